This design comes from an exercise in tuning for small area, a short achievable clock period and few clock cycles per item on the open sky130 flow, not from production work.
The RTL was checked by simulation tests, not by an equivalence proof against the original design.
The runs stand in the order in which they began. Some may have run side by side, so a run need not build on the results above it, and the first need not be the original design.
The series may have gaps, and a smaller design here may also do less where the tests do not look.
No activity file was given, so power comes from the tool's default toggle rates.

--- flow/design.v ---
package ssps_pkg;
    localparam int CFG_W       = 6;
    localparam int SUM_CNT_W   = 7;
    localparam int PROD_CNT_W  = 11;
    localparam int OUT_TDATA_W = 24;
    localparam int OUT_PAD_W   = OUT_TDATA_W - SUM_CNT_W - PROD_CNT_W;
    localparam int WORD_W     = 64;
    localparam int WORD_BIT_W = 6;
    typedef enum logic [2:0] {
        ST_IDLE,
        ST_SCAN,
        ST_READ,
        ST_UPDATE,
        ST_DONE
    } state_t;
endpackage
module ssps_ram #(
    parameter int WIDTH = 64,
    parameter int DEPTH = 63
) (
    input  logic                                    clk,
    input  logic                                    we,
    input  logic [((DEPTH > 1) ? $clog2(DEPTH) : 1)-1:0] waddr,
    input  logic [WIDTH-1:0]                        wdata,
    input  logic [((DEPTH > 1) ? $clog2(DEPTH) : 1)-1:0] raddr,
    output logic [WIDTH-1:0]                        rdata
);
    logic [WIDTH-1:0] mem [DEPTH];
    always_ff @(posedge clk)
    begin
        if (we)
        begin
            mem[waddr] <= wdata;
        end
        rdata <= mem[raddr];
    end
endmodule
module sumset_productset_size #(
    parameter int MAX_N = 63
) (
    input  logic                                clk,
    input  logic                                rst_n,
    input  logic [((MAX_N + 7) / 8) * 8 - 1:0]  s_tdata,
    input  logic                                s_tvalid,
    output logic                                s_tready,
    output logic [ssps_pkg::OUT_TDATA_W-1:0]    m_tdata,
    output logic                                m_tvalid,
    input  logic                                m_tready,
    input  logic                                cfg_we,
    input  logic [ssps_pkg::CFG_W-1:0]          cfg_wdata
);
    logic [5:0]  max_n_reg;
    logic [62:0] keep;
    logic [62:0] m;            
    logic [62:0] m_r;          
    logic        acc, take;
    logic [3:0] v;
    logic [2:0] cnt_reg;
    logic        s_tready_reg;
    logic        m_tvalid_reg;
    logic [17:0] out_reg;
    logic [17:0] q_mem [5];
    logic [2:0] q_rd, q_wr;
    logic [2:0] q_cnt;
    logic [17:0] res;
    logic        res_v;
    logic mb1;
    logic mb2;
    logic mb3;
    logic mb4;
    logic mb5;
    logic mb6;
    logic mb7;
    logic mb8;
    logic mb9;
    logic mb10;
    logic mb11;
    logic mb12;
    logic mb13;
    logic mb14;
    logic mb15;
    logic mb16;
    logic mb17;
    logic mb18;
    logic mb19;
    logic mb20;
    logic mb21;
    logic mb22;
    logic mb23;
    logic mb24;
    logic mb25;
    logic mb26;
    logic mb27;
    logic mb28;
    logic mb29;
    logic mb30;
    logic mb31;
    logic mb32;
    logic mb33;
    logic mb34;
    logic mb35;
    logic mb36;
    logic mb37;
    logic mb38;
    logic mb39;
    logic mb40;
    logic mb41;
    logic mb42;
    logic mb43;
    logic mb44;
    logic mb45;
    logic mb46;
    logic mb47;
    logic mb48;
    logic mb49;
    logic mb50;
    logic mb51;
    logic mb52;
    logic mb53;
    logic mb54;
    logic mb55;
    logic mb56;
    logic mb57;
    logic mb58;
    logic mb59;
    logic mb60;
    logic mb61;
    logic mb62;
    logic mb63;
    logic t1;
    logic t2;
    logic o3;
    logic t4;
    logic t5;
    logic o6;
    logic t7;
    logic t8;
    logic o9;
    logic t10;
    logic t11;
    logic t12;
    logic o13;
    logic t14;
    logic t15;
    logic t16;
    logic o17;
    logic t18;
    logic t19;
    logic t20;
    logic t21;
    logic o22;
    logic t23;
    logic t24;
    logic t25;
    logic t26;
    logic o27;
    logic t28;
    logic t29;
    logic t30;
    logic t31;
    logic t32;
    logic o33;
    logic t34;
    logic t35;
    logic t36;
    logic t37;
    logic t38;
    logic o39;
    logic t40;
    logic t41;
    logic t42;
    logic t43;
    logic t44;
    logic t45;
    logic o46;
    logic t47;
    logic t48;
    logic t49;
    logic t50;
    logic t51;
    logic t52;
    logic o53;
    logic t54;
    logic t55;
    logic t56;
    logic t57;
    logic t58;
    logic t59;
    logic t60;
    logic o61;
    logic t62;
    logic t63;
    logic t64;
    logic t65;
    logic t66;
    logic t67;
    logic t68;
    logic o69;
    logic t70;
    logic t71;
    logic t72;
    logic t73;
    logic t74;
    logic t75;
    logic t76;
    logic t77;
    logic o78;
    logic t79;
    logic t80;
    logic t81;
    logic t82;
    logic t83;
    logic t84;
    logic t85;
    logic t86;
    logic o87;
    logic t88;
    logic t89;
    logic t90;
    logic t91;
    logic t92;
    logic t93;
    logic t94;
    logic t95;
    logic t96;
    logic o97;
    logic t98;
    logic t99;
    logic t100;
    logic t101;
    logic t102;
    logic t103;
    logic t104;
    logic t105;
    logic t106;
    logic o107;
    logic t108;
    logic t109;
    logic t110;
    logic t111;
    logic t112;
    logic t113;
    logic t114;
    logic t115;
    logic t116;
    logic t117;
    logic o118;
    logic t119;
    logic t120;
    logic t121;
    logic t122;
    logic t123;
    logic t124;
    logic t125;
    logic t126;
    logic t127;
    logic t128;
    logic o129;
    logic t130;
    logic t131;
    logic t132;
    logic t133;
    logic t134;
    logic t135;
    logic t136;
    logic t137;
    logic t138;
    logic t139;
    logic t140;
    logic o141;
    logic t142;
    logic t143;
    logic t144;
    logic t145;
    logic t146;
    logic t147;
    logic t148;
    logic t149;
    logic t150;
    logic t151;
    logic t152;
    logic o153;
    logic t154;
    logic t155;
    logic t156;
    logic t157;
    logic t158;
    logic t159;
    logic t160;
    logic t161;
    logic t162;
    logic t163;
    logic t164;
    logic t165;
    logic o166;
    logic t167;
    logic t168;
    logic t169;
    logic t170;
    logic t171;
    logic t172;
    logic t173;
    logic t174;
    logic t175;
    logic t176;
    logic t177;
    logic t178;
    logic o179;
    logic t180;
    logic t181;
    logic t182;
    logic t183;
    logic t184;
    logic t185;
    logic t186;
    logic t187;
    logic t188;
    logic t189;
    logic t190;
    logic t191;
    logic t192;
    logic o193;
    logic t194;
    logic t195;
    logic t196;
    logic t197;
    logic t198;
    logic t199;
    logic t200;
    logic t201;
    logic t202;
    logic t203;
    logic t204;
    logic t205;
    logic t206;
    logic o207;
    logic t208;
    logic t209;
    logic t210;
    logic t211;
    logic t212;
    logic t213;
    logic t214;
    logic t215;
    logic t216;
    logic t217;
    logic t218;
    logic t219;
    logic t220;
    logic t221;
    logic o222;
    logic t223;
    logic t224;
    logic t225;
    logic t226;
    logic t227;
    logic t228;
    logic t229;
    logic t230;
    logic t231;
    logic t232;
    logic t233;
    logic t234;
    logic t235;
    logic t236;
    logic o237;
    logic t238;
    logic t239;
    logic t240;
    logic t241;
    logic t242;
    logic t243;
    logic t244;
    logic t245;
    logic t246;
    logic t247;
    logic t248;
    logic t249;
    logic t250;
    logic t251;
    logic t252;
    logic o253;
    logic t254;
    logic t255;
    logic t256;
    logic t257;
    logic t258;
    logic t259;
    logic t260;
    logic t261;
    logic t262;
    logic t263;
    logic t264;
    logic t265;
    logic t266;
    logic t267;
    logic t268;
    logic o269;
    logic t270;
    logic t271;
    logic t272;
    logic t273;
    logic t274;
    logic t275;
    logic t276;
    logic t277;
    logic t278;
    logic t279;
    logic t280;
    logic t281;
    logic t282;
    logic t283;
    logic t284;
    logic t285;
    logic o286;
    logic t287;
    logic t288;
    logic t289;
    logic t290;
    logic t291;
    logic t292;
    logic t293;
    logic t294;
    logic t295;
    logic t296;
    logic t297;
    logic t298;
    logic t299;
    logic t300;
    logic t301;
    logic t302;
    logic o303;
    logic t304;
    logic t305;
    logic t306;
    logic t307;
    logic t308;
    logic t309;
    logic t310;
    logic t311;
    logic t312;
    logic t313;
    logic t314;
    logic t315;
    logic t316;
    logic t317;
    logic t318;
    logic t319;
    logic t320;
    logic o321;
    logic t322;
    logic t323;
    logic t324;
    logic t325;
    logic t326;
    logic t327;
    logic t328;
    logic t329;
    logic t330;
    logic t331;
    logic t332;
    logic t333;
    logic t334;
    logic t335;
    logic t336;
    logic t337;
    logic t338;
    logic o339;
    logic t340;
    logic t341;
    logic t342;
    logic t343;
    logic t344;
    logic t345;
    logic t346;
    logic t347;
    logic t348;
    logic t349;
    logic t350;
    logic t351;
    logic t352;
    logic t353;
    logic t354;
    logic t355;
    logic t356;
    logic t357;
    logic o358;
    logic t359;
    logic t360;
    logic t361;
    logic t362;
    logic t363;
    logic t364;
    logic t365;
    logic t366;
    logic t367;
    logic t368;
    logic t369;
    logic t370;
    logic t371;
    logic t372;
    logic t373;
    logic t374;
    logic t375;
    logic t376;
    logic o377;
    logic t378;
    logic t379;
    logic t380;
    logic t381;
    logic t382;
    logic t383;
    logic t384;
    logic t385;
    logic t386;
    logic t387;
    logic t388;
    logic t389;
    logic t390;
    logic t391;
    logic t392;
    logic t393;
    logic t394;
    logic t395;
    logic t396;
    logic o397;
    logic t398;
    logic t399;
    logic t400;
    logic t401;
    logic t402;
    logic t403;
    logic t404;
    logic t405;
    logic t406;
    logic t407;
    logic t408;
    logic t409;
    logic t410;
    logic t411;
    logic t412;
    logic t413;
    logic t414;
    logic t415;
    logic t416;
    logic o417;
    logic t418;
    logic t419;
    logic t420;
    logic t421;
    logic t422;
    logic t423;
    logic t424;
    logic t425;
    logic t426;
    logic t427;
    logic t428;
    logic t429;
    logic t430;
    logic t431;
    logic t432;
    logic t433;
    logic t434;
    logic t435;
    logic t436;
    logic t437;
    logic o438;
    logic t439;
    logic t440;
    logic t441;
    logic t442;
    logic t443;
    logic t444;
    logic t445;
    logic t446;
    logic t447;
    logic t448;
    logic t449;
    logic t450;
    logic t451;
    logic t452;
    logic t453;
    logic t454;
    logic t455;
    logic t456;
    logic t457;
    logic t458;
    logic o459;
    logic t460;
    logic t461;
    logic t462;
    logic t463;
    logic t464;
    logic t465;
    logic t466;
    logic t467;
    logic t468;
    logic t469;
    logic t470;
    logic t471;
    logic t472;
    logic t473;
    logic t474;
    logic t475;
    logic t476;
    logic t477;
    logic t478;
    logic t479;
    logic t480;
    logic o481;
    logic t482;
    logic t483;
    logic t484;
    logic t485;
    logic t486;
    logic t487;
    logic t488;
    logic t489;
    logic t490;
    logic t491;
    logic t492;
    logic t493;
    logic t494;
    logic t495;
    logic t496;
    logic t497;
    logic t498;
    logic t499;
    logic t500;
    logic t501;
    logic t502;
    logic o503;
    logic t504;
    logic t505;
    logic t506;
    logic t507;
    logic t508;
    logic t509;
    logic t510;
    logic t511;
    logic t512;
    logic t513;
    logic t514;
    logic t515;
    logic t516;
    logic t517;
    logic t518;
    logic t519;
    logic t520;
    logic t521;
    logic t522;
    logic t523;
    logic t524;
    logic t525;
    logic o526;
    logic t527;
    logic t528;
    logic t529;
    logic t530;
    logic t531;
    logic t532;
    logic t533;
    logic t534;
    logic t535;
    logic t536;
    logic t537;
    logic t538;
    logic t539;
    logic t540;
    logic t541;
    logic t542;
    logic t543;
    logic t544;
    logic t545;
    logic t546;
    logic t547;
    logic t548;
    logic o549;
    logic t550;
    logic t551;
    logic t552;
    logic t553;
    logic t554;
    logic t555;
    logic t556;
    logic t557;
    logic t558;
    logic t559;
    logic t560;
    logic t561;
    logic t562;
    logic t563;
    logic t564;
    logic t565;
    logic t566;
    logic t567;
    logic t568;
    logic t569;
    logic t570;
    logic t571;
    logic t572;
    logic o573;
    logic t574;
    logic t575;
    logic t576;
    logic t577;
    logic t578;
    logic t579;
    logic t580;
    logic t581;
    logic t582;
    logic t583;
    logic t584;
    logic t585;
    logic t586;
    logic t587;
    logic t588;
    logic t589;
    logic t590;
    logic t591;
    logic t592;
    logic t593;
    logic t594;
    logic t595;
    logic t596;
    logic o597;
    logic t598;
    logic t599;
    logic t600;
    logic t601;
    logic t602;
    logic t603;
    logic t604;
    logic t605;
    logic t606;
    logic t607;
    logic t608;
    logic t609;
    logic t610;
    logic t611;
    logic t612;
    logic t613;
    logic t614;
    logic t615;
    logic t616;
    logic t617;
    logic t618;
    logic t619;
    logic t620;
    logic t621;
    logic o622;
    logic t623;
    logic t624;
    logic t625;
    logic t626;
    logic t627;
    logic t628;
    logic t629;
    logic t630;
    logic t631;
    logic t632;
    logic t633;
    logic t634;
    logic t635;
    logic t636;
    logic t637;
    logic t638;
    logic t639;
    logic t640;
    logic t641;
    logic t642;
    logic t643;
    logic t644;
    logic t645;
    logic t646;
    logic o647;
    logic t648;
    logic t649;
    logic t650;
    logic t651;
    logic t652;
    logic t653;
    logic t654;
    logic t655;
    logic t656;
    logic t657;
    logic t658;
    logic t659;
    logic t660;
    logic t661;
    logic t662;
    logic t663;
    logic t664;
    logic t665;
    logic t666;
    logic t667;
    logic t668;
    logic t669;
    logic t670;
    logic t671;
    logic t672;
    logic o673;
    logic t674;
    logic t675;
    logic t676;
    logic t677;
    logic t678;
    logic t679;
    logic t680;
    logic t681;
    logic t682;
    logic t683;
    logic t684;
    logic t685;
    logic t686;
    logic t687;
    logic t688;
    logic t689;
    logic t690;
    logic t691;
    logic t692;
    logic t693;
    logic t694;
    logic t695;
    logic t696;
    logic t697;
    logic t698;
    logic o699;
    logic t700;
    logic t701;
    logic t702;
    logic t703;
    logic t704;
    logic t705;
    logic t706;
    logic t707;
    logic t708;
    logic t709;
    logic t710;
    logic t711;
    logic t712;
    logic t713;
    logic t714;
    logic t715;
    logic t716;
    logic t717;
    logic t718;
    logic t719;
    logic t720;
    logic t721;
    logic t722;
    logic t723;
    logic t724;
    logic t725;
    logic o726;
    logic t727;
    logic t728;
    logic t729;
    logic t730;
    logic t731;
    logic t732;
    logic t733;
    logic t734;
    logic t735;
    logic t736;
    logic t737;
    logic t738;
    logic t739;
    logic t740;
    logic t741;
    logic t742;
    logic t743;
    logic t744;
    logic t745;
    logic t746;
    logic t747;
    logic t748;
    logic t749;
    logic t750;
    logic t751;
    logic t752;
    logic o753;
    logic t754;
    logic t755;
    logic t756;
    logic t757;
    logic t758;
    logic t759;
    logic t760;
    logic t761;
    logic t762;
    logic t763;
    logic t764;
    logic t765;
    logic t766;
    logic t767;
    logic t768;
    logic t769;
    logic t770;
    logic t771;
    logic t772;
    logic t773;
    logic t774;
    logic t775;
    logic t776;
    logic t777;
    logic t778;
    logic t779;
    logic t780;
    logic o781;
    logic t782;
    logic t783;
    logic t784;
    logic t785;
    logic t786;
    logic t787;
    logic t788;
    logic t789;
    logic t790;
    logic t791;
    logic t792;
    logic t793;
    logic t794;
    logic t795;
    logic t796;
    logic t797;
    logic t798;
    logic t799;
    logic t800;
    logic t801;
    logic t802;
    logic t803;
    logic t804;
    logic t805;
    logic t806;
    logic t807;
    logic t808;
    logic o809;
    logic t810;
    logic t811;
    logic t812;
    logic t813;
    logic t814;
    logic t815;
    logic t816;
    logic t817;
    logic t818;
    logic t819;
    logic t820;
    logic t821;
    logic t822;
    logic t823;
    logic t824;
    logic t825;
    logic t826;
    logic t827;
    logic t828;
    logic t829;
    logic t830;
    logic t831;
    logic t832;
    logic t833;
    logic t834;
    logic t835;
    logic t836;
    logic t837;
    logic o838;
    logic t839;
    logic t840;
    logic t841;
    logic t842;
    logic t843;
    logic t844;
    logic t845;
    logic t846;
    logic t847;
    logic t848;
    logic t849;
    logic t850;
    logic t851;
    logic t852;
    logic t853;
    logic t854;
    logic t855;
    logic t856;
    logic t857;
    logic t858;
    logic t859;
    logic t860;
    logic t861;
    logic t862;
    logic t863;
    logic t864;
    logic t865;
    logic t866;
    logic o867;
    logic t868;
    logic t869;
    logic t870;
    logic t871;
    logic t872;
    logic t873;
    logic t874;
    logic t875;
    logic t876;
    logic t877;
    logic t878;
    logic t879;
    logic t880;
    logic t881;
    logic t882;
    logic t883;
    logic t884;
    logic t885;
    logic t886;
    logic t887;
    logic t888;
    logic t889;
    logic t890;
    logic t891;
    logic t892;
    logic t893;
    logic t894;
    logic t895;
    logic t896;
    logic o897;
    logic t898;
    logic t899;
    logic t900;
    logic t901;
    logic t902;
    logic t903;
    logic t904;
    logic t905;
    logic t906;
    logic t907;
    logic t908;
    logic t909;
    logic t910;
    logic t911;
    logic t912;
    logic t913;
    logic t914;
    logic t915;
    logic t916;
    logic t917;
    logic t918;
    logic t919;
    logic t920;
    logic t921;
    logic t922;
    logic t923;
    logic t924;
    logic t925;
    logic t926;
    logic o927;
    logic t928;
    logic t929;
    logic t930;
    logic t931;
    logic t932;
    logic t933;
    logic t934;
    logic t935;
    logic t936;
    logic t937;
    logic t938;
    logic t939;
    logic t940;
    logic t941;
    logic t942;
    logic t943;
    logic t944;
    logic t945;
    logic t946;
    logic t947;
    logic t948;
    logic t949;
    logic t950;
    logic t951;
    logic t952;
    logic t953;
    logic t954;
    logic t955;
    logic t956;
    logic t957;
    logic o958;
    logic t959;
    logic t960;
    logic t961;
    logic t962;
    logic t963;
    logic t964;
    logic t965;
    logic t966;
    logic t967;
    logic t968;
    logic t969;
    logic t970;
    logic t971;
    logic t972;
    logic t973;
    logic t974;
    logic t975;
    logic t976;
    logic t977;
    logic t978;
    logic t979;
    logic t980;
    logic t981;
    logic t982;
    logic t983;
    logic t984;
    logic t985;
    logic t986;
    logic t987;
    logic t988;
    logic o989;
    logic t990;
    logic t991;
    logic t992;
    logic t993;
    logic t994;
    logic t995;
    logic t996;
    logic t997;
    logic t998;
    logic t999;
    logic t1000;
    logic t1001;
    logic t1002;
    logic t1003;
    logic t1004;
    logic t1005;
    logic t1006;
    logic t1007;
    logic t1008;
    logic t1009;
    logic t1010;
    logic t1011;
    logic t1012;
    logic t1013;
    logic t1014;
    logic t1015;
    logic t1016;
    logic t1017;
    logic t1018;
    logic t1019;
    logic t1020;
    logic o1021;
    logic t1022;
    logic t1023;
    logic t1024;
    logic t1025;
    logic t1026;
    logic t1027;
    logic t1028;
    logic t1029;
    logic t1030;
    logic t1031;
    logic t1032;
    logic t1033;
    logic t1034;
    logic t1035;
    logic t1036;
    logic t1037;
    logic t1038;
    logic t1039;
    logic t1040;
    logic t1041;
    logic t1042;
    logic t1043;
    logic t1044;
    logic t1045;
    logic t1046;
    logic t1047;
    logic t1048;
    logic t1049;
    logic t1050;
    logic t1051;
    logic t1052;
    logic o1053;
    logic t1054;
    logic t1055;
    logic t1056;
    logic t1057;
    logic t1058;
    logic t1059;
    logic t1060;
    logic t1061;
    logic t1062;
    logic t1063;
    logic t1064;
    logic t1065;
    logic t1066;
    logic t1067;
    logic t1068;
    logic t1069;
    logic t1070;
    logic t1071;
    logic t1072;
    logic t1073;
    logic t1074;
    logic t1075;
    logic t1076;
    logic t1077;
    logic t1078;
    logic t1079;
    logic t1080;
    logic t1081;
    logic t1082;
    logic t1083;
    logic t1084;
    logic o1085;
    logic t1086;
    logic t1087;
    logic t1088;
    logic t1089;
    logic t1090;
    logic t1091;
    logic t1092;
    logic t1093;
    logic t1094;
    logic t1095;
    logic t1096;
    logic t1097;
    logic t1098;
    logic t1099;
    logic t1100;
    logic t1101;
    logic t1102;
    logic t1103;
    logic t1104;
    logic t1105;
    logic t1106;
    logic t1107;
    logic t1108;
    logic t1109;
    logic t1110;
    logic t1111;
    logic t1112;
    logic t1113;
    logic t1114;
    logic t1115;
    logic o1116;
    logic t1117;
    logic t1118;
    logic t1119;
    logic t1120;
    logic t1121;
    logic t1122;
    logic t1123;
    logic t1124;
    logic t1125;
    logic t1126;
    logic t1127;
    logic t1128;
    logic t1129;
    logic t1130;
    logic t1131;
    logic t1132;
    logic t1133;
    logic t1134;
    logic t1135;
    logic t1136;
    logic t1137;
    logic t1138;
    logic t1139;
    logic t1140;
    logic t1141;
    logic t1142;
    logic t1143;
    logic t1144;
    logic t1145;
    logic t1146;
    logic o1147;
    logic t1148;
    logic t1149;
    logic t1150;
    logic t1151;
    logic t1152;
    logic t1153;
    logic t1154;
    logic t1155;
    logic t1156;
    logic t1157;
    logic t1158;
    logic t1159;
    logic t1160;
    logic t1161;
    logic t1162;
    logic t1163;
    logic t1164;
    logic t1165;
    logic t1166;
    logic t1167;
    logic t1168;
    logic t1169;
    logic t1170;
    logic t1171;
    logic t1172;
    logic t1173;
    logic t1174;
    logic t1175;
    logic t1176;
    logic o1177;
    logic t1178;
    logic t1179;
    logic t1180;
    logic t1181;
    logic t1182;
    logic t1183;
    logic t1184;
    logic t1185;
    logic t1186;
    logic t1187;
    logic t1188;
    logic t1189;
    logic t1190;
    logic t1191;
    logic t1192;
    logic t1193;
    logic t1194;
    logic t1195;
    logic t1196;
    logic t1197;
    logic t1198;
    logic t1199;
    logic t1200;
    logic t1201;
    logic t1202;
    logic t1203;
    logic t1204;
    logic t1205;
    logic t1206;
    logic o1207;
    logic t1208;
    logic t1209;
    logic t1210;
    logic t1211;
    logic t1212;
    logic t1213;
    logic t1214;
    logic t1215;
    logic t1216;
    logic t1217;
    logic t1218;
    logic t1219;
    logic t1220;
    logic t1221;
    logic t1222;
    logic t1223;
    logic t1224;
    logic t1225;
    logic t1226;
    logic t1227;
    logic t1228;
    logic t1229;
    logic t1230;
    logic t1231;
    logic t1232;
    logic t1233;
    logic t1234;
    logic t1235;
    logic o1236;
    logic t1237;
    logic t1238;
    logic t1239;
    logic t1240;
    logic t1241;
    logic t1242;
    logic t1243;
    logic t1244;
    logic t1245;
    logic t1246;
    logic t1247;
    logic t1248;
    logic t1249;
    logic t1250;
    logic t1251;
    logic t1252;
    logic t1253;
    logic t1254;
    logic t1255;
    logic t1256;
    logic t1257;
    logic t1258;
    logic t1259;
    logic t1260;
    logic t1261;
    logic t1262;
    logic t1263;
    logic t1264;
    logic o1265;
    logic t1266;
    logic t1267;
    logic t1268;
    logic t1269;
    logic t1270;
    logic t1271;
    logic t1272;
    logic t1273;
    logic t1274;
    logic t1275;
    logic t1276;
    logic t1277;
    logic t1278;
    logic t1279;
    logic t1280;
    logic t1281;
    logic t1282;
    logic t1283;
    logic t1284;
    logic t1285;
    logic t1286;
    logic t1287;
    logic t1288;
    logic t1289;
    logic t1290;
    logic t1291;
    logic t1292;
    logic o1293;
    logic t1294;
    logic t1295;
    logic t1296;
    logic t1297;
    logic t1298;
    logic t1299;
    logic t1300;
    logic t1301;
    logic t1302;
    logic t1303;
    logic t1304;
    logic t1305;
    logic t1306;
    logic t1307;
    logic t1308;
    logic t1309;
    logic t1310;
    logic t1311;
    logic t1312;
    logic t1313;
    logic t1314;
    logic t1315;
    logic t1316;
    logic t1317;
    logic t1318;
    logic t1319;
    logic t1320;
    logic o1321;
    logic t1322;
    logic t1323;
    logic t1324;
    logic t1325;
    logic t1326;
    logic t1327;
    logic t1328;
    logic t1329;
    logic t1330;
    logic t1331;
    logic t1332;
    logic t1333;
    logic t1334;
    logic t1335;
    logic t1336;
    logic t1337;
    logic t1338;
    logic t1339;
    logic t1340;
    logic t1341;
    logic t1342;
    logic t1343;
    logic t1344;
    logic t1345;
    logic t1346;
    logic t1347;
    logic o1348;
    logic t1349;
    logic t1350;
    logic t1351;
    logic t1352;
    logic t1353;
    logic t1354;
    logic t1355;
    logic t1356;
    logic t1357;
    logic t1358;
    logic t1359;
    logic t1360;
    logic t1361;
    logic t1362;
    logic t1363;
    logic t1364;
    logic t1365;
    logic t1366;
    logic t1367;
    logic t1368;
    logic t1369;
    logic t1370;
    logic t1371;
    logic t1372;
    logic t1373;
    logic t1374;
    logic o1375;
    logic t1376;
    logic t1377;
    logic t1378;
    logic t1379;
    logic t1380;
    logic t1381;
    logic t1382;
    logic t1383;
    logic t1384;
    logic t1385;
    logic t1386;
    logic t1387;
    logic t1388;
    logic t1389;
    logic t1390;
    logic t1391;
    logic t1392;
    logic t1393;
    logic t1394;
    logic t1395;
    logic t1396;
    logic t1397;
    logic t1398;
    logic t1399;
    logic t1400;
    logic o1401;
    logic t1402;
    logic t1403;
    logic t1404;
    logic t1405;
    logic t1406;
    logic t1407;
    logic t1408;
    logic t1409;
    logic t1410;
    logic t1411;
    logic t1412;
    logic t1413;
    logic t1414;
    logic t1415;
    logic t1416;
    logic t1417;
    logic t1418;
    logic t1419;
    logic t1420;
    logic t1421;
    logic t1422;
    logic t1423;
    logic t1424;
    logic t1425;
    logic t1426;
    logic o1427;
    logic t1428;
    logic t1429;
    logic t1430;
    logic t1431;
    logic t1432;
    logic t1433;
    logic t1434;
    logic t1435;
    logic t1436;
    logic t1437;
    logic t1438;
    logic t1439;
    logic t1440;
    logic t1441;
    logic t1442;
    logic t1443;
    logic t1444;
    logic t1445;
    logic t1446;
    logic t1447;
    logic t1448;
    logic t1449;
    logic t1450;
    logic t1451;
    logic o1452;
    logic t1453;
    logic t1454;
    logic t1455;
    logic t1456;
    logic t1457;
    logic t1458;
    logic t1459;
    logic t1460;
    logic t1461;
    logic t1462;
    logic t1463;
    logic t1464;
    logic t1465;
    logic t1466;
    logic t1467;
    logic t1468;
    logic t1469;
    logic t1470;
    logic t1471;
    logic t1472;
    logic t1473;
    logic t1474;
    logic t1475;
    logic t1476;
    logic o1477;
    logic t1478;
    logic t1479;
    logic t1480;
    logic t1481;
    logic t1482;
    logic t1483;
    logic t1484;
    logic t1485;
    logic t1486;
    logic t1487;
    logic t1488;
    logic t1489;
    logic t1490;
    logic t1491;
    logic t1492;
    logic t1493;
    logic t1494;
    logic t1495;
    logic t1496;
    logic t1497;
    logic t1498;
    logic t1499;
    logic t1500;
    logic o1501;
    logic t1502;
    logic t1503;
    logic t1504;
    logic t1505;
    logic t1506;
    logic t1507;
    logic t1508;
    logic t1509;
    logic t1510;
    logic t1511;
    logic t1512;
    logic t1513;
    logic t1514;
    logic t1515;
    logic t1516;
    logic t1517;
    logic t1518;
    logic t1519;
    logic t1520;
    logic t1521;
    logic t1522;
    logic t1523;
    logic t1524;
    logic o1525;
    logic t1526;
    logic t1527;
    logic t1528;
    logic t1529;
    logic t1530;
    logic t1531;
    logic t1532;
    logic t1533;
    logic t1534;
    logic t1535;
    logic t1536;
    logic t1537;
    logic t1538;
    logic t1539;
    logic t1540;
    logic t1541;
    logic t1542;
    logic t1543;
    logic t1544;
    logic t1545;
    logic t1546;
    logic t1547;
    logic o1548;
    logic t1549;
    logic t1550;
    logic t1551;
    logic t1552;
    logic t1553;
    logic t1554;
    logic t1555;
    logic t1556;
    logic t1557;
    logic t1558;
    logic t1559;
    logic t1560;
    logic t1561;
    logic t1562;
    logic t1563;
    logic t1564;
    logic t1565;
    logic t1566;
    logic t1567;
    logic t1568;
    logic t1569;
    logic t1570;
    logic o1571;
    logic t1572;
    logic t1573;
    logic t1574;
    logic t1575;
    logic t1576;
    logic t1577;
    logic t1578;
    logic t1579;
    logic t1580;
    logic t1581;
    logic t1582;
    logic t1583;
    logic t1584;
    logic t1585;
    logic t1586;
    logic t1587;
    logic t1588;
    logic t1589;
    logic t1590;
    logic t1591;
    logic t1592;
    logic o1593;
    logic t1594;
    logic t1595;
    logic t1596;
    logic t1597;
    logic t1598;
    logic t1599;
    logic t1600;
    logic t1601;
    logic t1602;
    logic t1603;
    logic t1604;
    logic t1605;
    logic t1606;
    logic t1607;
    logic t1608;
    logic t1609;
    logic t1610;
    logic t1611;
    logic t1612;
    logic t1613;
    logic t1614;
    logic o1615;
    logic t1616;
    logic t1617;
    logic t1618;
    logic t1619;
    logic t1620;
    logic t1621;
    logic t1622;
    logic t1623;
    logic t1624;
    logic t1625;
    logic t1626;
    logic t1627;
    logic t1628;
    logic t1629;
    logic t1630;
    logic t1631;
    logic t1632;
    logic t1633;
    logic t1634;
    logic t1635;
    logic o1636;
    logic t1637;
    logic t1638;
    logic t1639;
    logic t1640;
    logic t1641;
    logic t1642;
    logic t1643;
    logic t1644;
    logic t1645;
    logic t1646;
    logic t1647;
    logic t1648;
    logic t1649;
    logic t1650;
    logic t1651;
    logic t1652;
    logic t1653;
    logic t1654;
    logic t1655;
    logic t1656;
    logic o1657;
    logic t1658;
    logic t1659;
    logic t1660;
    logic t1661;
    logic t1662;
    logic t1663;
    logic t1664;
    logic t1665;
    logic t1666;
    logic t1667;
    logic t1668;
    logic t1669;
    logic t1670;
    logic t1671;
    logic t1672;
    logic t1673;
    logic t1674;
    logic t1675;
    logic t1676;
    logic o1677;
    logic t1678;
    logic t1679;
    logic t1680;
    logic t1681;
    logic t1682;
    logic t1683;
    logic t1684;
    logic t1685;
    logic t1686;
    logic t1687;
    logic t1688;
    logic t1689;
    logic t1690;
    logic t1691;
    logic t1692;
    logic t1693;
    logic t1694;
    logic t1695;
    logic t1696;
    logic o1697;
    logic t1698;
    logic t1699;
    logic t1700;
    logic t1701;
    logic t1702;
    logic t1703;
    logic t1704;
    logic t1705;
    logic t1706;
    logic t1707;
    logic t1708;
    logic t1709;
    logic t1710;
    logic t1711;
    logic t1712;
    logic t1713;
    logic t1714;
    logic t1715;
    logic o1716;
    logic t1717;
    logic t1718;
    logic t1719;
    logic t1720;
    logic t1721;
    logic t1722;
    logic t1723;
    logic t1724;
    logic t1725;
    logic t1726;
    logic t1727;
    logic t1728;
    logic t1729;
    logic t1730;
    logic t1731;
    logic t1732;
    logic t1733;
    logic t1734;
    logic o1735;
    logic t1736;
    logic t1737;
    logic t1738;
    logic t1739;
    logic t1740;
    logic t1741;
    logic t1742;
    logic t1743;
    logic t1744;
    logic t1745;
    logic t1746;
    logic t1747;
    logic t1748;
    logic t1749;
    logic t1750;
    logic t1751;
    logic t1752;
    logic o1753;
    logic t1754;
    logic t1755;
    logic t1756;
    logic t1757;
    logic t1758;
    logic t1759;
    logic t1760;
    logic t1761;
    logic t1762;
    logic t1763;
    logic t1764;
    logic t1765;
    logic t1766;
    logic t1767;
    logic t1768;
    logic t1769;
    logic t1770;
    logic o1771;
    logic t1772;
    logic t1773;
    logic t1774;
    logic t1775;
    logic t1776;
    logic t1777;
    logic t1778;
    logic t1779;
    logic t1780;
    logic t1781;
    logic t1782;
    logic t1783;
    logic t1784;
    logic t1785;
    logic t1786;
    logic t1787;
    logic o1788;
    logic t1789;
    logic t1790;
    logic t1791;
    logic t1792;
    logic t1793;
    logic t1794;
    logic t1795;
    logic t1796;
    logic t1797;
    logic t1798;
    logic t1799;
    logic t1800;
    logic t1801;
    logic t1802;
    logic t1803;
    logic t1804;
    logic o1805;
    logic t1806;
    logic t1807;
    logic t1808;
    logic t1809;
    logic t1810;
    logic t1811;
    logic t1812;
    logic t1813;
    logic t1814;
    logic t1815;
    logic t1816;
    logic t1817;
    logic t1818;
    logic t1819;
    logic t1820;
    logic o1821;
    logic t1822;
    logic t1823;
    logic t1824;
    logic t1825;
    logic t1826;
    logic t1827;
    logic t1828;
    logic t1829;
    logic t1830;
    logic t1831;
    logic t1832;
    logic t1833;
    logic t1834;
    logic t1835;
    logic t1836;
    logic o1837;
    logic t1838;
    logic t1839;
    logic t1840;
    logic t1841;
    logic t1842;
    logic t1843;
    logic t1844;
    logic t1845;
    logic t1846;
    logic t1847;
    logic t1848;
    logic t1849;
    logic t1850;
    logic t1851;
    logic o1852;
    logic t1853;
    logic t1854;
    logic t1855;
    logic t1856;
    logic t1857;
    logic t1858;
    logic t1859;
    logic t1860;
    logic t1861;
    logic t1862;
    logic t1863;
    logic t1864;
    logic t1865;
    logic t1866;
    logic o1867;
    logic t1868;
    logic t1869;
    logic t1870;
    logic t1871;
    logic t1872;
    logic t1873;
    logic t1874;
    logic t1875;
    logic t1876;
    logic t1877;
    logic t1878;
    logic t1879;
    logic t1880;
    logic o1881;
    logic t1882;
    logic t1883;
    logic t1884;
    logic t1885;
    logic t1886;
    logic t1887;
    logic t1888;
    logic t1889;
    logic t1890;
    logic t1891;
    logic t1892;
    logic t1893;
    logic t1894;
    logic o1895;
    logic t1896;
    logic t1897;
    logic t1898;
    logic t1899;
    logic t1900;
    logic t1901;
    logic t1902;
    logic t1903;
    logic t1904;
    logic t1905;
    logic t1906;
    logic t1907;
    logic o1908;
    logic t1909;
    logic t1910;
    logic t1911;
    logic t1912;
    logic t1913;
    logic t1914;
    logic t1915;
    logic t1916;
    logic t1917;
    logic t1918;
    logic t1919;
    logic t1920;
    logic o1921;
    logic t1922;
    logic t1923;
    logic t1924;
    logic t1925;
    logic t1926;
    logic t1927;
    logic t1928;
    logic t1929;
    logic t1930;
    logic t1931;
    logic t1932;
    logic o1933;
    logic t1934;
    logic t1935;
    logic t1936;
    logic t1937;
    logic t1938;
    logic t1939;
    logic t1940;
    logic t1941;
    logic t1942;
    logic t1943;
    logic t1944;
    logic o1945;
    logic t1946;
    logic t1947;
    logic t1948;
    logic t1949;
    logic t1950;
    logic t1951;
    logic t1952;
    logic t1953;
    logic t1954;
    logic t1955;
    logic o1956;
    logic t1957;
    logic t1958;
    logic t1959;
    logic t1960;
    logic t1961;
    logic t1962;
    logic t1963;
    logic t1964;
    logic t1965;
    logic t1966;
    logic o1967;
    logic t1968;
    logic t1969;
    logic t1970;
    logic t1971;
    logic t1972;
    logic t1973;
    logic t1974;
    logic t1975;
    logic t1976;
    logic o1977;
    logic t1978;
    logic t1979;
    logic t1980;
    logic t1981;
    logic t1982;
    logic t1983;
    logic t1984;
    logic t1985;
    logic t1986;
    logic o1987;
    logic t1988;
    logic t1989;
    logic t1990;
    logic t1991;
    logic t1992;
    logic t1993;
    logic t1994;
    logic t1995;
    logic o1996;
    logic t1997;
    logic t1998;
    logic t1999;
    logic t2000;
    logic t2001;
    logic t2002;
    logic t2003;
    logic t2004;
    logic o2005;
    logic t2006;
    logic t2007;
    logic t2008;
    logic t2009;
    logic t2010;
    logic t2011;
    logic t2012;
    logic o2013;
    logic t2014;
    logic t2015;
    logic t2016;
    logic t2017;
    logic t2018;
    logic t2019;
    logic t2020;
    logic o2021;
    logic t2022;
    logic t2023;
    logic t2024;
    logic t2025;
    logic t2026;
    logic t2027;
    logic o2028;
    logic t2029;
    logic t2030;
    logic t2031;
    logic t2032;
    logic t2033;
    logic t2034;
    logic o2035;
    logic t2036;
    logic t2037;
    logic t2038;
    logic t2039;
    logic t2040;
    logic o2041;
    logic t2042;
    logic t2043;
    logic t2044;
    logic t2045;
    logic t2046;
    logic o2047;
    logic t2048;
    logic t2049;
    logic t2050;
    logic t2051;
    logic o2052;
    logic t2053;
    logic t2054;
    logic t2055;
    logic t2056;
    logic o2057;
    logic t2058;
    logic t2059;
    logic t2060;
    logic o2061;
    logic t2062;
    logic t2063;
    logic t2064;
    logic o2065;
    logic t2066;
    logic t2067;
    logic o2068;
    logic t2069;
    logic t2070;
    logic o2071;
    logic t2072;
    logic o2073;
    logic t2074;
    logic ss2075;
    logic sc2075;
    logic ss2076;
    logic sc2076;
    logic ss2077;
    logic sc2077;
    logic ss2078;
    logic sc2078;
    logic ss2079;
    logic sc2079;
    logic ss2080;
    logic sc2080;
    logic ss2081;
    logic sc2081;
    logic ss2082;
    logic sc2082;
    logic ss2083;
    logic sc2083;
    logic ss2084;
    logic sc2084;
    logic ss2085;
    logic sc2085;
    logic ss2086;
    logic sc2086;
    logic ss2087;
    logic sc2087;
    logic ss2088;
    logic sc2088;
    logic ss2089;
    logic sc2089;
    logic ss2090;
    logic sc2090;
    logic ss2091;
    logic sc2091;
    logic ss2092;
    logic sc2092;
    logic ss2093;
    logic sc2093;
    logic ss2094;
    logic sc2094;
    logic ss2095;
    logic sc2095;
    logic ss2096;
    logic sc2096;
    logic ss2097;
    logic sc2097;
    logic ss2098;
    logic sc2098;
    logic ss2099;
    logic sc2099;
    logic ss2100;
    logic sc2100;
    logic ss2101;
    logic sc2101;
    logic ss2102;
    logic sc2102;
    logic ss2103;
    logic sc2103;
    logic ss2104;
    logic sc2104;
    logic ss2105;
    logic sc2105;
    logic ss2106;
    logic sc2106;
    logic ss2107;
    logic sc2107;
    logic ss2108;
    logic sc2108;
    logic ss2109;
    logic sc2109;
    logic ss2110;
    logic sc2110;
    logic ss2111;
    logic sc2111;
    logic ss2112;
    logic sc2112;
    logic ss2113;
    logic sc2113;
    logic ss2114;
    logic sc2114;
    logic ss2115;
    logic sc2115;
    logic ss2116;
    logic sc2116;
    logic ss2117;
    logic sc2117;
    logic ss2118;
    logic sc2118;
    logic ss2119;
    logic sc2119;
    logic ss2120;
    logic sc2120;
    logic ss2121;
    logic sc2121;
    logic ss2122;
    logic sc2122;
    logic ss2123;
    logic sc2123;
    logic ss2124;
    logic sc2124;
    logic ss2125;
    logic sc2125;
    logic ss2126;
    logic sc2126;
    logic ss2127;
    logic sc2127;
    logic ss2128;
    logic sc2128;
    logic ss2129;
    logic sc2129;
    logic ss2130;
    logic sc2130;
    logic ss2131;
    logic sc2131;
    logic ss2132;
    logic sc2132;
    logic ss2133;
    logic sc2133;
    logic ss2134;
    logic sc2134;
    logic ss2135;
    logic sc2135;
    logic ss2136;
    logic sc2136;
    logic ss2137;
    logic sc2137;
    logic ss2138;
    logic sc2138;
    logic ss2139;
    logic sc2139;
    logic ss2140;
    logic sc2140;
    logic ss2141;
    logic sc2141;
    logic ss2142;
    logic sc2142;
    logic ss2143;
    logic sc2143;
    logic ss2144;
    logic sc2144;
    logic ss2145;
    logic sc2145;
    logic ss2146;
    logic sc2146;
    logic ss2147;
    logic sc2147;
    logic ss2148;
    logic sc2148;
    logic ss2149;
    logic sc2149;
    logic ss2150;
    logic sc2150;
    logic ss2151;
    logic sc2151;
    logic ss2152;
    logic sc2152;
    logic ss2153;
    logic sc2153;
    logic ss2154;
    logic sc2154;
    logic ss2155;
    logic sc2155;
    logic ss2156;
    logic sc2156;
    logic ss2157;
    logic sc2157;
    logic ss2158;
    logic sc2158;
    logic ss2159;
    logic sc2159;
    logic ss2160;
    logic sc2160;
    logic ss2161;
    logic sc2161;
    logic ss2162;
    logic sc2162;
    logic ss2163;
    logic sc2163;
    logic ss2164;
    logic sc2164;
    logic ss2165;
    logic sc2165;
    logic ss2166;
    logic sc2166;
    logic ss2167;
    logic sc2167;
    logic ss2168;
    logic sc2168;
    logic ss2169;
    logic sc2169;
    logic ss2170;
    logic sc2170;
    logic ss2171;
    logic sc2171;
    logic ss2172;
    logic sc2172;
    logic ss2173;
    logic sc2173;
    logic ss2174;
    logic sc2174;
    logic ss2175;
    logic sc2175;
    logic ss2176;
    logic sc2176;
    logic ss2177;
    logic sc2177;
    logic ss2178;
    logic sc2178;
    logic ss2179;
    logic sc2179;
    logic ss2180;
    logic sc2180;
    logic ss2181;
    logic sc2181;
    logic ss2182;
    logic sc2182;
    logic ss2183;
    logic sc2183;
    logic ss2184;
    logic sc2184;
    logic ss2185;
    logic sc2185;
    logic ss2186;
    logic sc2186;
    logic ss2187;
    logic sc2187;
    logic ss2188;
    logic sc2188;
    logic [6:0] sr2189;
    logic o2190;
    logic o2191;
    logic o2192;
    logic o2193;
    logic o2194;
    logic o2195;
    logic o2196;
    logic o2197;
    logic o2198;
    logic o2199;
    logic o2200;
    logic o2201;
    logic o2202;
    logic o2203;
    logic o2204;
    logic o2205;
    logic o2206;
    logic o2207;
    logic o2208;
    logic o2209;
    logic o2210;
    logic o2211;
    logic o2212;
    logic o2213;
    logic o2214;
    logic o2215;
    logic o2216;
    logic o2217;
    logic o2218;
    logic o2219;
    logic o2220;
    logic o2221;
    logic o2222;
    logic o2223;
    logic o2224;
    logic o2225;
    logic o2226;
    logic o2227;
    logic o2228;
    logic o2229;
    logic o2230;
    logic o2231;
    logic o2232;
    logic o2233;
    logic o2234;
    logic o2235;
    logic o2236;
    logic o2237;
    logic o2238;
    logic o2239;
    logic o2240;
    logic o2241;
    logic o2242;
    logic o2243;
    logic o2244;
    logic o2245;
    logic o2246;
    logic o2247;
    logic o2248;
    logic o2249;
    logic o2250;
    logic o2251;
    logic o2252;
    logic o2253;
    logic o2254;
    logic o2255;
    logic o2256;
    logic o2257;
    logic o2258;
    logic o2259;
    logic o2260;
    logic o2261;
    logic o2262;
    logic o2263;
    logic o2264;
    logic o2265;
    logic o2266;
    logic o2267;
    logic o2268;
    logic o2269;
    logic o2270;
    logic o2271;
    logic o2272;
    logic o2273;
    logic o2274;
    logic o2275;
    logic o2276;
    logic o2277;
    logic o2278;
    logic o2279;
    logic o2280;
    logic o2281;
    logic o2282;
    logic o2283;
    logic o2284;
    logic o2285;
    logic o2286;
    logic o2287;
    logic o2288;
    logic o2289;
    logic o2290;
    logic o2291;
    logic o2292;
    logic o2293;
    logic o2294;
    logic o2295;
    logic o2296;
    logic o2297;
    logic o2298;
    logic o2299;
    logic o2300;
    logic o2301;
    logic o2302;
    logic o2303;
    logic o2304;
    logic o2305;
    logic o2306;
    logic o2307;
    logic o2308;
    logic o2309;
    logic o2310;
    logic o2311;
    logic o2312;
    logic o2313;
    logic o2314;
    logic o2315;
    logic o2316;
    logic o2317;
    logic o2318;
    logic o2319;
    logic o2320;
    logic o2321;
    logic o2322;
    logic o2323;
    logic o2324;
    logic o2325;
    logic o2326;
    logic o2327;
    logic o2328;
    logic o2329;
    logic o2330;
    logic o2331;
    logic o2332;
    logic o2333;
    logic o2334;
    logic o2335;
    logic o2336;
    logic o2337;
    logic o2338;
    logic o2339;
    logic o2340;
    logic o2341;
    logic o2342;
    logic o2343;
    logic o2344;
    logic o2345;
    logic o2346;
    logic o2347;
    logic o2348;
    logic o2349;
    logic o2350;
    logic o2351;
    logic o2352;
    logic o2353;
    logic o2354;
    logic o2355;
    logic o2356;
    logic o2357;
    logic o2358;
    logic o2359;
    logic o2360;
    logic o2361;
    logic o2362;
    logic o2363;
    logic o2364;
    logic o2365;
    logic o2366;
    logic o2367;
    logic o2368;
    logic o2369;
    logic o2370;
    logic o2371;
    logic o2372;
    logic o2373;
    logic o2374;
    logic o2375;
    logic o2376;
    logic o2377;
    logic o2378;
    logic o2379;
    logic o2380;
    logic o2381;
    logic o2382;
    logic o2383;
    logic o2384;
    logic o2385;
    logic o2386;
    logic o2387;
    logic o2388;
    logic o2389;
    logic o2390;
    logic o2391;
    logic o2392;
    logic o2393;
    logic o2394;
    logic o2395;
    logic o2396;
    logic o2397;
    logic o2398;
    logic o2399;
    logic o2400;
    logic o2401;
    logic o2402;
    logic o2403;
    logic o2404;
    logic o2405;
    logic o2406;
    logic o2407;
    logic o2408;
    logic o2409;
    logic o2410;
    logic o2411;
    logic o2412;
    logic o2413;
    logic o2414;
    logic o2415;
    logic o2416;
    logic o2417;
    logic o2418;
    logic o2419;
    logic o2420;
    logic o2421;
    logic o2422;
    logic o2423;
    logic o2424;
    logic o2425;
    logic o2426;
    logic o2427;
    logic o2428;
    logic o2429;
    logic o2430;
    logic o2431;
    logic o2432;
    logic o2433;
    logic o2434;
    logic o2435;
    logic o2436;
    logic o2437;
    logic o2438;
    logic o2439;
    logic o2440;
    logic o2441;
    logic o2442;
    logic o2443;
    logic o2444;
    logic o2445;
    logic o2446;
    logic o2447;
    logic o2448;
    logic o2449;
    logic o2450;
    logic o2451;
    logic o2452;
    logic o2453;
    logic o2454;
    logic o2455;
    logic o2456;
    logic o2457;
    logic o2458;
    logic o2459;
    logic o2460;
    logic o2461;
    logic o2462;
    logic o2463;
    logic o2464;
    logic o2465;
    logic o2466;
    logic o2467;
    logic o2468;
    logic o2469;
    logic o2470;
    logic o2471;
    logic o2472;
    logic o2473;
    logic o2474;
    logic o2475;
    logic o2476;
    logic o2477;
    logic o2478;
    logic o2479;
    logic o2480;
    logic o2481;
    logic o2482;
    logic o2483;
    logic o2484;
    logic o2485;
    logic o2486;
    logic o2487;
    logic o2488;
    logic o2489;
    logic o2490;
    logic o2491;
    logic o2492;
    logic o2493;
    logic o2494;
    logic o2495;
    logic o2496;
    logic o2497;
    logic o2498;
    logic o2499;
    logic o2500;
    logic o2501;
    logic o2502;
    logic o2503;
    logic o2504;
    logic o2505;
    logic o2506;
    logic o2507;
    logic o2508;
    logic o2509;
    logic o2510;
    logic o2511;
    logic o2512;
    logic o2513;
    logic o2514;
    logic o2515;
    logic o2516;
    logic o2517;
    logic o2518;
    logic o2519;
    logic o2520;
    logic o2521;
    logic o2522;
    logic o2523;
    logic o2524;
    logic o2525;
    logic o2526;
    logic o2527;
    logic o2528;
    logic o2529;
    logic o2530;
    logic o2531;
    logic o2532;
    logic o2533;
    logic o2534;
    logic o2535;
    logic o2536;
    logic o2537;
    logic o2538;
    logic o2539;
    logic o2540;
    logic o2541;
    logic o2542;
    logic o2543;
    logic o2544;
    logic o2545;
    logic o2546;
    logic o2547;
    logic o2548;
    logic o2549;
    logic o2550;
    logic o2551;
    logic o2552;
    logic o2553;
    logic o2554;
    logic xs2555;
    logic xc2555;
    logic xs2556;
    logic xc2556;
    logic xs2557;
    logic xc2557;
    logic xs2558;
    logic xc2558;
    logic [2:0] xr2559;
    logic b2560;
    logic b2561;
    logic b2562;
    logic xs2563;
    logic xc2563;
    logic xs2564;
    logic xc2564;
    logic xs2565;
    logic xc2565;
    logic xs2566;
    logic xc2566;
    logic xs2567;
    logic xc2567;
    logic xs2568;
    logic xc2568;
    logic xs2569;
    logic xc2569;
    logic xs2570;
    logic xc2570;
    logic xs2571;
    logic xc2571;
    logic xs2572;
    logic xc2572;
    logic xs2573;
    logic xc2573;
    logic xs2574;
    logic xc2574;
    logic xs2575;
    logic xc2575;
    logic xs2576;
    logic xc2576;
    logic xs2577;
    logic xc2577;
    logic xs2578;
    logic xc2578;
    logic xs2579;
    logic xc2579;
    logic xs2580;
    logic xc2580;
    logic xs2581;
    logic xc2581;
    logic xs2582;
    logic xc2582;
    logic xs2583;
    logic xc2583;
    logic xs2584;
    logic xc2584;
    logic xs2585;
    logic xc2585;
    logic xs2586;
    logic xc2586;
    logic xs2587;
    logic xc2587;
    logic xs2588;
    logic xc2588;
    logic xs2589;
    logic xc2589;
    logic xs2590;
    logic xc2590;
    logic xs2591;
    logic xc2591;
    logic xs2592;
    logic xc2592;
    logic xs2593;
    logic xc2593;
    logic xs2594;
    logic xc2594;
    logic xs2595;
    logic xc2595;
    logic xs2596;
    logic xc2596;
    logic xs2597;
    logic xc2597;
    logic xs2598;
    logic xc2598;
    logic xs2599;
    logic xc2599;
    logic xs2600;
    logic xc2600;
    logic xs2601;
    logic xc2601;
    logic xs2602;
    logic xc2602;
    logic xs2603;
    logic xc2603;
    logic xs2604;
    logic xc2604;
    logic xs2605;
    logic xc2605;
    logic xs2606;
    logic xc2606;
    logic xs2607;
    logic xc2607;
    logic xs2608;
    logic xc2608;
    logic xs2609;
    logic xc2609;
    logic xs2610;
    logic xc2610;
    logic [5:0] xr2611;
    logic b2612;
    logic b2613;
    logic b2614;
    logic b2615;
    logic b2616;
    logic b2617;
    logic pp2618;
    logic pp2619;
    logic pp2620;
    logic pp2621;
    logic pp2622;
    logic pp2623;
    logic pp2624;
    logic pp2625;
    logic pp2626;
    logic pp2627;
    logic pp2628;
    logic pp2629;
    logic pp2630;
    logic pp2631;
    logic pp2632;
    logic pp2633;
    logic pp2634;
    logic pp2635;
    logic [2:0] tri2636;
    logic [4:0] tr2637;
    logic b2638;
    logic b2639;
    logic b2640;
    logic b2641;
    logic b2642;
    logic xs2643;
    logic xc2643;
    logic xs2644;
    logic xc2644;
    logic [2:0] xr2645;
    logic b2646;
    logic b2647;
    logic b2648;
    logic pp2649;
    logic pp2650;
    logic pp2651;
    logic pp2652;
    logic pp2653;
    logic pp2654;
    logic pp2655;
    logic pp2656;
    logic pp2657;
    logic pp2658;
    logic pp2659;
    logic pp2660;
    logic pp2661;
    logic pp2662;
    logic pp2663;
    logic pp2664;
    logic pp2665;
    logic pp2666;
    logic xs2667;
    logic xc2667;
    logic [1:0] xr2668;
    logic b2669;
    logic b2670;
    logic xs2671;
    logic xc2671;
    logic xs2672;
    logic xc2672;
    logic xs2673;
    logic xc2673;
    logic xs2674;
    logic xc2674;
    logic xs2675;
    logic xc2675;
    logic xs2676;
    logic xc2676;
    logic xs2677;
    logic xc2677;
    logic xs2678;
    logic xc2678;
    logic xs2679;
    logic xc2679;
    logic xs2680;
    logic xc2680;
    logic xs2681;
    logic xc2681;
    logic xs2682;
    logic xc2682;
    logic xs2683;
    logic xc2683;
    logic xs2684;
    logic xc2684;
    logic xs2685;
    logic xc2685;
    logic xs2686;
    logic xc2686;
    logic xs2687;
    logic xc2687;
    logic xs2688;
    logic xc2688;
    logic xs2689;
    logic xc2689;
    logic xs2690;
    logic xc2690;
    logic xs2691;
    logic xc2691;
    logic [4:0] xr2692;
    logic b2693;
    logic b2694;
    logic b2695;
    logic b2696;
    logic b2697;
    logic pp2698;
    logic n2699;
    logic pp2700;
    logic n2701;
    logic pp2702;
    logic n2703;
    logic pp2704;
    logic n2705;
    logic pp2706;
    logic n2707;
    logic pp2708;
    logic n2709;
    logic pp2710;
    logic n2711;
    logic pp2712;
    logic n2713;
    logic pp2714;
    logic n2715;
    logic pp2716;
    logic n2717;
    logic n2718;
    logic n2719;
    logic n2720;
    logic n2721;
    logic n2722;
    logic n2723;
    logic n2724;
    logic n2725;
    logic n2726;
    logic n2727;
    logic n2728;
    logic n2729;
    logic n2730;
    logic n2731;
    logic n2732;
    logic t2733;
    logic n2734;
    logic t2735;
    logic n2736;
    logic t2737;
    logic n2738;
    logic ps2739;
    logic pc2740;
    logic ps2741;
    logic pc2741;
    logic ps2742;
    logic pc2742;
    logic ps2743;
    logic pc2743;
    logic ps2744;
    logic pc2744;
    logic ps2745;
    logic pc2745;
    logic ps2746;
    logic pc2746;
    logic ps2747;
    logic pc2747;
    logic ps2748;
    logic pc2748;
    logic ps2749;
    logic pc2749;
    logic ps2750;
    logic pc2750;
    logic ps2751;
    logic pc2751;
    logic ps2752;
    logic pc2752;
    logic ps2753;
    logic pc2753;
    logic ps2754;
    logic pc2754;
    logic ps2755;
    logic pc2755;
    logic ps2756;
    logic pc2756;
    logic ps2757;
    logic pc2757;
    logic ps2758;
    logic pc2758;
    logic ps2759;
    logic pc2759;
    logic ps2760;
    logic pc2760;
    logic ps2761;
    logic pc2761;
    logic ps2762;
    logic pc2762;
    logic ps2763;
    logic pc2763;
    logic ps2764;
    logic pc2764;
    logic ps2765;
    logic pc2765;
    logic ps2766;
    logic pc2766;
    logic ps2767;
    logic pc2767;
    logic ps2768;
    logic pc2768;
    logic ps2769;
    logic pc2769;
    logic ps2770;
    logic pc2770;
    logic ps2771;
    logic pc2771;
    logic ps2772;
    logic pc2772;
    logic ps2773;
    logic pc2773;
    logic ps2774;
    logic pc2774;
    logic ps2775;
    logic pc2775;
    logic ps2776;
    logic pc2776;
    logic ps2777;
    logic pc2777;
    logic ps2778;
    logic pc2778;
    logic ps2779;
    logic pc2779;
    logic ps2780;
    logic pc2780;
    logic ps2781;
    logic pc2781;
    logic ps2782;
    logic pc2782;
    logic ps2783;
    logic pc2783;
    logic ps2784;
    logic pc2784;
    logic ps2785;
    logic pc2785;
    logic ps2786;
    logic pc2786;
    logic ps2787;
    logic pc2787;
    logic ps2788;
    logic pc2788;
    logic ps2789;
    logic pc2789;
    logic ps2790;
    logic pc2790;
    logic ps2791;
    logic pc2791;
    logic ps2792;
    logic pc2792;
    logic ps2793;
    logic pc2793;
    logic ps2794;
    logic pc2794;
    logic ps2795;
    logic pc2795;
    logic ps2796;
    logic pc2796;
    logic ps2797;
    logic pc2797;
    logic ps2798;
    logic pc2798;
    logic ps2799;
    logic pc2799;
    logic ps2800;
    logic pc2800;
    logic ps2801;
    logic pc2801;
    logic ps2802;
    logic pc2802;
    logic ps2803;
    logic pc2803;
    logic ps2804;
    logic pc2804;
    logic ps2805;
    logic pc2805;
    logic ps2806;
    logic pc2806;
    logic ps2807;
    logic pc2807;
    logic ps2808;
    logic pc2808;
    logic ps2809;
    logic pc2809;
    logic ps2810;
    logic pc2810;
    logic ps2811;
    logic pc2811;
    logic ps2812;
    logic pc2812;
    logic ps2813;
    logic pc2813;
    logic ps2814;
    logic pc2814;
    logic ps2815;
    logic pc2815;
    logic ps2816;
    logic pc2816;
    logic ps2817;
    logic pc2817;
    logic ps2818;
    logic pc2818;
    logic ps2819;
    logic pc2819;
    logic ps2820;
    logic pc2820;
    logic ps2821;
    logic pc2821;
    logic ps2822;
    logic pc2822;
    logic ps2823;
    logic pc2823;
    logic ps2824;
    logic pc2824;
    logic ps2825;
    logic pc2825;
    logic ps2826;
    logic pc2826;
    logic ps2827;
    logic pc2827;
    logic ps2828;
    logic pc2828;
    logic ps2829;
    logic pc2829;
    logic ps2830;
    logic pc2830;
    logic ps2831;
    logic pc2831;
    logic ps2832;
    logic pc2832;
    logic ps2833;
    logic pc2833;
    logic ps2834;
    logic pc2834;
    logic ps2835;
    logic pc2835;
    logic ps2836;
    logic pc2836;
    logic ps2837;
    logic pc2837;
    logic ps2838;
    logic pc2838;
    logic ps2839;
    logic pc2839;
    logic ps2840;
    logic pc2840;
    logic ps2841;
    logic pc2841;
    logic ps2842;
    logic pc2842;
    logic ps2843;
    logic pc2843;
    logic ps2844;
    logic pc2844;
    logic ps2845;
    logic pc2845;
    logic ps2846;
    logic pc2846;
    logic ps2847;
    logic pc2847;
    logic ps2848;
    logic pc2848;
    logic ps2849;
    logic pc2849;
    logic ps2850;
    logic pc2850;
    logic ps2851;
    logic pc2851;
    logic ps2852;
    logic pc2852;
    logic ps2853;
    logic pc2853;
    logic ps2854;
    logic pc2854;
    logic ps2855;
    logic pc2855;
    logic ps2856;
    logic pc2856;
    logic ps2857;
    logic pc2857;
    logic ps2858;
    logic pc2858;
    logic ps2859;
    logic pc2859;
    logic ps2860;
    logic pc2860;
    logic ps2861;
    logic pc2861;
    logic ps2862;
    logic pc2862;
    logic ps2863;
    logic pc2863;
    logic ps2864;
    logic pc2864;
    logic ps2865;
    logic pc2865;
    logic ps2866;
    logic pc2866;
    logic ps2867;
    logic pc2867;
    logic ps2868;
    logic pc2868;
    logic ps2869;
    logic pc2869;
    logic ps2870;
    logic pc2870;
    logic ps2871;
    logic pc2871;
    logic ps2872;
    logic pc2872;
    logic ps2873;
    logic pc2873;
    logic ps2874;
    logic pc2874;
    logic ps2875;
    logic pc2875;
    logic ps2876;
    logic pc2876;
    logic ps2877;
    logic pc2877;
    logic ps2878;
    logic pc2878;
    logic ps2879;
    logic pc2879;
    logic ps2880;
    logic pc2880;
    logic ps2881;
    logic pc2881;
    logic ps2882;
    logic pc2882;
    logic ps2883;
    logic pc2883;
    logic ps2884;
    logic pc2884;
    logic ps2885;
    logic pc2885;
    logic ps2886;
    logic pc2886;
    logic ps2887;
    logic pc2887;
    logic ps2888;
    logic pc2888;
    logic ps2889;
    logic pc2889;
    logic ps2890;
    logic pc2890;
    logic ps2891;
    logic pc2891;
    logic ps2892;
    logic pc2892;
    logic ps2893;
    logic pc2893;
    logic ps2894;
    logic pc2894;
    logic ps2895;
    logic pc2895;
    logic ps2896;
    logic pc2896;
    logic ps2897;
    logic pc2897;
    logic ps2898;
    logic pc2898;
    logic ps2899;
    logic pc2899;
    logic ps2900;
    logic pc2900;
    logic ps2901;
    logic pc2901;
    logic ps2902;
    logic pc2902;
    logic ps2903;
    logic pc2903;
    logic ps2904;
    logic pc2904;
    logic ps2905;
    logic pc2905;
    logic ps2906;
    logic pc2906;
    logic ps2907;
    logic pc2907;
    logic ps2908;
    logic pc2908;
    logic ps2909;
    logic pc2909;
    logic ps2910;
    logic pc2910;
    logic ps2911;
    logic pc2911;
    logic ps2912;
    logic pc2912;
    logic ps2913;
    logic pc2913;
    logic ps2914;
    logic pc2914;
    logic ps2915;
    logic pc2915;
    logic ps2916;
    logic pc2916;
    logic ps2917;
    logic pc2917;
    logic ps2918;
    logic pc2918;
    logic ps2919;
    logic pc2919;
    logic ps2920;
    logic pc2920;
    logic ps2921;
    logic pc2921;
    logic ps2922;
    logic pc2922;
    logic ps2923;
    logic pc2923;
    logic ps2924;
    logic pc2924;
    logic ps2925;
    logic pc2925;
    logic ps2926;
    logic pc2926;
    logic ps2927;
    logic pc2927;
    logic ps2928;
    logic pc2928;
    logic ps2929;
    logic pc2929;
    logic ps2930;
    logic pc2930;
    logic ps2931;
    logic pc2931;
    logic ps2932;
    logic pc2932;
    logic ps2933;
    logic pc2933;
    logic ps2934;
    logic pc2934;
    logic ps2935;
    logic pc2935;
    logic ps2936;
    logic pc2936;
    logic ps2937;
    logic pc2937;
    logic ps2938;
    logic pc2938;
    logic ps2939;
    logic pc2939;
    logic ps2940;
    logic pc2940;
    logic ps2941;
    logic pc2941;
    logic ps2942;
    logic pc2942;
    logic ps2943;
    logic pc2943;
    logic ps2944;
    logic pc2944;
    logic ps2945;
    logic pc2945;
    logic ps2946;
    logic pc2946;
    logic ps2947;
    logic pc2947;
    logic ps2948;
    logic pc2948;
    logic ps2949;
    logic pc2949;
    logic ps2950;
    logic pc2950;
    logic ps2951;
    logic pc2951;
    logic ps2952;
    logic pc2952;
    logic ps2953;
    logic pc2953;
    logic ps2954;
    logic pc2954;
    logic ps2955;
    logic pc2955;
    logic ps2956;
    logic pc2956;
    logic ps2957;
    logic pc2957;
    logic ps2958;
    logic pc2958;
    logic ps2959;
    logic pc2959;
    logic ps2960;
    logic pc2960;
    logic ps2961;
    logic pc2961;
    logic ps2962;
    logic pc2962;
    logic ps2963;
    logic pc2963;
    logic ps2964;
    logic pc2964;
    logic ps2965;
    logic pc2965;
    logic ps2966;
    logic pc2966;
    logic ps2967;
    logic pc2967;
    logic ps2968;
    logic pc2968;
    logic ps2969;
    logic pc2969;
    logic ps2970;
    logic pc2970;
    logic ps2971;
    logic pc2971;
    logic ps2972;
    logic pc2972;
    logic ps2973;
    logic pc2973;
    logic ps2974;
    logic pc2974;
    logic ps2975;
    logic pc2975;
    logic ps2976;
    logic pc2976;
    logic ps2977;
    logic pc2977;
    logic ps2978;
    logic pc2978;
    logic ps2979;
    logic pc2979;
    logic ps2980;
    logic pc2980;
    logic ps2981;
    logic pc2981;
    logic ps2982;
    logic pc2982;
    logic ps2983;
    logic pc2983;
    logic ps2984;
    logic pc2984;
    logic ps2985;
    logic pc2985;
    logic ps2986;
    logic pc2986;
    logic ps2987;
    logic pc2987;
    logic ps2988;
    logic pc2988;
    logic ps2989;
    logic pc2989;
    logic ps2990;
    logic pc2990;
    logic ps2991;
    logic pc2991;
    logic ps2992;
    logic pc2992;
    logic ps2993;
    logic pc2993;
    logic ps2994;
    logic pc2994;
    logic ps2995;
    logic pc2995;
    logic ps2996;
    logic pc2996;
    logic ps2997;
    logic pc2997;
    logic ps2998;
    logic pc2998;
    logic ps2999;
    logic pc2999;
    logic ps3000;
    logic pc3000;
    logic ps3001;
    logic pc3001;
    logic ps3002;
    logic pc3002;
    logic ps3003;
    logic pc3003;
    logic ps3004;
    logic pc3004;
    logic ps3005;
    logic pc3005;
    logic ps3006;
    logic pc3006;
    logic ps3007;
    logic pc3007;
    logic ps3008;
    logic pc3008;
    logic ps3009;
    logic pc3009;
    logic ps3010;
    logic pc3010;
    logic ps3011;
    logic pc3011;
    logic ps3012;
    logic pc3012;
    logic ps3013;
    logic pc3013;
    logic ps3014;
    logic pc3014;
    logic ps3015;
    logic pc3015;
    logic ps3016;
    logic pc3016;
    logic ps3017;
    logic pc3017;
    logic ps3018;
    logic pc3018;
    logic ps3019;
    logic pc3019;
    logic ps3020;
    logic pc3020;
    logic ps3021;
    logic pc3021;
    logic ps3022;
    logic pc3022;
    logic ps3023;
    logic pc3023;
    logic ps3024;
    logic pc3024;
    logic ps3025;
    logic pc3025;
    logic ps3026;
    logic pc3026;
    logic ps3027;
    logic pc3027;
    logic ps3028;
    logic pc3028;
    logic ps3029;
    logic pc3029;
    logic ps3030;
    logic pc3030;
    logic ps3031;
    logic pc3031;
    logic ps3032;
    logic pc3032;
    logic ps3033;
    logic pc3033;
    logic ps3034;
    logic pc3034;
    logic ps3035;
    logic pc3035;
    logic ps3036;
    logic pc3036;
    logic ps3037;
    logic pc3037;
    logic ps3038;
    logic pc3038;
    logic ps3039;
    logic pc3039;
    logic ps3040;
    logic pc3040;
    logic ps3041;
    logic pc3041;
    logic ps3042;
    logic pc3042;
    logic ps3043;
    logic pc3043;
    logic ps3044;
    logic pc3044;
    logic ps3045;
    logic pc3045;
    logic ps3046;
    logic pc3046;
    logic ps3047;
    logic pc3047;
    logic ps3048;
    logic pc3048;
    logic ps3049;
    logic pc3049;
    logic ps3050;
    logic pc3050;
    logic ps3051;
    logic pc3051;
    logic ps3052;
    logic pc3052;
    logic ps3053;
    logic pc3053;
    logic ps3054;
    logic pc3054;
    logic ps3055;
    logic pc3055;
    logic ps3056;
    logic pc3056;
    logic ps3057;
    logic pc3057;
    logic ps3058;
    logic pc3058;
    logic ps3059;
    logic pc3059;
    logic ps3060;
    logic pc3060;
    logic ps3061;
    logic pc3061;
    logic ps3062;
    logic pc3062;
    logic ps3063;
    logic pc3063;
    logic ps3064;
    logic pc3064;
    logic ps3065;
    logic pc3065;
    logic ps3066;
    logic pc3066;
    logic ps3067;
    logic pc3067;
    logic ps3068;
    logic pc3068;
    logic ps3069;
    logic pc3069;
    logic ps3070;
    logic pc3070;
    logic ps3071;
    logic pc3071;
    logic ps3072;
    logic pc3072;
    logic ps3073;
    logic pc3073;
    logic ps3074;
    logic pc3074;
    logic ps3075;
    logic pc3075;
    logic ps3076;
    logic pc3076;
    logic ps3077;
    logic pc3077;
    logic ps3078;
    logic pc3078;
    logic ps3079;
    logic pc3079;
    logic ps3080;
    logic pc3080;
    logic ps3081;
    logic pc3081;
    logic ps3082;
    logic pc3082;
    logic ps3083;
    logic pc3083;
    logic ps3084;
    logic pc3084;
    logic ps3085;
    logic pc3085;
    logic ps3086;
    logic pc3086;
    logic ps3087;
    logic pc3087;
    logic ps3088;
    logic pc3088;
    logic ps3089;
    logic pc3089;
    logic ps3090;
    logic pc3090;
    logic ps3091;
    logic pc3091;
    logic ps3092;
    logic pc3092;
    logic ps3093;
    logic pc3093;
    logic ps3094;
    logic pc3094;
    logic ps3095;
    logic pc3095;
    logic ps3096;
    logic pc3096;
    logic ps3097;
    logic pc3097;
    logic ps3098;
    logic pc3098;
    logic ps3099;
    logic pc3099;
    logic ps3100;
    logic pc3100;
    logic ps3101;
    logic pc3101;
    logic ps3102;
    logic pc3102;
    logic ps3103;
    logic pc3103;
    logic ps3104;
    logic pc3104;
    logic ps3105;
    logic pc3105;
    logic ps3106;
    logic pc3106;
    logic ps3107;
    logic pc3107;
    logic ps3108;
    logic pc3108;
    logic ps3109;
    logic pc3109;
    logic ps3110;
    logic pc3110;
    logic ps3111;
    logic pc3111;
    logic ps3112;
    logic pc3112;
    logic ps3113;
    logic pc3113;
    logic ps3114;
    logic pc3114;
    logic ps3115;
    logic pc3115;
    logic ps3116;
    logic pc3116;
    logic ps3117;
    logic pc3117;
    logic ps3118;
    logic pc3118;
    logic ps3119;
    logic pc3119;
    logic ps3120;
    logic pc3120;
    logic ps3121;
    logic pc3121;
    logic ps3122;
    logic pc3122;
    logic ps3123;
    logic pc3123;
    logic ps3124;
    logic pc3124;
    logic ps3125;
    logic pc3125;
    logic ps3126;
    logic pc3126;
    logic ps3127;
    logic pc3127;
    logic ps3128;
    logic pc3128;
    logic ps3129;
    logic pc3129;
    logic ps3130;
    logic pc3130;
    logic ps3131;
    logic pc3131;
    logic ps3132;
    logic pc3132;
    logic ps3133;
    logic pc3133;
    logic ps3134;
    logic pc3134;
    logic ps3135;
    logic pc3135;
    logic ps3136;
    logic pc3136;
    logic ps3137;
    logic pc3137;
    logic ps3138;
    logic pc3138;
    logic ps3139;
    logic pc3139;
    logic ps3140;
    logic pc3140;
    logic ps3141;
    logic pc3141;
    logic ps3142;
    logic pc3142;
    logic ps3143;
    logic pc3143;
    logic ps3144;
    logic pc3144;
    logic ps3145;
    logic pc3145;
    logic ps3146;
    logic pc3146;
    logic ps3147;
    logic pc3147;
    logic ps3148;
    logic pc3148;
    logic ps3149;
    logic pc3149;
    logic ps3150;
    logic pc3150;
    logic ps3151;
    logic pc3151;
    logic ps3152;
    logic pc3152;
    logic ps3153;
    logic pc3153;
    logic ps3154;
    logic pc3154;
    logic ps3155;
    logic pc3155;
    logic ps3156;
    logic pc3156;
    logic ps3157;
    logic pc3157;
    logic ps3158;
    logic pc3158;
    logic ps3159;
    logic pc3159;
    logic ps3160;
    logic pc3160;
    logic ps3161;
    logic pc3161;
    logic ps3162;
    logic pc3162;
    logic ps3163;
    logic pc3163;
    logic ps3164;
    logic pc3164;
    logic ps3165;
    logic pc3165;
    logic ps3166;
    logic pc3166;
    logic ps3167;
    logic pc3167;
    logic ps3168;
    logic pc3168;
    logic ps3169;
    logic pc3169;
    logic ps3170;
    logic pc3170;
    logic ps3171;
    logic pc3171;
    logic ps3172;
    logic pc3172;
    logic ps3173;
    logic pc3173;
    logic ps3174;
    logic pc3174;
    logic ps3175;
    logic pc3175;
    logic ps3176;
    logic pc3176;
    logic ps3177;
    logic pc3177;
    logic ps3178;
    logic pc3178;
    logic ps3179;
    logic pc3179;
    logic ps3180;
    logic pc3180;
    logic ps3181;
    logic pc3181;
    logic ps3182;
    logic pc3182;
    logic ps3183;
    logic pc3183;
    logic ps3184;
    logic pc3184;
    logic ps3185;
    logic pc3185;
    logic ps3186;
    logic pc3186;
    logic ps3187;
    logic pc3187;
    logic ps3188;
    logic pc3188;
    logic ps3189;
    logic pc3189;
    logic ps3190;
    logic pc3190;
    logic ps3191;
    logic pc3191;
    logic ps3192;
    logic pc3192;
    logic ps3193;
    logic pc3193;
    logic ps3194;
    logic pc3194;
    logic ps3195;
    logic pc3195;
    logic ps3196;
    logic pc3196;
    logic ps3197;
    logic pc3197;
    logic ps3198;
    logic pc3198;
    logic ps3199;
    logic pc3199;
    logic ps3200;
    logic pc3200;
    logic ps3201;
    logic pc3201;
    logic ps3202;
    logic pc3202;
    logic ps3203;
    logic pc3203;
    logic ps3204;
    logic pc3204;
    logic ps3205;
    logic pc3205;
    logic ps3206;
    logic pc3206;
    logic ps3207;
    logic pc3207;
    logic ps3208;
    logic pc3208;
    logic ps3209;
    logic pc3209;
    logic ps3210;
    logic pc3210;
    logic ps3211;
    logic pc3211;
    logic ps3212;
    logic pc3212;
    logic ps3213;
    logic pc3213;
    logic ps3214;
    logic pc3214;
    logic ps3215;
    logic pc3215;
    logic ps3216;
    logic pc3216;
    logic ps3217;
    logic pc3217;
    logic ps3218;
    logic pc3218;
    logic ps3219;
    logic pc3219;
    logic ps3220;
    logic pc3220;
    logic ps3221;
    logic pc3221;
    logic ps3222;
    logic pc3222;
    logic ps3223;
    logic pc3223;
    logic ps3224;
    logic pc3224;
    logic ps3225;
    logic pc3225;
    logic ps3226;
    logic pc3226;
    logic ps3227;
    logic pc3227;
    logic ps3228;
    logic pc3228;
    logic ps3229;
    logic pc3229;
    logic ps3230;
    logic pc3230;
    logic ps3231;
    logic pc3231;
    logic ps3232;
    logic pc3232;
    logic ps3233;
    logic pc3233;
    logic ps3234;
    logic pc3234;
    logic ps3235;
    logic pc3235;
    logic ps3236;
    logic pc3236;
    logic ps3237;
    logic pc3237;
    logic ps3238;
    logic pc3238;
    logic ps3239;
    logic pc3239;
    logic ps3240;
    logic pc3240;
    logic ps3241;
    logic pc3241;
    logic ps3242;
    logic pc3242;
    logic ps3243;
    logic pc3243;
    logic ps3244;
    logic pc3244;
    logic ps3245;
    logic pc3245;
    logic ps3246;
    logic pc3246;
    logic ps3247;
    logic pc3247;
    logic ps3248;
    logic pc3248;
    logic ps3249;
    logic pc3249;
    logic ps3250;
    logic pc3250;
    logic ps3251;
    logic pc3251;
    logic ps3252;
    logic pc3252;
    logic ps3253;
    logic pc3253;
    logic ps3254;
    logic pc3254;
    logic ps3255;
    logic pc3255;
    logic ps3256;
    logic pc3256;
    logic ps3257;
    logic pc3257;
    logic ps3258;
    logic pc3258;
    logic ps3259;
    logic pc3259;
    logic ps3260;
    logic pc3260;
    logic ps3261;
    logic pc3261;
    logic ps3262;
    logic pc3262;
    logic ps3263;
    logic pc3263;
    logic ps3264;
    logic pc3264;
    logic ps3265;
    logic pc3265;
    logic ps3266;
    logic pc3266;
    logic ps3267;
    logic pc3267;
    logic ps3268;
    logic pc3268;
    logic ps3269;
    logic pc3269;
    logic ps3270;
    logic pc3270;
    logic ps3271;
    logic pc3271;
    logic ps3272;
    logic pc3272;
    logic ps3273;
    logic pc3273;
    logic ps3274;
    logic pc3274;
    logic ps3275;
    logic pc3275;
    logic ps3276;
    logic pc3276;
    logic ps3277;
    logic pc3277;
    logic ps3278;
    logic pc3278;
    logic ps3279;
    logic pc3279;
    logic ps3280;
    logic pc3280;
    logic ps3281;
    logic pc3281;
    logic ps3282;
    logic pc3282;
    logic ps3283;
    logic pc3283;
    logic ps3284;
    logic pc3284;
    logic ps3285;
    logic pc3285;
    logic ps3286;
    logic pc3286;
    logic ps3287;
    logic pc3287;
    logic ps3288;
    logic pc3288;
    logic ps3289;
    logic pc3289;
    logic ps3290;
    logic pc3290;
    logic ps3291;
    logic pc3291;
    logic ps3292;
    logic pc3292;
    logic ps3293;
    logic pc3293;
    logic ps3294;
    logic pc3294;
    logic ps3295;
    logic pc3295;
    logic ps3296;
    logic pc3296;
    logic ps3297;
    logic pc3297;
    logic ps3298;
    logic pc3298;
    logic ps3299;
    logic pc3299;
    logic ps3300;
    logic pc3300;
    logic ps3301;
    logic pc3301;
    logic ps3302;
    logic pc3302;
    logic ps3303;
    logic pc3303;
    logic ps3304;
    logic pc3304;
    logic ps3305;
    logic pc3305;
    logic ps3306;
    logic pc3306;
    logic ps3307;
    logic pc3307;
    logic ps3308;
    logic pc3308;
    logic ps3309;
    logic pc3309;
    logic ps3310;
    logic pc3310;
    logic ps3311;
    logic pc3311;
    logic ps3312;
    logic pc3312;
    logic ps3313;
    logic pc3313;
    logic ps3314;
    logic pc3314;
    logic ps3315;
    logic pc3315;
    logic ps3316;
    logic pc3316;
    logic ps3317;
    logic pc3317;
    logic ps3318;
    logic pc3318;
    logic ps3319;
    logic pc3319;
    logic ps3320;
    logic pc3320;
    logic ps3321;
    logic pc3322;
    logic ps3323;
    logic pc3323;
    logic ps3324;
    logic pc3324;
    logic ps3325;
    logic pc3325;
    logic ps3326;
    logic pc3326;
    logic ps3327;
    logic pc3327;
    logic ps3328;
    logic pc3328;
    logic ps3329;
    logic pc3329;
    logic ps3330;
    logic pc3330;
    logic ps3331;
    logic pc3331;
    logic ps3332;
    logic pc3332;
    logic ps3333;
    logic pc3333;
    logic ps3334;
    logic pc3334;
    logic ps3335;
    logic pc3335;
    logic ps3336;
    logic pc3336;
    logic ps3337;
    logic pc3337;
    logic ps3338;
    logic pc3338;
    logic ps3339;
    logic pc3339;
    logic ps3340;
    logic pc3340;
    logic ps3341;
    logic pc3341;
    logic ps3342;
    logic pc3342;
    logic ps3343;
    logic pc3343;
    logic ps3344;
    logic pc3344;
    logic ps3345;
    logic pc3345;
    logic ps3346;
    logic pc3346;
    logic ps3347;
    logic pc3347;
    logic ps3348;
    logic pc3348;
    logic ps3349;
    logic pc3349;
    logic ps3350;
    logic pc3350;
    logic ps3351;
    logic pc3351;
    logic ps3352;
    logic pc3352;
    logic ps3353;
    logic pc3353;
    logic ps3354;
    logic pc3354;
    logic ps3355;
    logic pc3355;
    logic ps3356;
    logic pc3356;
    logic ps3357;
    logic pc3357;
    logic ps3358;
    logic pc3358;
    logic ps3359;
    logic pc3359;
    logic ps3360;
    logic pc3360;
    logic ps3361;
    logic pc3361;
    logic ps3362;
    logic pc3362;
    logic ps3363;
    logic pc3363;
    logic ps3364;
    logic pc3364;
    logic ps3365;
    logic pc3365;
    logic ps3366;
    logic pc3366;
    logic ps3367;
    logic pc3367;
    logic ps3368;
    logic pc3368;
    logic ps3369;
    logic pc3369;
    logic ps3370;
    logic pc3370;
    logic ps3371;
    logic pc3371;
    logic ps3372;
    logic pc3372;
    logic ps3373;
    logic pc3374;
    logic ps3375;
    logic pc3375;
    logic ps3376;
    logic pc3376;
    logic ps3377;
    logic pc3377;
    logic ps3378;
    logic pc3378;
    logic ps3379;
    logic pc3380;
    logic ps3381;
    logic pc3381;
    logic ps3382;
    logic pc3383;
    logic [10:0] pr3384;
    logic [17:0] res3385;
    logic ss2097_q2;
    logic ss2098_q2;
    logic ss2099_q2;
    logic ss2100_q2;
    logic ss2101_q2;
    logic ss2102_q2;
    logic ss2103_q2;
    logic ss2104_q2;
    logic ss2105_q2;
    logic ss2106_q2;
    logic ss2107_q2;
    logic ss2108_q2;
    logic ss2109_q2;
    logic ss2110_q2;
    logic ss2111_q2;
    logic ss2112_q2;
    logic ss2113_q2;
    logic ss2114_q2;
    logic ss2115_q2;
    logic ss2116_q2;
    logic ss2117_q2;
    logic ss2118_q2;
    logic ss2119_q2;
    logic ss2120_q2;
    logic ss2121_q2;
    logic ss2122_q2;
    logic ss2123_q2;
    logic sc2096_q2;
    logic sc2097_q2;
    logic sc2098_q2;
    logic sc2099_q2;
    logic sc2100_q2;
    logic sc2101_q2;
    logic sc2102_q2;
    logic sc2103_q2;
    logic sc2104_q2;
    logic sc2105_q2;
    logic sc2106_q2;
    logic sc2107_q2;
    logic sc2108_q2;
    logic sc2109_q2;
    logic sc2110_q2;
    logic sc2111_q2;
    logic sc2112_q2;
    logic sc2113_q2;
    logic sc2114_q2;
    logic sc2115_q2;
    logic sc2116_q2;
    logic sc2117_q2;
    logic ss2137_q2;
    logic sc2118_q2;
    logic sc2119_q2;
    logic ss2138_q2;
    logic ss2139_q2;
    logic sc2120_q2;
    logic sc2121_q2;
    logic sc2122_q2;
    logic ss2140_q2;
    logic ss2141_q2;
    logic ss2142_q2;
    logic ss2143_q2;
    logic sc2123_q2;
    logic sc2137_q2;
    logic sc2138_q2;
    logic sc2139_q2;
    logic sc2140_q2;
    logic sc2141_q2;
    logic sc2142_q2;
    logic sc2143_q2;
    logic ss2184_q3;
    logic sc2179_q3;
    logic sc2180_q3;
    logic sc2184_q3;
    logic sc2185_q3;
    logic ss2187_q3;
    logic ss2136_q3;
    logic ss2165_q3;
    logic ss2179_q3;
    logic ss2185_q3;
    logic sc2187_q3;
    logic ss2166_q3;
    logic ss2180_q3;
    logic xs2557_q2;
    logic xs2558_q2;
    logic xc2558_q2;
    logic xc2589_q2;
    logic xs2600_q2;
    logic xs2601_q2;
    logic xc2600_q2;
    logic xc2601_q2;
    logic xs2605_q2;
    logic xs2606_q2;
    logic xc2603_q2;
    logic xc2604_q2;
    logic xc2605_q2;
    logic xc2606_q2;
    logic xs2588_q2;
    logic xs2589_q2;
    logic b2646_q2;
    logic b2647_q2;
    logic b2648_q2;
    logic xc2683_q2;
    logic xs2687_q2;
    logic xs2688_q2;
    logic xc2687_q2;
    logic xc2688_q2;
    logic xs2690_q2;
    logic xs2682_q2;
    logic xc2690_q2;
    logic xs2683_q2;
    logic b2669_q2;
    logic b2670_q2;
    logic ps2987_q2;
    logic ps2988_q2;
    logic ps2989_q2;
    logic ps2990_q2;
    logic ps2991_q2;
    logic ps2992_q2;
    logic ps2993_q2;
    logic ps2994_q2;
    logic ps2995_q2;
    logic ps2996_q2;
    logic ps2997_q2;
    logic ps2998_q2;
    logic ps2999_q2;
    logic ps3000_q2;
    logic ps3001_q2;
    logic ps3002_q2;
    logic ps3003_q2;
    logic ps3004_q2;
    logic ps3005_q2;
    logic ps3006_q2;
    logic ps3007_q2;
    logic ps3008_q2;
    logic ps3009_q2;
    logic ps3010_q2;
    logic ps3011_q2;
    logic ps3012_q2;
    logic ps3013_q2;
    logic ps3014_q2;
    logic ps3015_q2;
    logic ps3016_q2;
    logic ps3017_q2;
    logic ps3018_q2;
    logic ps3019_q2;
    logic ps3020_q2;
    logic ps3021_q2;
    logic ps3022_q2;
    logic n2699_q3;
    logic ps3040_q3;
    logic pp2618_q3;
    logic pc2987_q2;
    logic pc2988_q2;
    logic pc2989_q2;
    logic pc2990_q2;
    logic pc2991_q2;
    logic pc2992_q2;
    logic pc2993_q2;
    logic pc2994_q2;
    logic pc2995_q2;
    logic pc2996_q2;
    logic pc2997_q2;
    logic pc2998_q2;
    logic pc2999_q2;
    logic pc3000_q2;
    logic pc3001_q2;
    logic pc3002_q2;
    logic pc3003_q2;
    logic ps3089_q2;
    logic ps3090_q2;
    logic ps3091_q2;
    logic ps3092_q2;
    logic ps3093_q2;
    logic ps3094_q2;
    logic ps3095_q2;
    logic ps3096_q2;
    logic ps3097_q2;
    logic ps3098_q2;
    logic ps3099_q2;
    logic ps3100_q2;
    logic ps3101_q2;
    logic ps3102_q2;
    logic ps3103_q2;
    logic ps3104_q2;
    logic ps3105_q2;
    logic pc3004_q2;
    logic pc3005_q2;
    logic pc3006_q2;
    logic pc3007_q2;
    logic pc3008_q2;
    logic pc3009_q2;
    logic pc3010_q2;
    logic ps3106_q2;
    logic ps3107_q2;
    logic ps3108_q2;
    logic ps3109_q2;
    logic ps3110_q2;
    logic ps3111_q2;
    logic ps3112_q2;
    logic ps3113_q2;
    logic ps3114_q2;
    logic ps3115_q2;
    logic ps3116_q2;
    logic ps3117_q2;
    logic ps3118_q2;
    logic ps3119_q2;
    logic ps3120_q2;
    logic pc3011_q2;
    logic pc3012_q2;
    logic pc3013_q2;
    logic pc3014_q2;
    logic pc3015_q2;
    logic ps3121_q2;
    logic ps3122_q2;
    logic ps3123_q2;
    logic ps3124_q2;
    logic ps3125_q2;
    logic pc3016_q2;
    logic pc3017_q2;
    logic pc3018_q2;
    logic pc3019_q2;
    logic pc3020_q2;
    logic pc3021_q2;
    logic ps3126_q2;
    logic ps3127_q2;
    logic ps3128_q2;
    logic ps3129_q2;
    logic ps3130_q2;
    logic ps3131_q2;
    logic ps3132_q2;
    logic ps3133_q2;
    logic ps3134_q2;
    logic ps3135_q2;
    logic ps3136_q2;
    logic ps3137_q2;
    logic ps3138_q2;
    logic pc3022_q2;
    logic ps3139_q2;
    logic pp2619_q3;
    logic pp2624_q3;
    logic pp2650_q3;
    logic pp2655_q3;
    logic ps3191_q3;
    logic ps3192_q3;
    logic pc3087_q2;
    logic pc3088_q2;
    logic pc3089_q2;
    logic pc3090_q2;
    logic pc3091_q2;
    logic pc3092_q2;
    logic pc3093_q2;
    logic pc3094_q2;
    logic pc3095_q2;
    logic pc3096_q2;
    logic pc3097_q2;
    logic pc3098_q2;
    logic pc3099_q2;
    logic pc3100_q2;
    logic pc3101_q2;
    logic pc3102_q2;
    logic pc3103_q2;
    logic pc3104_q2;
    logic pc3105_q2;
    logic pc3106_q2;
    logic pc3107_q2;
    logic pc3108_q2;
    logic pc3109_q2;
    logic pc3110_q2;
    logic pc3111_q2;
    logic pc3112_q2;
    logic pc3113_q2;
    logic pc3114_q2;
    logic pc3115_q2;
    logic pc3116_q2;
    logic pc3117_q2;
    logic pc3118_q2;
    logic pc3119_q2;
    logic ps3196_q2;
    logic ps3197_q2;
    logic ps3198_q2;
    logic ps3199_q2;
    logic ps3200_q2;
    logic ps3201_q2;
    logic ps3202_q2;
    logic ps3203_q2;
    logic pc3120_q2;
    logic pc3121_q2;
    logic pc3122_q2;
    logic pc3123_q2;
    logic pc3124_q2;
    logic pc3125_q2;
    logic pc3126_q2;
    logic pc3127_q2;
    logic pc3128_q2;
    logic pc3129_q2;
    logic pc3130_q2;
    logic pc3131_q2;
    logic pc3132_q2;
    logic pc3133_q2;
    logic pc3134_q2;
    logic pc3135_q2;
    logic pc3136_q2;
    logic pc3137_q2;
    logic pc3138_q2;
    logic ps3204_q2;
    logic ps3205_q2;
    logic ps3206_q2;
    logic ps3207_q2;
    logic ps3208_q2;
    logic ps3209_q2;
    logic ps3210_q2;
    logic pc3139_q2;
    logic pp2620_q3;
    logic pp2625_q3;
    logic pp2630_q3;
    logic pp2651_q3;
    logic pp2656_q3;
    logic pp2661_q3;
    logic ps3266_q3;
    logic pc3191_q3;
    logic pc3192_q3;
    logic ps3267_q3;
    logic ps3268_q3;
    logic ps3269_q3;
    logic pc3196_q2;
    logic pc3197_q2;
    logic pc3198_q2;
    logic pc3199_q2;
    logic pc3200_q2;
    logic pc3201_q2;
    logic pc3202_q2;
    logic pc3203_q2;
    logic pc3204_q2;
    logic pc3205_q2;
    logic pc3206_q2;
    logic pc3207_q2;
    logic pc3208_q2;
    logic pc3209_q2;
    logic pc3210_q2;
    logic pp2621_q3;
    logic pp2626_q3;
    logic pp2631_q3;
    logic pp2652_q3;
    logic pp2657_q3;
    logic pp2662_q3;
    logic pc3266_q3;
    logic ps3306_q3;
    logic pc3267_q3;
    logic pc3268_q3;
    logic pc3269_q3;
    logic ps3307_q3;
    logic ps3308_q3;
    logic ps3309_q3;
    logic ps3310_q3;
    logic pp2622_q3;
    logic pp2627_q3;
    logic pp2632_q3;
    logic pp2653_q3;
    logic pp2658_q3;
    logic pp2663_q3;
    logic ps3331_q3;
    logic pc3306_q3;
    logic ps3332_q3;
    logic pc3307_q3;
    logic pc3308_q3;
    logic pc3309_q3;
    logic pc3310_q3;
    logic ps3333_q3;
    logic ps3334_q3;
    logic ps3335_q3;
    logic pc3330_q3;
    logic ps3348_q3;
    logic pp2623_q3;
    logic pp2628_q3;
    logic pp2633_q3;
    logic pp2654_q3;
    logic pp2659_q3;
    logic pp2664_q3;
    logic pc3331_q3;
    logic ps3349_q3;
    logic pc3332_q3;
    logic pc3333_q3;
    logic pc3334_q3;
    logic pc3335_q3;
    logic ps3350_q3;
    logic ps3361_q4;
    logic pc3347_q4;
    logic ps3362_q4;
    logic pc3348_q3;
    logic pp2629_q3;
    logic pp2634_q3;
    logic pp2660_q3;
    logic pp2665_q3;
    logic pc3349_q3;
    logic pc3350_q3;
    logic ps3370_q4;
    logic pc3362_q4;
    logic ps3371_q4;
    logic pp2635_q3;
    logic pp2666_q3;
    logic pc3370_q4;
    logic ps3377_q4;
    logic pc3371_q4;
    logic pc3380_q4;
    logic pc3381_q4;
    logic pp2649_q3;
    logic pp2649_q4;
    logic ps3195_q4;
    logic ps3276_q4;
    logic ps3319_q4;
    logic ps3346_q4;
    logic ps3041_q4;
    logic ps3320_q4;
    logic ps3347_q4;
    logic ps3381_q4;
    logic [6:0] sr2189_q4;
    always_comb
    begin
        for (int i = 0; i < 63; i++)
        begin
            keep[i] = (6'(i + 1) <= max_n_reg);
        end
    end
    assign acc  = s_tvalid && s_tready_reg;
    assign take = m_tvalid_reg && m_tready;
    assign mb1 = m_r[0];
    assign mb2 = m_r[1];
    assign mb3 = m_r[2];
    assign mb4 = m_r[3];
    assign mb5 = m_r[4];
    assign mb6 = m_r[5];
    assign mb7 = m_r[6];
    assign mb8 = m_r[7];
    assign mb9 = m_r[8];
    assign mb10 = m_r[9];
    assign mb11 = m_r[10];
    assign mb12 = m_r[11];
    assign mb13 = m_r[12];
    assign mb14 = m_r[13];
    assign mb15 = m_r[14];
    assign mb16 = m_r[15];
    assign mb17 = m_r[16];
    assign mb18 = m_r[17];
    assign mb19 = m_r[18];
    assign mb20 = m_r[19];
    assign mb21 = m_r[20];
    assign mb22 = m_r[21];
    assign mb23 = m_r[22];
    assign mb24 = m_r[23];
    assign mb25 = m_r[24];
    assign mb26 = m_r[25];
    assign mb27 = m_r[26];
    assign mb28 = m_r[27];
    assign mb29 = m_r[28];
    assign mb30 = m_r[29];
    assign mb31 = m_r[30];
    assign mb32 = m_r[31];
    assign mb33 = m_r[32];
    assign mb34 = m_r[33];
    assign mb35 = m_r[34];
    assign mb36 = m_r[35];
    assign mb37 = m_r[36];
    assign mb38 = m_r[37];
    assign mb39 = m_r[38];
    assign mb40 = m_r[39];
    assign mb41 = m_r[40];
    assign mb42 = m_r[41];
    assign mb43 = m_r[42];
    assign mb44 = m_r[43];
    assign mb45 = m_r[44];
    assign mb46 = m_r[45];
    assign mb47 = m_r[46];
    assign mb48 = m_r[47];
    assign mb49 = m_r[48];
    assign mb50 = m_r[49];
    assign mb51 = m_r[50];
    assign mb52 = m_r[51];
    assign mb53 = m_r[52];
    assign mb54 = m_r[53];
    assign mb55 = m_r[54];
    assign mb56 = m_r[55];
    assign mb57 = m_r[56];
    assign mb58 = m_r[57];
    assign mb59 = m_r[58];
    assign mb60 = m_r[59];
    assign mb61 = m_r[60];
    assign mb62 = m_r[61];
    assign mb63 = m_r[62];
    assign t1 = (mb1 & mb2);
    assign t2 = (mb1 & mb3);
    assign o3 = t2 | mb2;
    assign t4 = (mb1 & mb4);
    assign t5 = (mb2 & mb3);
    assign o6 = t4 | t5;
    assign t7 = (mb1 & mb5);
    assign t8 = (mb2 & mb4);
    assign o9 = t7 | t8 | mb3;
    assign t10 = (mb1 & mb6);
    assign t11 = (mb2 & mb5);
    assign t12 = (mb3 & mb4);
    assign o13 = t10 | t11 | t12;
    assign t14 = (mb1 & mb7);
    assign t15 = (mb2 & mb6);
    assign t16 = (mb3 & mb5);
    assign o17 = t14 | t15 | t16 | mb4;
    assign t18 = (mb1 & mb8);
    assign t19 = (mb2 & mb7);
    assign t20 = (mb3 & mb6);
    assign t21 = (mb4 & mb5);
    assign o22 = t18 | t19 | t20 | t21;
    assign t23 = (mb1 & mb9);
    assign t24 = (mb2 & mb8);
    assign t25 = (mb3 & mb7);
    assign t26 = (mb4 & mb6);
    assign o27 = t23 | t24 | t25 | t26 | mb5;
    assign t28 = (mb1 & mb10);
    assign t29 = (mb2 & mb9);
    assign t30 = (mb3 & mb8);
    assign t31 = (mb4 & mb7);
    assign t32 = (mb5 & mb6);
    assign o33 = t28 | t29 | t30 | t31 | t32;
    assign t34 = (mb1 & mb11);
    assign t35 = (mb2 & mb10);
    assign t36 = (mb3 & mb9);
    assign t37 = (mb4 & mb8);
    assign t38 = (mb5 & mb7);
    assign o39 = t34 | t35 | t36 | t37 | t38 | mb6;
    assign t40 = (mb1 & mb12);
    assign t41 = (mb2 & mb11);
    assign t42 = (mb3 & mb10);
    assign t43 = (mb4 & mb9);
    assign t44 = (mb5 & mb8);
    assign t45 = (mb6 & mb7);
    assign o46 = t40 | t41 | t42 | t43 | t44 | t45;
    assign t47 = (mb1 & mb13);
    assign t48 = (mb2 & mb12);
    assign t49 = (mb3 & mb11);
    assign t50 = (mb4 & mb10);
    assign t51 = (mb5 & mb9);
    assign t52 = (mb6 & mb8);
    assign o53 = t47 | t48 | t49 | t50 | t51 | t52 | mb7;
    assign t54 = (mb1 & mb14);
    assign t55 = (mb2 & mb13);
    assign t56 = (mb3 & mb12);
    assign t57 = (mb4 & mb11);
    assign t58 = (mb5 & mb10);
    assign t59 = (mb6 & mb9);
    assign t60 = (mb7 & mb8);
    assign o61 = t54 | t55 | t56 | t57 | t58 | t59 | t60;
    assign t62 = (mb1 & mb15);
    assign t63 = (mb2 & mb14);
    assign t64 = (mb3 & mb13);
    assign t65 = (mb4 & mb12);
    assign t66 = (mb5 & mb11);
    assign t67 = (mb6 & mb10);
    assign t68 = (mb7 & mb9);
    assign o69 = t62 | t63 | t64 | t65 | t66 | t67 | t68 | mb8;
    assign t70 = (mb1 & mb16);
    assign t71 = (mb2 & mb15);
    assign t72 = (mb3 & mb14);
    assign t73 = (mb4 & mb13);
    assign t74 = (mb5 & mb12);
    assign t75 = (mb6 & mb11);
    assign t76 = (mb7 & mb10);
    assign t77 = (mb8 & mb9);
    assign o78 = t70 | t71 | t72 | t73 | t74 | t75 | t76 | t77;
    assign t79 = (mb1 & mb17);
    assign t80 = (mb2 & mb16);
    assign t81 = (mb3 & mb15);
    assign t82 = (mb4 & mb14);
    assign t83 = (mb5 & mb13);
    assign t84 = (mb6 & mb12);
    assign t85 = (mb7 & mb11);
    assign t86 = (mb8 & mb10);
    assign o87 = t79 | t80 | t81 | t82 | t83 | t84 | t85 | t86 | mb9;
    assign t88 = (mb1 & mb18);
    assign t89 = (mb2 & mb17);
    assign t90 = (mb3 & mb16);
    assign t91 = (mb4 & mb15);
    assign t92 = (mb5 & mb14);
    assign t93 = (mb6 & mb13);
    assign t94 = (mb7 & mb12);
    assign t95 = (mb8 & mb11);
    assign t96 = (mb9 & mb10);
    assign o97 = t88 | t89 | t90 | t91 | t92 | t93 | t94 | t95 | t96;
    assign t98 = (mb1 & mb19);
    assign t99 = (mb2 & mb18);
    assign t100 = (mb3 & mb17);
    assign t101 = (mb4 & mb16);
    assign t102 = (mb5 & mb15);
    assign t103 = (mb6 & mb14);
    assign t104 = (mb7 & mb13);
    assign t105 = (mb8 & mb12);
    assign t106 = (mb9 & mb11);
    assign o107 = t98 | t99 | t100 | t101 | t102 | t103 | t104 | t105 | t106 | mb10;
    assign t108 = (mb1 & mb20);
    assign t109 = (mb2 & mb19);
    assign t110 = (mb3 & mb18);
    assign t111 = (mb4 & mb17);
    assign t112 = (mb5 & mb16);
    assign t113 = (mb6 & mb15);
    assign t114 = (mb7 & mb14);
    assign t115 = (mb8 & mb13);
    assign t116 = (mb9 & mb12);
    assign t117 = (mb10 & mb11);
    assign o118 = t108 | t109 | t110 | t111 | t112 | t113 | t114 | t115 | t116 | t117;
    assign t119 = (mb1 & mb21);
    assign t120 = (mb2 & mb20);
    assign t121 = (mb3 & mb19);
    assign t122 = (mb4 & mb18);
    assign t123 = (mb5 & mb17);
    assign t124 = (mb6 & mb16);
    assign t125 = (mb7 & mb15);
    assign t126 = (mb8 & mb14);
    assign t127 = (mb9 & mb13);
    assign t128 = (mb10 & mb12);
    assign o129 = t119 | t120 | t121 | t122 | t123 | t124 | t125 | t126 | t127 | t128 | mb11;
    assign t130 = (mb1 & mb22);
    assign t131 = (mb2 & mb21);
    assign t132 = (mb3 & mb20);
    assign t133 = (mb4 & mb19);
    assign t134 = (mb5 & mb18);
    assign t135 = (mb6 & mb17);
    assign t136 = (mb7 & mb16);
    assign t137 = (mb8 & mb15);
    assign t138 = (mb9 & mb14);
    assign t139 = (mb10 & mb13);
    assign t140 = (mb11 & mb12);
    assign o141 = t130 | t131 | t132 | t133 | t134 | t135 | t136 | t137 | t138 | t139 | t140;
    assign t142 = (mb1 & mb23);
    assign t143 = (mb2 & mb22);
    assign t144 = (mb3 & mb21);
    assign t145 = (mb4 & mb20);
    assign t146 = (mb5 & mb19);
    assign t147 = (mb6 & mb18);
    assign t148 = (mb7 & mb17);
    assign t149 = (mb8 & mb16);
    assign t150 = (mb9 & mb15);
    assign t151 = (mb10 & mb14);
    assign t152 = (mb11 & mb13);
    assign o153 = t142 | t143 | t144 | t145 | t146 | t147 | t148 | t149 | t150 | t151 | t152 | mb12;
    assign t154 = (mb1 & mb24);
    assign t155 = (mb2 & mb23);
    assign t156 = (mb3 & mb22);
    assign t157 = (mb4 & mb21);
    assign t158 = (mb5 & mb20);
    assign t159 = (mb6 & mb19);
    assign t160 = (mb7 & mb18);
    assign t161 = (mb8 & mb17);
    assign t162 = (mb9 & mb16);
    assign t163 = (mb10 & mb15);
    assign t164 = (mb11 & mb14);
    assign t165 = (mb12 & mb13);
    assign o166 = t154 | t155 | t156 | t157 | t158 | t159 | t160 | t161 | t162 | t163 | t164 | t165;
    assign t167 = (mb1 & mb25);
    assign t168 = (mb2 & mb24);
    assign t169 = (mb3 & mb23);
    assign t170 = (mb4 & mb22);
    assign t171 = (mb5 & mb21);
    assign t172 = (mb6 & mb20);
    assign t173 = (mb7 & mb19);
    assign t174 = (mb8 & mb18);
    assign t175 = (mb9 & mb17);
    assign t176 = (mb10 & mb16);
    assign t177 = (mb11 & mb15);
    assign t178 = (mb12 & mb14);
    assign o179 = t167 | t168 | t169 | t170 | t171 | t172 | t173 | t174 | t175 | t176 | t177 | t178 | mb13;
    assign t180 = (mb1 & mb26);
    assign t181 = (mb2 & mb25);
    assign t182 = (mb3 & mb24);
    assign t183 = (mb4 & mb23);
    assign t184 = (mb5 & mb22);
    assign t185 = (mb6 & mb21);
    assign t186 = (mb7 & mb20);
    assign t187 = (mb8 & mb19);
    assign t188 = (mb9 & mb18);
    assign t189 = (mb10 & mb17);
    assign t190 = (mb11 & mb16);
    assign t191 = (mb12 & mb15);
    assign t192 = (mb13 & mb14);
    assign o193 = t180 | t181 | t182 | t183 | t184 | t185 | t186 | t187 | t188 | t189 | t190 | t191 | t192;
    assign t194 = (mb1 & mb27);
    assign t195 = (mb2 & mb26);
    assign t196 = (mb3 & mb25);
    assign t197 = (mb4 & mb24);
    assign t198 = (mb5 & mb23);
    assign t199 = (mb6 & mb22);
    assign t200 = (mb7 & mb21);
    assign t201 = (mb8 & mb20);
    assign t202 = (mb9 & mb19);
    assign t203 = (mb10 & mb18);
    assign t204 = (mb11 & mb17);
    assign t205 = (mb12 & mb16);
    assign t206 = (mb13 & mb15);
    assign o207 = t194 | t195 | t196 | t197 | t198 | t199 | t200 | t201 | t202 | t203 | t204 | t205 | t206 | mb14;
    assign t208 = (mb1 & mb28);
    assign t209 = (mb2 & mb27);
    assign t210 = (mb3 & mb26);
    assign t211 = (mb4 & mb25);
    assign t212 = (mb5 & mb24);
    assign t213 = (mb6 & mb23);
    assign t214 = (mb7 & mb22);
    assign t215 = (mb8 & mb21);
    assign t216 = (mb9 & mb20);
    assign t217 = (mb10 & mb19);
    assign t218 = (mb11 & mb18);
    assign t219 = (mb12 & mb17);
    assign t220 = (mb13 & mb16);
    assign t221 = (mb14 & mb15);
    assign o222 = t208 | t209 | t210 | t211 | t212 | t213 | t214 | t215 | t216 | t217 | t218 | t219 | t220 | t221;
    assign t223 = (mb1 & mb29);
    assign t224 = (mb2 & mb28);
    assign t225 = (mb3 & mb27);
    assign t226 = (mb4 & mb26);
    assign t227 = (mb5 & mb25);
    assign t228 = (mb6 & mb24);
    assign t229 = (mb7 & mb23);
    assign t230 = (mb8 & mb22);
    assign t231 = (mb9 & mb21);
    assign t232 = (mb10 & mb20);
    assign t233 = (mb11 & mb19);
    assign t234 = (mb12 & mb18);
    assign t235 = (mb13 & mb17);
    assign t236 = (mb14 & mb16);
    assign o237 = t223 | t224 | t225 | t226 | t227 | t228 | t229 | t230 | t231 | t232 | t233 | t234 | t235 | t236 | mb15;
    assign t238 = (mb1 & mb30);
    assign t239 = (mb2 & mb29);
    assign t240 = (mb3 & mb28);
    assign t241 = (mb4 & mb27);
    assign t242 = (mb5 & mb26);
    assign t243 = (mb6 & mb25);
    assign t244 = (mb7 & mb24);
    assign t245 = (mb8 & mb23);
    assign t246 = (mb9 & mb22);
    assign t247 = (mb10 & mb21);
    assign t248 = (mb11 & mb20);
    assign t249 = (mb12 & mb19);
    assign t250 = (mb13 & mb18);
    assign t251 = (mb14 & mb17);
    assign t252 = (mb15 & mb16);
    assign o253 = t238 | t239 | t240 | t241 | t242 | t243 | t244 | t245 | t246 | t247 | t248 | t249 | t250 | t251 | t252;
    assign t254 = (mb1 & mb31);
    assign t255 = (mb2 & mb30);
    assign t256 = (mb3 & mb29);
    assign t257 = (mb4 & mb28);
    assign t258 = (mb5 & mb27);
    assign t259 = (mb6 & mb26);
    assign t260 = (mb7 & mb25);
    assign t261 = (mb8 & mb24);
    assign t262 = (mb9 & mb23);
    assign t263 = (mb10 & mb22);
    assign t264 = (mb11 & mb21);
    assign t265 = (mb12 & mb20);
    assign t266 = (mb13 & mb19);
    assign t267 = (mb14 & mb18);
    assign t268 = (mb15 & mb17);
    assign o269 = t254 | t255 | t256 | t257 | t258 | t259 | t260 | t261 | t262 | t263 | t264 | t265 | t266 | t267 | t268 | mb16;
    assign t270 = (mb1 & mb32);
    assign t271 = (mb2 & mb31);
    assign t272 = (mb3 & mb30);
    assign t273 = (mb4 & mb29);
    assign t274 = (mb5 & mb28);
    assign t275 = (mb6 & mb27);
    assign t276 = (mb7 & mb26);
    assign t277 = (mb8 & mb25);
    assign t278 = (mb9 & mb24);
    assign t279 = (mb10 & mb23);
    assign t280 = (mb11 & mb22);
    assign t281 = (mb12 & mb21);
    assign t282 = (mb13 & mb20);
    assign t283 = (mb14 & mb19);
    assign t284 = (mb15 & mb18);
    assign t285 = (mb16 & mb17);
    assign o286 = t270 | t271 | t272 | t273 | t274 | t275 | t276 | t277 | t278 | t279 | t280 | t281 | t282 | t283 | t284 | t285;
    assign t287 = (mb1 & mb33);
    assign t288 = (mb2 & mb32);
    assign t289 = (mb3 & mb31);
    assign t290 = (mb4 & mb30);
    assign t291 = (mb5 & mb29);
    assign t292 = (mb6 & mb28);
    assign t293 = (mb7 & mb27);
    assign t294 = (mb8 & mb26);
    assign t295 = (mb9 & mb25);
    assign t296 = (mb10 & mb24);
    assign t297 = (mb11 & mb23);
    assign t298 = (mb12 & mb22);
    assign t299 = (mb13 & mb21);
    assign t300 = (mb14 & mb20);
    assign t301 = (mb15 & mb19);
    assign t302 = (mb16 & mb18);
    assign o303 = t287 | t288 | t289 | t290 | t291 | t292 | t293 | t294 | t295 | t296 | t297 | t298 | t299 | t300 | t301 | t302 | mb17;
    assign t304 = (mb1 & mb34);
    assign t305 = (mb2 & mb33);
    assign t306 = (mb3 & mb32);
    assign t307 = (mb4 & mb31);
    assign t308 = (mb5 & mb30);
    assign t309 = (mb6 & mb29);
    assign t310 = (mb7 & mb28);
    assign t311 = (mb8 & mb27);
    assign t312 = (mb9 & mb26);
    assign t313 = (mb10 & mb25);
    assign t314 = (mb11 & mb24);
    assign t315 = (mb12 & mb23);
    assign t316 = (mb13 & mb22);
    assign t317 = (mb14 & mb21);
    assign t318 = (mb15 & mb20);
    assign t319 = (mb16 & mb19);
    assign t320 = (mb17 & mb18);
    assign o321 = t304 | t305 | t306 | t307 | t308 | t309 | t310 | t311 | t312 | t313 | t314 | t315 | t316 | t317 | t318 | t319 | t320;
    assign t322 = (mb1 & mb35);
    assign t323 = (mb2 & mb34);
    assign t324 = (mb3 & mb33);
    assign t325 = (mb4 & mb32);
    assign t326 = (mb5 & mb31);
    assign t327 = (mb6 & mb30);
    assign t328 = (mb7 & mb29);
    assign t329 = (mb8 & mb28);
    assign t330 = (mb9 & mb27);
    assign t331 = (mb10 & mb26);
    assign t332 = (mb11 & mb25);
    assign t333 = (mb12 & mb24);
    assign t334 = (mb13 & mb23);
    assign t335 = (mb14 & mb22);
    assign t336 = (mb15 & mb21);
    assign t337 = (mb16 & mb20);
    assign t338 = (mb17 & mb19);
    assign o339 = t322 | t323 | t324 | t325 | t326 | t327 | t328 | t329 | t330 | t331 | t332 | t333 | t334 | t335 | t336 | t337 | t338 | mb18;
    assign t340 = (mb1 & mb36);
    assign t341 = (mb2 & mb35);
    assign t342 = (mb3 & mb34);
    assign t343 = (mb4 & mb33);
    assign t344 = (mb5 & mb32);
    assign t345 = (mb6 & mb31);
    assign t346 = (mb7 & mb30);
    assign t347 = (mb8 & mb29);
    assign t348 = (mb9 & mb28);
    assign t349 = (mb10 & mb27);
    assign t350 = (mb11 & mb26);
    assign t351 = (mb12 & mb25);
    assign t352 = (mb13 & mb24);
    assign t353 = (mb14 & mb23);
    assign t354 = (mb15 & mb22);
    assign t355 = (mb16 & mb21);
    assign t356 = (mb17 & mb20);
    assign t357 = (mb18 & mb19);
    assign o358 = t340 | t341 | t342 | t343 | t344 | t345 | t346 | t347 | t348 | t349 | t350 | t351 | t352 | t353 | t354 | t355 | t356 | t357;
    assign t359 = (mb1 & mb37);
    assign t360 = (mb2 & mb36);
    assign t361 = (mb3 & mb35);
    assign t362 = (mb4 & mb34);
    assign t363 = (mb5 & mb33);
    assign t364 = (mb6 & mb32);
    assign t365 = (mb7 & mb31);
    assign t366 = (mb8 & mb30);
    assign t367 = (mb9 & mb29);
    assign t368 = (mb10 & mb28);
    assign t369 = (mb11 & mb27);
    assign t370 = (mb12 & mb26);
    assign t371 = (mb13 & mb25);
    assign t372 = (mb14 & mb24);
    assign t373 = (mb15 & mb23);
    assign t374 = (mb16 & mb22);
    assign t375 = (mb17 & mb21);
    assign t376 = (mb18 & mb20);
    assign o377 = t359 | t360 | t361 | t362 | t363 | t364 | t365 | t366 | t367 | t368 | t369 | t370 | t371 | t372 | t373 | t374 | t375 | t376 | mb19;
    assign t378 = (mb1 & mb38);
    assign t379 = (mb2 & mb37);
    assign t380 = (mb3 & mb36);
    assign t381 = (mb4 & mb35);
    assign t382 = (mb5 & mb34);
    assign t383 = (mb6 & mb33);
    assign t384 = (mb7 & mb32);
    assign t385 = (mb8 & mb31);
    assign t386 = (mb9 & mb30);
    assign t387 = (mb10 & mb29);
    assign t388 = (mb11 & mb28);
    assign t389 = (mb12 & mb27);
    assign t390 = (mb13 & mb26);
    assign t391 = (mb14 & mb25);
    assign t392 = (mb15 & mb24);
    assign t393 = (mb16 & mb23);
    assign t394 = (mb17 & mb22);
    assign t395 = (mb18 & mb21);
    assign t396 = (mb19 & mb20);
    assign o397 = t378 | t379 | t380 | t381 | t382 | t383 | t384 | t385 | t386 | t387 | t388 | t389 | t390 | t391 | t392 | t393 | t394 | t395 | t396;
    assign t398 = (mb1 & mb39);
    assign t399 = (mb2 & mb38);
    assign t400 = (mb3 & mb37);
    assign t401 = (mb4 & mb36);
    assign t402 = (mb5 & mb35);
    assign t403 = (mb6 & mb34);
    assign t404 = (mb7 & mb33);
    assign t405 = (mb8 & mb32);
    assign t406 = (mb9 & mb31);
    assign t407 = (mb10 & mb30);
    assign t408 = (mb11 & mb29);
    assign t409 = (mb12 & mb28);
    assign t410 = (mb13 & mb27);
    assign t411 = (mb14 & mb26);
    assign t412 = (mb15 & mb25);
    assign t413 = (mb16 & mb24);
    assign t414 = (mb17 & mb23);
    assign t415 = (mb18 & mb22);
    assign t416 = (mb19 & mb21);
    assign o417 = t398 | t399 | t400 | t401 | t402 | t403 | t404 | t405 | t406 | t407 | t408 | t409 | t410 | t411 | t412 | t413 | t414 | t415 | t416 | mb20;
    assign t418 = (mb1 & mb40);
    assign t419 = (mb2 & mb39);
    assign t420 = (mb3 & mb38);
    assign t421 = (mb4 & mb37);
    assign t422 = (mb5 & mb36);
    assign t423 = (mb6 & mb35);
    assign t424 = (mb7 & mb34);
    assign t425 = (mb8 & mb33);
    assign t426 = (mb9 & mb32);
    assign t427 = (mb10 & mb31);
    assign t428 = (mb11 & mb30);
    assign t429 = (mb12 & mb29);
    assign t430 = (mb13 & mb28);
    assign t431 = (mb14 & mb27);
    assign t432 = (mb15 & mb26);
    assign t433 = (mb16 & mb25);
    assign t434 = (mb17 & mb24);
    assign t435 = (mb18 & mb23);
    assign t436 = (mb19 & mb22);
    assign t437 = (mb20 & mb21);
    assign o438 = t418 | t419 | t420 | t421 | t422 | t423 | t424 | t425 | t426 | t427 | t428 | t429 | t430 | t431 | t432 | t433 | t434 | t435 | t436 | t437;
    assign t439 = (mb1 & mb41);
    assign t440 = (mb2 & mb40);
    assign t441 = (mb3 & mb39);
    assign t442 = (mb4 & mb38);
    assign t443 = (mb5 & mb37);
    assign t444 = (mb6 & mb36);
    assign t445 = (mb7 & mb35);
    assign t446 = (mb8 & mb34);
    assign t447 = (mb9 & mb33);
    assign t448 = (mb10 & mb32);
    assign t449 = (mb11 & mb31);
    assign t450 = (mb12 & mb30);
    assign t451 = (mb13 & mb29);
    assign t452 = (mb14 & mb28);
    assign t453 = (mb15 & mb27);
    assign t454 = (mb16 & mb26);
    assign t455 = (mb17 & mb25);
    assign t456 = (mb18 & mb24);
    assign t457 = (mb19 & mb23);
    assign t458 = (mb20 & mb22);
    assign o459 = t439 | t440 | t441 | t442 | t443 | t444 | t445 | t446 | t447 | t448 | t449 | t450 | t451 | t452 | t453 | t454 | t455 | t456 | t457 | t458 | mb21;
    assign t460 = (mb1 & mb42);
    assign t461 = (mb2 & mb41);
    assign t462 = (mb3 & mb40);
    assign t463 = (mb4 & mb39);
    assign t464 = (mb5 & mb38);
    assign t465 = (mb6 & mb37);
    assign t466 = (mb7 & mb36);
    assign t467 = (mb8 & mb35);
    assign t468 = (mb9 & mb34);
    assign t469 = (mb10 & mb33);
    assign t470 = (mb11 & mb32);
    assign t471 = (mb12 & mb31);
    assign t472 = (mb13 & mb30);
    assign t473 = (mb14 & mb29);
    assign t474 = (mb15 & mb28);
    assign t475 = (mb16 & mb27);
    assign t476 = (mb17 & mb26);
    assign t477 = (mb18 & mb25);
    assign t478 = (mb19 & mb24);
    assign t479 = (mb20 & mb23);
    assign t480 = (mb21 & mb22);
    assign o481 = t460 | t461 | t462 | t463 | t464 | t465 | t466 | t467 | t468 | t469 | t470 | t471 | t472 | t473 | t474 | t475 | t476 | t477 | t478 | t479 | t480;
    assign t482 = (mb1 & mb43);
    assign t483 = (mb2 & mb42);
    assign t484 = (mb3 & mb41);
    assign t485 = (mb4 & mb40);
    assign t486 = (mb5 & mb39);
    assign t487 = (mb6 & mb38);
    assign t488 = (mb7 & mb37);
    assign t489 = (mb8 & mb36);
    assign t490 = (mb9 & mb35);
    assign t491 = (mb10 & mb34);
    assign t492 = (mb11 & mb33);
    assign t493 = (mb12 & mb32);
    assign t494 = (mb13 & mb31);
    assign t495 = (mb14 & mb30);
    assign t496 = (mb15 & mb29);
    assign t497 = (mb16 & mb28);
    assign t498 = (mb17 & mb27);
    assign t499 = (mb18 & mb26);
    assign t500 = (mb19 & mb25);
    assign t501 = (mb20 & mb24);
    assign t502 = (mb21 & mb23);
    assign o503 = t482 | t483 | t484 | t485 | t486 | t487 | t488 | t489 | t490 | t491 | t492 | t493 | t494 | t495 | t496 | t497 | t498 | t499 | t500 | t501 | t502 | mb22;
    assign t504 = (mb1 & mb44);
    assign t505 = (mb2 & mb43);
    assign t506 = (mb3 & mb42);
    assign t507 = (mb4 & mb41);
    assign t508 = (mb5 & mb40);
    assign t509 = (mb6 & mb39);
    assign t510 = (mb7 & mb38);
    assign t511 = (mb8 & mb37);
    assign t512 = (mb9 & mb36);
    assign t513 = (mb10 & mb35);
    assign t514 = (mb11 & mb34);
    assign t515 = (mb12 & mb33);
    assign t516 = (mb13 & mb32);
    assign t517 = (mb14 & mb31);
    assign t518 = (mb15 & mb30);
    assign t519 = (mb16 & mb29);
    assign t520 = (mb17 & mb28);
    assign t521 = (mb18 & mb27);
    assign t522 = (mb19 & mb26);
    assign t523 = (mb20 & mb25);
    assign t524 = (mb21 & mb24);
    assign t525 = (mb22 & mb23);
    assign o526 = t504 | t505 | t506 | t507 | t508 | t509 | t510 | t511 | t512 | t513 | t514 | t515 | t516 | t517 | t518 | t519 | t520 | t521 | t522 | t523 | t524 | t525;
    assign t527 = (mb1 & mb45);
    assign t528 = (mb2 & mb44);
    assign t529 = (mb3 & mb43);
    assign t530 = (mb4 & mb42);
    assign t531 = (mb5 & mb41);
    assign t532 = (mb6 & mb40);
    assign t533 = (mb7 & mb39);
    assign t534 = (mb8 & mb38);
    assign t535 = (mb9 & mb37);
    assign t536 = (mb10 & mb36);
    assign t537 = (mb11 & mb35);
    assign t538 = (mb12 & mb34);
    assign t539 = (mb13 & mb33);
    assign t540 = (mb14 & mb32);
    assign t541 = (mb15 & mb31);
    assign t542 = (mb16 & mb30);
    assign t543 = (mb17 & mb29);
    assign t544 = (mb18 & mb28);
    assign t545 = (mb19 & mb27);
    assign t546 = (mb20 & mb26);
    assign t547 = (mb21 & mb25);
    assign t548 = (mb22 & mb24);
    assign o549 = t527 | t528 | t529 | t530 | t531 | t532 | t533 | t534 | t535 | t536 | t537 | t538 | t539 | t540 | t541 | t542 | t543 | t544 | t545 | t546 | t547 | t548 | mb23;
    assign t550 = (mb1 & mb46);
    assign t551 = (mb2 & mb45);
    assign t552 = (mb3 & mb44);
    assign t553 = (mb4 & mb43);
    assign t554 = (mb5 & mb42);
    assign t555 = (mb6 & mb41);
    assign t556 = (mb7 & mb40);
    assign t557 = (mb8 & mb39);
    assign t558 = (mb9 & mb38);
    assign t559 = (mb10 & mb37);
    assign t560 = (mb11 & mb36);
    assign t561 = (mb12 & mb35);
    assign t562 = (mb13 & mb34);
    assign t563 = (mb14 & mb33);
    assign t564 = (mb15 & mb32);
    assign t565 = (mb16 & mb31);
    assign t566 = (mb17 & mb30);
    assign t567 = (mb18 & mb29);
    assign t568 = (mb19 & mb28);
    assign t569 = (mb20 & mb27);
    assign t570 = (mb21 & mb26);
    assign t571 = (mb22 & mb25);
    assign t572 = (mb23 & mb24);
    assign o573 = t550 | t551 | t552 | t553 | t554 | t555 | t556 | t557 | t558 | t559 | t560 | t561 | t562 | t563 | t564 | t565 | t566 | t567 | t568 | t569 | t570 | t571 | t572;
    assign t574 = (mb1 & mb47);
    assign t575 = (mb2 & mb46);
    assign t576 = (mb3 & mb45);
    assign t577 = (mb4 & mb44);
    assign t578 = (mb5 & mb43);
    assign t579 = (mb6 & mb42);
    assign t580 = (mb7 & mb41);
    assign t581 = (mb8 & mb40);
    assign t582 = (mb9 & mb39);
    assign t583 = (mb10 & mb38);
    assign t584 = (mb11 & mb37);
    assign t585 = (mb12 & mb36);
    assign t586 = (mb13 & mb35);
    assign t587 = (mb14 & mb34);
    assign t588 = (mb15 & mb33);
    assign t589 = (mb16 & mb32);
    assign t590 = (mb17 & mb31);
    assign t591 = (mb18 & mb30);
    assign t592 = (mb19 & mb29);
    assign t593 = (mb20 & mb28);
    assign t594 = (mb21 & mb27);
    assign t595 = (mb22 & mb26);
    assign t596 = (mb23 & mb25);
    assign o597 = t574 | t575 | t576 | t577 | t578 | t579 | t580 | t581 | t582 | t583 | t584 | t585 | t586 | t587 | t588 | t589 | t590 | t591 | t592 | t593 | t594 | t595 | t596 | mb24;
    assign t598 = (mb1 & mb48);
    assign t599 = (mb2 & mb47);
    assign t600 = (mb3 & mb46);
    assign t601 = (mb4 & mb45);
    assign t602 = (mb5 & mb44);
    assign t603 = (mb6 & mb43);
    assign t604 = (mb7 & mb42);
    assign t605 = (mb8 & mb41);
    assign t606 = (mb9 & mb40);
    assign t607 = (mb10 & mb39);
    assign t608 = (mb11 & mb38);
    assign t609 = (mb12 & mb37);
    assign t610 = (mb13 & mb36);
    assign t611 = (mb14 & mb35);
    assign t612 = (mb15 & mb34);
    assign t613 = (mb16 & mb33);
    assign t614 = (mb17 & mb32);
    assign t615 = (mb18 & mb31);
    assign t616 = (mb19 & mb30);
    assign t617 = (mb20 & mb29);
    assign t618 = (mb21 & mb28);
    assign t619 = (mb22 & mb27);
    assign t620 = (mb23 & mb26);
    assign t621 = (mb24 & mb25);
    assign o622 = t598 | t599 | t600 | t601 | t602 | t603 | t604 | t605 | t606 | t607 | t608 | t609 | t610 | t611 | t612 | t613 | t614 | t615 | t616 | t617 | t618 | t619 | t620 | t621;
    assign t623 = (mb1 & mb49);
    assign t624 = (mb2 & mb48);
    assign t625 = (mb3 & mb47);
    assign t626 = (mb4 & mb46);
    assign t627 = (mb5 & mb45);
    assign t628 = (mb6 & mb44);
    assign t629 = (mb7 & mb43);
    assign t630 = (mb8 & mb42);
    assign t631 = (mb9 & mb41);
    assign t632 = (mb10 & mb40);
    assign t633 = (mb11 & mb39);
    assign t634 = (mb12 & mb38);
    assign t635 = (mb13 & mb37);
    assign t636 = (mb14 & mb36);
    assign t637 = (mb15 & mb35);
    assign t638 = (mb16 & mb34);
    assign t639 = (mb17 & mb33);
    assign t640 = (mb18 & mb32);
    assign t641 = (mb19 & mb31);
    assign t642 = (mb20 & mb30);
    assign t643 = (mb21 & mb29);
    assign t644 = (mb22 & mb28);
    assign t645 = (mb23 & mb27);
    assign t646 = (mb24 & mb26);
    assign o647 = t623 | t624 | t625 | t626 | t627 | t628 | t629 | t630 | t631 | t632 | t633 | t634 | t635 | t636 | t637 | t638 | t639 | t640 | t641 | t642 | t643 | t644 | t645 | t646 | mb25;
    assign t648 = (mb1 & mb50);
    assign t649 = (mb2 & mb49);
    assign t650 = (mb3 & mb48);
    assign t651 = (mb4 & mb47);
    assign t652 = (mb5 & mb46);
    assign t653 = (mb6 & mb45);
    assign t654 = (mb7 & mb44);
    assign t655 = (mb8 & mb43);
    assign t656 = (mb9 & mb42);
    assign t657 = (mb10 & mb41);
    assign t658 = (mb11 & mb40);
    assign t659 = (mb12 & mb39);
    assign t660 = (mb13 & mb38);
    assign t661 = (mb14 & mb37);
    assign t662 = (mb15 & mb36);
    assign t663 = (mb16 & mb35);
    assign t664 = (mb17 & mb34);
    assign t665 = (mb18 & mb33);
    assign t666 = (mb19 & mb32);
    assign t667 = (mb20 & mb31);
    assign t668 = (mb21 & mb30);
    assign t669 = (mb22 & mb29);
    assign t670 = (mb23 & mb28);
    assign t671 = (mb24 & mb27);
    assign t672 = (mb25 & mb26);
    assign o673 = t648 | t649 | t650 | t651 | t652 | t653 | t654 | t655 | t656 | t657 | t658 | t659 | t660 | t661 | t662 | t663 | t664 | t665 | t666 | t667 | t668 | t669 | t670 | t671 | t672;
    assign t674 = (mb1 & mb51);
    assign t675 = (mb2 & mb50);
    assign t676 = (mb3 & mb49);
    assign t677 = (mb4 & mb48);
    assign t678 = (mb5 & mb47);
    assign t679 = (mb6 & mb46);
    assign t680 = (mb7 & mb45);
    assign t681 = (mb8 & mb44);
    assign t682 = (mb9 & mb43);
    assign t683 = (mb10 & mb42);
    assign t684 = (mb11 & mb41);
    assign t685 = (mb12 & mb40);
    assign t686 = (mb13 & mb39);
    assign t687 = (mb14 & mb38);
    assign t688 = (mb15 & mb37);
    assign t689 = (mb16 & mb36);
    assign t690 = (mb17 & mb35);
    assign t691 = (mb18 & mb34);
    assign t692 = (mb19 & mb33);
    assign t693 = (mb20 & mb32);
    assign t694 = (mb21 & mb31);
    assign t695 = (mb22 & mb30);
    assign t696 = (mb23 & mb29);
    assign t697 = (mb24 & mb28);
    assign t698 = (mb25 & mb27);
    assign o699 = t674 | t675 | t676 | t677 | t678 | t679 | t680 | t681 | t682 | t683 | t684 | t685 | t686 | t687 | t688 | t689 | t690 | t691 | t692 | t693 | t694 | t695 | t696 | t697 | t698 | mb26;
    assign t700 = (mb1 & mb52);
    assign t701 = (mb2 & mb51);
    assign t702 = (mb3 & mb50);
    assign t703 = (mb4 & mb49);
    assign t704 = (mb5 & mb48);
    assign t705 = (mb6 & mb47);
    assign t706 = (mb7 & mb46);
    assign t707 = (mb8 & mb45);
    assign t708 = (mb9 & mb44);
    assign t709 = (mb10 & mb43);
    assign t710 = (mb11 & mb42);
    assign t711 = (mb12 & mb41);
    assign t712 = (mb13 & mb40);
    assign t713 = (mb14 & mb39);
    assign t714 = (mb15 & mb38);
    assign t715 = (mb16 & mb37);
    assign t716 = (mb17 & mb36);
    assign t717 = (mb18 & mb35);
    assign t718 = (mb19 & mb34);
    assign t719 = (mb20 & mb33);
    assign t720 = (mb21 & mb32);
    assign t721 = (mb22 & mb31);
    assign t722 = (mb23 & mb30);
    assign t723 = (mb24 & mb29);
    assign t724 = (mb25 & mb28);
    assign t725 = (mb26 & mb27);
    assign o726 = t700 | t701 | t702 | t703 | t704 | t705 | t706 | t707 | t708 | t709 | t710 | t711 | t712 | t713 | t714 | t715 | t716 | t717 | t718 | t719 | t720 | t721 | t722 | t723 | t724 | t725;
    assign t727 = (mb1 & mb53);
    assign t728 = (mb2 & mb52);
    assign t729 = (mb3 & mb51);
    assign t730 = (mb4 & mb50);
    assign t731 = (mb5 & mb49);
    assign t732 = (mb6 & mb48);
    assign t733 = (mb7 & mb47);
    assign t734 = (mb8 & mb46);
    assign t735 = (mb9 & mb45);
    assign t736 = (mb10 & mb44);
    assign t737 = (mb11 & mb43);
    assign t738 = (mb12 & mb42);
    assign t739 = (mb13 & mb41);
    assign t740 = (mb14 & mb40);
    assign t741 = (mb15 & mb39);
    assign t742 = (mb16 & mb38);
    assign t743 = (mb17 & mb37);
    assign t744 = (mb18 & mb36);
    assign t745 = (mb19 & mb35);
    assign t746 = (mb20 & mb34);
    assign t747 = (mb21 & mb33);
    assign t748 = (mb22 & mb32);
    assign t749 = (mb23 & mb31);
    assign t750 = (mb24 & mb30);
    assign t751 = (mb25 & mb29);
    assign t752 = (mb26 & mb28);
    assign o753 = t727 | t728 | t729 | t730 | t731 | t732 | t733 | t734 | t735 | t736 | t737 | t738 | t739 | t740 | t741 | t742 | t743 | t744 | t745 | t746 | t747 | t748 | t749 | t750 | t751 | t752 | mb27;
    assign t754 = (mb1 & mb54);
    assign t755 = (mb2 & mb53);
    assign t756 = (mb3 & mb52);
    assign t757 = (mb4 & mb51);
    assign t758 = (mb5 & mb50);
    assign t759 = (mb6 & mb49);
    assign t760 = (mb7 & mb48);
    assign t761 = (mb8 & mb47);
    assign t762 = (mb9 & mb46);
    assign t763 = (mb10 & mb45);
    assign t764 = (mb11 & mb44);
    assign t765 = (mb12 & mb43);
    assign t766 = (mb13 & mb42);
    assign t767 = (mb14 & mb41);
    assign t768 = (mb15 & mb40);
    assign t769 = (mb16 & mb39);
    assign t770 = (mb17 & mb38);
    assign t771 = (mb18 & mb37);
    assign t772 = (mb19 & mb36);
    assign t773 = (mb20 & mb35);
    assign t774 = (mb21 & mb34);
    assign t775 = (mb22 & mb33);
    assign t776 = (mb23 & mb32);
    assign t777 = (mb24 & mb31);
    assign t778 = (mb25 & mb30);
    assign t779 = (mb26 & mb29);
    assign t780 = (mb27 & mb28);
    assign o781 = t754 | t755 | t756 | t757 | t758 | t759 | t760 | t761 | t762 | t763 | t764 | t765 | t766 | t767 | t768 | t769 | t770 | t771 | t772 | t773 | t774 | t775 | t776 | t777 | t778 | t779 | t780;
    assign t782 = (mb1 & mb55);
    assign t783 = (mb2 & mb54);
    assign t784 = (mb3 & mb53);
    assign t785 = (mb4 & mb52);
    assign t786 = (mb5 & mb51);
    assign t787 = (mb6 & mb50);
    assign t788 = (mb7 & mb49);
    assign t789 = (mb8 & mb48);
    assign t790 = (mb9 & mb47);
    assign t791 = (mb10 & mb46);
    assign t792 = (mb11 & mb45);
    assign t793 = (mb12 & mb44);
    assign t794 = (mb13 & mb43);
    assign t795 = (mb14 & mb42);
    assign t796 = (mb15 & mb41);
    assign t797 = (mb16 & mb40);
    assign t798 = (mb17 & mb39);
    assign t799 = (mb18 & mb38);
    assign t800 = (mb19 & mb37);
    assign t801 = (mb20 & mb36);
    assign t802 = (mb21 & mb35);
    assign t803 = (mb22 & mb34);
    assign t804 = (mb23 & mb33);
    assign t805 = (mb24 & mb32);
    assign t806 = (mb25 & mb31);
    assign t807 = (mb26 & mb30);
    assign t808 = (mb27 & mb29);
    assign o809 = t782 | t783 | t784 | t785 | t786 | t787 | t788 | t789 | t790 | t791 | t792 | t793 | t794 | t795 | t796 | t797 | t798 | t799 | t800 | t801 | t802 | t803 | t804 | t805 | t806 | t807 | t808 | mb28;
    assign t810 = (mb1 & mb56);
    assign t811 = (mb2 & mb55);
    assign t812 = (mb3 & mb54);
    assign t813 = (mb4 & mb53);
    assign t814 = (mb5 & mb52);
    assign t815 = (mb6 & mb51);
    assign t816 = (mb7 & mb50);
    assign t817 = (mb8 & mb49);
    assign t818 = (mb9 & mb48);
    assign t819 = (mb10 & mb47);
    assign t820 = (mb11 & mb46);
    assign t821 = (mb12 & mb45);
    assign t822 = (mb13 & mb44);
    assign t823 = (mb14 & mb43);
    assign t824 = (mb15 & mb42);
    assign t825 = (mb16 & mb41);
    assign t826 = (mb17 & mb40);
    assign t827 = (mb18 & mb39);
    assign t828 = (mb19 & mb38);
    assign t829 = (mb20 & mb37);
    assign t830 = (mb21 & mb36);
    assign t831 = (mb22 & mb35);
    assign t832 = (mb23 & mb34);
    assign t833 = (mb24 & mb33);
    assign t834 = (mb25 & mb32);
    assign t835 = (mb26 & mb31);
    assign t836 = (mb27 & mb30);
    assign t837 = (mb28 & mb29);
    assign o838 = t810 | t811 | t812 | t813 | t814 | t815 | t816 | t817 | t818 | t819 | t820 | t821 | t822 | t823 | t824 | t825 | t826 | t827 | t828 | t829 | t830 | t831 | t832 | t833 | t834 | t835 | t836 | t837;
    assign t839 = (mb1 & mb57);
    assign t840 = (mb2 & mb56);
    assign t841 = (mb3 & mb55);
    assign t842 = (mb4 & mb54);
    assign t843 = (mb5 & mb53);
    assign t844 = (mb6 & mb52);
    assign t845 = (mb7 & mb51);
    assign t846 = (mb8 & mb50);
    assign t847 = (mb9 & mb49);
    assign t848 = (mb10 & mb48);
    assign t849 = (mb11 & mb47);
    assign t850 = (mb12 & mb46);
    assign t851 = (mb13 & mb45);
    assign t852 = (mb14 & mb44);
    assign t853 = (mb15 & mb43);
    assign t854 = (mb16 & mb42);
    assign t855 = (mb17 & mb41);
    assign t856 = (mb18 & mb40);
    assign t857 = (mb19 & mb39);
    assign t858 = (mb20 & mb38);
    assign t859 = (mb21 & mb37);
    assign t860 = (mb22 & mb36);
    assign t861 = (mb23 & mb35);
    assign t862 = (mb24 & mb34);
    assign t863 = (mb25 & mb33);
    assign t864 = (mb26 & mb32);
    assign t865 = (mb27 & mb31);
    assign t866 = (mb28 & mb30);
    assign o867 = t839 | t840 | t841 | t842 | t843 | t844 | t845 | t846 | t847 | t848 | t849 | t850 | t851 | t852 | t853 | t854 | t855 | t856 | t857 | t858 | t859 | t860 | t861 | t862 | t863 | t864 | t865 | t866 | mb29;
    assign t868 = (mb1 & mb58);
    assign t869 = (mb2 & mb57);
    assign t870 = (mb3 & mb56);
    assign t871 = (mb4 & mb55);
    assign t872 = (mb5 & mb54);
    assign t873 = (mb6 & mb53);
    assign t874 = (mb7 & mb52);
    assign t875 = (mb8 & mb51);
    assign t876 = (mb9 & mb50);
    assign t877 = (mb10 & mb49);
    assign t878 = (mb11 & mb48);
    assign t879 = (mb12 & mb47);
    assign t880 = (mb13 & mb46);
    assign t881 = (mb14 & mb45);
    assign t882 = (mb15 & mb44);
    assign t883 = (mb16 & mb43);
    assign t884 = (mb17 & mb42);
    assign t885 = (mb18 & mb41);
    assign t886 = (mb19 & mb40);
    assign t887 = (mb20 & mb39);
    assign t888 = (mb21 & mb38);
    assign t889 = (mb22 & mb37);
    assign t890 = (mb23 & mb36);
    assign t891 = (mb24 & mb35);
    assign t892 = (mb25 & mb34);
    assign t893 = (mb26 & mb33);
    assign t894 = (mb27 & mb32);
    assign t895 = (mb28 & mb31);
    assign t896 = (mb29 & mb30);
    assign o897 = t868 | t869 | t870 | t871 | t872 | t873 | t874 | t875 | t876 | t877 | t878 | t879 | t880 | t881 | t882 | t883 | t884 | t885 | t886 | t887 | t888 | t889 | t890 | t891 | t892 | t893 | t894 | t895 | t896;
    assign t898 = (mb1 & mb59);
    assign t899 = (mb2 & mb58);
    assign t900 = (mb3 & mb57);
    assign t901 = (mb4 & mb56);
    assign t902 = (mb5 & mb55);
    assign t903 = (mb6 & mb54);
    assign t904 = (mb7 & mb53);
    assign t905 = (mb8 & mb52);
    assign t906 = (mb9 & mb51);
    assign t907 = (mb10 & mb50);
    assign t908 = (mb11 & mb49);
    assign t909 = (mb12 & mb48);
    assign t910 = (mb13 & mb47);
    assign t911 = (mb14 & mb46);
    assign t912 = (mb15 & mb45);
    assign t913 = (mb16 & mb44);
    assign t914 = (mb17 & mb43);
    assign t915 = (mb18 & mb42);
    assign t916 = (mb19 & mb41);
    assign t917 = (mb20 & mb40);
    assign t918 = (mb21 & mb39);
    assign t919 = (mb22 & mb38);
    assign t920 = (mb23 & mb37);
    assign t921 = (mb24 & mb36);
    assign t922 = (mb25 & mb35);
    assign t923 = (mb26 & mb34);
    assign t924 = (mb27 & mb33);
    assign t925 = (mb28 & mb32);
    assign t926 = (mb29 & mb31);
    assign o927 = t898 | t899 | t900 | t901 | t902 | t903 | t904 | t905 | t906 | t907 | t908 | t909 | t910 | t911 | t912 | t913 | t914 | t915 | t916 | t917 | t918 | t919 | t920 | t921 | t922 | t923 | t924 | t925 | t926 | mb30;
    assign t928 = (mb1 & mb60);
    assign t929 = (mb2 & mb59);
    assign t930 = (mb3 & mb58);
    assign t931 = (mb4 & mb57);
    assign t932 = (mb5 & mb56);
    assign t933 = (mb6 & mb55);
    assign t934 = (mb7 & mb54);
    assign t935 = (mb8 & mb53);
    assign t936 = (mb9 & mb52);
    assign t937 = (mb10 & mb51);
    assign t938 = (mb11 & mb50);
    assign t939 = (mb12 & mb49);
    assign t940 = (mb13 & mb48);
    assign t941 = (mb14 & mb47);
    assign t942 = (mb15 & mb46);
    assign t943 = (mb16 & mb45);
    assign t944 = (mb17 & mb44);
    assign t945 = (mb18 & mb43);
    assign t946 = (mb19 & mb42);
    assign t947 = (mb20 & mb41);
    assign t948 = (mb21 & mb40);
    assign t949 = (mb22 & mb39);
    assign t950 = (mb23 & mb38);
    assign t951 = (mb24 & mb37);
    assign t952 = (mb25 & mb36);
    assign t953 = (mb26 & mb35);
    assign t954 = (mb27 & mb34);
    assign t955 = (mb28 & mb33);
    assign t956 = (mb29 & mb32);
    assign t957 = (mb30 & mb31);
    assign o958 = t928 | t929 | t930 | t931 | t932 | t933 | t934 | t935 | t936 | t937 | t938 | t939 | t940 | t941 | t942 | t943 | t944 | t945 | t946 | t947 | t948 | t949 | t950 | t951 | t952 | t953 | t954 | t955 | t956 | t957;
    assign t959 = (mb1 & mb61);
    assign t960 = (mb2 & mb60);
    assign t961 = (mb3 & mb59);
    assign t962 = (mb4 & mb58);
    assign t963 = (mb5 & mb57);
    assign t964 = (mb6 & mb56);
    assign t965 = (mb7 & mb55);
    assign t966 = (mb8 & mb54);
    assign t967 = (mb9 & mb53);
    assign t968 = (mb10 & mb52);
    assign t969 = (mb11 & mb51);
    assign t970 = (mb12 & mb50);
    assign t971 = (mb13 & mb49);
    assign t972 = (mb14 & mb48);
    assign t973 = (mb15 & mb47);
    assign t974 = (mb16 & mb46);
    assign t975 = (mb17 & mb45);
    assign t976 = (mb18 & mb44);
    assign t977 = (mb19 & mb43);
    assign t978 = (mb20 & mb42);
    assign t979 = (mb21 & mb41);
    assign t980 = (mb22 & mb40);
    assign t981 = (mb23 & mb39);
    assign t982 = (mb24 & mb38);
    assign t983 = (mb25 & mb37);
    assign t984 = (mb26 & mb36);
    assign t985 = (mb27 & mb35);
    assign t986 = (mb28 & mb34);
    assign t987 = (mb29 & mb33);
    assign t988 = (mb30 & mb32);
    assign o989 = t959 | t960 | t961 | t962 | t963 | t964 | t965 | t966 | t967 | t968 | t969 | t970 | t971 | t972 | t973 | t974 | t975 | t976 | t977 | t978 | t979 | t980 | t981 | t982 | t983 | t984 | t985 | t986 | t987 | t988 | mb31;
    assign t990 = (mb1 & mb62);
    assign t991 = (mb2 & mb61);
    assign t992 = (mb3 & mb60);
    assign t993 = (mb4 & mb59);
    assign t994 = (mb5 & mb58);
    assign t995 = (mb6 & mb57);
    assign t996 = (mb7 & mb56);
    assign t997 = (mb8 & mb55);
    assign t998 = (mb9 & mb54);
    assign t999 = (mb10 & mb53);
    assign t1000 = (mb11 & mb52);
    assign t1001 = (mb12 & mb51);
    assign t1002 = (mb13 & mb50);
    assign t1003 = (mb14 & mb49);
    assign t1004 = (mb15 & mb48);
    assign t1005 = (mb16 & mb47);
    assign t1006 = (mb17 & mb46);
    assign t1007 = (mb18 & mb45);
    assign t1008 = (mb19 & mb44);
    assign t1009 = (mb20 & mb43);
    assign t1010 = (mb21 & mb42);
    assign t1011 = (mb22 & mb41);
    assign t1012 = (mb23 & mb40);
    assign t1013 = (mb24 & mb39);
    assign t1014 = (mb25 & mb38);
    assign t1015 = (mb26 & mb37);
    assign t1016 = (mb27 & mb36);
    assign t1017 = (mb28 & mb35);
    assign t1018 = (mb29 & mb34);
    assign t1019 = (mb30 & mb33);
    assign t1020 = (mb31 & mb32);
    assign o1021 = t990 | t991 | t992 | t993 | t994 | t995 | t996 | t997 | t998 | t999 | t1000 | t1001 | t1002 | t1003 | t1004 | t1005 | t1006 | t1007 | t1008 | t1009 | t1010 | t1011 | t1012 | t1013 | t1014 | t1015 | t1016 | t1017 | t1018 | t1019 | t1020;
    assign t1022 = (mb1 & mb63);
    assign t1023 = (mb2 & mb62);
    assign t1024 = (mb3 & mb61);
    assign t1025 = (mb4 & mb60);
    assign t1026 = (mb5 & mb59);
    assign t1027 = (mb6 & mb58);
    assign t1028 = (mb7 & mb57);
    assign t1029 = (mb8 & mb56);
    assign t1030 = (mb9 & mb55);
    assign t1031 = (mb10 & mb54);
    assign t1032 = (mb11 & mb53);
    assign t1033 = (mb12 & mb52);
    assign t1034 = (mb13 & mb51);
    assign t1035 = (mb14 & mb50);
    assign t1036 = (mb15 & mb49);
    assign t1037 = (mb16 & mb48);
    assign t1038 = (mb17 & mb47);
    assign t1039 = (mb18 & mb46);
    assign t1040 = (mb19 & mb45);
    assign t1041 = (mb20 & mb44);
    assign t1042 = (mb21 & mb43);
    assign t1043 = (mb22 & mb42);
    assign t1044 = (mb23 & mb41);
    assign t1045 = (mb24 & mb40);
    assign t1046 = (mb25 & mb39);
    assign t1047 = (mb26 & mb38);
    assign t1048 = (mb27 & mb37);
    assign t1049 = (mb28 & mb36);
    assign t1050 = (mb29 & mb35);
    assign t1051 = (mb30 & mb34);
    assign t1052 = (mb31 & mb33);
    assign o1053 = t1022 | t1023 | t1024 | t1025 | t1026 | t1027 | t1028 | t1029 | t1030 | t1031 | t1032 | t1033 | t1034 | t1035 | t1036 | t1037 | t1038 | t1039 | t1040 | t1041 | t1042 | t1043 | t1044 | t1045 | t1046 | t1047 | t1048 | t1049 | t1050 | t1051 | t1052 | mb32;
    assign t1054 = (mb2 & mb63);
    assign t1055 = (mb3 & mb62);
    assign t1056 = (mb4 & mb61);
    assign t1057 = (mb5 & mb60);
    assign t1058 = (mb6 & mb59);
    assign t1059 = (mb7 & mb58);
    assign t1060 = (mb8 & mb57);
    assign t1061 = (mb9 & mb56);
    assign t1062 = (mb10 & mb55);
    assign t1063 = (mb11 & mb54);
    assign t1064 = (mb12 & mb53);
    assign t1065 = (mb13 & mb52);
    assign t1066 = (mb14 & mb51);
    assign t1067 = (mb15 & mb50);
    assign t1068 = (mb16 & mb49);
    assign t1069 = (mb17 & mb48);
    assign t1070 = (mb18 & mb47);
    assign t1071 = (mb19 & mb46);
    assign t1072 = (mb20 & mb45);
    assign t1073 = (mb21 & mb44);
    assign t1074 = (mb22 & mb43);
    assign t1075 = (mb23 & mb42);
    assign t1076 = (mb24 & mb41);
    assign t1077 = (mb25 & mb40);
    assign t1078 = (mb26 & mb39);
    assign t1079 = (mb27 & mb38);
    assign t1080 = (mb28 & mb37);
    assign t1081 = (mb29 & mb36);
    assign t1082 = (mb30 & mb35);
    assign t1083 = (mb31 & mb34);
    assign t1084 = (mb32 & mb33);
    assign o1085 = t1054 | t1055 | t1056 | t1057 | t1058 | t1059 | t1060 | t1061 | t1062 | t1063 | t1064 | t1065 | t1066 | t1067 | t1068 | t1069 | t1070 | t1071 | t1072 | t1073 | t1074 | t1075 | t1076 | t1077 | t1078 | t1079 | t1080 | t1081 | t1082 | t1083 | t1084;
    assign t1086 = (mb3 & mb63);
    assign t1087 = (mb4 & mb62);
    assign t1088 = (mb5 & mb61);
    assign t1089 = (mb6 & mb60);
    assign t1090 = (mb7 & mb59);
    assign t1091 = (mb8 & mb58);
    assign t1092 = (mb9 & mb57);
    assign t1093 = (mb10 & mb56);
    assign t1094 = (mb11 & mb55);
    assign t1095 = (mb12 & mb54);
    assign t1096 = (mb13 & mb53);
    assign t1097 = (mb14 & mb52);
    assign t1098 = (mb15 & mb51);
    assign t1099 = (mb16 & mb50);
    assign t1100 = (mb17 & mb49);
    assign t1101 = (mb18 & mb48);
    assign t1102 = (mb19 & mb47);
    assign t1103 = (mb20 & mb46);
    assign t1104 = (mb21 & mb45);
    assign t1105 = (mb22 & mb44);
    assign t1106 = (mb23 & mb43);
    assign t1107 = (mb24 & mb42);
    assign t1108 = (mb25 & mb41);
    assign t1109 = (mb26 & mb40);
    assign t1110 = (mb27 & mb39);
    assign t1111 = (mb28 & mb38);
    assign t1112 = (mb29 & mb37);
    assign t1113 = (mb30 & mb36);
    assign t1114 = (mb31 & mb35);
    assign t1115 = (mb32 & mb34);
    assign o1116 = t1086 | t1087 | t1088 | t1089 | t1090 | t1091 | t1092 | t1093 | t1094 | t1095 | t1096 | t1097 | t1098 | t1099 | t1100 | t1101 | t1102 | t1103 | t1104 | t1105 | t1106 | t1107 | t1108 | t1109 | t1110 | t1111 | t1112 | t1113 | t1114 | t1115 | mb33;
    assign t1117 = (mb4 & mb63);
    assign t1118 = (mb5 & mb62);
    assign t1119 = (mb6 & mb61);
    assign t1120 = (mb7 & mb60);
    assign t1121 = (mb8 & mb59);
    assign t1122 = (mb9 & mb58);
    assign t1123 = (mb10 & mb57);
    assign t1124 = (mb11 & mb56);
    assign t1125 = (mb12 & mb55);
    assign t1126 = (mb13 & mb54);
    assign t1127 = (mb14 & mb53);
    assign t1128 = (mb15 & mb52);
    assign t1129 = (mb16 & mb51);
    assign t1130 = (mb17 & mb50);
    assign t1131 = (mb18 & mb49);
    assign t1132 = (mb19 & mb48);
    assign t1133 = (mb20 & mb47);
    assign t1134 = (mb21 & mb46);
    assign t1135 = (mb22 & mb45);
    assign t1136 = (mb23 & mb44);
    assign t1137 = (mb24 & mb43);
    assign t1138 = (mb25 & mb42);
    assign t1139 = (mb26 & mb41);
    assign t1140 = (mb27 & mb40);
    assign t1141 = (mb28 & mb39);
    assign t1142 = (mb29 & mb38);
    assign t1143 = (mb30 & mb37);
    assign t1144 = (mb31 & mb36);
    assign t1145 = (mb32 & mb35);
    assign t1146 = (mb33 & mb34);
    assign o1147 = t1117 | t1118 | t1119 | t1120 | t1121 | t1122 | t1123 | t1124 | t1125 | t1126 | t1127 | t1128 | t1129 | t1130 | t1131 | t1132 | t1133 | t1134 | t1135 | t1136 | t1137 | t1138 | t1139 | t1140 | t1141 | t1142 | t1143 | t1144 | t1145 | t1146;
    assign t1148 = (mb5 & mb63);
    assign t1149 = (mb6 & mb62);
    assign t1150 = (mb7 & mb61);
    assign t1151 = (mb8 & mb60);
    assign t1152 = (mb9 & mb59);
    assign t1153 = (mb10 & mb58);
    assign t1154 = (mb11 & mb57);
    assign t1155 = (mb12 & mb56);
    assign t1156 = (mb13 & mb55);
    assign t1157 = (mb14 & mb54);
    assign t1158 = (mb15 & mb53);
    assign t1159 = (mb16 & mb52);
    assign t1160 = (mb17 & mb51);
    assign t1161 = (mb18 & mb50);
    assign t1162 = (mb19 & mb49);
    assign t1163 = (mb20 & mb48);
    assign t1164 = (mb21 & mb47);
    assign t1165 = (mb22 & mb46);
    assign t1166 = (mb23 & mb45);
    assign t1167 = (mb24 & mb44);
    assign t1168 = (mb25 & mb43);
    assign t1169 = (mb26 & mb42);
    assign t1170 = (mb27 & mb41);
    assign t1171 = (mb28 & mb40);
    assign t1172 = (mb29 & mb39);
    assign t1173 = (mb30 & mb38);
    assign t1174 = (mb31 & mb37);
    assign t1175 = (mb32 & mb36);
    assign t1176 = (mb33 & mb35);
    assign o1177 = t1148 | t1149 | t1150 | t1151 | t1152 | t1153 | t1154 | t1155 | t1156 | t1157 | t1158 | t1159 | t1160 | t1161 | t1162 | t1163 | t1164 | t1165 | t1166 | t1167 | t1168 | t1169 | t1170 | t1171 | t1172 | t1173 | t1174 | t1175 | t1176 | mb34;
    assign t1178 = (mb6 & mb63);
    assign t1179 = (mb7 & mb62);
    assign t1180 = (mb8 & mb61);
    assign t1181 = (mb9 & mb60);
    assign t1182 = (mb10 & mb59);
    assign t1183 = (mb11 & mb58);
    assign t1184 = (mb12 & mb57);
    assign t1185 = (mb13 & mb56);
    assign t1186 = (mb14 & mb55);
    assign t1187 = (mb15 & mb54);
    assign t1188 = (mb16 & mb53);
    assign t1189 = (mb17 & mb52);
    assign t1190 = (mb18 & mb51);
    assign t1191 = (mb19 & mb50);
    assign t1192 = (mb20 & mb49);
    assign t1193 = (mb21 & mb48);
    assign t1194 = (mb22 & mb47);
    assign t1195 = (mb23 & mb46);
    assign t1196 = (mb24 & mb45);
    assign t1197 = (mb25 & mb44);
    assign t1198 = (mb26 & mb43);
    assign t1199 = (mb27 & mb42);
    assign t1200 = (mb28 & mb41);
    assign t1201 = (mb29 & mb40);
    assign t1202 = (mb30 & mb39);
    assign t1203 = (mb31 & mb38);
    assign t1204 = (mb32 & mb37);
    assign t1205 = (mb33 & mb36);
    assign t1206 = (mb34 & mb35);
    assign o1207 = t1178 | t1179 | t1180 | t1181 | t1182 | t1183 | t1184 | t1185 | t1186 | t1187 | t1188 | t1189 | t1190 | t1191 | t1192 | t1193 | t1194 | t1195 | t1196 | t1197 | t1198 | t1199 | t1200 | t1201 | t1202 | t1203 | t1204 | t1205 | t1206;
    assign t1208 = (mb7 & mb63);
    assign t1209 = (mb8 & mb62);
    assign t1210 = (mb9 & mb61);
    assign t1211 = (mb10 & mb60);
    assign t1212 = (mb11 & mb59);
    assign t1213 = (mb12 & mb58);
    assign t1214 = (mb13 & mb57);
    assign t1215 = (mb14 & mb56);
    assign t1216 = (mb15 & mb55);
    assign t1217 = (mb16 & mb54);
    assign t1218 = (mb17 & mb53);
    assign t1219 = (mb18 & mb52);
    assign t1220 = (mb19 & mb51);
    assign t1221 = (mb20 & mb50);
    assign t1222 = (mb21 & mb49);
    assign t1223 = (mb22 & mb48);
    assign t1224 = (mb23 & mb47);
    assign t1225 = (mb24 & mb46);
    assign t1226 = (mb25 & mb45);
    assign t1227 = (mb26 & mb44);
    assign t1228 = (mb27 & mb43);
    assign t1229 = (mb28 & mb42);
    assign t1230 = (mb29 & mb41);
    assign t1231 = (mb30 & mb40);
    assign t1232 = (mb31 & mb39);
    assign t1233 = (mb32 & mb38);
    assign t1234 = (mb33 & mb37);
    assign t1235 = (mb34 & mb36);
    assign o1236 = t1208 | t1209 | t1210 | t1211 | t1212 | t1213 | t1214 | t1215 | t1216 | t1217 | t1218 | t1219 | t1220 | t1221 | t1222 | t1223 | t1224 | t1225 | t1226 | t1227 | t1228 | t1229 | t1230 | t1231 | t1232 | t1233 | t1234 | t1235 | mb35;
    assign t1237 = (mb8 & mb63);
    assign t1238 = (mb9 & mb62);
    assign t1239 = (mb10 & mb61);
    assign t1240 = (mb11 & mb60);
    assign t1241 = (mb12 & mb59);
    assign t1242 = (mb13 & mb58);
    assign t1243 = (mb14 & mb57);
    assign t1244 = (mb15 & mb56);
    assign t1245 = (mb16 & mb55);
    assign t1246 = (mb17 & mb54);
    assign t1247 = (mb18 & mb53);
    assign t1248 = (mb19 & mb52);
    assign t1249 = (mb20 & mb51);
    assign t1250 = (mb21 & mb50);
    assign t1251 = (mb22 & mb49);
    assign t1252 = (mb23 & mb48);
    assign t1253 = (mb24 & mb47);
    assign t1254 = (mb25 & mb46);
    assign t1255 = (mb26 & mb45);
    assign t1256 = (mb27 & mb44);
    assign t1257 = (mb28 & mb43);
    assign t1258 = (mb29 & mb42);
    assign t1259 = (mb30 & mb41);
    assign t1260 = (mb31 & mb40);
    assign t1261 = (mb32 & mb39);
    assign t1262 = (mb33 & mb38);
    assign t1263 = (mb34 & mb37);
    assign t1264 = (mb35 & mb36);
    assign o1265 = t1237 | t1238 | t1239 | t1240 | t1241 | t1242 | t1243 | t1244 | t1245 | t1246 | t1247 | t1248 | t1249 | t1250 | t1251 | t1252 | t1253 | t1254 | t1255 | t1256 | t1257 | t1258 | t1259 | t1260 | t1261 | t1262 | t1263 | t1264;
    assign t1266 = (mb9 & mb63);
    assign t1267 = (mb10 & mb62);
    assign t1268 = (mb11 & mb61);
    assign t1269 = (mb12 & mb60);
    assign t1270 = (mb13 & mb59);
    assign t1271 = (mb14 & mb58);
    assign t1272 = (mb15 & mb57);
    assign t1273 = (mb16 & mb56);
    assign t1274 = (mb17 & mb55);
    assign t1275 = (mb18 & mb54);
    assign t1276 = (mb19 & mb53);
    assign t1277 = (mb20 & mb52);
    assign t1278 = (mb21 & mb51);
    assign t1279 = (mb22 & mb50);
    assign t1280 = (mb23 & mb49);
    assign t1281 = (mb24 & mb48);
    assign t1282 = (mb25 & mb47);
    assign t1283 = (mb26 & mb46);
    assign t1284 = (mb27 & mb45);
    assign t1285 = (mb28 & mb44);
    assign t1286 = (mb29 & mb43);
    assign t1287 = (mb30 & mb42);
    assign t1288 = (mb31 & mb41);
    assign t1289 = (mb32 & mb40);
    assign t1290 = (mb33 & mb39);
    assign t1291 = (mb34 & mb38);
    assign t1292 = (mb35 & mb37);
    assign o1293 = t1266 | t1267 | t1268 | t1269 | t1270 | t1271 | t1272 | t1273 | t1274 | t1275 | t1276 | t1277 | t1278 | t1279 | t1280 | t1281 | t1282 | t1283 | t1284 | t1285 | t1286 | t1287 | t1288 | t1289 | t1290 | t1291 | t1292 | mb36;
    assign t1294 = (mb10 & mb63);
    assign t1295 = (mb11 & mb62);
    assign t1296 = (mb12 & mb61);
    assign t1297 = (mb13 & mb60);
    assign t1298 = (mb14 & mb59);
    assign t1299 = (mb15 & mb58);
    assign t1300 = (mb16 & mb57);
    assign t1301 = (mb17 & mb56);
    assign t1302 = (mb18 & mb55);
    assign t1303 = (mb19 & mb54);
    assign t1304 = (mb20 & mb53);
    assign t1305 = (mb21 & mb52);
    assign t1306 = (mb22 & mb51);
    assign t1307 = (mb23 & mb50);
    assign t1308 = (mb24 & mb49);
    assign t1309 = (mb25 & mb48);
    assign t1310 = (mb26 & mb47);
    assign t1311 = (mb27 & mb46);
    assign t1312 = (mb28 & mb45);
    assign t1313 = (mb29 & mb44);
    assign t1314 = (mb30 & mb43);
    assign t1315 = (mb31 & mb42);
    assign t1316 = (mb32 & mb41);
    assign t1317 = (mb33 & mb40);
    assign t1318 = (mb34 & mb39);
    assign t1319 = (mb35 & mb38);
    assign t1320 = (mb36 & mb37);
    assign o1321 = t1294 | t1295 | t1296 | t1297 | t1298 | t1299 | t1300 | t1301 | t1302 | t1303 | t1304 | t1305 | t1306 | t1307 | t1308 | t1309 | t1310 | t1311 | t1312 | t1313 | t1314 | t1315 | t1316 | t1317 | t1318 | t1319 | t1320;
    assign t1322 = (mb11 & mb63);
    assign t1323 = (mb12 & mb62);
    assign t1324 = (mb13 & mb61);
    assign t1325 = (mb14 & mb60);
    assign t1326 = (mb15 & mb59);
    assign t1327 = (mb16 & mb58);
    assign t1328 = (mb17 & mb57);
    assign t1329 = (mb18 & mb56);
    assign t1330 = (mb19 & mb55);
    assign t1331 = (mb20 & mb54);
    assign t1332 = (mb21 & mb53);
    assign t1333 = (mb22 & mb52);
    assign t1334 = (mb23 & mb51);
    assign t1335 = (mb24 & mb50);
    assign t1336 = (mb25 & mb49);
    assign t1337 = (mb26 & mb48);
    assign t1338 = (mb27 & mb47);
    assign t1339 = (mb28 & mb46);
    assign t1340 = (mb29 & mb45);
    assign t1341 = (mb30 & mb44);
    assign t1342 = (mb31 & mb43);
    assign t1343 = (mb32 & mb42);
    assign t1344 = (mb33 & mb41);
    assign t1345 = (mb34 & mb40);
    assign t1346 = (mb35 & mb39);
    assign t1347 = (mb36 & mb38);
    assign o1348 = t1322 | t1323 | t1324 | t1325 | t1326 | t1327 | t1328 | t1329 | t1330 | t1331 | t1332 | t1333 | t1334 | t1335 | t1336 | t1337 | t1338 | t1339 | t1340 | t1341 | t1342 | t1343 | t1344 | t1345 | t1346 | t1347 | mb37;
    assign t1349 = (mb12 & mb63);
    assign t1350 = (mb13 & mb62);
    assign t1351 = (mb14 & mb61);
    assign t1352 = (mb15 & mb60);
    assign t1353 = (mb16 & mb59);
    assign t1354 = (mb17 & mb58);
    assign t1355 = (mb18 & mb57);
    assign t1356 = (mb19 & mb56);
    assign t1357 = (mb20 & mb55);
    assign t1358 = (mb21 & mb54);
    assign t1359 = (mb22 & mb53);
    assign t1360 = (mb23 & mb52);
    assign t1361 = (mb24 & mb51);
    assign t1362 = (mb25 & mb50);
    assign t1363 = (mb26 & mb49);
    assign t1364 = (mb27 & mb48);
    assign t1365 = (mb28 & mb47);
    assign t1366 = (mb29 & mb46);
    assign t1367 = (mb30 & mb45);
    assign t1368 = (mb31 & mb44);
    assign t1369 = (mb32 & mb43);
    assign t1370 = (mb33 & mb42);
    assign t1371 = (mb34 & mb41);
    assign t1372 = (mb35 & mb40);
    assign t1373 = (mb36 & mb39);
    assign t1374 = (mb37 & mb38);
    assign o1375 = t1349 | t1350 | t1351 | t1352 | t1353 | t1354 | t1355 | t1356 | t1357 | t1358 | t1359 | t1360 | t1361 | t1362 | t1363 | t1364 | t1365 | t1366 | t1367 | t1368 | t1369 | t1370 | t1371 | t1372 | t1373 | t1374;
    assign t1376 = (mb13 & mb63);
    assign t1377 = (mb14 & mb62);
    assign t1378 = (mb15 & mb61);
    assign t1379 = (mb16 & mb60);
    assign t1380 = (mb17 & mb59);
    assign t1381 = (mb18 & mb58);
    assign t1382 = (mb19 & mb57);
    assign t1383 = (mb20 & mb56);
    assign t1384 = (mb21 & mb55);
    assign t1385 = (mb22 & mb54);
    assign t1386 = (mb23 & mb53);
    assign t1387 = (mb24 & mb52);
    assign t1388 = (mb25 & mb51);
    assign t1389 = (mb26 & mb50);
    assign t1390 = (mb27 & mb49);
    assign t1391 = (mb28 & mb48);
    assign t1392 = (mb29 & mb47);
    assign t1393 = (mb30 & mb46);
    assign t1394 = (mb31 & mb45);
    assign t1395 = (mb32 & mb44);
    assign t1396 = (mb33 & mb43);
    assign t1397 = (mb34 & mb42);
    assign t1398 = (mb35 & mb41);
    assign t1399 = (mb36 & mb40);
    assign t1400 = (mb37 & mb39);
    assign o1401 = t1376 | t1377 | t1378 | t1379 | t1380 | t1381 | t1382 | t1383 | t1384 | t1385 | t1386 | t1387 | t1388 | t1389 | t1390 | t1391 | t1392 | t1393 | t1394 | t1395 | t1396 | t1397 | t1398 | t1399 | t1400 | mb38;
    assign t1402 = (mb14 & mb63);
    assign t1403 = (mb15 & mb62);
    assign t1404 = (mb16 & mb61);
    assign t1405 = (mb17 & mb60);
    assign t1406 = (mb18 & mb59);
    assign t1407 = (mb19 & mb58);
    assign t1408 = (mb20 & mb57);
    assign t1409 = (mb21 & mb56);
    assign t1410 = (mb22 & mb55);
    assign t1411 = (mb23 & mb54);
    assign t1412 = (mb24 & mb53);
    assign t1413 = (mb25 & mb52);
    assign t1414 = (mb26 & mb51);
    assign t1415 = (mb27 & mb50);
    assign t1416 = (mb28 & mb49);
    assign t1417 = (mb29 & mb48);
    assign t1418 = (mb30 & mb47);
    assign t1419 = (mb31 & mb46);
    assign t1420 = (mb32 & mb45);
    assign t1421 = (mb33 & mb44);
    assign t1422 = (mb34 & mb43);
    assign t1423 = (mb35 & mb42);
    assign t1424 = (mb36 & mb41);
    assign t1425 = (mb37 & mb40);
    assign t1426 = (mb38 & mb39);
    assign o1427 = t1402 | t1403 | t1404 | t1405 | t1406 | t1407 | t1408 | t1409 | t1410 | t1411 | t1412 | t1413 | t1414 | t1415 | t1416 | t1417 | t1418 | t1419 | t1420 | t1421 | t1422 | t1423 | t1424 | t1425 | t1426;
    assign t1428 = (mb15 & mb63);
    assign t1429 = (mb16 & mb62);
    assign t1430 = (mb17 & mb61);
    assign t1431 = (mb18 & mb60);
    assign t1432 = (mb19 & mb59);
    assign t1433 = (mb20 & mb58);
    assign t1434 = (mb21 & mb57);
    assign t1435 = (mb22 & mb56);
    assign t1436 = (mb23 & mb55);
    assign t1437 = (mb24 & mb54);
    assign t1438 = (mb25 & mb53);
    assign t1439 = (mb26 & mb52);
    assign t1440 = (mb27 & mb51);
    assign t1441 = (mb28 & mb50);
    assign t1442 = (mb29 & mb49);
    assign t1443 = (mb30 & mb48);
    assign t1444 = (mb31 & mb47);
    assign t1445 = (mb32 & mb46);
    assign t1446 = (mb33 & mb45);
    assign t1447 = (mb34 & mb44);
    assign t1448 = (mb35 & mb43);
    assign t1449 = (mb36 & mb42);
    assign t1450 = (mb37 & mb41);
    assign t1451 = (mb38 & mb40);
    assign o1452 = t1428 | t1429 | t1430 | t1431 | t1432 | t1433 | t1434 | t1435 | t1436 | t1437 | t1438 | t1439 | t1440 | t1441 | t1442 | t1443 | t1444 | t1445 | t1446 | t1447 | t1448 | t1449 | t1450 | t1451 | mb39;
    assign t1453 = (mb16 & mb63);
    assign t1454 = (mb17 & mb62);
    assign t1455 = (mb18 & mb61);
    assign t1456 = (mb19 & mb60);
    assign t1457 = (mb20 & mb59);
    assign t1458 = (mb21 & mb58);
    assign t1459 = (mb22 & mb57);
    assign t1460 = (mb23 & mb56);
    assign t1461 = (mb24 & mb55);
    assign t1462 = (mb25 & mb54);
    assign t1463 = (mb26 & mb53);
    assign t1464 = (mb27 & mb52);
    assign t1465 = (mb28 & mb51);
    assign t1466 = (mb29 & mb50);
    assign t1467 = (mb30 & mb49);
    assign t1468 = (mb31 & mb48);
    assign t1469 = (mb32 & mb47);
    assign t1470 = (mb33 & mb46);
    assign t1471 = (mb34 & mb45);
    assign t1472 = (mb35 & mb44);
    assign t1473 = (mb36 & mb43);
    assign t1474 = (mb37 & mb42);
    assign t1475 = (mb38 & mb41);
    assign t1476 = (mb39 & mb40);
    assign o1477 = t1453 | t1454 | t1455 | t1456 | t1457 | t1458 | t1459 | t1460 | t1461 | t1462 | t1463 | t1464 | t1465 | t1466 | t1467 | t1468 | t1469 | t1470 | t1471 | t1472 | t1473 | t1474 | t1475 | t1476;
    assign t1478 = (mb17 & mb63);
    assign t1479 = (mb18 & mb62);
    assign t1480 = (mb19 & mb61);
    assign t1481 = (mb20 & mb60);
    assign t1482 = (mb21 & mb59);
    assign t1483 = (mb22 & mb58);
    assign t1484 = (mb23 & mb57);
    assign t1485 = (mb24 & mb56);
    assign t1486 = (mb25 & mb55);
    assign t1487 = (mb26 & mb54);
    assign t1488 = (mb27 & mb53);
    assign t1489 = (mb28 & mb52);
    assign t1490 = (mb29 & mb51);
    assign t1491 = (mb30 & mb50);
    assign t1492 = (mb31 & mb49);
    assign t1493 = (mb32 & mb48);
    assign t1494 = (mb33 & mb47);
    assign t1495 = (mb34 & mb46);
    assign t1496 = (mb35 & mb45);
    assign t1497 = (mb36 & mb44);
    assign t1498 = (mb37 & mb43);
    assign t1499 = (mb38 & mb42);
    assign t1500 = (mb39 & mb41);
    assign o1501 = t1478 | t1479 | t1480 | t1481 | t1482 | t1483 | t1484 | t1485 | t1486 | t1487 | t1488 | t1489 | t1490 | t1491 | t1492 | t1493 | t1494 | t1495 | t1496 | t1497 | t1498 | t1499 | t1500 | mb40;
    assign t1502 = (mb18 & mb63);
    assign t1503 = (mb19 & mb62);
    assign t1504 = (mb20 & mb61);
    assign t1505 = (mb21 & mb60);
    assign t1506 = (mb22 & mb59);
    assign t1507 = (mb23 & mb58);
    assign t1508 = (mb24 & mb57);
    assign t1509 = (mb25 & mb56);
    assign t1510 = (mb26 & mb55);
    assign t1511 = (mb27 & mb54);
    assign t1512 = (mb28 & mb53);
    assign t1513 = (mb29 & mb52);
    assign t1514 = (mb30 & mb51);
    assign t1515 = (mb31 & mb50);
    assign t1516 = (mb32 & mb49);
    assign t1517 = (mb33 & mb48);
    assign t1518 = (mb34 & mb47);
    assign t1519 = (mb35 & mb46);
    assign t1520 = (mb36 & mb45);
    assign t1521 = (mb37 & mb44);
    assign t1522 = (mb38 & mb43);
    assign t1523 = (mb39 & mb42);
    assign t1524 = (mb40 & mb41);
    assign o1525 = t1502 | t1503 | t1504 | t1505 | t1506 | t1507 | t1508 | t1509 | t1510 | t1511 | t1512 | t1513 | t1514 | t1515 | t1516 | t1517 | t1518 | t1519 | t1520 | t1521 | t1522 | t1523 | t1524;
    assign t1526 = (mb19 & mb63);
    assign t1527 = (mb20 & mb62);
    assign t1528 = (mb21 & mb61);
    assign t1529 = (mb22 & mb60);
    assign t1530 = (mb23 & mb59);
    assign t1531 = (mb24 & mb58);
    assign t1532 = (mb25 & mb57);
    assign t1533 = (mb26 & mb56);
    assign t1534 = (mb27 & mb55);
    assign t1535 = (mb28 & mb54);
    assign t1536 = (mb29 & mb53);
    assign t1537 = (mb30 & mb52);
    assign t1538 = (mb31 & mb51);
    assign t1539 = (mb32 & mb50);
    assign t1540 = (mb33 & mb49);
    assign t1541 = (mb34 & mb48);
    assign t1542 = (mb35 & mb47);
    assign t1543 = (mb36 & mb46);
    assign t1544 = (mb37 & mb45);
    assign t1545 = (mb38 & mb44);
    assign t1546 = (mb39 & mb43);
    assign t1547 = (mb40 & mb42);
    assign o1548 = t1526 | t1527 | t1528 | t1529 | t1530 | t1531 | t1532 | t1533 | t1534 | t1535 | t1536 | t1537 | t1538 | t1539 | t1540 | t1541 | t1542 | t1543 | t1544 | t1545 | t1546 | t1547 | mb41;
    assign t1549 = (mb20 & mb63);
    assign t1550 = (mb21 & mb62);
    assign t1551 = (mb22 & mb61);
    assign t1552 = (mb23 & mb60);
    assign t1553 = (mb24 & mb59);
    assign t1554 = (mb25 & mb58);
    assign t1555 = (mb26 & mb57);
    assign t1556 = (mb27 & mb56);
    assign t1557 = (mb28 & mb55);
    assign t1558 = (mb29 & mb54);
    assign t1559 = (mb30 & mb53);
    assign t1560 = (mb31 & mb52);
    assign t1561 = (mb32 & mb51);
    assign t1562 = (mb33 & mb50);
    assign t1563 = (mb34 & mb49);
    assign t1564 = (mb35 & mb48);
    assign t1565 = (mb36 & mb47);
    assign t1566 = (mb37 & mb46);
    assign t1567 = (mb38 & mb45);
    assign t1568 = (mb39 & mb44);
    assign t1569 = (mb40 & mb43);
    assign t1570 = (mb41 & mb42);
    assign o1571 = t1549 | t1550 | t1551 | t1552 | t1553 | t1554 | t1555 | t1556 | t1557 | t1558 | t1559 | t1560 | t1561 | t1562 | t1563 | t1564 | t1565 | t1566 | t1567 | t1568 | t1569 | t1570;
    assign t1572 = (mb21 & mb63);
    assign t1573 = (mb22 & mb62);
    assign t1574 = (mb23 & mb61);
    assign t1575 = (mb24 & mb60);
    assign t1576 = (mb25 & mb59);
    assign t1577 = (mb26 & mb58);
    assign t1578 = (mb27 & mb57);
    assign t1579 = (mb28 & mb56);
    assign t1580 = (mb29 & mb55);
    assign t1581 = (mb30 & mb54);
    assign t1582 = (mb31 & mb53);
    assign t1583 = (mb32 & mb52);
    assign t1584 = (mb33 & mb51);
    assign t1585 = (mb34 & mb50);
    assign t1586 = (mb35 & mb49);
    assign t1587 = (mb36 & mb48);
    assign t1588 = (mb37 & mb47);
    assign t1589 = (mb38 & mb46);
    assign t1590 = (mb39 & mb45);
    assign t1591 = (mb40 & mb44);
    assign t1592 = (mb41 & mb43);
    assign o1593 = t1572 | t1573 | t1574 | t1575 | t1576 | t1577 | t1578 | t1579 | t1580 | t1581 | t1582 | t1583 | t1584 | t1585 | t1586 | t1587 | t1588 | t1589 | t1590 | t1591 | t1592 | mb42;
    assign t1594 = (mb22 & mb63);
    assign t1595 = (mb23 & mb62);
    assign t1596 = (mb24 & mb61);
    assign t1597 = (mb25 & mb60);
    assign t1598 = (mb26 & mb59);
    assign t1599 = (mb27 & mb58);
    assign t1600 = (mb28 & mb57);
    assign t1601 = (mb29 & mb56);
    assign t1602 = (mb30 & mb55);
    assign t1603 = (mb31 & mb54);
    assign t1604 = (mb32 & mb53);
    assign t1605 = (mb33 & mb52);
    assign t1606 = (mb34 & mb51);
    assign t1607 = (mb35 & mb50);
    assign t1608 = (mb36 & mb49);
    assign t1609 = (mb37 & mb48);
    assign t1610 = (mb38 & mb47);
    assign t1611 = (mb39 & mb46);
    assign t1612 = (mb40 & mb45);
    assign t1613 = (mb41 & mb44);
    assign t1614 = (mb42 & mb43);
    assign o1615 = t1594 | t1595 | t1596 | t1597 | t1598 | t1599 | t1600 | t1601 | t1602 | t1603 | t1604 | t1605 | t1606 | t1607 | t1608 | t1609 | t1610 | t1611 | t1612 | t1613 | t1614;
    assign t1616 = (mb23 & mb63);
    assign t1617 = (mb24 & mb62);
    assign t1618 = (mb25 & mb61);
    assign t1619 = (mb26 & mb60);
    assign t1620 = (mb27 & mb59);
    assign t1621 = (mb28 & mb58);
    assign t1622 = (mb29 & mb57);
    assign t1623 = (mb30 & mb56);
    assign t1624 = (mb31 & mb55);
    assign t1625 = (mb32 & mb54);
    assign t1626 = (mb33 & mb53);
    assign t1627 = (mb34 & mb52);
    assign t1628 = (mb35 & mb51);
    assign t1629 = (mb36 & mb50);
    assign t1630 = (mb37 & mb49);
    assign t1631 = (mb38 & mb48);
    assign t1632 = (mb39 & mb47);
    assign t1633 = (mb40 & mb46);
    assign t1634 = (mb41 & mb45);
    assign t1635 = (mb42 & mb44);
    assign o1636 = t1616 | t1617 | t1618 | t1619 | t1620 | t1621 | t1622 | t1623 | t1624 | t1625 | t1626 | t1627 | t1628 | t1629 | t1630 | t1631 | t1632 | t1633 | t1634 | t1635 | mb43;
    assign t1637 = (mb24 & mb63);
    assign t1638 = (mb25 & mb62);
    assign t1639 = (mb26 & mb61);
    assign t1640 = (mb27 & mb60);
    assign t1641 = (mb28 & mb59);
    assign t1642 = (mb29 & mb58);
    assign t1643 = (mb30 & mb57);
    assign t1644 = (mb31 & mb56);
    assign t1645 = (mb32 & mb55);
    assign t1646 = (mb33 & mb54);
    assign t1647 = (mb34 & mb53);
    assign t1648 = (mb35 & mb52);
    assign t1649 = (mb36 & mb51);
    assign t1650 = (mb37 & mb50);
    assign t1651 = (mb38 & mb49);
    assign t1652 = (mb39 & mb48);
    assign t1653 = (mb40 & mb47);
    assign t1654 = (mb41 & mb46);
    assign t1655 = (mb42 & mb45);
    assign t1656 = (mb43 & mb44);
    assign o1657 = t1637 | t1638 | t1639 | t1640 | t1641 | t1642 | t1643 | t1644 | t1645 | t1646 | t1647 | t1648 | t1649 | t1650 | t1651 | t1652 | t1653 | t1654 | t1655 | t1656;
    assign t1658 = (mb25 & mb63);
    assign t1659 = (mb26 & mb62);
    assign t1660 = (mb27 & mb61);
    assign t1661 = (mb28 & mb60);
    assign t1662 = (mb29 & mb59);
    assign t1663 = (mb30 & mb58);
    assign t1664 = (mb31 & mb57);
    assign t1665 = (mb32 & mb56);
    assign t1666 = (mb33 & mb55);
    assign t1667 = (mb34 & mb54);
    assign t1668 = (mb35 & mb53);
    assign t1669 = (mb36 & mb52);
    assign t1670 = (mb37 & mb51);
    assign t1671 = (mb38 & mb50);
    assign t1672 = (mb39 & mb49);
    assign t1673 = (mb40 & mb48);
    assign t1674 = (mb41 & mb47);
    assign t1675 = (mb42 & mb46);
    assign t1676 = (mb43 & mb45);
    assign o1677 = t1658 | t1659 | t1660 | t1661 | t1662 | t1663 | t1664 | t1665 | t1666 | t1667 | t1668 | t1669 | t1670 | t1671 | t1672 | t1673 | t1674 | t1675 | t1676 | mb44;
    assign t1678 = (mb26 & mb63);
    assign t1679 = (mb27 & mb62);
    assign t1680 = (mb28 & mb61);
    assign t1681 = (mb29 & mb60);
    assign t1682 = (mb30 & mb59);
    assign t1683 = (mb31 & mb58);
    assign t1684 = (mb32 & mb57);
    assign t1685 = (mb33 & mb56);
    assign t1686 = (mb34 & mb55);
    assign t1687 = (mb35 & mb54);
    assign t1688 = (mb36 & mb53);
    assign t1689 = (mb37 & mb52);
    assign t1690 = (mb38 & mb51);
    assign t1691 = (mb39 & mb50);
    assign t1692 = (mb40 & mb49);
    assign t1693 = (mb41 & mb48);
    assign t1694 = (mb42 & mb47);
    assign t1695 = (mb43 & mb46);
    assign t1696 = (mb44 & mb45);
    assign o1697 = t1678 | t1679 | t1680 | t1681 | t1682 | t1683 | t1684 | t1685 | t1686 | t1687 | t1688 | t1689 | t1690 | t1691 | t1692 | t1693 | t1694 | t1695 | t1696;
    assign t1698 = (mb27 & mb63);
    assign t1699 = (mb28 & mb62);
    assign t1700 = (mb29 & mb61);
    assign t1701 = (mb30 & mb60);
    assign t1702 = (mb31 & mb59);
    assign t1703 = (mb32 & mb58);
    assign t1704 = (mb33 & mb57);
    assign t1705 = (mb34 & mb56);
    assign t1706 = (mb35 & mb55);
    assign t1707 = (mb36 & mb54);
    assign t1708 = (mb37 & mb53);
    assign t1709 = (mb38 & mb52);
    assign t1710 = (mb39 & mb51);
    assign t1711 = (mb40 & mb50);
    assign t1712 = (mb41 & mb49);
    assign t1713 = (mb42 & mb48);
    assign t1714 = (mb43 & mb47);
    assign t1715 = (mb44 & mb46);
    assign o1716 = t1698 | t1699 | t1700 | t1701 | t1702 | t1703 | t1704 | t1705 | t1706 | t1707 | t1708 | t1709 | t1710 | t1711 | t1712 | t1713 | t1714 | t1715 | mb45;
    assign t1717 = (mb28 & mb63);
    assign t1718 = (mb29 & mb62);
    assign t1719 = (mb30 & mb61);
    assign t1720 = (mb31 & mb60);
    assign t1721 = (mb32 & mb59);
    assign t1722 = (mb33 & mb58);
    assign t1723 = (mb34 & mb57);
    assign t1724 = (mb35 & mb56);
    assign t1725 = (mb36 & mb55);
    assign t1726 = (mb37 & mb54);
    assign t1727 = (mb38 & mb53);
    assign t1728 = (mb39 & mb52);
    assign t1729 = (mb40 & mb51);
    assign t1730 = (mb41 & mb50);
    assign t1731 = (mb42 & mb49);
    assign t1732 = (mb43 & mb48);
    assign t1733 = (mb44 & mb47);
    assign t1734 = (mb45 & mb46);
    assign o1735 = t1717 | t1718 | t1719 | t1720 | t1721 | t1722 | t1723 | t1724 | t1725 | t1726 | t1727 | t1728 | t1729 | t1730 | t1731 | t1732 | t1733 | t1734;
    assign t1736 = (mb29 & mb63);
    assign t1737 = (mb30 & mb62);
    assign t1738 = (mb31 & mb61);
    assign t1739 = (mb32 & mb60);
    assign t1740 = (mb33 & mb59);
    assign t1741 = (mb34 & mb58);
    assign t1742 = (mb35 & mb57);
    assign t1743 = (mb36 & mb56);
    assign t1744 = (mb37 & mb55);
    assign t1745 = (mb38 & mb54);
    assign t1746 = (mb39 & mb53);
    assign t1747 = (mb40 & mb52);
    assign t1748 = (mb41 & mb51);
    assign t1749 = (mb42 & mb50);
    assign t1750 = (mb43 & mb49);
    assign t1751 = (mb44 & mb48);
    assign t1752 = (mb45 & mb47);
    assign o1753 = t1736 | t1737 | t1738 | t1739 | t1740 | t1741 | t1742 | t1743 | t1744 | t1745 | t1746 | t1747 | t1748 | t1749 | t1750 | t1751 | t1752 | mb46;
    assign t1754 = (mb30 & mb63);
    assign t1755 = (mb31 & mb62);
    assign t1756 = (mb32 & mb61);
    assign t1757 = (mb33 & mb60);
    assign t1758 = (mb34 & mb59);
    assign t1759 = (mb35 & mb58);
    assign t1760 = (mb36 & mb57);
    assign t1761 = (mb37 & mb56);
    assign t1762 = (mb38 & mb55);
    assign t1763 = (mb39 & mb54);
    assign t1764 = (mb40 & mb53);
    assign t1765 = (mb41 & mb52);
    assign t1766 = (mb42 & mb51);
    assign t1767 = (mb43 & mb50);
    assign t1768 = (mb44 & mb49);
    assign t1769 = (mb45 & mb48);
    assign t1770 = (mb46 & mb47);
    assign o1771 = t1754 | t1755 | t1756 | t1757 | t1758 | t1759 | t1760 | t1761 | t1762 | t1763 | t1764 | t1765 | t1766 | t1767 | t1768 | t1769 | t1770;
    assign t1772 = (mb31 & mb63);
    assign t1773 = (mb32 & mb62);
    assign t1774 = (mb33 & mb61);
    assign t1775 = (mb34 & mb60);
    assign t1776 = (mb35 & mb59);
    assign t1777 = (mb36 & mb58);
    assign t1778 = (mb37 & mb57);
    assign t1779 = (mb38 & mb56);
    assign t1780 = (mb39 & mb55);
    assign t1781 = (mb40 & mb54);
    assign t1782 = (mb41 & mb53);
    assign t1783 = (mb42 & mb52);
    assign t1784 = (mb43 & mb51);
    assign t1785 = (mb44 & mb50);
    assign t1786 = (mb45 & mb49);
    assign t1787 = (mb46 & mb48);
    assign o1788 = t1772 | t1773 | t1774 | t1775 | t1776 | t1777 | t1778 | t1779 | t1780 | t1781 | t1782 | t1783 | t1784 | t1785 | t1786 | t1787 | mb47;
    assign t1789 = (mb32 & mb63);
    assign t1790 = (mb33 & mb62);
    assign t1791 = (mb34 & mb61);
    assign t1792 = (mb35 & mb60);
    assign t1793 = (mb36 & mb59);
    assign t1794 = (mb37 & mb58);
    assign t1795 = (mb38 & mb57);
    assign t1796 = (mb39 & mb56);
    assign t1797 = (mb40 & mb55);
    assign t1798 = (mb41 & mb54);
    assign t1799 = (mb42 & mb53);
    assign t1800 = (mb43 & mb52);
    assign t1801 = (mb44 & mb51);
    assign t1802 = (mb45 & mb50);
    assign t1803 = (mb46 & mb49);
    assign t1804 = (mb47 & mb48);
    assign o1805 = t1789 | t1790 | t1791 | t1792 | t1793 | t1794 | t1795 | t1796 | t1797 | t1798 | t1799 | t1800 | t1801 | t1802 | t1803 | t1804;
    assign t1806 = (mb33 & mb63);
    assign t1807 = (mb34 & mb62);
    assign t1808 = (mb35 & mb61);
    assign t1809 = (mb36 & mb60);
    assign t1810 = (mb37 & mb59);
    assign t1811 = (mb38 & mb58);
    assign t1812 = (mb39 & mb57);
    assign t1813 = (mb40 & mb56);
    assign t1814 = (mb41 & mb55);
    assign t1815 = (mb42 & mb54);
    assign t1816 = (mb43 & mb53);
    assign t1817 = (mb44 & mb52);
    assign t1818 = (mb45 & mb51);
    assign t1819 = (mb46 & mb50);
    assign t1820 = (mb47 & mb49);
    assign o1821 = t1806 | t1807 | t1808 | t1809 | t1810 | t1811 | t1812 | t1813 | t1814 | t1815 | t1816 | t1817 | t1818 | t1819 | t1820 | mb48;
    assign t1822 = (mb34 & mb63);
    assign t1823 = (mb35 & mb62);
    assign t1824 = (mb36 & mb61);
    assign t1825 = (mb37 & mb60);
    assign t1826 = (mb38 & mb59);
    assign t1827 = (mb39 & mb58);
    assign t1828 = (mb40 & mb57);
    assign t1829 = (mb41 & mb56);
    assign t1830 = (mb42 & mb55);
    assign t1831 = (mb43 & mb54);
    assign t1832 = (mb44 & mb53);
    assign t1833 = (mb45 & mb52);
    assign t1834 = (mb46 & mb51);
    assign t1835 = (mb47 & mb50);
    assign t1836 = (mb48 & mb49);
    assign o1837 = t1822 | t1823 | t1824 | t1825 | t1826 | t1827 | t1828 | t1829 | t1830 | t1831 | t1832 | t1833 | t1834 | t1835 | t1836;
    assign t1838 = (mb35 & mb63);
    assign t1839 = (mb36 & mb62);
    assign t1840 = (mb37 & mb61);
    assign t1841 = (mb38 & mb60);
    assign t1842 = (mb39 & mb59);
    assign t1843 = (mb40 & mb58);
    assign t1844 = (mb41 & mb57);
    assign t1845 = (mb42 & mb56);
    assign t1846 = (mb43 & mb55);
    assign t1847 = (mb44 & mb54);
    assign t1848 = (mb45 & mb53);
    assign t1849 = (mb46 & mb52);
    assign t1850 = (mb47 & mb51);
    assign t1851 = (mb48 & mb50);
    assign o1852 = t1838 | t1839 | t1840 | t1841 | t1842 | t1843 | t1844 | t1845 | t1846 | t1847 | t1848 | t1849 | t1850 | t1851 | mb49;
    assign t1853 = (mb36 & mb63);
    assign t1854 = (mb37 & mb62);
    assign t1855 = (mb38 & mb61);
    assign t1856 = (mb39 & mb60);
    assign t1857 = (mb40 & mb59);
    assign t1858 = (mb41 & mb58);
    assign t1859 = (mb42 & mb57);
    assign t1860 = (mb43 & mb56);
    assign t1861 = (mb44 & mb55);
    assign t1862 = (mb45 & mb54);
    assign t1863 = (mb46 & mb53);
    assign t1864 = (mb47 & mb52);
    assign t1865 = (mb48 & mb51);
    assign t1866 = (mb49 & mb50);
    assign o1867 = t1853 | t1854 | t1855 | t1856 | t1857 | t1858 | t1859 | t1860 | t1861 | t1862 | t1863 | t1864 | t1865 | t1866;
    assign t1868 = (mb37 & mb63);
    assign t1869 = (mb38 & mb62);
    assign t1870 = (mb39 & mb61);
    assign t1871 = (mb40 & mb60);
    assign t1872 = (mb41 & mb59);
    assign t1873 = (mb42 & mb58);
    assign t1874 = (mb43 & mb57);
    assign t1875 = (mb44 & mb56);
    assign t1876 = (mb45 & mb55);
    assign t1877 = (mb46 & mb54);
    assign t1878 = (mb47 & mb53);
    assign t1879 = (mb48 & mb52);
    assign t1880 = (mb49 & mb51);
    assign o1881 = t1868 | t1869 | t1870 | t1871 | t1872 | t1873 | t1874 | t1875 | t1876 | t1877 | t1878 | t1879 | t1880 | mb50;
    assign t1882 = (mb38 & mb63);
    assign t1883 = (mb39 & mb62);
    assign t1884 = (mb40 & mb61);
    assign t1885 = (mb41 & mb60);
    assign t1886 = (mb42 & mb59);
    assign t1887 = (mb43 & mb58);
    assign t1888 = (mb44 & mb57);
    assign t1889 = (mb45 & mb56);
    assign t1890 = (mb46 & mb55);
    assign t1891 = (mb47 & mb54);
    assign t1892 = (mb48 & mb53);
    assign t1893 = (mb49 & mb52);
    assign t1894 = (mb50 & mb51);
    assign o1895 = t1882 | t1883 | t1884 | t1885 | t1886 | t1887 | t1888 | t1889 | t1890 | t1891 | t1892 | t1893 | t1894;
    assign t1896 = (mb39 & mb63);
    assign t1897 = (mb40 & mb62);
    assign t1898 = (mb41 & mb61);
    assign t1899 = (mb42 & mb60);
    assign t1900 = (mb43 & mb59);
    assign t1901 = (mb44 & mb58);
    assign t1902 = (mb45 & mb57);
    assign t1903 = (mb46 & mb56);
    assign t1904 = (mb47 & mb55);
    assign t1905 = (mb48 & mb54);
    assign t1906 = (mb49 & mb53);
    assign t1907 = (mb50 & mb52);
    assign o1908 = t1896 | t1897 | t1898 | t1899 | t1900 | t1901 | t1902 | t1903 | t1904 | t1905 | t1906 | t1907 | mb51;
    assign t1909 = (mb40 & mb63);
    assign t1910 = (mb41 & mb62);
    assign t1911 = (mb42 & mb61);
    assign t1912 = (mb43 & mb60);
    assign t1913 = (mb44 & mb59);
    assign t1914 = (mb45 & mb58);
    assign t1915 = (mb46 & mb57);
    assign t1916 = (mb47 & mb56);
    assign t1917 = (mb48 & mb55);
    assign t1918 = (mb49 & mb54);
    assign t1919 = (mb50 & mb53);
    assign t1920 = (mb51 & mb52);
    assign o1921 = t1909 | t1910 | t1911 | t1912 | t1913 | t1914 | t1915 | t1916 | t1917 | t1918 | t1919 | t1920;
    assign t1922 = (mb41 & mb63);
    assign t1923 = (mb42 & mb62);
    assign t1924 = (mb43 & mb61);
    assign t1925 = (mb44 & mb60);
    assign t1926 = (mb45 & mb59);
    assign t1927 = (mb46 & mb58);
    assign t1928 = (mb47 & mb57);
    assign t1929 = (mb48 & mb56);
    assign t1930 = (mb49 & mb55);
    assign t1931 = (mb50 & mb54);
    assign t1932 = (mb51 & mb53);
    assign o1933 = t1922 | t1923 | t1924 | t1925 | t1926 | t1927 | t1928 | t1929 | t1930 | t1931 | t1932 | mb52;
    assign t1934 = (mb42 & mb63);
    assign t1935 = (mb43 & mb62);
    assign t1936 = (mb44 & mb61);
    assign t1937 = (mb45 & mb60);
    assign t1938 = (mb46 & mb59);
    assign t1939 = (mb47 & mb58);
    assign t1940 = (mb48 & mb57);
    assign t1941 = (mb49 & mb56);
    assign t1942 = (mb50 & mb55);
    assign t1943 = (mb51 & mb54);
    assign t1944 = (mb52 & mb53);
    assign o1945 = t1934 | t1935 | t1936 | t1937 | t1938 | t1939 | t1940 | t1941 | t1942 | t1943 | t1944;
    assign t1946 = (mb43 & mb63);
    assign t1947 = (mb44 & mb62);
    assign t1948 = (mb45 & mb61);
    assign t1949 = (mb46 & mb60);
    assign t1950 = (mb47 & mb59);
    assign t1951 = (mb48 & mb58);
    assign t1952 = (mb49 & mb57);
    assign t1953 = (mb50 & mb56);
    assign t1954 = (mb51 & mb55);
    assign t1955 = (mb52 & mb54);
    assign o1956 = t1946 | t1947 | t1948 | t1949 | t1950 | t1951 | t1952 | t1953 | t1954 | t1955 | mb53;
    assign t1957 = (mb44 & mb63);
    assign t1958 = (mb45 & mb62);
    assign t1959 = (mb46 & mb61);
    assign t1960 = (mb47 & mb60);
    assign t1961 = (mb48 & mb59);
    assign t1962 = (mb49 & mb58);
    assign t1963 = (mb50 & mb57);
    assign t1964 = (mb51 & mb56);
    assign t1965 = (mb52 & mb55);
    assign t1966 = (mb53 & mb54);
    assign o1967 = t1957 | t1958 | t1959 | t1960 | t1961 | t1962 | t1963 | t1964 | t1965 | t1966;
    assign t1968 = (mb45 & mb63);
    assign t1969 = (mb46 & mb62);
    assign t1970 = (mb47 & mb61);
    assign t1971 = (mb48 & mb60);
    assign t1972 = (mb49 & mb59);
    assign t1973 = (mb50 & mb58);
    assign t1974 = (mb51 & mb57);
    assign t1975 = (mb52 & mb56);
    assign t1976 = (mb53 & mb55);
    assign o1977 = t1968 | t1969 | t1970 | t1971 | t1972 | t1973 | t1974 | t1975 | t1976 | mb54;
    assign t1978 = (mb46 & mb63);
    assign t1979 = (mb47 & mb62);
    assign t1980 = (mb48 & mb61);
    assign t1981 = (mb49 & mb60);
    assign t1982 = (mb50 & mb59);
    assign t1983 = (mb51 & mb58);
    assign t1984 = (mb52 & mb57);
    assign t1985 = (mb53 & mb56);
    assign t1986 = (mb54 & mb55);
    assign o1987 = t1978 | t1979 | t1980 | t1981 | t1982 | t1983 | t1984 | t1985 | t1986;
    assign t1988 = (mb47 & mb63);
    assign t1989 = (mb48 & mb62);
    assign t1990 = (mb49 & mb61);
    assign t1991 = (mb50 & mb60);
    assign t1992 = (mb51 & mb59);
    assign t1993 = (mb52 & mb58);
    assign t1994 = (mb53 & mb57);
    assign t1995 = (mb54 & mb56);
    assign o1996 = t1988 | t1989 | t1990 | t1991 | t1992 | t1993 | t1994 | t1995 | mb55;
    assign t1997 = (mb48 & mb63);
    assign t1998 = (mb49 & mb62);
    assign t1999 = (mb50 & mb61);
    assign t2000 = (mb51 & mb60);
    assign t2001 = (mb52 & mb59);
    assign t2002 = (mb53 & mb58);
    assign t2003 = (mb54 & mb57);
    assign t2004 = (mb55 & mb56);
    assign o2005 = t1997 | t1998 | t1999 | t2000 | t2001 | t2002 | t2003 | t2004;
    assign t2006 = (mb49 & mb63);
    assign t2007 = (mb50 & mb62);
    assign t2008 = (mb51 & mb61);
    assign t2009 = (mb52 & mb60);
    assign t2010 = (mb53 & mb59);
    assign t2011 = (mb54 & mb58);
    assign t2012 = (mb55 & mb57);
    assign o2013 = t2006 | t2007 | t2008 | t2009 | t2010 | t2011 | t2012 | mb56;
    assign t2014 = (mb50 & mb63);
    assign t2015 = (mb51 & mb62);
    assign t2016 = (mb52 & mb61);
    assign t2017 = (mb53 & mb60);
    assign t2018 = (mb54 & mb59);
    assign t2019 = (mb55 & mb58);
    assign t2020 = (mb56 & mb57);
    assign o2021 = t2014 | t2015 | t2016 | t2017 | t2018 | t2019 | t2020;
    assign t2022 = (mb51 & mb63);
    assign t2023 = (mb52 & mb62);
    assign t2024 = (mb53 & mb61);
    assign t2025 = (mb54 & mb60);
    assign t2026 = (mb55 & mb59);
    assign t2027 = (mb56 & mb58);
    assign o2028 = t2022 | t2023 | t2024 | t2025 | t2026 | t2027 | mb57;
    assign t2029 = (mb52 & mb63);
    assign t2030 = (mb53 & mb62);
    assign t2031 = (mb54 & mb61);
    assign t2032 = (mb55 & mb60);
    assign t2033 = (mb56 & mb59);
    assign t2034 = (mb57 & mb58);
    assign o2035 = t2029 | t2030 | t2031 | t2032 | t2033 | t2034;
    assign t2036 = (mb53 & mb63);
    assign t2037 = (mb54 & mb62);
    assign t2038 = (mb55 & mb61);
    assign t2039 = (mb56 & mb60);
    assign t2040 = (mb57 & mb59);
    assign o2041 = t2036 | t2037 | t2038 | t2039 | t2040 | mb58;
    assign t2042 = (mb54 & mb63);
    assign t2043 = (mb55 & mb62);
    assign t2044 = (mb56 & mb61);
    assign t2045 = (mb57 & mb60);
    assign t2046 = (mb58 & mb59);
    assign o2047 = t2042 | t2043 | t2044 | t2045 | t2046;
    assign t2048 = (mb55 & mb63);
    assign t2049 = (mb56 & mb62);
    assign t2050 = (mb57 & mb61);
    assign t2051 = (mb58 & mb60);
    assign o2052 = t2048 | t2049 | t2050 | t2051 | mb59;
    assign t2053 = (mb56 & mb63);
    assign t2054 = (mb57 & mb62);
    assign t2055 = (mb58 & mb61);
    assign t2056 = (mb59 & mb60);
    assign o2057 = t2053 | t2054 | t2055 | t2056;
    assign t2058 = (mb57 & mb63);
    assign t2059 = (mb58 & mb62);
    assign t2060 = (mb59 & mb61);
    assign o2061 = t2058 | t2059 | t2060 | mb60;
    assign t2062 = (mb58 & mb63);
    assign t2063 = (mb59 & mb62);
    assign t2064 = (mb60 & mb61);
    assign o2065 = t2062 | t2063 | t2064;
    assign t2066 = (mb59 & mb63);
    assign t2067 = (mb60 & mb62);
    assign o2068 = t2066 | t2067 | mb61;
    assign t2069 = (mb60 & mb63);
    assign t2070 = (mb61 & mb62);
    assign o2071 = t2069 | t2070;
    assign t2072 = (mb61 & mb63);
    assign o2073 = t2072 | mb62;
    assign t2074 = (mb62 & mb63);
    ssps_fa u_ss2075 (.a(mb1), .b(mb63), .c(t1), .s(ss2075), .co(sc2075));
    ssps_fa u_ss2076 (.a(t2074), .b(o3), .c(o6), .s(ss2076), .co(sc2076));
    ssps_fa u_ss2077 (.a(o2071), .b(o2073), .c(o9), .s(ss2077), .co(sc2077));
    ssps_fa u_ss2078 (.a(o13), .b(o17), .c(o22), .s(ss2078), .co(sc2078));
    ssps_fa u_ss2079 (.a(o2057), .b(o2061), .c(o2065), .s(ss2079), .co(sc2079));
    ssps_fa u_ss2080 (.a(o2068), .b(ss2075), .c(o27), .s(ss2080), .co(sc2080));
    ssps_fa u_ss2081 (.a(o33), .b(o39), .c(o46), .s(ss2081), .co(sc2081));
    ssps_fa u_ss2082 (.a(o53), .b(o61), .c(o69), .s(ss2082), .co(sc2082));
    ssps_fa u_ss2083 (.a(o78), .b(o2005), .c(o2013), .s(ss2083), .co(sc2083));
    ssps_fa u_ss2084 (.a(o2021), .b(o2028), .c(o2035), .s(ss2084), .co(sc2084));
    ssps_fa u_ss2085 (.a(o2041), .b(o2047), .c(o2052), .s(ss2085), .co(sc2085));
    ssps_fa u_ss2086 (.a(o87), .b(o97), .c(o107), .s(ss2086), .co(sc2086));
    ssps_fa u_ss2087 (.a(o118), .b(o129), .c(o141), .s(ss2087), .co(sc2087));
    ssps_fa u_ss2088 (.a(o153), .b(o166), .c(o179), .s(ss2088), .co(sc2088));
    ssps_fa u_ss2089 (.a(o193), .b(o207), .c(o222), .s(ss2089), .co(sc2089));
    ssps_fa u_ss2090 (.a(o237), .b(o253), .c(o269), .s(ss2090), .co(sc2090));
    ssps_fa u_ss2091 (.a(o286), .b(o1805), .c(o1821), .s(ss2091), .co(sc2091));
    ssps_fa u_ss2092 (.a(o1837), .b(o1852), .c(o1867), .s(ss2092), .co(sc2092));
    ssps_fa u_ss2093 (.a(o1881), .b(o1895), .c(o1908), .s(ss2093), .co(sc2093));
    ssps_fa u_ss2094 (.a(o1921), .b(o1933), .c(o1945), .s(ss2094), .co(sc2094));
    ssps_fa u_ss2095 (.a(o1956), .b(o1967), .c(o1977), .s(ss2095), .co(sc2095));
    ssps_fa u_ss2096 (.a(o1987), .b(o1996), .c(ss2076), .s(ss2096), .co(sc2096));
    ssps_fa u_ss2097 (.a(o303), .b(o321), .c(o339), .s(ss2097), .co(sc2097));
    ssps_fa u_ss2098 (.a(o358), .b(o377), .c(o397), .s(ss2098), .co(sc2098));
    ssps_fa u_ss2099 (.a(o417), .b(o438), .c(o459), .s(ss2099), .co(sc2099));
    ssps_fa u_ss2100 (.a(o481), .b(o503), .c(o526), .s(ss2100), .co(sc2100));
    ssps_fa u_ss2101 (.a(o549), .b(o573), .c(o597), .s(ss2101), .co(sc2101));
    ssps_fa u_ss2102 (.a(o622), .b(o647), .c(o673), .s(ss2102), .co(sc2102));
    ssps_fa u_ss2103 (.a(o699), .b(o726), .c(o753), .s(ss2103), .co(sc2103));
    ssps_fa u_ss2104 (.a(o781), .b(o809), .c(o838), .s(ss2104), .co(sc2104));
    ssps_fa u_ss2105 (.a(o867), .b(o897), .c(o927), .s(ss2105), .co(sc2105));
    ssps_fa u_ss2106 (.a(o958), .b(o989), .c(o1021), .s(ss2106), .co(sc2106));
    ssps_fa u_ss2107 (.a(o1053), .b(o1085), .c(o1116), .s(ss2107), .co(sc2107));
    ssps_fa u_ss2108 (.a(o1147), .b(o1177), .c(o1207), .s(ss2108), .co(sc2108));
    ssps_fa u_ss2109 (.a(o1236), .b(o1265), .c(o1293), .s(ss2109), .co(sc2109));
    ssps_fa u_ss2110 (.a(o1321), .b(o1348), .c(o1375), .s(ss2110), .co(sc2110));
    ssps_fa u_ss2111 (.a(o1401), .b(o1427), .c(o1452), .s(ss2111), .co(sc2111));
    ssps_fa u_ss2112 (.a(o1477), .b(o1501), .c(o1525), .s(ss2112), .co(sc2112));
    ssps_fa u_ss2113 (.a(o1548), .b(o1571), .c(o1593), .s(ss2113), .co(sc2113));
    ssps_fa u_ss2114 (.a(o1615), .b(o1636), .c(o1657), .s(ss2114), .co(sc2114));
    ssps_fa u_ss2115 (.a(o1677), .b(o1697), .c(o1716), .s(ss2115), .co(sc2115));
    ssps_fa u_ss2116 (.a(o1735), .b(o1753), .c(o1771), .s(ss2116), .co(sc2116));
    ssps_fa u_ss2117 (.a(o1788), .b(ss2077), .c(ss2078), .s(ss2117), .co(sc2117));
    ssps_fa u_ss2118 (.a(ss2079), .b(ss2080), .c(ss2081), .s(ss2118), .co(sc2118));
    ssps_fa u_ss2119 (.a(ss2082), .b(ss2083), .c(ss2084), .s(ss2119), .co(sc2119));
    ssps_fa u_ss2120 (.a(ss2085), .b(ss2086), .c(ss2087), .s(ss2120), .co(sc2120));
    ssps_fa u_ss2121 (.a(ss2088), .b(ss2089), .c(ss2090), .s(ss2121), .co(sc2121));
    ssps_fa u_ss2122 (.a(ss2091), .b(ss2092), .c(ss2093), .s(ss2122), .co(sc2122));
    ssps_fa u_ss2123 (.a(ss2094), .b(ss2095), .c(ss2096), .s(ss2123), .co(sc2123));
    ssps_fa u_ss2124 (.a(ss2097_q2), .b(ss2098_q2), .c(ss2099_q2), .s(ss2124), .co(sc2124));
    ssps_fa u_ss2125 (.a(ss2100_q2), .b(ss2101_q2), .c(ss2102_q2), .s(ss2125), .co(sc2125));
    ssps_fa u_ss2126 (.a(ss2103_q2), .b(ss2104_q2), .c(ss2105_q2), .s(ss2126), .co(sc2126));
    ssps_fa u_ss2127 (.a(ss2106_q2), .b(ss2107_q2), .c(ss2108_q2), .s(ss2127), .co(sc2127));
    ssps_fa u_ss2128 (.a(ss2109_q2), .b(ss2110_q2), .c(ss2111_q2), .s(ss2128), .co(sc2128));
    ssps_fa u_ss2129 (.a(ss2112_q2), .b(ss2113_q2), .c(ss2114_q2), .s(ss2129), .co(sc2129));
    ssps_fa u_ss2130 (.a(ss2115_q2), .b(ss2116_q2), .c(ss2117_q2), .s(ss2130), .co(sc2130));
    ssps_fa u_ss2131 (.a(ss2118_q2), .b(ss2119_q2), .c(ss2120_q2), .s(ss2131), .co(sc2131));
    ssps_fa u_ss2132 (.a(ss2121_q2), .b(ss2122_q2), .c(ss2123_q2), .s(ss2132), .co(sc2132));
    ssps_fa u_ss2133 (.a(ss2124), .b(ss2125), .c(ss2126), .s(ss2133), .co(sc2133));
    ssps_fa u_ss2134 (.a(ss2127), .b(ss2128), .c(ss2129), .s(ss2134), .co(sc2134));
    ssps_fa u_ss2135 (.a(ss2130), .b(ss2131), .c(ss2132), .s(ss2135), .co(sc2135));
    ssps_fa u_ss2136 (.a(ss2133), .b(ss2134), .c(ss2135), .s(ss2136), .co(sc2136));
    ssps_fa u_ss2137 (.a(sc2075), .b(sc2076), .c(sc2077), .s(ss2137), .co(sc2137));
    ssps_fa u_ss2138 (.a(sc2078), .b(sc2079), .c(sc2080), .s(ss2138), .co(sc2138));
    ssps_fa u_ss2139 (.a(sc2081), .b(sc2082), .c(sc2083), .s(ss2139), .co(sc2139));
    ssps_fa u_ss2140 (.a(sc2084), .b(sc2085), .c(sc2086), .s(ss2140), .co(sc2140));
    ssps_fa u_ss2141 (.a(sc2087), .b(sc2088), .c(sc2089), .s(ss2141), .co(sc2141));
    ssps_fa u_ss2142 (.a(sc2090), .b(sc2091), .c(sc2092), .s(ss2142), .co(sc2142));
    ssps_fa u_ss2143 (.a(sc2093), .b(sc2094), .c(sc2095), .s(ss2143), .co(sc2143));
    ssps_fa u_ss2144 (.a(sc2096_q2), .b(sc2097_q2), .c(sc2098_q2), .s(ss2144), .co(sc2144));
    ssps_fa u_ss2145 (.a(sc2099_q2), .b(sc2100_q2), .c(sc2101_q2), .s(ss2145), .co(sc2145));
    ssps_fa u_ss2146 (.a(sc2102_q2), .b(sc2103_q2), .c(sc2104_q2), .s(ss2146), .co(sc2146));
    ssps_fa u_ss2147 (.a(sc2105_q2), .b(sc2106_q2), .c(sc2107_q2), .s(ss2147), .co(sc2147));
    ssps_fa u_ss2148 (.a(sc2108_q2), .b(sc2109_q2), .c(sc2110_q2), .s(ss2148), .co(sc2148));
    ssps_fa u_ss2149 (.a(sc2111_q2), .b(sc2112_q2), .c(sc2113_q2), .s(ss2149), .co(sc2149));
    ssps_fa u_ss2150 (.a(sc2114_q2), .b(sc2115_q2), .c(sc2116_q2), .s(ss2150), .co(sc2150));
    ssps_fa u_ss2151 (.a(sc2117_q2), .b(ss2137_q2), .c(sc2118_q2), .s(ss2151), .co(sc2151));
    ssps_fa u_ss2152 (.a(sc2119_q2), .b(ss2138_q2), .c(ss2139_q2), .s(ss2152), .co(sc2152));
    ssps_fa u_ss2153 (.a(sc2120_q2), .b(sc2121_q2), .c(sc2122_q2), .s(ss2153), .co(sc2153));
    ssps_fa u_ss2154 (.a(ss2140_q2), .b(ss2141_q2), .c(ss2142_q2), .s(ss2154), .co(sc2154));
    ssps_fa u_ss2155 (.a(ss2143_q2), .b(sc2123_q2), .c(sc2124), .s(ss2155), .co(sc2155));
    ssps_fa u_ss2156 (.a(sc2125), .b(sc2126), .c(sc2127), .s(ss2156), .co(sc2156));
    ssps_fa u_ss2157 (.a(sc2128), .b(sc2129), .c(sc2130), .s(ss2157), .co(sc2157));
    ssps_fa u_ss2158 (.a(sc2131), .b(sc2132), .c(ss2144), .s(ss2158), .co(sc2158));
    ssps_fa u_ss2159 (.a(ss2145), .b(ss2146), .c(ss2147), .s(ss2159), .co(sc2159));
    ssps_fa u_ss2160 (.a(ss2148), .b(ss2149), .c(ss2150), .s(ss2160), .co(sc2160));
    ssps_fa u_ss2161 (.a(ss2151), .b(ss2152), .c(ss2153), .s(ss2161), .co(sc2161));
    ssps_fa u_ss2162 (.a(ss2154), .b(sc2133), .c(sc2134), .s(ss2162), .co(sc2162));
    ssps_fa u_ss2163 (.a(sc2135), .b(ss2155), .c(ss2156), .s(ss2163), .co(sc2163));
    ssps_fa u_ss2164 (.a(ss2157), .b(ss2158), .c(ss2159), .s(ss2164), .co(sc2164));
    ssps_fa u_ss2165 (.a(ss2160), .b(ss2161), .c(sc2136), .s(ss2165), .co(sc2165));
    ssps_fa u_ss2166 (.a(ss2162), .b(ss2163), .c(ss2164), .s(ss2166), .co(sc2166));
    ssps_fa u_ss2167 (.a(sc2137_q2), .b(sc2138_q2), .c(sc2139_q2), .s(ss2167), .co(sc2167));
    ssps_fa u_ss2168 (.a(sc2140_q2), .b(sc2141_q2), .c(sc2142_q2), .s(ss2168), .co(sc2168));
    ssps_fa u_ss2169 (.a(sc2143_q2), .b(sc2144), .c(sc2145), .s(ss2169), .co(sc2169));
    ssps_fa u_ss2170 (.a(sc2146), .b(sc2147), .c(sc2148), .s(ss2170), .co(sc2170));
    ssps_fa u_ss2171 (.a(sc2149), .b(sc2150), .c(sc2151), .s(ss2171), .co(sc2171));
    ssps_fa u_ss2172 (.a(sc2152), .b(sc2153), .c(sc2154), .s(ss2172), .co(sc2172));
    ssps_fa u_ss2173 (.a(ss2167), .b(ss2168), .c(sc2155), .s(ss2173), .co(sc2173));
    ssps_fa u_ss2174 (.a(sc2156), .b(sc2157), .c(sc2158), .s(ss2174), .co(sc2174));
    ssps_fa u_ss2175 (.a(sc2159), .b(sc2160), .c(sc2161), .s(ss2175), .co(sc2175));
    ssps_fa u_ss2176 (.a(ss2169), .b(ss2170), .c(ss2171), .s(ss2176), .co(sc2176));
    ssps_fa u_ss2177 (.a(ss2172), .b(sc2162), .c(sc2163), .s(ss2177), .co(sc2177));
    ssps_fa u_ss2178 (.a(sc2164), .b(ss2173), .c(ss2174), .s(ss2178), .co(sc2178));
    ssps_fa u_ss2179 (.a(ss2175), .b(ss2176), .c(sc2165), .s(ss2179), .co(sc2179));
    ssps_fa u_ss2180 (.a(sc2166), .b(ss2177), .c(ss2178), .s(ss2180), .co(sc2180));
    ssps_fa u_ss2181 (.a(sc2167), .b(sc2168), .c(sc2169), .s(ss2181), .co(sc2181));
    ssps_fa u_ss2182 (.a(sc2170), .b(sc2171), .c(sc2172), .s(ss2182), .co(sc2182));
    ssps_fa u_ss2183 (.a(sc2173), .b(sc2174), .c(sc2175), .s(ss2183), .co(sc2183));
    ssps_fa u_ss2184 (.a(sc2176), .b(ss2181), .c(ss2182), .s(ss2184), .co(sc2184));
    ssps_fa u_ss2185 (.a(sc2177), .b(sc2178), .c(ss2183), .s(ss2185), .co(sc2185));
    ssps_fa u_ss2186 (.a(ss2184_q3), .b(sc2179_q3), .c(sc2180_q3), .s(ss2186), .co(sc2186));
    ssps_fa u_ss2187 (.a(sc2181), .b(sc2182), .c(sc2183), .s(ss2187), .co(sc2187));
    ssps_fa u_ss2188 (.a(sc2184_q3), .b(sc2185_q3), .c(ss2187_q3), .s(ss2188), .co(sc2188));
    assign sr2189 = 7'({1'b0, sc2187_q3, sc2186, ss2185_q3, ss2179_q3, ss2165_q3, ss2136_q3}) + 7'({1'b0, sc2188, ss2188, ss2186, ss2180_q3, ss2166_q3, 1'b0});
    assign o2190 = t4 | mb2;
    assign o2191 = t10 | t5;
    assign o2192 = t18 | t8;
    assign o2193 = t23 | mb3;
    assign o2194 = t28 | t11;
    assign o2195 = t40 | t15 | t12;
    assign o2196 = t54 | t19;
    assign o2197 = t62 | t16;
    assign o2198 = t70 | t24 | mb4;
    assign o2199 = t88 | t29 | t20;
    assign o2200 = t108 | t35 | t21;
    assign o2201 = t119 | t25;
    assign o2202 = t130 | t41;
    assign o2203 = t154 | t48 | t30 | t26;
    assign o2204 = t167 | mb5;
    assign o2205 = t180 | t55;
    assign o2206 = t194 | t36;
    assign o2207 = t208 | t63 | t31;
    assign o2208 = t238 | t71 | t42 | t32;
    assign o2209 = t270 | t80 | t37;
    assign o2210 = t287 | t49;
    assign o2211 = t304 | t89;
    assign o2212 = t322 | t38;
    assign o2213 = t340 | t99 | t56 | t43 | mb6;
    assign o2214 = t378 | t109;
    assign o2215 = t398 | t64;
    assign o2216 = t418 | t120 | t50 | t44;
    assign o2217 = t460 | t131 | t72 | t45;
    assign o2218 = t504 | t143 | t57;
    assign o2219 = t527 | t81 | t51;
    assign o2220 = t598 | t168 | t90 | t65 | t52;
    assign o2221 = t623 | mb7;
    assign o2222 = t648 | t181 | t58;
    assign o2223 = t674 | t100;
    assign o2224 = t700 | t195 | t73;
    assign o2225 = t754 | t209 | t110 | t59;
    assign o2226 = t782 | t66;
    assign o2227 = t810 | t224 | t82 | t60;
    assign o2228 = t839 | t121;
    assign o2229 = t928 | t255 | t132 | t91 | t74 | t67;
    assign o2230 = t1022 | t144 | t68;
    assign o2231 = t288 | t101 | mb8;
    assign o2232 = t305 | t156 | t75;
    assign o2233 = t323 | t111;
    assign o2234 = t341 | t92 | t76;
    assign o2235 = t360 | t182 | t122 | t84 | t77;
    assign o2236 = t196 | t102;
    assign o2237 = t399 | t133;
    assign o2238 = t419 | t210 | t93;
    assign o2239 = t440 | t145 | t112 | t86;
    assign o2240 = t225 | mb9;
    assign o2241 = t483 | t240 | t157 | t103 | t94;
    assign o2242 = t528 | t170 | t95;
    assign o2243 = t551 | t272 | t134 | t113 | t96;
    assign o2244 = t624 | t306 | t197 | t124 | t105;
    assign o2245 = t649 | t114;
    assign o2246 = t324 | t106;
    assign o2247 = t675 | t211 | t158 | mb10;
    assign o2248 = t701 | t342 | t135;
    assign o2249 = t728 | t226 | t115;
    assign o2250 = t361 | t171 | t125;
    assign o2251 = t783 | t380 | t241 | t147 | t116;
    assign o2252 = t811 | t184 | t117;
    assign o2253 = t840 | t257 | t136 | t126;
    assign o2254 = t869 | t420 | t159;
    assign o2255 = t441 | t127;
    assign o2256 = t960 | t462 | t290 | t212 | t172 | t137 | t128;
    assign o2257 = t1054 | t506 | t185 | t160 | t138;
    assign o2258 = t325 | t149;
    assign o2259 = t242 | t139;
    assign o2260 = t552 | t343 | t199 | t140;
    assign o2261 = t576 | t258 | t150;
    assign o2262 = t362 | t161;
    assign o2263 = t381 | t274 | t186 | t151;
    assign o2264 = t650 | t401 | t228 | t174 | t162 | mb12;
    assign o2265 = t676 | t200;
    assign o2266 = t702 | t308 | t243 | t163;
    assign o2267 = t442 | t187;
    assign o2268 = t729 | t175;
    assign o2269 = t214 | t164;
    assign o2270 = t756 | t463 | t259 | t165;
    assign o2271 = t485 | t344 | t201 | t176;
    assign o2272 = t812 | t275 | t188;
    assign o2273 = t841 | t363 | t177;
    assign o2274 = t870 | t530 | t292 | t244 | t215 | t178;
    assign o2275 = t382 | t189;
    assign o2276 = t900 | t202;
    assign o2277 = t402 | t260;
    assign o2278 = t577 | t230 | t190;
    assign o2279 = t992 | t601 | t422 | t327 | t216 | t203 | t191;
    assign o2280 = t276 | t192;
    assign o2281 = t1086 | t293 | t231;
    assign o2282 = t464 | t217;
    assign o2283 = t677 | t364 | t261 | t205;
    assign o2284 = t486 | t206;
    assign o2285 = t703 | t310 | mb14;
    assign o2286 = t383 | t246 | t218;
    assign o2287 = t730 | t508 | t277 | t232;
    assign o2288 = t757 | t403 | t219;
    assign o2289 = t785 | t294 | t220;
    assign o2290 = t554 | t423 | t346 | t247 | t221;
    assign o2291 = t842 | t444 | t311 | t278 | t234;
    assign o2292 = t871 | t602 | t263 | t248;
    assign o2293 = t901 | t384 | t329 | t236;
    assign o2294 = t627 | t295 | mb15;
    assign o2295 = t931 | t487 | t249;
    assign o2296 = t404 | t264;
    assign o2297 = t509 | t312 | t250;
    assign o2298 = t424 | t251;
    assign o2299 = t1025 | t704 | t532 | t366 | t296 | t265 | t252;
    assign o2300 = t731 | t445;
    assign o2301 = t758 | t313;
    assign o2302 = t1117 | t579 | t466 | t348 | t281 | t267;
    assign o2303 = t786 | t268;
    assign o2304 = t405 | mb16;
    assign o2305 = t814 | t331 | t282;
    assign o2306 = t628 | t425 | t314 | t298;
    assign o2307 = t510 | t283;
    assign o2308 = t872 | t653 | t386 | t349 | t284;
    assign o2309 = t446 | t285;
    assign o2310 = t533 | t299;
    assign o2311 = t902 | t332;
    assign o2312 = t932 | t556 | t467 | t368 | t300;
    assign o2313 = t963 | t301;
    assign o2314 = t350 | t316;
    assign o2315 = t732 | t489 | t426 | t333 | t302;
    assign o2316 = t759 | t604 | t317;
    assign o2317 = t447 | t369;
    assign o2318 = t1057 | t787 | t407 | t351 | t318;
    assign o2319 = t534 | t319;
    assign o2320 = t815 | t468 | t320;
    assign o2321 = t654 | t388 | t335;
    assign o2322 = t844 | t557 | t370 | t352;
    assign o2323 = t1148 | t680 | t490 | t336;
    assign o2324 = t581 | t448 | t337;
    assign o2325 = t903 | t512 | t389 | mb18;
    assign o2326 = t933 | t469 | t428 | t354;
    assign o2327 = t964 | t760 | t630 | t409 | t372 | t355;
    assign o2328 = t491 | t356;
    assign o2329 = t995 | t558 | t357;
    assign o2330 = t816 | t513 | t391;
    assign o2331 = t582 | t410;
    assign o2332 = t681 | t470 | t374;
    assign o2333 = t845 | t375;
    assign o2334 = t1089 | t707 | t606 | t536 | t450 | t392 | t376;
    assign o2335 = t874 | t430 | t411;
    assign o2336 = t514 | t394;
    assign o2337 = t1178 | t934 | t656 | t431 | t395;
    assign o2338 = t583 | t396;
    assign o2339 = t789 | t493 | t413;
    assign o2340 = t965 | t537;
    assign o2341 = t607 | t472 | t432;
    assign o2342 = t996 | t817 | t452;
    assign o2343 = t708 | t560 | t515 | t415;
    assign o2344 = t1028 | t416;
    assign o2345 = t846 | t632 | t433 | mb20;
    assign o2346 = t735 | t453;
    assign o2347 = t875 | t538 | t434;
    assign o2348 = t905 | t516 | t454;
    assign o2349 = t608 | t436;
    assign o2350 = t1120 | t683 | t561 | t495 | t474 | t437;
    assign o2351 = t633 | t539;
    assign o2352 = t966 | t818 | t585 | t475 | t456;
    assign o2353 = t997 | t736 | t658 | t458;
    assign o2354 = t1208 | t847 | mb21;
    assign o2355 = t562 | t476;
    assign o2356 = t1029 | t540 | t497;
    assign o2357 = t876 | t763 | t518 | t477;
    assign o2358 = t1060 | t634 | t478;
    assign o2359 = t906 | t498;
    assign o2360 = t710 | t563 | t480;
    assign o2361 = t936 | t659 | t610 | t499;
    assign o2362 = t587 | t520;
    assign o2363 = t1151 | t848 | t685 | t564 | t542 | t501;
    assign o2364 = t764 | mb22;
    assign o2365 = t998 | t521;
    assign o2366 = t877 | t611;
    assign o2367 = t660 | t522;
    assign o2368 = t1030 | t792 | t588;
    assign o2369 = t907 | t523;
    assign o2370 = t1237 | t1061 | t738 | t636 | t544 | t524;
    assign o2371 = t937 | t612 | t566;
    assign o2372 = t1092 | t545;
    assign o2373 = t968 | t712 | t546;
    assign o2374 = t637 | t547;
    assign o2375 = t878 | t793 | t613 | t548;
    assign o2376 = t687 | t568;
    assign o2377 = t1181 | t1031 | t821 | t662 | t591 | t569;
    assign o2378 = t638 | t614;
    assign o2379 = t766 | t713 | t570;
    assign o2380 = t1062 | t938 | t571;
    assign o2381 = t1093 | t740 | t663 | t593;
    assign o2382 = t969 | t639;
    assign o2383 = t1266 | t594;
    assign o2384 = t1123 | t714 | t616;
    assign o2385 = t1000 | t822 | t595;
    assign o2386 = t909 | t689 | t640 | mb24;
    assign o2387 = t851 | t741;
    assign o2388 = t939 | t795 | t618;
    assign o2389 = t1063 | t665 | t619;
    assign o2390 = t1211 | t970 | t768 | t642 | t621;
    assign o2391 = t742 | t666;
    assign o2392 = t1001 | t716 | t691;
    assign o2393 = t1124 | t852 | t644;
    assign o2394 = t1033 | t940 | t769 | t646;
    assign o2395 = t1154 | t692;
    assign o2396 = t1294 | t881 | t824 | t717 | t668;
    assign o2397 = t797 | t693;
    assign o2398 = t770 | t718;
    assign o2399 = t1095 | t744 | t671;
    assign o2400 = t1002 | t672;
    assign o2401 = t1240 | t1125 | t882 | t719 | t695;
    assign o2402 = t1034 | t798;
    assign o2403 = t1155 | t972 | t854 | t720 | t697;
    assign o2404 = t912 | t698;
    assign o2405 = t1065 | mb26;
    assign o2406 = t826 | t746;
    assign o2407 = t1184 | t799 | t772;
    assign o2408 = t1322 | t747;
    assign o2409 = t1035 | t773 | t724;
    assign o2410 = t1126 | t827 | t725;
    assign o2411 = t913 | t748;
    assign o2412 = t1066 | t884 | t774;
    assign o2413 = t1269 | t1004 | t943 | t856 | t801 | t750;
    assign o2414 = t1185 | t1097 | t752;
    assign o2415 = t1036 | t802;
    assign o2416 = t1214 | t857;
    assign o2417 = t944 | t803;
    assign o2418 = t1067 | t778;
    assign o2419 = t1349 | t1157 | t915 | t830 | t780;
    assign o2420 = t886 | t858;
    assign o2421 = t1098 | t975;
    assign o2422 = t1037 | t805;
    assign o2423 = t1186 | t831;
    assign o2424 = t1297 | t1128 | t887 | t807;
    assign o2425 = t1215 | t1068 | mb28;
    assign o2426 = t976 | t860 | t833;
    assign o2427 = t1243 | t946 | t888;
    assign o2428 = t1099 | t917 | t834;
    assign o2429 = t1187 | t1007 | t836;
    assign o2430 = t1129 | t1069 | t862;
    assign o2431 = t1376 | t918;
    assign o2432 = t1216 | t863;
    assign o2433 = t1159 | t864;
    assign o2434 = t1008 | t919;
    assign o2435 = t1325 | t1244 | t978 | t948 | t891 | t866;
    assign o2436 = t1130 | t892;
    assign o2437 = t1272 | t1040;
    assign o2438 = t949 | t893;
    assign o2439 = t1217 | t1101 | t921 | t894;
    assign o2440 = t1245 | t1041 | t980;
    assign o2441 = t1402 | t1131 | t1010;
    assign o2442 = t1189 | t923;
    assign o2443 = t1273 | t925;
    assign o2444 = t1352 | t1161 | t1072 | t952 | mb30;
    assign o2445 = t1300 | t1132 | t982;
    assign o2446 = t1246 | t1190 | t954;
    assign o2447 = t1073 | t1043 | t955;
    assign o2448 = t1219 | t1013 | t984;
    assign o2449 = t1428 | t1104 | t985;
    assign o2450 = t1191 | t1014;
    assign o2451 = t1301 | t986;
    assign o2452 = t1379 | t1163 | t1045 | t988;
    assign o2453 = t1328 | t1220;
    assign o2454 = t1275 | t1016;
    assign o2455 = t1192 | t1017;
    assign o2456 = t1248 | t1047;
    assign o2457 = t1302 | t1135 | t1019;
    assign o2458 = t1221 | t1077;
    assign o2459 = t1453 | t1329 | t1193 | t1107 | t1049;
    assign o2460 = t1405 | t1249 | t1051;
    assign o2461 = t1355 | t1303 | t1079;
    assign o2462 = t1277 | t1109;
    assign o2463 = t1250 | t1138 | t1082;
    assign o2464 = t1223 | t1167 | t1084;
    assign o2465 = t1356 | t1111;
    assign o2466 = t1478 | t1278;
    assign o2467 = t1431 | t1331 | t1196 | t1140 | t1113;
    assign o2468 = t1305 | t1169 | t1141;
    assign o2469 = t1357 | t1279 | t1197;
    assign o2470 = t1383 | t1171 | t1145;
    assign o2471 = t1306 | t1146;
    assign o2472 = t1502 | t1358 | t1199;
    assign o2473 = t1456 | t1408 | t1173;
    assign o2474 = t1333 | t1227;
    assign o2475 = t1281 | t1175;
    assign o2476 = t1384 | t1176;
    assign o2477 = t1255 | t1202;
    assign o2478 = t1409 | t1308 | t1229;
    assign o2479 = t1385 | t1256 | t1205;
    assign o2480 = t1526 | t1434;
    assign o2481 = t1481 | t1335 | t1309 | t1231;
    assign o2482 = t1361 | t1235;
    assign o2483 = t1336 | mb35;
    assign o2484 = t1435 | t1285;
    assign o2485 = t1387 | t1337 | t1261;
    assign o2486 = t1459 | t1262;
    assign o2487 = t1549 | t1505 | t1312 | t1287 | t1264;
    assign o2488 = t1437 | t1364 | mb36;
    assign o2489 = t1413 | t1389;
    assign o2490 = t1529 | t1461 | t1341 | t1317;
    assign o2491 = t1572 | t1390;
    assign o2492 = t1414 | t1318;
    assign o2493 = t1485 | t1391 | t1343;
    assign o2494 = t1462 | t1415 | t1367;
    assign o2495 = t1508 | t1347;
    assign o2496 = t1594 | t1370;
    assign o2497 = t1509 | t1441 | t1372;
    assign o2498 = t1487 | t1464 | t1373;
    assign o2499 = t1465 | t1397;
    assign o2500 = t1575 | t1443 | t1420 | t1399;
    assign o2501 = t1533 | t1489;
    assign o2502 = t1467 | t1423;
    assign o2503 = t1555 | t1426;
    assign o2504 = t1534 | t1446;
    assign o2505 = t1597 | t1491;
    assign o2506 = t1637 | t1556 | t1535 | t1449;
    assign o2507 = t1514 | t1471;
    assign o2508 = t1557 | t1472;
    assign o2509 = t1619 | t1537 | t1476;
    assign o2510 = t1579 | t1516;
    assign o2511 = t1658 | t1496;
    assign o2512 = t1517 | t1497;
    assign o2513 = t1600 | t1499;
    assign o2514 = t1539 | mb40;
    assign o2515 = t1640 | t1581 | t1520;
    assign o2516 = t1561 | t1541;
    assign o2517 = t1678 | t1523;
    assign o2518 = t1602 | t1562;
    assign o2519 = t1661 | t1623 | t1564 | t1547;
    assign o2520 = t1643 | t1567;
    assign o2521 = t1605 | t1568;
    assign o2522 = t1625 | t1587;
    assign o2523 = t1645 | t1591;
    assign o2524 = t1717 | t1608 | mb42;
    assign o2525 = t1701 | t1629 | t1612;
    assign o2526 = t1684 | t1631;
    assign o2527 = t1667 | t1649;
    assign o2528 = t1685 | t1635;
    assign o2529 = t1669 | t1652;
    assign o2530 = t1754 | t1687 | t1655;
    assign o2531 = t1739 | t1673;
    assign o2532 = t1723 | t1690;
    assign o2533 = t1724 | t1692;
    assign o2534 = t1757 | t1725 | t1696;
    assign o2535 = t1789 | t1743 | t1713;
    assign o2536 = t1775 | t1729;
    assign o2537 = t1760 | t1745;
    assign o2538 = t1792 | t1749;
    assign o2539 = t1822 | t1766;
    assign o2540 = t1809 | t1781 | t1769;
    assign o2541 = t1796 | t1783;
    assign o2542 = t1797 | t1785;
    assign o2543 = t1838 | t1786;
    assign o2544 = t1853 | t1815;
    assign o2545 = t1841 | t1828;
    assign o2546 = t1856 | t1833;
    assign o2547 = t1845 | t1836;
    assign o2548 = t1882 | t1859;
    assign o2549 = t1871 | t1851;
    assign o2550 = t1909 | t1899 | t1889;
    assign o2551 = t1925 | t1917;
    assign o2552 = t1934 | t1918;
    assign o2553 = t1937 | t1931;
    assign o2554 = t1997 | t1995;
    ssps_fa u_xs2555 (.a(mb37), .b(mb41), .c(mb43), .s(xs2555), .co(xc2555));
    ssps_fa u_xs2556 (.a(mb47), .b(mb53), .c(mb59), .s(xs2556), .co(xc2556));
    ssps_fa u_xs2557 (.a(mb61), .b(xs2555), .c(xs2556), .s(xs2557), .co(xc2557));
    ssps_fa u_xs2558 (.a(xc2555), .b(xc2556), .c(xc2557), .s(xs2558), .co(xc2558));
    assign xr2559 = 3'({xc2558_q2, xs2558_q2, xs2557_q2}) + 3'({1'b0, 1'b0, 1'b0});
    assign b2560 = xr2559[0];
    assign b2561 = xr2559[1];
    assign b2562 = xr2559[2];
    ssps_fa u_xs2563 (.a(mb1), .b(mb2), .c(mb3), .s(xs2563), .co(xc2563));
    ssps_fa u_xs2564 (.a(mb4), .b(mb5), .c(mb6), .s(xs2564), .co(xc2564));
    ssps_fa u_xs2565 (.a(mb7), .b(mb8), .c(mb9), .s(xs2565), .co(xc2565));
    ssps_fa u_xs2566 (.a(mb10), .b(mb11), .c(mb12), .s(xs2566), .co(xc2566));
    ssps_fa u_xs2567 (.a(mb13), .b(mb14), .c(mb15), .s(xs2567), .co(xc2567));
    ssps_fa u_xs2568 (.a(mb16), .b(mb17), .c(mb18), .s(xs2568), .co(xc2568));
    ssps_fa u_xs2569 (.a(mb19), .b(mb20), .c(mb21), .s(xs2569), .co(xc2569));
    ssps_fa u_xs2570 (.a(mb22), .b(mb23), .c(mb24), .s(xs2570), .co(xc2570));
    ssps_fa u_xs2571 (.a(mb25), .b(mb26), .c(mb27), .s(xs2571), .co(xc2571));
    ssps_fa u_xs2572 (.a(mb28), .b(mb29), .c(mb30), .s(xs2572), .co(xc2572));
    ssps_fa u_xs2573 (.a(mb31), .b(mb32), .c(mb33), .s(xs2573), .co(xc2573));
    ssps_fa u_xs2574 (.a(mb34), .b(mb35), .c(mb36), .s(xs2574), .co(xc2574));
    ssps_fa u_xs2575 (.a(mb38), .b(mb39), .c(mb40), .s(xs2575), .co(xc2575));
    ssps_fa u_xs2576 (.a(mb42), .b(mb44), .c(mb45), .s(xs2576), .co(xc2576));
    ssps_fa u_xs2577 (.a(mb46), .b(mb48), .c(mb49), .s(xs2577), .co(xc2577));
    ssps_fa u_xs2578 (.a(mb50), .b(mb51), .c(mb52), .s(xs2578), .co(xc2578));
    ssps_fa u_xs2579 (.a(mb54), .b(mb55), .c(mb56), .s(xs2579), .co(xc2579));
    ssps_fa u_xs2580 (.a(mb57), .b(mb58), .c(mb60), .s(xs2580), .co(xc2580));
    ssps_fa u_xs2581 (.a(mb62), .b(mb63), .c(xs2563), .s(xs2581), .co(xc2581));
    ssps_fa u_xs2582 (.a(xs2564), .b(xs2565), .c(xs2566), .s(xs2582), .co(xc2582));
    ssps_fa u_xs2583 (.a(xs2567), .b(xs2568), .c(xs2569), .s(xs2583), .co(xc2583));
    ssps_fa u_xs2584 (.a(xs2570), .b(xs2571), .c(xs2572), .s(xs2584), .co(xc2584));
    ssps_fa u_xs2585 (.a(xs2573), .b(xs2574), .c(xs2575), .s(xs2585), .co(xc2585));
    ssps_fa u_xs2586 (.a(xs2576), .b(xs2577), .c(xs2578), .s(xs2586), .co(xc2586));
    ssps_fa u_xs2587 (.a(xs2579), .b(xs2580), .c(xs2581), .s(xs2587), .co(xc2587));
    ssps_fa u_xs2588 (.a(xs2582), .b(xs2583), .c(xs2584), .s(xs2588), .co(xc2588));
    ssps_fa u_xs2589 (.a(xs2585), .b(xs2586), .c(xs2587), .s(xs2589), .co(xc2589));
    ssps_fa u_xs2590 (.a(xc2563), .b(xc2564), .c(xc2565), .s(xs2590), .co(xc2590));
    ssps_fa u_xs2591 (.a(xc2566), .b(xc2567), .c(xc2568), .s(xs2591), .co(xc2591));
    ssps_fa u_xs2592 (.a(xc2569), .b(xc2570), .c(xc2571), .s(xs2592), .co(xc2592));
    ssps_fa u_xs2593 (.a(xc2572), .b(xc2573), .c(xc2574), .s(xs2593), .co(xc2593));
    ssps_fa u_xs2594 (.a(xc2575), .b(xc2576), .c(xc2577), .s(xs2594), .co(xc2594));
    ssps_fa u_xs2595 (.a(xc2578), .b(xc2579), .c(xc2580), .s(xs2595), .co(xc2595));
    ssps_fa u_xs2596 (.a(xc2581), .b(xc2582), .c(xc2583), .s(xs2596), .co(xc2596));
    ssps_fa u_xs2597 (.a(xc2584), .b(xc2585), .c(xc2586), .s(xs2597), .co(xc2597));
    ssps_fa u_xs2598 (.a(xs2590), .b(xs2591), .c(xs2592), .s(xs2598), .co(xc2598));
    ssps_fa u_xs2599 (.a(xs2593), .b(xs2594), .c(xs2595), .s(xs2599), .co(xc2599));
    ssps_fa u_xs2600 (.a(xc2587), .b(xc2588), .c(xs2596), .s(xs2600), .co(xc2600));
    ssps_fa u_xs2601 (.a(xs2597), .b(xs2598), .c(xs2599), .s(xs2601), .co(xc2601));
    ssps_fa u_xs2602 (.a(xc2589_q2), .b(xs2600_q2), .c(xs2601_q2), .s(xs2602), .co(xc2602));
    ssps_fa u_xs2603 (.a(xc2590), .b(xc2591), .c(xc2592), .s(xs2603), .co(xc2603));
    ssps_fa u_xs2604 (.a(xc2593), .b(xc2594), .c(xc2595), .s(xs2604), .co(xc2604));
    ssps_fa u_xs2605 (.a(xc2596), .b(xc2597), .c(xc2598), .s(xs2605), .co(xc2605));
    ssps_fa u_xs2606 (.a(xc2599), .b(xs2603), .c(xs2604), .s(xs2606), .co(xc2606));
    ssps_fa u_xs2607 (.a(xc2600_q2), .b(xc2601_q2), .c(xs2605_q2), .s(xs2607), .co(xc2607));
    ssps_fa u_xs2608 (.a(xs2606_q2), .b(xc2602), .c(xs2607), .s(xs2608), .co(xc2608));
    ssps_fa u_xs2609 (.a(xc2603_q2), .b(xc2604_q2), .c(xc2605_q2), .s(xs2609), .co(xc2609));
    ssps_fa u_xs2610 (.a(xc2606_q2), .b(xc2607), .c(xs2609), .s(xs2610), .co(xc2610));
    assign xr2611 = 6'({1'b0, xc2609, xc2608, xs2608, xs2602, xs2588_q2}) + 6'({1'b0, xc2610, xs2610, 1'b0, 1'b0, xs2589_q2});
    assign b2612 = xr2611[0];
    assign b2613 = xr2611[1];
    assign b2614 = xr2611[2];
    assign b2615 = xr2611[3];
    assign b2616 = xr2611[4];
    assign b2617 = xr2611[5];
    assign pp2618 = (b2560 & b2612);
    assign pp2619 = (b2560 & b2613);
    assign pp2620 = (b2560 & b2614);
    assign pp2621 = (b2560 & b2615);
    assign pp2622 = (b2560 & b2616);
    assign pp2623 = (b2560 & b2617);
    assign pp2624 = (b2561 & b2612);
    assign pp2625 = (b2561 & b2613);
    assign pp2626 = (b2561 & b2614);
    assign pp2627 = (b2561 & b2615);
    assign pp2628 = (b2561 & b2616);
    assign pp2629 = (b2561 & b2617);
    assign pp2630 = (b2562 & b2612);
    assign pp2631 = (b2562 & b2613);
    assign pp2632 = (b2562 & b2614);
    assign pp2633 = (b2562 & b2615);
    assign pp2634 = (b2562 & b2616);
    assign pp2635 = (b2562 & b2617);
    assign tri2636 = {b2562, b2561, b2560};
    assign tr2637 = 5'((6'(tri2636) * 6'(tri2636 + 6'(1))) >> 1);
    assign b2638 = tr2637[0];
    assign b2639 = tr2637[1];
    assign b2640 = tr2637[2];
    assign b2641 = tr2637[3];
    assign b2642 = tr2637[4];
    ssps_fa u_xs2643 (.a(mb23), .b(mb46), .c(mb29), .s(xs2643), .co(xc2643));
    ssps_fa u_xs2644 (.a(mb58), .b(mb31), .c(mb62), .s(xs2644), .co(xc2644));
    assign xr2645 = 3'({1'b0, xc2643, xs2643}) + 3'({1'b0, xc2644, xs2644});
    assign b2646 = xr2645[0];
    assign b2647 = xr2645[1];
    assign b2648 = xr2645[2];
    assign pp2649 = (b2646_q2 & b2612);
    assign pp2650 = (b2646_q2 & b2613);
    assign pp2651 = (b2646_q2 & b2614);
    assign pp2652 = (b2646_q2 & b2615);
    assign pp2653 = (b2646_q2 & b2616);
    assign pp2654 = (b2646_q2 & b2617);
    assign pp2655 = (b2647_q2 & b2612);
    assign pp2656 = (b2647_q2 & b2613);
    assign pp2657 = (b2647_q2 & b2614);
    assign pp2658 = (b2647_q2 & b2615);
    assign pp2659 = (b2647_q2 & b2616);
    assign pp2660 = (b2647_q2 & b2617);
    assign pp2661 = (b2648_q2 & b2612);
    assign pp2662 = (b2648_q2 & b2613);
    assign pp2663 = (b2648_q2 & b2614);
    assign pp2664 = (b2648_q2 & b2615);
    assign pp2665 = (b2648_q2 & b2616);
    assign pp2666 = (b2648_q2 & b2617);
    ssps_fa u_xs2667 (.a(t1195), .b(t1642), .c(t1755), .s(xs2667), .co(xc2667));
    assign xr2668 = 2'({xc2667, xs2667}) + 2'({1'b0, 1'b0});
    assign b2669 = xr2668[0];
    assign b2670 = xr2668[1];
    ssps_fa u_xs2671 (.a(t1), .b(t8), .c(t20), .s(xs2671), .co(xc2671));
    ssps_fa u_xs2672 (.a(t37), .b(t58), .c(t84), .s(xs2672), .co(xc2672));
    ssps_fa u_xs2673 (.a(t114), .b(t149), .c(t188), .s(xs2673), .co(xc2673));
    ssps_fa u_xs2674 (.a(t232), .b(t280), .c(t333), .s(xs2674), .co(xc2674));
    ssps_fa u_xs2675 (.a(t390), .b(t452), .c(t518), .s(xs2675), .co(xc2675));
    ssps_fa u_xs2676 (.a(t589), .b(t664), .c(t744), .s(xs2676), .co(xc2676));
    ssps_fa u_xs2677 (.a(t828), .b(t917), .c(t1010), .s(xs2677), .co(xc2677));
    ssps_fa u_xs2678 (.a(t1105), .b(t1281), .c(t1362), .s(xs2678), .co(xc2678));
    ssps_fa u_xs2679 (.a(t1439), .b(t1511), .c(t1579), .s(xs2679), .co(xc2679));
    ssps_fa u_xs2680 (.a(t1701), .b(xs2671), .c(xs2672), .s(xs2680), .co(xc2680));
    ssps_fa u_xs2681 (.a(xs2673), .b(xs2674), .c(xs2675), .s(xs2681), .co(xc2681));
    ssps_fa u_xs2682 (.a(xs2676), .b(xs2677), .c(xs2678), .s(xs2682), .co(xc2682));
    ssps_fa u_xs2683 (.a(xs2679), .b(xs2680), .c(xs2681), .s(xs2683), .co(xc2683));
    ssps_fa u_xs2684 (.a(xc2671), .b(xc2672), .c(xc2673), .s(xs2684), .co(xc2684));
    ssps_fa u_xs2685 (.a(xc2674), .b(xc2675), .c(xc2676), .s(xs2685), .co(xc2685));
    ssps_fa u_xs2686 (.a(xc2677), .b(xc2678), .c(xc2679), .s(xs2686), .co(xc2686));
    ssps_fa u_xs2687 (.a(xc2680), .b(xc2681), .c(xc2682), .s(xs2687), .co(xc2687));
    ssps_fa u_xs2688 (.a(xs2684), .b(xs2685), .c(xs2686), .s(xs2688), .co(xc2688));
    ssps_fa u_xs2689 (.a(xc2683_q2), .b(xs2687_q2), .c(xs2688_q2), .s(xs2689), .co(xc2689));
    ssps_fa u_xs2690 (.a(xc2684), .b(xc2685), .c(xc2686), .s(xs2690), .co(xc2690));
    ssps_fa u_xs2691 (.a(xc2687_q2), .b(xc2688_q2), .c(xs2690_q2), .s(xs2691), .co(xc2691));
    assign xr2692 = 5'({1'b0, xc2690_q2, xc2689, xs2689, xs2682_q2}) + 5'({1'b0, xc2691, xs2691, 1'b0, xs2683_q2});
    assign b2693 = xr2692[0];
    assign b2694 = xr2692[1];
    assign b2695 = xr2692[2];
    assign b2696 = xr2692[3];
    assign b2697 = xr2692[4];
    assign pp2698 = (b2669_q2 & b2693);
    assign n2699 = ~pp2698;
    assign pp2700 = (b2669_q2 & b2694);
    assign n2701 = ~pp2700;
    assign pp2702 = (b2669_q2 & b2695);
    assign n2703 = ~pp2702;
    assign pp2704 = (b2669_q2 & b2696);
    assign n2705 = ~pp2704;
    assign pp2706 = (b2669_q2 & b2697);
    assign n2707 = ~pp2706;
    assign pp2708 = (b2670_q2 & b2693);
    assign n2709 = ~pp2708;
    assign pp2710 = (b2670_q2 & b2694);
    assign n2711 = ~pp2710;
    assign pp2712 = (b2670_q2 & b2695);
    assign n2713 = ~pp2712;
    assign pp2714 = (b2670_q2 & b2696);
    assign n2715 = ~pp2714;
    assign pp2716 = (b2670_q2 & b2697);
    assign n2717 = ~pp2716;
    assign n2718 = ~t749;
    assign n2719 = ~t1595;
    assign n2720 = ~t1419;
    assign n2721 = ~t1969;
    assign n2722 = ~t926;
    assign n2723 = ~t1718;
    assign n2724 = ~t1683;
    assign n2725 = ~t2059;
    assign n2726 = ~t696;
    assign n2727 = ~t1507;
    assign n2728 = ~t1366;
    assign n2729 = ~t1927;
    assign n2730 = ~t1195;
    assign n2731 = ~t1642;
    assign n2732 = ~t1755;
    assign t2733 = (mb23 & mb29 & mb46 & mb58);
    assign n2734 = ~t2733;
    assign t2735 = (mb23 & mb31 & mb46 & mb62);
    assign n2736 = ~t2735;
    assign t2737 = (mb29 & mb31 & mb58 & mb62);
    assign n2738 = ~t2737;
    assign ps2739 = ~(mb1 ^ mb11);
    assign pc2740 = (mb1 | mb11);
    ssps_fa u_ps2741 (.a(mb13), .b(mb17), .c(mb19), .s(ps2741), .co(pc2741));
    ssps_fa u_ps2742 (.a(mb25), .b(mb27), .c(mb32), .s(ps2742), .co(pc2742));
    ssps_fa u_ps2743 (.a(mb33), .b(mb34), .c(mb38), .s(ps2743), .co(pc2743));
    ssps_fa u_ps2744 (.a(mb39), .b(mb44), .c(mb45), .s(ps2744), .co(pc2744));
    ssps_fa u_ps2745 (.a(mb48), .b(mb49), .c(mb50), .s(ps2745), .co(pc2745));
    ssps_fa u_ps2746 (.a(mb51), .b(mb52), .c(mb54), .s(ps2746), .co(pc2746));
    ssps_fa u_ps2747 (.a(mb55), .b(mb56), .c(mb57), .s(ps2747), .co(pc2747));
    ssps_fa u_ps2748 (.a(mb60), .b(mb63), .c(t1), .s(ps2748), .co(pc2748));
    ssps_fa u_ps2749 (.a(t2), .b(t7), .c(t14), .s(ps2749), .co(pc2749));
    ssps_fa u_ps2750 (.a(t34), .b(t47), .c(t79), .s(ps2750), .co(pc2750));
    ssps_fa u_ps2751 (.a(t98), .b(t83), .c(t85), .s(ps2751), .co(pc2751));
    ssps_fa u_ps2752 (.a(t123), .b(t104), .c(t146), .s(ps2752), .co(pc2752));
    ssps_fa u_ps2753 (.a(t148), .b(t227), .c(t173), .s(ps2753), .co(pc2753));
    ssps_fa u_ps2754 (.a(t152), .b(t204), .c(t233), .s(ps2754), .co(pc2754));
    ssps_fa u_ps2755 (.a(t235), .b(t280), .c(t330), .s(ps2755), .co(pc2755));
    ssps_fa u_ps2756 (.a(t266), .b(t338), .c(t371), .s(ps2756), .co(pc2756));
    ssps_fa u_ps2757 (.a(t390), .b(t788), .c(t492), .s(ps2757), .co(pc2757));
    ssps_fa u_ps2758 (.a(t412), .b(t455), .c(t586), .s(ps2758), .co(pc2758));
    ssps_fa u_ps2759 (.a(t500), .b(t686), .c(t589), .s(ps2759), .co(pc2759));
    ssps_fa u_ps2760 (.a(t908), .b(t664), .c(t690), .s(ps2760), .co(pc2760));
    ssps_fa u_ps2761 (.a(t1094), .b(t971), .c(t745), .s(ps2761), .co(pc2761));
    ssps_fa u_ps2762 (.a(t1003), .b(t1156), .c(t828), .s(ps2762), .co(pc2762));
    ssps_fa u_ps2763 (.a(t775), .b(t1100), .c(t1160), .s(ps2763), .co(pc2763));
    ssps_fa u_ps2764 (.a(t922), .b(t924), .c(t953), .s(ps2764), .co(pc2764));
    ssps_fa u_ps2765 (.a(t1162), .b(t1274), .c(t1105), .s(ps2765), .co(pc2765));
    ssps_fa u_ps2766 (.a(t1046), .b(t1078), .c(t1222), .s(ps2766), .co(pc2766));
    ssps_fa u_ps2767 (.a(t1330), .b(t1110), .c(t1251), .s(ps2767), .co(pc2767));
    ssps_fa u_ps2768 (.a(t1382), .b(t1115), .c(t1226), .s(ps2768), .co(pc2768));
    ssps_fa u_ps2769 (.a(t1206), .b(t1410), .c(t1284), .s(ps2769), .co(pc2769));
    ssps_fa u_ps2770 (.a(t1233), .b(t1362), .c(t1363), .s(ps2770), .co(pc2770));
    ssps_fa u_ps2771 (.a(t1388), .b(t1289), .c(t1290), .s(ps2771), .co(pc2771));
    ssps_fa u_ps2772 (.a(t1291), .b(t1319), .c(t1439), .s(ps2772), .co(pc2772));
    ssps_fa u_ps2773 (.a(t1345), .b(t1346), .c(t1416), .s(ps2773), .co(pc2773));
    ssps_fa u_ps2774 (.a(t1486), .b(t1440), .c(t1395), .s(ps2774), .co(pc2774));
    ssps_fa u_ps2775 (.a(t1532), .b(t1510), .c(t1421), .s(ps2775), .co(pc2775));
    ssps_fa u_ps2776 (.a(t1511), .b(t1447), .c(t1451), .s(ps2776), .co(pc2776));
    ssps_fa u_ps2777 (.a(t1493), .b(t1578), .c(t1540), .s(ps2777), .co(pc2777));
    ssps_fa u_ps2778 (.a(t1583), .b(t1563), .c(t1545), .s(ps2778), .co(pc2778));
    ssps_fa u_ps2779 (.a(t1584), .b(t1585), .c(t1698), .s(ps2779), .co(pc2779));
    ssps_fa u_ps2780 (.a(t1586), .b(t1606), .c(t1607), .s(ps2780), .co(pc2780));
    ssps_fa u_ps2781 (.a(t1590), .b(t1627), .c(t1646), .s(ps2781), .co(pc2781));
    ssps_fa u_ps2782 (.a(t1628), .b(t1665), .c(t1666), .s(ps2782), .co(pc2782));
    ssps_fa u_ps2783 (.a(t1648), .b(t1651), .c(t1686), .s(ps2783), .co(pc2783));
    ssps_fa u_ps2784 (.a(t1704), .b(t1671), .c(t1705), .s(ps2784), .co(pc2784));
    ssps_fa u_ps2785 (.a(t1672), .b(t1706), .c(t1707), .s(ps2785), .co(pc2785));
    ssps_fa u_ps2786 (.a(t1691), .b(t1709), .c(t1710), .s(ps2786), .co(pc2786));
    ssps_fa u_ps2787 (.a(t1742), .b(t1711), .c(t1728), .s(ps2787), .co(pc2787));
    ssps_fa u_ps2788 (.a(t1731), .b(t1806), .c(t1747), .s(ps2788), .co(pc2788));
    ssps_fa u_ps2789 (.a(t1762), .b(t1763), .c(t1751), .s(ps2789), .co(pc2789));
    ssps_fa u_ps2790 (.a(t1779), .b(t1780), .c(t1768), .s(ps2790), .co(pc2790));
    ssps_fa u_ps2791 (.a(t1795), .b(t1812), .c(t1813), .s(ps2791), .co(pc2791));
    ssps_fa u_ps2792 (.a(t1801), .b(t1802), .c(t1817), .s(ps2792), .co(pc2792));
    ssps_fa u_ps2793 (.a(t1818), .b(t1830), .c(t1847), .s(ps2793), .co(pc2793));
    ssps_fa u_ps2794 (.a(t1861), .b(t1862), .c(t1865), .s(ps2794), .co(pc2794));
    ssps_fa u_ps2795 (.a(t1866), .b(t1896), .c(t1875), .s(ps2795), .co(pc2795));
    ssps_fa u_ps2796 (.a(t1876), .b(t1879), .c(t1880), .s(ps2796), .co(pc2796));
    ssps_fa u_ps2797 (.a(t1888), .b(t1893), .c(t1894), .s(ps2797), .co(pc2797));
    ssps_fa u_ps2798 (.a(t1902), .b(t1905), .c(t1907), .s(ps2798), .co(pc2798));
    ssps_fa u_ps2799 (.a(t1920), .b(t1929), .c(t1930), .s(ps2799), .co(pc2799));
    ssps_fa u_ps2800 (.a(t1940), .b(t1941), .c(t1942), .s(ps2800), .co(pc2800));
    ssps_fa u_ps2801 (.a(t1943), .b(t1957), .c(t1952), .s(ps2801), .co(pc2801));
    ssps_fa u_ps2802 (.a(t1953), .b(t1954), .c(t1955), .s(ps2802), .co(pc2802));
    ssps_fa u_ps2803 (.a(t1968), .b(t1963), .c(t1964), .s(ps2803), .co(pc2803));
    ssps_fa u_ps2804 (.a(t1965), .b(t1971), .c(t1974), .s(ps2804), .co(pc2804));
    ssps_fa u_ps2805 (.a(t1975), .b(t1981), .c(t1984), .s(ps2805), .co(pc2805));
    ssps_fa u_ps2806 (.a(t1986), .b(t1991), .c(t2000), .s(ps2806), .co(pc2806));
    ssps_fa u_ps2807 (.a(t2003), .b(t2004), .c(t2006), .s(ps2807), .co(pc2807));
    ssps_fa u_ps2808 (.a(t2009), .b(t2012), .c(t2014), .s(ps2808), .co(pc2808));
    ssps_fa u_ps2809 (.a(t2020), .b(t2022), .c(t2025), .s(ps2809), .co(pc2809));
    ssps_fa u_ps2810 (.a(t2029), .b(t2032), .c(t2039), .s(ps2810), .co(pc2810));
    ssps_fa u_ps2811 (.a(t2042), .b(t2045), .c(t2048), .s(ps2811), .co(pc2811));
    ssps_fa u_ps2812 (.a(t2053), .b(t2058), .c(t2069), .s(ps2812), .co(pc2812));
    ssps_fa u_ps2813 (.a(n2718), .b(n2719), .c(n2720), .s(ps2813), .co(pc2813));
    ssps_fa u_ps2814 (.a(n2721), .b(n2722), .c(n2723), .s(ps2814), .co(pc2814));
    ssps_fa u_ps2815 (.a(n2724), .b(n2725), .c(n2726), .s(ps2815), .co(pc2815));
    ssps_fa u_ps2816 (.a(n2727), .b(n2728), .c(n2729), .s(ps2816), .co(pc2816));
    ssps_fa u_ps2817 (.a(n2730), .b(n2731), .c(n2732), .s(ps2817), .co(pc2817));
    ssps_fa u_ps2818 (.a(n2734), .b(n2736), .c(n2738), .s(ps2818), .co(pc2818));
    ssps_fa u_ps2819 (.a(o2190), .b(o2191), .c(o2192), .s(ps2819), .co(pc2819));
    ssps_fa u_ps2820 (.a(o2193), .b(o2194), .c(o2196), .s(ps2820), .co(pc2820));
    ssps_fa u_ps2821 (.a(o2197), .b(o2201), .c(o2202), .s(ps2821), .co(pc2821));
    ssps_fa u_ps2822 (.a(o2204), .b(o2205), .c(o2206), .s(ps2822), .co(pc2822));
    ssps_fa u_ps2823 (.a(o2210), .b(o2211), .c(o2212), .s(ps2823), .co(pc2823));
    ssps_fa u_ps2824 (.a(o2214), .b(o2215), .c(o2221), .s(ps2824), .co(pc2824));
    ssps_fa u_ps2825 (.a(o2223), .b(o2226), .c(o2228), .s(ps2825), .co(pc2825));
    ssps_fa u_ps2826 (.a(o2233), .b(o2236), .c(o2237), .s(ps2826), .co(pc2826));
    ssps_fa u_ps2827 (.a(o2240), .b(o2245), .c(o2246), .s(ps2827), .co(pc2827));
    ssps_fa u_ps2828 (.a(o2255), .b(o2258), .c(o2259), .s(ps2828), .co(pc2828));
    ssps_fa u_ps2829 (.a(o2262), .b(o2265), .c(o2267), .s(ps2829), .co(pc2829));
    ssps_fa u_ps2830 (.a(o2268), .b(o2269), .c(o2275), .s(ps2830), .co(pc2830));
    ssps_fa u_ps2831 (.a(o2276), .b(o2277), .c(o2280), .s(ps2831), .co(pc2831));
    ssps_fa u_ps2832 (.a(o2282), .b(o2284), .c(o2296), .s(ps2832), .co(pc2832));
    ssps_fa u_ps2833 (.a(o2298), .b(o2300), .c(o2301), .s(ps2833), .co(pc2833));
    ssps_fa u_ps2834 (.a(o2303), .b(o2304), .c(o2307), .s(ps2834), .co(pc2834));
    ssps_fa u_ps2835 (.a(o2309), .b(o2310), .c(o2311), .s(ps2835), .co(pc2835));
    ssps_fa u_ps2836 (.a(o2313), .b(o2314), .c(o2317), .s(ps2836), .co(pc2836));
    ssps_fa u_ps2837 (.a(o2319), .b(o2328), .c(o2331), .s(ps2837), .co(pc2837));
    ssps_fa u_ps2838 (.a(o2333), .b(o2336), .c(o2338), .s(ps2838), .co(pc2838));
    ssps_fa u_ps2839 (.a(o2340), .b(o2344), .c(o2346), .s(ps2839), .co(pc2839));
    ssps_fa u_ps2840 (.a(o2349), .b(o2351), .c(o2355), .s(ps2840), .co(pc2840));
    ssps_fa u_ps2841 (.a(o2359), .b(o2362), .c(o2364), .s(ps2841), .co(pc2841));
    ssps_fa u_ps2842 (.a(o2365), .b(o2366), .c(o2367), .s(ps2842), .co(pc2842));
    ssps_fa u_ps2843 (.a(o2369), .b(o2372), .c(o2374), .s(ps2843), .co(pc2843));
    ssps_fa u_ps2844 (.a(o2376), .b(o2378), .c(o2382), .s(ps2844), .co(pc2844));
    ssps_fa u_ps2845 (.a(o2383), .b(o2387), .c(o2391), .s(ps2845), .co(pc2845));
    ssps_fa u_ps2846 (.a(o2395), .b(o2397), .c(o2398), .s(ps2846), .co(pc2846));
    ssps_fa u_ps2847 (.a(o2400), .b(o2402), .c(o2404), .s(ps2847), .co(pc2847));
    ssps_fa u_ps2848 (.a(o2405), .b(o2406), .c(o2408), .s(ps2848), .co(pc2848));
    ssps_fa u_ps2849 (.a(o2411), .b(o2415), .c(o2416), .s(ps2849), .co(pc2849));
    ssps_fa u_ps2850 (.a(o2417), .b(o2418), .c(o2420), .s(ps2850), .co(pc2850));
    ssps_fa u_ps2851 (.a(o2421), .b(o2422), .c(o2423), .s(ps2851), .co(pc2851));
    ssps_fa u_ps2852 (.a(o2431), .b(o2432), .c(o2433), .s(ps2852), .co(pc2852));
    ssps_fa u_ps2853 (.a(o2434), .b(o2436), .c(o2437), .s(ps2853), .co(pc2853));
    ssps_fa u_ps2854 (.a(o2438), .b(o2442), .c(o2443), .s(ps2854), .co(pc2854));
    ssps_fa u_ps2855 (.a(o2450), .b(o2451), .c(o2453), .s(ps2855), .co(pc2855));
    ssps_fa u_ps2856 (.a(o2454), .b(o2455), .c(o2456), .s(ps2856), .co(pc2856));
    ssps_fa u_ps2857 (.a(o2458), .b(o2462), .c(o2465), .s(ps2857), .co(pc2857));
    ssps_fa u_ps2858 (.a(o2466), .b(o2471), .c(o2474), .s(ps2858), .co(pc2858));
    ssps_fa u_ps2859 (.a(o2475), .b(o2476), .c(o2477), .s(ps2859), .co(pc2859));
    ssps_fa u_ps2860 (.a(o2480), .b(o2482), .c(o2483), .s(ps2860), .co(pc2860));
    ssps_fa u_ps2861 (.a(o2484), .b(o2486), .c(o2489), .s(ps2861), .co(pc2861));
    ssps_fa u_ps2862 (.a(o2491), .b(o2492), .c(o2495), .s(ps2862), .co(pc2862));
    ssps_fa u_ps2863 (.a(o2496), .b(o2499), .c(o2501), .s(ps2863), .co(pc2863));
    ssps_fa u_ps2864 (.a(o2502), .b(o2503), .c(o2504), .s(ps2864), .co(pc2864));
    ssps_fa u_ps2865 (.a(o2505), .b(o2507), .c(o2508), .s(ps2865), .co(pc2865));
    ssps_fa u_ps2866 (.a(o2510), .b(o2511), .c(o2512), .s(ps2866), .co(pc2866));
    ssps_fa u_ps2867 (.a(o2513), .b(o2514), .c(o2516), .s(ps2867), .co(pc2867));
    ssps_fa u_ps2868 (.a(o2517), .b(o2518), .c(o2520), .s(ps2868), .co(pc2868));
    ssps_fa u_ps2869 (.a(o2521), .b(o2522), .c(o2523), .s(ps2869), .co(pc2869));
    ssps_fa u_ps2870 (.a(o2526), .b(o2527), .c(o2528), .s(ps2870), .co(pc2870));
    ssps_fa u_ps2871 (.a(o2529), .b(o2531), .c(o2532), .s(ps2871), .co(pc2871));
    ssps_fa u_ps2872 (.a(o2533), .b(o2536), .c(o2537), .s(ps2872), .co(pc2872));
    ssps_fa u_ps2873 (.a(o2538), .b(o2539), .c(o2541), .s(ps2873), .co(pc2873));
    ssps_fa u_ps2874 (.a(o2542), .b(o2543), .c(o2544), .s(ps2874), .co(pc2874));
    ssps_fa u_ps2875 (.a(o2545), .b(o2546), .c(o2547), .s(ps2875), .co(pc2875));
    ssps_fa u_ps2876 (.a(o2548), .b(o2549), .c(o2551), .s(ps2876), .co(pc2876));
    ssps_fa u_ps2877 (.a(o2552), .b(o2553), .c(o2554), .s(ps2877), .co(pc2877));
    ssps_fa u_ps2878 (.a(ps2739), .b(ps2741), .c(ps2742), .s(ps2878), .co(pc2878));
    ssps_fa u_ps2879 (.a(ps2743), .b(ps2744), .c(ps2745), .s(ps2879), .co(pc2879));
    ssps_fa u_ps2880 (.a(ps2746), .b(ps2747), .c(o2195), .s(ps2880), .co(pc2880));
    ssps_fa u_ps2881 (.a(o2198), .b(o2199), .c(o2200), .s(ps2881), .co(pc2881));
    ssps_fa u_ps2882 (.a(o2203), .b(o2207), .c(o2208), .s(ps2882), .co(pc2882));
    ssps_fa u_ps2883 (.a(o2209), .b(o2216), .c(o2217), .s(ps2883), .co(pc2883));
    ssps_fa u_ps2884 (.a(o2218), .b(o2219), .c(o2222), .s(ps2884), .co(pc2884));
    ssps_fa u_ps2885 (.a(o2224), .b(o2225), .c(o2227), .s(ps2885), .co(pc2885));
    ssps_fa u_ps2886 (.a(o2230), .b(o2231), .c(o2232), .s(ps2886), .co(pc2886));
    ssps_fa u_ps2887 (.a(o2234), .b(o2238), .c(o2239), .s(ps2887), .co(pc2887));
    ssps_fa u_ps2888 (.a(o2242), .b(o2247), .c(o2248), .s(ps2888), .co(pc2888));
    ssps_fa u_ps2889 (.a(o2249), .b(o2250), .c(o2252), .s(ps2889), .co(pc2889));
    ssps_fa u_ps2890 (.a(o2253), .b(o2254), .c(o2260), .s(ps2890), .co(pc2890));
    ssps_fa u_ps2891 (.a(o2261), .b(o2263), .c(o2266), .s(ps2891), .co(pc2891));
    ssps_fa u_ps2892 (.a(o2270), .b(o2271), .c(o2272), .s(ps2892), .co(pc2892));
    ssps_fa u_ps2893 (.a(o2273), .b(o2278), .c(o2281), .s(ps2893), .co(pc2893));
    ssps_fa u_ps2894 (.a(o2283), .b(o2285), .c(o2286), .s(ps2894), .co(pc2894));
    ssps_fa u_ps2895 (.a(o2287), .b(o2288), .c(o2289), .s(ps2895), .co(pc2895));
    ssps_fa u_ps2896 (.a(o2292), .b(o2293), .c(o2294), .s(ps2896), .co(pc2896));
    ssps_fa u_ps2897 (.a(o2295), .b(o2297), .c(o2305), .s(ps2897), .co(pc2897));
    ssps_fa u_ps2898 (.a(o2306), .b(o2316), .c(o2320), .s(ps2898), .co(pc2898));
    ssps_fa u_ps2899 (.a(o2321), .b(o2322), .c(o2323), .s(ps2899), .co(pc2899));
    ssps_fa u_ps2900 (.a(o2324), .b(o2325), .c(o2326), .s(ps2900), .co(pc2900));
    ssps_fa u_ps2901 (.a(o2329), .b(o2330), .c(o2332), .s(ps2901), .co(pc2901));
    ssps_fa u_ps2902 (.a(o2335), .b(o2339), .c(o2341), .s(ps2902), .co(pc2902));
    ssps_fa u_ps2903 (.a(o2342), .b(o2343), .c(o2345), .s(ps2903), .co(pc2903));
    ssps_fa u_ps2904 (.a(o2347), .b(o2348), .c(o2353), .s(ps2904), .co(pc2904));
    ssps_fa u_ps2905 (.a(o2354), .b(o2356), .c(o2357), .s(ps2905), .co(pc2905));
    ssps_fa u_ps2906 (.a(o2358), .b(o2360), .c(o2361), .s(ps2906), .co(pc2906));
    ssps_fa u_ps2907 (.a(o2368), .b(o2371), .c(o2373), .s(ps2907), .co(pc2907));
    ssps_fa u_ps2908 (.a(o2375), .b(o2379), .c(o2380), .s(ps2908), .co(pc2908));
    ssps_fa u_ps2909 (.a(o2381), .b(o2384), .c(o2385), .s(ps2909), .co(pc2909));
    ssps_fa u_ps2910 (.a(o2386), .b(o2388), .c(o2389), .s(ps2910), .co(pc2910));
    ssps_fa u_ps2911 (.a(o2392), .b(o2393), .c(o2394), .s(ps2911), .co(pc2911));
    ssps_fa u_ps2912 (.a(o2399), .b(o2407), .c(o2409), .s(ps2912), .co(pc2912));
    ssps_fa u_ps2913 (.a(o2410), .b(o2412), .c(o2414), .s(ps2913), .co(pc2913));
    ssps_fa u_ps2914 (.a(o2424), .b(o2425), .c(o2426), .s(ps2914), .co(pc2914));
    ssps_fa u_ps2915 (.a(o2427), .b(o2428), .c(o2429), .s(ps2915), .co(pc2915));
    ssps_fa u_ps2916 (.a(o2430), .b(o2439), .c(o2440), .s(ps2916), .co(pc2916));
    ssps_fa u_ps2917 (.a(o2441), .b(o2445), .c(o2446), .s(ps2917), .co(pc2917));
    ssps_fa u_ps2918 (.a(o2447), .b(o2448), .c(o2449), .s(ps2918), .co(pc2918));
    ssps_fa u_ps2919 (.a(o2452), .b(o2457), .c(o2460), .s(ps2919), .co(pc2919));
    ssps_fa u_ps2920 (.a(o2461), .b(o2463), .c(o2464), .s(ps2920), .co(pc2920));
    ssps_fa u_ps2921 (.a(o2468), .b(o2469), .c(o2470), .s(ps2921), .co(pc2921));
    ssps_fa u_ps2922 (.a(o2472), .b(o2473), .c(o2478), .s(ps2922), .co(pc2922));
    ssps_fa u_ps2923 (.a(o2479), .b(o2481), .c(o2485), .s(ps2923), .co(pc2923));
    ssps_fa u_ps2924 (.a(o2488), .b(o2490), .c(o2493), .s(ps2924), .co(pc2924));
    ssps_fa u_ps2925 (.a(o2494), .b(o2497), .c(o2498), .s(ps2925), .co(pc2925));
    ssps_fa u_ps2926 (.a(o2500), .b(o2506), .c(o2509), .s(ps2926), .co(pc2926));
    ssps_fa u_ps2927 (.a(o2515), .b(o2519), .c(o2524), .s(ps2927), .co(pc2927));
    ssps_fa u_ps2928 (.a(o2525), .b(o2530), .c(o2534), .s(ps2928), .co(pc2928));
    ssps_fa u_ps2929 (.a(o2535), .b(o2540), .c(o2550), .s(ps2929), .co(pc2929));
    ssps_fa u_ps2930 (.a(ps2748), .b(ps2749), .c(ps2750), .s(ps2930), .co(pc2930));
    ssps_fa u_ps2931 (.a(ps2751), .b(ps2752), .c(ps2753), .s(ps2931), .co(pc2931));
    ssps_fa u_ps2932 (.a(ps2754), .b(ps2755), .c(ps2756), .s(ps2932), .co(pc2932));
    ssps_fa u_ps2933 (.a(ps2757), .b(ps2758), .c(ps2759), .s(ps2933), .co(pc2933));
    ssps_fa u_ps2934 (.a(ps2760), .b(ps2761), .c(ps2762), .s(ps2934), .co(pc2934));
    ssps_fa u_ps2935 (.a(ps2763), .b(ps2764), .c(ps2765), .s(ps2935), .co(pc2935));
    ssps_fa u_ps2936 (.a(ps2766), .b(ps2767), .c(ps2768), .s(ps2936), .co(pc2936));
    ssps_fa u_ps2937 (.a(ps2769), .b(ps2770), .c(ps2771), .s(ps2937), .co(pc2937));
    ssps_fa u_ps2938 (.a(ps2772), .b(ps2773), .c(ps2774), .s(ps2938), .co(pc2938));
    ssps_fa u_ps2939 (.a(ps2775), .b(ps2776), .c(ps2777), .s(ps2939), .co(pc2939));
    ssps_fa u_ps2940 (.a(ps2778), .b(ps2779), .c(ps2780), .s(ps2940), .co(pc2940));
    ssps_fa u_ps2941 (.a(ps2781), .b(ps2782), .c(ps2783), .s(ps2941), .co(pc2941));
    ssps_fa u_ps2942 (.a(ps2784), .b(ps2785), .c(ps2786), .s(ps2942), .co(pc2942));
    ssps_fa u_ps2943 (.a(ps2787), .b(ps2788), .c(ps2789), .s(ps2943), .co(pc2943));
    ssps_fa u_ps2944 (.a(ps2790), .b(ps2791), .c(ps2792), .s(ps2944), .co(pc2944));
    ssps_fa u_ps2945 (.a(ps2793), .b(ps2794), .c(ps2795), .s(ps2945), .co(pc2945));
    ssps_fa u_ps2946 (.a(ps2796), .b(ps2797), .c(ps2798), .s(ps2946), .co(pc2946));
    ssps_fa u_ps2947 (.a(ps2799), .b(ps2800), .c(ps2801), .s(ps2947), .co(pc2947));
    ssps_fa u_ps2948 (.a(ps2802), .b(ps2803), .c(ps2804), .s(ps2948), .co(pc2948));
    ssps_fa u_ps2949 (.a(ps2805), .b(ps2806), .c(ps2807), .s(ps2949), .co(pc2949));
    ssps_fa u_ps2950 (.a(ps2808), .b(ps2809), .c(ps2810), .s(ps2950), .co(pc2950));
    ssps_fa u_ps2951 (.a(ps2811), .b(ps2812), .c(ps2813), .s(ps2951), .co(pc2951));
    ssps_fa u_ps2952 (.a(ps2814), .b(ps2815), .c(ps2816), .s(ps2952), .co(pc2952));
    ssps_fa u_ps2953 (.a(ps2817), .b(ps2818), .c(o2213), .s(ps2953), .co(pc2953));
    ssps_fa u_ps2954 (.a(o2220), .b(o2229), .c(o2235), .s(ps2954), .co(pc2954));
    ssps_fa u_ps2955 (.a(o2241), .b(o2243), .c(o2244), .s(ps2955), .co(pc2955));
    ssps_fa u_ps2956 (.a(o2251), .b(o2256), .c(o2257), .s(ps2956), .co(pc2956));
    ssps_fa u_ps2957 (.a(o2264), .b(o2274), .c(o2279), .s(ps2957), .co(pc2957));
    ssps_fa u_ps2958 (.a(o2290), .b(o2291), .c(o2299), .s(ps2958), .co(pc2958));
    ssps_fa u_ps2959 (.a(o2302), .b(o2308), .c(o2312), .s(ps2959), .co(pc2959));
    ssps_fa u_ps2960 (.a(o2315), .b(o2318), .c(o2327), .s(ps2960), .co(pc2960));
    ssps_fa u_ps2961 (.a(o2334), .b(o2337), .c(o2350), .s(ps2961), .co(pc2961));
    ssps_fa u_ps2962 (.a(o2352), .b(o2363), .c(o2370), .s(ps2962), .co(pc2962));
    ssps_fa u_ps2963 (.a(o2377), .b(o2390), .c(o2396), .s(ps2963), .co(pc2963));
    ssps_fa u_ps2964 (.a(o2401), .b(o2403), .c(o2413), .s(ps2964), .co(pc2964));
    ssps_fa u_ps2965 (.a(o2419), .b(o2435), .c(o2444), .s(ps2965), .co(pc2965));
    ssps_fa u_ps2966 (.a(o2459), .b(o2467), .c(o2487), .s(ps2966), .co(pc2966));
    ssps_fa u_ps2967 (.a(ps2819), .b(ps2820), .c(ps2821), .s(ps2967), .co(pc2967));
    ssps_fa u_ps2968 (.a(ps2822), .b(ps2823), .c(ps2824), .s(ps2968), .co(pc2968));
    ssps_fa u_ps2969 (.a(ps2825), .b(ps2826), .c(ps2827), .s(ps2969), .co(pc2969));
    ssps_fa u_ps2970 (.a(ps2828), .b(ps2829), .c(ps2830), .s(ps2970), .co(pc2970));
    ssps_fa u_ps2971 (.a(ps2831), .b(ps2832), .c(ps2833), .s(ps2971), .co(pc2971));
    ssps_fa u_ps2972 (.a(ps2834), .b(ps2835), .c(ps2836), .s(ps2972), .co(pc2972));
    ssps_fa u_ps2973 (.a(ps2837), .b(ps2838), .c(ps2839), .s(ps2973), .co(pc2973));
    ssps_fa u_ps2974 (.a(ps2840), .b(ps2841), .c(ps2842), .s(ps2974), .co(pc2974));
    ssps_fa u_ps2975 (.a(ps2843), .b(ps2844), .c(ps2845), .s(ps2975), .co(pc2975));
    ssps_fa u_ps2976 (.a(ps2846), .b(ps2847), .c(ps2848), .s(ps2976), .co(pc2976));
    ssps_fa u_ps2977 (.a(ps2849), .b(ps2850), .c(ps2851), .s(ps2977), .co(pc2977));
    ssps_fa u_ps2978 (.a(ps2852), .b(ps2853), .c(ps2854), .s(ps2978), .co(pc2978));
    ssps_fa u_ps2979 (.a(ps2855), .b(ps2856), .c(ps2857), .s(ps2979), .co(pc2979));
    ssps_fa u_ps2980 (.a(ps2858), .b(ps2859), .c(ps2860), .s(ps2980), .co(pc2980));
    ssps_fa u_ps2981 (.a(ps2861), .b(ps2862), .c(ps2863), .s(ps2981), .co(pc2981));
    ssps_fa u_ps2982 (.a(ps2864), .b(ps2865), .c(ps2866), .s(ps2982), .co(pc2982));
    ssps_fa u_ps2983 (.a(ps2867), .b(ps2868), .c(ps2869), .s(ps2983), .co(pc2983));
    ssps_fa u_ps2984 (.a(ps2870), .b(ps2871), .c(ps2872), .s(ps2984), .co(pc2984));
    ssps_fa u_ps2985 (.a(ps2873), .b(ps2874), .c(ps2875), .s(ps2985), .co(pc2985));
    ssps_fa u_ps2986 (.a(ps2876), .b(ps2877), .c(ps2878), .s(ps2986), .co(pc2986));
    ssps_fa u_ps2987 (.a(ps2879), .b(ps2880), .c(ps2881), .s(ps2987), .co(pc2987));
    ssps_fa u_ps2988 (.a(ps2882), .b(ps2883), .c(ps2884), .s(ps2988), .co(pc2988));
    ssps_fa u_ps2989 (.a(ps2885), .b(ps2886), .c(ps2887), .s(ps2989), .co(pc2989));
    ssps_fa u_ps2990 (.a(ps2888), .b(ps2889), .c(ps2890), .s(ps2990), .co(pc2990));
    ssps_fa u_ps2991 (.a(ps2891), .b(ps2892), .c(ps2893), .s(ps2991), .co(pc2991));
    ssps_fa u_ps2992 (.a(ps2894), .b(ps2895), .c(ps2896), .s(ps2992), .co(pc2992));
    ssps_fa u_ps2993 (.a(ps2897), .b(ps2898), .c(ps2899), .s(ps2993), .co(pc2993));
    ssps_fa u_ps2994 (.a(ps2900), .b(ps2901), .c(ps2902), .s(ps2994), .co(pc2994));
    ssps_fa u_ps2995 (.a(ps2903), .b(ps2904), .c(ps2905), .s(ps2995), .co(pc2995));
    ssps_fa u_ps2996 (.a(ps2906), .b(ps2907), .c(ps2908), .s(ps2996), .co(pc2996));
    ssps_fa u_ps2997 (.a(ps2909), .b(ps2910), .c(ps2911), .s(ps2997), .co(pc2997));
    ssps_fa u_ps2998 (.a(ps2912), .b(ps2913), .c(ps2914), .s(ps2998), .co(pc2998));
    ssps_fa u_ps2999 (.a(ps2915), .b(ps2916), .c(ps2917), .s(ps2999), .co(pc2999));
    ssps_fa u_ps3000 (.a(ps2918), .b(ps2919), .c(ps2920), .s(ps3000), .co(pc3000));
    ssps_fa u_ps3001 (.a(ps2921), .b(ps2922), .c(ps2923), .s(ps3001), .co(pc3001));
    ssps_fa u_ps3002 (.a(ps2924), .b(ps2925), .c(ps2926), .s(ps3002), .co(pc3002));
    ssps_fa u_ps3003 (.a(ps2927), .b(ps2928), .c(ps2929), .s(ps3003), .co(pc3003));
    ssps_fa u_ps3004 (.a(ps2930), .b(ps2931), .c(ps2932), .s(ps3004), .co(pc3004));
    ssps_fa u_ps3005 (.a(ps2933), .b(ps2934), .c(ps2935), .s(ps3005), .co(pc3005));
    ssps_fa u_ps3006 (.a(ps2936), .b(ps2937), .c(ps2938), .s(ps3006), .co(pc3006));
    ssps_fa u_ps3007 (.a(ps2939), .b(ps2940), .c(ps2941), .s(ps3007), .co(pc3007));
    ssps_fa u_ps3008 (.a(ps2942), .b(ps2943), .c(ps2944), .s(ps3008), .co(pc3008));
    ssps_fa u_ps3009 (.a(ps2945), .b(ps2946), .c(ps2947), .s(ps3009), .co(pc3009));
    ssps_fa u_ps3010 (.a(ps2948), .b(ps2949), .c(ps2950), .s(ps3010), .co(pc3010));
    ssps_fa u_ps3011 (.a(ps2951), .b(ps2952), .c(ps2953), .s(ps3011), .co(pc3011));
    ssps_fa u_ps3012 (.a(ps2954), .b(ps2955), .c(ps2956), .s(ps3012), .co(pc3012));
    ssps_fa u_ps3013 (.a(ps2957), .b(ps2958), .c(ps2959), .s(ps3013), .co(pc3013));
    ssps_fa u_ps3014 (.a(ps2960), .b(ps2961), .c(ps2962), .s(ps3014), .co(pc3014));
    ssps_fa u_ps3015 (.a(ps2963), .b(ps2964), .c(ps2965), .s(ps3015), .co(pc3015));
    ssps_fa u_ps3016 (.a(ps2966), .b(ps2967), .c(ps2968), .s(ps3016), .co(pc3016));
    ssps_fa u_ps3017 (.a(ps2969), .b(ps2970), .c(ps2971), .s(ps3017), .co(pc3017));
    ssps_fa u_ps3018 (.a(ps2972), .b(ps2973), .c(ps2974), .s(ps3018), .co(pc3018));
    ssps_fa u_ps3019 (.a(ps2975), .b(ps2976), .c(ps2977), .s(ps3019), .co(pc3019));
    ssps_fa u_ps3020 (.a(ps2978), .b(ps2979), .c(ps2980), .s(ps3020), .co(pc3020));
    ssps_fa u_ps3021 (.a(ps2981), .b(ps2982), .c(ps2983), .s(ps3021), .co(pc3021));
    ssps_fa u_ps3022 (.a(ps2984), .b(ps2985), .c(ps2986), .s(ps3022), .co(pc3022));
    ssps_fa u_ps3023 (.a(ps2987_q2), .b(ps2988_q2), .c(ps2989_q2), .s(ps3023), .co(pc3023));
    ssps_fa u_ps3024 (.a(ps2990_q2), .b(ps2991_q2), .c(ps2992_q2), .s(ps3024), .co(pc3024));
    ssps_fa u_ps3025 (.a(ps2993_q2), .b(ps2994_q2), .c(ps2995_q2), .s(ps3025), .co(pc3025));
    ssps_fa u_ps3026 (.a(ps2996_q2), .b(ps2997_q2), .c(ps2998_q2), .s(ps3026), .co(pc3026));
    ssps_fa u_ps3027 (.a(ps2999_q2), .b(ps3000_q2), .c(ps3001_q2), .s(ps3027), .co(pc3027));
    ssps_fa u_ps3028 (.a(ps3002_q2), .b(ps3003_q2), .c(ps3004_q2), .s(ps3028), .co(pc3028));
    ssps_fa u_ps3029 (.a(ps3005_q2), .b(ps3006_q2), .c(ps3007_q2), .s(ps3029), .co(pc3029));
    ssps_fa u_ps3030 (.a(ps3008_q2), .b(ps3009_q2), .c(ps3010_q2), .s(ps3030), .co(pc3030));
    ssps_fa u_ps3031 (.a(ps3011_q2), .b(ps3012_q2), .c(ps3013_q2), .s(ps3031), .co(pc3031));
    ssps_fa u_ps3032 (.a(ps3014_q2), .b(ps3015_q2), .c(ps3016_q2), .s(ps3032), .co(pc3032));
    ssps_fa u_ps3033 (.a(ps3017_q2), .b(ps3018_q2), .c(ps3019_q2), .s(ps3033), .co(pc3033));
    ssps_fa u_ps3034 (.a(ps3020_q2), .b(ps3021_q2), .c(ps3022_q2), .s(ps3034), .co(pc3034));
    ssps_fa u_ps3035 (.a(ps3023), .b(ps3024), .c(ps3025), .s(ps3035), .co(pc3035));
    ssps_fa u_ps3036 (.a(ps3026), .b(ps3027), .c(ps3028), .s(ps3036), .co(pc3036));
    ssps_fa u_ps3037 (.a(ps3029), .b(ps3030), .c(ps3031), .s(ps3037), .co(pc3037));
    ssps_fa u_ps3038 (.a(ps3032), .b(ps3033), .c(ps3034), .s(ps3038), .co(pc3038));
    ssps_fa u_ps3039 (.a(ps3035), .b(ps3036), .c(ps3037), .s(ps3039), .co(pc3039));
    ssps_fa u_ps3040 (.a(ps3038), .b(b2638), .c(ps3039), .s(ps3040), .co(pc3040));
    ssps_fa u_ps3041 (.a(n2699_q3), .b(ps3040_q3), .c(pp2618_q3), .s(ps3041), .co(pc3041));
    ssps_fa u_ps3042 (.a(pc2740), .b(pc2741), .c(pc2742), .s(ps3042), .co(pc3042));
    ssps_fa u_ps3043 (.a(pc2743), .b(pc2744), .c(pc2745), .s(ps3043), .co(pc3043));
    ssps_fa u_ps3044 (.a(pc2746), .b(pc2747), .c(pc2748), .s(ps3044), .co(pc3044));
    ssps_fa u_ps3045 (.a(pc2749), .b(pc2750), .c(pc2751), .s(ps3045), .co(pc3045));
    ssps_fa u_ps3046 (.a(pc2752), .b(pc2753), .c(pc2754), .s(ps3046), .co(pc3046));
    ssps_fa u_ps3047 (.a(pc2755), .b(pc2756), .c(pc2757), .s(ps3047), .co(pc3047));
    ssps_fa u_ps3048 (.a(pc2758), .b(pc2759), .c(pc2760), .s(ps3048), .co(pc3048));
    ssps_fa u_ps3049 (.a(pc2761), .b(pc2762), .c(pc2763), .s(ps3049), .co(pc3049));
    ssps_fa u_ps3050 (.a(pc2764), .b(pc2765), .c(pc2766), .s(ps3050), .co(pc3050));
    ssps_fa u_ps3051 (.a(pc2767), .b(pc2768), .c(pc2769), .s(ps3051), .co(pc3051));
    ssps_fa u_ps3052 (.a(pc2770), .b(pc2771), .c(pc2772), .s(ps3052), .co(pc3052));
    ssps_fa u_ps3053 (.a(pc2773), .b(pc2774), .c(pc2775), .s(ps3053), .co(pc3053));
    ssps_fa u_ps3054 (.a(pc2776), .b(pc2777), .c(pc2778), .s(ps3054), .co(pc3054));
    ssps_fa u_ps3055 (.a(pc2779), .b(pc2780), .c(pc2781), .s(ps3055), .co(pc3055));
    ssps_fa u_ps3056 (.a(pc2782), .b(pc2783), .c(pc2784), .s(ps3056), .co(pc3056));
    ssps_fa u_ps3057 (.a(pc2785), .b(pc2786), .c(pc2787), .s(ps3057), .co(pc3057));
    ssps_fa u_ps3058 (.a(pc2788), .b(pc2789), .c(pc2790), .s(ps3058), .co(pc3058));
    ssps_fa u_ps3059 (.a(pc2791), .b(pc2792), .c(pc2793), .s(ps3059), .co(pc3059));
    ssps_fa u_ps3060 (.a(pc2794), .b(pc2795), .c(pc2796), .s(ps3060), .co(pc3060));
    ssps_fa u_ps3061 (.a(pc2797), .b(pc2798), .c(pc2799), .s(ps3061), .co(pc3061));
    ssps_fa u_ps3062 (.a(pc2800), .b(pc2801), .c(pc2802), .s(ps3062), .co(pc3062));
    ssps_fa u_ps3063 (.a(pc2803), .b(pc2804), .c(pc2805), .s(ps3063), .co(pc3063));
    ssps_fa u_ps3064 (.a(pc2806), .b(pc2807), .c(pc2808), .s(ps3064), .co(pc3064));
    ssps_fa u_ps3065 (.a(pc2809), .b(pc2810), .c(pc2811), .s(ps3065), .co(pc3065));
    ssps_fa u_ps3066 (.a(pc2812), .b(pc2813), .c(pc2814), .s(ps3066), .co(pc3066));
    ssps_fa u_ps3067 (.a(pc2815), .b(pc2816), .c(pc2817), .s(ps3067), .co(pc3067));
    ssps_fa u_ps3068 (.a(pc2818), .b(pc2819), .c(pc2820), .s(ps3068), .co(pc3068));
    ssps_fa u_ps3069 (.a(pc2821), .b(pc2822), .c(pc2823), .s(ps3069), .co(pc3069));
    ssps_fa u_ps3070 (.a(pc2824), .b(pc2825), .c(pc2826), .s(ps3070), .co(pc3070));
    ssps_fa u_ps3071 (.a(pc2827), .b(pc2828), .c(pc2829), .s(ps3071), .co(pc3071));
    ssps_fa u_ps3072 (.a(pc2830), .b(pc2831), .c(pc2832), .s(ps3072), .co(pc3072));
    ssps_fa u_ps3073 (.a(pc2833), .b(pc2834), .c(pc2835), .s(ps3073), .co(pc3073));
    ssps_fa u_ps3074 (.a(pc2836), .b(pc2837), .c(pc2838), .s(ps3074), .co(pc3074));
    ssps_fa u_ps3075 (.a(pc2839), .b(pc2840), .c(pc2841), .s(ps3075), .co(pc3075));
    ssps_fa u_ps3076 (.a(pc2842), .b(pc2843), .c(pc2844), .s(ps3076), .co(pc3076));
    ssps_fa u_ps3077 (.a(pc2845), .b(pc2846), .c(pc2847), .s(ps3077), .co(pc3077));
    ssps_fa u_ps3078 (.a(pc2848), .b(pc2849), .c(pc2850), .s(ps3078), .co(pc3078));
    ssps_fa u_ps3079 (.a(pc2851), .b(pc2852), .c(pc2853), .s(ps3079), .co(pc3079));
    ssps_fa u_ps3080 (.a(pc2854), .b(pc2855), .c(pc2856), .s(ps3080), .co(pc3080));
    ssps_fa u_ps3081 (.a(pc2857), .b(pc2858), .c(pc2859), .s(ps3081), .co(pc3081));
    ssps_fa u_ps3082 (.a(pc2860), .b(pc2861), .c(pc2862), .s(ps3082), .co(pc3082));
    ssps_fa u_ps3083 (.a(pc2863), .b(pc2864), .c(pc2865), .s(ps3083), .co(pc3083));
    ssps_fa u_ps3084 (.a(pc2866), .b(pc2867), .c(pc2868), .s(ps3084), .co(pc3084));
    ssps_fa u_ps3085 (.a(pc2869), .b(pc2870), .c(pc2871), .s(ps3085), .co(pc3085));
    ssps_fa u_ps3086 (.a(pc2872), .b(pc2873), .c(pc2874), .s(ps3086), .co(pc3086));
    ssps_fa u_ps3087 (.a(pc2875), .b(pc2876), .c(pc2877), .s(ps3087), .co(pc3087));
    ssps_fa u_ps3088 (.a(pc2878), .b(pc2879), .c(ps3042), .s(ps3088), .co(pc3088));
    ssps_fa u_ps3089 (.a(ps3043), .b(pc2880), .c(pc2881), .s(ps3089), .co(pc3089));
    ssps_fa u_ps3090 (.a(pc2882), .b(pc2883), .c(pc2884), .s(ps3090), .co(pc3090));
    ssps_fa u_ps3091 (.a(pc2885), .b(pc2886), .c(pc2887), .s(ps3091), .co(pc3091));
    ssps_fa u_ps3092 (.a(pc2888), .b(pc2889), .c(pc2890), .s(ps3092), .co(pc3092));
    ssps_fa u_ps3093 (.a(pc2891), .b(pc2892), .c(pc2893), .s(ps3093), .co(pc3093));
    ssps_fa u_ps3094 (.a(pc2894), .b(pc2895), .c(pc2896), .s(ps3094), .co(pc3094));
    ssps_fa u_ps3095 (.a(pc2897), .b(pc2898), .c(pc2899), .s(ps3095), .co(pc3095));
    ssps_fa u_ps3096 (.a(pc2900), .b(pc2901), .c(pc2902), .s(ps3096), .co(pc3096));
    ssps_fa u_ps3097 (.a(pc2903), .b(pc2904), .c(pc2905), .s(ps3097), .co(pc3097));
    ssps_fa u_ps3098 (.a(pc2906), .b(pc2907), .c(pc2908), .s(ps3098), .co(pc3098));
    ssps_fa u_ps3099 (.a(pc2909), .b(pc2910), .c(pc2911), .s(ps3099), .co(pc3099));
    ssps_fa u_ps3100 (.a(pc2912), .b(pc2913), .c(pc2914), .s(ps3100), .co(pc3100));
    ssps_fa u_ps3101 (.a(pc2915), .b(pc2916), .c(pc2917), .s(ps3101), .co(pc3101));
    ssps_fa u_ps3102 (.a(pc2918), .b(pc2919), .c(pc2920), .s(ps3102), .co(pc3102));
    ssps_fa u_ps3103 (.a(pc2921), .b(pc2922), .c(pc2923), .s(ps3103), .co(pc3103));
    ssps_fa u_ps3104 (.a(pc2924), .b(pc2925), .c(pc2926), .s(ps3104), .co(pc3104));
    ssps_fa u_ps3105 (.a(pc2927), .b(pc2928), .c(pc2929), .s(ps3105), .co(pc3105));
    ssps_fa u_ps3106 (.a(pc2930), .b(pc2931), .c(pc2932), .s(ps3106), .co(pc3106));
    ssps_fa u_ps3107 (.a(pc2933), .b(pc2934), .c(pc2935), .s(ps3107), .co(pc3107));
    ssps_fa u_ps3108 (.a(pc2936), .b(pc2937), .c(pc2938), .s(ps3108), .co(pc3108));
    ssps_fa u_ps3109 (.a(pc2939), .b(pc2940), .c(pc2941), .s(ps3109), .co(pc3109));
    ssps_fa u_ps3110 (.a(pc2942), .b(pc2943), .c(pc2944), .s(ps3110), .co(pc3110));
    ssps_fa u_ps3111 (.a(pc2945), .b(pc2946), .c(pc2947), .s(ps3111), .co(pc3111));
    ssps_fa u_ps3112 (.a(pc2948), .b(pc2949), .c(pc2950), .s(ps3112), .co(pc3112));
    ssps_fa u_ps3113 (.a(ps3044), .b(ps3045), .c(ps3046), .s(ps3113), .co(pc3113));
    ssps_fa u_ps3114 (.a(ps3047), .b(ps3048), .c(ps3049), .s(ps3114), .co(pc3114));
    ssps_fa u_ps3115 (.a(ps3050), .b(ps3051), .c(ps3052), .s(ps3115), .co(pc3115));
    ssps_fa u_ps3116 (.a(ps3053), .b(ps3054), .c(ps3055), .s(ps3116), .co(pc3116));
    ssps_fa u_ps3117 (.a(ps3056), .b(ps3057), .c(ps3058), .s(ps3117), .co(pc3117));
    ssps_fa u_ps3118 (.a(ps3059), .b(ps3060), .c(ps3061), .s(ps3118), .co(pc3118));
    ssps_fa u_ps3119 (.a(ps3062), .b(ps3063), .c(ps3064), .s(ps3119), .co(pc3119));
    ssps_fa u_ps3120 (.a(ps3065), .b(pc2951), .c(pc2952), .s(ps3120), .co(pc3120));
    ssps_fa u_ps3121 (.a(ps3066), .b(ps3067), .c(pc2953), .s(ps3121), .co(pc3121));
    ssps_fa u_ps3122 (.a(pc2954), .b(pc2955), .c(pc2956), .s(ps3122), .co(pc3122));
    ssps_fa u_ps3123 (.a(pc2957), .b(pc2958), .c(pc2959), .s(ps3123), .co(pc3123));
    ssps_fa u_ps3124 (.a(pc2960), .b(pc2961), .c(pc2962), .s(ps3124), .co(pc3124));
    ssps_fa u_ps3125 (.a(pc2963), .b(pc2964), .c(pc2965), .s(ps3125), .co(pc3125));
    ssps_fa u_ps3126 (.a(pc2966), .b(pc2967), .c(pc2968), .s(ps3126), .co(pc3126));
    ssps_fa u_ps3127 (.a(pc2969), .b(pc2970), .c(pc2971), .s(ps3127), .co(pc3127));
    ssps_fa u_ps3128 (.a(pc2972), .b(pc2973), .c(pc2974), .s(ps3128), .co(pc3128));
    ssps_fa u_ps3129 (.a(pc2975), .b(pc2976), .c(pc2977), .s(ps3129), .co(pc3129));
    ssps_fa u_ps3130 (.a(pc2978), .b(pc2979), .c(pc2980), .s(ps3130), .co(pc3130));
    ssps_fa u_ps3131 (.a(pc2981), .b(pc2982), .c(pc2983), .s(ps3131), .co(pc3131));
    ssps_fa u_ps3132 (.a(pc2984), .b(pc2985), .c(ps3068), .s(ps3132), .co(pc3132));
    ssps_fa u_ps3133 (.a(ps3069), .b(ps3070), .c(ps3071), .s(ps3133), .co(pc3133));
    ssps_fa u_ps3134 (.a(ps3072), .b(ps3073), .c(ps3074), .s(ps3134), .co(pc3134));
    ssps_fa u_ps3135 (.a(ps3075), .b(ps3076), .c(ps3077), .s(ps3135), .co(pc3135));
    ssps_fa u_ps3136 (.a(ps3078), .b(ps3079), .c(ps3080), .s(ps3136), .co(pc3136));
    ssps_fa u_ps3137 (.a(ps3081), .b(ps3082), .c(ps3083), .s(ps3137), .co(pc3137));
    ssps_fa u_ps3138 (.a(ps3084), .b(ps3085), .c(ps3086), .s(ps3138), .co(pc3138));
    ssps_fa u_ps3139 (.a(ps3087), .b(pc2986), .c(ps3088), .s(ps3139), .co(pc3139));
    ssps_fa u_ps3140 (.a(pc2987_q2), .b(pc2988_q2), .c(pc2989_q2), .s(ps3140), .co(pc3140));
    ssps_fa u_ps3141 (.a(pc2990_q2), .b(pc2991_q2), .c(pc2992_q2), .s(ps3141), .co(pc3141));
    ssps_fa u_ps3142 (.a(pc2993_q2), .b(pc2994_q2), .c(pc2995_q2), .s(ps3142), .co(pc3142));
    ssps_fa u_ps3143 (.a(pc2996_q2), .b(pc2997_q2), .c(pc2998_q2), .s(ps3143), .co(pc3143));
    ssps_fa u_ps3144 (.a(pc2999_q2), .b(pc3000_q2), .c(pc3001_q2), .s(ps3144), .co(pc3144));
    ssps_fa u_ps3145 (.a(pc3002_q2), .b(pc3003_q2), .c(ps3089_q2), .s(ps3145), .co(pc3145));
    ssps_fa u_ps3146 (.a(ps3090_q2), .b(ps3091_q2), .c(ps3092_q2), .s(ps3146), .co(pc3146));
    ssps_fa u_ps3147 (.a(ps3093_q2), .b(ps3094_q2), .c(ps3095_q2), .s(ps3147), .co(pc3147));
    ssps_fa u_ps3148 (.a(ps3096_q2), .b(ps3097_q2), .c(ps3098_q2), .s(ps3148), .co(pc3148));
    ssps_fa u_ps3149 (.a(ps3099_q2), .b(ps3100_q2), .c(ps3101_q2), .s(ps3149), .co(pc3149));
    ssps_fa u_ps3150 (.a(ps3102_q2), .b(ps3103_q2), .c(ps3104_q2), .s(ps3150), .co(pc3150));
    ssps_fa u_ps3151 (.a(ps3105_q2), .b(pc3004_q2), .c(pc3005_q2), .s(ps3151), .co(pc3151));
    ssps_fa u_ps3152 (.a(pc3006_q2), .b(pc3007_q2), .c(pc3008_q2), .s(ps3152), .co(pc3152));
    ssps_fa u_ps3153 (.a(pc3009_q2), .b(pc3010_q2), .c(ps3106_q2), .s(ps3153), .co(pc3153));
    ssps_fa u_ps3154 (.a(ps3107_q2), .b(ps3108_q2), .c(ps3109_q2), .s(ps3154), .co(pc3154));
    ssps_fa u_ps3155 (.a(ps3110_q2), .b(ps3111_q2), .c(ps3112_q2), .s(ps3155), .co(pc3155));
    ssps_fa u_ps3156 (.a(ps3113_q2), .b(ps3114_q2), .c(ps3115_q2), .s(ps3156), .co(pc3156));
    ssps_fa u_ps3157 (.a(ps3116_q2), .b(ps3117_q2), .c(ps3118_q2), .s(ps3157), .co(pc3157));
    ssps_fa u_ps3158 (.a(ps3119_q2), .b(ps3120_q2), .c(pc3011_q2), .s(ps3158), .co(pc3158));
    ssps_fa u_ps3159 (.a(pc3012_q2), .b(pc3013_q2), .c(pc3014_q2), .s(ps3159), .co(pc3159));
    ssps_fa u_ps3160 (.a(pc3015_q2), .b(ps3121_q2), .c(ps3122_q2), .s(ps3160), .co(pc3160));
    ssps_fa u_ps3161 (.a(ps3123_q2), .b(ps3124_q2), .c(ps3125_q2), .s(ps3161), .co(pc3161));
    ssps_fa u_ps3162 (.a(pc3016_q2), .b(pc3017_q2), .c(pc3018_q2), .s(ps3162), .co(pc3162));
    ssps_fa u_ps3163 (.a(pc3019_q2), .b(pc3020_q2), .c(pc3021_q2), .s(ps3163), .co(pc3163));
    ssps_fa u_ps3164 (.a(ps3126_q2), .b(ps3127_q2), .c(ps3128_q2), .s(ps3164), .co(pc3164));
    ssps_fa u_ps3165 (.a(ps3129_q2), .b(ps3130_q2), .c(ps3131_q2), .s(ps3165), .co(pc3165));
    ssps_fa u_ps3166 (.a(ps3132_q2), .b(ps3133_q2), .c(ps3134_q2), .s(ps3166), .co(pc3166));
    ssps_fa u_ps3167 (.a(ps3135_q2), .b(ps3136_q2), .c(ps3137_q2), .s(ps3167), .co(pc3167));
    ssps_fa u_ps3168 (.a(ps3138_q2), .b(pc3022_q2), .c(ps3139_q2), .s(ps3168), .co(pc3168));
    ssps_fa u_ps3169 (.a(pc3023), .b(pc3024), .c(pc3025), .s(ps3169), .co(pc3169));
    ssps_fa u_ps3170 (.a(pc3026), .b(pc3027), .c(pc3028), .s(ps3170), .co(pc3170));
    ssps_fa u_ps3171 (.a(pc3029), .b(pc3030), .c(pc3031), .s(ps3171), .co(pc3171));
    ssps_fa u_ps3172 (.a(pc3032), .b(pc3033), .c(pc3034), .s(ps3172), .co(pc3172));
    ssps_fa u_ps3173 (.a(ps3140), .b(ps3141), .c(ps3142), .s(ps3173), .co(pc3173));
    ssps_fa u_ps3174 (.a(ps3143), .b(ps3144), .c(ps3145), .s(ps3174), .co(pc3174));
    ssps_fa u_ps3175 (.a(ps3146), .b(ps3147), .c(ps3148), .s(ps3175), .co(pc3175));
    ssps_fa u_ps3176 (.a(ps3149), .b(ps3150), .c(ps3151), .s(ps3176), .co(pc3176));
    ssps_fa u_ps3177 (.a(ps3152), .b(ps3153), .c(ps3154), .s(ps3177), .co(pc3177));
    ssps_fa u_ps3178 (.a(ps3155), .b(ps3156), .c(ps3157), .s(ps3178), .co(pc3178));
    ssps_fa u_ps3179 (.a(ps3158), .b(ps3159), .c(ps3160), .s(ps3179), .co(pc3179));
    ssps_fa u_ps3180 (.a(ps3161), .b(ps3162), .c(ps3163), .s(ps3180), .co(pc3180));
    ssps_fa u_ps3181 (.a(ps3164), .b(ps3165), .c(ps3166), .s(ps3181), .co(pc3181));
    ssps_fa u_ps3182 (.a(ps3167), .b(ps3168), .c(pc3035), .s(ps3182), .co(pc3182));
    ssps_fa u_ps3183 (.a(pc3036), .b(pc3037), .c(pc3038), .s(ps3183), .co(pc3183));
    ssps_fa u_ps3184 (.a(ps3169), .b(ps3170), .c(ps3171), .s(ps3184), .co(pc3184));
    ssps_fa u_ps3185 (.a(ps3172), .b(ps3173), .c(ps3174), .s(ps3185), .co(pc3185));
    ssps_fa u_ps3186 (.a(ps3175), .b(ps3176), .c(ps3177), .s(ps3186), .co(pc3186));
    ssps_fa u_ps3187 (.a(ps3178), .b(ps3179), .c(ps3180), .s(ps3187), .co(pc3187));
    ssps_fa u_ps3188 (.a(ps3181), .b(b2639), .c(pc3039), .s(ps3188), .co(pc3188));
    ssps_fa u_ps3189 (.a(ps3182), .b(ps3183), .c(ps3184), .s(ps3189), .co(pc3189));
    ssps_fa u_ps3190 (.a(ps3185), .b(ps3186), .c(ps3187), .s(ps3190), .co(pc3190));
    ssps_fa u_ps3191 (.a(n2701), .b(n2709), .c(pc3040), .s(ps3191), .co(pc3191));
    ssps_fa u_ps3192 (.a(ps3188), .b(ps3189), .c(ps3190), .s(ps3192), .co(pc3192));
    ssps_fa u_ps3193 (.a(pp2619_q3), .b(pp2624_q3), .c(pp2650_q3), .s(ps3193), .co(pc3193));
    ssps_fa u_ps3194 (.a(pp2655_q3), .b(ps3191_q3), .c(ps3192_q3), .s(ps3194), .co(pc3194));
    ssps_fa u_ps3195 (.a(pc3041), .b(ps3193), .c(ps3194), .s(ps3195), .co(pc3195));
    ssps_fa u_ps3196 (.a(pc3042), .b(pc3043), .c(pc3044), .s(ps3196), .co(pc3196));
    ssps_fa u_ps3197 (.a(pc3045), .b(pc3046), .c(pc3047), .s(ps3197), .co(pc3197));
    ssps_fa u_ps3198 (.a(pc3048), .b(pc3049), .c(pc3050), .s(ps3198), .co(pc3198));
    ssps_fa u_ps3199 (.a(pc3051), .b(pc3052), .c(pc3053), .s(ps3199), .co(pc3199));
    ssps_fa u_ps3200 (.a(pc3054), .b(pc3055), .c(pc3056), .s(ps3200), .co(pc3200));
    ssps_fa u_ps3201 (.a(pc3057), .b(pc3058), .c(pc3059), .s(ps3201), .co(pc3201));
    ssps_fa u_ps3202 (.a(pc3060), .b(pc3061), .c(pc3062), .s(ps3202), .co(pc3202));
    ssps_fa u_ps3203 (.a(pc3063), .b(pc3064), .c(pc3065), .s(ps3203), .co(pc3203));
    ssps_fa u_ps3204 (.a(pc3066), .b(pc3067), .c(pc3068), .s(ps3204), .co(pc3204));
    ssps_fa u_ps3205 (.a(pc3069), .b(pc3070), .c(pc3071), .s(ps3205), .co(pc3205));
    ssps_fa u_ps3206 (.a(pc3072), .b(pc3073), .c(pc3074), .s(ps3206), .co(pc3206));
    ssps_fa u_ps3207 (.a(pc3075), .b(pc3076), .c(pc3077), .s(ps3207), .co(pc3207));
    ssps_fa u_ps3208 (.a(pc3078), .b(pc3079), .c(pc3080), .s(ps3208), .co(pc3208));
    ssps_fa u_ps3209 (.a(pc3081), .b(pc3082), .c(pc3083), .s(ps3209), .co(pc3209));
    ssps_fa u_ps3210 (.a(pc3084), .b(pc3085), .c(pc3086), .s(ps3210), .co(pc3210));
    ssps_fa u_ps3211 (.a(pc3087_q2), .b(pc3088_q2), .c(pc3089_q2), .s(ps3211), .co(pc3211));
    ssps_fa u_ps3212 (.a(pc3090_q2), .b(pc3091_q2), .c(pc3092_q2), .s(ps3212), .co(pc3212));
    ssps_fa u_ps3213 (.a(pc3093_q2), .b(pc3094_q2), .c(pc3095_q2), .s(ps3213), .co(pc3213));
    ssps_fa u_ps3214 (.a(pc3096_q2), .b(pc3097_q2), .c(pc3098_q2), .s(ps3214), .co(pc3214));
    ssps_fa u_ps3215 (.a(pc3099_q2), .b(pc3100_q2), .c(pc3101_q2), .s(ps3215), .co(pc3215));
    ssps_fa u_ps3216 (.a(pc3102_q2), .b(pc3103_q2), .c(pc3104_q2), .s(ps3216), .co(pc3216));
    ssps_fa u_ps3217 (.a(pc3105_q2), .b(pc3106_q2), .c(pc3107_q2), .s(ps3217), .co(pc3217));
    ssps_fa u_ps3218 (.a(pc3108_q2), .b(pc3109_q2), .c(pc3110_q2), .s(ps3218), .co(pc3218));
    ssps_fa u_ps3219 (.a(pc3111_q2), .b(pc3112_q2), .c(pc3113_q2), .s(ps3219), .co(pc3219));
    ssps_fa u_ps3220 (.a(pc3114_q2), .b(pc3115_q2), .c(pc3116_q2), .s(ps3220), .co(pc3220));
    ssps_fa u_ps3221 (.a(pc3117_q2), .b(pc3118_q2), .c(pc3119_q2), .s(ps3221), .co(pc3221));
    ssps_fa u_ps3222 (.a(ps3196_q2), .b(ps3197_q2), .c(ps3198_q2), .s(ps3222), .co(pc3222));
    ssps_fa u_ps3223 (.a(ps3199_q2), .b(ps3200_q2), .c(ps3201_q2), .s(ps3223), .co(pc3223));
    ssps_fa u_ps3224 (.a(ps3202_q2), .b(ps3203_q2), .c(pc3120_q2), .s(ps3224), .co(pc3224));
    ssps_fa u_ps3225 (.a(pc3121_q2), .b(pc3122_q2), .c(pc3123_q2), .s(ps3225), .co(pc3225));
    ssps_fa u_ps3226 (.a(pc3124_q2), .b(pc3125_q2), .c(pc3126_q2), .s(ps3226), .co(pc3226));
    ssps_fa u_ps3227 (.a(pc3127_q2), .b(pc3128_q2), .c(pc3129_q2), .s(ps3227), .co(pc3227));
    ssps_fa u_ps3228 (.a(pc3130_q2), .b(pc3131_q2), .c(pc3132_q2), .s(ps3228), .co(pc3228));
    ssps_fa u_ps3229 (.a(pc3133_q2), .b(pc3134_q2), .c(pc3135_q2), .s(ps3229), .co(pc3229));
    ssps_fa u_ps3230 (.a(pc3136_q2), .b(pc3137_q2), .c(pc3138_q2), .s(ps3230), .co(pc3230));
    ssps_fa u_ps3231 (.a(ps3204_q2), .b(ps3205_q2), .c(ps3206_q2), .s(ps3231), .co(pc3231));
    ssps_fa u_ps3232 (.a(ps3207_q2), .b(ps3208_q2), .c(ps3209_q2), .s(ps3232), .co(pc3232));
    ssps_fa u_ps3233 (.a(ps3210_q2), .b(pc3139_q2), .c(pc3140), .s(ps3233), .co(pc3233));
    ssps_fa u_ps3234 (.a(pc3141), .b(pc3142), .c(pc3143), .s(ps3234), .co(pc3234));
    ssps_fa u_ps3235 (.a(pc3144), .b(pc3145), .c(pc3146), .s(ps3235), .co(pc3235));
    ssps_fa u_ps3236 (.a(pc3147), .b(pc3148), .c(pc3149), .s(ps3236), .co(pc3236));
    ssps_fa u_ps3237 (.a(pc3150), .b(pc3151), .c(pc3152), .s(ps3237), .co(pc3237));
    ssps_fa u_ps3238 (.a(pc3153), .b(pc3154), .c(pc3155), .s(ps3238), .co(pc3238));
    ssps_fa u_ps3239 (.a(pc3156), .b(pc3157), .c(pc3158), .s(ps3239), .co(pc3239));
    ssps_fa u_ps3240 (.a(pc3159), .b(pc3160), .c(pc3161), .s(ps3240), .co(pc3240));
    ssps_fa u_ps3241 (.a(pc3162), .b(pc3163), .c(pc3164), .s(ps3241), .co(pc3241));
    ssps_fa u_ps3242 (.a(pc3165), .b(pc3166), .c(pc3167), .s(ps3242), .co(pc3242));
    ssps_fa u_ps3243 (.a(pc3168), .b(ps3211), .c(ps3212), .s(ps3243), .co(pc3243));
    ssps_fa u_ps3244 (.a(ps3213), .b(ps3214), .c(ps3215), .s(ps3244), .co(pc3244));
    ssps_fa u_ps3245 (.a(ps3216), .b(ps3217), .c(ps3218), .s(ps3245), .co(pc3245));
    ssps_fa u_ps3246 (.a(ps3219), .b(ps3220), .c(ps3221), .s(ps3246), .co(pc3246));
    ssps_fa u_ps3247 (.a(ps3222), .b(ps3223), .c(ps3224), .s(ps3247), .co(pc3247));
    ssps_fa u_ps3248 (.a(ps3225), .b(ps3226), .c(ps3227), .s(ps3248), .co(pc3248));
    ssps_fa u_ps3249 (.a(ps3228), .b(ps3229), .c(ps3230), .s(ps3249), .co(pc3249));
    ssps_fa u_ps3250 (.a(ps3231), .b(ps3232), .c(pc3169), .s(ps3250), .co(pc3250));
    ssps_fa u_ps3251 (.a(pc3170), .b(pc3171), .c(pc3172), .s(ps3251), .co(pc3251));
    ssps_fa u_ps3252 (.a(pc3173), .b(pc3174), .c(pc3175), .s(ps3252), .co(pc3252));
    ssps_fa u_ps3253 (.a(pc3176), .b(pc3177), .c(pc3178), .s(ps3253), .co(pc3253));
    ssps_fa u_ps3254 (.a(pc3179), .b(pc3180), .c(pc3181), .s(ps3254), .co(pc3254));
    ssps_fa u_ps3255 (.a(ps3233), .b(ps3234), .c(ps3235), .s(ps3255), .co(pc3255));
    ssps_fa u_ps3256 (.a(ps3236), .b(ps3237), .c(ps3238), .s(ps3256), .co(pc3256));
    ssps_fa u_ps3257 (.a(ps3239), .b(ps3240), .c(ps3241), .s(ps3257), .co(pc3257));
    ssps_fa u_ps3258 (.a(ps3242), .b(ps3243), .c(ps3244), .s(ps3258), .co(pc3258));
    ssps_fa u_ps3259 (.a(ps3245), .b(ps3246), .c(ps3247), .s(ps3259), .co(pc3259));
    ssps_fa u_ps3260 (.a(ps3248), .b(ps3249), .c(b2640), .s(ps3260), .co(pc3260));
    ssps_fa u_ps3261 (.a(pc3182), .b(pc3183), .c(pc3184), .s(ps3261), .co(pc3261));
    ssps_fa u_ps3262 (.a(pc3185), .b(pc3186), .c(pc3187), .s(ps3262), .co(pc3262));
    ssps_fa u_ps3263 (.a(ps3250), .b(ps3251), .c(ps3252), .s(ps3263), .co(pc3263));
    ssps_fa u_ps3264 (.a(ps3253), .b(ps3254), .c(ps3255), .s(ps3264), .co(pc3264));
    ssps_fa u_ps3265 (.a(ps3256), .b(ps3257), .c(ps3258), .s(ps3265), .co(pc3265));
    ssps_fa u_ps3266 (.a(ps3259), .b(n2703), .c(n2711), .s(ps3266), .co(pc3266));
    ssps_fa u_ps3267 (.a(ps3260), .b(pc3188), .c(pc3189), .s(ps3267), .co(pc3267));
    ssps_fa u_ps3268 (.a(pc3190), .b(ps3261), .c(ps3262), .s(ps3268), .co(pc3268));
    ssps_fa u_ps3269 (.a(ps3263), .b(ps3264), .c(ps3265), .s(ps3269), .co(pc3269));
    ssps_fa u_ps3270 (.a(pp2620_q3), .b(pp2625_q3), .c(pp2630_q3), .s(ps3270), .co(pc3270));
    ssps_fa u_ps3271 (.a(pp2651_q3), .b(pp2656_q3), .c(pp2661_q3), .s(ps3271), .co(pc3271));
    ssps_fa u_ps3272 (.a(ps3266_q3), .b(pc3191_q3), .c(pc3192_q3), .s(ps3272), .co(pc3272));
    ssps_fa u_ps3273 (.a(ps3267_q3), .b(ps3268_q3), .c(ps3269_q3), .s(ps3273), .co(pc3273));
    ssps_fa u_ps3274 (.a(pc3193), .b(pc3194), .c(ps3270), .s(ps3274), .co(pc3274));
    ssps_fa u_ps3275 (.a(ps3271), .b(ps3272), .c(ps3273), .s(ps3275), .co(pc3275));
    ssps_fa u_ps3276 (.a(pc3195), .b(ps3274), .c(ps3275), .s(ps3276), .co(pc3276));
    ssps_fa u_ps3277 (.a(pc3196_q2), .b(pc3197_q2), .c(pc3198_q2), .s(ps3277), .co(pc3277));
    ssps_fa u_ps3278 (.a(pc3199_q2), .b(pc3200_q2), .c(pc3201_q2), .s(ps3278), .co(pc3278));
    ssps_fa u_ps3279 (.a(pc3202_q2), .b(pc3203_q2), .c(pc3204_q2), .s(ps3279), .co(pc3279));
    ssps_fa u_ps3280 (.a(pc3205_q2), .b(pc3206_q2), .c(pc3207_q2), .s(ps3280), .co(pc3280));
    ssps_fa u_ps3281 (.a(pc3208_q2), .b(pc3209_q2), .c(pc3210_q2), .s(ps3281), .co(pc3281));
    ssps_fa u_ps3282 (.a(pc3211), .b(pc3212), .c(pc3213), .s(ps3282), .co(pc3282));
    ssps_fa u_ps3283 (.a(pc3214), .b(pc3215), .c(pc3216), .s(ps3283), .co(pc3283));
    ssps_fa u_ps3284 (.a(pc3217), .b(pc3218), .c(pc3219), .s(ps3284), .co(pc3284));
    ssps_fa u_ps3285 (.a(pc3220), .b(pc3221), .c(pc3222), .s(ps3285), .co(pc3285));
    ssps_fa u_ps3286 (.a(pc3223), .b(pc3224), .c(pc3225), .s(ps3286), .co(pc3286));
    ssps_fa u_ps3287 (.a(pc3226), .b(pc3227), .c(pc3228), .s(ps3287), .co(pc3287));
    ssps_fa u_ps3288 (.a(pc3229), .b(pc3230), .c(pc3231), .s(ps3288), .co(pc3288));
    ssps_fa u_ps3289 (.a(pc3232), .b(ps3277), .c(ps3278), .s(ps3289), .co(pc3289));
    ssps_fa u_ps3290 (.a(ps3279), .b(ps3280), .c(ps3281), .s(ps3290), .co(pc3290));
    ssps_fa u_ps3291 (.a(pc3233), .b(pc3234), .c(pc3235), .s(ps3291), .co(pc3291));
    ssps_fa u_ps3292 (.a(pc3236), .b(pc3237), .c(pc3238), .s(ps3292), .co(pc3292));
    ssps_fa u_ps3293 (.a(pc3239), .b(pc3240), .c(pc3241), .s(ps3293), .co(pc3293));
    ssps_fa u_ps3294 (.a(pc3242), .b(pc3243), .c(pc3244), .s(ps3294), .co(pc3294));
    ssps_fa u_ps3295 (.a(pc3245), .b(pc3246), .c(pc3247), .s(ps3295), .co(pc3295));
    ssps_fa u_ps3296 (.a(pc3248), .b(pc3249), .c(ps3282), .s(ps3296), .co(pc3296));
    ssps_fa u_ps3297 (.a(ps3283), .b(ps3284), .c(ps3285), .s(ps3297), .co(pc3297));
    ssps_fa u_ps3298 (.a(ps3286), .b(ps3287), .c(ps3288), .s(ps3298), .co(pc3298));
    ssps_fa u_ps3299 (.a(ps3289), .b(ps3290), .c(b2641), .s(ps3299), .co(pc3299));
    ssps_fa u_ps3300 (.a(pc3250), .b(pc3251), .c(pc3252), .s(ps3300), .co(pc3300));
    ssps_fa u_ps3301 (.a(pc3253), .b(pc3254), .c(pc3255), .s(ps3301), .co(pc3301));
    ssps_fa u_ps3302 (.a(pc3256), .b(pc3257), .c(pc3258), .s(ps3302), .co(pc3302));
    ssps_fa u_ps3303 (.a(pc3259), .b(ps3291), .c(ps3292), .s(ps3303), .co(pc3303));
    ssps_fa u_ps3304 (.a(ps3293), .b(ps3294), .c(ps3295), .s(ps3304), .co(pc3304));
    ssps_fa u_ps3305 (.a(ps3296), .b(ps3297), .c(ps3298), .s(ps3305), .co(pc3305));
    ssps_fa u_ps3306 (.a(n2705), .b(n2713), .c(pc3260), .s(ps3306), .co(pc3306));
    ssps_fa u_ps3307 (.a(ps3299), .b(pc3261), .c(pc3262), .s(ps3307), .co(pc3307));
    ssps_fa u_ps3308 (.a(pc3263), .b(pc3264), .c(pc3265), .s(ps3308), .co(pc3308));
    ssps_fa u_ps3309 (.a(ps3300), .b(ps3301), .c(ps3302), .s(ps3309), .co(pc3309));
    ssps_fa u_ps3310 (.a(ps3303), .b(ps3304), .c(ps3305), .s(ps3310), .co(pc3310));
    ssps_fa u_ps3311 (.a(pp2621_q3), .b(pp2626_q3), .c(pp2631_q3), .s(ps3311), .co(pc3311));
    ssps_fa u_ps3312 (.a(pp2652_q3), .b(pp2657_q3), .c(pp2662_q3), .s(ps3312), .co(pc3312));
    ssps_fa u_ps3313 (.a(pc3266_q3), .b(ps3306_q3), .c(pc3267_q3), .s(ps3313), .co(pc3313));
    ssps_fa u_ps3314 (.a(pc3268_q3), .b(pc3269_q3), .c(ps3307_q3), .s(ps3314), .co(pc3314));
    ssps_fa u_ps3315 (.a(ps3308_q3), .b(ps3309_q3), .c(ps3310_q3), .s(ps3315), .co(pc3315));
    ssps_fa u_ps3316 (.a(pc3270), .b(pc3271), .c(pc3272), .s(ps3316), .co(pc3316));
    ssps_fa u_ps3317 (.a(pc3273), .b(ps3311), .c(ps3312), .s(ps3317), .co(pc3317));
    ssps_fa u_ps3318 (.a(ps3313), .b(ps3314), .c(ps3315), .s(ps3318), .co(pc3318));
    ssps_fa u_ps3319 (.a(pc3274), .b(pc3275), .c(ps3316), .s(ps3319), .co(pc3319));
    ssps_fa u_ps3320 (.a(ps3317), .b(ps3318), .c(pc3276), .s(ps3320), .co(pc3320));
    assign ps3321 = ~(pc3277 ^ pc3278);
    assign pc3322 = (pc3277 | pc3278);
    ssps_fa u_ps3323 (.a(pc3279), .b(pc3280), .c(pc3281), .s(ps3323), .co(pc3323));
    ssps_fa u_ps3324 (.a(pc3282), .b(pc3283), .c(pc3284), .s(ps3324), .co(pc3324));
    ssps_fa u_ps3325 (.a(pc3285), .b(pc3286), .c(pc3287), .s(ps3325), .co(pc3325));
    ssps_fa u_ps3326 (.a(pc3288), .b(pc3289), .c(pc3290), .s(ps3326), .co(pc3326));
    ssps_fa u_ps3327 (.a(ps3321), .b(ps3323), .c(b2642), .s(ps3327), .co(pc3327));
    ssps_fa u_ps3328 (.a(pc3291), .b(pc3292), .c(pc3293), .s(ps3328), .co(pc3328));
    ssps_fa u_ps3329 (.a(pc3294), .b(pc3295), .c(pc3296), .s(ps3329), .co(pc3329));
    ssps_fa u_ps3330 (.a(pc3297), .b(pc3298), .c(ps3324), .s(ps3330), .co(pc3330));
    ssps_fa u_ps3331 (.a(ps3325), .b(ps3326), .c(n2707), .s(ps3331), .co(pc3331));
    ssps_fa u_ps3332 (.a(n2715), .b(pc3299), .c(ps3327), .s(ps3332), .co(pc3332));
    ssps_fa u_ps3333 (.a(pc3300), .b(pc3301), .c(pc3302), .s(ps3333), .co(pc3333));
    ssps_fa u_ps3334 (.a(pc3303), .b(pc3304), .c(pc3305), .s(ps3334), .co(pc3334));
    ssps_fa u_ps3335 (.a(ps3328), .b(ps3329), .c(ps3330), .s(ps3335), .co(pc3335));
    ssps_fa u_ps3336 (.a(pp2622_q3), .b(pp2627_q3), .c(pp2632_q3), .s(ps3336), .co(pc3336));
    ssps_fa u_ps3337 (.a(pp2653_q3), .b(pp2658_q3), .c(pp2663_q3), .s(ps3337), .co(pc3337));
    ssps_fa u_ps3338 (.a(ps3331_q3), .b(pc3306_q3), .c(ps3332_q3), .s(ps3338), .co(pc3338));
    ssps_fa u_ps3339 (.a(pc3307_q3), .b(pc3308_q3), .c(pc3309_q3), .s(ps3339), .co(pc3339));
    ssps_fa u_ps3340 (.a(pc3310_q3), .b(ps3333_q3), .c(ps3334_q3), .s(ps3340), .co(pc3340));
    ssps_fa u_ps3341 (.a(ps3335_q3), .b(pc3311), .c(pc3312), .s(ps3341), .co(pc3341));
    ssps_fa u_ps3342 (.a(pc3313), .b(pc3314), .c(pc3315), .s(ps3342), .co(pc3342));
    ssps_fa u_ps3343 (.a(ps3336), .b(ps3337), .c(ps3338), .s(ps3343), .co(pc3343));
    ssps_fa u_ps3344 (.a(ps3339), .b(ps3340), .c(pc3316), .s(ps3344), .co(pc3344));
    ssps_fa u_ps3345 (.a(pc3317), .b(pc3318), .c(ps3341), .s(ps3345), .co(pc3345));
    ssps_fa u_ps3346 (.a(ps3342), .b(ps3343), .c(pc3319), .s(ps3346), .co(pc3346));
    ssps_fa u_ps3347 (.a(ps3344), .b(ps3345), .c(pc3320), .s(ps3347), .co(pc3347));
    ssps_fa u_ps3348 (.a(pc3322), .b(pc3323), .c(pc3324), .s(ps3348), .co(pc3348));
    ssps_fa u_ps3349 (.a(pc3325), .b(pc3326), .c(n2717), .s(ps3349), .co(pc3349));
    ssps_fa u_ps3350 (.a(pc3327), .b(pc3328), .c(pc3329), .s(ps3350), .co(pc3350));
    ssps_fa u_ps3351 (.a(pc3330_q3), .b(ps3348_q3), .c(pp2623_q3), .s(ps3351), .co(pc3351));
    ssps_fa u_ps3352 (.a(pp2628_q3), .b(pp2633_q3), .c(pp2654_q3), .s(ps3352), .co(pc3352));
    ssps_fa u_ps3353 (.a(pp2659_q3), .b(pp2664_q3), .c(pc3331_q3), .s(ps3353), .co(pc3353));
    ssps_fa u_ps3354 (.a(ps3349_q3), .b(pc3332_q3), .c(pc3333_q3), .s(ps3354), .co(pc3354));
    ssps_fa u_ps3355 (.a(pc3334_q3), .b(pc3335_q3), .c(ps3350_q3), .s(ps3355), .co(pc3355));
    ssps_fa u_ps3356 (.a(pc3336), .b(pc3337), .c(pc3338), .s(ps3356), .co(pc3356));
    ssps_fa u_ps3357 (.a(pc3339), .b(pc3340), .c(ps3351), .s(ps3357), .co(pc3357));
    ssps_fa u_ps3358 (.a(ps3352), .b(ps3353), .c(ps3354), .s(ps3358), .co(pc3358));
    ssps_fa u_ps3359 (.a(ps3355), .b(pc3341), .c(pc3342), .s(ps3359), .co(pc3359));
    ssps_fa u_ps3360 (.a(pc3343), .b(ps3356), .c(ps3357), .s(ps3360), .co(pc3360));
    ssps_fa u_ps3361 (.a(ps3358), .b(pc3344), .c(pc3345), .s(ps3361), .co(pc3361));
    ssps_fa u_ps3362 (.a(ps3359), .b(ps3360), .c(pc3346), .s(ps3362), .co(pc3362));
    ssps_fa u_ps3363 (.a(ps3361_q4), .b(pc3347_q4), .c(ps3362_q4), .s(ps3363), .co(pc3363));
    ssps_fa u_ps3364 (.a(pc3348_q3), .b(pp2629_q3), .c(pp2634_q3), .s(ps3364), .co(pc3364));
    ssps_fa u_ps3365 (.a(pp2660_q3), .b(pp2665_q3), .c(pc3349_q3), .s(ps3365), .co(pc3365));
    ssps_fa u_ps3366 (.a(pc3350_q3), .b(pc3351), .c(pc3352), .s(ps3366), .co(pc3366));
    ssps_fa u_ps3367 (.a(pc3353), .b(pc3354), .c(pc3355), .s(ps3367), .co(pc3367));
    ssps_fa u_ps3368 (.a(ps3364), .b(ps3365), .c(pc3356), .s(ps3368), .co(pc3368));
    ssps_fa u_ps3369 (.a(pc3357), .b(pc3358), .c(ps3366), .s(ps3369), .co(pc3369));
    ssps_fa u_ps3370 (.a(ps3367), .b(pc3359), .c(pc3360), .s(ps3370), .co(pc3370));
    ssps_fa u_ps3371 (.a(ps3368), .b(ps3369), .c(pc3361), .s(ps3371), .co(pc3371));
    ssps_fa u_ps3372 (.a(ps3370_q4), .b(pc3362_q4), .c(ps3371_q4), .s(ps3372), .co(pc3372));
    assign ps3373 = ~(pp2635_q3 ^ pp2666_q3);
    assign pc3374 = (pp2635_q3 | pp2666_q3);
    ssps_fa u_ps3375 (.a(pc3364), .b(pc3365), .c(ps3373), .s(ps3375), .co(pc3375));
    ssps_fa u_ps3376 (.a(pc3366), .b(pc3367), .c(ps3375), .s(ps3376), .co(pc3376));
    ssps_fa u_ps3377 (.a(pc3368), .b(pc3369), .c(ps3376), .s(ps3377), .co(pc3377));
    ssps_fa u_ps3378 (.a(pc3370_q4), .b(ps3377_q4), .c(pc3371_q4), .s(ps3378), .co(pc3378));
    assign ps3379 = ~(pc3374 ^ pc3375);
    assign pc3380 = (pc3374 | pc3375);
    ssps_fa u_ps3381 (.a(pc3376), .b(ps3379), .c(pc3377), .s(ps3381), .co(pc3381));
    assign ps3382 = ~(pc3380_q4 ^ pc3381_q4);
    assign pc3383 = (pc3380_q4 | pc3381_q4);
    assign pr3384 = 11'({1'b1, ps3382, pc3378, pc3372, pc3363, ps3363, ps3346_q4, ps3319_q4, ps3276_q4, ps3195_q4, pp2649_q4}) + 11'({pc3383, 1'b0, ps3381_q4, ps3378, ps3372, 1'b0, ps3347_q4, ps3320_q4, 1'b0, 1'b0, ps3041_q4});
    assign res3385 = {pr3384, sr2189_q4};
    assign res   = res3385;
    assign res_v = v[3];
    assign m = s_tdata[62:0] & keep;
    always_ff @(posedge clk)
    begin
        ss2097_q2 <= ss2097;
        ss2098_q2 <= ss2098;
        ss2099_q2 <= ss2099;
        ss2100_q2 <= ss2100;
        ss2101_q2 <= ss2101;
        ss2102_q2 <= ss2102;
        ss2103_q2 <= ss2103;
        ss2104_q2 <= ss2104;
        ss2105_q2 <= ss2105;
        ss2106_q2 <= ss2106;
        ss2107_q2 <= ss2107;
        ss2108_q2 <= ss2108;
        ss2109_q2 <= ss2109;
        ss2110_q2 <= ss2110;
        ss2111_q2 <= ss2111;
        ss2112_q2 <= ss2112;
        ss2113_q2 <= ss2113;
        ss2114_q2 <= ss2114;
        ss2115_q2 <= ss2115;
        ss2116_q2 <= ss2116;
        ss2117_q2 <= ss2117;
        ss2118_q2 <= ss2118;
        ss2119_q2 <= ss2119;
        ss2120_q2 <= ss2120;
        ss2121_q2 <= ss2121;
        ss2122_q2 <= ss2122;
        ss2123_q2 <= ss2123;
        sc2096_q2 <= sc2096;
        sc2097_q2 <= sc2097;
        sc2098_q2 <= sc2098;
        sc2099_q2 <= sc2099;
        sc2100_q2 <= sc2100;
        sc2101_q2 <= sc2101;
        sc2102_q2 <= sc2102;
        sc2103_q2 <= sc2103;
        sc2104_q2 <= sc2104;
        sc2105_q2 <= sc2105;
        sc2106_q2 <= sc2106;
        sc2107_q2 <= sc2107;
        sc2108_q2 <= sc2108;
        sc2109_q2 <= sc2109;
        sc2110_q2 <= sc2110;
        sc2111_q2 <= sc2111;
        sc2112_q2 <= sc2112;
        sc2113_q2 <= sc2113;
        sc2114_q2 <= sc2114;
        sc2115_q2 <= sc2115;
        sc2116_q2 <= sc2116;
        sc2117_q2 <= sc2117;
        ss2137_q2 <= ss2137;
        sc2118_q2 <= sc2118;
        sc2119_q2 <= sc2119;
        ss2138_q2 <= ss2138;
        ss2139_q2 <= ss2139;
        sc2120_q2 <= sc2120;
        sc2121_q2 <= sc2121;
        sc2122_q2 <= sc2122;
        ss2140_q2 <= ss2140;
        ss2141_q2 <= ss2141;
        ss2142_q2 <= ss2142;
        ss2143_q2 <= ss2143;
        sc2123_q2 <= sc2123;
        sc2137_q2 <= sc2137;
        sc2138_q2 <= sc2138;
        sc2139_q2 <= sc2139;
        sc2140_q2 <= sc2140;
        sc2141_q2 <= sc2141;
        sc2142_q2 <= sc2142;
        sc2143_q2 <= sc2143;
        xs2557_q2 <= xs2557;
        xs2558_q2 <= xs2558;
        xc2558_q2 <= xc2558;
        xc2589_q2 <= xc2589;
        xs2600_q2 <= xs2600;
        xs2601_q2 <= xs2601;
        xc2600_q2 <= xc2600;
        xc2601_q2 <= xc2601;
        xs2605_q2 <= xs2605;
        xs2606_q2 <= xs2606;
        xc2603_q2 <= xc2603;
        xc2604_q2 <= xc2604;
        xc2605_q2 <= xc2605;
        xc2606_q2 <= xc2606;
        xs2588_q2 <= xs2588;
        xs2589_q2 <= xs2589;
        b2646_q2 <= b2646;
        b2647_q2 <= b2647;
        b2648_q2 <= b2648;
        xc2683_q2 <= xc2683;
        xs2687_q2 <= xs2687;
        xs2688_q2 <= xs2688;
        xc2687_q2 <= xc2687;
        xc2688_q2 <= xc2688;
        xs2690_q2 <= xs2690;
        xs2682_q2 <= xs2682;
        xc2690_q2 <= xc2690;
        xs2683_q2 <= xs2683;
        b2669_q2 <= b2669;
        b2670_q2 <= b2670;
        ps2987_q2 <= ps2987;
        ps2988_q2 <= ps2988;
        ps2989_q2 <= ps2989;
        ps2990_q2 <= ps2990;
        ps2991_q2 <= ps2991;
        ps2992_q2 <= ps2992;
        ps2993_q2 <= ps2993;
        ps2994_q2 <= ps2994;
        ps2995_q2 <= ps2995;
        ps2996_q2 <= ps2996;
        ps2997_q2 <= ps2997;
        ps2998_q2 <= ps2998;
        ps2999_q2 <= ps2999;
        ps3000_q2 <= ps3000;
        ps3001_q2 <= ps3001;
        ps3002_q2 <= ps3002;
        ps3003_q2 <= ps3003;
        ps3004_q2 <= ps3004;
        ps3005_q2 <= ps3005;
        ps3006_q2 <= ps3006;
        ps3007_q2 <= ps3007;
        ps3008_q2 <= ps3008;
        ps3009_q2 <= ps3009;
        ps3010_q2 <= ps3010;
        ps3011_q2 <= ps3011;
        ps3012_q2 <= ps3012;
        ps3013_q2 <= ps3013;
        ps3014_q2 <= ps3014;
        ps3015_q2 <= ps3015;
        ps3016_q2 <= ps3016;
        ps3017_q2 <= ps3017;
        ps3018_q2 <= ps3018;
        ps3019_q2 <= ps3019;
        ps3020_q2 <= ps3020;
        ps3021_q2 <= ps3021;
        ps3022_q2 <= ps3022;
        pc2987_q2 <= pc2987;
        pc2988_q2 <= pc2988;
        pc2989_q2 <= pc2989;
        pc2990_q2 <= pc2990;
        pc2991_q2 <= pc2991;
        pc2992_q2 <= pc2992;
        pc2993_q2 <= pc2993;
        pc2994_q2 <= pc2994;
        pc2995_q2 <= pc2995;
        pc2996_q2 <= pc2996;
        pc2997_q2 <= pc2997;
        pc2998_q2 <= pc2998;
        pc2999_q2 <= pc2999;
        pc3000_q2 <= pc3000;
        pc3001_q2 <= pc3001;
        pc3002_q2 <= pc3002;
        pc3003_q2 <= pc3003;
        ps3089_q2 <= ps3089;
        ps3090_q2 <= ps3090;
        ps3091_q2 <= ps3091;
        ps3092_q2 <= ps3092;
        ps3093_q2 <= ps3093;
        ps3094_q2 <= ps3094;
        ps3095_q2 <= ps3095;
        ps3096_q2 <= ps3096;
        ps3097_q2 <= ps3097;
        ps3098_q2 <= ps3098;
        ps3099_q2 <= ps3099;
        ps3100_q2 <= ps3100;
        ps3101_q2 <= ps3101;
        ps3102_q2 <= ps3102;
        ps3103_q2 <= ps3103;
        ps3104_q2 <= ps3104;
        ps3105_q2 <= ps3105;
        pc3004_q2 <= pc3004;
        pc3005_q2 <= pc3005;
        pc3006_q2 <= pc3006;
        pc3007_q2 <= pc3007;
        pc3008_q2 <= pc3008;
        pc3009_q2 <= pc3009;
        pc3010_q2 <= pc3010;
        ps3106_q2 <= ps3106;
        ps3107_q2 <= ps3107;
        ps3108_q2 <= ps3108;
        ps3109_q2 <= ps3109;
        ps3110_q2 <= ps3110;
        ps3111_q2 <= ps3111;
        ps3112_q2 <= ps3112;
        ps3113_q2 <= ps3113;
        ps3114_q2 <= ps3114;
        ps3115_q2 <= ps3115;
        ps3116_q2 <= ps3116;
        ps3117_q2 <= ps3117;
        ps3118_q2 <= ps3118;
        ps3119_q2 <= ps3119;
        ps3120_q2 <= ps3120;
        pc3011_q2 <= pc3011;
        pc3012_q2 <= pc3012;
        pc3013_q2 <= pc3013;
        pc3014_q2 <= pc3014;
        pc3015_q2 <= pc3015;
        ps3121_q2 <= ps3121;
        ps3122_q2 <= ps3122;
        ps3123_q2 <= ps3123;
        ps3124_q2 <= ps3124;
        ps3125_q2 <= ps3125;
        pc3016_q2 <= pc3016;
        pc3017_q2 <= pc3017;
        pc3018_q2 <= pc3018;
        pc3019_q2 <= pc3019;
        pc3020_q2 <= pc3020;
        pc3021_q2 <= pc3021;
        ps3126_q2 <= ps3126;
        ps3127_q2 <= ps3127;
        ps3128_q2 <= ps3128;
        ps3129_q2 <= ps3129;
        ps3130_q2 <= ps3130;
        ps3131_q2 <= ps3131;
        ps3132_q2 <= ps3132;
        ps3133_q2 <= ps3133;
        ps3134_q2 <= ps3134;
        ps3135_q2 <= ps3135;
        ps3136_q2 <= ps3136;
        ps3137_q2 <= ps3137;
        ps3138_q2 <= ps3138;
        pc3022_q2 <= pc3022;
        ps3139_q2 <= ps3139;
        pc3087_q2 <= pc3087;
        pc3088_q2 <= pc3088;
        pc3089_q2 <= pc3089;
        pc3090_q2 <= pc3090;
        pc3091_q2 <= pc3091;
        pc3092_q2 <= pc3092;
        pc3093_q2 <= pc3093;
        pc3094_q2 <= pc3094;
        pc3095_q2 <= pc3095;
        pc3096_q2 <= pc3096;
        pc3097_q2 <= pc3097;
        pc3098_q2 <= pc3098;
        pc3099_q2 <= pc3099;
        pc3100_q2 <= pc3100;
        pc3101_q2 <= pc3101;
        pc3102_q2 <= pc3102;
        pc3103_q2 <= pc3103;
        pc3104_q2 <= pc3104;
        pc3105_q2 <= pc3105;
        pc3106_q2 <= pc3106;
        pc3107_q2 <= pc3107;
        pc3108_q2 <= pc3108;
        pc3109_q2 <= pc3109;
        pc3110_q2 <= pc3110;
        pc3111_q2 <= pc3111;
        pc3112_q2 <= pc3112;
        pc3113_q2 <= pc3113;
        pc3114_q2 <= pc3114;
        pc3115_q2 <= pc3115;
        pc3116_q2 <= pc3116;
        pc3117_q2 <= pc3117;
        pc3118_q2 <= pc3118;
        pc3119_q2 <= pc3119;
        ps3196_q2 <= ps3196;
        ps3197_q2 <= ps3197;
        ps3198_q2 <= ps3198;
        ps3199_q2 <= ps3199;
        ps3200_q2 <= ps3200;
        ps3201_q2 <= ps3201;
        ps3202_q2 <= ps3202;
        ps3203_q2 <= ps3203;
        pc3120_q2 <= pc3120;
        pc3121_q2 <= pc3121;
        pc3122_q2 <= pc3122;
        pc3123_q2 <= pc3123;
        pc3124_q2 <= pc3124;
        pc3125_q2 <= pc3125;
        pc3126_q2 <= pc3126;
        pc3127_q2 <= pc3127;
        pc3128_q2 <= pc3128;
        pc3129_q2 <= pc3129;
        pc3130_q2 <= pc3130;
        pc3131_q2 <= pc3131;
        pc3132_q2 <= pc3132;
        pc3133_q2 <= pc3133;
        pc3134_q2 <= pc3134;
        pc3135_q2 <= pc3135;
        pc3136_q2 <= pc3136;
        pc3137_q2 <= pc3137;
        pc3138_q2 <= pc3138;
        ps3204_q2 <= ps3204;
        ps3205_q2 <= ps3205;
        ps3206_q2 <= ps3206;
        ps3207_q2 <= ps3207;
        ps3208_q2 <= ps3208;
        ps3209_q2 <= ps3209;
        ps3210_q2 <= ps3210;
        pc3139_q2 <= pc3139;
        pc3196_q2 <= pc3196;
        pc3197_q2 <= pc3197;
        pc3198_q2 <= pc3198;
        pc3199_q2 <= pc3199;
        pc3200_q2 <= pc3200;
        pc3201_q2 <= pc3201;
        pc3202_q2 <= pc3202;
        pc3203_q2 <= pc3203;
        pc3204_q2 <= pc3204;
        pc3205_q2 <= pc3205;
        pc3206_q2 <= pc3206;
        pc3207_q2 <= pc3207;
        pc3208_q2 <= pc3208;
        pc3209_q2 <= pc3209;
        pc3210_q2 <= pc3210;
        ss2184_q3 <= ss2184;
        sc2179_q3 <= sc2179;
        sc2180_q3 <= sc2180;
        sc2184_q3 <= sc2184;
        sc2185_q3 <= sc2185;
        ss2187_q3 <= ss2187;
        ss2136_q3 <= ss2136;
        ss2165_q3 <= ss2165;
        ss2179_q3 <= ss2179;
        ss2185_q3 <= ss2185;
        sc2187_q3 <= sc2187;
        ss2166_q3 <= ss2166;
        ss2180_q3 <= ss2180;
        n2699_q3 <= n2699;
        ps3040_q3 <= ps3040;
        pp2618_q3 <= pp2618;
        pp2619_q3 <= pp2619;
        pp2624_q3 <= pp2624;
        pp2650_q3 <= pp2650;
        pp2655_q3 <= pp2655;
        ps3191_q3 <= ps3191;
        ps3192_q3 <= ps3192;
        pp2620_q3 <= pp2620;
        pp2625_q3 <= pp2625;
        pp2630_q3 <= pp2630;
        pp2651_q3 <= pp2651;
        pp2656_q3 <= pp2656;
        pp2661_q3 <= pp2661;
        ps3266_q3 <= ps3266;
        pc3191_q3 <= pc3191;
        pc3192_q3 <= pc3192;
        ps3267_q3 <= ps3267;
        ps3268_q3 <= ps3268;
        ps3269_q3 <= ps3269;
        pp2621_q3 <= pp2621;
        pp2626_q3 <= pp2626;
        pp2631_q3 <= pp2631;
        pp2652_q3 <= pp2652;
        pp2657_q3 <= pp2657;
        pp2662_q3 <= pp2662;
        pc3266_q3 <= pc3266;
        ps3306_q3 <= ps3306;
        pc3267_q3 <= pc3267;
        pc3268_q3 <= pc3268;
        pc3269_q3 <= pc3269;
        ps3307_q3 <= ps3307;
        ps3308_q3 <= ps3308;
        ps3309_q3 <= ps3309;
        ps3310_q3 <= ps3310;
        pp2622_q3 <= pp2622;
        pp2627_q3 <= pp2627;
        pp2632_q3 <= pp2632;
        pp2653_q3 <= pp2653;
        pp2658_q3 <= pp2658;
        pp2663_q3 <= pp2663;
        ps3331_q3 <= ps3331;
        pc3306_q3 <= pc3306;
        ps3332_q3 <= ps3332;
        pc3307_q3 <= pc3307;
        pc3308_q3 <= pc3308;
        pc3309_q3 <= pc3309;
        pc3310_q3 <= pc3310;
        ps3333_q3 <= ps3333;
        ps3334_q3 <= ps3334;
        ps3335_q3 <= ps3335;
        pc3330_q3 <= pc3330;
        ps3348_q3 <= ps3348;
        pp2623_q3 <= pp2623;
        pp2628_q3 <= pp2628;
        pp2633_q3 <= pp2633;
        pp2654_q3 <= pp2654;
        pp2659_q3 <= pp2659;
        pp2664_q3 <= pp2664;
        pc3331_q3 <= pc3331;
        ps3349_q3 <= ps3349;
        pc3332_q3 <= pc3332;
        pc3333_q3 <= pc3333;
        pc3334_q3 <= pc3334;
        pc3335_q3 <= pc3335;
        ps3350_q3 <= ps3350;
        pc3348_q3 <= pc3348;
        pp2629_q3 <= pp2629;
        pp2634_q3 <= pp2634;
        pp2660_q3 <= pp2660;
        pp2665_q3 <= pp2665;
        pc3349_q3 <= pc3349;
        pc3350_q3 <= pc3350;
        pp2635_q3 <= pp2635;
        pp2666_q3 <= pp2666;
        pp2649_q3 <= pp2649;
        ps3361_q4 <= ps3361;
        pc3347_q4 <= pc3347;
        ps3362_q4 <= ps3362;
        ps3370_q4 <= ps3370;
        pc3362_q4 <= pc3362;
        ps3371_q4 <= ps3371;
        pc3370_q4 <= pc3370;
        ps3377_q4 <= ps3377;
        pc3371_q4 <= pc3371;
        pc3380_q4 <= pc3380;
        pc3381_q4 <= pc3381;
        pp2649_q4 <= pp2649_q3;
        ps3195_q4 <= ps3195;
        ps3276_q4 <= ps3276;
        ps3319_q4 <= ps3319;
        ps3346_q4 <= ps3346;
        ps3041_q4 <= ps3041;
        ps3320_q4 <= ps3320;
        ps3347_q4 <= ps3347;
        ps3381_q4 <= ps3381;
        sr2189_q4 <= sr2189;
        m_r <= m;
    end
    always_ff @(posedge clk or negedge rst_n)
    begin
        if (!rst_n)
        begin
            max_n_reg    <= 6'd63;
            v            <= '0;
            cnt_reg      <= '0;
            s_tready_reg <= 1'b1;
        end
        else
        begin
            if (cfg_we)
            begin
                max_n_reg <= cfg_wdata;
            end
            v            <= {v[2:0], acc};
            cnt_reg      <= cnt_reg + 3'(acc) - 3'(take);
            s_tready_reg <= (cnt_reg + 3'(acc) - 3'(take)) < 3'(6);
        end
    end
    always_ff @(posedge clk or negedge rst_n)
    begin
        if (!rst_n)
        begin
            m_tvalid_reg <= 1'b0;
            q_rd         <= '0;
            q_wr         <= '0;
            q_cnt        <= '0;
        end
        else
        begin
            if (!m_tvalid_reg || m_tready)
            begin
                if (q_cnt != '0)
                begin
                    m_tvalid_reg <= 1'b1;
                    q_rd         <= (q_rd == 3'(4)) ? '0 : q_rd + 3'(1);
                    if (res_v)
                    begin
                        q_wr <= (q_wr == 3'(4)) ? '0 : q_wr + 3'(1);
                    end
                    else
                    begin
                        q_cnt <= q_cnt - 3'(1);
                    end
                end
                else
                begin
                    m_tvalid_reg <= res_v;
                end
            end
            else if (res_v)
            begin
                q_wr  <= (q_wr == 3'(4)) ? '0 : q_wr + 3'(1);
                q_cnt <= q_cnt + 3'(1);
            end
        end
    end
    always_ff @(posedge clk)
    begin
        if (!m_tvalid_reg || m_tready)
        begin
            out_reg <= (q_cnt != '0) ? q_mem[q_rd] : res;
        end
        if (res_v && !((!m_tvalid_reg || m_tready) && q_cnt == '0))
        begin
            q_mem[q_wr] <= res;
        end
    end
    assign s_tready = s_tready_reg;
    assign m_tvalid = m_tvalid_reg;
    assign m_tdata  = {ssps_pkg::OUT_PAD_W'(0), out_reg};
endmodule
module ssps_fa (
    input  logic a,
    input  logic b,
    input  logic c,
    output logic s,
    output logic co
);
    assign s  = a ^ b ^ c;
    assign co = (a & b) | (a & c) | (b & c);
endmodule
--- flow/run.sh ---
#!/bin/bash
# synth_recipe.tcl (not shown) runs the flow's synth.tcl, then flattens the netlist and writes it again
# the make line also repeats each setting of config.mk as NAME=value (left out here)
make -C /OpenROAD-flow-scripts/flow DESIGN_CONFIG=/design/flow/config.mk WORK_HOME=/design/flow/orfs CLKGATE_MAP_FILE= SYNTH_SCRIPT=/design/flow/synth_recipe.tcl finish
--- flow/config.mk ---
export PLATFORM = sky130hd
export DESIGN_NAME = sumset_productset_size
export DESIGN_NICKNAME = sumset_productset_size
export VERILOG_FILES = /design/flow/design.v
export SDC_FILE = /design/flow/constraint.sdc
export NUM_CORES = 4
export LEC_CHECK = 0
export CAP_MARGIN = 20
export CORE_MARGIN = 2
export CORE_UTILIZATION = 40
export SLEW_MARGIN = 20
export SYNTH_HIERARCHICAL = 1
--- flow/constraint.sdc ---
create_clock -name core_clock -period 8.0 [get_ports {clk}]
set_input_delay 1.6000 -clock core_clock [delete_from_list [all_inputs] [get_ports {clk}]]
set_output_delay 1.6000 -clock core_clock [all_outputs]
set_load 0.01 [all_outputs]
==> results of run 1 <==
[layout by cell type (no fill, tap or decap), drive strengths merged, types with 95 or more instances in the layout]
cell	instances
dfxtp	485
nand3	182
and2	234
a22oi	250
fa	832
a21oi	95
buf	122
edfxtp	108
nand2	1246
nand4	290
[power breakdown]
| part | switching (uW) | leakage [uW] | internal (uW) |
|---|---|---|---|
| sequential | 790 | 0.00534 | 4450 |
| combinational | 8230 | 0.0168 | 5330 |
| clock | 1540 | 0.00127 | 2120 |
| total | 10600 | 0.0234 | 11900 |
[metrics by stage]
| step | total power [uW] | cell area [um2] | hold slack, ps |
|---|---|---|---|
| floorplan | 12140 | 49460 | 309.6 |
| global route | 23490 | 54160 | 333.1 |
| detailed placement | 18440 | 51540 | 312.1 |
| CTS | 22110 | 54160 | 326.4 |
| global placement | 18280 | 51540 | 312.4 |
| finish | 22460 | 54180 | 325.3 |
[per-module statistics from Yosys, one instance, submodules excluded]
module	cell area (um2)	flops+latches	copies in the design	cells inside
sumset_productset_size	32930	617	1	4190
ssps_fa	20.02	0	825	1
[final timing paths]
| path | from | end | slack [ps] | cells past startpoint |
|---|---|---|---|---|
| max in group asynchronous | rst_n | max_n_reg[2]$_DFFE_PN1P_ | 6320 | 2 |
| setup reg to reg | m_r[50]$_DFF_P_ | ps3017_q2$_DFF_P_ | 4020 | 7 |
| setup / recovery | m_r[50]$_DFF_P_ | ps3017_q2$_DFF_P_ | 4020 | 7 |
| hold / removal | pp2649_q3$_DFF_P_ | pp2649_q4$_DFF_P_ | 330 | 0 |
| hold reg to reg | pp2649_q3$_DFF_P_ | pp2649_q4$_DFF_P_ | 330 | 0 |
| min in group asynchronous | rst_n | cnt_reg[1]$_DFF_PN0_ | 1330 | 2 |
[logic make-up (layout without fill, tap and decap cells)]
group	Yosys count	after routing	synth area share, %
AOI/OAI and AO/OA	645	645	9.864
and+or+nand+nor	2243	2243	21.69
muxes	39	39	1.260
adders and majority gates	873	873	34.72
xor gates and xnor gates	24	24	0.4251
DFF	617	617	27.43
other	1	14	0.007584
buffers and inverters	573	407	4.608
[final cells by class]
type	instances	area [um2]	area share, %
Timing Repair Buffer	215	1909	3.524
Clock buffer	93	2023	3.734
Inverter	59	221.5	0.4088
Sequential cell	617	13710	25.31
Antenna cell	8	20.02	0.03695
Tap cell	1625	2033	3.753
Multi-Input combinational cell	3830	33660	62.13
Clock inverter	40	596.8	1.102
[layer usage]
metal,routed length [um],GRT usage [%],vias up
met5,337,1.434,-
met4,19690,22.87,18
met3,39330,17.21,1227
met2,101700,55.51,4438
met1,93590,51.25,22640
li1,-,-,16970
==> impl_results.md, run 1 <==
- First-pass DRT Iterations: 13
- Clock root cell: clkbuf_16
- Worst setup EP type: flop
- EDFF count, synth: 108
- Area added between synthesis and finish: 9.570%
- Row count: 128
- Tightest Hold Check Type: flop to flop
- Post-synth ARST share: 3.890%
- First-pass GRT wire length: 353500 um
- Fin. max-slew vios: 0
- Worst setup SP type: flop
- WS Path Type: flop to flop
- Core box area: 122200 um2
- CP peak stage delay: 690 ps
- DRC Markers: 0
- Top cell type's share of synthesized area: 33.69%
- CP arrival: 4580 ps
- Die Wd: 355.6 um
- Most frequent cell after synthesis: nand2_1
- Initial antenna violation count: 12
- Top post-synthesis cells by area: fa_1 (34%), dfxtp_1 (20%), nand2_1 (9.5%)
- Clk sinks: 617
- Starting density of the core: 40.46%
- Die Y: 355.6 um
- Final Setup Violations: 0
- Total wire length: 254600 um
- Share of layout cells above drive strength 1: 7.231%
- Clock-pin slew on the worst setup and hold paths: 60 ps
- I/O Pins: 101
- Fin worst setup slack: 4017 ps
- Gpl congestion: 1.059
- Hpwl dp: 180300 um
- Ys Warns: 7
- Pin count of the biggest net entering global routing: 83
- Final Skew: 52.32 ps
- F_max: 251.1 MHz
- Setup WS pre-CTS: 4085 ps
- Critical path cell sequence: buf_4 -> buf_4 -> nand2_1 -> nand2_1 -> fa_1 -> fa_1 -> fa_1
- Final non-filler cell total: 6487
- WL/cell: 39.25 um
- CP Buf/Inv Count: 2
- Post-route core utilization: 44.34%
- Worst vdd ir: 0.9567 mV
- Worst-Skew Late Latency: 730 ps
- CTS tree: done
- IO buf count: 93
- Status: no timing/DRC/antenna violations
- Netlist area before placement: 49450 um2
- # resized after CTS: 0
- Primary FF master, synth: dfxtp_1
- Tightest Pin Transition: 1079 ps
- Max FFs per register: 90
- Slowest cell on crit path: buf_4
- RSZ-0062 raised after global routing: no
- Fill cells: 11640
- Worst slew margin: 26.19%
- Critical Path RT: 8590 ps
- GRT overflow: 0
- Count of final hold-check violations: 0
- H-Tree Depth: 3
- Iteration-0 DRC count of the detailed router: 9351
- Syn_area_per_cell: 9.860 um2
- Cts hold-fix bufs: 0
- Setup TNS: 0 ps
- Synth Register Bits: 617
- Total GRT Usage: 39.84%
- Syn Inst Count: 5015
- Nets: 5744
- Vias in the first global route: 44510
- Post-CTS setup buffers: 0
- Placed Cells incl. Taps: 6346
- Vias per inst: 6.982
- Critical Path Fanout Max: 34
- Most frequent CP cell: fa_1
- Leak pwr: 0.02336 uW
- Final min period: 3983 ps
- Maxcap violations: 0
- Synth area leader: fa_1
- Final Cycle Share: 49.79%
- Clock Tree Buf Depth: 3
- Seq/Total Area, Yosys: 27.43%
- PD cells: 414.5 nW/um2
- ANT nets after route: 0
- CTS Buf Count: 73
- Via count: 45290
- Distinct cell type count after synthesis: 65
- Crit path max-delay family: adder cells
- Post-synth top cells: nand2_1 (1246), fa_1 (832), dfxtp_1 (485), clkbuf_1 (301), nand4_1 (290)
- Die ar.: 126400 um2
Testbench counts, summed over its fixed seeds: cycles 390, items 360.
==> inputs of run 2 (changes only) <==
--- a/flow/config.mk
+++ b/flow/config.mk
@@ -7,6 +7,7 @@
 export LEC_CHECK = 0
 export CAP_MARGIN = 20
 export CORE_MARGIN = 2
-export CORE_UTILIZATION = 40
+export CORE_UTILIZATION = 50
+export SETUP_SLACK_MARGIN = 4.9
 export SLEW_MARGIN = 20
 export SYNTH_HIERARCHICAL = 1
==> impl_results.md, run 2 <==
- Distinct cell type count after synthesis: 65 (unchanged)
- Vias in the first global route: 46350 (+4.1%)
- Share of layout cells above drive strength 1: 10.87% (+3.6 points)
- Initial antenna violation count: 18 (+6)
- Clock Tree Buf Depth: 3 (unchanged)
- CP arrival: 3920 ps (-660 ps)
- Leading cell type in the layout, fill and taps excluded: nand2_1
- Area added between synthesis and finish: 12.98%
- Via count: 47370 (+4.6%)
- Final Skew: 41.34 ps (-10.98 ps)
- First-pass GRT wire length: 365700 um (+3.5%)
- CTS tree: done
- Pin count of the biggest net entering global routing: 60 (-28%)
- PD cells: 403.6 nW/um2 (-2.6%)
- Primary FF master, synth: dfxtp_1
- Clk sinks: 617 (unchanged)
- Total GRT Usage: 51.78% (+12 points)
- Fill cells: 8655 (-26%)
- H-Tree Depth: 3 (unchanged)
- EDFF count, synth: 108 (unchanged)
- Total wire length: 267500 um (+5.1%)
- Synth Register Bits: 617 (unchanged)
- Cell area after layout: 55870 um2 (+3.1%)
- RSZ-0062 raised after global routing: yes
- Tightest Hold Check Type: flop to flop
- WL/cell: 42.84 um (+9.2%)
- Top post-synthesis cells by area: fa_1 (34%), dfxtp_1 (20%), nand2_1 (9.5%)
- Syn Inst Count: 5015 (unchanged)
- Critical Path Fanout Max: 1 (-97%)
- Post-synth top cells: nand2_1 (1246), fa_1 (832), dfxtp_1 (485), clkbuf_1 (301), nand4_1 (290)
- Gpl congestion: 1.063 (+0.45%)
- Tightest Pin Transition: 1063 ps (-15.74 ps)
- DP Area: 51110 um2 (-0.83%)
- Seq/Total Area, Yosys: 27.43% (unchanged)
- Hpwl dp: 172300 um (-4.4%)
- Leak pwr: 0.02415 uW (+3.4%)
- Setup TNS: 0 ps (unchanged)
- Clock-pin slew on the worst setup and hold paths: 70 ps (about the same)
- DRC Markers: 0 (unchanged)
- Vias per inst: 7.586 (+8.7%)
- Core box area: 98130 um2 (-20%)
- Worst-Skew Late Latency: 690 ps (-40 ps)
- Netlist area before placement: 49450 um2 (unchanged)
- Most frequent cells in the layout: nand2_1 (1245), fa_1 (782), dfxtp_1 (400)
- Nets: 5825 (+1.4%)
- Die Y: 318.5 um (-10%)
- WHS: 329.6 ps (+4.288 ps)
- GRT overflow: 0 (unchanged)
- Row count: 115 (-10%)
- Syn_area_per_cell: 9.860 um2 (unchanged)
- Starting density of the core: 50.39% (+9.9 points)
- Worst slew margin: 27.27% (+1.1 points)
- Post-synth ARST share: 3.890% (unchanged)
- F_max: 301.2 MHz (+20%)
- First-pass DRT Iterations: 19 (+6)
- Final Setup Violations: 0 (unchanged)
- Top cell type's share of synthesized area: 33.69% (unchanged)
- Max FFs per register: 90 (unchanged)
- CTS Buf Count: 73 (unchanged)
- Count of final hold-check violations: 0 (unchanged)
- WS Path Type: flop to flop
- Worst setup SP type: flop
- Die ar.: 101400 um2 (-20%)
- Final min period: 3320 ps (-662.9 ps)
- Clock root cell: clkbuf_16
- IO buf count: 93 (unchanged)
- Worst vdd ir: 0.8695 mV (-9.1%)
- Critical Path RT: 8600 ps (about the same)
- Final Cycle Share: 41.50% (-8.3 points)
- Die Wd: 318.5 um (-10%)
- Most frequent cell after synthesis: nand2_1
- Iteration-0 DRC count of the detailed router: 10030 (+7.2%)
- Fin. max-slew vios: 0 (unchanged)
- ANT nets after route: 0 (unchanged)
- Ys Warns: 7 (unchanged)
- I/O Pins: 101 (unchanged)
- Worst setup EP type: flop
- Status: no timing/DRC/antenna violations
- Maxcap violations: 0 (unchanged)
- Synth area leader: fa_1
[run 2: cell types whose count changed in the layout (fill, tap and decap cells not counted), moves of 18 or more]
cell | before | now
dfxtp_1 | 422 | 400
buf_8 | 0 | 18
fa_1 | 832 | 782
buf_4 | 117 | 89
buf_6 | 0 | 29
dlygate4sd2_1 | 0 | 19
fa_2 | 0 | 50
clkdlybuf4s50_1 | 93 | 72
buf_12 | 5 | 38
[run 2: power by group]
part           switching, uW  total [uW]  internal, uW  leakage (uW)
sequential               750        5220          4470       0.00535
combinational           8160       13800          5650        0.0176
clock                   1540        3510          1980       0.00122
[run 2: final timing paths]
| path | start | cells after the start | endpoint | slack, ps |
|---|---|---|---|---|
| max reg2reg | pc2995_q2$_DFF_P_ | 5 | ps3192_q3$_DFF_P_ | 4680 |
| min reg2reg | ss2136_q3$_DFF_P_ | 0 | sr2189_q4[0]$_DFF_P_ | 330 |
| min | ss2136_q3$_DFF_P_ | 0 | sr2189_q4[0]$_DFF_P_ | 330 |
| min in group asynchronous | rst_n | 1 | q_rd[1]$_DFFE_PN0P_ | 1070 |
| max | pc2995_q2$_DFF_P_ | 5 | ps3192_q3$_DFF_P_ | 4680 |
| max in group asynchronous | rst_n | 1 | q_cnt[1]$_DFFE_PN0P_ | 6370 |
[run 2: routing by layer]
| layer | track usage, % | vias up | part of all wire, % |
|---|---|---|---|
| met5 | 2.364 | - | 0.13 |
| met4 | 38.57 | 20 | 11 |
| met3 | 26.42 | 1778 | 17 |
| met2 | 69.04 | 5234 | 38 |
| met1 | 63.36 | 23170 | 34 |
| li1 | - | 17170 | - |
[run 2: what timing repair did]
| action | 4_1_cts | 5_1_grt |
|---|---|---|
| setup buffers | 46 | 31 |
| pin swaps | 27 | 19 |
| gates resized for setup | 209 | 71 |
| cloned | 6 | 6 |
| endpoints found under the setup margin | 226 | 78 |
| hold buffers | 0 | 0 |
[run 2: critical path, stage by stage, from the launching register on]
cell,delay [ps]
dfxtp_2,320
fa_2,710
fa_2,570
fa_2,580
fa_2,470
fa_2,570
[run 2: area by class of cell]
class / instances / area, um2 / share of cell area, %
clock inverter: 43 / 486.7 / 0.8712
clock buffer: 93 / 2044 / 3.660
inverter: 59 / 225.2 / 0.4031
multi-input combinational: 3830 / 33990 / 60.84
antenna: 19 / 47.55 / 0.08511
timing repair inverter: 1 / 5.005 / 0.008959
timing repair buffer: 295 / 3681 / 6.589
sequential: 617 / 13780 / 24.66
tap: 1287 / 1610 / 2.882
[run 2: Yosys stat by module (local to each module, per instance)]
| module | flops+latches | cells inside | area, um2 |
|---|---|---|---|
| sumset_productset_size | 617 | 4190 | 32930 |
| ssps_fa | 0 | 1 | 20.02 |
[run 2: stage by stage]
step / setup WS (ps) / utilization [%] / std cells / total power, uW
floorplan: 4850 / - / 5020 / 12150
global placement: 4211 / 52.08 / 6000 / 17940
detailed placement: 4064 / 52.08 / 6000 / 18050
CTS: 4684 / 56.17 / 6188 / 22080
global route: 4562 / 56.89 / 6228 / 23640
finish: 4680 / 56.93 / 6244 / 22550
[run 2: cells by family after synthesis]
family          synth area share [%]
fa+ha+maj                      34.72
compound gates                 9.864
simple gates                   21.69
flops                          27.43
mux                            1.260
other cells                 0.007584
buf+inv                        4.608
xor+xnor                      0.4251
==> inputs of run 3 (changes only) <==
--- a/flow/config.mk
+++ b/flow/config.mk
@@ -5,6 +5,7 @@
 export SDC_FILE = /design/flow/constraint.sdc
 export NUM_CORES = 4
 export LEC_CHECK = 0
+export ABC_CLOCK_PERIOD_IN_PS = 3000
 export CAP_MARGIN = 20
 export CORE_MARGIN = 2
 export CORE_UTILIZATION = 50
==> impl_results.md, run 3 <==
- Area added between synthesis and finish: 12.98% (unchanged)
- Tightest Hold Check Type: flop to flop
- First-pass DRT Iterations: 19 (unchanged)
- Syn Inst Count: 5015 (unchanged)
- RSZ-0062 raised after global routing: yes
- Placed Cells incl. Taps: 6000 (unchanged)
- M3 GR Usage: 26.42% (unchanged)
- Tightest Pin Transition: 1063 ps (unchanged)
- Top post-synthesis cells by area: fa_1 (34%), dfxtp_1 (20%), nand2_1 (9.5%)
- Worst-Skew Late Latency: 690 ps (about the same)
- Die Y: 318.5 um (unchanged)
- Worst setup SP type: flop
- Reg2Reg Launch Point: pc2995_q2$_DFF_P_
- Post-synth ARST share: 3.890% (unchanged)
- Hold wc startpoint: ss2136_q3$_DFF_P_
- Max FFs per register: 90 (unchanged)
- Post-synth top cells: nand2_1 (1246), fa_1 (832), dfxtp_1 (485), clkbuf_1 (301), nand4_1 (290)
- Maxcap violations: 0 (unchanged)
- WHS: 329.6 ps (unchanged)
- WS Path Type: flop to flop
- Vias per inst: 7.586 (unchanged)
- Slowest cell on crit path: fa_2
- Total wire length: 267500 um (unchanged)
- Leading cell type in the layout, fill and taps excluded: nand2_1
- Clk sinks: 617 (unchanged)
- Status: no timing/DRC/antenna violations
- Final min period: 3320 ps (unchanged)
- Clock-pin slew on the worst setup and hold paths: 70 ps (about the same)
- F_max: 301.2 MHz (unchanged)
- CP arrival: 3920 ps (about the same)
- H-Tree Depth: 3 (unchanged)
- Iteration-0 DRC count of the detailed router: 10030 (unchanged)
- Setup TNS: 0 ps (unchanged)
- Cts hold-fix bufs: 0 (unchanged)
- Worst slew margin: 27.27% (unchanged)
- Total GRT Usage: 51.78% (unchanged)
- Hpwl dp: 172300 um (unchanged)
- Reg2Reg Depth: 5 (unchanged)
- PD cells: 403.6 nW/um2 (unchanged)
- I/O Pins: 101 (unchanged)
- Final Setup Violations: 0 (unchanged)
- DRC Markers: 0 (unchanged)
- Reg power frac: 23.2% (about the same)
- Most frequent cell after synthesis: nand2_1
- Met2 GRT Util: 69.04% (unchanged)
- Critical Path RT: 8600 ps (about the same)
- Top cell type's share of synthesized area: 33.69% (unchanged)
- Grt met1 use: 63.36% (unchanged)
- Fin. max-slew vios: 0 (unchanged)
- Clock power share: 15.6% (about the same)
- WL/cell: 42.84 um (unchanged)
- CTS Buf Count: 73 (unchanged)
- Hold path depth: 0 (unchanged)
- CP peak stage delay: 710 ps (about the same)
- Nets: 5825 (unchanged)
- Clock root cell: clkbuf_16
- Critical path cell sequence: fa_2 -> fa_2 -> fa_2 -> fa_2 -> fa_2
- Critical Path Fanout Max: 1 (unchanged)
- Worst vdd ir: 0.8695 mV (unchanged)
- Ys Warns: 7 (unchanged)
- Synth Register Bits: 617 (unchanged)
- Starting density of the core: 50.39% (unchanged)
- Final Skew: 41.34 ps (unchanged)
- Most frequent cells in the layout: nand2_1 (1245), fa_1 (782), dfxtp_1 (400)
- GRT overflow: 0 (unchanged)
- P_int: 12100 uW (unchanged)
- NetSw: 10450 uW (unchanged)
- Most frequent CP cell: fa_2
- Pin count of the biggest net entering global routing: 60 (unchanged)
- Core box area: 98130 um2 (unchanged)
- Endpoint of the worst hold path: sr2189_q4[0]$_DFF_P_
- Initial antenna violation count: 18 (unchanged)
- GRT busiest layer: met2
- Setup slack, reg-to-reg: 4680 ps (about the same)
- Setup WS pre-CTS: 4064 ps (unchanged)
- Via count: 47370 (unchanged)
- Clock Tree Buf Depth: 3 (unchanged)
- EDFF count, synth: 108 (unchanged)
- Worst reg2reg path endpoint: ps3192_q3$_DFF_P_
- Netlist area before placement: 49450 um2 (unchanged)
- Distinct cell type count after synthesis: 65 (unchanged)
- Seq/Total Area, Yosys: 27.43% (unchanged)
- Final non-filler cell total: 6244 (unchanged)
- ANT nets after route: 0 (unchanged)
- Fin worst setup slack: 4680 ps (unchanged)
- Syn_area_per_cell: 9.860 um2 (unchanged)
- Sw frac: 46.34% (unchanged)
- IO buf count: 93 (unchanged)
- Post-route core utilization: 56.93% (unchanged)
- Synth area leader: fa_1
- Die ar.: 101400 um2 (unchanged)
- Die Wd: 318.5 um (unchanged)
- Vias in the first global route: 46350 (unchanged)
- Worst setup EP type: flop
- Row count: 115 (unchanged)
- Final Cycle Share: 41.50% (unchanged)
- Primary FF master, synth: dfxtp_1
- Share of layout cells above drive strength 1: 10.87% (unchanged)
- Count of final hold-check violations: 0 (unchanged)
- Combinational group share of total power: 61.2% (about the same)
- CTS tree: done
- Gpl congestion: 1.063 (unchanged)
- Leak pwr: 0.02415 uW (unchanged)
- First-pass GRT wire length: 365700 um (unchanged)
## run 3: worst max-delay path: cells and delay by family (launching register included)
kind                       cells  cell delay (ps)
DFF                            1              320
adders and majority gates      5             2900
## run 3: worst max-delay path by stage
stage,from,endpoint,slack (ps),cells past startpoint
final,pc2995_q2$_DFF_P_,ps3192_q3$_DFF_P_,4680,5
after global routing,xs2558_q2$_DFF_P_,ps3332_q3$_DFF_P_,4560,12
after CTS,xs2558_q2$_DFF_P_,ps3332_q3$_DFF_P_,4680,12
after detailed placement,m_tready,q_cnt[1]$_DFFE_PN0P_,4060,7
after global placement,m_tready,q_cnt[1]$_DFFE_PN0P_,4210,7
after floorplan,xs2558_q2$_DFF_P_,ps3332_q3$_DFF_P_,4850,12
## run 3: cells by family after synthesis
kind of cell | share of synthesized area (%)
fa+ha+maj | 34.72
other cells | 0.007584
xor+xnor | 0.4251
compound gates | 9.864
mux | 1.260
buf+inv | 4.608
flops | 27.43
simple gates | 21.69
## run 3: metal layers
metal,up-vias,wire length (um)
met4,20,28730
li1,17170,-
met1,23170,91750
met5,-,340
met3,1778,45190
met2,5234,101500
## run 3: timing repair
action | CTS | global route
endpoints found under the setup margin | 226 | 78
setup buffers | 46 | 31
cloned | 6 | 6
gates resized for setup | 209 | 71
pin swaps | 27 | 19
## run 3: modules after synthesis (local to each module, per instance)
module / cells / flops+latches / cell area (um2) / times used
sumset_productset_size: 4190 / 617 / 32930 / 1
ssps_fa: 1 / 0 / 20.02 / 825
## run 3: final cells by class
| type | count | area, um2 |
|---|---|---|
| fill | 8655 | 42270 |
| multi-input combinational | 3830 | 33990 |
| sequential | 617 | 13780 |
| timing repair buffer | 295 | 3681 |
| clock buffer | 93 | 2044 |
| tap | 1287 | 1610 |
| clock inverter | 43 | 486.7 |
| inverter | 59 | 225.2 |
| antenna | 19 | 47.55 |
| timing repair inverter | 1 | 5.005 |
## run 3: power groups by stage
stage | sequential (uW) | clock (uW) | combinational, uW
finish | 5220 | 3510 | 13800
global route | 5270 | 3660 | 14700
CTS | 5190 | 3530 | 13400
detailed placement | 5290 | 0 | 12800
global placement | 5290 | 0 | 12600
floorplan | 4890 | 0 | 7250
## run 3: stage by stage
step / area (um2) / total power (uW)
after global routing: 55830 / 23640
after detailed placement: 51110 / 18050
after CTS: 55120 / 22080
after floorplan: 49630 / 12150
after global placement: 51110 / 17940
final: 55870 / 22550
## Run 4: large edit since run 3, in outline
flow/design.v: 8718 -> 8824 lines; modules unchanged: 2
  sumset_productset_size: edited, 8671 -> 8777 lines, shown in part
==> module sumset_productset_size, changes in run 4, first 81 of 2367 lines <==
@@ -4300,6 +4300,18 @@
     logic pc3383;
     logic [10:0] pr3384;
     logic [17:0] res3385;
+    logic ss2085_q2;
+    logic ss2086_q2;
+    logic ss2087_q2;
+    logic ss2088_q2;
+    logic ss2089_q2;
+    logic ss2090_q2;
+    logic ss2091_q2;
+    logic ss2092_q2;
+    logic ss2093_q2;
+    logic ss2094_q2;
+    logic ss2095_q2;
+    logic ss2096_q2;
     logic ss2097_q2;
     logic ss2098_q2;
     logic ss2099_q2;
@@ -4323,11 +4335,20 @@
     logic ss2117_q2;
     logic ss2118_q2;
     logic ss2119_q2;
-    logic ss2120_q2;
-    logic ss2121_q2;
-    logic ss2122_q2;
-    logic ss2123_q2;
+    logic sc2084_q2;
+    logic sc2085_q2;
+    logic sc2086_q2;
+    logic sc2087_q2;
+    logic sc2088_q2;
+    logic sc2089_q2;
+    logic sc2090_q2;
+    logic sc2091_q2;
+    logic sc2092_q2;
+    logic sc2093_q2;
+    logic sc2094_q2;
+    logic sc2095_q2;
     logic sc2096_q2;
+    logic ss2137_q2;
     logic sc2097_q2;
     logic sc2098_q2;
     logic sc2099_q2;
@@ -4349,39 +4370,32 @@
     logic sc2115_q2;
     logic sc2116_q2;
     logic sc2117_q2;
-    logic ss2137_q2;
     logic sc2118_q2;
     logic sc2119_q2;
     logic ss2138_q2;
     logic ss2139_q2;
-    logic sc2120_q2;
-    logic sc2121_q2;
-    logic sc2122_q2;
-    logic ss2140_q2;
-    logic ss2141_q2;
-    logic ss2142_q2;
-    logic ss2143_q2;
-    logic sc2123_q2;
+    logic ss2163_q3;
+    logic ss2164_q3;
+    logic sc2136_q3;
     logic sc2137_q2;
     logic sc2138_q2;
     logic sc2139_q2;
-    logic sc2140_q2;
-    logic sc2141_q2;
-    logic sc2142_q2;
-    logic sc2143_q2;
-    logic ss2184_q3;
-    logic sc2179_q3;
-    logic sc2180_q3;
-    logic sc2184_q3;
-    logic sc2185_q3;
-    logic ss2187_q3;
+    logic ss2175_q3;
+    logic sc2165_q3;
+    logic ss2176_q3;
+    logic ss2177_q3;
==> flow/config.mk (replaced) <==
export PLATFORM = sky130hd
export DESIGN_NAME = sumset_productset_size
export DESIGN_NICKNAME = sumset_productset_size
export VERILOG_FILES = /design/flow/design.v
export SDC_FILE = /design/flow/constraint.sdc
export NUM_CORES = 4
export LEC_CHECK = 0
export CAP_MARGIN = 20
export CORE_MARGIN = 2
export CORE_UTILIZATION = 45
export CTS_CLUSTER_DIAMETER = 100
export CTS_CLUSTER_SIZE = 20
export SETUP_SLACK_MARGIN = 5.0
export SLEW_MARGIN = 20
export SYNTH_HIERARCHICAL = 1
==> impl_results.md, run 4 <==
- Worst slew margin: 28.79% (+1.5 points)
- Synth area leader: fa_1
- CTS Buf Count: 45 (-38%)
- Critical path cell sequence: buf_4 -> buf_4 -> nand2_1 -> and4_1 -> nand3_1 -> fa_1 -> fa_1
- Netlist area before placement: 50520 um2 (+2.2%)
- First-pass GRT wire length: 372200 um (+1.8%)
- Most frequent cell after synthesis: nand2_1
- DRC Markers: 0 (unchanged)
- First-pass DRT Iterations: 17 (-2)
- Status: no timing/DRC/antenna violations
- Top post-synthesis cells by area: fa_1 (33%), dfxtp_1 (21%), nand2_1 (9.1%)
- Fin worst setup slack: 4785 ps (+105.1 ps)
- Clock-pin slew on the worst setup and hold paths: 100 ps (+30 ps)
- Leading cell type in the layout, fill and taps excluded: nand2_1
- Count of final hold-check violations: 0 (unchanged)
- Primary FF master, synth: dfxtp_1
- Crit path max-delay family: adder cells
- ANT nets after route: 0 (unchanged)
- Area added between synthesis and finish: 11.85%
- CP peak stage delay: 720 ps (about the same)
- CTS tree: done
- Iteration-0 DRC count of the detailed router: 9746 (-2.8%)
- Setup WS pre-CTS: 4195 ps (+131.3 ps)
- Tightest Pin Transition: 1067 ps (+3.520 ps)
- Die Wd: 339.1 um (+6.5%)
- Final min period: 3215 ps (-105.1 ps)
- Top cell type's share of synthesized area: 32.97% (-0.72 points)
- Syn Inst Count: 5058 (+0.86%)
- H-Tree Depth: 2 (-1)
- Row count: 122 (+6.1%)
- F_max: 311.0 MHz (+3.3%)
- CP Buf/Inv Count: 2 (+2)
- Fill cells: 10110 (+17%)
- Clock Tree Buf Depth: 3 (unchanged)
- Final Setup Violations: 0 (unchanged)
- WS Path Type: flop to flop
- Hpwl dp: 179300 um (+4.0%)
- Worst setup EP type: flop
- IO buf count: 93 (unchanged)
- Critical Path Fanout Max: 15 (+14)
- Vias in the first global route: 45660 (-1.5%)
- Most frequent cells in the layout: nand2_1 (1223), fa_1 (810), dfxtp_1 (468)
- Ys Warns: 7 (unchanged)
- Tightest Hold Check Type: flop to flop
- Pin count of the biggest net entering global routing: 84 (+40%)
- Vias per inst: 7.399 (-2.5%)
- Syn_area_per_cell: 9.989 um2 (+1.3%)
- PD cells: 383.3 nW/um2 (-5.0%)
- RSZ-0062 raised after global routing: yes
- Core box area: 111000 um2 (+13%)
- Starting density of the core: 45.53% (-4.9 points)
- Fin. max-slew vios: 0 (unchanged)
- Setup TNS: 0 ps (unchanged)
- Final Cycle Share: 40.19% (-1.3 points)
- Clock root cell: clkbuf_16
- Gpl congestion: 1.085 (+2.0%)
- Synth Register Bits: 670 (+8.6%)
- Nets: 5859 (+0.58%)
- I/O Pins: 101 (unchanged)
- Slowest cell on crit path: fa_1
- Worst setup SP type: flop
- Distinct cell type count after synthesis: 68 (+4.6%)
- CP arrival: 3780 ps (-140 ps)
- Critical Path RT: 8570 ps (-30 ps)
- GRT overflow: 0 (unchanged)
- Worst-Skew Late Latency: 730 ps (+40 ps)
- Clk sinks: 670 (+8.6%)
- Die Y: 339.1 um (+6.5%)
- WHS: 323.3 ps (-6.304 ps)
- Post-synth ARST share: 3.582% (-0.31 points)
- Maxcap violations: 0 (unchanged)
- WL/cell: 42.86 um (about the same)
- Leak pwr: 0.02427 uW (+0.48%)
- Tot Pwr: 21660 uW (-3.9%)
- Initial antenna violation count: 23 (+5)
- Via count: 47700 (+0.71%)
- Max FFs per register: 90 (unchanged)
- Cts hold-fix bufs: 0 (unchanged)
- Total GRT Usage: 46.37% (-5.4 points)
- Share of layout cells above drive strength 1: 9.492% (-1.4 points)
- EDFF count, synth: 108 (unchanged)
- Worst vdd ir: 0.3987 mV (-54%)
- Total wire length: 276300 um (+3.3%)
- Final Skew: 55.49 ps (+14.15 ps)
- Die ar.: 115000 um2 (+13%)
- Seq/Total Area, Yosys: 28.94% (+1.5 points)
- Post-synth top cells: nand2_1 (1229), fa_1 (832), dfxtp_1 (538), clkbuf_1 (369), nand4_1 (284)
-- run 4: changes by cell type after synthesis, moves of 9 or more --
cell	change
a21boi_0	-9
a21boi_1	+9
a21oi_1	-15
a22oi_1	+13
buf_1	-33
buf_2	-36
clkbuf_1	+68
dfxtp_1	+53
nand2_1	-17
o21ai_0	-19
o21ai_1	+20
-- run 4: path summary, 6_finish.rpt --
check / slack (ps) / cells past startpoint / to / startpoint
max in group asynchronous: 6450 / 1 / v[3]$_DFF_PN0_ / rst_n
min: 320 / 0 / b2646_q3$_DFF_P_ / b2646_q2$_DFF_P_
max: 4790 / 7 / ps3015_q2$_DFF_P_ / m_r[44]$_DFF_P_
min in group asynchronous: 1020 / 1 / cnt_reg[1]$_DFF_PN0_ / rst_n
min reg2reg: 320 / 0 / b2646_q3$_DFF_P_ / b2646_q2$_DFF_P_
max reg2reg: 4790 / 7 / ps3015_q2$_DFF_P_ / m_r[44]$_DFF_P_
-- run 4: timing repair --
item	CTS	global route
cloned	4	5
setup buffers	55	53
pin swaps	22	23
gates resized for setup	216	94
endpoints found under the setup margin	242	101
-- run 4: where the power goes --
part	total (uW)	leakage, uW	switching, uW	internal (uW)
Combinational	13400	0.0178	8020	5400
Clock	2560	0.000692	1440	1130
Sequential	5670	0.00579	739	4930
Total	21700	0.0243	10200	11500
-- run 4: final cells by class --
class	instances	area, um2	area share (%)
sequential	670	14830	26.25
inverter	56	210.2	0.3720
tap	1488	1862	3.295
clock inverter	17	262.8	0.4650
timing repair buffer	314	4021	7.116
antenna	18	45.04	0.07971
clock buffer	60	1182	2.092
multi-input combinational	3824	34090	60.33
-- run 4: cell families after synthesis --
group / count (synthesis) / synth area share, %
xor gates and xnor gates: 23 / 0.3987
buffers and inverters: 569 / 4.391
muxes: 41 / 1.273
adders and majority gates: 873 / 33.98
DFF: 670 / 28.94
and+or+nand+nor: 2222 / 21.07
other: 1 / 0.007422
AOI/OAI and AO/OA: 659 / 9.935
-- run 4: metal layers --
metal	global-route usage (%)	share of wire, %
met3	25.03	17
met4	27.81	9.5
met1	58.86	36
met5	1.792	0.27
met2	61.29	37
-- run 4: metrics by stage --
step           utilization (%)  instance area (um2)  instances
6_report                 50.92                56510       6447
5_1_grt                  50.88                56470       6429
4_1_cts                  49.93                55410       6371
3_5_place_dp             47.18                52360       6235
3_3_place_gp             47.18                52360       6235
2_1_floorplan                -                50590       5063
-- run 4: modules after synthesis (local to each module, per instance) --
module | flip-flops and latches | cells | times used
sumset_productset_size | 670 | 4233 | 1
ssps_fa | 0 | 1 | 825
-- run 4: worst register-to-register path, stage by stage (launching register included) --
cell     delay [ps]
dfxtp_4         540
buf_4           270
buf_4           390
nand2_1         150
and4_1          270
nand3_1         180
fa_1            540
fa_1            720
Testbench counts for the RTL of run 4, summed over its fixed seeds: cycles 390, items 360.
==> inputs of run 5 (changes only) <==
--- a/flow/config.mk
+++ b/flow/config.mk
@@ -7,7 +7,7 @@
 export LEC_CHECK = 0
 export CAP_MARGIN = 20
 export CORE_MARGIN = 2
-export CORE_UTILIZATION = 45
+export CORE_UTILIZATION = 50
 export CTS_CLUSTER_DIAMETER = 100
 export CTS_CLUSTER_SIZE = 20
 export SETUP_SLACK_MARGIN = 5.0
==> impl_results.md, run 5 <==
- Final non-filler cell total: 6252 (-3.0%)
- Critical Path RT: 8530 ps (-40 ps)
- Post-synth ARST share: 3.582% (unchanged)
- Count of final hold-check violations: 0 (unchanged)
- Area occupied by multi-input gates: 33970 um2 (-0.36%)
- Distinct cell type count after synthesis: 68 (unchanged)
- Worst setup SP type: flop
- Reg power frac: 26.9% (+0.7 points)
- Pin count of the biggest net entering global routing: 79 (-6.0%)
- Clk sinks: 670 (unchanged)
- Row count: 116 (-4.9%)
- I/O Pins: 101 (unchanged)
- Status: no timing/DRC/antenna violations
- Tightest Pin Transition: 990.6 ps (-76.38 ps)
- Gpl congestion: 1.111 (+2.4%)
- Cell area after layout: 56340 um2 (-0.29%)
- NetSw: 9925 uW (-2.6%)
- Synth Register Bits: 670 (unchanged)
- Worst-Skew Late Latency: 740 ps (about the same)
- CTS tree: done
- Final min period: 3201 ps (-13.78 ps)
- Vias per inst: 7.661 (+3.5%)
- EDFF count, synth: 108 (unchanged)
- Final Cycle Share: 40.02% (-0.17 points)
- H-Tree Depth: 2 (unchanged)
- Critical Path Fanout Max: 47 (+32)
- Placed Cells incl. Taps: 6039 (-3.1%)
- Core box area: 100100 um2 (-9.8%)
- F_max: 312.4 MHz (+0.43%)
- Nets: 5858 (-0.017%)
- Total GRT Usage: 50.49% (+4.1 points)
- Sw frac: 46.76% (-0.31 points)
- Most frequent cell after synthesis: nand2_1
- Clock root cell: clkbuf_16
- Clock Tree Buf Depth: 3 (unchanged)
- Most frequent cells in the layout: nand2_1 (1227), fa_1 (811), dfxtp_1 (470)
- Leading cell type in the layout, fill and taps excluded: nand2_1
- WS Path Type: flop to flop
- Die Wd: 321.9 um (-5.1%)
- GRT overflow: 0 (unchanged)
- Worst setup EP type: flop
- IO buf count: 93 (unchanged)
- Worst slew margin: 33.96% (+5.2 points)
- CTS Buf Count: 45 (unchanged)
- Leak pwr: 0.02431 uW (+0.19%)
- Top post-synthesis cells by area: fa_1 (33%), dfxtp_1 (21%), nand2_1 (9.1%)
- Via count: 47900 (+0.40%)
- Post-route core utilization: 56.26% (+5.3 points)
- Syn Inst Count: 5058 (unchanged)
- Top cell type's share of synthesized area: 32.97% (unchanged)
- Total wire length: 269900 um (-2.3%)
- Post-synth top cells: nand2_1 (1229), fa_1 (832), dfxtp_1 (538), clkbuf_1 (369), nand4_1 (284)
- Netlist area before placement: 50520 um2 (unchanged)
- Clock power share: 12.3% (+0.5 points)
- Maxcap violations: 0 (unchanged)
- Ys Warns: 7 (unchanged)
- Final Skew: 93.07 ps (+37.58 ps)
- Hpwl dp: 170300 um (-5.0%)
- Final Setup Violations: 0 (unchanged)
- Reg area: 14830 um2 (about the same)
- Vias in the first global route: 46140 (+1.0%)
- Cts hold-fix bufs: 0 (unchanged)
- Iteration-0 DRC count of the detailed router: 10880 (+12%)
- Primary FF master, synth: dfxtp_1
- Worst vdd ir: 0.3928 mV (-1.5%)
- Initial antenna violation count: 20 (-13%)
- Share of layout cells above drive strength 1: 9.293% (-0.20 points)
- CP arrival: 3730 ps (-50 ps)
- First-pass DRT Iterations: 17 (unchanged)
- P_int: 11300 uW (-1.4%)
- Synth area leader: fa_1
- DRC Markers: 0 (unchanged)
- Syn_area_per_cell: 9.989 um2 (unchanged)
- PD cells: 376.7 nW/um2 (-1.7%)
- Die Y: 321.9 um (-5.1%)
- Tightest Hold Check Type: flop to flop
- Clock-pin slew on the worst setup and hold paths: 90 ps (about the same)
- Setup TNS: 0 ps (unchanged)
- DP Area: 52040 um2 (-0.60%)
- Seq/Total Area, Yosys: 28.94% (unchanged)
- RSZ-0062 raised after global routing: yes
- Die ar.: 103600 um2 (-9.9%)
- Fin. max-slew vios: 0 (unchanged)
- Fill cells: 8760 (-13%)
- Area added between synthesis and finish: 11.52%
- Starting density of the core: 50.45% (+4.9 points)
- Combinational group share of total power: 60.8% (-1.2 points)
- WL/cell: 43.17 um (+0.73%)
- First-pass GRT wire length: 363100 um (-2.5%)
- ANT nets after route: 0 (unchanged)
- Max FFs per register: 90 (unchanged)
[run 5: cell families after synthesis]
family	after synthesis	synth area share [%]
buf+inv	569	4.391
flops	670	28.94
simple gates	2222	21.07
compound gates	659	9.935
other cells	1	0.007422
mux	41	1.273
fa+ha+maj	873	33.98
xor+xnor	23	0.3987
[run 5: modules after synthesis (local to each module, per instance)]
module | copies in the design | cells inside
ssps_fa | 825 | 1
sumset_productset_size | 1 | 4233
[run 5: through the flow]
step	power (uW)	setup WS [ps]	hold slack, ps
global route	22410	4829	344.2
finish	21230	4799	337.8
floorplan	12390	5000	309.6
global placement	17260	4177	311.5
CTS	20490	4837	339.0
detailed placement	17470	4185	315.7
[run 5: final timing paths]
| path | start | endpoint | slack, ps | depth (start not counted) |
|---|---|---|---|---|
| max reg2reg | m_r[31]$_DFF_P_ | ss2098_q2$_DFF_P_ | 4800 | 6 |
| max | m_r[31]$_DFF_P_ | ss2098_q2$_DFF_P_ | 4800 | 6 |
| max in group asynchronous | rst_n | q_wr[1]$_DFFE_PN0P_ | 6380 | 1 |
| min in group asynchronous | rst_n | cnt_reg[2]$_DFF_PN0_ | 1010 | 1 |
| min reg2reg | b2646_q2$_DFF_P_ | b2646_q3$_DFF_P_ | 340 | 0 |
| min | b2646_q2$_DFF_P_ | b2646_q3$_DFF_P_ | 340 | 0 |
[run 5: per-layer routing]
metal,global-route usage [%],wire (um)
met1,62.55,92820
met2,66.09,100100
met3,28.29,47890
met4,33.01,27510
met5,6.761,1536
[run 5: power groups by stage]
stage               clock network [uW]  logic [uW]  registers, uW
floorplan                            0        6980           5410
global placement                     0       11400           5850
detailed placement                   0       11600           5860
CTS                               2620       12200           5690
global route                      2750       13900           5760
finish                            2620       12900           5710
[run 5: worst max-delay path, stage by stage (launching register included)]
cell	delay [ps]
dfxtp_4	510
buf_8	290
a22oi_1	280
nand4_1	120
nor3_1	470
nand3_1	180
fa_1	890
[run 5: what timing repair did]
action,4_1_cts,5_1_grt
setup buffers,60,49
pin swaps,14,27
resized for setup,210,105
setup endpoints to repair,233,108
cloned,2,11
[run 5: area by class of cell]
cell class	instances	area share, %
timing repair buffer	313	7.424
tap	1298	2.882
inverter	56	0.3775
clock inverter	19	0.5307
multi-input combinational	3824	60.29
sequential	670	26.31
clock buffer	57	2.114
antenna	15	0.06662

separate check: timing with driven ports:
The results above use ideal ports. As a check the final layouts listed here were re-extracted and re-timed, cells and wires unchanged.
Step 1, drivers: a clkbuf_16 drives clk and a buf_2 each remaining input, both assumed.
Step 2, shift: input delay + t, output delay - t, t = (earliest + latest rising clock arrival at the registers) / 2. This alone moves slack from input paths to output paths.
a / b / c = ideal / step 1 / step 2; a / b = the first two.
| run | t (ns) | setup WS [ns] | worst setup path at the end | worst slew at a driven data input, ns |
|---|---|---|---|---|
| run 1 | 0.775 | 4.017 / 4.017 / 4.017 | register to register | 0.10 |
| run 2 | 0.751 | 4.680 / 4.680 / 4.322 | input to register | 0.09 |
| run 3 | 0.751 | 4.680 / 4.680 / 4.322 | input to register | 0.09 |
| run 4 | 0.778 | 4.785 / 4.785 / 4.412 | input to register | 0.11 |
| run 5 | 0.768 | 4.799 / 4.799 / 4.490 | input to register | 0.10 |
After both steps every run listed still meets setup and hold. For run 4, which loses most, drivers alone change the setup slack by 0.000 ns; drivers and shift together by -0.373 ns.
